From an optimization exercise on the open Yosys and OpenROAD flow, aimed at small area, a short achievable clock period and few clock cycles per item; shortcuts taken in it are not production practice. Only simulation tests tie the RTL to the original design; equivalence was not proved. Runs are listed by start time; runs that overlapped did not see each other's results, and the first one shown may already differ from the original design. Not every run is shown, and edits may drop behaviour that the tests do not exercise.

$ cat run.sh
#!/bin/bash
# synth_recipe.tcl (not shown) runs the flow's synth.tcl, then flattens the netlist and writes it again
# the make line also repeats each setting of config.mk as NAME=value (left out here)
make -C /OpenROAD-flow-scripts/flow DESIGN_CONFIG=/design/flow/config.mk WORK_HOME=/design/flow/orfs CLKGATE_MAP_FILE= SYNTH_SCRIPT=/design/flow/synth_recipe.tcl finish
$ cat config.mk
export PLATFORM = sky130hd
export DESIGN_NAME = log2_top
export DESIGN_NICKNAME = log2_top
export VERILOG_FILES = /design/flow/design.v
export SDC_FILE = /design/flow/constraint.sdc
export NUM_CORES = 4
export LEC_CHECK = 0
export CAP_MARGIN = 20
export CORE_MARGIN = 2
export CORE_UTILIZATION = 40
export SLEW_MARGIN = 20
$ cat constraint.sdc
create_clock -name core_clock -period 18.5 [get_ports {clk}]
set_input_delay 3.7000 -clock core_clock [delete_from_list [all_inputs] [get_ports {clk}]]
set_output_delay 3.7000 -clock core_clock [all_outputs]
set_load 0.01 [all_outputs]
$ cat design.v
package log2_pkg;
  typedef logic [31:0]        float_t;
  typedef logic signed [9:0]  exp_t;     
  typedef logic [23:0]        sig_t;     
  typedef logic [22:0]        frac_t;
  typedef logic [3:0]         tab_idx_t;
  localparam int exp_bias = 127;
  localparam float_t fp_one       = 32'h3f80_0000;
  localparam float_t fp_minus_one = 32'hbf80_0000;
  localparam float_t fp_inv_ln2   = 32'h3fb8_aa3b;   
  localparam float_t fp_pos_inf   = 32'h7f80_0000;
  localparam float_t fp_neg_inf   = 32'hff80_0000;
  localparam float_t fp_qnan      = 32'h7fc0_0000;
  localparam int max_terms = 10;
  localparam logic [32*max_terms-1:0] taylor_coef = {
    32'hbdcc_cccd,   
    32'h3de3_8e39,   
    32'hbe00_0000,   
    32'h3e12_4925,   
    32'hbe2a_aaab,   
    32'h3e4c_cccd,   
    32'hbe80_0000,   
    32'h3eaa_aaab,   
    32'hbf00_0000,   
    32'h3f80_0000    
  };
  typedef enum logic [2:0] {
    cls_pos, cls_zero, cls_neg, cls_inf, cls_nan
  } in_class_t;
  typedef enum logic [3:0] {
    idle, reduce, sub_one, horner_mul, horner_add,
    mul_t, add_ln, mul_scale, add_exp, finish
  } seq_state_t;
endpackage
`timescale 1ns/1ps
module fp_unpack (
  input  log2_pkg::float_t    operand,
  output log2_pkg::in_class_t cls,
  output log2_pkg::exp_t      unb_exp,
  output log2_pkg::sig_t      norm_sig
);
  logic [7:0] bexp;
  log2_pkg::frac_t      frac;
  logic [4:0] lz;
  always_comb begin
    bexp = operand[30:23];
    frac = operand[22:0];
    lz   = 5'd0;
    for (int i = 0; i < 23; i++) begin
      if (frac[i]) lz = 5'(23 - i);   
    end
    if (bexp == 8'd0) begin
      norm_sig = log2_pkg::sig_t'({1'b0, frac} << lz);
      unb_exp  = -10'sd126 - log2_pkg::exp_t'({5'b0, lz});
    end else begin
      norm_sig = {1'b1, frac};
      unb_exp  = log2_pkg::exp_t'({2'b00, bexp}) - log2_pkg::exp_t'(log2_pkg::exp_bias);
    end
    if (bexp == 8'hff && frac != '0)          cls = log2_pkg::cls_nan;
    else if (bexp == 8'd0 && frac == '0)      cls = log2_pkg::cls_zero;
    else if (operand[31])                     cls = log2_pkg::cls_neg;    
    else if (bexp == 8'hff)                   cls = log2_pkg::cls_inf;
    else                                      cls = log2_pkg::cls_pos;
  end
endmodule
`timescale 1ns/1ps
module fp_mul (
  input  log2_pkg::float_t a,
  input  log2_pkg::float_t b,
  output log2_pkg::float_t y
);
  logic        sgn, zero_in, rnd, stk;
  logic [47:0] prod;
  log2_pkg::sig_t        mant;
  logic [24:0] mr;
  log2_pkg::exp_t        ez;
  always_comb begin
    sgn     = a[31] ^ b[31];
    zero_in = (a[30:23] == 8'd0) || (b[30:23] == 8'd0);
    prod    = {1'b1, a[22:0]} * {1'b1, b[22:0]};
    ez      = log2_pkg::exp_t'({2'b00, a[30:23]}) + log2_pkg::exp_t'({2'b00, b[30:23]}) - log2_pkg::exp_t'(log2_pkg::exp_bias);
    if (prod[47]) begin
      mant = prod[47:24];
      rnd  = prod[23];
      stk  = |prod[22:0];
      ez   = ez + 10'sd1;
    end else begin
      mant = prod[46:23];
      rnd  = prod[22];
      stk  = |prod[21:0];
    end
    mr = {1'b0, mant} + {24'b0, rnd & (stk | mant[0])};
    if (mr[24]) begin   
      mr = mr >> 1;
      ez = ez + 10'sd1;
    end
    if (zero_in || ez < 10'sd1)
      y = {sgn, 31'b0};
    else if (ez > 10'sd254)
      y = {sgn, 8'hff, 23'b0};
    else
      y = {sgn, ez[7:0], mr[22:0]};
  end
endmodule
`timescale 1ns/1ps
module fp_add (
  input  log2_pkg::float_t a,
  input  log2_pkg::float_t b,
  input  logic             sub,
  output log2_pkg::float_t y
);
  logic        sgn_b, swap, sgn_l, sgn_s, rnd;
  logic [7:0]  exp_l, exp_s, diff;
  log2_pkg::sig_t        sig_l, sig_s, mant;
  logic [4:0]  sh, lead, lsh;
  logic [49:0] wide;
  logic [26:0] small_al;
  logic [27:0] sum;
  logic [24:0] mr;
  log2_pkg::exp_t        ez;
  always_comb begin
    sgn_b = b[31] ^ sub;
    swap  = b[30:0] > a[30:0];   
    if (swap) begin
      sgn_l = sgn_b;
      exp_l = b[30:23];
      sig_l = {|b[30:23], b[22:0]};
      sgn_s = a[31];
      exp_s = a[30:23];
      sig_s = {|a[30:23], a[22:0]};
    end else begin
      sgn_l = a[31];
      exp_l = a[30:23];
      sig_l = {|a[30:23], a[22:0]};
      sgn_s = sgn_b;
      exp_s = b[30:23];
      sig_s = {|b[30:23], b[22:0]};
    end
    diff     = exp_l - exp_s;
    sh       = (diff > 8'd27) ? 5'd27 : diff[4:0];
    wide     = {sig_s, 26'b0} >> sh;
    small_al = {wide[49:24], |wide[23:0]};   
    if (sgn_l != sgn_s)
      sum = {1'b0, sig_l, 3'b000} - {1'b0, small_al};
    else
      sum = {1'b0, sig_l, 3'b000} + {1'b0, small_al};
    ez   = log2_pkg::exp_t'({2'b00, exp_l});
    lead = 5'd0;
    for (int i = 0; i < 27; i++) begin
      if (sum[i]) lead = 5'(i);
    end
    lsh = 5'd26 - lead;
    if (sum[27]) begin   
      sum = {1'b0, sum[27:2], sum[1] | sum[0]};
      ez  = ez + 10'sd1;
    end else begin
      sum = sum << lsh;
      ez  = ez - log2_pkg::exp_t'({5'b0, lsh});
    end
    mant = sum[26:3];
    rnd  = sum[2] & ((|sum[1:0]) | mant[0]);
    mr   = {1'b0, mant} + {24'b0, rnd};
    if (mr[24]) begin
      mr = mr >> 1;
      ez = ez + 10'sd1;
    end
    if (sum == 28'b0)
      y = 32'h0;   
    else if (ez < 10'sd1)
      y = {sgn_l, 31'b0};
    else if (ez > 10'sd254)
      y = {sgn_l, 8'hff, 23'b0};
    else
      y = {sgn_l, ez[7:0], mr[22:0]};
  end
endmodule
`timescale 1ns/1ps
module int_to_float (
  input  log2_pkg::exp_t   e,
  output log2_pkg::float_t f
);
  logic        neg;
  logic [8:0]  mag;
  logic [3:0]  lead;
  logic [31:0] wide;
  logic [7:0]  bexp;
  always_comb begin
    neg  = e[9];
    mag  = neg ? 9'(-e) : 9'(e);   
    lead = 4'd0;
    for (int i = 0; i < 9; i++) begin
      if (mag[i]) lead = 4'(i);
    end
    wide = {23'b0, mag} << (5'd23 - {1'b0, lead});   
    bexp = 8'(log2_pkg::exp_bias) + {4'b0, lead};
    if (mag == 9'd0)
      f = 32'h0;
    else
      f = {neg, bexp, wide[22:0]};
  end
endmodule
`timescale 1ns/1ps
module log2_tables (
  input  log2_pkg::tab_idx_t idx,
  output log2_pkg::float_t   recip,
  output log2_pkg::float_t   ln_val
);
  always_comb begin
    case (idx)
      4'd0:  begin recip = 32'h3f80_0000; ln_val = 32'h0000_0000; end   
      4'd1:  begin recip = 32'h3f70_f0f1; ln_val = 32'h3d78_5186; end
      4'd2:  begin recip = 32'h3f63_8e39; ln_val = 32'h3df1_383b; end
      4'd3:  begin recip = 32'h3f57_9436; ln_val = 32'h3e2f_f984; end
      4'd4:  begin recip = 32'h3f4c_cccd; ln_val = 32'h3e64_7fbe; end
      4'd5:  begin recip = 32'h3f43_0c31; ln_val = 32'h3e8b_3ae5; end
      4'd6:  begin recip = 32'h3f3a_2e8c; ln_val = 32'h3ea3_0c5e; end
      4'd7:  begin recip = 32'h3f32_1643; ln_val = 32'h3eb9_cec0; end
      4'd8:  begin recip = 32'h3f2a_aaab; ln_val = 32'h3ecf_991f; end
      4'd9:  begin recip = 32'h3f23_d70a; ln_val = 32'h3ee4_7fbe; end
      4'd10: begin recip = 32'h3f1d_89d9; ln_val = 32'h3ef8_947b; end
      4'd11: begin recip = 32'h3f17_b426; ln_val = 32'h3f05_f397; end
      4'd12: begin recip = 32'h3f12_4925; ln_val = 32'h3f0f_42fb; end
      4'd13: begin recip = 32'h3f0d_3dcb; ln_val = 32'h3f18_3eba; end
      4'd14: begin recip = 32'h3f08_8889; ln_val = 32'h3f20_ec7f; end
      default: begin recip = 32'h3f04_2108; ln_val = 32'h3f29_5169; end
    endcase
  end
endmodule
`timescale 1ns/1ps
module log2_seq #(
  parameter int taylor_terms = 9
) (
  input  logic                clk,
  input  logic                arst_n,
  input  log2_pkg::float_t    x,
  input  logic                start,
  output log2_pkg::float_t    operand,
  input  log2_pkg::in_class_t cls,
  input  log2_pkg::exp_t      unb_exp,
  input  log2_pkg::sig_t      norm_sig,
  output log2_pkg::tab_idx_t  tab_idx,
  input  log2_pkg::float_t    recip,
  input  log2_pkg::float_t    ln_val,
  output log2_pkg::float_t    mul_a,
  output log2_pkg::float_t    mul_b,
  input  log2_pkg::float_t    mul_y,
  output log2_pkg::float_t    add_a,
  output log2_pkg::float_t    add_b,
  output logic                add_sub,
  input  log2_pkg::float_t    add_y,
  input  log2_pkg::float_t    exp_f,
  output log2_pkg::exp_t      exp_out,
  output log2_pkg::float_t    result,
  output logic                busy,
  output logic                done
);
  log2_pkg::seq_state_t state;
  logic [3:0] cnt;    
  log2_pkg::float_t     acc;
  log2_pkg::float_t     t_reg;
  log2_pkg::float_t     m_val;
  log2_pkg::exp_t       exp_reg;
  assign tab_idx = norm_sig[22:19];
  assign m_val   = {1'b0, 8'(log2_pkg::exp_bias), norm_sig[22:0]};   
  assign exp_out = exp_reg;
  always_comb begin
    mul_a   = acc;
    mul_b   = t_reg;
    add_a   = acc;
    add_b   = log2_pkg::taylor_coef[32*cnt +: 32];
    add_sub = 1'b0;
    case (state)
      log2_pkg::reduce:    begin
        mul_a = m_val;
        mul_b = recip;
      end
      log2_pkg::sub_one:   begin
        add_b   = log2_pkg::fp_one;
        add_sub = 1'b1;
      end
      log2_pkg::add_ln:    add_b = ln_val;
      log2_pkg::mul_scale: mul_b = log2_pkg::fp_inv_ln2;
      log2_pkg::add_exp:   add_b = exp_f;   
      default:   ;
    endcase
  end
  always_ff @(posedge clk or negedge arst_n) begin
    if (!arst_n) begin
      state  <= log2_pkg::idle;
      cnt    <= '0;
      busy   <= 1'b0;
      done   <= 1'b0;
      result <= '0;
    end else begin
      done <= 1'b0;
      case (state)
        log2_pkg::idle: begin
          if (start) begin
            busy  <= 1'b1;
            state <= log2_pkg::reduce;
          end
        end
        log2_pkg::reduce:     state <= (cls == log2_pkg::cls_pos) ? log2_pkg::sub_one : log2_pkg::finish;
        log2_pkg::sub_one: begin
          cnt   <= 4'(taylor_terms - 2);
          state <= log2_pkg::horner_mul;
        end
        log2_pkg::horner_mul: state <= log2_pkg::horner_add;
        log2_pkg::horner_add: begin
          if (cnt == 4'd0) begin
            state <= log2_pkg::mul_t;
          end else begin
            cnt   <= cnt - 4'd1;
            state <= log2_pkg::horner_mul;
          end
        end
        log2_pkg::mul_t:      state <= log2_pkg::add_ln;
        log2_pkg::add_ln:     state <= log2_pkg::mul_scale;
        log2_pkg::mul_scale:  state <= log2_pkg::add_exp;
        log2_pkg::add_exp:    state <= log2_pkg::finish;
        log2_pkg::finish: begin
          result <= acc;
          done   <= 1'b1;
          busy   <= 1'b0;
          state  <= log2_pkg::idle;
        end
        default:    state <= log2_pkg::idle;
      endcase
    end
  end
  always_ff @(posedge clk) begin
    case (state)
      log2_pkg::idle: begin
        if (start) operand <= x;
      end
      log2_pkg::reduce: begin
        exp_reg <= unb_exp;
        case (cls)
          log2_pkg::cls_pos:  acc <= mul_y;   
          log2_pkg::cls_zero: acc <= log2_pkg::fp_neg_inf;
          log2_pkg::cls_inf:  acc <= log2_pkg::fp_pos_inf;
          default:  acc <= log2_pkg::fp_qnan;
        endcase
      end
      log2_pkg::sub_one: begin
        t_reg <= add_y;
        acc   <= log2_pkg::taylor_coef[32*(taylor_terms-1) +: 32];
      end
      log2_pkg::horner_mul, log2_pkg::mul_t, log2_pkg::mul_scale: acc <= mul_y;
      log2_pkg::horner_add, log2_pkg::add_ln, log2_pkg::add_exp:  acc <= add_y;
      default: ;
    endcase
  end
endmodule
`timescale 1ns/1ps
module log2_top #(
  parameter int taylor_terms = 9
) (
  input  logic             clk,
  input  logic             arst_n,
  input  log2_pkg::float_t x,
  input  logic             start,
  output log2_pkg::float_t result,
  output logic             busy,
  output logic             done
);
  log2_pkg::float_t    operand, recip, ln_val, exp_f;
  log2_pkg::float_t    mul_a, mul_b, mul_y;
  log2_pkg::float_t    add_a, add_b, add_y;
  logic      add_sub;
  log2_pkg::in_class_t cls;
  log2_pkg::exp_t      unb_exp, exp_out;
  log2_pkg::sig_t      norm_sig;
  log2_pkg::tab_idx_t  tab_idx;
  log2_seq #(
    .taylor_terms (taylor_terms)
  ) u_seq (
    .clk      (clk),
    .arst_n   (arst_n),
    .x        (x),
    .start    (start),
    .operand  (operand),
    .cls      (cls),
    .unb_exp  (unb_exp),
    .norm_sig (norm_sig),
    .tab_idx  (tab_idx),
    .recip    (recip),
    .ln_val   (ln_val),
    .mul_a    (mul_a),
    .mul_b    (mul_b),
    .mul_y    (mul_y),
    .add_a    (add_a),
    .add_b    (add_b),
    .add_sub  (add_sub),
    .add_y    (add_y),
    .exp_f    (exp_f),
    .exp_out  (exp_out),
    .result   (result),
    .busy     (busy),
    .done     (done)
  );
  fp_unpack u_unpack (
    .operand  (operand),
    .cls      (cls),
    .unb_exp  (unb_exp),
    .norm_sig (norm_sig)
  );
  log2_tables u_tables (
    .idx    (tab_idx),
    .recip  (recip),
    .ln_val (ln_val)
  );
  fp_mul u_mul (
    .a (mul_a),
    .b (mul_b),
    .y (mul_y)
  );
  fp_add u_add (
    .a   (add_a),
    .b   (add_b),
    .sub (add_sub),
    .y   (add_y)
  );
  int_to_float u_i2f (
    .e (exp_out),
    .f (exp_f)
  );
endmodule
==> results of run 1 <==
worst max-delay path, delay by kind of cell (launching register included):
kind	cells	cell delay, ns
mux	1	0.20
compound gates	43	8.90
simple gates	20	5.15
flops	1	0.44
fa+ha+maj	4	1.13
buf+inv	11	1.73
Yosys cell counts (all sizes together) (55+ instances only):
library cell,n
nand3,120
buf,83
o31ai,62
nand2,791
o21ai,263
a211oi,66
fa,485
mux2,66
xnor2,97
o211ai,60
and2,56
nor2,451
a21oi,335
ha,299
edfxtp,105
mux2i,68
and3,55
a31oi,56
a21o,66
nor3,123
inv,699
clkbuf,223
timing repair:
| item | in CTS | in global routing |
|---|---|---|
| gates cloned | 0 | 1 |
| pin swaps | 1 | 21 |
| resized for setup | 8 | 100 |
| setup buffers | 1 | 30 |
| hold endpoints to repair | 0 | 0 |
| setup endpoints to repair | 62 | 64 |
area by class of cell:
| type | instances | area [um2] |
|---|---|---|
| Fill cell | 10700 | 57900 |
| Inverter | 705 | 2650 |
| Antenna cell | 2 | 5.00 |
| Tap cell | 1391 | 1740 |
| Timing Repair Buffer | 400 | 3220 |
| Clock inverter | 14 | 163 |
| Multi-Input combinational cell | 4330 | 35200 |
| Sequential cell | 147 | 4200 |
| Clock buffer | 18 | 439 |
per-stage QoR:
stage                     instances  area [um2]  TNS, ns
final                          7007       47600        0
after floorplan                5487       42700        0
after global routing           7006       47600    -2.02
after CTS                      6974       47000        0
after global placement         6941       46300   -24.36
after detailed placement       6941       46300   -13.58
worst max path at each step:
stage                                      startpoint                      end  slack (ns)  cells past startpoint
after floorplan            u_seq.operand[4]$_DFFE_PP_  u_seq.acc[23]$_DFFE_PP_        0.95                     89
after global placement     u_seq.operand[4]$_DFFE_PP_   u_seq.acc[4]$_DFFE_PP_       -0.58                     78
after detailed placement  u_seq.operand[16]$_DFFE_PP_  u_seq.acc[16]$_DFFE_PP_       -0.40                     75
after CTS                 u_seq.operand[16]$_DFFE_PP_  u_seq.acc[16]$_DFFE_PP_        0.05                     74
after global routing      u_seq.operand[18]$_DFFE_PP_   u_seq.acc[4]$_DFFE_PP_       -0.11                     90
final                      u_seq.operand[6]$_DFFE_PP_   u_seq.acc[4]$_DFFE_PP_        0.62                     79
routing by layer:
| layer | GRT usage | up-vias | share of wire |
|---|---|---|---|
| met5 | 0 | - | 0.000040 |
| met4 | 0.126 | 2 | 0.047 |
| met3 | 0.0482 | 425 | 0.091 |
| met2 | 0.493 | 2381 | 0.44 |
| met1 | 0.435 | 21200 | 0.42 |
| li1 | - | 19200 | - |
cell usage in the layout (no fill, tap or decap), types with 28 or more instances in the layout:
| master | n |
|---|---|
| nand2b_1 | 44 |
| nand3_1 | 117 |
| edfxtp_1 | 105 |
| buf_4 | 324 |
| o31ai_1 | 49 |
| o22ai_1 | 35 |
| or2_2 | 31 |
| ha_1 | 295 |
| o21ai_0 | 221 |
| a31oi_1 | 53 |
| mux2_2 | 63 |
| o21bai_1 | 40 |
| a211oi_1 | 54 |
| a21oi_1 | 321 |
| mux2i_1 | 65 |
| nand4_1 | 42 |
| xnor2_1 | 92 |
| o21a_1 | 36 |
| dfrtp_1 | 42 |
| nand2_1 | 786 |
| nor3_1 | 117 |
| and2_1 | 53 |
| a21o_1 | 66 |
| inv_1 | 689 |
| nor2b_1 | 33 |
| xor2_1 | 51 |
| nor2_1 | 440 |
| fa_1 | 485 |
| nor4_1 | 33 |
| o21ai_1 | 28 |
| and3_1 | 52 |
| clkdlybuf4s50_1 | 67 |
| o211ai_1 | 58 |
logic make-up after synthesis:
logic type               synth area share
AO/OA/AOI/OAI                       0.221
XOR/XNOR                           0.0309
adder cells (fa/ha/maj)             0.315
buffers and inverters              0.0926
flip-flops                         0.0986
multiplexers                       0.0375
AND/OR/NAND/NOR                     0.204
==> summary.txt, run 1 <==
- Status: no timing/DRC/antenna violations
- Fmax: 55.9 MHz
- Worst-path fanout max: 23
- Skew-Pair Late Insertion Delay: 0.52 ns
- Clock Skews: 0.0290 ns
- Core area: 106,000 um2
- Slew margin rel.: 0.203
- Layout cell share with drive strength beyond 1: 0.119
- Post-Synthesis Cells: 5,487
- Top cells by area, synth: fa_1, ha_1, edfxtp_1, nand2_1, inv_1
- Layout area overhead: 11.7%
- Routed WL per cell: 24.8 um
- Pre-CTS setup slack: -0.397 ns
- Root buffer cell: clkbuf_16
- Clock transition at path regs: 0.07 ns
- Largest net degree at the start of global routing: 50
- Synth cell types: 138
- DIE WIDTH: 331 um
- Global-route wire length before repair: 262 mm
- Number of global-route vias before repair: 41,400
- Max_cap viols: 0
- Post-Route Utilization: 0.451
- Via count: 43,200
- Data required time of the critical path: 18.73 ns
- Final Max Tran Viols: 0
- Io pins: 69
- Post-synth EDFFs: 105
- Routability cong.: 1.01
- CTS tree: done
- Delay of the slowest critical-path stage: 0.61 ns
- Die area: 109,000 um2
- Total track usage: 0.315
- Num Clock Sinks: 147
- Crit start category: flop
- Hold Crit Start: u_seq.result[3]$_DFFE_PN0P_
- FP Rows: 119
- Number of buffers created by CTS: 17
- Antenna-violating nets left: 0
- DRC Markers: 0
- Total grt overflow: 0
- Final hold violations: 0
- Worst Setup Slack, final: 0.624 ns
- Drt pass-1 iters: 10
- Worst Hold End: u_seq.result[3]$_DFFE_PN0P_
- Reg-to-reg endpoint: u_seq.acc[4]$_DFFE_PP_
- Detailed-route wire length: 174 mm
- Via density: 6.17
- Top-area cell type share of the netlist area: 0.228
- Post-synth top area cell: fa_1
- DP Wirelength: 140 mm
- 1st-iter DRT viols: 4,888
- Hold Path Class: reg2reg
- Post-CTS Hold Fix Bufs: 0
- Synthesized area: 42,700 um2
- H-tree depth: 4
- Final min period: 17.88 ns
- Worst setup EP type: flop
- Asr flop ratio synth: 0.286
- R2R setup slack: 0.62 ns
- Initial antenna violation count: 4
- Min Hold Slack: 0.505 ns
- Slew @ Worst Pin: 1.20 ns
- Count of final setup violators: 0
- FF-to-FF path depth: 79
- Syn_area_per_cell: 7.77 um2
- Hold Path Depth: 1
- Sequential area share after synthesis: 0.0986
- CP Data Arrival Time: 18.11 ns
- Die height: 331 um
- Starting Density: 0.404
- Worst R2R Start: u_seq.operand[6]$_DFFE_PP_
- IO buf count: 68
- Net count, final: 6,420
- Slowest cell on crit path: or4_1
- Synthesis-stage register bit count: 147
- Tcrit/Tclk final: 0.966
- Main flop type after synthesis: edfxtp_1
- CTS Buffer Depth: 2
- Ys Warns: 6
- Worst setup path class: reg2reg
Testbench counts, summed over its fixed seeds: cycles 60,411, items 2,560.
Power of run 1 is left out: the tool's default activity adds up to more than one toggle a clock period on the data nets, which glitch-free logic cannot reach.
==> run 2, diff against run 1 <==
==> design.v (replaced) <==
package log2_pkg;
  typedef logic [31:0]        float_t;
  typedef logic signed [9:0]  exp_t;     
  typedef logic [23:0]        sig_t;     
  typedef logic [22:0]        frac_t;
  typedef logic [3:0]         tab_idx_t;
  localparam int exp_bias = 127;
  localparam float_t fp_one       = 32'h3f80_0000;
  localparam float_t fp_inv_ln2   = 32'h3fb8_aa3b;   
  localparam float_t fp_pos_inf   = 32'h7f80_0000;
  localparam float_t fp_neg_inf   = 32'hff80_0000;
  localparam float_t fp_qnan      = 32'h7fc0_0000;
  localparam int max_terms = 10;
  localparam logic [32*max_terms-1:0] taylor_coef = {
    32'hbdcc_cccd,   
    32'h3de3_8e39,   
    32'hbe00_0000,   
    32'h3e12_4925,   
    32'hbe2a_aaab,   
    32'h3e4c_cccd,   
    32'hbe80_0000,   
    32'h3eaa_aaab,   
    32'hbf00_0000,   
    32'h3f80_0000    
  };
  localparam int st_den = 0;   
  localparam int st_red = 1;   
  localparam int st_hor = 2;   
  localparam int st_ln  = 3;   
  localparam int st_sc  = 4;   
  localparam int n_st   = 5;
endpackage
`timescale 1ns/1ps
module fp_unpack (
  input  logic [23:0] v,
  output logic [23:0] y,
  output logic [4:0]  lz
);
  always_comb begin
    lz = 5'd24;
    for (int i = 0; i < 24; i++) begin
      if (v[i]) lz = 5'(23 - i);   
    end
    y = v << lz;
  end
endmodule
`timescale 1ns/1ps
module fp_mul (
  input  logic [23:0] a,
  input  logic [18:0] b,
  input  logic [52:0] x,
  output logic [52:0] p
);
  logic [9:0] one, two, neg;
  logic [24:0] pp0;
  logic [24:0] pp1;
  logic [24:0] pp2;
  logic [24:0] pp3;
  logic [24:0] pp4;
  logic [24:0] pp5;
  logic [24:0] pp6;
  logic [24:0] pp7;
  logic [24:0] pp8;
  logic [24:0] pp9;
  logic [20:0] bx;
  logic [24:0] ax;
  logic s1, c2, s3, c4, s5, c6, s7, c8, s9, c10, s11, c12, s13, c14, s15, c16, s17, c18, s19, c20, s21, c22, s23, c24, s25, c26, s27, c28, s29, c30, s31, c32, s33, c34, s35, c36, s37, c38, s39, c40, s41, c42, s43, c44, s45, c46, s47, c48, s49, c50, s51, c52, s53, c54, s55, c56, s57, c58, s59, c60, s61, c62, s63, c64, s65, c66, s67, c68, s69, c70, s71, c72, s73, c74, s75, c76, s77, c78, s79, c80, s81, c82, s83, c84, s85, c86, s87, c88, s89, c90, s91, c92, s93, c94, s95, c96, s97, c98, s99, c100, s101, c102, s103, c104, s105, c106, s107, c108, s109, c110, s111, c112, s113, c114, s115, c116, s117, c118, s119, c120, s121, c122, s123, c124, s125, c126, s127, c128, s129, c130, s131, c132, s133, c134, s135, c136, s137, c138, s139, c140, s141, c142, s143, c144, s145, c146, s147, c148, s149, c150, s151, c152, s153, c154, s155, c156, s157, c158, s159, c160, s161, c162, s163, c164, s165, c166, s167, c168, s169, c170, s171, c172, s173, c174, s175, c176, s177, c178, s179, c180, s181, c182, s183, c184, s185, c186, s187, c188, s189, c190, s191, c192, s193, c194, s195, c196, s197, c198, s199, c200, s201, c202, s203, c204, s205, c206, s207, c208, s209, c210, s211, c212, s213, c214, s215, c216, s217, c218, s219, c220, s221, c222, s223, c224, s225, c226, s227, c228, s229, c230, s231, c232, s233, c234, s235, c236, s237, c238, s239, c240, s241, c242, s243, c244, s245, c246, s247, c248, s249, c250, s251, c252, s253, c254, s255, c256, s257, c258, s259, c260, s261, c262, s263, c264, s265, c266, s267, c268, s269, c270, s271, c272, s273, c274, s275, c276, s277, c278, s279, c280, s281, c282, s283, c284, s285, c286, s287, c288, s289, c290, s291, c292, s293, c294, s295, c296, s297, c298, s299, c300, s301, c302, s303, c304, s305, c306, s307, c308, s309, c310, s311, c312, s313, c314, s315, c316, s317, c318, s319, c320, s321, c322, s323, c324, s325, c326, s327, c328, s329, c330, s331, c332, s333, c334, s335, c336, s337, c338, s339, c340, s341, c342, s343, c344, s345, c346, s347, c348, s349, c350, s351, c352, s353, c354, s355, c356, s357, c358, s359, c360, s361, c362, s363, c364, s365, c366, s367, c368, s369, c370, s371, c372, s373, c374, s375, c376, s377, c378, s379, c380, s381, c382, s383, c384, s385, c386, s387, c388, s389, c390, s391, c392, s393, c394, s395, c396, s397, c398, s399, c400, s401, c402, s403, c404, s405, c406, s407, c408, s409, c410, s411, c412, s413, c414, s415, c416, s417, c418, s419, c420, s421, c422, s423, c424, s425, c426, s427, c428, s429, c430, s431, c432, s433, c434, s435, c436, s437, c438, s439, c440, s441, c442, s443, c444, s445, c446, s447, c448, s449, c450, s451, c452, s453, c454, s455, c456, s457, c458, s459, c460, s461, c462, s463, c464, s465, c466, s467, c468, s469, c470, s471, c472, s473, c474, s475, c476, s477, c478, s479, c480, s481, c482, s483, c484, s485, c486, s487, c488, s489, c490, s491, c492, s493, c494, s495, c496, s497, c498, s499, c500, s501, c502, s503, c504, s505, c506, s507, c508, s509, c510, s511, c512, s513, c514, s515, c516, s517, c518, s519, c520, s521, c522, s523, c524, s525, c526, s527, c528, s529, c530, s531, c532;
  logic [52:0] ra, rb;
  assign bx = {1'b0, b, 1'b0};   
  assign ax = {a, 1'b0};         
  assign one[0] = bx[1] ^ bx[0];
  assign two[0] = (bx[2] & ~bx[1] & ~bx[0]) | (~bx[2] & bx[1] & bx[0]);
  assign neg[0] = bx[2];
  assign one[1] = bx[3] ^ bx[2];
  assign two[1] = (bx[4] & ~bx[3] & ~bx[2]) | (~bx[4] & bx[3] & bx[2]);
  assign neg[1] = bx[4];
  assign one[2] = bx[5] ^ bx[4];
  assign two[2] = (bx[6] & ~bx[5] & ~bx[4]) | (~bx[6] & bx[5] & bx[4]);
  assign neg[2] = bx[6];
  assign one[3] = bx[7] ^ bx[6];
  assign two[3] = (bx[8] & ~bx[7] & ~bx[6]) | (~bx[8] & bx[7] & bx[6]);
  assign neg[3] = bx[8];
  assign one[4] = bx[9] ^ bx[8];
  assign two[4] = (bx[10] & ~bx[9] & ~bx[8]) | (~bx[10] & bx[9] & bx[8]);
  assign neg[4] = bx[10];
  assign one[5] = bx[11] ^ bx[10];
  assign two[5] = (bx[12] & ~bx[11] & ~bx[10]) | (~bx[12] & bx[11] & bx[10]);
  assign neg[5] = bx[12];
  assign one[6] = bx[13] ^ bx[12];
  assign two[6] = (bx[14] & ~bx[13] & ~bx[12]) | (~bx[14] & bx[13] & bx[12]);
  assign neg[6] = bx[14];
  assign one[7] = bx[15] ^ bx[14];
  assign two[7] = (bx[16] & ~bx[15] & ~bx[14]) | (~bx[16] & bx[15] & bx[14]);
  assign neg[7] = bx[16];
  assign one[8] = bx[17] ^ bx[16];
  assign two[8] = (bx[18] & ~bx[17] & ~bx[16]) | (~bx[18] & bx[17] & bx[16]);
  assign neg[8] = bx[18];
  assign one[9] = bx[19] ^ bx[18];
  assign two[9] = (bx[20] & ~bx[19] & ~bx[18]) | (~bx[20] & bx[19] & bx[18]);
  assign neg[9] = bx[20];
  assign pp0 = (({25{one[0]}} & {1'b0, a}) | ({25{two[0]}} & ax)) ^ {25{neg[0]}};
  assign pp1 = (({25{one[1]}} & {1'b0, a}) | ({25{two[1]}} & ax)) ^ {25{neg[1]}};
  assign pp2 = (({25{one[2]}} & {1'b0, a}) | ({25{two[2]}} & ax)) ^ {25{neg[2]}};
  assign pp3 = (({25{one[3]}} & {1'b0, a}) | ({25{two[3]}} & ax)) ^ {25{neg[3]}};
  assign pp4 = (({25{one[4]}} & {1'b0, a}) | ({25{two[4]}} & ax)) ^ {25{neg[4]}};
  assign pp5 = (({25{one[5]}} & {1'b0, a}) | ({25{two[5]}} & ax)) ^ {25{neg[5]}};
  assign pp6 = (({25{one[6]}} & {1'b0, a}) | ({25{two[6]}} & ax)) ^ {25{neg[6]}};
  assign pp7 = (({25{one[7]}} & {1'b0, a}) | ({25{two[7]}} & ax)) ^ {25{neg[7]}};
  assign pp8 = (({25{one[8]}} & {1'b0, a}) | ({25{two[8]}} & ax)) ^ {25{neg[8]}};
  assign pp9 = (({25{one[9]}} & {1'b0, a}) | ({25{two[9]}} & ax)) ^ {25{neg[9]}};
  assign s1 = pp0[14] ^ pp1[12];
  assign c2 = pp0[14] & pp1[12];
  assign s3 = pp0[15] ^ pp1[13];
  assign c4 = pp0[15] & pp1[13];
  assign s5 = pp0[16] ^ pp1[14] ^ pp2[12];
  assign c6 = (pp0[16] & pp1[14]) | (pp0[16] & pp2[12]) | (pp1[14] & pp2[12]);
  assign s7 = pp3[10] ^ pp4[8];
  assign c8 = pp3[10] & pp4[8];
  assign s9 = pp0[17] ^ pp1[15] ^ pp2[13];
  assign c10 = (pp0[17] & pp1[15]) | (pp0[17] & pp2[13]) | (pp1[15] & pp2[13]);
  assign s11 = pp3[11] ^ pp4[9];
  assign c12 = pp3[11] & pp4[9];
  assign s13 = pp0[18] ^ pp1[16] ^ pp2[14];
  assign c14 = (pp0[18] & pp1[16]) | (pp0[18] & pp2[14]) | (pp1[16] & pp2[14]);
  assign s15 = pp3[12] ^ pp4[10] ^ pp5[8];
  assign c16 = (pp3[12] & pp4[10]) | (pp3[12] & pp5[8]) | (pp4[10] & pp5[8]);
  assign s17 = pp0[19] ^ pp1[17] ^ pp2[15];
  assign c18 = (pp0[19] & pp1[17]) | (pp0[19] & pp2[15]) | (pp1[17] & pp2[15]);
  assign s19 = pp3[13] ^ pp4[11] ^ pp5[9];
  assign c20 = (pp3[13] & pp4[11]) | (pp3[13] & pp5[9]) | (pp4[11] & pp5[9]);
  assign s21 = pp0[20] ^ pp1[18] ^ pp2[16];
  assign c22 = (pp0[20] & pp1[18]) | (pp0[20] & pp2[16]) | (pp1[18] & pp2[16]);
  assign s23 = pp3[14] ^ pp4[12] ^ pp5[10];
  assign c24 = (pp3[14] & pp4[12]) | (pp3[14] & pp5[10]) | (pp4[12] & pp5[10]);
  assign s25 = pp0[21] ^ pp1[19] ^ pp2[17];
  assign c26 = (pp0[21] & pp1[19]) | (pp0[21] & pp2[17]) | (pp1[19] & pp2[17]);
  assign s27 = pp3[15] ^ pp4[13] ^ pp5[11];
  assign c28 = (pp3[15] & pp4[13]) | (pp3[15] & pp5[11]) | (pp4[13] & pp5[11]);
  assign s29 = pp0[22] ^ pp1[20] ^ pp2[18];
  assign c30 = (pp0[22] & pp1[20]) | (pp0[22] & pp2[18]) | (pp1[20] & pp2[18]);
  assign s31 = pp3[16] ^ pp4[14] ^ pp5[12];
  assign c32 = (pp3[16] & pp4[14]) | (pp3[16] & pp5[12]) | (pp4[14] & pp5[12]);
  assign s33 = pp0[23] ^ pp1[21] ^ pp2[19];
  assign c34 = (pp0[23] & pp1[21]) | (pp0[23] & pp2[19]) | (pp1[21] & pp2[19]);
  assign s35 = pp3[17] ^ pp4[15] ^ pp5[13];
  assign c36 = (pp3[17] & pp4[15]) | (pp3[17] & pp5[13]) | (pp4[15] & pp5[13]);
  assign s37 = pp0[24] ^ pp1[22] ^ pp2[20];
  assign c38 = (pp0[24] & pp1[22]) | (pp0[24] & pp2[20]) | (pp1[22] & pp2[20]);
  assign s39 = pp3[18] ^ pp4[16] ^ pp5[14];
  assign c40 = (pp3[18] & pp4[16]) | (pp3[18] & pp5[14]) | (pp4[16] & pp5[14]);
  assign s41 = ~neg[0] ^ pp1[23] ^ pp2[21];
  assign c42 = (~neg[0] & pp1[23]) | (~neg[0] & pp2[21]) | (pp1[23] & pp2[21]);
  assign s43 = pp3[19] ^ pp4[17] ^ pp5[15];
  assign c44 = (pp3[19] & pp4[17]) | (pp3[19] & pp5[15]) | (pp4[17] & pp5[15]);
  assign s45 = pp6[13] ^ pp7[11];
  assign c46 = pp6[13] & pp7[11];
  assign s47 = pp1[24] ^ pp2[22] ^ pp3[20];
  assign c48 = (pp1[24] & pp2[22]) | (pp1[24] & pp3[20]) | (pp2[22] & pp3[20]);
  assign s49 = pp4[18] ^ pp5[16] ^ pp6[14];
  assign c50 = (pp4[18] & pp5[16]) | (pp4[18] & pp6[14]) | (pp5[16] & pp6[14]);
  assign s51 = pp7[12] ^ pp8[10];
  assign c52 = pp7[12] & pp8[10];
  assign s53 = ~neg[1] ^ pp2[23] ^ pp3[21];
  assign c54 = (~neg[1] & pp2[23]) | (~neg[1] & pp3[21]) | (pp2[23] & pp3[21]);
  assign s55 = pp4[19] ^ pp5[17] ^ pp6[15];
  assign c56 = (pp4[19] & pp5[17]) | (pp4[19] & pp6[15]) | (pp5[17] & pp6[15]);
  assign s57 = pp2[24] ^ pp3[22] ^ pp4[20];
  assign c58 = (pp2[24] & pp3[22]) | (pp2[24] & pp4[20]) | (pp3[22] & pp4[20]);
  assign s59 = pp5[18] ^ pp6[16];
  assign c60 = pp5[18] & pp6[16];
  assign s61 = ~neg[2] ^ pp3[23] ^ pp4[21];
  assign c62 = (~neg[2] & pp3[23]) | (~neg[2] & pp4[21]) | (pp3[23] & pp4[21]);
  assign s63 = pp3[24] ^ pp4[22];
  assign c64 = pp3[24] & pp4[22];
  assign s65 = pp0[8] ^ pp1[6];
  assign c66 = pp0[8] & pp1[6];
  assign s67 = pp0[9] ^ pp1[7];
  assign c68 = pp0[9] & pp1[7];
  assign s69 = pp0[10] ^ pp1[8] ^ pp2[6];
  assign c70 = (pp0[10] & pp1[8]) | (pp0[10] & pp2[6]) | (pp1[8] & pp2[6]);
  assign s71 = pp3[4] ^ pp4[2];
  assign c72 = pp3[4] & pp4[2];
  assign s73 = pp0[11] ^ pp1[9] ^ pp2[7];
  assign c74 = (pp0[11] & pp1[9]) | (pp0[11] & pp2[7]) | (pp1[9] & pp2[7]);
  assign s75 = pp3[5] ^ pp4[3];
  assign c76 = pp3[5] & pp4[3];
  assign s77 = pp0[12] ^ pp1[10] ^ pp2[8];
  assign c78 = (pp0[12] & pp1[10]) | (pp0[12] & pp2[8]) | (pp1[10] & pp2[8]);
  assign s79 = pp3[6] ^ pp4[4] ^ pp5[2];
  assign c80 = (pp3[6] & pp4[4]) | (pp3[6] & pp5[2]) | (pp4[4] & pp5[2]);
  assign s81 = pp6[0] ^ neg[6];
  assign c82 = pp6[0] & neg[6];
  assign s83 = pp0[13] ^ pp1[11] ^ pp2[9];
  assign c84 = (pp0[13] & pp1[11]) | (pp0[13] & pp2[9]) | (pp1[11] & pp2[9]);
  assign s85 = pp3[7] ^ pp4[5] ^ pp5[3];
  assign c86 = (pp3[7] & pp4[5]) | (pp3[7] & pp5[3]) | (pp4[5] & pp5[3]);
  assign s87 = pp6[1] ^ x[18];
  assign c88 = pp6[1] & x[18];
  assign s89 = s1 ^ pp2[10] ^ pp3[8];
  assign c90 = (s1 & pp2[10]) | (s1 & pp3[8]) | (pp2[10] & pp3[8]);
  assign s91 = pp4[6] ^ pp5[4] ^ pp6[2];
  assign c92 = (pp4[6] & pp5[4]) | (pp4[6] & pp6[2]) | (pp5[4] & pp6[2]);
  assign s93 = pp7[0] ^ neg[7] ^ x[19];
  assign c94 = (pp7[0] & neg[7]) | (pp7[0] & x[19]) | (neg[7] & x[19]);
  assign s95 = s3 ^ pp2[11] ^ pp3[9];
  assign c96 = (s3 & pp2[11]) | (s3 & pp3[9]) | (pp2[11] & pp3[9]);
  assign s97 = pp4[7] ^ pp5[5] ^ pp6[3];
  assign c98 = (pp4[7] & pp5[5]) | (pp4[7] & pp6[3]) | (pp5[5] & pp6[3]);
  assign s99 = pp7[1] ^ x[20] ^ c2;
  assign c100 = (pp7[1] & x[20]) | (pp7[1] & c2) | (x[20] & c2);
  assign s101 = s5 ^ s7 ^ pp5[6];
  assign c102 = (s5 & s7) | (s5 & pp5[6]) | (s7 & pp5[6]);
  assign s103 = pp6[4] ^ pp7[2] ^ pp8[0];
  assign c104 = (pp6[4] & pp7[2]) | (pp6[4] & pp8[0]) | (pp7[2] & pp8[0]);
  assign s105 = neg[8] ^ x[21] ^ c4;
  assign c106 = (neg[8] & x[21]) | (neg[8] & c4) | (x[21] & c4);
  assign s107 = s9 ^ s11 ^ pp5[7];
  assign c108 = (s9 & s11) | (s9 & pp5[7]) | (s11 & pp5[7]);
  assign s109 = pp6[5] ^ pp7[3] ^ pp8[1];
  assign c110 = (pp6[5] & pp7[3]) | (pp6[5] & pp8[1]) | (pp7[3] & pp8[1]);
  assign s111 = x[22] ^ c6 ^ c8;
  assign c112 = (x[22] & c6) | (x[22] & c8) | (c6 & c8);
  assign s113 = s13 ^ s15 ^ pp6[6];
  assign c114 = (s13 & s15) | (s13 & pp6[6]) | (s15 & pp6[6]);
  assign s115 = pp7[4] ^ pp8[2] ^ pp9[0];
  assign c116 = (pp7[4] & pp8[2]) | (pp7[4] & pp9[0]) | (pp8[2] & pp9[0]);
  assign s117 = x[23] ^ c10 ^ c12;
  assign c118 = (x[23] & c10) | (x[23] & c12) | (c10 & c12);
  assign s119 = s17 ^ s19 ^ pp6[7];
  assign c120 = (s17 & s19) | (s17 & pp6[7]) | (s19 & pp6[7]);
  assign s121 = pp7[5] ^ pp8[3] ^ pp9[1];
  assign c122 = (pp7[5] & pp8[3]) | (pp7[5] & pp9[1]) | (pp8[3] & pp9[1]);
  assign s123 = x[24] ^ c14 ^ c16;
  assign c124 = (x[24] & c14) | (x[24] & c16) | (c14 & c16);
  assign s125 = s21 ^ s23 ^ pp6[8];
  assign c126 = (s21 & s23) | (s21 & pp6[8]) | (s23 & pp6[8]);
  assign s127 = pp7[6] ^ pp8[4] ^ pp9[2];
  assign c128 = (pp7[6] & pp8[4]) | (pp7[6] & pp9[2]) | (pp8[4] & pp9[2]);
  assign s129 = x[25] ^ c18 ^ c20;
  assign c130 = (x[25] & c18) | (x[25] & c20) | (c18 & c20);
  assign s131 = s25 ^ s27 ^ pp6[9];
  assign c132 = (s25 & s27) | (s25 & pp6[9]) | (s27 & pp6[9]);
  assign s133 = pp7[7] ^ pp8[5] ^ pp9[3];
  assign c134 = (pp7[7] & pp8[5]) | (pp7[7] & pp9[3]) | (pp8[5] & pp9[3]);
  assign s135 = x[26] ^ c22 ^ c24;
  assign c136 = (x[26] & c22) | (x[26] & c24) | (c22 & c24);
  assign s137 = s29 ^ s31 ^ pp6[10];
  assign c138 = (s29 & s31) | (s29 & pp6[10]) | (s31 & pp6[10]);
  assign s139 = pp7[8] ^ pp8[6] ^ pp9[4];
  assign c140 = (pp7[8] & pp8[6]) | (pp7[8] & pp9[4]) | (pp8[6] & pp9[4]);
  assign s141 = x[27] ^ c26 ^ c28;
  assign c142 = (x[27] & c26) | (x[27] & c28) | (c26 & c28);
  assign s143 = s33 ^ s35 ^ pp6[11];
  assign c144 = (s33 & s35) | (s33 & pp6[11]) | (s35 & pp6[11]);
  assign s145 = pp7[9] ^ pp8[7] ^ pp9[5];
  assign c146 = (pp7[9] & pp8[7]) | (pp7[9] & pp9[5]) | (pp8[7] & pp9[5]);
  assign s147 = x[28] ^ c30 ^ c32;
  assign c148 = (x[28] & c30) | (x[28] & c32) | (c30 & c32);
  assign s149 = s37 ^ s39 ^ pp6[12];
  assign c150 = (s37 & s39) | (s37 & pp6[12]) | (s39 & pp6[12]);
  assign s151 = pp7[10] ^ pp8[8] ^ pp9[6];
  assign c152 = (pp7[10] & pp8[8]) | (pp7[10] & pp9[6]) | (pp8[8] & pp9[6]);
  assign s153 = x[29] ^ c34 ^ c36;
  assign c154 = (x[29] & c34) | (x[29] & c36) | (c34 & c36);
  assign s155 = s41 ^ s43 ^ s45;
  assign c156 = (s41 & s43) | (s41 & s45) | (s43 & s45);
  assign s157 = pp8[9] ^ pp9[7] ^ x[30];
  assign c158 = (pp8[9] & pp9[7]) | (pp8[9] & x[30]) | (pp9[7] & x[30]);
  assign s159 = 1'b1 ^ c38 ^ c40;
  assign c160 = (1'b1 & c38) | (1'b1 & c40) | (c38 & c40);
  assign s161 = s47 ^ s49 ^ s51;
  assign c162 = (s47 & s49) | (s47 & s51) | (s49 & s51);
  assign s163 = pp9[8] ^ x[31] ^ 1'b1;
  assign c164 = (pp9[8] & x[31]) | (pp9[8] & 1'b1) | (x[31] & 1'b1);
  assign s165 = c42 ^ c44 ^ c46;
  assign c166 = (c42 & c44) | (c42 & c46) | (c44 & c46);
  assign s167 = s53 ^ s55 ^ pp7[13];
  assign c168 = (s53 & s55) | (s53 & pp7[13]) | (s55 & pp7[13]);
  assign s169 = pp8[11] ^ pp9[9] ^ x[32];
  assign c170 = (pp8[11] & pp9[9]) | (pp8[11] & x[32]) | (pp9[9] & x[32]);
  assign s171 = c48 ^ c50 ^ c52;
  assign c172 = (c48 & c50) | (c48 & c52) | (c50 & c52);
  assign s173 = s57 ^ s59 ^ pp7[14];
  assign c174 = (s57 & s59) | (s57 & pp7[14]) | (s59 & pp7[14]);
  assign s175 = pp8[12] ^ pp9[10] ^ x[33];
  assign c176 = (pp8[12] & pp9[10]) | (pp8[12] & x[33]) | (pp9[10] & x[33]);
  assign s177 = 1'b1 ^ c54 ^ c56;
  assign c178 = (1'b1 & c54) | (1'b1 & c56) | (c54 & c56);
  assign s179 = s61 ^ pp5[19] ^ pp6[17];
  assign c180 = (s61 & pp5[19]) | (s61 & pp6[17]) | (pp5[19] & pp6[17]);
  assign s181 = pp7[15] ^ pp8[13] ^ pp9[11];
  assign c182 = (pp7[15] & pp8[13]) | (pp7[15] & pp9[11]) | (pp8[13] & pp9[11]);
  assign s183 = x[34] ^ c58 ^ c60;
  assign c184 = (x[34] & c58) | (x[34] & c60) | (c58 & c60);
  assign s185 = s63 ^ pp5[20] ^ pp6[18];
  assign c186 = (s63 & pp5[20]) | (s63 & pp6[18]) | (pp5[20] & pp6[18]);
  assign s187 = pp7[16] ^ pp8[14] ^ pp9[12];
  assign c188 = (pp7[16] & pp8[14]) | (pp7[16] & pp9[12]) | (pp8[14] & pp9[12]);
  assign s189 = x[35] ^ 1'b1 ^ c62;
  assign c190 = (x[35] & 1'b1) | (x[35] & c62) | (1'b1 & c62);
  assign s191 = ~neg[3] ^ pp4[23] ^ pp5[21];
  assign c192 = (~neg[3] & pp4[23]) | (~neg[3] & pp5[21]) | (pp4[23] & pp5[21]);
  assign s193 = pp6[19] ^ pp7[17] ^ pp8[15];
  assign c194 = (pp6[19] & pp7[17]) | (pp6[19] & pp8[15]) | (pp7[17] & pp8[15]);
  assign s195 = pp9[13] ^ x[36] ^ c64;
  assign c196 = (pp9[13] & x[36]) | (pp9[13] & c64) | (x[36] & c64);
  assign s197 = pp4[24] ^ pp5[22] ^ pp6[20];
  assign c198 = (pp4[24] & pp5[22]) | (pp4[24] & pp6[20]) | (pp5[22] & pp6[20]);
  assign s199 = pp7[18] ^ pp8[16] ^ pp9[14];
  assign c200 = (pp7[18] & pp8[16]) | (pp7[18] & pp9[14]) | (pp8[16] & pp9[14]);
  assign s201 = x[37] ^ 1'b1;
  assign c202 = x[37] & 1'b1;
  assign s203 = ~neg[4] ^ pp5[23] ^ pp6[21];
  assign c204 = (~neg[4] & pp5[23]) | (~neg[4] & pp6[21]) | (pp5[23] & pp6[21]);
  assign s205 = pp7[19] ^ pp8[17] ^ pp9[15];
  assign c206 = (pp7[19] & pp8[17]) | (pp7[19] & pp9[15]) | (pp8[17] & pp9[15]);
  assign s207 = pp5[24] ^ pp6[22] ^ pp7[20];
  assign c208 = (pp5[24] & pp6[22]) | (pp5[24] & pp7[20]) | (pp6[22] & pp7[20]);
  assign s209 = pp8[18] ^ pp9[16];
  assign c210 = pp8[18] & pp9[16];
  assign s211 = ~neg[5] ^ pp6[23] ^ pp7[21];
  assign c212 = (~neg[5] & pp6[23]) | (~neg[5] & pp7[21]) | (pp6[23] & pp7[21]);
  assign s213 = pp6[24] ^ pp7[22];
  assign c214 = pp6[24] & pp7[22];
  assign s215 = pp0[4] ^ pp1[2];
  assign c216 = pp0[4] & pp1[2];
  assign s217 = pp0[5] ^ pp1[3];
  assign c218 = pp0[5] & pp1[3];
  assign s219 = pp0[6] ^ pp1[4] ^ pp2[2];
  assign c220 = (pp0[6] & pp1[4]) | (pp0[6] & pp2[2]) | (pp1[4] & pp2[2]);
  assign s221 = pp3[0] ^ neg[3];
  assign c222 = pp3[0] & neg[3];
  assign s223 = pp0[7] ^ pp1[5] ^ pp2[3];
  assign c224 = (pp0[7] & pp1[5]) | (pp0[7] & pp2[3]) | (pp1[5] & pp2[3]);
  assign s225 = pp3[1] ^ x[12];
  assign c226 = pp3[1] & x[12];
  assign s227 = s65 ^ pp2[4] ^ pp3[2];
  assign c228 = (s65 & pp2[4]) | (s65 & pp3[2]) | (pp2[4] & pp3[2]);
  assign s229 = pp4[0] ^ neg[4] ^ x[13];
  assign c230 = (pp4[0] & neg[4]) | (pp4[0] & x[13]) | (neg[4] & x[13]);
  assign s231 = s67 ^ pp2[5] ^ pp3[3];
  assign c232 = (s67 & pp2[5]) | (s67 & pp3[3]) | (pp2[5] & pp3[3]);
  assign s233 = pp4[1] ^ x[14] ^ c66;
  assign c234 = (pp4[1] & x[14]) | (pp4[1] & c66) | (x[14] & c66);
  assign s235 = s69 ^ s71 ^ pp5[0];
  assign c236 = (s69 & s71) | (s69 & pp5[0]) | (s71 & pp5[0]);
  assign s237 = neg[5] ^ x[15] ^ c68;
  assign c238 = (neg[5] & x[15]) | (neg[5] & c68) | (x[15] & c68);
  assign s239 = s73 ^ s75 ^ pp5[1];
  assign c240 = (s73 & s75) | (s73 & pp5[1]) | (s75 & pp5[1]);
  assign s241 = x[16] ^ c70 ^ c72;
  assign c242 = (x[16] & c70) | (x[16] & c72) | (c70 & c72);
  assign s243 = s77 ^ s79 ^ s81;
  assign c244 = (s77 & s79) | (s77 & s81) | (s79 & s81);
  assign s245 = x[17] ^ c74 ^ c76;
  assign c246 = (x[17] & c74) | (x[17] & c76) | (c74 & c76);
  assign s247 = s83 ^ s85 ^ s87;
  assign c248 = (s83 & s85) | (s83 & s87) | (s85 & s87);
  assign s249 = c78 ^ c80 ^ c82;
  assign c250 = (c78 & c80) | (c78 & c82) | (c80 & c82);
  assign s251 = s89 ^ s91 ^ s93;
  assign c252 = (s89 & s91) | (s89 & s93) | (s91 & s93);
  assign s253 = c84 ^ c86 ^ c88;
  assign c254 = (c84 & c86) | (c84 & c88) | (c86 & c88);
  assign s255 = s95 ^ s97 ^ s99;
  assign c256 = (s95 & s97) | (s95 & s99) | (s97 & s99);
  assign s257 = c90 ^ c92 ^ c94;
  assign c258 = (c90 & c92) | (c90 & c94) | (c92 & c94);
  assign s259 = s101 ^ s103 ^ s105;
  assign c260 = (s101 & s103) | (s101 & s105) | (s103 & s105);
  assign s261 = c96 ^ c98 ^ c100;
  assign c262 = (c96 & c98) | (c96 & c100) | (c98 & c100);
  assign s263 = s107 ^ s109 ^ s111;
  assign c264 = (s107 & s109) | (s107 & s111) | (s109 & s111);
  assign s265 = c102 ^ c104 ^ c106;
  assign c266 = (c102 & c104) | (c102 & c106) | (c104 & c106);
  assign s267 = s113 ^ s115 ^ s117;
  assign c268 = (s113 & s115) | (s113 & s117) | (s115 & s117);
  assign s269 = c108 ^ c110 ^ c112;
  assign c270 = (c108 & c110) | (c108 & c112) | (c110 & c112);
  assign s271 = s119 ^ s121 ^ s123;
  assign c272 = (s119 & s121) | (s119 & s123) | (s121 & s123);
  assign s273 = c114 ^ c116 ^ c118;
  assign c274 = (c114 & c116) | (c114 & c118) | (c116 & c118);
  assign s275 = s125 ^ s127 ^ s129;
  assign c276 = (s125 & s127) | (s125 & s129) | (s127 & s129);
  assign s277 = c120 ^ c122 ^ c124;
  assign c278 = (c120 & c122) | (c120 & c124) | (c122 & c124);
  assign s279 = s131 ^ s133 ^ s135;
  assign c280 = (s131 & s133) | (s131 & s135) | (s133 & s135);
  assign s281 = c126 ^ c128 ^ c130;
  assign c282 = (c126 & c128) | (c126 & c130) | (c128 & c130);
  assign s283 = s137 ^ s139 ^ s141;
  assign c284 = (s137 & s139) | (s137 & s141) | (s139 & s141);
  assign s285 = c132 ^ c134 ^ c136;
  assign c286 = (c132 & c134) | (c132 & c136) | (c134 & c136);
  assign s287 = s143 ^ s145 ^ s147;
  assign c288 = (s143 & s145) | (s143 & s147) | (s145 & s147);
  assign s289 = c138 ^ c140 ^ c142;
  assign c290 = (c138 & c140) | (c138 & c142) | (c140 & c142);
  assign s291 = s149 ^ s151 ^ s153;
  assign c292 = (s149 & s151) | (s149 & s153) | (s151 & s153);
  assign s293 = c144 ^ c146 ^ c148;
  assign c294 = (c144 & c146) | (c144 & c148) | (c146 & c148);
  assign s295 = s155 ^ s157 ^ s159;
  assign c296 = (s155 & s157) | (s155 & s159) | (s157 & s159);
  assign s297 = c150 ^ c152 ^ c154;
  assign c298 = (c150 & c152) | (c150 & c154) | (c152 & c154);
  assign s299 = s161 ^ s163 ^ s165;
  assign c300 = (s161 & s163) | (s161 & s165) | (s163 & s165);
  assign s301 = c156 ^ c158 ^ c160;
  assign c302 = (c156 & c158) | (c156 & c160) | (c158 & c160);
  assign s303 = s167 ^ s169 ^ s171;
  assign c304 = (s167 & s169) | (s167 & s171) | (s169 & s171);
  assign s305 = c162 ^ c164 ^ c166;
  assign c306 = (c162 & c164) | (c162 & c166) | (c164 & c166);
  assign s307 = s173 ^ s175 ^ s177;
  assign c308 = (s173 & s175) | (s173 & s177) | (s175 & s177);
  assign s309 = c168 ^ c170 ^ c172;
  assign c310 = (c168 & c170) | (c168 & c172) | (c170 & c172);
  assign s311 = s179 ^ s181 ^ s183;
  assign c312 = (s179 & s181) | (s179 & s183) | (s181 & s183);
  assign s313 = c174 ^ c176 ^ c178;
  assign c314 = (c174 & c176) | (c174 & c178) | (c176 & c178);
  assign s315 = s185 ^ s187 ^ s189;
  assign c316 = (s185 & s187) | (s185 & s189) | (s187 & s189);
  assign s317 = c180 ^ c182 ^ c184;
  assign c318 = (c180 & c182) | (c180 & c184) | (c182 & c184);
  assign s319 = s191 ^ s193 ^ s195;
  assign c320 = (s191 & s193) | (s191 & s195) | (s193 & s195);
  assign s321 = c186 ^ c188 ^ c190;
  assign c322 = (c186 & c188) | (c186 & c190) | (c188 & c190);
  assign s323 = s197 ^ s199 ^ s201;
  assign c324 = (s197 & s199) | (s197 & s201) | (s199 & s201);
  assign s325 = c192 ^ c194 ^ c196;
  assign c326 = (c192 & c194) | (c192 & c196) | (c194 & c196);
  assign s327 = s203 ^ s205 ^ x[38];
  assign c328 = (s203 & s205) | (s203 & x[38]) | (s205 & x[38]);
  assign s329 = c198 ^ c200 ^ c202;
  assign c330 = (c198 & c200) | (c198 & c202) | (c200 & c202);
  assign s331 = s207 ^ s209 ^ x[39];
  assign c332 = (s207 & s209) | (s207 & x[39]) | (s209 & x[39]);
  assign s333 = 1'b1 ^ c204 ^ c206;
  assign c334 = (1'b1 & c204) | (1'b1 & c206) | (c204 & c206);
  assign s335 = s211 ^ pp8[19] ^ pp9[17];
  assign c336 = (s211 & pp8[19]) | (s211 & pp9[17]) | (pp8[19] & pp9[17]);
  assign s337 = x[40] ^ c208 ^ c210;
  assign c338 = (x[40] & c208) | (x[40] & c210) | (c208 & c210);
  assign s339 = s213 ^ pp8[20] ^ pp9[18];
  assign c340 = (s213 & pp8[20]) | (s213 & pp9[18]) | (pp8[20] & pp9[18]);
  assign s341 = x[41] ^ 1'b1 ^ c212;
  assign c342 = (x[41] & 1'b1) | (x[41] & c212) | (1'b1 & c212);
  assign s343 = ~neg[6] ^ pp7[23] ^ pp8[21];
  assign c344 = (~neg[6] & pp7[23]) | (~neg[6] & pp8[21]) | (pp7[23] & pp8[21]);
  assign s345 = pp9[19] ^ x[42] ^ c214;
  assign c346 = (pp9[19] & x[42]) | (pp9[19] & c214) | (x[42] & c214);
  assign s347 = pp7[24] ^ pp8[22] ^ pp9[20];
  assign c348 = (pp7[24] & pp8[22]) | (pp7[24] & pp9[20]) | (pp8[22] & pp9[20]);
  assign s349 = x[43] ^ 1'b1;
  assign c350 = x[43] & 1'b1;
  assign s351 = ~neg[7] ^ pp8[23] ^ pp9[21];
  assign c352 = (~neg[7] & pp8[23]) | (~neg[7] & pp9[21]) | (pp8[23] & pp9[21]);
  assign s353 = pp8[24] ^ pp9[22];
  assign c354 = pp8[24] & pp9[22];
  assign s355 = pp0[2] ^ pp1[0];
  assign c356 = pp0[2] & pp1[0];
  assign s357 = pp0[3] ^ pp1[1];
  assign c358 = pp0[3] & pp1[1];
  assign s359 = s215 ^ pp2[0] ^ neg[2];
  assign c360 = (s215 & pp2[0]) | (s215 & neg[2]) | (pp2[0] & neg[2]);
  assign s361 = s217 ^ pp2[1] ^ x[10];
  assign c362 = (s217 & pp2[1]) | (s217 & x[10]) | (pp2[1] & x[10]);
  assign s363 = s219 ^ s221 ^ x[11];
  assign c364 = (s219 & s221) | (s219 & x[11]) | (s221 & x[11]);
  assign s365 = s223 ^ s225 ^ c220;
  assign c366 = (s223 & s225) | (s223 & c220) | (s225 & c220);
  assign s367 = s227 ^ s229 ^ c224;
  assign c368 = (s227 & s229) | (s227 & c224) | (s229 & c224);
  assign s369 = s231 ^ s233 ^ c228;
  assign c370 = (s231 & s233) | (s231 & c228) | (s233 & c228);
  assign s371 = s235 ^ s237 ^ c232;
  assign c372 = (s235 & s237) | (s235 & c232) | (s237 & c232);
  assign s373 = s239 ^ s241 ^ c236;
  assign c374 = (s239 & s241) | (s239 & c236) | (s241 & c236);
  assign s375 = s243 ^ s245 ^ c240;
  assign c376 = (s243 & s245) | (s243 & c240) | (s245 & c240);
  assign s377 = s247 ^ s249 ^ c244;
  assign c378 = (s247 & s249) | (s247 & c244) | (s249 & c244);
  assign s379 = s251 ^ s253 ^ c248;
  assign c380 = (s251 & s253) | (s251 & c248) | (s253 & c248);
  assign s381 = s255 ^ s257 ^ c252;
  assign c382 = (s255 & s257) | (s255 & c252) | (s257 & c252);
  assign s383 = s259 ^ s261 ^ c256;
  assign c384 = (s259 & s261) | (s259 & c256) | (s261 & c256);
  assign s385 = s263 ^ s265 ^ c260;
  assign c386 = (s263 & s265) | (s263 & c260) | (s265 & c260);
  assign s387 = s267 ^ s269 ^ c264;
  assign c388 = (s267 & s269) | (s267 & c264) | (s269 & c264);
  assign s389 = s271 ^ s273 ^ c268;
  assign c390 = (s271 & s273) | (s271 & c268) | (s273 & c268);
  assign s391 = s275 ^ s277 ^ c272;
  assign c392 = (s275 & s277) | (s275 & c272) | (s277 & c272);
  assign s393 = s279 ^ s281 ^ c276;
  assign c394 = (s279 & s281) | (s279 & c276) | (s281 & c276);
  assign s395 = s283 ^ s285 ^ c280;
  assign c396 = (s283 & s285) | (s283 & c280) | (s285 & c280);
  assign s397 = s287 ^ s289 ^ c284;
  assign c398 = (s287 & s289) | (s287 & c284) | (s289 & c284);
  assign s399 = s291 ^ s293 ^ c288;
  assign c400 = (s291 & s293) | (s291 & c288) | (s293 & c288);
  assign s401 = s295 ^ s297 ^ c292;
  assign c402 = (s295 & s297) | (s295 & c292) | (s297 & c292);
  assign s403 = s299 ^ s301 ^ c296;
  assign c404 = (s299 & s301) | (s299 & c296) | (s301 & c296);
  assign s405 = s303 ^ s305 ^ c300;
  assign c406 = (s303 & s305) | (s303 & c300) | (s305 & c300);
  assign s407 = s307 ^ s309 ^ c304;
  assign c408 = (s307 & s309) | (s307 & c304) | (s309 & c304);
  assign s409 = s311 ^ s313 ^ c308;
  assign c410 = (s311 & s313) | (s311 & c308) | (s313 & c308);
  assign s411 = s315 ^ s317 ^ c312;
  assign c412 = (s315 & s317) | (s315 & c312) | (s317 & c312);
  assign s413 = s319 ^ s321 ^ c316;
  assign c414 = (s319 & s321) | (s319 & c316) | (s321 & c316);
  assign s415 = s323 ^ s325 ^ c320;
  assign c416 = (s323 & s325) | (s323 & c320) | (s325 & c320);
  assign s417 = s327 ^ s329 ^ c324;
  assign c418 = (s327 & s329) | (s327 & c324) | (s329 & c324);
  assign s419 = s331 ^ s333 ^ c328;
  assign c420 = (s331 & s333) | (s331 & c328) | (s333 & c328);
  assign s421 = s335 ^ s337 ^ c332;
  assign c422 = (s335 & s337) | (s335 & c332) | (s337 & c332);
  assign s423 = s339 ^ s341 ^ c336;
  assign c424 = (s339 & s341) | (s339 & c336) | (s341 & c336);
  assign s425 = s343 ^ s345 ^ c340;
  assign c426 = (s343 & s345) | (s343 & c340) | (s345 & c340);
  assign s427 = s347 ^ s349 ^ c344;
  assign c428 = (s347 & s349) | (s347 & c344) | (s349 & c344);
  assign s429 = s351 ^ x[44] ^ c348;
  assign c430 = (s351 & x[44]) | (s351 & c348) | (x[44] & c348);
  assign s431 = s353 ^ x[45] ^ 1'b1;
  assign c432 = (s353 & x[45]) | (s353 & 1'b1) | (x[45] & 1'b1);
  assign s433 = ~neg[8] ^ pp9[23] ^ x[46];
  assign c434 = (~neg[8] & pp9[23]) | (~neg[8] & x[46]) | (pp9[23] & x[46]);
  assign s435 = pp9[24] ^ x[47];
  assign c436 = pp9[24] & x[47];
  assign s437 = pp0[0] ^ neg[0];
  assign c438 = pp0[0] & neg[0];
  assign s439 = pp0[1] ^ x[6];
  assign c440 = pp0[1] & x[6];
  assign s441 = s355 ^ neg[1] ^ x[7];
  assign c442 = (s355 & neg[1]) | (s355 & x[7]) | (neg[1] & x[7]);
  assign s443 = s357 ^ x[8] ^ c356;
  assign c444 = (s357 & x[8]) | (s357 & c356) | (x[8] & c356);
  assign s445 = s359 ^ x[9] ^ c358;
  assign c446 = (s359 & x[9]) | (s359 & c358) | (x[9] & c358);
  assign s447 = s361 ^ c216 ^ c360;
  assign c448 = (s361 & c216) | (s361 & c360) | (c216 & c360);
  assign s449 = s363 ^ c218 ^ c362;
  assign c450 = (s363 & c218) | (s363 & c362) | (c218 & c362);
  assign s451 = s365 ^ c222 ^ c364;
  assign c452 = (s365 & c222) | (s365 & c364) | (c222 & c364);
  assign s453 = s367 ^ c226 ^ c366;
  assign c454 = (s367 & c226) | (s367 & c366) | (c226 & c366);
  assign s455 = s369 ^ c230 ^ c368;
  assign c456 = (s369 & c230) | (s369 & c368) | (c230 & c368);
  assign s457 = s371 ^ c234 ^ c370;
  assign c458 = (s371 & c234) | (s371 & c370) | (c234 & c370);
  assign s459 = s373 ^ c238 ^ c372;
  assign c460 = (s373 & c238) | (s373 & c372) | (c238 & c372);
  assign s461 = s375 ^ c242 ^ c374;
  assign c462 = (s375 & c242) | (s375 & c374) | (c242 & c374);
  assign s463 = s377 ^ c246 ^ c376;
  assign c464 = (s377 & c246) | (s377 & c376) | (c246 & c376);
  assign s465 = s379 ^ c250 ^ c378;
  assign c466 = (s379 & c250) | (s379 & c378) | (c250 & c378);
  assign s467 = s381 ^ c254 ^ c380;
  assign c468 = (s381 & c254) | (s381 & c380) | (c254 & c380);
  assign s469 = s383 ^ c258 ^ c382;
  assign c470 = (s383 & c258) | (s383 & c382) | (c258 & c382);
  assign s471 = s385 ^ c262 ^ c384;
  assign c472 = (s385 & c262) | (s385 & c384) | (c262 & c384);
  assign s473 = s387 ^ c266 ^ c386;
  assign c474 = (s387 & c266) | (s387 & c386) | (c266 & c386);
  assign s475 = s389 ^ c270 ^ c388;
  assign c476 = (s389 & c270) | (s389 & c388) | (c270 & c388);
  assign s477 = s391 ^ c274 ^ c390;
  assign c478 = (s391 & c274) | (s391 & c390) | (c274 & c390);
  assign s479 = s393 ^ c278 ^ c392;
  assign c480 = (s393 & c278) | (s393 & c392) | (c278 & c392);
  assign s481 = s395 ^ c282 ^ c394;
  assign c482 = (s395 & c282) | (s395 & c394) | (c282 & c394);
  assign s483 = s397 ^ c286 ^ c396;
  assign c484 = (s397 & c286) | (s397 & c396) | (c286 & c396);
  assign s485 = s399 ^ c290 ^ c398;
  assign c486 = (s399 & c290) | (s399 & c398) | (c290 & c398);
  assign s487 = s401 ^ c294 ^ c400;
  assign c488 = (s401 & c294) | (s401 & c400) | (c294 & c400);
  assign s489 = s403 ^ c298 ^ c402;
  assign c490 = (s403 & c298) | (s403 & c402) | (c298 & c402);
  assign s491 = s405 ^ c302 ^ c404;
  assign c492 = (s405 & c302) | (s405 & c404) | (c302 & c404);
  assign s493 = s407 ^ c306 ^ c406;
  assign c494 = (s407 & c306) | (s407 & c406) | (c306 & c406);
  assign s495 = s409 ^ c310 ^ c408;
  assign c496 = (s409 & c310) | (s409 & c408) | (c310 & c408);
  assign s497 = s411 ^ c314 ^ c410;
  assign c498 = (s411 & c314) | (s411 & c410) | (c314 & c410);
  assign s499 = s413 ^ c318 ^ c412;
  assign c500 = (s413 & c318) | (s413 & c412) | (c318 & c412);
  assign s501 = s415 ^ c322 ^ c414;
  assign c502 = (s415 & c322) | (s415 & c414) | (c322 & c414);
  assign s503 = s417 ^ c326 ^ c416;
  assign c504 = (s417 & c326) | (s417 & c416) | (c326 & c416);
  assign s505 = s419 ^ c330 ^ c418;
  assign c506 = (s419 & c330) | (s419 & c418) | (c330 & c418);
  assign s507 = s421 ^ c334 ^ c420;
  assign c508 = (s421 & c334) | (s421 & c420) | (c334 & c420);
  assign s509 = s423 ^ c338 ^ c422;
  assign c510 = (s423 & c338) | (s423 & c422) | (c338 & c422);
  assign s511 = s425 ^ c342 ^ c424;
  assign c512 = (s425 & c342) | (s425 & c424) | (c342 & c424);
  assign s513 = s427 ^ c346 ^ c426;
  assign c514 = (s427 & c346) | (s427 & c426) | (c346 & c426);
  assign s515 = s429 ^ c350 ^ c428;
  assign c516 = (s429 & c350) | (s429 & c428) | (c350 & c428);
  assign s517 = s431 ^ c352 ^ c430;
  assign c518 = (s431 & c352) | (s431 & c430) | (c352 & c430);
  assign s519 = s433 ^ c354 ^ c432;
  assign c520 = (s433 & c354) | (s433 & c432) | (c354 & c432);
  assign s521 = s435 ^ 1'b1 ^ c434;
  assign c522 = (s435 & 1'b1) | (s435 & c434) | (1'b1 & c434);
  assign s523 = x[48] ^ 1'b1 ^ c436;
  assign c524 = (x[48] & 1'b1) | (x[48] & c436) | (1'b1 & c436);
  assign s525 = x[49] ^ 1'b1;
  assign c526 = x[49] & 1'b1;
  assign s527 = x[50] ^ 1'b1;
  assign c528 = x[50] & 1'b1;
  assign s529 = x[51] ^ 1'b1;
  assign c530 = x[51] & 1'b1;
  assign s531 = x[52] ^ 1'b1;
  assign c532 = x[52] & 1'b1;
  assign ra = {s531, s529, s527, s525, s523, s521, s519, s517, s515, s513, s511, s509, s507, s505, s503, s501, s499, s497, s495, s493, s491, s489, s487, s485, s483, s481, s479, s477, s475, s473, s471, s469, s467, s465, s463, s461, s459, s457, s455, s453, s451, s449, s447, s445, s443, s441, s439, s437, x[4], x[3], x[2], x[1], x[0]};
  assign rb = {c530, c528, c526, c524, c522, c520, c518, c516, c514, c512, c510, c508, c506, c504, c502, c500, c498, c496, c494, c492, c490, c488, c486, c484, c482, c480, c478, c476, c474, c472, c470, c468, c466, c464, c462, c460, c458, c456, c454, c452, c450, c448, c446, c444, c442, c440, c438, x[5], 1'b0, 1'b0, 1'b0, 1'b0, 1'b0};
  assign p = ra + rb;
endmodule
module fp_mul_round (
  input  logic [47:0] prod,
  output logic [25:0] r
);
  logic nb, inc0, inc1;
  logic [25:0] sum;
  always_comb begin
    nb   = prod[47];
    inc0 = prod[22] & ((|prod[21:0]) | prod[23]);
    inc1 = prod[23] & ((|prod[22:0]) | prod[24]);
    sum  = {1'b0, prod[47:23]} + (nb ? {24'b0, inc1, 1'b0} : {25'b0, inc0});
    r    = {sum[25:1], sum[0] & ~nb};
  end
endmodule
`timescale 1ns/1ps
module fp_add (
  input  log2_pkg::float_t a,      
  input  logic [25:0]      r,      
  input  logic [4:0]       d,      
  input  logic             sub,    
  output log2_pkg::float_t y
);
  logic        rnd;
  log2_pkg::sig_t sig_l, mant;
  logic [59:0] wide;
  logic [26:0] small_al;
  logic [27:0] sum;
  logic [24:0] mr;
  logic [7:0]  ez;
  always_comb begin
    sig_l    = {1'b1, a[22:0]};
    wide     = {1'b0, r, 3'b000, 30'b0} >> d;
    small_al = {wide[56:31], |wide[30:0]};   
    if (sub)
      sum = {1'b0, sig_l, 3'b000} - {1'b0, small_al};
    else
      sum = {1'b0, sig_l, 3'b000} + {1'b0, small_al};
    ez = a[30:23];
    if (sum[27]) begin   
      sum = {1'b0, sum[27:2], sum[1] | sum[0]};
      ez  = ez + 8'd1;
    end else if (!sum[26]) begin
      sum = {sum[26:0], 1'b0};
      ez  = ez - 8'd1;
    end
    mant = sum[26:3];
    rnd  = sum[2] & ((|sum[1:0]) | mant[0]);
    mr   = {1'b0, mant} + {24'b0, rnd};
    if (mr[24]) ez = ez + 8'd1;
    y = {a[31], ez, mr[24] ? mr[23:1] : mr[22:0]};
  end
endmodule
`timescale 1ns/1ps
module int_to_float (
  input  log2_pkg::exp_t   e,
  output log2_pkg::float_t f
);
  logic        neg;
  logic [8:0]  mag;
  logic [3:0]  lead;
  logic [31:0] wide;
  logic [7:0]  bexp;
  always_comb begin
    neg  = e[9];
    mag  = neg ? 9'(-e) : 9'(e);   
    lead = 4'd0;
    for (int i = 0; i < 9; i++) begin
      if (mag[i]) lead = 4'(i);
    end
    wide = {23'b0, mag} << (5'd23 - {1'b0, lead});   
    bexp = 8'(log2_pkg::exp_bias) + {4'b0, lead};
    if (mag == 9'd0)
      f = 32'h0;
    else
      f = {neg, bexp, wide[22:0]};
  end
endmodule
`timescale 1ns/1ps
module log2_tables (
  input  log2_pkg::tab_idx_t idx,
  output logic [23:0]        recip_sig,
  output logic [28:0]        recip_k,
  output log2_pkg::float_t   ln_val
);
  localparam logic [383:0] rs_tab = {
    24'h842108,
    24'h888889,
    24'h8d3dcb,
    24'h924925,
    24'h97b426,
    24'h9d89d9,
    24'ha3d70a,
    24'haaaaab,
    24'hb21643,
    24'hba2e8c,
    24'hc30c31,
    24'hcccccd,
    24'hd79436,
    24'he38e39,
    24'hf0f0f1,
    24'h800000
  };
  localparam logic [463:0] rk_tab = {
    29'h0ffffff8,
    29'h1000000e,
    29'h0fffffff,
    29'h1000000c,
    29'h10000002,
    29'h1000000a,
    29'h0ffffffa,
    29'h10000008,
    29'h10000005,
    29'h10000008,
    29'h10000005,
    29'h10000004,
    29'h10000002,
    29'h10000002,
    29'h10000001,
    29'h08000000
  };
  localparam logic [511:0] ln_tab = {
    32'h3f295169,
    32'h3f20ec7f,
    32'h3f183eba,
    32'h3f0f42fb,
    32'h3f05f397,
    32'h3ef8947b,
    32'h3ee47fbe,
    32'h3ecf991f,
    32'h3eb9cec0,
    32'h3ea30c5e,
    32'h3e8b3ae5,
    32'h3e647fbe,
    32'h3e2ff984,
    32'h3df1383b,
    32'h3d785186,
    32'h00000000
  };
  assign recip_sig = rs_tab[24*idx +: 24];
  assign recip_k   = rk_tab[29*idx +: 29];
  assign ln_val    = ln_tab[32*idx +: 32];
endmodule
module log2_cmul5 (
  input  logic [4:0]  lo,
  output logic [28:0] y
);
  localparam logic [927:0] cm_tab = {
    29'h165c9d25,
    29'h15a3f2ea,
    29'h14eb48af,
    29'h14329e74,
    29'h1379f439,
    29'h12c149fe,
    29'h12089fc3,
    29'h114ff588,
    29'h10974b4d,
    29'h0fdea112,
    29'h0f25f6d7,
    29'h0e6d4c9c,
    29'h0db4a261,
    29'h0cfbf826,
    29'h0c434deb,
    29'h0b8aa3b0,
    29'h0ad1f975,
    29'h0a194f3a,
    29'h0960a4ff,
    29'h08a7fac4,
    29'h07ef5089,
    29'h0736a64e,
    29'h067dfc13,
    29'h05c551d8,
    29'h050ca79d,
    29'h0453fd62,
    29'h039b5327,
    29'h02e2a8ec,
    29'h0229feb1,
    29'h01715476,
    29'h00b8aa3b,
    29'h00000000
  };
  assign y = cm_tab[29*lo +: 29];
endmodule
`timescale 1ns/1ps
module log2_seq #(
  parameter int taylor_terms = 9
) (
  input  logic             clk,
  input  logic             arst_n,
  input  log2_pkg::float_t x,
  input  logic             start,
  output log2_pkg::float_t result,
  output logic             busy,
  output logic             done
);
  logic [log2_pkg::n_st-1:0] st;   
  logic [2:0]           cnt;    
  log2_pkg::float_t     acc;
  logic [18:0]          tb;     
  logic [7:0]           texp;   
  logic                 tz;     
  logic signed [8:0]    e;      
  log2_pkg::tab_idx_t   k;
  assign result = acc;
  logic s_den, s_red, s_hor, s_ln, s_sc;
  assign s_den = st[log2_pkg::st_den];
  assign s_red = st[log2_pkg::st_red];
  assign s_hor = st[log2_pkg::st_hor];
  assign s_ln  = st[log2_pkg::st_ln];
  assign s_sc  = st[log2_pkg::st_sc];
  logic [23:0]      recip_sig_x, recip_sig_n, rs_unused;
  logic [28:0]      recip_k, rk_unused_x, rk_unused_n;
  log2_pkg::float_t ln_val, ln_unused_x, ln_unused_n;
  logic [28:0]      cm5;
  logic [23:0]      ny;
  logic [4:0]       nlz;
  log2_tables u_tab_x (   
    .idx       (x[22:19]),
    .recip_sig (recip_sig_x),
    .recip_k   (rk_unused_x),
    .ln_val    (ln_unused_x)
  );
  log2_tables u_tab_n (   
    .idx       (ny[22:19]),
    .recip_sig (recip_sig_n),
    .recip_k   (rk_unused_n),
    .ln_val    (ln_unused_n)
  );
  log2_tables u_tab_k (
    .idx       (k),
    .recip_sig (rs_unused),
    .recip_k   (recip_k),
    .ln_val    (ln_val)
  );
  log2_cmul5 u_cm5 (
    .lo (acc[4:0]),
    .y  (cm5)
  );
  logic [23:0] mul_a;
  logic [52:0] mul_x, mul_p;
  always_comb begin
    mul_a = s_sc ? (log2_pkg::fp_inv_ln2[23:0] | 24'h800000) : {1'b1, acc[22:0]};
    mul_x = s_red ? {recip_k, 24'b0} : s_sc ? {24'b0, cm5} : '0;
  end
  fp_mul u_mul (
    .a (mul_a),
    .b (tb),
    .x (mul_x),
    .p (mul_p)
  );
  logic [25:0] pr;
  logic        p_zero;
  logic [9:0]  p_ebase;    
  fp_mul_round u_rnd (
    .prod (mul_p[47:0]),
    .r    (pr)
  );
  always_comb begin
    p_zero  = s_sc ? (acc[30:23] == 8'd0) : tz;
    p_ebase = s_sc ? {2'b0, acc[30:23]} : {2'b0, acc[30:23]} + {2'b0, texp} - 10'd127;
  end
  log2_pkg::float_t p;
  logic [23:0]      p_sig;
  logic [9:0]       p_exp;
  always_comb begin
    if (pr[25]) begin
      p_sig = 24'h800000;
      p_exp = p_ebase + 10'd2;
    end else if (pr[24]) begin
      p_sig = pr[24:1];
      p_exp = p_ebase + 10'd1;
    end else begin
      p_sig = pr[23:0];
      p_exp = p_ebase;
    end
    p = p_zero ? 32'h0 : {acc[31], p_exp[7:0], p_sig[22:0]};
  end
  logic [25:0] rr;
  logic [18:0] t_n;
  fp_mul_round u_rnd_r (
    .prod (mul_p[52:5]),
    .r    (rr)
  );
  assign t_n = rr[24] ? rr[19:1] : rr[18:0];
  logic [23:0] nv;
  always_comb begin
    if (s_den)      nv = {1'b0, acc[22:0]};
    else if (s_red) nv = {5'b0, t_n};
    else            nv = 24'(25'h100_0000 - {1'b0, p_sig});   
  end
  fp_unpack u_norm (
    .v  (nv),
    .y  (ny),
    .lz (nlz)
  );
  log2_pkg::float_t add_b, add_y, e_f;
  logic [9:0]       add_d;
  logic [4:0]       add_ds;
  int_to_float u_i2f (
    .e (log2_pkg::exp_t'(e)),
    .f (e_f)
  );
  always_comb begin
    if (s_ln)      add_b = ln_val;
    else if (s_sc) add_b = e_f;
    else           add_b = log2_pkg::taylor_coef[32*cnt +: 32];
    add_d  = {2'b0, add_b[30:23]} - (p_zero ? 10'd0 : p_ebase);
    add_ds = (add_d > 10'd31) ? 5'd31 : add_d[4:0];
  end
  fp_add u_add (
    .a   (add_b),
    .r   (p_zero ? 26'b0 : pr),
    .d   (add_ds),
    .sub (add_b[31] ^ acc[31]),
    .y   (add_y)
  );
  logic       x_nan, x_zero, x_inf, x_spec, x_pow2, x_den;
  log2_pkg::float_t x_spec_val;
  always_comb begin
    x_nan  = (x[30:23] == 8'hff) && (x[22:0] != '0);
    x_zero = (x[30:0] == '0);
    x_inf  = (x[30:23] == 8'hff);
    x_spec = x_nan || x_zero || x[31] || x_inf;
    x_pow2 = (x[22:0] == '0);     
    x_den  = (x[30:23] == 8'd0);  
    if (x_nan)       x_spec_val = log2_pkg::fp_qnan;
    else if (x_zero) x_spec_val = log2_pkg::fp_neg_inf;
    else if (x[31])  x_spec_val = log2_pkg::fp_qnan;
    else             x_spec_val = log2_pkg::fp_pos_inf;
  end
  logic accept;
  assign accept = start && !busy;
  always_ff @(posedge clk or negedge arst_n) begin
    if (!arst_n) begin
      st   <= '0;
      cnt  <= '0;
      busy <= 1'b0;
      done <= 1'b0;
    end else begin
      done <= 1'b0;
      st   <= '0;
      if (accept) begin
        if (x_spec) begin
          done <= 1'b1;
        end else begin
          busy <= 1'b1;
          st[log2_pkg::st_sc]  <= x_pow2;
          st[log2_pkg::st_den] <= !x_pow2 && x_den;
          st[log2_pkg::st_red] <= !x_pow2 && !x_den;
        end
      end
      if (s_den) st[log2_pkg::st_red] <= 1'b1;
      if (s_red) begin
        cnt <= 3'(taylor_terms - 2);
        st[log2_pkg::st_hor] <= 1'b1;
      end
      if (s_hor) begin
        cnt <= cnt - 3'd1;
        st[log2_pkg::st_hor] <= (cnt != 3'd0);
        st[log2_pkg::st_ln]  <= (cnt == 3'd0);
      end
      if (s_ln) st[log2_pkg::st_sc] <= 1'b1;
      if (s_sc) begin
        busy <= 1'b0;
        done <= 1'b1;
      end
    end
  end
  always_ff @(posedge clk) begin
    if (accept) begin
      acc  <= x_spec ? x_spec_val : x_pow2 ? 32'h0 :
              x_den ? x : {9'h07f, recip_sig_x[22:0]};
      tb   <= x[18:0];
      k    <= x[22:19];
      e    <= {1'b0, x[30:23]} - 9'd127;
    end
    if (s_den) begin
      acc <= {9'h07f, recip_sig_n[22:0]};
      tb  <= ny[18:0];
      k   <= ny[22:19];
      e   <= 9'd386 - {4'b0, nlz};   
    end
    if (s_red) begin
      acc  <= log2_pkg::taylor_coef[32*(taylor_terms-1) +: 32];
      tb   <= ny[23:5];
      texp <= 8'd127 - {3'b0, nlz};
      tz   <= (t_n == '0);
    end
    if (s_hor) acc <= add_y;
    if (s_ln) begin
      acc <= (k == '0) ? p : add_y;
      tb  <= (k == '0) ? {1'b1, p[22:5]} : {1'b1, add_y[22:5]};
    end
    if (s_sc) begin
      if (e == '0)
        acc <= p;
      else if (e == -9'sd1 && !p_zero && p_exp[7:0] == 8'd126)
        acc <= {1'b1, 8'(8'd126 - {3'b0, nlz}), ny[22:0]};   
      else
        acc <= add_y;
    end
  end
endmodule
`timescale 1ns/1ps
module log2_top #(
  parameter int taylor_terms = 9
) (
  input  logic             clk,
  input  logic             arst_n,
  input  log2_pkg::float_t x,
  input  logic             start,
  output log2_pkg::float_t result,
  output logic             busy,
  output logic             done
);
  log2_seq #(
    .taylor_terms (taylor_terms)
  ) u_seq (
    .clk    (clk),
    .arst_n (arst_n),
    .x      (x),
    .start  (start),
    .result (result),
    .busy   (busy),
    .done   (done)
  );
endmodule
--- a/config.mk
+++ b/config.mk
@@ -6,4 +6,5 @@
 export NUM_CORES = 4
 export LEC_CHECK = 0
+export ABC_AREA = 1
 export CAP_MARGIN = 20
 export CORE_MARGIN = 2
==> summary.txt, run 2 <==
- Status: no timing/DRC/antenna violations (unchanged)
- Worst R2R Start: u_seq.st[4]$_DFF_PN0_ (was u_seq.operand[6]$_DFFE_PP_)
- Final min period: 16.62 ns (was 17.88 ns)
- Root buffer cell: clkbuf_16 (unchanged)
- Number of global-route vias before repair: 36,800 (was 41,400)
- Sum of buffers and inverters on the critical path: 12 (was 11)
- Count leader, synth: nand2_1 (unchanged)
- H-tree depth: 3 (was 4)
- Final hold violations: 0 (unchanged)
- Commonest cells after routing, fill and taps aside: nand2_1, inv_1, nor2_1 (was nand2_1, inv_1, fa_1)
- Hold Path Depth: 2 (was 1)
- Net count, final: 6,203 (was 6,420)
- CP Data Arrival Time: 16.74 ns (was 18.11 ns)
- Synth cell types: 77 (was 138)
- Sequential area share after synthesis: 0.0671 (was 0.0986)
- Via density: 5.74 (was 6.17)
- Routed WL per cell: 22.1 um (was 24.8 um)
- CTS Buffer Depth: 2 (unchanged)
- Fmax: 60.2 MHz (was 55.9 MHz)
- Core area: 86,800 um2 (was 106,000 um2)
- Max reg flops: 32
- Io pins: 69 (unchanged)
- Number of buffers created by CTS: 9 (was 17)
- Num Clock Sinks: 80 (was 147)
- 1st-iter DRT viols: 4,730 (was 4,888)
- RSZ-0062 raised after global routing: no
- Main flop type after synthesis: edfxtp_1 (unchanged)
- Worst setup path class: reg2reg (unchanged)
- Area post-placement: 36,600 um2 (was 46,300 um2)
- Total grt overflow: 0 (unchanged)
- Crit-path most repeated cell: nand2_1
- Initial antenna violation count: 0 (was 4)
- Ys Warns: 5 (was 6)
- Crit start category: flop (unchanged)
- Pre-CTS setup slack: 2.24 ns (was -0.397 ns)
- Antenna-violating nets left: 0 (unchanged)
- Final Max Tran Viols: 0 (unchanged)
- Worst Setup Slack, final: 1.88 ns (was 0.624 ns)
- Hold Path Class: reg2reg (unchanged)
- Post-synth top area cell: nand2_1 (was fa_1)
- Data required time of the critical path: 18.62 ns (was 18.73 ns)
- Tcrit/Tclk final: 0.898 (was 0.966)
- Layout cell share with drive strength beyond 1: 0.0529 (was 0.119)
- Count of final setup violators: 0 (unchanged)
- Die height: 300 um (was 331 um)
- Top-area cell type share of the netlist area: 0.166 (was 0.228)
- Detailed-route wire length: 153 mm (was 174 mm)
- CTS tree: done (unchanged)
- Layout filler cell count: 9,547 (was 10,700)
- Largest registers: u_seq.acc: 32 flops, u_seq.tb: 19 flops, u_seq.e: 9 flops
- Cts repair resizes: 0 (was 8)
- Post-CTS Setup Bufs: 0 (was 1)
- Drt pass-1 iters: 10 (unchanged)
- Slowest cell on crit path: nor2_1 (was or4_1)
- Skew-Pair Late Insertion Delay: 0.36 ns (was 0.52 ns)
- Synthesis-stage register bit count: 80 (was 147)
- Layout area overhead: 5.16% (was 11.7%)
- Top cells by area, synth: nand2_1, fa_1, inv_1, xor2_1, ha_1 (was fa_1, ha_1, edfxtp_1, nand2_1, inv_1)
- Global-route wire length before repair: 228 mm (was 262 mm)
- Starting Density: 0.404 (about the same)
- IO buf count: 68 (unchanged)
- Asr flop ratio synth: 0.125 (was 0.286)
- Worst Hold End: u_seq.busy$_DFFE_PN0P_ (was u_seq.result[3]$_DFFE_PN0P_)
- Reg-to-reg endpoint: u_seq.tb[2]$_DFFE_PP_ (was u_seq.acc[4]$_DFFE_PP_)
- Clock Skews: 0.0127 ns (was 0.0290 ns)
- Top reg by flops: u_seq.acc
- Setup_tns: 0 ns (unchanged)
- Design area: 36,900 um2 (was 47,600 um2)
- Syn_area_per_cell: 6.00 um2 (was 7.77 um2)
- Post-CTS Hold Fix Bufs: 0 (unchanged)
- Hold Crit Start: u_seq.busy$_DFFE_PN0P_ (was u_seq.result[3]$_DFFE_PN0P_)
- DP Wirelength: 123 mm (was 140 mm)
- Slew margin rel.: 0.264 (was 0.203)
- Synthesized area: 35,100 um2 (was 42,700 um2)
- Post-synth EDFFs: 70 (was 105)
- DRC Markers: 0 (unchanged)
- Worst-path fanout max: 29 (was 23)
- FF-to-FF path depth: 85 (was 79)
- Post-Synthesis Cells: 5,844 (was 5,487)
- FP Rows: 108 (was 119)
- Slew @ Worst Pin: 1.10 ns (was 1.20 ns)
- Post-synth top cells: nand2_1, inv_1, nor2_1, nand3_1, xor2_1 (was nand2_1, inv_1, fa_1, nor2_1, a21oi_1)
- Commonest non-fill, non-tap cell in the layout: nand2_1 (unchanged)
- Largest net degree at the start of global routing: 62 (was 50)
- Worst setup EP type: flop (unchanged)
- DIE WIDTH: 300 um (was 331 um)
- Max_cap viols: 0 (unchanged)
- Routability cong.: 1.01 (about the same)
- Via count: 39,600 (was 43,200)
- Delay of the slowest critical-path stage: 0.73 ns (was 0.61 ns)
- CP top delay family: simple AND/OR/NAND/NOR gates (was compound AO/OA/AOI/OAI gates)
- R2R setup slack: 1.88 ns (was 0.62 ns)
- Total track usage: 0.329 (was 0.315)
- Die area: 90,000 um2 (was 109,000 um2)
- Clock transition at path regs: 0.08 ns (was 0.07 ns)
==> run 2: cell types whose count changed after synthesis, moves of 101 or more <==
cell,previous run,this run
fa_1,485,228
ha_1,299,198
inv_1,692,857
nand2_1,787,1552
nand3_1,118,421
o22ai_1,37,221
xor2_1,52,288
==> run 2: cell type report <==
type	instances	area, um2	share of cell area
antenna	1	2.50	0.0000679
clock inverter	7	76.3	0.00207
clock buffer	9	225	0.00611
inverter	937	3520	0.0956
sequential	80	2350	0.0639
tap	1155	1450	0.0392
timing repair buffer	139	1210	0.0329
multi-input combinational	4575	28000	0.760
==> run 2: how the worst max path moves through the flow <==
stage,startpoint,to,slack [ns],depth (start not counted)
after detailed placement,u_seq.tb[9]$_DFFE_PP_,u_seq.tb[2]$_DFFE_PP_,2.24,85
after floorplan,u_seq.st[4]$_DFF_PN0_,u_seq.acc[27]$_DFFE_PP_,5.08,87
final,u_seq.st[4]$_DFF_PN0_,u_seq.tb[2]$_DFFE_PP_,1.88,85
after CTS,u_seq.tb[9]$_DFFE_PP_,u_seq.tb[2]$_DFFE_PP_,2.18,85
after global placement,u_seq.st[4]$_DFF_PN0_,u_seq.tb[2]$_DFFE_PP_,2.41,86
after global routing,u_seq.st[4]$_DFF_PN0_,u_seq.acc[7]$_DFFE_PP_,0.31,87
==> run 2: stage by stage <==
step           hold WS (ns)  utilization  cells
6_report              0.601        0.425   6903
3_5_place_dp          0.587        0.421   6886
5_1_grt               0.614        0.425   6902
3_3_place_gp          0.561        0.421   6886
4_1_cts               0.600        0.425   6902
2_1_floorplan         0.515            -   5844
==> run 2: layer usage <==
metal	GRT usage	up-vias	share of wire
li1	-	18700	-
met1	0.423	18500	0.40
met2	0.530	1963	0.45
met3	0.0397	409	0.079
met4	0.195	0	0.070
met5	0	-	0
==> run 2: cells by family after synthesis <==
kind of cell	Yosys count	share of synthesized area
simple gates	2746	0.336
flops	80	0.0671
xor+xnor	312	0.0782
buf+inv	1189	0.134
fa+ha+maj	426	0.201
mux	3	0.000857
compound gates	1088	0.183
==> run 2: tightest hold or removal path, cell delays in order, from the launching register on <==
cell and delay [ns]:
dfrtp_1 0.40, inv_1 0.10, a21oi_1 0.07
Testbench counts for the RTL of run 2, summed over its fixed seeds: cycles 29,800, items 2,560.
Power of run 2 is left out for the same reason.
==> run 3, diff against run 2 <==
--- a/design.v
+++ b/design.v
@@ -667,7 +667,7 @@
   output log2_pkg::float_t y
 );
-  logic        rnd;
+  logic        rnd, stk;
   log2_pkg::sig_t sig_l, mant;
-  logic [59:0] wide;
+  logic [27:0] r4, al, msk;
   logic [26:0] small_al;
   logic [27:0] sum;
@@ -676,10 +676,10 @@
   always_comb begin
     sig_l    = {1'b1, a[22:0]};
-    wide     = {1'b0, r, 3'b000, 30'b0} >> d;
-    small_al = {wide[56:31], |wide[30:0]};   
-    if (sub)
-      sum = {1'b0, sig_l, 3'b000} - {1'b0, small_al};
-    else
-      sum = {1'b0, sig_l, 3'b000} + {1'b0, small_al};
+    r4       = {r, 2'b00};
+    al       = r4 >> d;
+    msk      = ~(28'hfff_ffff << d);      
+    stk      = |(r4 & msk);
+    small_al = {al[25:0], stk};           
+    sum = {1'b0, sig_l, 3'b000} + ({1'b0, small_al} ^ {28{sub}}) + {27'b0, sub};
     ez = a[30:23];
     if (sum[27]) begin   
@@ -854,22 +854,16 @@
   assign s_ln  = st[log2_pkg::st_ln];
   assign s_sc  = st[log2_pkg::st_sc];
-  logic [23:0]      recip_sig_x, recip_sig_n, rs_unused;
-  logic [28:0]      recip_k, rk_unused_x, rk_unused_n;
-  log2_pkg::float_t ln_val, ln_unused_x, ln_unused_n;
+  logic [23:0]      recip_sig_x, rs_unused;
+  logic [28:0]      recip_k, rk_unused_x;
+  log2_pkg::float_t ln_val, ln_unused_x;
   logic [28:0]      cm5;
   logic [23:0]      ny;
   logic [4:0]       nlz;
   log2_tables u_tab_x (   
-    .idx       (x[22:19]),
+    .idx       (s_den ? ny[22:19] : x[22:19]),
     .recip_sig (recip_sig_x),
     .recip_k   (rk_unused_x),
     .ln_val    (ln_unused_x)
   );
-  log2_tables u_tab_n (   
-    .idx       (ny[22:19]),
-    .recip_sig (recip_sig_n),
-    .recip_k   (rk_unused_n),
-    .ln_val    (ln_unused_n)
-  );
   log2_tables u_tab_k (
     .idx       (k),
@@ -1021,5 +1015,5 @@
     end
     if (s_den) begin
-      acc <= {9'h07f, recip_sig_n[22:0]};
+      acc <= {9'h07f, recip_sig_x[22:0]};
       tb  <= ny[18:0];
       k   <= ny[22:19];
--- a/config.mk
+++ b/config.mk
@@ -10,3 +10,4 @@
 export CORE_MARGIN = 2
 export CORE_UTILIZATION = 40
+export SETUP_SLACK_MARGIN = 4
 export SLEW_MARGIN = 20
==> summary.txt, run 3 <==
- Status: no timing/DRC/antenna violations (unchanged)
- CTS tree: done (unchanged)
- CP Data Arrival Time: 14.12 ns (was 16.74 ns)
- Crit start category: flop (unchanged)
- Num Clock Sinks: 80 (unchanged)
- Final min period: 13.97 ns (was 16.62 ns)
- Initial antenna violation count: 2 (was 0)
- Die height: 292 um (was 300 um)
- Layout filler cell count: 8,904 (was 9,547)
- 1st-iter DRT viols: 4,246 (was 4,730)
- Top reg by flops: u_seq.acc (unchanged)
- CP top delay family: simple AND/OR/NAND/NOR gates (unchanged)
- Worst setup path class: reg2reg (unchanged)
- Post-synth EDFFs: 70 (unchanged)
- Delay of the slowest critical-path stage: 0.70 ns (was 0.73 ns)
- Largest family of logic cells by synthesized area: simple AND/OR/NAND/NOR gates (unchanged)
- Sequential area share after synthesis: 0.0708 (was 0.0671)
- Net count, final: 5,913 (was 6,203)
- Io pins: 69 (unchanged)
- Count leader, synth: nand2_1 (unchanged)
- Routability cong.: 1.02 (was 1.01)
- Clock Skews: 0.0107 ns (was 0.0127 ns)
- Largest registers: u_seq.acc: 32 flops, u_seq.tb: 19 flops, u_seq.e: 9 flops (unchanged)
- Asr flop ratio synth: 0.125 (unchanged)
- Final Non-Filler Cells: 6,558 (was 6,903)
- Largest net degree at the start of global routing: 54 (was 62)
- Synthesized area: 33,200 um2 (was 35,100 um2)
- Top cells by area, synth: nand2_1, fa_1, inv_1, xor2_1, ha_1 (unchanged)
- Post-Route Utilization: 0.444 (was 0.425)
- Post-synthesis mux area share: 0.00331 (was 0.000857)
- Routed WL per cell: 23.2 um (was 22.1 um)
- Commonest cells after routing, fill and taps aside: nand2_1, inv_1, nor2_1 (unchanged)
- Worst setup EP type: flop (unchanged)
- Syn_area_per_cell: 6.07 um2 (was 6.00 um2)
- Tcrit/Tclk final: 0.755 (was 0.898)
- FP Rows: 105 (was 108)
- FF-to-FF path depth: 67 (was 85)
- Layout area overhead: 9.64% (was 5.16%)
- Antenna-violating nets left: 0 (unchanged)
- Slowest cell on crit path: fa_2 (was nor2_1)
- Commonest non-fill, non-tap cell in the layout: nand2_1 (unchanged)
- Data required time of the critical path: 18.65 ns (was 18.62 ns)
- Setup_tns: 0 ns (unchanged)
- Drt pass-1 iters: 9 (was 10)
- Core area: 82,100 um2 (was 86,800 um2)
- Via count: 38,400 (was 39,600)
- Ys Warns: 5 (unchanged)
- DRC Markers: 0 (unchanged)
- Count of final setup violators: 0 (unchanged)
- Synth cell types: 76 (was 77)
- Synthesis-stage register bit count: 80 (unchanged)
- IO buf count: 68 (unchanged)
- Pre-CTS setup slack: 3.10 ns (was 2.24 ns)
- H-tree depth: 3 (unchanged)
- Compound-gate portion of the synthesized area: 0.177 (was 0.183)
- Fmax: 71.6 MHz (was 60.2 MHz)
- Hold Path Depth: 2 (unchanged)
- CTS Buffer Depth: 2 (unchanged)
- Layout cell share with drive strength beyond 1: 0.0815 (was 0.0529)
- Hold Path Class: reg2reg (unchanged)
- Post-Synthesis Cells: 5,473 (was 5,844)
- Post-synthesis xor/xnor area fraction: 0.0920 (was 0.0782)
- Global-route wire length before repair: 221 mm (was 228 mm)
- Levels on crit path: 67 (was 85)
- Detailed-route wire length: 152 mm (was 153 mm)
- Post-CTS Hold Fix Bufs: 0 (unchanged)
- Crit-path most repeated cell: inv_1 (was nand2_1)
- Root buffer cell: clkbuf_16 (unchanged)
- Final hold violations: 0 (unchanged)
- Final Max Tran Viols: 0 (unchanged)
- Number of buffers created by CTS: 9 (unchanged)
- Max_cap viols: 0 (unchanged)
- Slew margin rel.: 0.279 (was 0.264)
- Adder-cell share of the synthesized area: 0.200 (was 0.201)
- Total grt overflow: 0 (unchanged)
- Worst-path fanout max: 18 (was 29)
- Total track usage: 0.340 (was 0.329)
- DIE WIDTH: 292 um (was 300 um)
- DP Cell Count: 6,458 (was 6,886)
- RSZ-0062 raised after global routing: yes (was no)
- Simple-gate area share of the yosys netlist: 0.325 (was 0.336)
- Die area: 85,400 um2 (was 90,000 um2)
- Via density: 5.86 (was 5.74)
- Max reg flops: 32 (unchanged)
- Skew-Pair Late Insertion Delay: 0.36 ns (about the same)
- Top-area cell type share of the netlist area: 0.162 (was 0.166)
- Post-synth top area cell: nand2_1 (unchanged)
- Post-synth top cells: nand2_1, inv_1, nor2_1, nand3_1, xor2_1 (unchanged)
- Starting Density: 0.405 (was 0.404)
- Number of global-route vias before repair: 35,700 (was 36,800)
- Clock transition at path regs: 0.07 ns (was 0.08 ns)
- Worst Setup Slack, final: 4.53 ns (was 1.88 ns)
- Sum of buffers and inverters on the critical path: 11 (was 12)
- DP Wirelength: 119 mm (was 123 mm)
- Slew @ Worst Pin: 1.08 ns (was 1.10 ns)
- Main flop type after synthesis: edfxtp_1 (unchanged)
[run 3: worst paths after layout]
path,from,end,slack [ns]
max in group asynchronous,arst_n,u_seq.st[4]$_DFF_PN0_,14.16
max,u_seq.st[4]$_DFF_PN0_,u_seq.tb[17]$_DFFE_PP_,4.53
max reg2reg,u_seq.st[4]$_DFF_PN0_,u_seq.tb[17]$_DFFE_PP_,4.53
min,u_seq.busy$_DFFE_PN0P_,u_seq.busy$_DFFE_PN0P_,0.55
min in group asynchronous,arst_n,u_seq.done$_DFF_PN0_,3.78
min reg2reg,u_seq.busy$_DFFE_PN0P_,u_seq.busy$_DFFE_PN0P_,0.55
[run 3: routing by layer]
metal	vias to the layer above	global-route usage	wire length, um
met4	0	0.204	11700
met5	-	0	0
met2	2252	0.561	68700
li1	17800	-	-
met1	17900	0.426	57900
met3	551	0.0422	13700
[run 3: per-stage QoR]
stage,hold slack (ns),cell area [um2]
3_5_place_dp,0.541,34800
2_1_floorplan,0.515,33200
6_report,0.549,36400
3_3_place_gp,0.538,34800
5_1_grt,0.608,36400
4_1_cts,0.554,35500
[run 3: cell type report]
| class | count | area, um2 | area share |
|---|---|---|---|
| Antenna cell | 1 | 2.50 | 0.0000687 |
| Clock buffer | 10 | 229 | 0.00628 |
| Clock inverter | 6 | 58.8 | 0.00161 |
| Inverter | 895 | 3440 | 0.0945 |
| Multi-Input combinational cell | 4273 | 27000 | 0.741 |
| Sequential cell | 80 | 2360 | 0.0647 |
| Tap cell | 1070 | 1340 | 0.0367 |
| Timing Repair Buffer | 220 | 1980 | 0.0544 |
| Timing Repair inverter | 3 | 20.0 | 0.000549 |
[run 3: timing repair]
item,CTS,global route
endpoints found under the setup margin,49,51
pin swaps,2,15
resized for setup,55,121
setup buffers,19,53
gates cloned,3,8
[run 3: cells by family (layout without fill, tap and decap cells)]
family / Yosys count / count (layout)
multiplexers: 11 / 11
AND/OR/NAND/NOR: 2533 / 2538
buffers and inverters: 1125 / 1134
flip-flops: 80 / 80
other: 0 / 1
adder cells (fa/ha/maj): 396 / 396
AO/OA/AOI/OAI: 980 / 980
XOR/XNOR: 348 / 348
[run 3: worst register-to-register path, delay by kind of cell (launching register included)]
| kind | cells | cell delay (ns) |
|---|---|---|
| buf+inv | 11 | 1.15 |
| xor+xnor | 2 | 0.33 |
| flops | 1 | 0.59 |
| fa+ha+maj | 11 | 4.41 |
| compound gates | 12 | 2.39 |
| simple gates | 31 | 4.88 |
Testbench counts for the RTL of run 3, summed over its fixed seeds: cycles 29,800, items 2,560.
Power of run 3 is left out for the same reason.
==> run 4, diff against run 3 <==
--- a/config.mk
+++ b/config.mk
@@ -10,4 +10,3 @@
 export CORE_MARGIN = 2
 export CORE_UTILIZATION = 40
-export SETUP_SLACK_MARGIN = 4
 export SLEW_MARGIN = 20
==> summary.txt, run 4 <==
- DRC Markers: 0 (unchanged)
- Delay of the slowest critical-path stage: 0.80 ns (was 0.70 ns)
- R2R setup slack: 2.71 ns (was 4.53 ns)
- Ys Warns: 5 (unchanged)
- Via density: 5.82 (was 5.86)
- Root buffer cell: clkbuf_16 (unchanged)
- IO buf count: 68 (unchanged)
- Commonest cells after routing, fill and taps aside: nand2_1, inv_1, nor2_1 (unchanged)
- Min Hold Slack: 0.552 ns (was 0.549 ns)
- Worst setup path class: reg2reg (unchanged)
- Synth cell types: 76 (unchanged)
- Count of final setup violators: 0 (unchanged)
- Pre-CTS setup slack: 3.10 ns (unchanged)
- Num Clock Sinks: 80 (unchanged)
- Hold Path Class: reg2reg (unchanged)
- Main flop type after synthesis: edfxtp_1 (unchanged)
- H-tree depth: 3 (unchanged)
- Diodes inserted: 0 (was 1)
- Top cells by area, synth: nand2_1, fa_1, inv_1, xor2_1, ha_1 (unchanged)
- CTS tree: done (unchanged)
- Total grt overflow: 0 (unchanged)
- Synthesis-stage register bit count: 80 (unchanged)
- Post-Synthesis Cells: 5,473 (unchanged)
- Top reg by flops: u_seq.acc (unchanged)
- Io pins: 69 (unchanged)
- Commonest non-fill, non-tap cell in the layout: nand2_1 (unchanged)
- FP Rows: 105 (unchanged)
- Routability cong.: 1.02 (unchanged)
- DP Wirelength: 119 mm (unchanged)
- Sequential area share after synthesis: 0.0708 (unchanged)
- DIE WIDTH: 292 um (unchanged)
- Starting Density: 0.405 (unchanged)
- RSZ-0062 raised after global routing: no (was yes)
- Setup_tns: 0 ns (unchanged)
- CP Data Arrival Time: 15.89 ns (was 14.12 ns)
- Final min period: 15.79 ns (was 13.97 ns)
- Fmax: 63.3 MHz (was 71.6 MHz)
- Clock Skews: 0.0111 ns (was 0.0107 ns)
- 1st-iter DRT viols: 4,151 (was 4,246)
- Slew margin rel.: 0.211 (was 0.279)
- Post-CTS Hold Fix Bufs: 0 (unchanged)
- Global-route wire length before repair: 220 mm (was 221 mm)
- Die height: 292 um (unchanged)
- CP top delay family: simple AND/OR/NAND/NOR gates (unchanged)
- Status: no timing/DRC/antenna violations (unchanged)
- Detailed-route wire length: 149 mm (was 152 mm)
- Core area: 82,100 um2 (unchanged)
- CTS Buffer Depth: 2 (unchanged)
- Final Max Tran Viols: 0 (unchanged)
- Syn_area_per_cell: 6.07 um2 (unchanged)
- Tcrit/Tclk final: 0.853 (was 0.755)
- Largest net degree at the start of global routing: 54 (unchanged)
- Routed WL per cell: 22.9 um (was 23.2 um)
- Initial antenna violation count: 1 (was 2)
- Cts repair resizes: 0 (was 55)
- Worst Setup Slack, final: 2.71 ns (was 4.53 ns)
- Slew @ Worst Pin: 1.18 ns (was 1.08 ns)
- Synthesized area: 33,200 um2 (unchanged)
- Post-synth top cells: nand2_1, inv_1, nor2_1, nand3_1, xor2_1 (unchanged)
- Layout cell share with drive strength beyond 1: 0.0492 (was 0.0815)
- Crit-path most repeated cell: inv_1 (unchanged)
- Worst setup EP type: flop (unchanged)
- Top-area cell type share of the netlist area: 0.162 (unchanged)
- Crit start category: flop (unchanged)
- Via count: 37,700 (was 38,400)
- Number of global-route vias before repair: 35,500 (was 35,700)
- Antenna-violating nets left: 0 (unchanged)
- Slowest cell on crit path: clkinv_1 (was fa_2)
- Post-synth EDFFs: 70 (unchanged)
- Drt pass-1 iters: 6 (was 9)
- Clock transition at path regs: 0.07 ns (about the same)
- Max_cap viols: 0 (unchanged)
- Post-synth top area cell: nand2_1 (unchanged)
- Worst-path fanout max: 28 (was 18)
- Total track usage: 0.337 (was 0.340)
- Layout area overhead: 5.79% (was 9.64%)
- Asr flop ratio synth: 0.125 (unchanged)
- Final hold violations: 0 (unchanged)
- Data required time of the critical path: 18.60 ns (was 18.65 ns)
- Net count, final: 5,832 (was 5,913)
- Number of buffers created by CTS: 9 (unchanged)
- Die area: 85,400 um2 (unchanged)
- Largest registers: u_seq.acc: 32 flops, u_seq.tb: 19 flops, u_seq.e: 9 flops (unchanged)
- Sum of buffers and inverters on the critical path: 11 (unchanged)
- Skew-Pair Late Insertion Delay: 0.36 ns (about the same)
- Max reg flops: 32 (unchanged)
- Post-CTS Setup Bufs: 0 (was 19)
- Count leader, synth: nand2_1 (unchanged)
==> run 4: cell counts after synthesis <==
No cell type changed its count.
==> run 4: worst min-delay path, cell delays in order (launching register included) <==
cell and delay (ns):
dfrtp_1 0.38, inv_1 0.07, a21oi_1 0.07
==> run 4: layout make-up <==
cell class                      count  area (um2)
Tap cell                         1070        1340
Clock inverter                      6        58.8
Clock buffer                       10         229
Timing Repair Buffer              147        1290
Multi-Input combinational cell   4268       26500
Inverter                          895        3360
Fill cell                        9004       47000
Sequential cell                    80        2350
==> run 4: layer usage <==
layer  up-vias  track usage  part of all wire
met4         2        0.195             0.070
met1     17600        0.420              0.39
met5         -            0          0.000074
met3       461       0.0446             0.079
li1      17600            -                 -
met2      1994        0.560              0.46
==> run 4: cells by family after synthesis <==
| group | share of synthesized area |
|---|---|
| fa+ha+maj | 0.200 |
| flops | 0.0708 |
| simple gates | 0.325 |
| xor+xnor | 0.0920 |
| buf+inv | 0.132 |
| mux | 0.00331 |
| compound gates | 0.177 |
==> run 4: final timing paths <==
path	end	startpoint	cells past startpoint
setup / recovery	u_seq.tb[17]$_DFFE_PP_	u_seq.st[4]$_DFF_PN0_	66
hold / removal	u_seq.busy$_DFFE_PN0P_	u_seq.busy$_DFFE_PN0P_	2
setup reg to reg	u_seq.tb[17]$_DFFE_PP_	u_seq.st[4]$_DFF_PN0_	66
hold reg to reg	u_seq.busy$_DFFE_PN0P_	u_seq.busy$_DFFE_PN0P_	2
max in group asynchronous	u_seq.st[4]$_DFF_PN0_	arst_n	1
min in group asynchronous	u_seq.done$_DFF_PN0_	arst_n	1
==> run 4: through the flow <==
| step | std cells | instance area, um2 | utilization |
|---|---|---|---|
| 3_5_place_dp | 6458 | 34800 | 0.424 |
| 4_1_cts | 6474 | 35100 | 0.428 |
| 3_3_place_gp | 6458 | 34800 | 0.424 |
| 5_1_grt | 6476 | 35200 | 0.428 |
| 6_report | 6476 | 35200 | 0.428 |
| 2_1_floorplan | 5473 | 33200 | - |
Power of run 4 is left out for the same reason.
==> run 5, diff against run 4 <==
--- a/design.v
+++ b/design.v
@@ -924,5 +924,5 @@
   logic [23:0] nv;
   always_comb begin
-    if (s_den)      nv = {1'b0, acc[22:0]};
+    if (s_den)      nv = {1'b0, k, tb};
     else if (s_red) nv = {5'b0, t_n};
     else            nv = 24'(25'h100_0000 - {1'b0, p_sig});   
@@ -977,66 +977,46 @@
       done <= 1'b0;
     end else begin
-      done <= 1'b0;
-      st   <= '0;
-      if (accept) begin
-        if (x_spec) begin
-          done <= 1'b1;
-        end else begin
-          busy <= 1'b1;
-          st[log2_pkg::st_sc]  <= x_pow2;
-          st[log2_pkg::st_den] <= !x_pow2 && x_den;
-          st[log2_pkg::st_red] <= !x_pow2 && !x_den;
-        end
-      end
-      if (s_den) st[log2_pkg::st_red] <= 1'b1;
-      if (s_red) begin
-        cnt <= 3'(taylor_terms - 2);
-        st[log2_pkg::st_hor] <= 1'b1;
-      end
-      if (s_hor) begin
-        cnt <= cnt - 3'd1;
-        st[log2_pkg::st_hor] <= (cnt != 3'd0);
-        st[log2_pkg::st_ln]  <= (cnt == 3'd0);
-      end
-      if (s_ln) st[log2_pkg::st_sc] <= 1'b1;
-      if (s_sc) begin
-        busy <= 1'b0;
-        done <= 1'b1;
-      end
+      st[log2_pkg::st_den] <= accept && !x_spec && !x_pow2 && x_den;
+      st[log2_pkg::st_red] <= (accept && !x_spec && !x_pow2 && !x_den) || s_den;
+      st[log2_pkg::st_hor] <= s_red || (s_hor && cnt != 3'd0);
+      st[log2_pkg::st_ln]  <= s_hor && cnt == 3'd0;
+      st[log2_pkg::st_sc]  <= (accept && !x_spec && x_pow2) || s_ln;
+      if (s_red || s_hor) cnt <= s_red ? 3'(taylor_terms - 2) : cnt - 3'd1;
+      busy <= accept ? !x_spec : busy && !s_sc;
+      done <= (accept && x_spec) || s_sc;
     end
   end
+  logic use_add, use_p, use_near, acc_en;
+  log2_pkg::float_t acc_d, near;
+  logic [18:0] tb_d;
+  always_comb begin
+    near     = {1'b1, 8'(8'd126 - {3'b0, nlz}), ny[22:0]};   
+    use_p    = (s_ln && k == '0) || (s_sc && e == '0);
+    use_near = s_sc && e == -9'sd1 && !p_zero && p_exp[7:0] == 8'd126;
+    use_add  = s_hor || (s_ln && k != '0) || (s_sc && e != '0 && !use_near);
+    acc_en   = accept || s_den || s_red || s_hor || s_ln || s_sc;
+    acc_d    = ({32{accept}} & (x_spec ? x_spec_val :
+                                {1'b0, x_pow2 ? 8'h00 : 8'h7f, recip_sig_x[22:0]}))
+             | ({32{s_den}} & {9'h07f, recip_sig_x[22:0]})
+             | ({32{s_red}} & log2_pkg::taylor_coef[32*(taylor_terms-1) +: 32])
+             | ({32{use_add}} & add_y)
+             | ({32{use_p}} & p)
+             | ({32{use_near}} & near);
+    tb_d     = ({19{accept}} & x[18:0])
+             | ({19{s_den}} & ny[18:0])
+             | ({19{s_red}} & ny[23:5])
+             | ({19{s_ln}} & {1'b1, (k == '0) ? p[22:5] : add_y[22:5]});
+  end
   always_ff @(posedge clk) begin
-    if (accept) begin
-      acc  <= x_spec ? x_spec_val : x_pow2 ? 32'h0 :
-              x_den ? x : {9'h07f, recip_sig_x[22:0]};
-      tb   <= x[18:0];
-      k    <= x[22:19];
-      e    <= {1'b0, x[30:23]} - 9'd127;
-    end
-    if (s_den) begin
-      acc <= {9'h07f, recip_sig_x[22:0]};
-      tb  <= ny[18:0];
-      k   <= ny[22:19];
-      e   <= 9'd386 - {4'b0, nlz};   
+    if (acc_en) acc <= acc_d;
+    if (accept || s_den || s_red || s_ln) tb <= tb_d;
+    if (accept || s_den) begin
+      k <= s_den ? ny[22:19] : x[22:19];
+      e <= s_den ? 9'd386 - {4'b0, nlz} : {1'b0, x[30:23]} - 9'd127;   
     end
     if (s_red) begin
-      acc  <= log2_pkg::taylor_coef[32*(taylor_terms-1) +: 32];
-      tb   <= ny[23:5];
       texp <= 8'd127 - {3'b0, nlz};
       tz   <= (t_n == '0);
     end
-    if (s_hor) acc <= add_y;
-    if (s_ln) begin
-      acc <= (k == '0) ? p : add_y;
-      tb  <= (k == '0) ? {1'b1, p[22:5]} : {1'b1, add_y[22:5]};
-    end
-    if (s_sc) begin
-      if (e == '0)
-        acc <= p;
-      else if (e == -9'sd1 && !p_zero && p_exp[7:0] == 8'd126)
-        acc <= {1'b1, 8'(8'd126 - {3'b0, nlz}), ny[22:0]};   
-      else
-        acc <= add_y;
-    end
   end
 endmodule
--- a/config.mk
+++ b/config.mk
@@ -10,3 +10,4 @@
 export CORE_MARGIN = 2
 export CORE_UTILIZATION = 40
+export SETUP_SLACK_MARGIN = 5
 export SLEW_MARGIN = 20
==> summary.txt, run 5 <==
- Status: no timing/DRC/antenna violations (unchanged)
- Gr busiest metal: met2 (unchanged)
- H-tree depth: 3 (unchanged)
- Tcrit/Tclk final: 0.711 (was 0.853)
- Net count, final: 5,613 (was 5,832)
- Count of final setup violators: 0 (unchanged)
- DRC Markers: 0 (unchanged)
- Worst-path fanout max: 12 (was 28)
- Largest registers: u_seq.acc: 32 flops, u_seq.tb: 19 flops, u_seq.e: 9 flops (unchanged)
- Num Clock Sinks: 80 (unchanged)
- Asr flop ratio synth: 0.125 (unchanged)
- R2R setup slack: 5.34 ns (was 2.71 ns)
- Core area: 80,300 um2 (was 82,100 um2)
- Antenna-violating nets left: 0 (unchanged)
- Routed WL per cell: 24.5 um (was 22.9 um)
- Data required time of the critical path: 18.62 ns (was 18.60 ns)
- DIE WIDTH: 288 um (was 292 um)
- Commonest cells after routing, fill and taps aside: nand2_1, inv_1, nand3_1 (was nand2_1, inv_1, nor2_1)
- CTS Buffer Depth: 2 (unchanged)
- Met3 Use GR: 0.0648 (was 0.0446)
- Slowest cell on crit path: o211ai_1 (was clkinv_1)
- Post-synth EDFFs: 70 (unchanged)
- Die area: 83,100 um2 (was 85,400 um2)
- Synthesis-stage register bit count: 80 (unchanged)
- IO buf count: 68 (unchanged)
- Clock Skews: 0.0169 ns (was 0.0111 ns)
- Post-synth top cells: nand2_1, inv_1, nor2_1, nand3_1, xor2_1 (unchanged)
- Number of global-route vias before repair: 34,600 (was 35,500)
- Commonest non-fill, non-tap cell in the layout: nand2_1 (unchanged)
- Starting Density: 0.403 (was 0.405)
- 1st-iter DRT viols: 4,563 (was 4,151)
- FF-to-FF path depth: 63 (was 66)
- DP Wirelength: 118 mm (was 119 mm)
- Layout cell share with drive strength beyond 1: 0.127 (was 0.0492)
- Layout filler cell count: 8,607 (was 9,004)
- Clock transition at path regs: 0.07 ns (about the same)
- Main flop type after synthesis: edfxtp_1 (unchanged)
- CTS tree: done (unchanged)
- Top-area cell type share of the netlist area: 0.145 (was 0.162)
- FP Rows: 104 (was 105)
- Hold Path Depth: 2 (unchanged)
- Slew @ Worst Pin: 1.02 ns (was 1.18 ns)
- Worst setup path class: reg2reg (unchanged)
- CP Data Arrival Time: 13.27 ns (was 15.89 ns)
- Count leader, synth: nand2_1 (unchanged)
- Final Max Tran Viols: 0 (unchanged)
- Total grt overflow: 0 (unchanged)
- Final hold violations: 0 (unchanged)
- Crit start category: flop (unchanged)
- Io pins: 69 (unchanged)
- Sequential area share after synthesis: 0.0728 (was 0.0708)
- Multi-input gate area: 27,100 um2 (was 26,500 um2)
- Initial antenna violation count: 2 (was 1)
- Final min period: 13.16 ns (was 15.79 ns)
- Via count: 37,300 (was 37,700)
- Ys Warns: 5 (unchanged)
- Drt pass-1 iters: 6 (unchanged)
- Met2 usage: 0.564 (was 0.560)
- Syn_area_per_cell: 6.29 um2 (was 6.07 um2)
- Hold Path Class: reg2reg (unchanged)
- Max reg flops: 32 (unchanged)
- Detailed-route wire length: 153 mm (was 149 mm)
- Delay of the slowest critical-path stage: 0.62 ns (was 0.80 ns)
- Skew-Pair Late Insertion Delay: 0.38 ns (was 0.36 ns)
- Fmax: 76.0 MHz (was 63.3 MHz)
- Total track usage: 0.350 (was 0.337)
- Post-synth top area cell: nand2_1 (unchanged)
- Number of buffers created by CTS: 9 (unchanged)
- Grt met1 use: 0.432 (was 0.420)
- Max_cap viols: 0 (unchanged)
- Top cells by area, synth: nand2_1, fa_1, inv_1, xor2_1, ha_1 (unchanged)
- Global-route wire length before repair: 219 mm (was 220 mm)
- Slew margin rel.: 0.312 (was 0.211)
- Largest net degree at the start of global routing: 38 (was 54)
- Worst setup EP type: flop (unchanged)
- Layout area overhead: 13.1% (was 5.79%)
- Routability cong.: 1.05 (was 1.02)
- Root buffer cell: clkbuf_16 (unchanged)
- Crit-path most repeated cell: nand2_1 (was inv_1)
- RSZ-0062 raised after global routing: yes (was no)
- Post-Synthesis Cells: 5,137 (was 5,473)
- Top reg by flops: u_seq.acc (unchanged)
- Via density: 5.97 (was 5.82)
- Synthesized area: 32,300 um2 (was 33,200 um2)
- Synth cell types: 85 (was 76)
- Reg area: 2350 um2 (unchanged)
- Die height: 288 um (was 292 um)
- Setup_tns: 0 ns (unchanged)
==> run 5: worst paths after layout <==
| path | startpoint | to |
|---|---|---|
| setup / recovery | u_seq.k[0]$_DFFE_PP_ | u_seq.acc[4]$_DFFE_PP_ |
| hold / removal | u_seq.st[2]$_DFF_PN0_ | u_seq.st[2]$_DFF_PN0_ |
| setup reg to reg | u_seq.k[0]$_DFFE_PP_ | u_seq.acc[4]$_DFFE_PP_ |
| hold reg to reg | u_seq.st[2]$_DFF_PN0_ | u_seq.st[2]$_DFF_PN0_ |
| max in group asynchronous | arst_n | u_seq.st[4]$_DFF_PN0_ |
| min in group asynchronous | arst_n | u_seq.done$_DFF_PN0_ |
==> run 5: per-layer routing <==
layer  part of all wire  wire [um]
met4              0.079      12000
met3               0.10      15300
met2               0.45      68000
met5           0.000085         13
met1               0.38      57400
==> run 5: worst max-delay path, delay by kind of cell, from the launching register on <==
family | cells | cell delay (ns)
and+or+nand+nor | 34 | 5.12
buffers and inverters | 6 | 0.66
DFF | 1 | 0.60
AOI/OAI and AO/OA | 12 | 2.61
adders and majority gates | 8 | 3.28
muxes | 1 | 0.21
xor gates and xnor gates | 2 | 0.39
==> run 5: repair_timing <==
action,4_1_cts,5_1_grt
resized for setup,144,211
setup endpoints to repair,54,55
gates cloned,4,19
hold endpoints to repair,0,0
setup buffers,29,67
pin swaps,10,49
hold buffers,0,0
==> run 5: final cells by class <==
cell class,instances,share of cell area
flip-flops and latches,80,0.0644
repair inverters,1,0.000137
clock inverters,7,0.00291
clock buffers,9,0.00616
well taps,1060,0.0363
multi-input cells,4030,0.742
inverters,826,0.0873
diodes,1,0.0000684
repair buffers,233,0.0613
==> run 5: metrics by stage <==
stage	hold slack, ns	utilization	area (um2)	cells	worst slack [ns]
after CTS	0.557	0.435	34900	6159	5.01
after global routing	0.590	0.455	36600	6246	4.91
after floorplan	0.489	-	32300	5137	6.38
after detailed placement	0.541	0.420	33800	6110	2.83
final	0.558	0.455	36600	6247	5.34
after global placement	0.533	0.420	33800	6110	2.82
==> run 5: kinds of logic (layout without fill, tap and decap cells) <==
group                    Yosys count  in the layout  share of synthesized area
XOR/XNOR                         345            345                     0.0942
other                              0              1                          0
flip-flops                        80             80                     0.0728
buffers and inverters           1039           1076                      0.128
AO/OA/AOI/OAI                    906            907                      0.170
AND/OR/NAND/NOR                 2365           2376                      0.328
multiplexers                       5              5                    0.00155
adder cells (fa/ha/maj)          397            397                      0.206
Testbench counts for the RTL of run 5, summed over its fixed seeds: cycles 29,800, items 2,560.
Power of run 5 is left out for the same reason.
==> run 6, diff against run 5 <==
--- a/config.mk
+++ b/config.mk
@@ -9,5 +9,5 @@
 export CAP_MARGIN = 20
 export CORE_MARGIN = 2
-export CORE_UTILIZATION = 40
+export CORE_UTILIZATION = 60
 export SETUP_SLACK_MARGIN = 5
 export SLEW_MARGIN = 20
==> summary.txt, run 6 <==
- Status: no timing/DRC/antenna violations (unchanged)
- Worst Setup Slack, final: 5.02 ns (was 5.34 ns)
- Root buffer cell: clkbuf_16 (unchanged)
- Post-Synthesis Cells: 5,137 (unchanged)
- Top reg by flops: u_seq.acc (unchanged)
- Count of final setup violators: 0 (unchanged)
- Hold Path Class: reg2reg (unchanged)
- Worst setup path class: reg2reg (unchanged)
- Max_cap viols: 0 (unchanged)
- Skew-Pair Late Insertion Delay: 0.38 ns (about the same)
- Max reg flops: 32 (unchanged)
- Total grt overflow: 0 (unchanged)
- 1st-iter DRT viols: 6,099 (was 4,563)
- CP top delay family: simple AND/OR/NAND/NOR gates (unchanged)
- Drt pass-1 iters: 17 (was 6)
- Io pins: 69 (unchanged)
- IO buf count: 68 (unchanged)
- Fmax: 74.2 MHz (was 76.0 MHz)
- Clock transition at path regs: 0.08 ns (was 0.07 ns)
- FP Rows: 85 (was 104)
- Core area: 53,500 um2 (was 80,300 um2)
- Largest net degree at the start of global routing: 38 (unchanged)
- Top-area cell type share of the netlist area: 0.145 (unchanged)
- Post-CTS Hold Fix Bufs: 0 (unchanged)
- CTS tree: done (unchanged)
- Net count, final: 5,572 (was 5,613)
- Sum of buffers and inverters on the critical path: 10 (was 6)
- Post-synth top cells: nand2_1, inv_1, nor2_1, nand3_1, xor2_1 (unchanged)
- Final min period: 13.48 ns (was 13.16 ns)
- Via count: 38,400 (was 37,300)
- Synth cell types: 85 (unchanged)
- Syn_area_per_cell: 6.29 um2 (unchanged)
- Top cells by area, synth: nand2_1, fa_1, inv_1, xor2_1, ha_1 (unchanged)
- Via density: 6.57 (was 5.97)
- Initial antenna violation count: 5 (was 2)
- Antenna-violating nets left: 0 (unchanged)
- Final Max Tran Viols: 0 (unchanged)
- Layout filler cell count: 5,028 (was 8,607)
- Worst-path fanout max: 13 (was 12)
- Clock Skews: 0.0186 ns (was 0.0169 ns)
- Number of buffers created by CTS: 9 (unchanged)
- Worst setup EP type: flop (unchanged)
- Delay of the slowest critical-path stage: 0.64 ns (was 0.62 ns)
- Slowest cell on crit path: o31ai_1 (was o211ai_1)
- Die height: 236 um (was 288 um)
- Number of global-route vias before repair: 35,800 (was 34,600)
- Slew margin rel.: 0.196 (was 0.312)
- Sequential area share after synthesis: 0.0728 (unchanged)
- Starting Density: 0.604 (was 0.403)
- Layout cell share with drive strength beyond 1: 0.108 (was 0.127)
- Total track usage: 0.500 (was 0.350)
- Pre-CTS setup slack: 3.86 ns (was 2.83 ns)
- Largest registers: u_seq.acc: 32 flops, u_seq.tb: 19 flops, u_seq.e: 9 flops (unchanged)
- Die area: 55,700 um2 (was 83,100 um2)
- CP Data Arrival Time: 13.56 ns (was 13.27 ns)
- Routability cong.: 1.14 (was 1.05)
- Data required time of the critical path: 18.58 ns (was 18.62 ns)
- Min Hold Slack: 0.539 ns (was 0.558 ns)
- H-tree depth: 3 (unchanged)
- Count leader, synth: nand2_1 (unchanged)
- DIE WIDTH: 236 um (was 288 um)
- Crit start category: flop (unchanged)
- Tcrit/Tclk final: 0.729 (was 0.711)
- Setup_tns: 0 ns (unchanged)
- Post-synth EDFFs: 70 (unchanged)
- Asr flop ratio synth: 0.125 (unchanged)
- Global-route wire length before repair: 213 mm (was 219 mm)
- Synthesized area: 32,300 um2 (unchanged)
- Layout area overhead: 9.08% (was 13.1%)
- DP Wirelength: 110 mm (was 118 mm)
- Routed WL per cell: 25.0 um (was 24.5 um)
- Detailed-route wire length: 146 mm (was 153 mm)
- Synthesis-stage register bit count: 80 (unchanged)
- DRC Markers: 0 (unchanged)
- DP Cell Count: 5,755 (was 6,110)
- Final Non-Filler Cells: 5,842 (was 6,247)
- Num Clock Sinks: 80 (unchanged)
- Slew @ Worst Pin: 1.20 ns (was 1.02 ns)
- Post-synth top area cell: nand2_1 (unchanged)
- Main flop type after synthesis: edfxtp_1 (unchanged)
- Final hold violations: 0 (unchanged)
- RSZ-0062 raised after global routing: yes (unchanged)
- Commonest non-fill, non-tap cell in the layout: nand2_1 (unchanged)
- Commonest cells after routing, fill and taps aside: nand2_1, inv_1, nand3_1 (unchanged)
- CTS Buffer Depth: 2 (unchanged)
- Ys Warns: 5 (unchanged)
## run 6: worst paths after layout
check	start	to	slack, ns	depth (start not counted)
max	u_seq.tb[5]$_DFFE_PP_	u_seq.tb[10]$_DFFE_PP_	5.02	62
min	u_seq.st[2]$_DFF_PN0_	u_seq.cnt[0]$_DFFE_PN0P_	0.54	1
max reg2reg	u_seq.tb[5]$_DFFE_PP_	u_seq.tb[10]$_DFFE_PP_	5.02	62
min reg2reg	u_seq.st[2]$_DFF_PN0_	u_seq.cnt[0]$_DFFE_PN0P_	0.54	1
max in group asynchronous	arst_n	u_seq.st[4]$_DFF_PN0_	14.30	1
min in group asynchronous	arst_n	u_seq.st[3]$_DFF_PN0_	3.73	1
## run 6: layer usage
metal / track usage / vias to the layer above / part of all wire
met5: 0.0182 / - / 0.00077
met4: 0.405 / 10 / 0.11
met3: 0.171 / 1031 / 0.14
met2: 0.760 / 3186 / 0.42
met1: 0.572 / 17400 / 0.33
li1: - / 16800 / -
## run 6: stage by stage
stage,area (um2),util
6_report,35300,0.659
5_1_grt,35300,0.659
4_1_cts,34000,0.636
3_5_place_dp,33400,0.624
3_3_place_gp,33400,0.623
2_1_floorplan,32300,-
## run 6: timing repair
action	in CTS	in global routing
pin swaps	2	31
cloned	1	13
setup buffers	11	44
setup endpoints to repair	51	55
gates resized for setup	61	190
## run 6: logic make-up (layout without fill, tap and decap cells)
family / count (synthesis) / after routing / synth area share
multiplexers: 5 / 5 / 0.00155
adder cells (fa/ha/maj): 397 / 397 / 0.206
XOR/XNOR: 345 / 345 / 0.0942
AND/OR/NAND/NOR: 2365 / 2372 / 0.328
AO/OA/AOI/OAI: 906 / 906 / 0.170
buffers and inverters: 1039 / 1040 / 0.128
flip-flops: 80 / 80 / 0.0728
other: 0 / 1 / 0
## run 6: layout make-up
cell class                 count  area (um2)  area share
tap                          696         871      0.0247
inverter                     826        3190      0.0904
timing repair buffer         196        1910      0.0542
multi-input combinational   4025       26600       0.755
antenna                        1        2.50   0.0000710
sequential                    80        2350      0.0668
clock inverter                 7        76.3     0.00217
timing repair inverter         2        10.0    0.000284
clock buffer                   9         225     0.00639
Power of run 6 is left out for the same reason.
==> run 7, diff against run 6 <==
==> flow/run.sh (new file) <==
#!/bin/bash
# Standard layout (standard.sh, all ORFS steps) with one change:
# synthesis maps adders to plain gates instead of extracting full and half
# adder cells (ADDER_MAP_FILE empty), so ABC sees whole arithmetic paths.
set -euo pipefail
bash standard.sh ADDER_MAP_FILE= finish > standard.log 2>&1
==> standard.sh (new file) <==
#!/bin/bash
# synth_recipe.tcl (not shown) runs the flow's synth.tcl, then flattens the netlist and writes it again
# the make line also repeats each setting of config.mk as NAME=value (left out here)
make -C /OpenROAD-flow-scripts/flow DESIGN_CONFIG=/design/flow/config.mk WORK_HOME=/design/flow/orfs CLKGATE_MAP_FILE= SYNTH_SCRIPT=/design/flow/synth_recipe.tcl "${@:-finish}"
--- a/config.mk
+++ b/config.mk
@@ -9,5 +9,5 @@
 export CAP_MARGIN = 20
 export CORE_MARGIN = 2
-export CORE_UTILIZATION = 60
+export CORE_UTILIZATION = 40
 export SETUP_SLACK_MARGIN = 5
 export SLEW_MARGIN = 20
removed: run.sh
==> summary.txt, run 7 <==
- Beginning of the critical path: u_seq.k[0]$_DFFE_PP_ (was u_seq.tb[5]$_DFFE_PP_)
- Via density: 5.58 (was 6.57)
- Number of buffers created by CTS: 9 (unchanged)
- Worst-path fanout max: 35 (was 13)
- FP Rows: 113 (was 85)
- Final min period: 12.46 ns (was 13.48 ns)
- Post-CTS Setup Bufs: 0 (was 11)
- DIE WIDTH: 312 um (was 236 um)
- Synth cell types: 100 (was 85)
- Crit start category: flop (unchanged)
- Crit-path most repeated cell: nand2_1
- H-tree depth: 3 (unchanged)
- Layout cell share with drive strength beyond 1: 0.103 (was 0.108)
- Net count, final: 7,281 (was 5,572)
- Total track usage: 0.328 (was 0.500)
- CTS Buffer Depth: 2 (unchanged)
- Hold Path Class: reg2reg (unchanged)
- Num Clock Sinks: 80 (unchanged)
- Tcrit/Tclk final: 0.674 (was 0.729)
- Asr flop ratio synth: 0.125 (unchanged)
- CTS tree: done (unchanged)
- Routed WL per cell: 19.5 um (was 25.0 um)
- Clock Skews: 0.0160 ns (was 0.0186 ns)
- IO buf count: 68 (unchanged)
- Main flop type after synthesis: edfxtp_1 (unchanged)
- Number of global-route vias before repair: 42,400 (was 35,800)
- Ys Warns: 5 (unchanged)
- Starting Density: 0.402 (was 0.604)
- Design area: 39,000 um2 (was 35,300 um2)
- Area post-placement: 38,700 um2 (was 33,400 um2)
- Via count: 47,600 (was 38,400)
- Die area: 97,600 um2 (was 55,700 um2)
- Die height: 312 um (was 236 um)
- Commonest cells after routing, fill and taps aside: nand2_1, nand3_1, inv_1 (was nand2_1, inv_1, nand3_1)
- Post-synth EDFFs: 70 (unchanged)
- Final Max Tran Viols: 0 (unchanged)
- RSZ-0062 raised after global routing: no (was yes)
- Routability cong.: 1.07 (was 1.14)
- Antenna-violating nets left: 0 (unchanged)
- Initial antenna violation count: 5 (unchanged)
- Delay of the slowest critical-path stage: 0.84 ns (was 0.64 ns)
- Clock transition at path regs: 0.08 ns (about the same)
- Slew @ Worst Pin: 1.12 ns (was 1.20 ns)
- Post-synth top cells: nand2_1, nand3_1, inv_1, nor2_1, xor2_1 (was nand2_1, inv_1, nor2_1, nand3_1, xor2_1)
- Core area: 94,600 um2 (was 53,500 um2)
- Post-Synthesis Cells: 7,376 (was 5,137)
- Cts repair resizes: 0 (was 61)
- Slew margin rel.: 0.254 (was 0.196)
- Total grt overflow: 0 (unchanged)
- Commonest non-fill, non-tap cell in the layout: nand2_1 (unchanged)
- Io pins: 69 (unchanged)
- Root buffer cell: clkbuf_16 (unchanged)
- 1st-iter DRT viols: 4,956 (was 6,099)
- Syn_area_per_cell: 5.16 um2 (was 6.29 um2)
- Worst setup path class: reg2reg (unchanged)
- Global-route wire length before repair: 250 mm (was 213 mm)
- Largest registers: u_seq.acc: 32 flops, u_seq.tb: 19 flops, u_seq.e: 9 flops (unchanged)
- Fmax: 80.2 MHz (was 74.2 MHz)
- CP Data Arrival Time: 12.54 ns (was 13.56 ns)
- Top reg by flops: u_seq.acc (unchanged)
- Top cells by area, synth: nand2_1, nand3_1, inv_1, edfxtp_1, xor2_1 (was nand2_1, fa_1, inv_1, xor2_1, ha_1)
- Post-synth top area cell: nand2_1 (unchanged)
- Max reg flops: 32 (unchanged)
- Sequential area share after synthesis: 0.0618 (was 0.0728)
- Worst R2R Start: u_seq.k[0]$_DFFE_PP_ (was u_seq.tb[5]$_DFFE_PP_)
- Worst setup EP type: flop (unchanged)
- DRC Markers: 0 (unchanged)
- Max_cap viols: 0 (unchanged)
- Post-CTS Hold Fix Bufs: 0 (unchanged)
- Status: no timing/DRC/antenna violations (unchanged)
- Layout area overhead: 2.55% (was 9.08%)
- Final Non-Filler Cells: 8,517 (was 5,842)
- Synthesized area: 38,000 um2 (was 32,300 um2)
- Data required time of the critical path: 18.58 ns (about the same)
- Drt pass-1 iters: 7 (was 17)
- Slowest cell on crit path: edfxtp_1 (was o31ai_1)
- Largest net degree at the start of global routing: 45 (was 38)
- Final hold violations: 0 (unchanged)
- Hold Crit Start: u_seq.st[2]$_DFF_PN0_ (unchanged)
- Skew-Pair Late Insertion Delay: 0.38 ns (about the same)
- DP Wirelength: 135 mm (was 110 mm)
- Count of final setup violators: 0 (unchanged)
- CP top delay family: simple AND/OR/NAND/NOR gates (unchanged)
- Sum of buffers and inverters on the critical path: 10 (unchanged)
- Detailed-route wire length: 166 mm (was 146 mm)
- Top-area cell type share of the netlist area: 0.313 (was 0.145)
- Setup_tns: 0 ns (unchanged)
- Count leader, synth: nand2_1 (unchanged)
- Synthesis-stage register bit count: 80 (unchanged)
- DP Cell Count: 8,500 (was 5,755)
run 7: cell count changes after synthesis, moves of 57 or more:
cell	previous run	this run
ha_1	170	0
inv_1	759	667
xor2_1	302	195
o21ai_0	242	185
nand3_1	389	986
o21ai_1	46	112
inv_2	52	143
clkbuf_1	141	42
nand2_2	51	173
o22ai_1	225	85
nand2_1	1246	3172
fa_1	227	0
run 7: layout make-up:
cell class	count	area, um2
Fill cell	10700	55600
Multi-Input combinational cell	6197	30500
Inverter	850	3310
Sequential cell	80	2350
Tap cell	1265	1580
Timing Repair Buffer	108	981
Clock buffer	9	225
Clock inverter	7	52.6
Antenna cell	1	2.50
run 7: worst paths after layout:
path / to / slack (ns) / cells after the start
worst max-delay path: u_seq.acc[13]$_DFFE_PP_ / 6.04 / 62
worst min-delay path: u_seq.cnt[0]$_DFFE_PN0P_ / 0.55 / 1
worst min register to register: u_seq.cnt[0]$_DFFE_PN0P_ / 0.55 / 1
min in group asynchronous: u_seq.done$_DFF_PN0_ / 3.70 / 1
worst max register to register: u_seq.acc[13]$_DFFE_PP_ / 6.04 / 62
max in group asynchronous: u_seq.st[4]$_DFF_PN0_ / 14.36 / 1
run 7: layer usage:
metal | vias up | GRT usage | part of all wire
li1 | 23500 | - | -
met1 | 21500 | 0.403 | 0.40
met2 | 2171 | 0.538 | 0.45
met3 | 468 | 0.0410 | 0.078
met4 | 4 | 0.215 | 0.078
met5 | - | 0 | 0.00014
run 7: cells by family after synthesis:
| family | count (synthesis) | share of synthesized area |
|---|---|---|
| AND/OR/NAND/NOR | 5241 | 0.625 |
| XOR/XNOR | 231 | 0.0559 |
| flip-flops | 80 | 0.0618 |
| buffers and inverters | 1099 | 0.138 |
| adder cells (fa/ha/maj) | 1 | 0.000263 |
| AO/OA/AOI/OAI | 724 | 0.119 |
run 7: stage by stage:
stage	hold slack (ns)	utilization	setup slack (ns)
final	0.547	0.412	6.04
after detailed placement	0.539	0.409	5.65
after global placement	0.532	0.409	5.87
after floorplan	0.504	-	10.41
after CTS	0.547	0.412	5.60
after global routing	0.612	0.412	5.02
run 7: worst reg2reg max path: cells and delay by family, from the launching register on:
kind | cells | cell delay [ns]
xor+xnor | 1 | 0.38
compound gates | 1 | 0.74
simple gates | 50 | 8.32
flops | 1 | 0.84
buf+inv | 10 | 1.92
Power of run 7 is left out for the same reason.
==> run 8, diff against run 7 <==
==> design.v (replaced) <==
package log2_pkg;
  typedef logic [31:0]        float_t;
  typedef logic signed [9:0]  exp_t;     
  typedef logic [23:0]        sig_t;     
  typedef logic [22:0]        frac_t;
  typedef logic [3:0]         tab_idx_t;
  localparam int exp_bias = 127;
  localparam float_t fp_one       = 32'h3f80_0000;
  localparam float_t fp_inv_ln2   = 32'h3fb8_aa3b;   
  localparam float_t fp_pos_inf   = 32'h7f80_0000;
  localparam float_t fp_neg_inf   = 32'hff80_0000;
  localparam float_t fp_qnan      = 32'h7fc0_0000;
  localparam int max_terms = 10;
  localparam logic [32*max_terms-1:0] taylor_coef = {
    32'hbdcc_cccd,   
    32'h3de3_8e39,   
    32'hbe00_0000,   
    32'h3e12_4925,   
    32'hbe2a_aaab,   
    32'h3e4c_cccd,   
    32'hbe80_0000,   
    32'h3eaa_aaab,   
    32'hbf00_0000,   
    32'h3f80_0000    
  };
  localparam int st_den = 0;   
  localparam int st_red = 1;   
  localparam int st_hor = 2;   
  localparam int st_ln  = 3;   
  localparam int st_sc  = 4;   
  localparam int n_st   = 5;
endpackage
`timescale 1ns/1ps
module fp_unpack (
  input  logic [23:0] v,
  output logic [23:0] y,
  output logic [4:0]  lz
);
  always_comb begin
    lz = 5'd24;
    for (int i = 0; i < 24; i++) begin
      if (v[i]) lz = 5'(23 - i);   
    end
    y = v << lz;
  end
endmodule
`timescale 1ns/1ps
module fp_mul (
  input  logic [23:0] a,
  input  logic [18:0] b,
  input  logic [52:0] x,
  input  logic [23:0] x2,
  output logic [52:0] p
);
  logic [9:0] one, two, neg;
  logic [24:0] pp0;
  logic [24:0] pp1;
  logic [24:0] pp2;
  logic [24:0] pp3;
  logic [24:0] pp4;
  logic [24:0] pp5;
  logic [24:0] pp6;
  logic [24:0] pp7;
  logic [24:0] pp8;
  logic [24:0] pp9;
  logic [20:0] bx;
  logic [24:0] ax;
  logic s1, c2, s3, c4, s5, c6, s7, c8, s9, c10, s11, c12, s13, c14, s15, c16, s17, c18, s19, c20, s21, c22, s23, c24, s25, c26, s27, c28, s29, c30, s31, c32, s33, c34, s35, c36, s37, c38, s39, c40, s41, c42, s43, c44, s45, c46, s47, c48, s49, c50, s51, c52, s53, c54, s55, c56, s57, c58, s59, c60, s61, c62, s63, c64, s65, c66, s67, c68, s69, c70, s71, c72, s73, c74, s75, c76, s77, c78, s79, c80, s81, c82, s83, c84, s85, c86, s87, c88, s89, c90, s91, c92, s93, c94, s95, c96, s97, c98, s99, c100, s101, c102, s103, c104, s105, c106, s107, c108, s109, c110, s111, c112, s113, c114, s115, c116, s117, c118, s119, c120, s121, c122, s123, c124, s125, c126, s127, c128, s129, c130, s131, c132, s133, c134, s135, c136, s137, c138, s139, c140, s141, c142, s143, c144, s145, c146, s147, c148, s149, c150, s151, c152, s153, c154, s155, c156, s157, c158, s159, c160, s161, c162, s163, c164, s165, c166, s167, c168, s169, c170, s171, c172, s173, c174, s175, c176, s177, c178, s179, c180, s181, c182, s183, c184, s185, c186, s187, c188, s189, c190, s191, c192, s193, c194, s195, c196, s197, c198, s199, c200, s201, c202, s203, c204, s205, c206, s207, c208, s209, c210, s211, c212, s213, c214, s215, c216, s217, c218, s219, c220, s221, c222, s223, c224, s225, c226, s227, c228, s229, c230, s231, c232, s233, c234, s235, c236, s237, c238, s239, c240, s241, c242, s243, c244, s245, c246, s247, c248, s249, c250, s251, c252, s253, c254, s255, c256, s257, c258, s259, c260, s261, c262, s263, c264, s265, c266, s267, c268, s269, c270, s271, c272, s273, c274, s275, c276, s277, c278, s279, c280, s281, c282, s283, c284, s285, c286, s287, c288, s289, c290, s291, c292, s293, c294, s295, c296, s297, c298, s299, c300, s301, c302, s303, c304, s305, c306, s307, c308, s309, c310, s311, c312, s313, c314, s315, c316, s317, c318, s319, c320, s321, c322, s323, c324, s325, c326, s327, c328, s329, c330, s331, c332, s333, c334, s335, c336, s337, c338, s339, c340, s341, c342, s343, c344, s345, c346, s347, c348, s349, c350, s351, c352, s353, c354, s355, c356, s357, c358, s359, c360, s361, c362, s363, c364, s365, c366, s367, c368, s369, c370, s371, c372, s373, c374, s375, c376, s377, c378, s379, c380, s381, c382, s383, c384, s385, c386, s387, c388, s389, c390, s391, c392, s393, c394, s395, c396, s397, c398, s399, c400, s401, c402, s403, c404, s405, c406, s407, c408, s409, c410, s411, c412, s413, c414, s415, c416, s417, c418, s419, c420, s421, c422, s423, c424, s425, c426, s427, c428, s429, c430, s431, c432, s433, c434, s435, c436, s437, c438, s439, c440, s441, c442, s443, c444, s445, c446, s447, c448, s449, c450, s451, c452, s453, c454, s455, c456, s457, c458, s459, c460, s461, c462, s463, c464, s465, c466, s467, c468, s469, c470, s471, c472, s473, c474, s475, c476, s477, c478, s479, c480, s481, c482, s483, c484, s485, c486, s487, c488, s489, c490, s491, c492, s493, c494, s495, c496, s497, c498, s499, c500, s501, c502, s503, c504, s505, c506, s507, c508, s509, c510, s511, c512, s513, c514, s515, c516, s517, c518, s519, c520, s521, c522, s523, c524, s525, c526, s527, c528, s529, c530, s531, c532, s533, c534, s535, c536, s537, c538, s539, c540, s541, c542, s543, c544, s545, c546, s547, c548, s549, c550, s551, c552, s553, c554, s555, c556, s557, c558, s559, c560, s561, c562, s563, c564, s565, c566, s567, c568, s569, c570, s571, c572, s573, c574, s575, c576, s577, c578, s579, c580, s581, c582;
  logic [52:0] ra, rb;
  assign bx = {1'b0, b, 1'b0};   
  assign ax = {a, 1'b0};         
  assign one[0] = bx[1] ^ bx[0];
  assign two[0] = (bx[2] & ~bx[1] & ~bx[0]) | (~bx[2] & bx[1] & bx[0]);
  assign neg[0] = bx[2];
  assign one[1] = bx[3] ^ bx[2];
  assign two[1] = (bx[4] & ~bx[3] & ~bx[2]) | (~bx[4] & bx[3] & bx[2]);
  assign neg[1] = bx[4];
  assign one[2] = bx[5] ^ bx[4];
  assign two[2] = (bx[6] & ~bx[5] & ~bx[4]) | (~bx[6] & bx[5] & bx[4]);
  assign neg[2] = bx[6];
  assign one[3] = bx[7] ^ bx[6];
  assign two[3] = (bx[8] & ~bx[7] & ~bx[6]) | (~bx[8] & bx[7] & bx[6]);
  assign neg[3] = bx[8];
  assign one[4] = bx[9] ^ bx[8];
  assign two[4] = (bx[10] & ~bx[9] & ~bx[8]) | (~bx[10] & bx[9] & bx[8]);
  assign neg[4] = bx[10];
  assign one[5] = bx[11] ^ bx[10];
  assign two[5] = (bx[12] & ~bx[11] & ~bx[10]) | (~bx[12] & bx[11] & bx[10]);
  assign neg[5] = bx[12];
  assign one[6] = bx[13] ^ bx[12];
  assign two[6] = (bx[14] & ~bx[13] & ~bx[12]) | (~bx[14] & bx[13] & bx[12]);
  assign neg[6] = bx[14];
  assign one[7] = bx[15] ^ bx[14];
  assign two[7] = (bx[16] & ~bx[15] & ~bx[14]) | (~bx[16] & bx[15] & bx[14]);
  assign neg[7] = bx[16];
  assign one[8] = bx[17] ^ bx[16];
  assign two[8] = (bx[18] & ~bx[17] & ~bx[16]) | (~bx[18] & bx[17] & bx[16]);
  assign neg[8] = bx[18];
  assign one[9] = bx[19] ^ bx[18];
  assign two[9] = (bx[20] & ~bx[19] & ~bx[18]) | (~bx[20] & bx[19] & bx[18]);
  assign neg[9] = bx[20];
  assign pp0 = (({25{one[0]}} & {1'b0, a}) | ({25{two[0]}} & ax)) ^ {25{neg[0]}};
  assign pp1 = (({25{one[1]}} & {1'b0, a}) | ({25{two[1]}} & ax)) ^ {25{neg[1]}};
  assign pp2 = (({25{one[2]}} & {1'b0, a}) | ({25{two[2]}} & ax)) ^ {25{neg[2]}};
  assign pp3 = (({25{one[3]}} & {1'b0, a}) | ({25{two[3]}} & ax)) ^ {25{neg[3]}};
  assign pp4 = (({25{one[4]}} & {1'b0, a}) | ({25{two[4]}} & ax)) ^ {25{neg[4]}};
  assign pp5 = (({25{one[5]}} & {1'b0, a}) | ({25{two[5]}} & ax)) ^ {25{neg[5]}};
  assign pp6 = (({25{one[6]}} & {1'b0, a}) | ({25{two[6]}} & ax)) ^ {25{neg[6]}};
  assign pp7 = (({25{one[7]}} & {1'b0, a}) | ({25{two[7]}} & ax)) ^ {25{neg[7]}};
  assign pp8 = (({25{one[8]}} & {1'b0, a}) | ({25{two[8]}} & ax)) ^ {25{neg[8]}};
  assign pp9 = (({25{one[9]}} & {1'b0, a}) | ({25{two[9]}} & ax)) ^ {25{neg[9]}};
  assign s1 = pp0[12] ^ pp1[10];
  assign c2 = pp0[12] & pp1[10];
  assign s3 = pp0[13] ^ pp1[11];
  assign c4 = pp0[13] & pp1[11];
  assign s5 = pp0[14] ^ pp1[12] ^ pp2[10];
  assign c6 = (pp0[14] & pp1[12]) | (pp0[14] & pp2[10]) | (pp1[12] & pp2[10]);
  assign s7 = pp3[8] ^ pp4[6];
  assign c8 = pp3[8] & pp4[6];
  assign s9 = pp0[15] ^ pp1[13] ^ pp2[11];
  assign c10 = (pp0[15] & pp1[13]) | (pp0[15] & pp2[11]) | (pp1[13] & pp2[11]);
  assign s11 = pp3[9] ^ pp4[7];
  assign c12 = pp3[9] & pp4[7];
  assign s13 = pp0[16] ^ pp1[14] ^ pp2[12];
  assign c14 = (pp0[16] & pp1[14]) | (pp0[16] & pp2[12]) | (pp1[14] & pp2[12]);
  assign s15 = pp3[10] ^ pp4[8] ^ pp5[6];
  assign c16 = (pp3[10] & pp4[8]) | (pp3[10] & pp5[6]) | (pp4[8] & pp5[6]);
  assign s17 = pp6[4] ^ pp7[2];
  assign c18 = pp6[4] & pp7[2];
  assign s19 = pp0[17] ^ pp1[15] ^ pp2[13];
  assign c20 = (pp0[17] & pp1[15]) | (pp0[17] & pp2[13]) | (pp1[15] & pp2[13]);
  assign s21 = pp3[11] ^ pp4[9] ^ pp5[7];
  assign c22 = (pp3[11] & pp4[9]) | (pp3[11] & pp5[7]) | (pp4[9] & pp5[7]);
  assign s23 = pp6[5] ^ pp7[3];
  assign c24 = pp6[5] & pp7[3];
  assign s25 = pp0[18] ^ pp1[16] ^ pp2[14];
  assign c26 = (pp0[18] & pp1[16]) | (pp0[18] & pp2[14]) | (pp1[16] & pp2[14]);
  assign s27 = pp3[12] ^ pp4[10] ^ pp5[8];
  assign c28 = (pp3[12] & pp4[10]) | (pp3[12] & pp5[8]) | (pp4[10] & pp5[8]);
  assign s29 = pp6[6] ^ pp7[4] ^ pp8[2];
  assign c30 = (pp6[6] & pp7[4]) | (pp6[6] & pp8[2]) | (pp7[4] & pp8[2]);
  assign s31 = pp0[19] ^ pp1[17] ^ pp2[15];
  assign c32 = (pp0[19] & pp1[17]) | (pp0[19] & pp2[15]) | (pp1[17] & pp2[15]);
  assign s33 = pp3[13] ^ pp4[11] ^ pp5[9];
  assign c34 = (pp3[13] & pp4[11]) | (pp3[13] & pp5[9]) | (pp4[11] & pp5[9]);
  assign s35 = pp6[7] ^ pp7[5];
  assign c36 = pp6[7] & pp7[5];
  assign s37 = pp0[20] ^ pp1[18] ^ pp2[16];
  assign c38 = (pp0[20] & pp1[18]) | (pp0[20] & pp2[16]) | (pp1[18] & pp2[16]);
  assign s39 = pp3[14] ^ pp4[12] ^ pp5[10];
  assign c40 = (pp3[14] & pp4[12]) | (pp3[14] & pp5[10]) | (pp4[12] & pp5[10]);
  assign s41 = pp6[8] ^ pp7[6];
  assign c42 = pp6[8] & pp7[6];
  assign s43 = pp0[21] ^ pp1[19] ^ pp2[17];
  assign c44 = (pp0[21] & pp1[19]) | (pp0[21] & pp2[17]) | (pp1[19] & pp2[17]);
  assign s45 = pp3[15] ^ pp4[13] ^ pp5[11];
  assign c46 = (pp3[15] & pp4[13]) | (pp3[15] & pp5[11]) | (pp4[13] & pp5[11]);
  assign s47 = pp6[9] ^ pp7[7];
  assign c48 = pp6[9] & pp7[7];
  assign s49 = pp0[22] ^ pp1[20] ^ pp2[18];
  assign c50 = (pp0[22] & pp1[20]) | (pp0[22] & pp2[18]) | (pp1[20] & pp2[18]);
  assign s51 = pp3[16] ^ pp4[14] ^ pp5[12];
  assign c52 = (pp3[16] & pp4[14]) | (pp3[16] & pp5[12]) | (pp4[14] & pp5[12]);
  assign s53 = pp6[10] ^ pp7[8];
  assign c54 = pp6[10] & pp7[8];
  assign s55 = pp0[23] ^ pp1[21] ^ pp2[19];
  assign c56 = (pp0[23] & pp1[21]) | (pp0[23] & pp2[19]) | (pp1[21] & pp2[19]);
  assign s57 = pp3[17] ^ pp4[15] ^ pp5[13];
  assign c58 = (pp3[17] & pp4[15]) | (pp3[17] & pp5[13]) | (pp4[15] & pp5[13]);
  assign s59 = pp6[11] ^ pp7[9];
  assign c60 = pp6[11] & pp7[9];
  assign s61 = pp0[24] ^ pp1[22] ^ pp2[20];
  assign c62 = (pp0[24] & pp1[22]) | (pp0[24] & pp2[20]) | (pp1[22] & pp2[20]);
  assign s63 = pp3[18] ^ pp4[16] ^ pp5[14];
  assign c64 = (pp3[18] & pp4[16]) | (pp3[18] & pp5[14]) | (pp4[16] & pp5[14]);
  assign s65 = pp6[12] ^ pp7[10];
  assign c66 = pp6[12] & pp7[10];
  assign s67 = ~neg[0] ^ pp1[23] ^ pp2[21];
  assign c68 = (~neg[0] & pp1[23]) | (~neg[0] & pp2[21]) | (pp1[23] & pp2[21]);
  assign s69 = pp3[19] ^ pp4[17] ^ pp5[15];
  assign c70 = (pp3[19] & pp4[17]) | (pp3[19] & pp5[15]) | (pp4[17] & pp5[15]);
  assign s71 = pp6[13] ^ pp7[11] ^ pp8[9];
  assign c72 = (pp6[13] & pp7[11]) | (pp6[13] & pp8[9]) | (pp7[11] & pp8[9]);
  assign s73 = pp1[24] ^ pp2[22] ^ pp3[20];
  assign c74 = (pp1[24] & pp2[22]) | (pp1[24] & pp3[20]) | (pp2[22] & pp3[20]);
  assign s75 = pp4[18] ^ pp5[16] ^ pp6[14];
  assign c76 = (pp4[18] & pp5[16]) | (pp4[18] & pp6[14]) | (pp5[16] & pp6[14]);
  assign s77 = pp7[12] ^ pp8[10];
  assign c78 = pp7[12] & pp8[10];
  assign s79 = ~neg[1] ^ pp2[23] ^ pp3[21];
  assign c80 = (~neg[1] & pp2[23]) | (~neg[1] & pp3[21]) | (pp2[23] & pp3[21]);
  assign s81 = pp4[19] ^ pp5[17] ^ pp6[15];
  assign c82 = (pp4[19] & pp5[17]) | (pp4[19] & pp6[15]) | (pp5[17] & pp6[15]);
  assign s83 = pp2[24] ^ pp3[22] ^ pp4[20];
  assign c84 = (pp2[24] & pp3[22]) | (pp2[24] & pp4[20]) | (pp3[22] & pp4[20]);
  assign s85 = pp5[18] ^ pp6[16];
  assign c86 = pp5[18] & pp6[16];
  assign s87 = ~neg[2] ^ pp3[23] ^ pp4[21];
  assign c88 = (~neg[2] & pp3[23]) | (~neg[2] & pp4[21]) | (pp3[23] & pp4[21]);
  assign s89 = pp3[24] ^ pp4[22];
  assign c90 = pp3[24] & pp4[22];
  assign s91 = pp0[6] ^ pp1[4];
  assign c92 = pp0[6] & pp1[4];
  assign s93 = pp0[7] ^ pp1[5];
  assign c94 = pp0[7] & pp1[5];
  assign s95 = pp0[8] ^ pp1[6] ^ pp2[4];
  assign c96 = (pp0[8] & pp1[6]) | (pp0[8] & pp2[4]) | (pp1[6] & pp2[4]);
  assign s97 = pp3[2] ^ pp4[0];
  assign c98 = pp3[2] & pp4[0];
  assign s99 = pp0[9] ^ pp1[7] ^ pp2[5];
  assign c100 = (pp0[9] & pp1[7]) | (pp0[9] & pp2[5]) | (pp1[7] & pp2[5]);
  assign s101 = pp3[3] ^ pp4[1];
  assign c102 = pp3[3] & pp4[1];
  assign s103 = pp0[10] ^ pp1[8] ^ pp2[6];
  assign c104 = (pp0[10] & pp1[8]) | (pp0[10] & pp2[6]) | (pp1[8] & pp2[6]);
  assign s105 = pp3[4] ^ pp4[2] ^ pp5[0];
  assign c106 = (pp3[4] & pp4[2]) | (pp3[4] & pp5[0]) | (pp4[2] & pp5[0]);
  assign s107 = neg[5] ^ x[15];
  assign c108 = neg[5] & x[15];
  assign s109 = pp0[11] ^ pp1[9] ^ pp2[7];
  assign c110 = (pp0[11] & pp1[9]) | (pp0[11] & pp2[7]) | (pp1[9] & pp2[7]);
  assign s111 = pp3[5] ^ pp4[3] ^ pp5[1];
  assign c112 = (pp3[5] & pp4[3]) | (pp3[5] & pp5[1]) | (pp4[3] & pp5[1]);
  assign s113 = x[16] ^ x2[16];
  assign c114 = x[16] & x2[16];
  assign s115 = s1 ^ pp2[8] ^ pp3[6];
  assign c116 = (s1 & pp2[8]) | (s1 & pp3[6]) | (pp2[8] & pp3[6]);
  assign s117 = pp4[4] ^ pp5[2] ^ pp6[0];
  assign c118 = (pp4[4] & pp5[2]) | (pp4[4] & pp6[0]) | (pp5[2] & pp6[0]);
  assign s119 = neg[6] ^ x[17] ^ x2[17];
  assign c120 = (neg[6] & x[17]) | (neg[6] & x2[17]) | (x[17] & x2[17]);
  assign s121 = s3 ^ pp2[9] ^ pp3[7];
  assign c122 = (s3 & pp2[9]) | (s3 & pp3[7]) | (pp2[9] & pp3[7]);
  assign s123 = pp4[5] ^ pp5[3] ^ pp6[1];
  assign c124 = (pp4[5] & pp5[3]) | (pp4[5] & pp6[1]) | (pp5[3] & pp6[1]);
  assign s125 = x[18] ^ x2[18] ^ c2;
  assign c126 = (x[18] & x2[18]) | (x[18] & c2) | (x2[18] & c2);
  assign s127 = s5 ^ s7 ^ pp5[4];
  assign c128 = (s5 & s7) | (s5 & pp5[4]) | (s7 & pp5[4]);
  assign s129 = pp6[2] ^ pp7[0] ^ neg[7];
  assign c130 = (pp6[2] & pp7[0]) | (pp6[2] & neg[7]) | (pp7[0] & neg[7]);
  assign s131 = x[19] ^ x2[19] ^ c4;
  assign c132 = (x[19] & x2[19]) | (x[19] & c4) | (x2[19] & c4);
  assign s133 = s9 ^ s11 ^ pp5[5];
  assign c134 = (s9 & s11) | (s9 & pp5[5]) | (s11 & pp5[5]);
  assign s135 = pp6[3] ^ pp7[1] ^ x[20];
  assign c136 = (pp6[3] & pp7[1]) | (pp6[3] & x[20]) | (pp7[1] & x[20]);
  assign s137 = x2[20] ^ c6 ^ c8;
  assign c138 = (x2[20] & c6) | (x2[20] & c8) | (c6 & c8);
  assign s139 = s13 ^ s15 ^ s17;
  assign c140 = (s13 & s15) | (s13 & s17) | (s15 & s17);
  assign s141 = pp8[0] ^ neg[8] ^ x[21];
  assign c142 = (pp8[0] & neg[8]) | (pp8[0] & x[21]) | (neg[8] & x[21]);
  assign s143 = x2[21] ^ c10 ^ c12;
  assign c144 = (x2[21] & c10) | (x2[21] & c12) | (c10 & c12);
  assign s145 = s19 ^ s21 ^ s23;
  assign c146 = (s19 & s21) | (s19 & s23) | (s21 & s23);
  assign s147 = pp8[1] ^ x[22] ^ x2[22];
  assign c148 = (pp8[1] & x[22]) | (pp8[1] & x2[22]) | (x[22] & x2[22]);
  assign s149 = c14 ^ c16 ^ c18;
  assign c150 = (c14 & c16) | (c14 & c18) | (c16 & c18);
  assign s151 = s25 ^ s27 ^ s29;
  assign c152 = (s25 & s27) | (s25 & s29) | (s27 & s29);
  assign s153 = pp9[0] ^ x[23] ^ x2[23];
  assign c154 = (pp9[0] & x[23]) | (pp9[0] & x2[23]) | (x[23] & x2[23]);
  assign s155 = c20 ^ c22 ^ c24;
  assign c156 = (c20 & c22) | (c20 & c24) | (c22 & c24);
  assign s157 = s31 ^ s33 ^ s35;
  assign c158 = (s31 & s33) | (s31 & s35) | (s33 & s35);
  assign s159 = pp8[3] ^ pp9[1] ^ x[24];
  assign c160 = (pp8[3] & pp9[1]) | (pp8[3] & x[24]) | (pp9[1] & x[24]);
  assign s161 = c26 ^ c28 ^ c30;
  assign c162 = (c26 & c28) | (c26 & c30) | (c28 & c30);
  assign s163 = s37 ^ s39 ^ s41;
  assign c164 = (s37 & s39) | (s37 & s41) | (s39 & s41);
  assign s165 = pp8[4] ^ pp9[2] ^ x[25];
  assign c166 = (pp8[4] & pp9[2]) | (pp8[4] & x[25]) | (pp9[2] & x[25]);
  assign s167 = c32 ^ c34 ^ c36;
  assign c168 = (c32 & c34) | (c32 & c36) | (c34 & c36);
  assign s169 = s43 ^ s45 ^ s47;
  assign c170 = (s43 & s45) | (s43 & s47) | (s45 & s47);
  assign s171 = pp8[5] ^ pp9[3] ^ x[26];
  assign c172 = (pp8[5] & pp9[3]) | (pp8[5] & x[26]) | (pp9[3] & x[26]);
  assign s173 = c38 ^ c40 ^ c42;
  assign c174 = (c38 & c40) | (c38 & c42) | (c40 & c42);
  assign s175 = s49 ^ s51 ^ s53;
  assign c176 = (s49 & s51) | (s49 & s53) | (s51 & s53);
  assign s177 = pp8[6] ^ pp9[4] ^ x[27];
  assign c178 = (pp8[6] & pp9[4]) | (pp8[6] & x[27]) | (pp9[4] & x[27]);
  assign s179 = c44 ^ c46 ^ c48;
  assign c180 = (c44 & c46) | (c44 & c48) | (c46 & c48);
  assign s181 = s55 ^ s57 ^ s59;
  assign c182 = (s55 & s57) | (s55 & s59) | (s57 & s59);
  assign s183 = pp8[7] ^ pp9[5] ^ x[28];
  assign c184 = (pp8[7] & pp9[5]) | (pp8[7] & x[28]) | (pp9[5] & x[28]);
  assign s185 = c50 ^ c52 ^ c54;
  assign c186 = (c50 & c52) | (c50 & c54) | (c52 & c54);
  assign s187 = s61 ^ s63 ^ s65;
  assign c188 = (s61 & s63) | (s61 & s65) | (s63 & s65);
  assign s189 = pp8[8] ^ pp9[6] ^ x[29];
  assign c190 = (pp8[8] & pp9[6]) | (pp8[8] & x[29]) | (pp9[6] & x[29]);
  assign s191 = c56 ^ c58 ^ c60;
  assign c192 = (c56 & c58) | (c56 & c60) | (c58 & c60);
  assign s193 = s67 ^ s69 ^ s71;
  assign c194 = (s67 & s69) | (s67 & s71) | (s69 & s71);
  assign s195 = pp9[7] ^ x[30] ^ 1'b1;
  assign c196 = (pp9[7] & x[30]) | (pp9[7] & 1'b1) | (x[30] & 1'b1);
  assign s197 = c62 ^ c64 ^ c66;
  assign c198 = (c62 & c64) | (c62 & c66) | (c64 & c66);
  assign s199 = s73 ^ s75 ^ s77;
  assign c200 = (s73 & s75) | (s73 & s77) | (s75 & s77);
  assign s201 = pp9[8] ^ x[31] ^ 1'b1;
  assign c202 = (pp9[8] & x[31]) | (pp9[8] & 1'b1) | (x[31] & 1'b1);
  assign s203 = c68 ^ c70 ^ c72;
  assign c204 = (c68 & c70) | (c68 & c72) | (c70 & c72);
  assign s205 = s79 ^ s81 ^ pp7[13];
  assign c206 = (s79 & s81) | (s79 & pp7[13]) | (s81 & pp7[13]);
  assign s207 = pp8[11] ^ pp9[9] ^ x[32];
  assign c208 = (pp8[11] & pp9[9]) | (pp8[11] & x[32]) | (pp9[9] & x[32]);
  assign s209 = c74 ^ c76 ^ c78;
  assign c210 = (c74 & c76) | (c74 & c78) | (c76 & c78);
  assign s211 = s83 ^ s85 ^ pp7[14];
  assign c212 = (s83 & s85) | (s83 & pp7[14]) | (s85 & pp7[14]);
  assign s213 = pp8[12] ^ pp9[10] ^ x[33];
  assign c214 = (pp8[12] & pp9[10]) | (pp8[12] & x[33]) | (pp9[10] & x[33]);
  assign s215 = 1'b1 ^ c80 ^ c82;
  assign c216 = (1'b1 & c80) | (1'b1 & c82) | (c80 & c82);
  assign s217 = s87 ^ pp5[19] ^ pp6[17];
  assign c218 = (s87 & pp5[19]) | (s87 & pp6[17]) | (pp5[19] & pp6[17]);
  assign s219 = pp7[15] ^ pp8[13] ^ pp9[11];
  assign c220 = (pp7[15] & pp8[13]) | (pp7[15] & pp9[11]) | (pp8[13] & pp9[11]);
  assign s221 = x[34] ^ c84 ^ c86;
  assign c222 = (x[34] & c84) | (x[34] & c86) | (c84 & c86);
  assign s223 = s89 ^ pp5[20] ^ pp6[18];
  assign c224 = (s89 & pp5[20]) | (s89 & pp6[18]) | (pp5[20] & pp6[18]);
  assign s225 = pp7[16] ^ pp8[14] ^ pp9[12];
  assign c226 = (pp7[16] & pp8[14]) | (pp7[16] & pp9[12]) | (pp8[14] & pp9[12]);
  assign s227 = x[35] ^ 1'b1 ^ c88;
  assign c228 = (x[35] & 1'b1) | (x[35] & c88) | (1'b1 & c88);
  assign s229 = ~neg[3] ^ pp4[23] ^ pp5[21];
  assign c230 = (~neg[3] & pp4[23]) | (~neg[3] & pp5[21]) | (pp4[23] & pp5[21]);
  assign s231 = pp6[19] ^ pp7[17] ^ pp8[15];
  assign c232 = (pp6[19] & pp7[17]) | (pp6[19] & pp8[15]) | (pp7[17] & pp8[15]);
  assign s233 = pp9[13] ^ x[36] ^ c90;
  assign c234 = (pp9[13] & x[36]) | (pp9[13] & c90) | (x[36] & c90);
  assign s235 = pp4[24] ^ pp5[22] ^ pp6[20];
  assign c236 = (pp4[24] & pp5[22]) | (pp4[24] & pp6[20]) | (pp5[22] & pp6[20]);
  assign s237 = pp7[18] ^ pp8[16] ^ pp9[14];
  assign c238 = (pp7[18] & pp8[16]) | (pp7[18] & pp9[14]) | (pp8[16] & pp9[14]);
  assign s239 = x[37] ^ 1'b1;
  assign c240 = x[37] & 1'b1;
  assign s241 = ~neg[4] ^ pp5[23] ^ pp6[21];
  assign c242 = (~neg[4] & pp5[23]) | (~neg[4] & pp6[21]) | (pp5[23] & pp6[21]);
  assign s243 = pp7[19] ^ pp8[17] ^ pp9[15];
  assign c244 = (pp7[19] & pp8[17]) | (pp7[19] & pp9[15]) | (pp8[17] & pp9[15]);
  assign s245 = pp5[24] ^ pp6[22] ^ pp7[20];
  assign c246 = (pp5[24] & pp6[22]) | (pp5[24] & pp7[20]) | (pp6[22] & pp7[20]);
  assign s247 = pp8[18] ^ pp9[16];
  assign c248 = pp8[18] & pp9[16];
  assign s249 = ~neg[5] ^ pp6[23] ^ pp7[21];
  assign c250 = (~neg[5] & pp6[23]) | (~neg[5] & pp7[21]) | (pp6[23] & pp7[21]);
  assign s251 = pp6[24] ^ pp7[22];
  assign c252 = pp6[24] & pp7[22];
  assign s253 = pp0[2] ^ pp1[0];
  assign c254 = pp0[2] & pp1[0];
  assign s255 = pp0[3] ^ pp1[1];
  assign c256 = pp0[3] & pp1[1];
  assign s257 = pp0[4] ^ pp1[2] ^ pp2[0];
  assign c258 = (pp0[4] & pp1[2]) | (pp0[4] & pp2[0]) | (pp1[2] & pp2[0]);
  assign s259 = neg[2] ^ x[9];
  assign c260 = neg[2] & x[9];
  assign s261 = pp0[5] ^ pp1[3] ^ pp2[1];
  assign c262 = (pp0[5] & pp1[3]) | (pp0[5] & pp2[1]) | (pp1[3] & pp2[1]);
  assign s263 = x[10] ^ x2[10];
  assign c264 = x[10] & x2[10];
  assign s265 = s91 ^ pp2[2] ^ pp3[0];
  assign c266 = (s91 & pp2[2]) | (s91 & pp3[0]) | (pp2[2] & pp3[0]);
  assign s267 = neg[3] ^ x[11] ^ x2[11];
  assign c268 = (neg[3] & x[11]) | (neg[3] & x2[11]) | (x[11] & x2[11]);
  assign s269 = s93 ^ pp2[3] ^ pp3[1];
  assign c270 = (s93 & pp2[3]) | (s93 & pp3[1]) | (pp2[3] & pp3[1]);
  assign s271 = x[12] ^ x2[12] ^ c92;
  assign c272 = (x[12] & x2[12]) | (x[12] & c92) | (x2[12] & c92);
  assign s273 = s95 ^ s97 ^ neg[4];
  assign c274 = (s95 & s97) | (s95 & neg[4]) | (s97 & neg[4]);
  assign s275 = x[13] ^ x2[13] ^ c94;
  assign c276 = (x[13] & x2[13]) | (x[13] & c94) | (x2[13] & c94);
  assign s277 = s99 ^ s101 ^ x[14];
  assign c278 = (s99 & s101) | (s99 & x[14]) | (s101 & x[14]);
  assign s279 = x2[14] ^ c96 ^ c98;
  assign c280 = (x2[14] & c96) | (x2[14] & c98) | (c96 & c98);
  assign s281 = s103 ^ s105 ^ s107;
  assign c282 = (s103 & s105) | (s103 & s107) | (s105 & s107);
  assign s283 = x2[15] ^ c100 ^ c102;
  assign c284 = (x2[15] & c100) | (x2[15] & c102) | (c100 & c102);
  assign s285 = s109 ^ s111 ^ s113;
  assign c286 = (s109 & s111) | (s109 & s113) | (s111 & s113);
  assign s287 = c104 ^ c106 ^ c108;
  assign c288 = (c104 & c106) | (c104 & c108) | (c106 & c108);
  assign s289 = s115 ^ s117 ^ s119;
  assign c290 = (s115 & s117) | (s115 & s119) | (s117 & s119);
  assign s291 = c110 ^ c112 ^ c114;
  assign c292 = (c110 & c112) | (c110 & c114) | (c112 & c114);
  assign s293 = s121 ^ s123 ^ s125;
  assign c294 = (s121 & s123) | (s121 & s125) | (s123 & s125);
  assign s295 = c116 ^ c118 ^ c120;
  assign c296 = (c116 & c118) | (c116 & c120) | (c118 & c120);
  assign s297 = s127 ^ s129 ^ s131;
  assign c298 = (s127 & s129) | (s127 & s131) | (s129 & s131);
  assign s299 = c122 ^ c124 ^ c126;
  assign c300 = (c122 & c124) | (c122 & c126) | (c124 & c126);
  assign s301 = s133 ^ s135 ^ s137;
  assign c302 = (s133 & s135) | (s133 & s137) | (s135 & s137);
  assign s303 = c128 ^ c130 ^ c132;
  assign c304 = (c128 & c130) | (c128 & c132) | (c130 & c132);
  assign s305 = s139 ^ s141 ^ s143;
  assign c306 = (s139 & s141) | (s139 & s143) | (s141 & s143);
  assign s307 = c134 ^ c136 ^ c138;
  assign c308 = (c134 & c136) | (c134 & c138) | (c136 & c138);
  assign s309 = s145 ^ s147 ^ s149;
  assign c310 = (s145 & s147) | (s145 & s149) | (s147 & s149);
  assign s311 = c140 ^ c142 ^ c144;
  assign c312 = (c140 & c142) | (c140 & c144) | (c142 & c144);
  assign s313 = s151 ^ s153 ^ s155;
  assign c314 = (s151 & s153) | (s151 & s155) | (s153 & s155);
  assign s315 = c146 ^ c148 ^ c150;
  assign c316 = (c146 & c148) | (c146 & c150) | (c148 & c150);
  assign s317 = s157 ^ s159 ^ s161;
  assign c318 = (s157 & s159) | (s157 & s161) | (s159 & s161);
  assign s319 = c152 ^ c154 ^ c156;
  assign c320 = (c152 & c154) | (c152 & c156) | (c154 & c156);
  assign s321 = s163 ^ s165 ^ s167;
  assign c322 = (s163 & s165) | (s163 & s167) | (s165 & s167);
  assign s323 = c158 ^ c160 ^ c162;
  assign c324 = (c158 & c160) | (c158 & c162) | (c160 & c162);
  assign s325 = s169 ^ s171 ^ s173;
  assign c326 = (s169 & s171) | (s169 & s173) | (s171 & s173);
  assign s327 = c164 ^ c166 ^ c168;
  assign c328 = (c164 & c166) | (c164 & c168) | (c166 & c168);
  assign s329 = s175 ^ s177 ^ s179;
  assign c330 = (s175 & s177) | (s175 & s179) | (s177 & s179);
  assign s331 = c170 ^ c172 ^ c174;
  assign c332 = (c170 & c172) | (c170 & c174) | (c172 & c174);
  assign s333 = s181 ^ s183 ^ s185;
  assign c334 = (s181 & s183) | (s181 & s185) | (s183 & s185);
  assign s335 = c176 ^ c178 ^ c180;
  assign c336 = (c176 & c178) | (c176 & c180) | (c178 & c180);
  assign s337 = s187 ^ s189 ^ s191;
  assign c338 = (s187 & s189) | (s187 & s191) | (s189 & s191);
  assign s339 = c182 ^ c184 ^ c186;
  assign c340 = (c182 & c184) | (c182 & c186) | (c184 & c186);
  assign s341 = s193 ^ s195 ^ s197;
  assign c342 = (s193 & s195) | (s193 & s197) | (s195 & s197);
  assign s343 = c188 ^ c190 ^ c192;
  assign c344 = (c188 & c190) | (c188 & c192) | (c190 & c192);
  assign s345 = s199 ^ s201 ^ s203;
  assign c346 = (s199 & s201) | (s199 & s203) | (s201 & s203);
  assign s347 = c194 ^ c196 ^ c198;
  assign c348 = (c194 & c196) | (c194 & c198) | (c196 & c198);
  assign s349 = s205 ^ s207 ^ s209;
  assign c350 = (s205 & s207) | (s205 & s209) | (s207 & s209);
  assign s351 = c200 ^ c202 ^ c204;
  assign c352 = (c200 & c202) | (c200 & c204) | (c202 & c204);
  assign s353 = s211 ^ s213 ^ s215;
  assign c354 = (s211 & s213) | (s211 & s215) | (s213 & s215);
  assign s355 = c206 ^ c208 ^ c210;
  assign c356 = (c206 & c208) | (c206 & c210) | (c208 & c210);
  assign s357 = s217 ^ s219 ^ s221;
  assign c358 = (s217 & s219) | (s217 & s221) | (s219 & s221);
  assign s359 = c212 ^ c214 ^ c216;
  assign c360 = (c212 & c214) | (c212 & c216) | (c214 & c216);
  assign s361 = s223 ^ s225 ^ s227;
  assign c362 = (s223 & s225) | (s223 & s227) | (s225 & s227);
  assign s363 = c218 ^ c220 ^ c222;
  assign c364 = (c218 & c220) | (c218 & c222) | (c220 & c222);
  assign s365 = s229 ^ s231 ^ s233;
  assign c366 = (s229 & s231) | (s229 & s233) | (s231 & s233);
  assign s367 = c224 ^ c226 ^ c228;
  assign c368 = (c224 & c226) | (c224 & c228) | (c226 & c228);
  assign s369 = s235 ^ s237 ^ s239;
  assign c370 = (s235 & s237) | (s235 & s239) | (s237 & s239);
  assign s371 = c230 ^ c232 ^ c234;
  assign c372 = (c230 & c232) | (c230 & c234) | (c232 & c234);
  assign s373 = s241 ^ s243 ^ x[38];
  assign c374 = (s241 & s243) | (s241 & x[38]) | (s243 & x[38]);
  assign s375 = c236 ^ c238 ^ c240;
  assign c376 = (c236 & c238) | (c236 & c240) | (c238 & c240);
  assign s377 = s245 ^ s247 ^ x[39];
  assign c378 = (s245 & s247) | (s245 & x[39]) | (s247 & x[39]);
  assign s379 = 1'b1 ^ c242 ^ c244;
  assign c380 = (1'b1 & c242) | (1'b1 & c244) | (c242 & c244);
  assign s381 = s249 ^ pp8[19] ^ pp9[17];
  assign c382 = (s249 & pp8[19]) | (s249 & pp9[17]) | (pp8[19] & pp9[17]);
  assign s383 = x[40] ^ c246 ^ c248;
  assign c384 = (x[40] & c246) | (x[40] & c248) | (c246 & c248);
  assign s385 = s251 ^ pp8[20] ^ pp9[18];
  assign c386 = (s251 & pp8[20]) | (s251 & pp9[18]) | (pp8[20] & pp9[18]);
  assign s387 = x[41] ^ 1'b1 ^ c250;
  assign c388 = (x[41] & 1'b1) | (x[41] & c250) | (1'b1 & c250);
  assign s389 = ~neg[6] ^ pp7[23] ^ pp8[21];
  assign c390 = (~neg[6] & pp7[23]) | (~neg[6] & pp8[21]) | (pp7[23] & pp8[21]);
  assign s391 = pp9[19] ^ x[42] ^ c252;
  assign c392 = (pp9[19] & x[42]) | (pp9[19] & c252) | (x[42] & c252);
  assign s393 = pp7[24] ^ pp8[22] ^ pp9[20];
  assign c394 = (pp7[24] & pp8[22]) | (pp7[24] & pp9[20]) | (pp8[22] & pp9[20]);
  assign s395 = x[43] ^ 1'b1;
  assign c396 = x[43] & 1'b1;
  assign s397 = ~neg[7] ^ pp8[23] ^ pp9[21];
  assign c398 = (~neg[7] & pp8[23]) | (~neg[7] & pp9[21]) | (pp8[23] & pp9[21]);
  assign s399 = pp8[24] ^ pp9[22];
  assign c400 = pp8[24] & pp9[22];
  assign s401 = pp0[0] ^ neg[0];
  assign c402 = pp0[0] & neg[0];
  assign s403 = pp0[1] ^ x[6];
  assign c404 = pp0[1] & x[6];
  assign s405 = s253 ^ neg[1] ^ x[7];
  assign c406 = (s253 & neg[1]) | (s253 & x[7]) | (neg[1] & x[7]);
  assign s407 = s255 ^ x[8] ^ x2[8];
  assign c408 = (s255 & x[8]) | (s255 & x2[8]) | (x[8] & x2[8]);
  assign s409 = s257 ^ s259 ^ x2[9];
  assign c410 = (s257 & s259) | (s257 & x2[9]) | (s259 & x2[9]);
  assign s411 = s261 ^ s263 ^ c258;
  assign c412 = (s261 & s263) | (s261 & c258) | (s263 & c258);
  assign s413 = s265 ^ s267 ^ c262;
  assign c414 = (s265 & s267) | (s265 & c262) | (s267 & c262);
  assign s415 = s269 ^ s271 ^ c266;
  assign c416 = (s269 & s271) | (s269 & c266) | (s271 & c266);
  assign s417 = s273 ^ s275 ^ c270;
  assign c418 = (s273 & s275) | (s273 & c270) | (s275 & c270);
  assign s419 = s277 ^ s279 ^ c274;
  assign c420 = (s277 & s279) | (s277 & c274) | (s279 & c274);
  assign s421 = s281 ^ s283 ^ c278;
  assign c422 = (s281 & s283) | (s281 & c278) | (s283 & c278);
  assign s423 = s285 ^ s287 ^ c282;
  assign c424 = (s285 & s287) | (s285 & c282) | (s287 & c282);
  assign s425 = s289 ^ s291 ^ c286;
  assign c426 = (s289 & s291) | (s289 & c286) | (s291 & c286);
  assign s427 = s293 ^ s295 ^ c290;
  assign c428 = (s293 & s295) | (s293 & c290) | (s295 & c290);
  assign s429 = s297 ^ s299 ^ c294;
  assign c430 = (s297 & s299) | (s297 & c294) | (s299 & c294);
  assign s431 = s301 ^ s303 ^ c298;
  assign c432 = (s301 & s303) | (s301 & c298) | (s303 & c298);
  assign s433 = s305 ^ s307 ^ c302;
  assign c434 = (s305 & s307) | (s305 & c302) | (s307 & c302);
  assign s435 = s309 ^ s311 ^ c306;
  assign c436 = (s309 & s311) | (s309 & c306) | (s311 & c306);
  assign s437 = s313 ^ s315 ^ c310;
  assign c438 = (s313 & s315) | (s313 & c310) | (s315 & c310);
  assign s439 = s317 ^ s319 ^ c314;
  assign c440 = (s317 & s319) | (s317 & c314) | (s319 & c314);
  assign s441 = s321 ^ s323 ^ c318;
  assign c442 = (s321 & s323) | (s321 & c318) | (s323 & c318);
  assign s443 = s325 ^ s327 ^ c322;
  assign c444 = (s325 & s327) | (s325 & c322) | (s327 & c322);
  assign s445 = s329 ^ s331 ^ c326;
  assign c446 = (s329 & s331) | (s329 & c326) | (s331 & c326);
  assign s447 = s333 ^ s335 ^ c330;
  assign c448 = (s333 & s335) | (s333 & c330) | (s335 & c330);
  assign s449 = s337 ^ s339 ^ c334;
  assign c450 = (s337 & s339) | (s337 & c334) | (s339 & c334);
  assign s451 = s341 ^ s343 ^ c338;
  assign c452 = (s341 & s343) | (s341 & c338) | (s343 & c338);
  assign s453 = s345 ^ s347 ^ c342;
  assign c454 = (s345 & s347) | (s345 & c342) | (s347 & c342);
  assign s455 = s349 ^ s351 ^ c346;
  assign c456 = (s349 & s351) | (s349 & c346) | (s351 & c346);
  assign s457 = s353 ^ s355 ^ c350;
  assign c458 = (s353 & s355) | (s353 & c350) | (s355 & c350);
  assign s459 = s357 ^ s359 ^ c354;
  assign c460 = (s357 & s359) | (s357 & c354) | (s359 & c354);
  assign s461 = s361 ^ s363 ^ c358;
  assign c462 = (s361 & s363) | (s361 & c358) | (s363 & c358);
  assign s463 = s365 ^ s367 ^ c362;
  assign c464 = (s365 & s367) | (s365 & c362) | (s367 & c362);
  assign s465 = s369 ^ s371 ^ c366;
  assign c466 = (s369 & s371) | (s369 & c366) | (s371 & c366);
  assign s467 = s373 ^ s375 ^ c370;
  assign c468 = (s373 & s375) | (s373 & c370) | (s375 & c370);
  assign s469 = s377 ^ s379 ^ c374;
  assign c470 = (s377 & s379) | (s377 & c374) | (s379 & c374);
  assign s471 = s381 ^ s383 ^ c378;
  assign c472 = (s381 & s383) | (s381 & c378) | (s383 & c378);
  assign s473 = s385 ^ s387 ^ c382;
  assign c474 = (s385 & s387) | (s385 & c382) | (s387 & c382);
  assign s475 = s389 ^ s391 ^ c386;
  assign c476 = (s389 & s391) | (s389 & c386) | (s391 & c386);
  assign s477 = s393 ^ s395 ^ c390;
  assign c478 = (s393 & s395) | (s393 & c390) | (s395 & c390);
  assign s479 = s397 ^ x[44] ^ c394;
  assign c480 = (s397 & x[44]) | (s397 & c394) | (x[44] & c394);
  assign s481 = s399 ^ x[45] ^ 1'b1;
  assign c482 = (s399 & x[45]) | (s399 & 1'b1) | (x[45] & 1'b1);
  assign s483 = ~neg[8] ^ pp9[23] ^ x[46];
  assign c484 = (~neg[8] & pp9[23]) | (~neg[8] & x[46]) | (pp9[23] & x[46]);
  assign s485 = pp9[24] ^ x[47];
  assign c486 = pp9[24] & x[47];
  assign s487 = s401 ^ x[5];
  assign c488 = s401 & x[5];
  assign s489 = s403 ^ x2[6] ^ c402;
  assign c490 = (s403 & x2[6]) | (s403 & c402) | (x2[6] & c402);
  assign s491 = s405 ^ x2[7] ^ c404;
  assign c492 = (s405 & x2[7]) | (s405 & c404) | (x2[7] & c404);
  assign s493 = s407 ^ c254 ^ c406;
  assign c494 = (s407 & c254) | (s407 & c406) | (c254 & c406);
  assign s495 = s409 ^ c256 ^ c408;
  assign c496 = (s409 & c256) | (s409 & c408) | (c256 & c408);
  assign s497 = s411 ^ c260 ^ c410;
  assign c498 = (s411 & c260) | (s411 & c410) | (c260 & c410);
  assign s499 = s413 ^ c264 ^ c412;
  assign c500 = (s413 & c264) | (s413 & c412) | (c264 & c412);
  assign s501 = s415 ^ c268 ^ c414;
  assign c502 = (s415 & c268) | (s415 & c414) | (c268 & c414);
  assign s503 = s417 ^ c272 ^ c416;
  assign c504 = (s417 & c272) | (s417 & c416) | (c272 & c416);
  assign s505 = s419 ^ c276 ^ c418;
  assign c506 = (s419 & c276) | (s419 & c418) | (c276 & c418);
  assign s507 = s421 ^ c280 ^ c420;
  assign c508 = (s421 & c280) | (s421 & c420) | (c280 & c420);
  assign s509 = s423 ^ c284 ^ c422;
  assign c510 = (s423 & c284) | (s423 & c422) | (c284 & c422);
  assign s511 = s425 ^ c288 ^ c424;
  assign c512 = (s425 & c288) | (s425 & c424) | (c288 & c424);
  assign s513 = s427 ^ c292 ^ c426;
  assign c514 = (s427 & c292) | (s427 & c426) | (c292 & c426);
  assign s515 = s429 ^ c296 ^ c428;
  assign c516 = (s429 & c296) | (s429 & c428) | (c296 & c428);
  assign s517 = s431 ^ c300 ^ c430;
  assign c518 = (s431 & c300) | (s431 & c430) | (c300 & c430);
  assign s519 = s433 ^ c304 ^ c432;
  assign c520 = (s433 & c304) | (s433 & c432) | (c304 & c432);
  assign s521 = s435 ^ c308 ^ c434;
  assign c522 = (s435 & c308) | (s435 & c434) | (c308 & c434);
  assign s523 = s437 ^ c312 ^ c436;
  assign c524 = (s437 & c312) | (s437 & c436) | (c312 & c436);
  assign s525 = s439 ^ c316 ^ c438;
  assign c526 = (s439 & c316) | (s439 & c438) | (c316 & c438);
  assign s527 = s441 ^ c320 ^ c440;
  assign c528 = (s441 & c320) | (s441 & c440) | (c320 & c440);
  assign s529 = s443 ^ c324 ^ c442;
  assign c530 = (s443 & c324) | (s443 & c442) | (c324 & c442);
  assign s531 = s445 ^ c328 ^ c444;
  assign c532 = (s445 & c328) | (s445 & c444) | (c328 & c444);
  assign s533 = s447 ^ c332 ^ c446;
  assign c534 = (s447 & c332) | (s447 & c446) | (c332 & c446);
  assign s535 = s449 ^ c336 ^ c448;
  assign c536 = (s449 & c336) | (s449 & c448) | (c336 & c448);
  assign s537 = s451 ^ c340 ^ c450;
  assign c538 = (s451 & c340) | (s451 & c450) | (c340 & c450);
  assign s539 = s453 ^ c344 ^ c452;
  assign c540 = (s453 & c344) | (s453 & c452) | (c344 & c452);
  assign s541 = s455 ^ c348 ^ c454;
  assign c542 = (s455 & c348) | (s455 & c454) | (c348 & c454);
  assign s543 = s457 ^ c352 ^ c456;
  assign c544 = (s457 & c352) | (s457 & c456) | (c352 & c456);
  assign s545 = s459 ^ c356 ^ c458;
  assign c546 = (s459 & c356) | (s459 & c458) | (c356 & c458);
  assign s547 = s461 ^ c360 ^ c460;
  assign c548 = (s461 & c360) | (s461 & c460) | (c360 & c460);
  assign s549 = s463 ^ c364 ^ c462;
  assign c550 = (s463 & c364) | (s463 & c462) | (c364 & c462);
  assign s551 = s465 ^ c368 ^ c464;
  assign c552 = (s465 & c368) | (s465 & c464) | (c368 & c464);
  assign s553 = s467 ^ c372 ^ c466;
  assign c554 = (s467 & c372) | (s467 & c466) | (c372 & c466);
  assign s555 = s469 ^ c376 ^ c468;
  assign c556 = (s469 & c376) | (s469 & c468) | (c376 & c468);
  assign s557 = s471 ^ c380 ^ c470;
  assign c558 = (s471 & c380) | (s471 & c470) | (c380 & c470);
  assign s559 = s473 ^ c384 ^ c472;
  assign c560 = (s473 & c384) | (s473 & c472) | (c384 & c472);
  assign s561 = s475 ^ c388 ^ c474;
  assign c562 = (s475 & c388) | (s475 & c474) | (c388 & c474);
  assign s563 = s477 ^ c392 ^ c476;
  assign c564 = (s477 & c392) | (s477 & c476) | (c392 & c476);
  assign s565 = s479 ^ c396 ^ c478;
  assign c566 = (s479 & c396) | (s479 & c478) | (c396 & c478);
  assign s567 = s481 ^ c398 ^ c480;
  assign c568 = (s481 & c398) | (s481 & c480) | (c398 & c480);
  assign s569 = s483 ^ c400 ^ c482;
  assign c570 = (s483 & c400) | (s483 & c482) | (c400 & c482);
  assign s571 = s485 ^ 1'b1 ^ c484;
  assign c572 = (s485 & 1'b1) | (s485 & c484) | (1'b1 & c484);
  assign s573 = x[48] ^ 1'b1 ^ c486;
  assign c574 = (x[48] & 1'b1) | (x[48] & c486) | (1'b1 & c486);
  assign s575 = x[49] ^ 1'b1;
  assign c576 = x[49] & 1'b1;
  assign s577 = x[50] ^ 1'b1;
  assign c578 = x[50] & 1'b1;
  assign s579 = x[51] ^ 1'b1;
  assign c580 = x[51] & 1'b1;
  assign s581 = x[52] ^ 1'b1;
  assign c582 = x[52] & 1'b1;
  assign ra = {s581, s579, s577, s575, s573, s571, s569, s567, s565, s563, s561, s559, s557, s555, s553, s551, s549, s547, s545, s543, s541, s539, s537, s535, s533, s531, s529, s527, s525, s523, s521, s519, s517, s515, s513, s511, s509, s507, s505, s503, s501, s499, s497, s495, s493, s491, s489, s487, x[4], x[3], x[2], x[1], x[0]};
  assign rb = {c580, c578, c576, c574, c572, c570, c568, c566, c564, c562, c560, c558, c556, c554, c552, c550, c548, c546, c544, c542, c540, c538, c536, c534, c532, c530, c528, c526, c524, c522, c520, c518, c516, c514, c512, c510, c508, c506, c504, c502, c500, c498, c496, c494, c492, c490, c488, x2[5], x2[4], x2[3], x2[2], x2[1], x2[0]};
  assign p = ra + rb;
endmodule
module fp_mul_round (
  input  logic [47:0] prod,
  output logic [25:0] r
);
  logic nb, inc0, inc1;
  logic [25:0] sum;
  always_comb begin
    nb   = prod[47];
    inc0 = prod[22] & ((|prod[21:0]) | prod[23]);
    inc1 = prod[23] & ((|prod[22:0]) | prod[24]);
    sum  = {1'b0, prod[47:23]} + (nb ? {24'b0, inc1, 1'b0} : {25'b0, inc0});
    r    = {sum[25:1], sum[0] & ~nb};
  end
endmodule
`timescale 1ns/1ps
module fp_add (
  input  log2_pkg::float_t a,      
  input  logic [25:0]      r,      
  input  logic [4:0]       d,      
  input  logic             sub,    
  output log2_pkg::float_t y,
  output logic             yr      
);
  logic        rnd, stk;
  log2_pkg::sig_t sig_l, mant;
  logic [27:0] r4, al, msk;
  logic [26:0] small_al;
  logic [27:0] sum;
  logic [7:0]  ez;
  always_comb begin
    sig_l    = {1'b1, a[22:0]};
    r4       = {r, 2'b00};
    al       = r4 >> d;
    msk      = ~(28'hfff_ffff << d);      
    stk      = |(r4 & msk);
    small_al = {al[25:0], stk};           
    sum = {1'b0, sig_l, 3'b000} + ({1'b0, small_al} ^ {28{sub}}) + {27'b0, sub};
    ez = a[30:23];
    if (sum[27]) begin   
      sum = {1'b0, sum[27:2], sum[1] | sum[0]};
      ez  = ez + 8'd1;
    end else if (!sum[26]) begin
      sum = {sum[26:0], 1'b0};
      ez  = ez - 8'd1;
    end
    mant = sum[26:3];
    rnd  = sum[2] & ((|sum[1:0]) | mant[0]);
    y    = {a[31], ez, mant[22:0]};
    yr   = rnd;
  end
endmodule
`timescale 1ns/1ps
module int_to_float (
  input  log2_pkg::exp_t   e,
  output log2_pkg::float_t f
);
  logic        neg;
  logic [8:0]  mag;
  logic [3:0]  lead;
  logic [31:0] wide;
  logic [7:0]  bexp;
  always_comb begin
    neg  = e[9];
    mag  = neg ? 9'(-e) : 9'(e);   
    lead = 4'd0;
    for (int i = 0; i < 9; i++) begin
      if (mag[i]) lead = 4'(i);
    end
    wide = {23'b0, mag} << (5'd23 - {1'b0, lead});   
    bexp = 8'(log2_pkg::exp_bias) + {4'b0, lead};
    if (mag == 9'd0)
      f = 32'h0;
    else
      f = {neg, bexp, wide[22:0]};
  end
endmodule
`timescale 1ns/1ps
module log2_tables (
  input  log2_pkg::tab_idx_t idx,
  output logic [23:0]        recip_sig,
  output logic [28:0]        recip_k,
  output log2_pkg::float_t   ln_val
);
  localparam logic [383:0] rs_tab = {
    24'h842108,
    24'h888889,
    24'h8d3dcb,
    24'h924925,
    24'h97b426,
    24'h9d89d9,
    24'ha3d70a,
    24'haaaaab,
    24'hb21643,
    24'hba2e8c,
    24'hc30c31,
    24'hcccccd,
    24'hd79436,
    24'he38e39,
    24'hf0f0f1,
    24'h800000
  };
  localparam logic [463:0] rk_tab = {
    29'h0ffffff8,
    29'h1000000e,
    29'h0fffffff,
    29'h1000000c,
    29'h10000002,
    29'h1000000a,
    29'h0ffffffa,
    29'h10000008,
    29'h10000005,
    29'h10000008,
    29'h10000005,
    29'h10000004,
    29'h10000002,
    29'h10000002,
    29'h10000001,
    29'h08000000
  };
  localparam logic [511:0] ln_tab = {
    32'h3f295169,
    32'h3f20ec7f,
    32'h3f183eba,
    32'h3f0f42fb,
    32'h3f05f397,
    32'h3ef8947b,
    32'h3ee47fbe,
    32'h3ecf991f,
    32'h3eb9cec0,
    32'h3ea30c5e,
    32'h3e8b3ae5,
    32'h3e647fbe,
    32'h3e2ff984,
    32'h3df1383b,
    32'h3d785186,
    32'h00000000
  };
  assign recip_sig = rs_tab[24*idx +: 24];
  assign recip_k   = rk_tab[29*idx +: 29];
  assign ln_val    = ln_tab[32*idx +: 32];
endmodule
module log2_cmul5 (
  input  logic [4:0]  lo,
  output logic [28:0] y
);
  localparam logic [927:0] cm_tab = {
    29'h165c9d25,
    29'h15a3f2ea,
    29'h14eb48af,
    29'h14329e74,
    29'h1379f439,
    29'h12c149fe,
    29'h12089fc3,
    29'h114ff588,
    29'h10974b4d,
    29'h0fdea112,
    29'h0f25f6d7,
    29'h0e6d4c9c,
    29'h0db4a261,
    29'h0cfbf826,
    29'h0c434deb,
    29'h0b8aa3b0,
    29'h0ad1f975,
    29'h0a194f3a,
    29'h0960a4ff,
    29'h08a7fac4,
    29'h07ef5089,
    29'h0736a64e,
    29'h067dfc13,
    29'h05c551d8,
    29'h050ca79d,
    29'h0453fd62,
    29'h039b5327,
    29'h02e2a8ec,
    29'h0229feb1,
    29'h01715476,
    29'h00b8aa3b,
    29'h00000000
  };
  assign y = cm_tab[29*lo +: 29];
endmodule
`timescale 1ns/1ps
module log2_seq #(
  parameter int taylor_terms = 9
) (
  input  logic             clk,
  input  logic             arst_n,
  input  log2_pkg::float_t x,
  input  logic             start,
  output log2_pkg::float_t result,
  output logic             busy,
  output logic             done
);
  logic [log2_pkg::n_st-1:0] st;   
  logic [2:0]           cnt;    
  log2_pkg::float_t     acc;    
  logic                 accr;   
  logic [18:0]          tb;     
  logic [7:0]           texp;   
  logic                 tz;     
  logic signed [8:0]    e;      
  log2_pkg::tab_idx_t   k;
  assign result = {acc[31], acc[30:0] + {30'b0, accr}};
  logic s_den, s_red, s_hor, s_ln, s_sc;
  assign s_den = st[log2_pkg::st_den];
  assign s_red = st[log2_pkg::st_red];
  assign s_hor = st[log2_pkg::st_hor];
  assign s_ln  = st[log2_pkg::st_ln];
  assign s_sc  = st[log2_pkg::st_sc];
  logic [23:0]      recip_sig_x, rs_unused;
  logic [28:0]      recip_k, rk_unused_x;
  log2_pkg::float_t ln_val, ln_unused_x;
  logic [28:0]      cm5;
  logic [23:0]      ny;
  logic [4:0]       nlz;
  log2_tables u_tab_x (   
    .idx       (s_den ? ny[22:19] : x[22:19]),
    .recip_sig (recip_sig_x),
    .recip_k   (rk_unused_x),
    .ln_val    (ln_unused_x)
  );
  log2_tables u_tab_k (
    .idx       (k),
    .recip_sig (rs_unused),
    .recip_k   (recip_k),
    .ln_val    (ln_val)
  );
  log2_cmul5 u_cm5 (
    .lo (acc[4:0]),
    .y  (cm5)
  );
  logic [23:0] mul_a;
  logic [52:0] mul_x, mul_p;
  logic [23:0] mul_x2;
  always_comb begin
    mul_a = s_sc ? (log2_pkg::fp_inv_ln2[23:0] | 24'h800000) : {1'b1, acc[22:0]};
    mul_x = s_red ? {recip_k, 24'b0} : s_sc ? {24'b0, cm5} : '0;
    mul_x2 = !accr ? '0 : s_sc ? (log2_pkg::fp_inv_ln2[23:0] | 24'h800000) : {tb, 5'b0};
  end
  fp_mul u_mul (
    .a (mul_a),
    .b (tb),
    .x (mul_x),
    .x2(mul_x2),
    .p (mul_p)
  );
  logic [25:0] pr;
  logic        p_zero;
  logic [9:0]  p_ebase;    
  fp_mul_round u_rnd (
    .prod (mul_p[47:0]),
    .r    (pr)
  );
  always_comb begin
    p_zero  = s_sc ? (acc[30:23] == 8'd0) : tz;
    p_ebase = s_sc ? {2'b0, acc[30:23]} : {2'b0, acc[30:23]} + {2'b0, texp} - 10'd127;
  end
  log2_pkg::float_t p;
  logic [23:0]      p_sig;
  logic [9:0]       p_exp;
  always_comb begin
    if (pr[25]) begin
      p_sig = 24'h800000;
      p_exp = p_ebase + 10'd2;
    end else if (pr[24]) begin
      p_sig = pr[24:1];
      p_exp = p_ebase + 10'd1;
    end else begin
      p_sig = pr[23:0];
      p_exp = p_ebase;
    end
    p = p_zero ? 32'h0 : {acc[31], p_exp[7:0], p_sig[22:0]};
  end
  logic        r_nb, r_inc;
  logic [18:0] t_n;
  always_comb begin
    r_nb  = mul_p[52];
    r_inc = mul_p[28] & ((|mul_p[27:5]) | mul_p[29]);
    if (k == '0)
      t_n = tb;
    else if (r_nb)
      t_n = mul_p[47:29] + {18'b0, r_inc};
    else
      t_n = '0;
  end
  logic [23:0] nv;
  always_comb begin
    if (s_den)      nv = {1'b0, k, tb};
    else if (s_red) nv = {5'b0, t_n};
    else            nv = 24'(25'h100_0000 - {1'b0, p_sig});   
  end
  fp_unpack u_norm (
    .v  (nv),
    .y  (ny),
    .lz (nlz)
  );
  log2_pkg::float_t add_b, add_y, e_f;
  logic             add_r;
  logic [9:0]       add_d;
  logic [4:0]       add_ds;
  int_to_float u_i2f (
    .e (log2_pkg::exp_t'(e)),
    .f (e_f)
  );
  always_comb begin
    if (s_ln)      add_b = ln_val;
    else if (s_sc) add_b = e_f;
    else           add_b = log2_pkg::taylor_coef[32*cnt +: 32];
    add_d  = {2'b0, add_b[30:23]} - (p_zero ? 10'd0 : p_ebase);
    add_ds = (add_d > 10'd31) ? 5'd31 : add_d[4:0];
  end
  fp_add u_add (
    .a   (add_b),
    .r   (p_zero ? 26'b0 : pr),
    .d   (add_ds),
    .sub (add_b[31] ^ acc[31]),
    .y   (add_y),
    .yr  (add_r)
  );
  logic       x_nan, x_zero, x_inf, x_spec, x_pow2, x_den;
  log2_pkg::float_t x_spec_val;
  always_comb begin
    x_nan  = (x[30:23] == 8'hff) && (x[22:0] != '0);
    x_zero = (x[30:0] == '0);
    x_inf  = (x[30:23] == 8'hff);
    x_spec = x_nan || x_zero || x[31] || x_inf;
    x_pow2 = (x[22:0] == '0);     
    x_den  = (x[30:23] == 8'd0);  
    if (x_nan)       x_spec_val = log2_pkg::fp_qnan;
    else if (x_zero) x_spec_val = log2_pkg::fp_neg_inf;
    else if (x[31])  x_spec_val = log2_pkg::fp_qnan;
    else             x_spec_val = log2_pkg::fp_pos_inf;
  end
  logic accept;
  assign accept = start && !busy;
  always_ff @(posedge clk or negedge arst_n) begin
    if (!arst_n) begin
      st   <= '0;
      cnt  <= '0;
      busy <= 1'b0;
      done <= 1'b0;
    end else begin
      st[log2_pkg::st_den] <= accept && !x_spec && !x_pow2 && x_den;
      st[log2_pkg::st_red] <= (accept && !x_spec && !x_pow2 && !x_den) || s_den;
      st[log2_pkg::st_hor] <= s_red || (s_hor && cnt != 3'd0);
      st[log2_pkg::st_ln]  <= s_hor && cnt == 3'd0;
      st[log2_pkg::st_sc]  <= (accept && !x_spec && x_pow2) || s_ln;
      if (s_red || s_hor) cnt <= s_red ? 3'(taylor_terms - 2) : cnt - 3'd1;
      busy <= accept ? !x_spec : busy && !s_sc;
      done <= (accept && x_spec) || s_sc;
    end
  end
  logic use_add, use_p, use_near, acc_en;
  log2_pkg::float_t acc_d, near;
  logic [18:0] tb_d;
  always_comb begin
    near     = {1'b1, 8'(8'd126 - {3'b0, nlz}), ny[22:0]};   
    use_p    = (s_ln && k == '0) || (s_sc && e == '0);
    use_near = s_sc && e == -9'sd1 && !p_zero && p_exp[7:0] == 8'd126;
    use_add  = s_hor || (s_ln && k != '0) || (s_sc && e != '0 && !use_near);
    acc_en   = accept || s_den || s_red || s_hor || s_ln || s_sc;
    acc_d    = ({32{accept}} & (x_spec ? x_spec_val :
                                {1'b0, x_pow2 ? 8'h00 : 8'h7f, recip_sig_x[22:0]}))
             | ({32{s_den}} & {9'h07f, recip_sig_x[22:0]})
             | ({32{s_red}} & log2_pkg::taylor_coef[32*(taylor_terms-1) +: 32])
             | ({32{use_add}} & add_y)
             | ({32{use_p}} & p)
             | ({32{use_near}} & near);
    tb_d     = ({19{accept}} & x[18:0])
             | ({19{s_den}} & ny[18:0])
             | ({19{s_red}} & ny[23:5])
             | ({19{s_ln}} & {1'b1, (k == '0) ? p[22:5] : add_y[22:5]});
  end
  always_ff @(posedge clk) begin
    if (acc_en) begin
      acc  <= acc_d;
      accr <= use_add && add_r;
    end
    if (accept || s_den || s_red || s_ln) tb <= tb_d;
    if (accept || s_den) begin
      k <= s_den ? ny[22:19] : x[22:19];
      e <= s_den ? 9'd386 - {4'b0, nlz} : {1'b0, x[30:23]} - 9'd127;   
    end
    if (s_red) begin
      texp <= 8'd127 - {3'b0, nlz};
      tz   <= (t_n == '0);
    end
  end
endmodule
`timescale 1ns/1ps
module log2_top #(
  parameter int taylor_terms = 9
) (
  input  logic             clk,
  input  logic             arst_n,
  input  log2_pkg::float_t x,
  input  logic             start,
  output log2_pkg::float_t result,
  output logic             busy,
  output logic             done
);
  log2_seq #(
    .taylor_terms (taylor_terms)
  ) u_seq (
    .clk    (clk),
    .arst_n (arst_n),
    .x      (x),
    .start  (start),
    .result (result),
    .busy   (busy),
    .done   (done)
  );
endmodule
==> run.sh (new file) <==
#!/bin/bash
# synth_recipe.tcl (not shown) runs the flow's synth.tcl, then flattens the netlist and writes it again
# the make line also repeats each setting of config.mk as NAME=value (left out here)
make -C /OpenROAD-flow-scripts/flow DESIGN_CONFIG=/design/flow/config.mk WORK_HOME=/design/flow/orfs CLKGATE_MAP_FILE= SYNTH_SCRIPT=/design/flow/synth_recipe.tcl finish
--- a/config.mk
+++ b/config.mk
@@ -12,2 +12,3 @@
 export SETUP_SLACK_MARGIN = 5
 export SLEW_MARGIN = 20
+export TNS_END_PERCENT = 5
removed: flow/run.sh
removed: standard.sh
==> summary.txt, run 8 <==
- Largest net degree at the start of global routing: 56 (was 45)
- Initial antenna violation count: 4 (was 5)
- H-tree depth: 3 (unchanged)
- Post-synth top area cell: fa_1 (was nand2_1)
- Antenna-violating nets left: 0 (unchanged)
- Net count, final: 5,553 (was 7,281)
- Die area: 82,500 um2 (was 97,600 um2)
- Slew margin rel.: 0.256 (was 0.254)
- Synthesized area: 32,100 um2 (was 38,000 um2)
- FP Rows: 103 (was 113)
- Count of final setup violators: 0 (unchanged)
- Post-synth EDFFs: 71 (was 70)
- Delay of the slowest critical-path stage: 0.71 ns (was 0.84 ns)
- Top-area cell type share of the netlist area: 0.154 (was 0.313)
- Data required time of the critical path: 18.60 ns (was 18.58 ns)
- CTS tree: done (unchanged)
- DRC Markers: 0 (unchanged)
- Clock Skews: 0.0121 ns (was 0.0160 ns)
- Drt pass-1 iters: 7 (unchanged)
- Tcrit/Tclk final: 0.707 (was 0.674)
- Synthesis-stage register bit count: 81 (was 80)
- Commonest cells after routing, fill and taps aside: nand2_1, inv_1, nor2_1 (was nand2_1, nand3_1, inv_1)
- Number of global-route vias before repair: 34,300 (was 42,400)
- Via density: 5.90 (was 5.58)
- FF-to-FF path depth: 61 (was 62)
- Detailed-route wire length: 152 mm (was 166 mm)
- Via count: 36,300 (was 47,600)
- Slew @ Worst Pin: 1.10 ns (was 1.12 ns)
- Total grt overflow: 0 (unchanged)
- Top reg by flops: u_seq.acc (unchanged)
- Root buffer cell: clkbuf_16 (unchanged)
- Final min period: 13.08 ns (was 12.46 ns)
- Crit start category: flop (unchanged)
- Worst R2R Start: u_seq.st[1]$_DFF_PN0_ (was u_seq.k[0]$_DFFE_PP_)
- Synth cell types: 75 (was 100)
- Top cells by area, synth: fa_1, nand2_1, inv_1, xor2_1, ha_1 (was nand2_1, nand3_1, inv_1, edfxtp_1, xor2_1)
- RSZ-0062 raised after global routing: yes (was no)
- Crit path capture: u_seq.acc[11]$_DFFE_PP_ (was u_seq.acc[13]$_DFFE_PP_)
- Worst-path fanout max: 21 (was 35)
- Asr flop ratio synth: 0.123 (was 0.125)
- Layout area overhead: 9.68% (was 2.55%)
- Sequential area share after synthesis: 0.0743 (was 0.0618)
- Core area: 79,100 um2 (was 94,600 um2)
- DP Wirelength: 120 mm (was 135 mm)
- Post-Synthesis Cells: 5,099 (was 7,376)
- Status: no timing/DRC/antenna violations (unchanged)
- Setup_tns: 0 ns (unchanged)
- Worst setup EP type: flop (unchanged)
- DIE WIDTH: 287 um (was 312 um)
- Routability cong.: 1.07 (about the same)
- Worst setup path class: reg2reg (unchanged)
- Post-synth top cells: nand2_1, inv_1, nor2_1, xor2_1, nand3_1 (was nand2_1, nand3_1, inv_1, nor2_1, xor2_1)
- Crit-path most repeated cell: nand2_1 (unchanged)
- Io pins: 69 (unchanged)
- Max_cap viols: 0 (unchanged)
- Main flop type after synthesis: edfxtp_1 (unchanged)
- Hold Path Class: reg2reg (unchanged)
- Starting Density: 0.405 (was 0.402)
- Diodes inserted: 0 (was 1)
- Slowest cell on crit path: o21ai_0 (was edfxtp_1)
- Clock transition at path regs: 0.07 ns (was 0.08 ns)
- Final Max Tran Viols: 0 (unchanged)
- 1st-iter DRT viols: 4,046 (was 4,956)
- Count leader, synth: nand2_1 (unchanged)
- Skew-Pair Late Insertion Delay: 0.36 ns (was 0.38 ns)
- Reg-to-reg endpoint: u_seq.acc[11]$_DFFE_PP_ (was u_seq.acc[13]$_DFFE_PP_)
- Max reg flops: 32 (unchanged)
- R2R setup slack: 5.42 ns (was 6.04 ns)
- IO buf count: 68 (unchanged)
- Global-route wire length before repair: 222 mm (was 250 mm)
- Largest registers: u_seq.acc: 32 flops, u_seq.tb: 19 flops, u_seq.e: 9 flops (unchanged)
- Fmax: 76.4 MHz (was 80.2 MHz)
- Total track usage: 0.357 (was 0.328)
- Num Clock Sinks: 81 (was 80)
- Commonest non-fill, non-tap cell in the layout: nand2_1 (unchanged)
- CP Data Arrival Time: 13.18 ns (was 12.54 ns)
- Layout cell share with drive strength beyond 1: 0.0888 (was 0.103)
- Final hold violations: 0 (unchanged)
- Ys Warns: 5 (unchanged)
- Layout filler cell count: 8,545 (was 10,700)
- CTS Buffer Depth: 2 (unchanged)
- Number of buffers created by CTS: 9 (unchanged)
- Die height: 287 um (was 312 um)
- Beginning of the critical path: u_seq.st[1]$_DFF_PN0_ (was u_seq.k[0]$_DFFE_PP_)
- Syn_area_per_cell: 6.29 um2 (was 5.16 um2)
- Routed WL per cell: 24.7 um (was 19.5 um)
-- run 8: cell count changes after synthesis, moves of 66 or more --
| cell | delta |
|---|---|
| nand2_1 | -1971 |
| nand3_1 | -680 |
| fa_1 | +246 |
| ha_1 | +178 |
| nand2_2 | -142 |
| o22ai_1 | +136 |
| xor2_1 | +115 |
| clkbuf_1 | +106 |
| o21ai_0 | +80 |
| o21ai_1 | -75 |
| inv_1 | +73 |
| a21oi_1 | +71 |
| inv_2 | -66 |
-- run 8: worst min path at each step --
stage | from | endpoint | depth (start not counted)
floorplan | u_seq.st[2]$_DFF_PN0_ | u_seq.cnt[0]$_DFFE_PN0P_ | 1
global placement | u_seq.cnt[1]$_DFFE_PN0P_ | u_seq.cnt[1]$_DFFE_PN0P_ | 2
detailed placement | u_seq.cnt[1]$_DFFE_PN0P_ | u_seq.cnt[1]$_DFFE_PN0P_ | 2
CTS | u_seq.cnt[1]$_DFFE_PN0P_ | u_seq.cnt[1]$_DFFE_PN0P_ | 2
global route | u_seq.cnt[1]$_DFFE_PN0P_ | u_seq.cnt[1]$_DFFE_PN0P_ | 2
finish | u_seq.cnt[1]$_DFFE_PN0P_ | u_seq.cnt[1]$_DFFE_PN0P_ | 2
-- run 8: layout make-up --
type / instances / area [um2] / area share
clock inverter: 7 / 78.8 / 0.00224
timing repair inverter: 2 / 15.0 / 0.000427
timing repair buffer: 186 / 1710 / 0.0485
tap: 1050 / 1310 / 0.0373
sequential: 81 / 2390 / 0.0679
inverter: 837 / 3230 / 0.0917
multi-input combinational: 3977 / 26200 / 0.745
clock buffer: 9 / 225 / 0.00640
-- run 8: cell families after synthesis --
kind of cell,after synthesis,share of synthesized area
adder cells (fa/ha/maj),424,0.223
AND/OR/NAND/NOR,2252,0.303
AO/OA/AOI/OAI,942,0.177
multiplexers,5,0.00156
flip-flops,81,0.0743
buffers and inverters,1046,0.126
XOR/XNOR,349,0.0958
-- run 8: worst max-delay path: cells and delay by family (launching register included) --
kind            cells  cell delay, ns
compound gates      8            2.29
xor+xnor            1            0.12
fa+ha+maj           7            3.22
buf+inv            12            2.39
flops               1            0.36
simple gates       33            4.37
-- run 8: per-layer routing --
layer | global-route usage | up-vias | wire [um]
met5 | 0 | - | 86
met3 | 0.0640 | 511 | 13500
met4 | 0.212 | 8 | 11400
li1 | - | 16600 | -
met1 | 0.438 | 17100 | 58400
met2 | 0.584 | 1990 | 68600
-- run 8: what timing repair did --
item                                    4_1_cts  5_1_grt
setup buffers                                23       24
endpoints found under the setup margin       54       59
pin swaps                                     2       15
cloned                                        3        6
hold buffers                                  0        0
resized for setup                            49      142
-- run 8: metrics by stage --
stage / hold WS [ns] / worst slack [ns] / area [um2] / util / cells
floorplan: 0.489 / 6.77 / 32100 / - / 5099
global placement: 0.518 / 3.37 / 33700 / 0.426 / 6075
detailed placement: 0.524 / 3.83 / 33800 / 0.427 / 6077
CTS: 0.539 / 4.93 / 34400 / 0.435 / 6119
global route: 0.556 / 4.97 / 35200 / 0.445 / 6149
finish: 0.544 / 5.42 / 35200 / 0.445 / 6149
Testbench counts for the RTL of run 8, summed over its fixed seeds: cycles 29,800, items 2,560.
Power of run 8 is left out for the same reason.
==> run 9, diff against run 8 <==
--- a/config.mk
+++ b/config.mk
@@ -12,3 +12,2 @@
 export SETUP_SLACK_MARGIN = 5
 export SLEW_MARGIN = 20
-export TNS_END_PERCENT = 5
==> summary.txt, run 9 <==
- Syn_area_per_cell: 6.29 um2 (unchanged)
- Num Clock Sinks: 81 (unchanged)
- Skew-Pair Late Insertion Delay: 0.36 ns (about the same)
- Ys Warns: 5 (unchanged)
- Global-route wire length before repair: 221 mm (was 222 mm)
- Worst setup EP type: flop (unchanged)
- Clock transition at path regs: 0.08 ns (was 0.07 ns)
- IO buf count: 68 (unchanged)
- DIE WIDTH: 287 um (unchanged)
- Die area: 82,500 um2 (unchanged)
- Starting Density: 0.405 (unchanged)
- Count of final setup violators: 0 (unchanged)
- Status: no timing/DRC/antenna violations (unchanged)
- Worst R2R Start: u_seq.tb[9]$_DFFE_PP_ (was u_seq.st[1]$_DFF_PN0_)
- Top cells by area, synth: fa_1, nand2_1, inv_1, xor2_1, ha_1 (unchanged)
- Largest registers: u_seq.acc: 32 flops, u_seq.tb: 19 flops, u_seq.e: 9 flops (unchanged)
- DP Wirelength: 120 mm (unchanged)
- Top-area cell type share of the netlist area: 0.154 (unchanged)
- Layout area overhead: 10.1% (was 9.68%)
- Root buffer cell: clkbuf_16 (unchanged)
- Slew @ Worst Pin: 1.12 ns (was 1.10 ns)
- Routed WL per cell: 24.8 um (was 24.7 um)
- Hold Path Class: reg2reg (unchanged)
- Die height: 287 um (unchanged)
- Top reg by flops: u_seq.acc (unchanged)
- Net count, final: 5,561 (was 5,553)
- Total track usage: 0.356 (was 0.357)
- Final min period: 12.97 ns (was 13.08 ns)
- 1st-iter DRT viols: 4,338 (was 4,046)
- Commonest cells after routing, fill and taps aside: nand2_1, inv_1, nor2_1 (unchanged)
- Routability cong.: 1.07 (unchanged)
- Worst-path fanout max: 24 (was 21)
- Initial antenna violation count: 3 (was 4)
- Crit-path most repeated cell: nand2_1 (unchanged)
- Post-synth top cells: nand2_1, inv_1, nor2_1, xor2_1, nand3_1 (unchanged)
- Via density: 5.91 (was 5.90)
- Final hold violations: 0 (unchanged)
- H-tree depth: 3 (unchanged)
- Drt pass-1 iters: 8 (was 7)
- Delay of the slowest critical-path stage: 0.60 ns (was 0.71 ns)
- Total grt overflow: 0 (unchanged)
- Number of buffers created by CTS: 9 (unchanged)
- Setup_tns: 0 ns (unchanged)
- Post-Synthesis Cells: 5,099 (unchanged)
- FP Rows: 103 (unchanged)
- Core area: 79,100 um2 (unchanged)
- Worst setup path class: reg2reg (unchanged)
- Count leader, synth: nand2_1 (unchanged)
- Post-CTS Hold Fix Bufs: 0 (unchanged)
- DRC Markers: 0 (unchanged)
- Number of global-route vias before repair: 34,300 (about the same)
- Synth cell types: 75 (unchanged)
- Sequential area share after synthesis: 0.0743 (unchanged)
- Layout cell share with drive strength beyond 1: 0.0907 (was 0.0888)
- Slew margin rel.: 0.247 (was 0.256)
- Tcrit/Tclk final: 0.701 (was 0.707)
- Fmax: 77.1 MHz (was 76.4 MHz)
- Commonest non-fill, non-tap cell in the layout: nand2_1 (unchanged)
- Main flop type after synthesis: edfxtp_1 (unchanged)
- Clock Skews: 0.0135 ns (was 0.0121 ns)
- Data required time of the critical path: 18.62 ns (was 18.60 ns)
- Hold Crit Start: u_seq.cnt[1]$_DFFE_PN0P_ (unchanged)
- Synthesis-stage register bit count: 81 (unchanged)
- Slowest cell on crit path: fa_1 (was o21ai_0)
- Max_cap viols: 0 (unchanged)
- Final Max Tran Viols: 0 (unchanged)
- RSZ-0062 raised after global routing: no (was yes)
- Detailed-route wire length: 152 mm (about the same)
- CTS Buffer Depth: 2 (unchanged)
- CP Data Arrival Time: 13.09 ns (was 13.18 ns)
- Synthesized area: 32,100 um2 (unchanged)
- Post-synth EDFFs: 71 (unchanged)
- Diodes inserted: 0 (unchanged)
- CTS tree: done (unchanged)
- Antenna-violating nets left: 0 (unchanged)
- Max reg flops: 32 (unchanged)
- Crit start category: flop (unchanged)
- Via count: 36,400 (was 36,300)
- Beginning of the critical path: u_seq.tb[9]$_DFFE_PP_ (was u_seq.st[1]$_DFF_PN0_)
- Largest net degree at the start of global routing: 56 (unchanged)
- Post-synth top area cell: fa_1 (unchanged)
- Io pins: 69 (unchanged)
- Asr flop ratio synth: 0.123 (unchanged)
run 9: final cells by class:
cell class              instances  area, um2
repair inverters                2       15.0
fillers                      8518      43800
clock inverters                 7       78.8
multi-input cells            3977      26200
repair buffers                194       1820
clock buffers                   9        225
inverters                     837       3230
flip-flops and latches         81       2390
well taps                    1050       1310
run 9: routing by layer:
metal,up-vias,wire [um],GRT usage
met5,-,35,0
met4,6,11800,0.214
met3,550,13800,0.0633
met2,2049,68400,0.583
met1,17100,58500,0.437
li1,16700,-,-
run 9: per-stage QoR:
| stage | hold WS [ns] | cell area (um2) | utilization | std cells | setup slack [ns] |
|---|---|---|---|---|---|
| final | 0.543 | 35300 | 0.446 | 6157 | 5.53 |
| after floorplan | 0.489 | 32100 | - | 5099 | 6.77 |
| after global routing | 0.556 | 35300 | 0.446 | 6157 | 4.98 |
| after CTS | 0.539 | 34400 | 0.435 | 6119 | 4.98 |
| after detailed placement | 0.524 | 33800 | 0.427 | 6077 | 3.83 |
| after global placement | 0.518 | 33700 | 0.426 | 6075 | 3.37 |
run 9: timing repair:
item	4_1_cts	5_1_grt
setup buffers	23	29
gates resized for setup	53	152
setup endpoints to repair	54	59
gates cloned	3	9
pin swaps	2	14
run 9: critical path: cells and delay by family (launching register included):
| kind | cells | cell delay, ns |
|---|---|---|
| AO/OA/AOI/OAI | 9 | 2.02 |
| XOR/XNOR | 2 | 0.30 |
| adder cells (fa/ha/maj) | 9 | 3.96 |
| buffers and inverters | 13 | 1.63 |
| flip-flops | 1 | 0.34 |
| AND/OR/NAND/NOR | 32 | 4.41 |
run 9: final timing paths:
check,cells past startpoint,slack [ns],endpoint
worst min register to register,2,0.54,u_seq.cnt[1]$_DFFE_PN0P_
max in group asynchronous,1,14.33,u_seq.st[4]$_DFF_PN0_
min in group asynchronous,1,3.72,u_seq.done$_DFF_PN0_
worst max-delay path,65,5.53,u_seq.acc[10]$_DFFE_PP_
worst max register to register,65,5.53,u_seq.acc[10]$_DFFE_PP_
worst min-delay path,2,0.54,u_seq.cnt[1]$_DFFE_PN0P_
run 9: cells by family after synthesis:
logic type,count (synthesis),share of synthesized area
AOI/OAI and AO/OA,942,0.177
xor gates and xnor gates,349,0.0958
adders and majority gates,424,0.223
buffers and inverters,1046,0.126
DFF,81,0.0743
muxes,5,0.00156
and+or+nand+nor,2252,0.303
Power of run 9 is left out for the same reason.
==> run 10, diff against run 9 <==
==> flow/run.sh (new file) <==
#!/bin/bash
# Standard layout (standard.sh, all ORFS steps) with two changes:
# synthesis maps adders to plain gates instead of extracting full and half
# adder cells (ADDER_MAP_FILE empty), so ABC sees whole arithmetic paths,
# and a larger setup margin for ORFS's timing repair.
set -euo pipefail
bash standard.sh ADDER_MAP_FILE= SETUP_SLACK_MARGIN=7 finish > standard.log 2>&1
==> standard.sh (new file) <==
#!/bin/bash
# synth_recipe.tcl (not shown) runs the flow's synth.tcl, then flattens the netlist and writes it again
# the make line also repeats each setting of config.mk as NAME=value (left out here)
make -C /OpenROAD-flow-scripts/flow DESIGN_CONFIG=/design/flow/config.mk WORK_HOME=/design/flow/orfs CLKGATE_MAP_FILE= SYNTH_SCRIPT=/design/flow/synth_recipe.tcl "${@:-finish}"
removed: run.sh
==> summary.txt, run 10 <==
- Via count: 51,800 (was 36,400)
- 1st-iter DRT viols: 7,379 (was 4,338)
- Ys Warns: 5 (unchanged)
- Max reg flops: 32 (unchanged)
- Skew-Pair Late Insertion Delay: 0.37 ns (was 0.36 ns)
- Data required time of the critical path: 18.58 ns (was 18.62 ns)
- Crit-path most repeated cell: nand2_1 (unchanged)
- Global-route wire length before repair: 270 mm (was 221 mm)
- R2R setup slack: 7.56 ns (was 5.53 ns)
- Final Max Tran Viols: 0 (unchanged)
- Count of final setup violators: 0 (unchanged)
- Worst setup EP type: flop (unchanged)
- Tcrit/Tclk final: 0.592 (was 0.701)
- Top cells by area, synth: nand2_1, nand3_1, inv_1, edfxtp_1, xor2_1 (was fa_1, nand2_1, inv_1, xor2_1, ha_1)
- Crit start category: flop (unchanged)
- IO buf count: 68 (unchanged)
- Post-Synthesis Cells: 7,659 (was 5,099)
- Total grt overflow: 0 (unchanged)
- H-tree depth: 3 (unchanged)
- Syn_area_per_cell: 4.87 um2 (was 6.29 um2)
- Initial antenna violation count: 3 (unchanged)
- Routed WL per cell: 21.0 um (was 24.8 um)
- Layout area overhead: 9.28% (was 10.1%)
- Sequential area share after synthesis: 0.0639 (was 0.0743)
- Layout filler cell count: 10,300 (was 8,518)
- Synthesis-stage register bit count: 81 (unchanged)
- Starting Density: 0.405 (about the same)
- Synth cell types: 84 (was 75)
- DP Cell Count: 8,771 (was 6,077)
- Post-synth top area cell: nand2_1 (was fa_1)
- Clock Skews: 0.0138 ns (was 0.0135 ns)
- Slew @ Worst Pin: 1.13 ns (was 1.12 ns)
- Synthesized area: 37,300 um2 (was 32,100 um2)
- Detailed-route wire length: 187 mm (was 152 mm)
- Post-CTS Hold Fix Bufs: 0 (unchanged)
- Top reg by flops: u_seq.acc (unchanged)
- Delay of the slowest critical-path stage: 0.41 ns (was 0.60 ns)
- Die area: 95,700 um2 (was 82,500 um2)
- Final min period: 10.94 ns (was 12.97 ns)
- Slowest cell on crit path: edfxtp_1 (was fa_1)
- Post-synth EDFFs: 71 (unchanged)
- Via density: 5.83 (was 5.91)
- Hold Path Class: reg2reg (unchanged)
- CTS tree: done (unchanged)
- Top-area cell type share of the netlist area: 0.349 (was 0.154)
- Post-synth top cells: nand2_1, nand3_1, inv_1, nor2_1, o21ai_0 (was nand2_1, inv_1, nor2_1, xor2_1, nand3_1)
- Total track usage: 0.366 (was 0.356)
- Fmax: 91.4 MHz (was 77.1 MHz)
- Max_cap viols: 0 (unchanged)
- Count leader, synth: nand2_1 (unchanged)
- Commonest non-fill, non-tap cell in the layout: nand2_1 (unchanged)
- Io pins: 69 (unchanged)
- Antenna-violating nets left: 0 (unchanged)
- Status: no timing/DRC/antenna violations (unchanged)
- Commonest cells after routing, fill and taps aside: nand2_1, nand3_1, inv_1 (was nand2_1, inv_1, nor2_1)
- DP Wirelength: 143 mm (was 120 mm)
- Num Clock Sinks: 81 (unchanged)
- Clock transition at path regs: 0.07 ns (was 0.08 ns)
- RSZ-0062 raised after global routing: no (unchanged)
- Layout cell share with drive strength beyond 1: 0.0868 (was 0.0907)
- Number of global-route vias before repair: 45,000 (was 34,300)
- Net count, final: 7,682 (was 5,561)
- Worst-path fanout max: 50 (was 24)
- CP Data Arrival Time: 11.02 ns (was 13.09 ns)
- Routability cong.: 1.08 (was 1.07)
- Setup_tns: 0 ns (unchanged)
- Root buffer cell: clkbuf_16 (unchanged)
- Largest registers: u_seq.acc: 32 flops, u_seq.tb: 19 flops, u_seq.e: 9 flops (unchanged)
- Main flop type after synthesis: edfxtp_1 (unchanged)
- CTS Buffer Depth: 2 (unchanged)
- Slew margin rel.: 0.243 (was 0.247)
- Final Non-Filler Cells: 8,897 (was 6,157)
- Die height: 309 um (was 287 um)
- Worst setup path class: reg2reg (unchanged)
- Final hold violations: 0 (unchanged)
- Asr flop ratio synth: 0.123 (unchanged)
- FP Rows: 111 (was 103)
- DRC Markers: 0 (unchanged)
- Core area: 92,100 um2 (was 79,100 um2)
- Largest net degree at the start of global routing: 51 (was 56)
- Number of buffers created by CTS: 9 (unchanged)
- Drt pass-1 iters: 8 (unchanged)
- DIE WIDTH: 309 um (was 287 um)
-- run 10: changes by cell type after synthesis, moves of 75 or more --
cell,previous run,this run
nand3_1,306,1137
xor2_1,310,200
ha_1,178,0
inv_2,77,152
nand2_1,1201,3472
o22ai_1,221,115
fa_1,246,0
clkbuf_1,148,52
-- run 10: path summary, 6_finish.rpt --
check                                                end                  start  cells after the start
worst max-delay path             u_seq.acc[14]$_DFFE_PP_  u_seq.tb[3]$_DFFE_PP_                     84
worst min-delay path            u_seq.cnt[0]$_DFFE_PN0P_  u_seq.st[2]$_DFF_PN0_                      1
worst max register to register   u_seq.acc[14]$_DFFE_PP_  u_seq.tb[3]$_DFFE_PP_                     84
worst min register to register  u_seq.cnt[0]$_DFFE_PN0P_  u_seq.st[2]$_DFF_PN0_                      1
max in group asynchronous          u_seq.st[4]$_DFF_PN0_                 arst_n                      1
min in group asynchronous          u_seq.st[3]$_DFF_PN0_                 arst_n                      1
-- run 10: stage by stage --
step	setup slack (ns)	utilization	cell area [um2]	hold WS (ns)
global placement	5.79	0.417	38400	0.478
floorplan	10.45	-	37300	0.447
detailed placement	5.76	0.417	38400	0.487
finish	7.56	0.443	40800	0.492
global route	6.96	0.443	40800	0.527
CTS	7.02	0.423	39000	0.497
-- run 10: logic make-up after synthesis --
logic type	synth area share
AO/OA/AOI/OAI	0.118
AND/OR/NAND/NOR	0.632
XOR/XNOR	0.0545
buffers and inverters	0.131
flip-flops	0.0639
-- run 10: layout make-up --
class                      instances  area, um2  share of cell area
timing repair buffer             220       2200              0.0540
timing repair inverter             2       17.5            0.000430
multi-input combinational       6460      30800               0.756
tap                             1243       1560              0.0382
sequential                        81       2390              0.0586
antenna                            2       5.00            0.000123
clock inverter                     7       86.3             0.00212
inverter                         873       3470              0.0851
clock buffer                       9        225             0.00553
-- run 10: what timing repair did --
action	CTS	global route
hold endpoints to repair	0	0
gates cloned	2	15
setup endpoints to repair	63	62
setup buffers	7	84
pin swaps	2	27
resized for setup	49	205
-- run 10: layer usage --
metal / GRT usage / wire length (um) / part of all wire
met2: 0.578 / 77900 / 0.42
met4: 0.239 / 16000 / 0.085
met1: 0.457 / 70900 / 0.38
met5: 0 / 25 / 0.00013
met3: 0.0651 / 22100 / 0.12
-- run 10: worst max-delay path, delay by kind of cell, from the launching register on --
| kind | cells | cell delay, ns |
|---|---|---|
| AO/OA/AOI/OAI | 2 | 0.32 |
| flip-flops | 1 | 0.41 |
| AND/OR/NAND/NOR | 71 | 8.32 |
| buffers and inverters | 11 | 1.49 |
Power of run 10 is left out for the same reason.
==> run 11, diff against run 10 <==
--- a/design.v
+++ b/design.v
@@ -24,9 +24,9 @@
     32'h3f80_0000    
   };
-  localparam int st_den = 0;   
-  localparam int st_red = 1;   
-  localparam int st_hor = 2;   
-  localparam int st_ln  = 3;   
-  localparam int st_sc  = 4;   
+  localparam int st_red = 0;   
+  localparam int st_hor = 1;   
+  localparam int st_ln  = 2;   
+  localparam int st_sc  = 3;   
+  localparam int st_nr  = 4;   
   localparam int n_st   = 5;
 endpackage
@@ -899,10 +899,10 @@
   log2_pkg::tab_idx_t   k;
   assign result = {acc[31], acc[30:0] + {30'b0, accr}};
-  logic s_den, s_red, s_hor, s_ln, s_sc;
-  assign s_den = st[log2_pkg::st_den];
+  logic s_red, s_hor, s_ln, s_sc, s_nr;
   assign s_red = st[log2_pkg::st_red];
   assign s_hor = st[log2_pkg::st_hor];
   assign s_ln  = st[log2_pkg::st_ln];
   assign s_sc  = st[log2_pkg::st_sc];
+  assign s_nr  = st[log2_pkg::st_nr];
   logic [23:0]      recip_sig_x, rs_unused;
   logic [28:0]      recip_k, rk_unused_x;
@@ -912,5 +912,5 @@
   logic [4:0]       nlz;
   log2_tables u_tab_x (   
-    .idx       (s_den ? ny[22:19] : x[22:19]),
+    .idx       (x_den ? ny[22:19] : x[22:19]),
     .recip_sig (recip_sig_x),
     .recip_k   (rk_unused_x),
@@ -983,7 +983,7 @@
   logic [23:0] nv;
   always_comb begin
-    if (s_den)      nv = {1'b0, k, tb};
+    if (!busy)      nv = {1'b0, x[22:0]};   
     else if (s_red) nv = {5'b0, t_n};
-    else            nv = 24'(25'h100_0000 - {1'b0, p_sig});   
+    else            nv = 24'(25'h100_0000 - {2'b01, acc[22:0]});   
   end
   fp_unpack u_norm (
@@ -1038,32 +1038,32 @@
       done <= 1'b0;
     end else begin
-      st[log2_pkg::st_den] <= accept && !x_spec && !x_pow2 && x_den;
-      st[log2_pkg::st_red] <= (accept && !x_spec && !x_pow2 && !x_den) || s_den;
+      st[log2_pkg::st_red] <= accept && !x_spec && !x_pow2;
       st[log2_pkg::st_hor] <= s_red || (s_hor && cnt != 3'd0);
       st[log2_pkg::st_ln]  <= s_hor && cnt == 3'd0;
       st[log2_pkg::st_sc]  <= (accept && !x_spec && x_pow2) || s_ln;
+      st[log2_pkg::st_nr]  <= sc_near;
       if (s_red || s_hor) cnt <= s_red ? 3'(taylor_terms - 2) : cnt - 3'd1;
-      busy <= accept ? !x_spec : busy && !s_sc;
-      done <= (accept && x_spec) || s_sc;
+      busy <= accept ? !x_spec : busy && !((s_sc && !sc_near) || s_nr);
+      done <= (accept && x_spec) || (s_sc && !sc_near) || s_nr;
     end
   end
   logic use_add, use_p, use_near, acc_en;
+  logic sc_near;    
   log2_pkg::float_t acc_d, near;
   logic [18:0] tb_d;
   always_comb begin
     near     = {1'b1, 8'(8'd126 - {3'b0, nlz}), ny[22:0]};   
-    use_p    = (s_ln && k == '0) || (s_sc && e == '0);
-    use_near = s_sc && e == -9'sd1 && !p_zero && p_exp[7:0] == 8'd126;
-    use_add  = s_hor || (s_ln && k != '0) || (s_sc && e != '0 && !use_near);
-    acc_en   = accept || s_den || s_red || s_hor || s_ln || s_sc;
+    sc_near  = s_sc && e == -9'sd1 && !p_zero && p_exp[7:0] == 8'd126;
+    use_p    = (s_ln && k == '0) || (s_sc && (e == '0 || sc_near));
+    use_near = s_nr;
+    use_add  = s_hor || (s_ln && k != '0) || (s_sc && e != '0 && !sc_near);
+    acc_en   = accept || s_red || s_hor || s_ln || s_sc || s_nr;
     acc_d    = ({32{accept}} & (x_spec ? x_spec_val :
                                 {1'b0, x_pow2 ? 8'h00 : 8'h7f, recip_sig_x[22:0]}))
-             | ({32{s_den}} & {9'h07f, recip_sig_x[22:0]})
              | ({32{s_red}} & log2_pkg::taylor_coef[32*(taylor_terms-1) +: 32])
              | ({32{use_add}} & add_y)
              | ({32{use_p}} & p)
              | ({32{use_near}} & near);
-    tb_d     = ({19{accept}} & x[18:0])
-             | ({19{s_den}} & ny[18:0])
+    tb_d     = ({19{accept}} & (x_den ? ny[18:0] : x[18:0]))
              | ({19{s_red}} & ny[23:5])
              | ({19{s_ln}} & {1'b1, (k == '0) ? p[22:5] : add_y[22:5]});
@@ -1074,8 +1074,8 @@
       accr <= use_add && add_r;
     end
-    if (accept || s_den || s_red || s_ln) tb <= tb_d;
-    if (accept || s_den) begin
-      k <= s_den ? ny[22:19] : x[22:19];
-      e <= s_den ? 9'd386 - {4'b0, nlz} : {1'b0, x[30:23]} - 9'd127;   
+    if (accept || s_red || s_ln) tb <= tb_d;
+    if (accept) begin
+      k <= x_den ? ny[22:19] : x[22:19];
+      e <= x_den ? 9'd386 - {4'b0, nlz} : {1'b0, x[30:23]} - 9'd127;   
     end
     if (s_red) begin
==> run.sh (new file) <==
#!/bin/bash
# synth_recipe.tcl (not shown) runs the flow's synth.tcl, then flattens the netlist and writes it again
# the make line also repeats each setting of config.mk as NAME=value (left out here)
make -C /OpenROAD-flow-scripts/flow DESIGN_CONFIG=/design/flow/config.mk WORK_HOME=/design/flow/orfs CLKGATE_MAP_FILE= SYNTH_SCRIPT=/design/flow/synth_recipe.tcl finish
--- a/config.mk
+++ b/config.mk
@@ -12,2 +12,3 @@
 export SETUP_SLACK_MARGIN = 5
 export SLEW_MARGIN = 20
+export TNS_END_PERCENT = 5
removed: flow/run.sh
removed: standard.sh
==> summary.txt, run 11 <==
- R2R setup slack: 5.52 ns (was 7.56 ns)
- Top-area cell type share of the netlist area: 0.154 (was 0.349)
- Slowest cell on crit path: edfxtp_1 (unchanged)
- Worst setup EP type: flop (unchanged)
- Die area: 82,100 um2 (was 95,700 um2)
- FP Rows: 103 (was 111)
- CP top delay family: simple AND/OR/NAND/NOR gates (unchanged)
- Final hold violations: 0 (unchanged)
- Clock transition at path regs: 0.07 ns (about the same)
- Max reg flops: 32 (unchanged)
- Synthesis-stage register bit count: 81 (unchanged)
- Via density: 5.97 (was 5.83)
- Post-synth top cells: nand2_1, inv_1, nor2_1, nand3_1, xor2_1 (was nand2_1, nand3_1, inv_1, nor2_1, o21ai_0)
- Diodes inserted: 0 (was 2)
- Max_cap viols: 0 (unchanged)
- Skew-Pair Late Insertion Delay: 0.36 ns (was 0.37 ns)
- Initial antenna violation count: 2 (was 3)
- Number of buffers created by CTS: 9 (unchanged)
- Crit-path most repeated cell: nand2_1 (unchanged)
- Slew margin rel.: 0.200 (was 0.243)
- Total track usage: 0.347 (was 0.366)
- RSZ-0062 raised after global routing: yes (was no)
- Top reg by flops: u_seq.acc (unchanged)
- Post-synth EDFFs: 71 (unchanged)
- Final min period: 12.98 ns (was 10.94 ns)
- Synthesized area: 31,900 um2 (was 37,300 um2)
- Routed WL per cell: 24.7 um (was 21.0 um)
- CTS tree: done (unchanged)
- Syn_area_per_cell: 6.45 um2 (was 4.87 um2)
- Asr flop ratio synth: 0.123 (unchanged)
- Min Hold Slack: 0.565 ns (was 0.492 ns)
- Count leader, synth: nand2_1 (unchanged)
- Layout area overhead: 9.26% (was 9.28%)
- Reg area: 2380 um2 (was 2390 um2)
- Layout filler cell count: 8,429 (was 10,300)
- Main flop type after synthesis: edfxtp_1 (unchanged)
- DP Wirelength: 117 mm (was 143 mm)
- Largest net degree at the start of global routing: 46 (was 51)
- Ys Warns: 5 (unchanged)
- Post-Synthesis Cells: 4,948 (was 7,659)
- Worst setup path class: reg2reg (unchanged)
- Sequential area share after synthesis: 0.0746 (was 0.0639)
- Largest registers: u_seq.acc: 32 flops, u_seq.tb: 19 flops, u_seq.e: 9 flops (unchanged)
- Delay of the slowest critical-path stage: 0.68 ns (was 0.41 ns)
- Sum of buffers and inverters on the critical path: 10 (was 11)
- Starting Density: 0.404 (was 0.405)
- DRC Markers: 0 (unchanged)
- Antenna-violating nets left: 0 (unchanged)
- Global-route wire length before repair: 216 mm (was 270 mm)
- Io pins: 69 (unchanged)
- DIE WIDTH: 287 um (was 309 um)
- Hold Path Class: reg2reg (unchanged)
- Number of global-route vias before repair: 33,500 (was 45,000)
- Commonest cells after routing, fill and taps aside: nand2_1, inv_1, nor2_1 (was nand2_1, nand3_1, inv_1)
- Routability cong.: 1.05 (was 1.08)
- Layout cell share with drive strength beyond 1: 0.0890 (was 0.0868)
- Post-synth top area cell: fa_1 (was nand2_1)
- Setup_tns: 0 ns (unchanged)
- Post-Route Utilization: 0.442 (was 0.443)
- Via count: 35,800 (was 51,800)
- Detailed-route wire length: 148 mm (was 187 mm)
- Status: no timing/DRC/antenna violations (unchanged)
- Count of final setup violators: 0 (unchanged)
- Drt pass-1 iters: 6 (was 8)
- Fmax: 77.0 MHz (was 91.4 MHz)
- Worst-path fanout max: 21 (was 50)
- Synth cell types: 84 (unchanged)
- Multi-input gate area: 25,800 um2 (was 30,800 um2)
- Num Clock Sinks: 81 (unchanged)
- Commonest non-fill, non-tap cell in the layout: nand2_1 (unchanged)
- CP Data Arrival Time: 13.08 ns (was 11.02 ns)
- Root buffer cell: clkbuf_16 (unchanged)
- 1st-iter DRT viols: 4,453 (was 7,379)
- Core area: 79,000 um2 (was 92,100 um2)
- IO buf count: 68 (unchanged)
- Slew @ Worst Pin: 1.19 ns (was 1.13 ns)
- CTS Buffer Depth: 2 (unchanged)
- Data required time of the critical path: 18.60 ns (was 18.58 ns)
- Post-CTS Hold Fix Bufs: 0 (unchanged)
- Die height: 287 um (was 309 um)
- Total grt overflow: 0 (unchanged)
- Clock Skews: 0.00923 ns (was 0.0138 ns)
- Final Max Tran Viols: 0 (unchanged)
- H-tree depth: 3 (unchanged)
- Net count, final: 5,400 (was 7,682)
- Top cells by area, synth: fa_1, nand2_1, inv_1, xor2_1, ha_1 (was nand2_1, nand3_1, inv_1, edfxtp_1, xor2_1)
- Tcrit/Tclk final: 0.702 (was 0.592)
- Crit start category: flop (unchanged)
[run 11: worst reg2reg max path: cells and delay by family, from the launching register on]
kind / cells / cell delay (ns)
compound gates: 11 / 2.01
xor+xnor: 4 / 0.92
fa+ha+maj: 9 / 4.02
buf+inv: 10 / 0.94
flops: 1 / 0.68
simple gates: 33 / 4.19
[run 11: cell type report]
| type | instances | share of cell area |
|---|---|---|
| Sequential cell | 81 | 0.0683 |
| Clock inverter | 7 | 0.00154 |
| Multi-Input combinational cell | 3811 | 0.738 |
| Clock buffer | 9 | 0.00646 |
| Inverter | 835 | 0.0938 |
| Timing Repair inverter | 1 | 0.000215 |
| Timing Repair Buffer | 200 | 0.0539 |
| Tap cell | 1050 | 0.0377 |
[run 11: routing by layer]
metal	track usage	part of all wire	wire length, um	vias up
li1	-	-	-	16300
met1	0.441	0.38	56400	16900
met2	0.566	0.45	66800	2185
met3	0.0553	0.10	14800	489
met4	0.184	0.067	9860	2
met5	0	0.000068	10	-
[run 11: cell families after synthesis]
kind of cell / Yosys count / synth area share
compound gates: 1030 / 0.192
xor+xnor: 341 / 0.0979
fa+ha+maj: 426 / 0.225
buf+inv: 1057 / 0.129
flops: 81 / 0.0746
mux: 5 / 0.00157
simple gates: 2008 / 0.281
[run 11: repair_timing]
action,in CTS,in global routing
hold endpoints to repair,0,0
pin swaps,0,5
gates cloned,0,6
resized for setup,19,164
setup buffers,1,51
endpoints found under the setup margin,50,50
[run 11: final timing paths]
check	startpoint	endpoint	cells past startpoint
max reg2reg	u_seq.tb[4]$_DFFE_PP_	u_seq.acc[17]$_DFFE_PP_	67
min reg2reg	u_seq.cnt[1]$_DFFE_PN0P_	u_seq.cnt[1]$_DFFE_PN0P_	2
min	u_seq.cnt[1]$_DFFE_PN0P_	u_seq.cnt[1]$_DFFE_PN0P_	2
max	u_seq.tb[4]$_DFFE_PP_	u_seq.acc[17]$_DFFE_PP_	67
min in group asynchronous	arst_n	u_seq.done$_DFF_PN0_	1
max in group asynchronous	arst_n	u_seq.st[3]$_DFF_PN0_	1
[run 11: per-stage QoR]
stage | std cells | cell area (um2) | worst slack (ns)
after detailed placement | 5920 | 33500 | 4.29
after global routing | 5994 | 34900 | 4.98
after CTS | 5937 | 33900 | 5.01
final | 5994 | 34900 | 5.52
after floorplan | 4948 | 31900 | 6.94
after global placement | 5919 | 33500 | 4.33
Testbench counts for the RTL of run 11, summed over its fixed seeds: cycles 29,876, items 2,560.
Power of run 11 is left out for the same reason.
==> run 12, diff against run 11 <==
==> flow/run.sh (new file) <==
#!/bin/bash
# Standard layout (standard.sh, all ORFS steps) with two changes:
# synthesis maps adders to plain gates instead of extracting full and half
# adder cells (ADDER_MAP_FILE empty), so ABC sees whole arithmetic paths,
# and a larger setup margin for ORFS's timing repair.
set -euo pipefail
bash standard.sh ADDER_MAP_FILE= SETUP_SLACK_MARGIN=7 finish > standard.log 2>&1
==> standard.sh (new file) <==
#!/bin/bash
# synth_recipe.tcl (not shown) runs the flow's synth.tcl, then flattens the netlist and writes it again
# the make line also repeats each setting of config.mk as NAME=value (left out here)
make -C /OpenROAD-flow-scripts/flow DESIGN_CONFIG=/design/flow/config.mk WORK_HOME=/design/flow/orfs CLKGATE_MAP_FILE= SYNTH_SCRIPT=/design/flow/synth_recipe.tcl "${@:-finish}"
removed: run.sh
==> summary.txt, run 12 <==
- DP Wirelength: 146 mm (was 117 mm)
- Worst Setup Slack, final: 7.56 ns (was 5.52 ns)
- 1st-iter DRT viols: 5,486 (was 4,453)
- Detailed-route wire length: 185 mm (was 148 mm)
- Largest registers: u_seq.acc: 32 flops, u_seq.tb: 19 flops, u_seq.e: 9 flops (unchanged)
- Commonest non-fill, non-tap cell in the layout: nand2_1 (unchanged)
- Global-route wire length before repair: 273 mm (was 216 mm)
- Crit-path most repeated cell: nand2_1 (unchanged)
- DRC Markers: 0 (unchanged)
- CTS Buffer Depth: 2 (unchanged)
- Final min period: 10.94 ns (was 12.98 ns)
- Via count: 51,000 (was 35,800)
- Starting Density: 0.403 (was 0.404)
- Post-CTS Hold Fix Bufs: 0 (unchanged)
- Pre-CTS setup slack: 6.72 ns (was 4.29 ns)
- Asr flop ratio synth: 0.123 (unchanged)
- Worst R2R Start: u_seq.tb[3]$_DFFE_PP_ (was u_seq.tb[4]$_DFFE_PP_)
- Io pins: 69 (unchanged)
- Ys Warns: 5 (unchanged)
- Synthesized area: 37,500 um2 (was 31,900 um2)
- Root buffer cell: clkbuf_16 (unchanged)
- Slowest cell on crit path: a21oi_1 (was edfxtp_1)
- CTS tree: done (unchanged)
- Final hold violations: 0 (unchanged)
- Number of buffers created by CTS: 9 (unchanged)
- Clock transition at path regs: 0.07 ns (about the same)
- Number of global-route vias before repair: 45,600 (was 33,500)
- Worst setup path class: reg2reg (unchanged)
- Design area: 39,500 um2 (was 34,900 um2)
- Max reg flops: 32 (unchanged)
- Via density: 5.73 (was 5.97)
- Delay of the slowest critical-path stage: 0.53 ns (was 0.68 ns)
- Largest net degree at the start of global routing: 46 (unchanged)
- Crit path capture: u_seq.acc[7]$_DFFE_PP_ (was u_seq.acc[17]$_DFFE_PP_)
- Post-synth EDFFs: 71 (unchanged)
- Antenna-violating nets left: 0 (unchanged)
- Reg-to-reg endpoint: u_seq.acc[7]$_DFFE_PP_ (was u_seq.acc[17]$_DFFE_PP_)
- Final Max Tran Viols: 0 (unchanged)
- Routability cong.: 1.07 (was 1.05)
- Sequential area share after synthesis: 0.0635 (was 0.0746)
- Count of final setup violators: 0 (unchanged)
- Net count, final: 7,672 (was 5,400)
- Drt pass-1 iters: 7 (was 6)
- Post-synth top area cell: nand2_1 (was fa_1)
- H-tree depth: 3 (unchanged)
- Layout cell share with drive strength beyond 1: 0.0636 (was 0.0890)
- Crit start category: flop (unchanged)
- Levels on crit path: 60 (was 67)
- IO buf count: 68 (unchanged)
- Total track usage: 0.372 (was 0.347)
- Setup_tns: 0 ns (unchanged)
- Synth cell types: 85 (was 84)
- Die height: 310 um (was 287 um)
- Top reg by flops: u_seq.acc (unchanged)
- RSZ-0062 raised after global routing: no (was yes)
- Syn_area_per_cell: 4.85 um2 (was 6.45 um2)
- CP top delay family: simple AND/OR/NAND/NOR gates (unchanged)
- Data required time of the critical path: 18.61 ns (was 18.60 ns)
- Routed WL per cell: 20.8 um (was 24.7 um)
- Fmax: 91.4 MHz (was 77.0 MHz)
- Commonest cells after routing, fill and taps aside: nand2_1, nand3_1, inv_1 (was nand2_1, inv_1, nor2_1)
- Main flop type after synthesis: edfxtp_1 (unchanged)
- DIE WIDTH: 310 um (was 287 um)
- Status: no timing/DRC/antenna violations (unchanged)
- Skew-Pair Late Insertion Delay: 0.38 ns (was 0.36 ns)
- Max_cap viols: 0 (unchanged)
- Die area: 96,300 um2 (was 82,100 um2)
- Tcrit/Tclk final: 0.592 (was 0.702)
- Clock Skews: 0.0156 ns (was 0.00923 ns)
- Total grt overflow: 0 (unchanged)
- Top-area cell type share of the netlist area: 0.345 (was 0.154)
- Hold Path Class: reg2reg (unchanged)
- Initial antenna violation count: 3 (was 2)
- Core area: 93,200 um2 (was 79,000 um2)
- Beginning of the critical path: u_seq.tb[3]$_DFFE_PP_ (was u_seq.tb[4]$_DFFE_PP_)
- Count leader, synth: nand2_1 (unchanged)
- R2R setup slack: 7.56 ns (was 5.52 ns)
- Worst-path fanout max: 43 (was 21)
- Area post-placement: 38,800 um2 (was 33,500 um2)
- Layout area overhead: 5.14% (was 9.26%)
- Sum of buffers and inverters on the critical path: 9 (was 10)
- Slew @ Worst Pin: 1.15 ns (was 1.19 ns)
- CP Data Arrival Time: 11.06 ns (was 13.08 ns)
- Post-Synthesis Cells: 7,738 (was 4,948)
- Top cells by area, synth: nand2_1, nand3_1, inv_1, edfxtp_1, nor2_1 (was fa_1, nand2_1, inv_1, xor2_1, ha_1)
- FF-to-FF path depth: 60 (was 67)
- Slew margin rel.: 0.211 (was 0.200)
- Post-synth top cells: nand2_1, nand3_1, inv_1, nor2_1, o21ai_0 (was nand2_1, inv_1, nor2_1, nand3_1, xor2_1)
- Synthesis-stage register bit count: 81 (unchanged)
- Worst setup EP type: flop (unchanged)
- Num Clock Sinks: 81 (unchanged)
- FP Rows: 112 (was 103)
==> run 12: cell types whose count changed after synthesis, sizes merged, moves of 79 or more <==
cell	previous run	this run
nand3	328	1163
nor2	430	574
nand2	1049	3568
fa	246	0
xor2	310	202
o22ai	215	82
buf	67	179
clkbuf	155	71
ha	180	0
a21oi	264	185
==> run 12: worst min path at each step <==
stage                                     to  cells after the start  slack (ns)                  start
floorplan           u_seq.cnt[0]$_DFFE_PN0P_                      1        0.48  u_seq.st[1]$_DFF_PN0_
global placement    u_seq.cnt[0]$_DFFE_PN0P_                      1        0.56  u_seq.st[1]$_DFF_PN0_
detailed placement  u_seq.cnt[0]$_DFFE_PN0P_                      1        0.57  u_seq.st[1]$_DFF_PN0_
CTS                 u_seq.cnt[0]$_DFFE_PN0P_                      1        0.58  u_seq.st[1]$_DFF_PN0_
global route        u_seq.cnt[1]$_DFFE_PN0P_                      1        0.63  u_seq.st[1]$_DFF_PN0_
finish              u_seq.cnt[0]$_DFFE_PN0P_                      1        0.60  u_seq.st[1]$_DFF_PN0_
==> run 12: area by class of cell <==
cell class	count	area [um2]
clock inverter	7	101
sequential	81	2390
fill	10800	53700
inverter	886	3400
timing repair buffer	138	1260
tap	1254	1570
multi-input combinational	6521	30500
clock buffer	9	225
antenna	1	2.50
==> run 12: kinds of logic (layout without fill, tap and decap cells) <==
| kind of cell | count (synthesis) | in the layout | share of synthesized area |
|---|---|---|---|
| simple gates | 5530 | 5531 | 0.634 |
| buf+inv | 1137 | 1040 | 0.128 |
| compound gates | 766 | 766 | 0.122 |
| xor+xnor | 224 | 224 | 0.0531 |
| flops | 81 | 81 | 0.0635 |
| other cells | 0 | 1 | 0 |
==> run 12: worst reg2reg max path, delay by kind of cell, from the launching register on <==
family	cells	cell delay [ns]
AO/OA/AOI/OAI	12	2.41
buffers and inverters	9	1.83
flip-flops	1	0.37
AND/OR/NAND/NOR	39	6.04
==> run 12: repair_timing <==
item	in CTS	in global routing
setup buffers	0	13
cloned	0	1
resized for setup	3	73
hold endpoints to repair	0	0
pin swaps	0	2
setup endpoints to repair	12	52
==> run 12: routing by layer <==
metal	track usage	wire (um)	vias up
met2	0.626	83400	2601
met3	0.0532	16300	703
li1	-	-	24700
met4	0.232	13900	0
met5	0	0	-
met1	0.446	71800	23000
==> run 12: stage by stage <==
step,hold slack (ns),cells,utilization
finish,0.596,8897,0.423
global route,0.630,8896,0.423
CTS,0.575,8882,0.420
detailed placement,0.566,8866,0.416
global placement,0.564,8866,0.416
floorplan,0.478,7738,-
Power of run 12 is left out for the same reason.
==> run 13, diff against run 12 <==
--- a/design.v
+++ b/design.v
@@ -51,5 +51,6 @@
   input  logic [52:0] x,
   input  logic [23:0] x2,
-  output logic [52:0] p
+  output logic [52:0] ra,     
+  output logic [52:0] rb      
 );
   logic [9:0] one, two, neg;
@@ -67,5 +68,4 @@
   logic [24:0] ax;
   logic s1, c2, s3, c4, s5, c6, s7, c8, s9, c10, s11, c12, s13, c14, s15, c16, s17, c18, s19, c20, s21, c22, s23, c24, s25, c26, s27, c28, s29, c30, s31, c32, s33, c34, s35, c36, s37, c38, s39, c40, s41, c42, s43, c44, s45, c46, s47, c48, s49, c50, s51, c52, s53, c54, s55, c56, s57, c58, s59, c60, s61, c62, s63, c64, s65, c66, s67, c68, s69, c70, s71, c72, s73, c74, s75, c76, s77, c78, s79, c80, s81, c82, s83, c84, s85, c86, s87, c88, s89, c90, s91, c92, s93, c94, s95, c96, s97, c98, s99, c100, s101, c102, s103, c104, s105, c106, s107, c108, s109, c110, s111, c112, s113, c114, s115, c116, s117, c118, s119, c120, s121, c122, s123, c124, s125, c126, s127, c128, s129, c130, s131, c132, s133, c134, s135, c136, s137, c138, s139, c140, s141, c142, s143, c144, s145, c146, s147, c148, s149, c150, s151, c152, s153, c154, s155, c156, s157, c158, s159, c160, s161, c162, s163, c164, s165, c166, s167, c168, s169, c170, s171, c172, s173, c174, s175, c176, s177, c178, s179, c180, s181, c182, s183, c184, s185, c186, s187, c188, s189, c190, s191, c192, s193, c194, s195, c196, s197, c198, s199, c200, s201, c202, s203, c204, s205, c206, s207, c208, s209, c210, s211, c212, s213, c214, s215, c216, s217, c218, s219, c220, s221, c222, s223, c224, s225, c226, s227, c228, s229, c230, s231, c232, s233, c234, s235, c236, s237, c238, s239, c240, s241, c242, s243, c244, s245, c246, s247, c248, s249, c250, s251, c252, s253, c254, s255, c256, s257, c258, s259, c260, s261, c262, s263, c264, s265, c266, s267, c268, s269, c270, s271, c272, s273, c274, s275, c276, s277, c278, s279, c280, s281, c282, s283, c284, s285, c286, s287, c288, s289, c290, s291, c292, s293, c294, s295, c296, s297, c298, s299, c300, s301, c302, s303, c304, s305, c306, s307, c308, s309, c310, s311, c312, s313, c314, s315, c316, s317, c318, s319, c320, s321, c322, s323, c324, s325, c326, s327, c328, s329, c330, s331, c332, s333, c334, s335, c336, s337, c338, s339, c340, s341, c342, s343, c344, s345, c346, s347, c348, s349, c350, s351, c352, s353, c354, s355, c356, s357, c358, s359, c360, s361, c362, s363, c364, s365, c366, s367, c368, s369, c370, s371, c372, s373, c374, s375, c376, s377, c378, s379, c380, s381, c382, s383, c384, s385, c386, s387, c388, s389, c390, s391, c392, s393, c394, s395, c396, s397, c398, s399, c400, s401, c402, s403, c404, s405, c406, s407, c408, s409, c410, s411, c412, s413, c414, s415, c416, s417, c418, s419, c420, s421, c422, s423, c424, s425, c426, s427, c428, s429, c430, s431, c432, s433, c434, s435, c436, s437, c438, s439, c440, s441, c442, s443, c444, s445, c446, s447, c448, s449, c450, s451, c452, s453, c454, s455, c456, s457, c458, s459, c460, s461, c462, s463, c464, s465, c466, s467, c468, s469, c470, s471, c472, s473, c474, s475, c476, s477, c478, s479, c480, s481, c482, s483, c484, s485, c486, s487, c488, s489, c490, s491, c492, s493, c494, s495, c496, s497, c498, s499, c500, s501, c502, s503, c504, s505, c506, s507, c508, s509, c510, s511, c512, s513, c514, s515, c516, s517, c518, s519, c520, s521, c522, s523, c524, s525, c526, s527, c528, s529, c530, s531, c532, s533, c534, s535, c536, s537, c538, s539, c540, s541, c542, s543, c544, s545, c546, s547, c548, s549, c550, s551, c552, s553, c554, s555, c556, s557, c558, s559, c560, s561, c562, s563, c564, s565, c566, s567, c568, s569, c570, s571, c572, s573, c574, s575, c576, s577, c578, s579, c580, s581, c582;
-  logic [52:0] ra, rb;
   assign bx = {1'b0, b, 1'b0};   
   assign ax = {a, 1'b0};         
@@ -694,5 +694,4 @@
   assign ra = {s581, s579, s577, s575, s573, s571, s569, s567, s565, s563, s561, s559, s557, s555, s553, s551, s549, s547, s545, s543, s541, s539, s537, s535, s533, s531, s529, s527, s525, s523, s521, s519, s517, s515, s513, s511, s509, s507, s505, s503, s501, s499, s497, s495, s493, s491, s489, s487, x[4], x[3], x[2], x[1], x[0]};
   assign rb = {c580, c578, c576, c574, c572, c570, c568, c566, c564, c562, c560, c558, c556, c554, c552, c550, c548, c546, c544, c542, c540, c538, c536, c534, c532, c530, c528, c526, c524, c522, c520, c518, c516, c514, c512, c510, c508, c506, c504, c502, c500, c498, c496, c494, c492, c490, c488, x2[5], x2[4], x2[3], x2[2], x2[1], x2[0]};
-  assign p = ra + rb;
 endmodule
 module fp_mul_round (
@@ -928,5 +927,5 @@
   );
   logic [23:0] mul_a;
-  logic [52:0] mul_x, mul_p;
+  logic [52:0] mul_x, mul_p, mul_ra, mul_rb;
   logic [23:0] mul_x2;
   always_comb begin
@@ -940,6 +939,8 @@
     .x (mul_x),
     .x2(mul_x2),
-    .p (mul_p)
+    .ra(mul_ra),
+    .rb(mul_rb)
   );
+  assign mul_p = mul_ra + mul_rb;
   logic [25:0] pr;
   logic        p_zero;
==> flow/run.sh (replaced) <==
#!/bin/bash
# The standard layout (standard.sh, all ORFS steps) with two changes:
# - synthesis keeps the multiplier tree (module fp_mul) apart until the end
#   and extracts full/half adder cells only there, so that ABC maps all the
#   logic after the tree (carry-propagate adder, rounding, alignment, add,
#   normalisation) as one network and sees its whole depth; the standard flow's
#   synthesis script is otherwise unchanged (synth -nofsm -noshare, flatten,
#   rename), so the registers are the standard synthesis's;
# - a larger setup margin for ORFS's timing repair.
# Each tool's output goes to standard.log here and to ORFS's own logs.
set -euo pipefail
here=$(pwd)
sed 's/^  extract_fa {\*}\[dont_use_extract_fa_args\]$/  extract_fa {*}[dont_use_extract_fa_args] fp_mul/' \
  "$FLOW_HOME/scripts/synth.tcl" > "$here/synth_fa.tcl"
grep -q 'extract_fa {\*}\[dont_use_extract_fa_args\] fp_mul' "$here/synth_fa.tcl"
sed "s#source \$::env(SCRIPTS_DIR)/synth.tcl#source $here/synth_fa.tcl#" synth_recipe.tcl > "$here/synth_recipe_fa.tcl"
grep -q "source $here/synth_fa.tcl" "$here/synth_recipe_fa.tcl"
bash standard.sh SYNTH_SCRIPT="$here/synth_recipe_fa.tcl" SYNTH_KEEP_MODULES=fp_mul \
  SETUP_SLACK_MARGIN=7 finish > standard.log 2>&1
==> summary.txt, run 13 <==
- FP Rows: 109 (was 112)
- Post-synth top area cell: nand2_1 (unchanged)
- Largest net degree at the start of global routing: 48 (was 46)
- Commonest cells after routing, fill and taps aside: nand2_1, inv_1, nand3_1 (was nand2_1, nand3_1, inv_1)
- Commonest non-fill, non-tap cell in the layout: nand2_1 (unchanged)
- Top-area cell type share of the netlist area: 0.205 (was 0.345)
- Antenna-violating nets left: 0 (unchanged)
- Final Max Tran Viols: 0 (unchanged)
- CP Data Arrival Time: 11.14 ns (was 11.06 ns)
- DIE WIDTH: 302 um (was 310 um)
- Fmax: 90.9 MHz (was 91.4 MHz)
- R2R setup slack: 7.49 ns (was 7.56 ns)
- Clock transition at path regs: 0.07 ns (about the same)
- Net count, final: 6,295 (was 7,672)
- Ys Warns: 5 (unchanged)
- Crit-path most repeated cell: nand2_1 (unchanged)
- Reg-to-reg endpoint: u_seq.acc[8]$_DFFE_PP_ (was u_seq.acc[7]$_DFFE_PP_)
- Die height: 302 um (was 310 um)
- Worst R2R Start: u_seq.tb[3]$_DFFE_PP_ (unchanged)
- Synthesized area: 35,400 um2 (was 37,500 um2)
- Setup_tns: 0 ns (unchanged)
- DP Wirelength: 126 mm (was 146 mm)
- 1st-iter DRT viols: 4,955 (was 5,486)
- Main flop type after synthesis: edfxtp_1 (unchanged)
- Die area: 90,900 um2 (was 96,300 um2)
- Core area: 88,100 um2 (was 93,200 um2)
- Routability cong.: 1.07 (about the same)
- Sum of buffers and inverters on the critical path: 11 (was 9)
- Syn_area_per_cell: 5.77 um2 (was 4.85 um2)
- Synthesis-stage register bit count: 81 (unchanged)
- Post-Synthesis Cells: 6,135 (was 7,738)
- CTS Buffer Depth: 2 (unchanged)
- Via count: 41,900 (was 51,000)
- Drt pass-1 iters: 9 (was 7)
- Asr flop ratio synth: 0.123 (unchanged)
- IO buf count: 68 (unchanged)
- Max_cap viols: 0 (unchanged)
- Delay of the slowest critical-path stage: 0.57 ns (was 0.53 ns)
- Num Clock Sinks: 81 (unchanged)
- Initial antenna violation count: 1 (was 3)
- Hold Path Depth: 1 (unchanged)
- Final min period: 11.01 ns (was 10.94 ns)
- Global-route wire length before repair: 239 mm (was 273 mm)
- Io pins: 69 (unchanged)
- Slew @ Worst Pin: 1.15 ns (about the same)
- Starting Density: 0.402 (was 0.403)
- Skew-Pair Late Insertion Delay: 0.38 ns (about the same)
- FF-to-FF path depth: 56 (was 60)
- Hold Crit Start: u_seq.cnt[2]$_DFFE_PN0P_ (was u_seq.st[1]$_DFF_PN0_)
- Total grt overflow: 0 (unchanged)
- Status: no timing/DRC/antenna violations (unchanged)
- Hold Path Class: reg2reg (unchanged)
- Count leader, synth: nand2_1 (unchanged)
- Post-synth EDFFs: 71 (unchanged)
- Via density: 5.86 (was 5.73)
- Number of buffers created by CTS: 9 (unchanged)
- Layout area overhead: 6.60% (was 5.14%)
- Top cells by area, synth: nand2_1, fa_1, inv_1, nand3_1, edfxtp_1 (was nand2_1, nand3_1, inv_1, edfxtp_1, nor2_1)
- Crit start category: flop (unchanged)
- Routed WL per cell: 22.9 um (was 20.8 um)
- Tcrit/Tclk final: 0.595 (was 0.592)
- H-tree depth: 3 (unchanged)
- CTS tree: done (unchanged)
- DRC Markers: 0 (unchanged)
- Detailed-route wire length: 164 mm (was 185 mm)
- RSZ-0062 raised after global routing: yes (was no)
- Layout cell share with drive strength beyond 1: 0.0970 (was 0.0636)
- Sequential area share after synthesis: 0.0673 (was 0.0635)
- Final hold violations: 0 (unchanged)
- Largest registers: u_seq.acc: 32 flops, u_seq.tb: 19 flops, u_seq.e: 9 flops (unchanged)
- Worst-path fanout max: 29 (was 43)
- Top reg by flops: u_seq.acc (unchanged)
- Number of global-route vias before repair: 38,700 (was 45,600)
- Synth cell types: 88 (was 85)
- Slowest cell on crit path: fa_1 (was a21oi_1)
- CP top delay family: simple AND/OR/NAND/NOR gates (unchanged)
- Total track usage: 0.346 (was 0.372)
- Max reg flops: 32 (unchanged)
- Worst setup path class: reg2reg (unchanged)
- Worst setup EP type: flop (unchanged)
- Post-synth top cells: nand2_1, inv_1, nand3_1, nor2_1, o21ai_0 (was nand2_1, nand3_1, inv_1, nor2_1, o21ai_0)
- Clock Skews: 0.00810 ns (was 0.0156 ns)
- Slew margin rel.: 0.234 (was 0.211)
- Root buffer cell: clkbuf_16 (unchanged)
- Count of final setup violators: 0 (unchanged)
- Data required time of the critical path: 18.63 ns (was 18.61 ns)
- Layout filler cell count: 9,670 (was 10,800)
- Worst Hold End: u_seq.st[2]$_DFF_PN0_ (was u_seq.cnt[0]$_DFFE_PN0P_)
[run 13: cell count changes in the layout (fill, tap and decap cells not counted), moves of 44 or more]
cell and delta:
nand2_1 -1529, nand3_1 -585, fa_1 +242, o211ai_1 +157, o21ai_0 +108, xor2_1 -86, nor2_1 -54, a21oi_1 +44
nand2_2 -44
[run 13: metrics by stage]
step | std cells | setup WS (ns) | instance area (um2) | util | hold slack, ns
CTS | 7072 | 6.94 | 36300 | 0.412 | 0.599
detailed placement | 7040 | 4.96 | 35500 | 0.403 | 0.588
global route | 7146 | 6.92 | 37700 | 0.428 | 0.614
finish | 7148 | 7.49 | 37700 | 0.428 | 0.607
floorplan | 6137 | 8.62 | 35400 | - | 0.488
global placement | 7040 | 4.93 | 35500 | 0.403 | 0.584
[run 13: logic make-up after synthesis]
group,Yosys count,share of synthesized area
other,2,0.000212
adder cells (fa/ha/maj),284,0.152
XOR/XNOR,140,0.0355
buffers and inverters,1306,0.170
flip-flops,81,0.0673
AO/OA/AOI/OAI,1006,0.172
AND/OR/NAND/NOR,3316,0.404
[run 13: worst max path at each step]
stage	from	endpoint	slack, ns	cells past startpoint
floorplan	u_seq.st[3]$_DFF_PN0_	u_seq.tb[0]$_DFFE_PP_	8.62	60
global placement	u_seq.st[3]$_DFF_PN0_	u_seq.acc[1]$_DFFE_PP_	4.93	54
detailed placement	u_seq.acc[4]$_DFFE_PP_	u_seq.acc[1]$_DFFE_PP_	4.96	53
CTS	u_seq.tb[5]$_DFFE_PP_	u_seq.acc[12]$_DFFE_PP_	6.94	53
global route	u_seq.tb[13]$_DFFE_PP_	u_seq.acc[6]$_DFFE_PP_	6.92	57
finish	u_seq.tb[3]$_DFFE_PP_	u_seq.acc[8]$_DFFE_PP_	7.49	56
[run 13: layer usage]
layer | GRT usage | up-vias | wire, um
met4 | 0.199 | 0 | 12100
met2 | 0.560 | 2578 | 72200
met5 | 0 | - | 0
met1 | 0.431 | 19400 | 61800
li1 | - | 19300 | -
met3 | 0.0620 | 589 | 17600
[run 13: Yosys stat by module, one instance, submodules excluded]
module | times used | area (um2) | cells inside | flops+latches
fp_mul | 1 | 13600 | 1889 | 0
log2_top | 1 | 21900 | 4246 | 81
[run 13: timing repair]
item	CTS	global route
gates cloned	6	10
setup endpoints to repair	62	58
endpoints found under the hold margin	0	0
resized for setup	105	189
setup buffers	10	63
hold buffers	0	0
pin swaps	5	24
[run 13: cell type report]
cell class	instances	area, um2	share of cell area
flip-flops and latches	81	2380	0.0632
multi-input cells	4757	27800	0.737
repair buffers	199	2060	0.0545
diodes	2	5.00	0.000133
repair inverters	5	32.5	0.000862
inverters	923	3710	0.0983
clock buffers	9	225	0.00597
clock inverters	7	67.6	0.00179
well taps	1165	1460	0.0386
Testbench counts for the RTL of run 13, summed over its fixed seeds: cycles 29,876, items 2,560.
Power of run 13 is left out for the same reason.
==> run 14, diff against run 13 <==
==> design.v: back to that of run 11 <==
==> run.sh (new file) <==
#!/bin/bash
# synth_recipe.tcl (not shown) runs the flow's synth.tcl, then flattens the netlist and writes it again
# the make line also repeats each setting of config.mk as NAME=value (left out here)
make -C /OpenROAD-flow-scripts/flow DESIGN_CONFIG=/design/flow/config.mk WORK_HOME=/design/flow/orfs CLKGATE_MAP_FILE= SYNTH_SCRIPT=/design/flow/synth_recipe.tcl finish
--- a/config.mk
+++ b/config.mk
@@ -10,4 +10,5 @@
 export CORE_MARGIN = 2
 export CORE_UTILIZATION = 40
+export PLACE_DENSITY = 0.75
 export SETUP_SLACK_MARGIN = 5
 export SLEW_MARGIN = 20
removed: flow/run.sh
removed: standard.sh
==> summary.txt, run 14 <==
- Status: no timing/DRC/antenna violations (unchanged)
- Final Max Tran Viols: 0 (unchanged)
- Worst setup EP type: flop (unchanged)
- Antenna-violating nets left: 0 (unchanged)
- 1st-iter DRT viols: 5,047 (was 4,955)
- FF-to-FF path depth: 61 (was 56)
- Synthesized area: 31,900 um2 (was 35,400 um2)
- Gr busiest metal: met2 (unchanged)
- Worst-path fanout max: 26 (was 29)
- Routed WL per cell: 25.6 um (was 22.9 um)
- Die height: 287 um (was 302 um)
- Count leader, synth: nand2_1 (unchanged)
- Final min period: 13.05 ns (was 11.01 ns)
- Fmax: 76.6 MHz (was 90.9 MHz)
- DP Cell Count: 5,922 (was 7,040)
- Core area: 79,000 um2 (was 88,100 um2)
- Final hold violations: 0 (unchanged)
- Asr flop ratio synth: 0.123 (unchanged)
- Largest net degree at the start of global routing: 37 (was 48)
- Met2 usage: 0.587 (was 0.560)
- Grt met1 use: 0.448 (was 0.431)
- Ys Warns: 5 (unchanged)
- RSZ-0062 raised after global routing: yes (unchanged)
- IO buf count: 68 (unchanged)
- Post-Synthesis Cells: 4,948 (was 6,135)
- Max reg flops: 32 (unchanged)
- Crit-path most repeated cell: nand2_1 (unchanged)
- Post-CTS Hold Fix Bufs: 0 (unchanged)
- CP Data Arrival Time: 13.13 ns (was 11.14 ns)
- FP Rows: 103 (was 109)
- CTS tree: done (unchanged)
- Skew-Pair Late Insertion Delay: 0.36 ns (was 0.38 ns)
- Slew @ Worst Pin: 1.35 ns (was 1.15 ns)
- Delay of the slowest critical-path stage: 0.63 ns (was 0.57 ns)
- Total track usage: 0.362 (was 0.346)
- Net count, final: 5,424 (was 6,295)
- Crit start category: flop (unchanged)
- Global-route wire length before repair: 223 mm (was 239 mm)
- Met3 Use GR: 0.0665 (was 0.0620)
- Hold Path Depth: 2 (was 1)
- Detailed-route wire length: 154 mm (was 164 mm)
- Worst Setup Slack, final: 5.45 ns (was 7.49 ns)
- Num Clock Sinks: 81 (unchanged)
- Synthesis-stage register bit count: 81 (unchanged)
- CTS Buffer Depth: 2 (unchanged)
- Hold Path Class: reg2reg (unchanged)
- Max_cap viols: 0 (unchanged)
- Commonest cells after routing, fill and taps aside: nand2_1, inv_1, nor2_1 (was nand2_1, inv_1, nand3_1)
- Layout filler cell count: 8,401 (was 9,670)
- Pre-CTS setup slack: 4.03 ns (was 4.96 ns)
- Slowest cell on crit path: xor2_1 (was fa_1)
- Syn_area_per_cell: 6.45 um2 (was 5.77 um2)
- Count of final setup violators: 0 (unchanged)
- Post-Route Utilization: 0.447 (was 0.428)
- Starting Density: 0.404 (was 0.402)
- Via count: 36,500 (was 41,900)
- DRC Markers: 0 (unchanged)
- Setup_tns: 0 ns (unchanged)
- Largest registers: u_seq.acc: 32 flops, u_seq.tb: 19 flops, u_seq.e: 9 flops (unchanged)
- Top cells by area, synth: fa_1, nand2_1, inv_1, xor2_1, ha_1 (was nand2_1, fa_1, inv_1, nand3_1, edfxtp_1)
- Total grt overflow: 0 (unchanged)
- Post-synth top area cell: fa_1 (was nand2_1)
- Main flop type after synthesis: edfxtp_1 (unchanged)
- Top reg by flops: u_seq.acc (unchanged)
- Die area: 82,100 um2 (was 90,900 um2)
- Sequential area share after synthesis: 0.0746 (was 0.0673)
- Initial antenna violation count: 4 (was 1)
- Tcrit/Tclk final: 0.705 (was 0.595)
- Clock transition at path regs: 0.07 ns (about the same)
- Number of buffers created by CTS: 9 (unchanged)
- Post-synth top cells: nand2_1, inv_1, nor2_1, nand3_1, xor2_1 (was nand2_1, inv_1, nand3_1, nor2_1, o21ai_0)
- Slew margin rel.: 0.0888 (was 0.234)
- Clock Skews: 0.0134 ns (was 0.00810 ns)
- Via density: 6.06 (was 5.86)
- Post-synth EDFFs: 71 (unchanged)
- Number of global-route vias before repair: 34,200 (was 38,700)
- DIE WIDTH: 287 um (was 302 um)
- Layout cell share with drive strength beyond 1: 0.0974 (was 0.0970)
- Io pins: 69 (unchanged)
- DP Wirelength: 122 mm (was 126 mm)
- Data required time of the critical path: 18.58 ns (was 18.63 ns)
- Root buffer cell: clkbuf_16 (unchanged)
- Routability cong.: 1.06 (was 1.07)
- Drt pass-1 iters: 6 (was 9)
- Worst setup path class: reg2reg (unchanged)
- H-tree depth: 3 (unchanged)
- Top-area cell type share of the netlist area: 0.154 (was 0.205)
- Layout area overhead: 10.5% (was 6.60%)
- Commonest non-fill, non-tap cell in the layout: nand2_1 (unchanged)
- Synth cell types: 84 (was 88)
- Final Non-Filler Cells: 6,020 (was 7,148)
[run 14: changes by cell type after synthesis, sizes merged, moves of 18 or more]
cell / change
a22oi: +18
clkbuf: +22
inv: -80
a21oi: +33
ha: +138
nand3: -217
o22ai: +158
o21ai: -102
nand2: -958
nor2: -129
xor2: +190
a31oi: +21
buf: -183
o211ai: -152
[run 14: metrics by stage]
step	cell area, um2	hold slack [ns]
after global placement	33600	0.522
after CTS	34100	0.540
after global routing	35300	0.590
after detailed placement	33600	0.525
final	35300	0.536
after floorplan	31900	0.494
[run 14: cell type report]
type	instances	area (um2)	area share
clock buffers	10	229	0.00649
clock inverters	6	92.6	0.00262
well taps	1050	1310	0.0372
flip-flops and latches	81	2380	0.0676
repair buffers	224	2050	0.0580
repair inverters	1	7.51	0.000213
inverters	835	3280	0.0929
multi-input cells	3811	25900	0.735
diodes	2	5.00	0.000142
[run 14: worst max-delay path, delay by kind of cell, from the launching register on]
family / cells / cell delay [ns]
adders and majority gates: 9 / 3.94
DFF: 1 / 0.50
AOI/OAI and AO/OA: 12 / 2.51
and+or+nand+nor: 27 / 3.65
xor gates and xnor gates: 3 / 1.03
buffers and inverters: 10 / 1.09
[run 14: metal layers]
metal | share of wire | wire length (um)
met1 | 0.37 | 57200
met3 | 0.10 | 16000
met2 | 0.45 | 68900
met5 | 0.000052 | 8
met4 | 0.078 | 12000
[run 14: kinds of logic after synthesis]
kind of cell | Yosys count | synth area share
AO/OA/AOI/OAI | 1030 | 0.192
adder cells (fa/ha/maj) | 426 | 0.225
buffers and inverters | 1057 | 0.129
flip-flops | 81 | 0.0746
XOR/XNOR | 341 | 0.0979
multiplexers | 5 | 0.00157
AND/OR/NAND/NOR | 2008 | 0.281
[run 14: timing repair]
item                                    in CTS  in global routing
cloned                                       1                  6
pin swaps                                    0                 15
endpoints found under the setup margin      50                 50
setup buffers                               13                 60
resized for setup                           44                170
[run 14: final timing paths]
path	end	start	slack, ns
min in group asynchronous	u_seq.done$_DFF_PN0_	arst_n	3.70
min reg2reg	u_seq.cnt[1]$_DFFE_PN0P_	u_seq.cnt[1]$_DFFE_PN0P_	0.54
max reg2reg	u_seq.tb[5]$_DFFE_PP_	u_seq.tb[0]$_DFFE_PP_	5.45
max in group asynchronous	u_seq.st[3]$_DFF_PN0_	arst_n	14.40
min	u_seq.cnt[1]$_DFFE_PN0P_	u_seq.cnt[1]$_DFFE_PN0P_	0.54
max	u_seq.tb[5]$_DFFE_PP_	u_seq.tb[0]$_DFFE_PP_	5.45
Testbench counts for the RTL of run 14, summed over its fixed seeds: cycles 29,876, items 2,560.
Power of run 14 is left out for the same reason.
==> run 15, diff against run 14 <==
--- a/design.v
+++ b/design.v
@@ -48,10 +48,12 @@
 module fp_mul (
   input  logic [23:0] a,
-  input  logic [18:0] b,
+  input  logic [9:0]  one,    
+  input  logic [9:0]  two,    
+  input  logic [9:0]  neg,    
   input  logic [52:0] x,
   input  logic [23:0] x2,
-  output logic [52:0] p
+  output logic [52:0] ra,     
+  output logic [52:0] rb      
 );
-  logic [9:0] one, two, neg;
   logic [24:0] pp0;
   logic [24:0] pp1;
@@ -64,40 +66,7 @@
   logic [24:0] pp8;
   logic [24:0] pp9;
-  logic [20:0] bx;
   logic [24:0] ax;
   logic s1, c2, s3, c4, s5, c6, s7, c8, s9, c10, s11, c12, s13, c14, s15, c16, s17, c18, s19, c20, s21, c22, s23, c24, s25, c26, s27, c28, s29, c30, s31, c32, s33, c34, s35, c36, s37, c38, s39, c40, s41, c42, s43, c44, s45, c46, s47, c48, s49, c50, s51, c52, s53, c54, s55, c56, s57, c58, s59, c60, s61, c62, s63, c64, s65, c66, s67, c68, s69, c70, s71, c72, s73, c74, s75, c76, s77, c78, s79, c80, s81, c82, s83, c84, s85, c86, s87, c88, s89, c90, s91, c92, s93, c94, s95, c96, s97, c98, s99, c100, s101, c102, s103, c104, s105, c106, s107, c108, s109, c110, s111, c112, s113, c114, s115, c116, s117, c118, s119, c120, s121, c122, s123, c124, s125, c126, s127, c128, s129, c130, s131, c132, s133, c134, s135, c136, s137, c138, s139, c140, s141, c142, s143, c144, s145, c146, s147, c148, s149, c150, s151, c152, s153, c154, s155, c156, s157, c158, s159, c160, s161, c162, s163, c164, s165, c166, s167, c168, s169, c170, s171, c172, s173, c174, s175, c176, s177, c178, s179, c180, s181, c182, s183, c184, s185, c186, s187, c188, s189, c190, s191, c192, s193, c194, s195, c196, s197, c198, s199, c200, s201, c202, s203, c204, s205, c206, s207, c208, s209, c210, s211, c212, s213, c214, s215, c216, s217, c218, s219, c220, s221, c222, s223, c224, s225, c226, s227, c228, s229, c230, s231, c232, s233, c234, s235, c236, s237, c238, s239, c240, s241, c242, s243, c244, s245, c246, s247, c248, s249, c250, s251, c252, s253, c254, s255, c256, s257, c258, s259, c260, s261, c262, s263, c264, s265, c266, s267, c268, s269, c270, s271, c272, s273, c274, s275, c276, s277, c278, s279, c280, s281, c282, s283, c284, s285, c286, s287, c288, s289, c290, s291, c292, s293, c294, s295, c296, s297, c298, s299, c300, s301, c302, s303, c304, s305, c306, s307, c308, s309, c310, s311, c312, s313, c314, s315, c316, s317, c318, s319, c320, s321, c322, s323, c324, s325, c326, s327, c328, s329, c330, s331, c332, s333, c334, s335, c336, s337, c338, s339, c340, s341, c342, s343, c344, s345, c346, s347, c348, s349, c350, s351, c352, s353, c354, s355, c356, s357, c358, s359, c360, s361, c362, s363, c364, s365, c366, s367, c368, s369, c370, s371, c372, s373, c374, s375, c376, s377, c378, s379, c380, s381, c382, s383, c384, s385, c386, s387, c388, s389, c390, s391, c392, s393, c394, s395, c396, s397, c398, s399, c400, s401, c402, s403, c404, s405, c406, s407, c408, s409, c410, s411, c412, s413, c414, s415, c416, s417, c418, s419, c420, s421, c422, s423, c424, s425, c426, s427, c428, s429, c430, s431, c432, s433, c434, s435, c436, s437, c438, s439, c440, s441, c442, s443, c444, s445, c446, s447, c448, s449, c450, s451, c452, s453, c454, s455, c456, s457, c458, s459, c460, s461, c462, s463, c464, s465, c466, s467, c468, s469, c470, s471, c472, s473, c474, s475, c476, s477, c478, s479, c480, s481, c482, s483, c484, s485, c486, s487, c488, s489, c490, s491, c492, s493, c494, s495, c496, s497, c498, s499, c500, s501, c502, s503, c504, s505, c506, s507, c508, s509, c510, s511, c512, s513, c514, s515, c516, s517, c518, s519, c520, s521, c522, s523, c524, s525, c526, s527, c528, s529, c530, s531, c532, s533, c534, s535, c536, s537, c538, s539, c540, s541, c542, s543, c544, s545, c546, s547, c548, s549, c550, s551, c552, s553, c554, s555, c556, s557, c558, s559, c560, s561, c562, s563, c564, s565, c566, s567, c568, s569, c570, s571, c572, s573, c574, s575, c576, s577, c578, s579, c580, s581, c582;
-  logic [52:0] ra, rb;
-  assign bx = {1'b0, b, 1'b0};   
   assign ax = {a, 1'b0};         
-  assign one[0] = bx[1] ^ bx[0];
-  assign two[0] = (bx[2] & ~bx[1] & ~bx[0]) | (~bx[2] & bx[1] & bx[0]);
-  assign neg[0] = bx[2];
-  assign one[1] = bx[3] ^ bx[2];
-  assign two[1] = (bx[4] & ~bx[3] & ~bx[2]) | (~bx[4] & bx[3] & bx[2]);
-  assign neg[1] = bx[4];
-  assign one[2] = bx[5] ^ bx[4];
-  assign two[2] = (bx[6] & ~bx[5] & ~bx[4]) | (~bx[6] & bx[5] & bx[4]);
-  assign neg[2] = bx[6];
-  assign one[3] = bx[7] ^ bx[6];
-  assign two[3] = (bx[8] & ~bx[7] & ~bx[6]) | (~bx[8] & bx[7] & bx[6]);
-  assign neg[3] = bx[8];
-  assign one[4] = bx[9] ^ bx[8];
-  assign two[4] = (bx[10] & ~bx[9] & ~bx[8]) | (~bx[10] & bx[9] & bx[8]);
-  assign neg[4] = bx[10];
-  assign one[5] = bx[11] ^ bx[10];
-  assign two[5] = (bx[12] & ~bx[11] & ~bx[10]) | (~bx[12] & bx[11] & bx[10]);
-  assign neg[5] = bx[12];
-  assign one[6] = bx[13] ^ bx[12];
-  assign two[6] = (bx[14] & ~bx[13] & ~bx[12]) | (~bx[14] & bx[13] & bx[12]);
-  assign neg[6] = bx[14];
-  assign one[7] = bx[15] ^ bx[14];
-  assign two[7] = (bx[16] & ~bx[15] & ~bx[14]) | (~bx[16] & bx[15] & bx[14]);
-  assign neg[7] = bx[16];
-  assign one[8] = bx[17] ^ bx[16];
-  assign two[8] = (bx[18] & ~bx[17] & ~bx[16]) | (~bx[18] & bx[17] & bx[16]);
-  assign neg[8] = bx[18];
-  assign one[9] = bx[19] ^ bx[18];
-  assign two[9] = (bx[20] & ~bx[19] & ~bx[18]) | (~bx[20] & bx[19] & bx[18]);
-  assign neg[9] = bx[20];
   assign pp0 = (({25{one[0]}} & {1'b0, a}) | ({25{two[0]}} & ax)) ^ {25{neg[0]}};
   assign pp1 = (({25{one[1]}} & {1'b0, a}) | ({25{two[1]}} & ax)) ^ {25{neg[1]}};
@@ -694,5 +663,20 @@
   assign ra = {s581, s579, s577, s575, s573, s571, s569, s567, s565, s563, s561, s559, s557, s555, s553, s551, s549, s547, s545, s543, s541, s539, s537, s535, s533, s531, s529, s527, s525, s523, s521, s519, s517, s515, s513, s511, s509, s507, s505, s503, s501, s499, s497, s495, s493, s491, s489, s487, x[4], x[3], x[2], x[1], x[0]};
   assign rb = {c580, c578, c576, c574, c572, c570, c568, c566, c564, c562, c560, c558, c556, c554, c552, c550, c548, c546, c544, c542, c540, c538, c536, c534, c532, c530, c528, c526, c524, c522, c520, c518, c516, c514, c512, c510, c508, c506, c504, c502, c500, c498, c496, c494, c492, c490, c488, x2[5], x2[4], x2[3], x2[2], x2[1], x2[0]};
-  assign p = ra + rb;
+endmodule
+module booth_enc (
+  input  logic [18:0] b,
+  output logic [9:0]  one,
+  output logic [9:0]  two,
+  output logic [9:0]  neg
+);
+  logic [20:0] bx;
+  always_comb begin
+    bx = {1'b0, b, 1'b0};
+    for (int j = 0; j < 10; j++) begin
+      one[j] = bx[2*j+1] ^ bx[2*j];
+      two[j] = (bx[2*j+2] & ~bx[2*j+1] & ~bx[2*j]) | (~bx[2*j+2] & bx[2*j+1] & bx[2*j]);
+      neg[j] = bx[2*j+2];
+    end
+  end
 endmodule
 module fp_mul_round (
@@ -893,4 +877,5 @@
   log2_pkg::float_t     acc;    
   logic                 accr;   
+  logic [9:0]           tb_one, tb_two, tb_neg;   
   logic [18:0]          tb;     
   logic [7:0]           texp;   
@@ -928,5 +913,5 @@
   );
   logic [23:0] mul_a;
-  logic [52:0] mul_x, mul_p;
+  logic [52:0] mul_x, mul_p, mul_ra, mul_rb;
   logic [23:0] mul_x2;
   always_comb begin
@@ -937,9 +922,13 @@
   fp_mul u_mul (
     .a (mul_a),
-    .b (tb),
+    .one (tb_one),
+    .two (tb_two),
+    .neg (tb_neg),
     .x (mul_x),
     .x2(mul_x2),
-    .p (mul_p)
+    .ra(mul_ra),
+    .rb(mul_rb)
   );
+  assign mul_p = mul_ra + mul_rb;
   logic [25:0] pr;
   logic        p_zero;
@@ -1052,4 +1041,17 @@
   log2_pkg::float_t acc_d, near;
   logic [18:0] tb_d;
+  logic [9:0]  tb_d_one, tb_d_two, tb_d_neg;
+  booth_enc u_enc (
+    .b   (tb_d),
+    .one (tb_d_one),
+    .two (tb_d_two),
+    .neg (tb_d_neg)
+  );
+  always_comb begin
+    for (int j = 0; j < 10; j++) begin
+      tb[2*j] = tb_one[j] ^ ((j == 0) ? 1'b0 : tb_neg[(j == 0) ? 0 : j-1]);
+      if (j < 9) tb[2*j+1] = tb_neg[j];
+    end
+  end
   always_comb begin
     near     = {1'b1, 8'(8'd126 - {3'b0, nlz}), ny[22:0]};   
@@ -1074,5 +1076,9 @@
       accr <= use_add && add_r;
     end
-    if (accept || s_red || s_ln) tb <= tb_d;
+    if (accept || s_red || s_ln) begin
+      tb_one <= tb_d_one;
+      tb_two <= tb_d_two;
+      tb_neg <= tb_d_neg;
+    end
     if (accept) begin
       k <= x_den ? ny[22:19] : x[22:19];
==> flow/run.sh (new file) <==
#!/bin/bash
# The standard layout (standard.sh, all ORFS steps) with two changes:
# - synthesis keeps the multiplier tree (module fp_mul) apart until the end
#   and extracts full/half adder cells only there, so that ABC maps all the
#   logic after the tree (carry-propagate adder, rounding, alignment, add,
#   normalisation) as one network and sees its whole depth; the standard flow's
#   synthesis script is otherwise unchanged (synth -nofsm -noshare, flatten,
#   rename), so the registers are the standard synthesis's;
# - a larger setup margin for ORFS's timing repair.
# Each tool's output goes to standard.log here and to ORFS's own logs.
set -euo pipefail
here=$(pwd)
sed 's/^  extract_fa {\*}\[dont_use_extract_fa_args\]$/  extract_fa {*}[dont_use_extract_fa_args] fp_mul/' \
  "$FLOW_HOME/scripts/synth.tcl" > "$here/synth_fa.tcl"
grep -q 'extract_fa {\*}\[dont_use_extract_fa_args\] fp_mul' "$here/synth_fa.tcl"
sed "s#source \$::env(SCRIPTS_DIR)/synth.tcl#source $here/synth_fa.tcl#" synth_recipe.tcl > "$here/synth_recipe_fa.tcl"
grep -q "source $here/synth_fa.tcl" "$here/synth_recipe_fa.tcl"
bash standard.sh SYNTH_SCRIPT="$here/synth_recipe_fa.tcl" SYNTH_KEEP_MODULES=fp_mul \
  SETUP_SLACK_MARGIN=7 finish > standard.log 2>&1
==> standard.sh (new file) <==
#!/bin/bash
# synth_recipe.tcl (not shown) runs the flow's synth.tcl, then flattens the netlist and writes it again
# the make line also repeats each setting of config.mk as NAME=value (left out here)
make -C /OpenROAD-flow-scripts/flow DESIGN_CONFIG=/design/flow/config.mk WORK_HOME=/design/flow/orfs CLKGATE_MAP_FILE= SYNTH_SCRIPT=/design/flow/synth_recipe.tcl "${@:-finish}"
--- a/config.mk
+++ b/config.mk
@@ -10,5 +10,4 @@
 export CORE_MARGIN = 2
 export CORE_UTILIZATION = 40
-export PLACE_DENSITY = 0.75
 export SETUP_SLACK_MARGIN = 5
 export SLEW_MARGIN = 20
removed: run.sh
==> summary.txt, run 15 <==
- Count leader, synth: nand2_1 (unchanged)
- Io pins: 69 (unchanged)
- Antenna-violating nets left: 0 (unchanged)
- Worst setup path class: reg2reg (unchanged)
- Routed WL per cell: 22.5 um (was 25.6 um)
- Diodes inserted: 0 (was 2)
- Tcrit/Tclk final: 0.604 (was 0.705)
- Total track usage: 0.336 (was 0.362)
- Synthesized area: 36,100 um2 (was 31,900 um2)
- Top cells by area, synth: nand2_1, fa_1, inv_1, nand3_1, xor2_1 (was fa_1, nand2_1, inv_1, xor2_1, ha_1)
- Delay of the slowest critical-path stage: 0.74 ns (was 0.63 ns)
- Top-area cell type share of the netlist area: 0.221 (was 0.154)
- Post-synth EDFFs: 81 (was 71)
- Count of final setup violators: 0 (unchanged)
- Core area: 89,700 um2 (was 79,000 um2)
- CTS Buffer Depth: 2 (unchanged)
- Status: no timing/DRC/antenna violations (unchanged)
- CTS tree: done (unchanged)
- Hold Path Depth: 1 (was 2)
- Setup_tns: 0 ns (unchanged)
- Worst R2R Start: u_seq.tb_neg[8]$_DFFE_PP_ (was u_seq.tb[0]$_DFFE_PP_)
- Skew-Pair Late Insertion Delay: 0.37 ns (was 0.36 ns)
- CP Data Arrival Time: 11.30 ns (was 13.13 ns)
- Worst setup EP type: flop (unchanged)
- Post-synth top cells: nand2_1, inv_1, nor2_1, nand3_1, xor2_1 (unchanged)
- Worst Hold End: u_seq.st[2]$_DFF_PN0_ (was u_seq.cnt[1]$_DFFE_PN0P_)
- H-tree depth: 3 (unchanged)
- Top reg by flops: u_seq.acc (unchanged)
- Max reg flops: 32 (unchanged)
- Final hold violations: 0 (unchanged)
- Commonest cells after routing, fill and taps aside: nand2_1, inv_1, nand3_1 (was nand2_1, inv_1, nor2_1)
- Global-route wire length before repair: 239 mm (was 223 mm)
- Layout cell share with drive strength beyond 1: 0.0844 (was 0.0974)
- Hold Path Class: reg2reg (unchanged)
- Largest net degree at the start of global routing: 38 (was 37)
- Via count: 40,200 (was 36,500)
- Post-Synthesis Cells: 6,174 (was 4,948)
- Net count, final: 6,354 (was 5,424)
- FF-to-FF path depth: 53 (was 61)
- Ys Warns: 6 (was 5)
- Main flop type after synthesis: edfxtp_1 (unchanged)
- Grt met1 use: 0.428 (was 0.448)
- DRC Markers: 0 (unchanged)
- Starting Density: 0.402 (was 0.404)
- Routability cong.: 1.07 (was 1.06)
- Number of global-route vias before repair: 37,600 (was 34,200)
- Hold Crit Start: u_seq.cnt[2]$_DFFE_PN0P_ (was u_seq.cnt[1]$_DFFE_PN0P_)
- Detailed-route wire length: 163 mm (was 154 mm)
- Slew @ Worst Pin: 1.03 ns (was 1.35 ns)
- Syn_area_per_cell: 5.85 um2 (was 6.45 um2)
- R2R setup slack: 7.32 ns (was 5.45 ns)
- Total grt overflow: 0 (unchanged)
- Slowest cell on crit path: fa_1 (was xor2_1)
- Num Clock Sinks: 91 (was 81)
- FP Rows: 110 (was 103)
- 1st-iter DRT viols: 4,630 (was 5,047)
- IO buf count: 68 (unchanged)
- Post-Route Utilization: 0.421 (was 0.447)
- DP Wirelength: 127 mm (was 122 mm)
- CP top delay family: simple AND/OR/NAND/NOR gates (was adder cells)
- Clock transition at path regs: 0.07 ns (about the same)
- Commonest non-fill, non-tap cell in the layout: nand2_1 (unchanged)
- Post-synth top area cell: nand2_1 (was fa_1)
- Gr busiest metal: met2 (unchanged)
- Final min period: 11.18 ns (was 13.05 ns)
- Final Max Tran Viols: 0 (unchanged)
- Data required time of the critical path: 18.62 ns (was 18.58 ns)
- Max_cap viols: 0 (unchanged)
- Met2 usage: 0.558 (was 0.587)
- Pre-CTS setup slack: 5.14 ns (was 4.03 ns)
- Met3 Use GR: 0.0494 (was 0.0665)
- Number of buffers created by CTS: 9 (unchanged)
- Synthesis-stage register bit count: 91 (was 81)
- Root buffer cell: clkbuf_16 (unchanged)
- Drt pass-1 iters: 9 (was 6)
- Initial antenna violation count: 3 (was 4)
- Synth cell types: 88 (was 84)
- Sum of buffers and inverters on the critical path: 7 (was 10)
- Sequential area share after synthesis: 0.0743 (was 0.0746)
- Die area: 92,700 um2 (was 82,100 um2)
- Via density: 5.58 (was 6.06)
- Worst Setup Slack, final: 7.32 ns (was 5.45 ns)
- DIE WIDTH: 304 um (was 287 um)
- Die height: 304 um (was 287 um)
- Fmax: 89.4 MHz (was 76.6 MHz)
- Reg-to-reg endpoint: u_seq.tb_one[6]$_DFFE_PP_ (was u_seq.tb[5]$_DFFE_PP_)
- Layout area overhead: 4.56% (was 10.5%)
- Clock Skews: 0.0142 ns (was 0.0134 ns)
- Largest registers: u_seq.acc: 32 flops, u_seq.tb_one: 10 flops, u_seq.tb_two: 10 flops (was u_seq.acc: 32 flops, u_seq.tb: 19 flops, u_seq.e: 9 flops)
- Asr flop ratio synth: 0.110 (was 0.123)
- Crit-path most repeated cell: nand2_1 (unchanged)
- RSZ-0062 raised after global routing: yes (unchanged)
- Slew margin rel.: 0.303 (was 0.0888)
- Worst-path fanout max: 18 (was 26)
- Crit start category: flop (unchanged)
[run 15: cell count changes in the layout (fill, tap and decap cells not counted), sizes merged, moves of 35 or more]
| cell | before | now |
|---|---|---|
| ha | 180 | 41 |
| nand3 | 328 | 586 |
| buf | 154 | 119 |
| a21oi | 264 | 212 |
| o21ai | 324 | 199 |
| inv | 809 | 894 |
| nor2 | 430 | 619 |
| o22ai | 215 | 14 |
| nand2 | 1050 | 2189 |
[run 15: worst max path at each step]
stage	start	to	slack, ns	depth (start not counted)
2_1_floorplan	u_seq.st[0]$_DFF_PN0_	u_seq.tb_one[1]$_DFFE_PP_	8.88	53
3_3_place_gp	u_seq.st[3]$_DFF_PN0_	u_seq.acc[27]$_DFFE_PP_	4.67	44
3_5_place_dp	u_seq.st[3]$_DFF_PN0_	u_seq.tb_two[4]$_DFFE_PP_	5.14	50
4_1_cts	u_seq.st[3]$_DFF_PN0_	u_seq.tb_one[7]$_DFFE_PP_	7.00	51
5_1_grt	u_seq.st[3]$_DFF_PN0_	u_seq.tb_two[3]$_DFFE_PP_	6.92	57
6_report	u_seq.tb_neg[8]$_DFFE_PP_	u_seq.tb_one[6]$_DFFE_PP_	7.32	53
[run 15: cells by family after synthesis]
kind of cell | Yosys count | share of synthesized area
buffers and inverters | 1266 | 0.169
AOI/OAI and AO/OA | 585 | 0.0958
DFF | 91 | 0.0743
other | 2 | 0.000208
xor gates and xnor gates | 350 | 0.0863
adders and majority gates | 283 | 0.148
and+or+nand+nor | 3597 | 0.426
[run 15: final cells by class]
cell class | instances | area (um2)
clock inverters | 5 | 58.8
repair buffers | 190 | 1680
clock buffers | 11 | 253
inverters | 914 | 3490
fillers | 9918 | 52000
well taps | 1176 | 1470
flip-flops and latches | 91 | 2680
multi-input cells | 4825 | 28100
repair inverters | 5 | 31.3
[run 15: per-module statistics from Yosys, one instance, submodules excluded]
module | cells inside | times used | area, um2 | flops+latches
fp_mul | 1754 | 1 | 13200 | 0
log2_top | 4420 | 1 | 22900 | 91
[run 15: routing by layer]
metal / wire length [um] / up-vias
met5: 42 / -
met3: 14600 / 456
met1: 64100 / 18800
li1: - / 18900
met2: 74200 / 2131
met4: 9790 / 6
[run 15: metrics by stage]
| step | hold WS (ns) | cell area [um2] | cells |
|---|---|---|---|
| final | 0.615 | 37800 | 7217 |
| after global routing | 0.671 | 37800 | 7217 |
| after CTS | 0.617 | 36800 | 7174 |
| after detailed placement | 0.605 | 36200 | 7138 |
| after global placement | 0.622 | 36100 | 7138 |
| after floorplan | 0.536 | 36100 | 6176 |
[run 15: timing repair]
item,CTS,global route
hold buffers,0,0
setup buffers,15,31
pin swaps,1,17
gates cloned,5,12
setup endpoints to repair,75,69
gates resized for setup,46,148
Testbench counts for the RTL of run 15, summed over its fixed seeds: cycles 29,876, items 2,560.
Power of run 15 is left out for the same reason.
==> run 16, diff against run 15 <==
==> design.v: back to that of run 13 <==
--- a/flow/run.sh
+++ b/flow/run.sh
@@ -17,3 +17,3 @@
 grep -q "source $here/synth_fa.tcl" "$here/synth_recipe_fa.tcl"
 bash standard.sh SYNTH_SCRIPT="$here/synth_recipe_fa.tcl" SYNTH_KEEP_MODULES=fp_mul \
-  SETUP_SLACK_MARGIN=7 finish > standard.log 2>&1
+  SETUP_SLACK_MARGIN=8 finish > standard.log 2>&1
==> summary.txt, run 16 <==
- Status: no timing/DRC/antenna violations (unchanged)
- Total track usage: 0.357 (was 0.336)
- Design area: 40,600 um2 (was 37,800 um2)
- Worst Setup Slack, final: 7.96 ns (was 7.32 ns)
- Main flop type after synthesis: edfxtp_1 (unchanged)
- Global-route wire length before repair: 246 mm (was 239 mm)
- Die area: 90,900 um2 (was 92,700 um2)
- Crit start category: flop (unchanged)
- Post-synth top area cell: nand2_1 (unchanged)
- IO buf count: 68 (unchanged)
- Die height: 302 um (was 304 um)
- Layout cell share with drive strength beyond 1: 0.155 (was 0.0844)
- Initial antenna violation count: 4 (was 3)
- Commonest non-fill, non-tap cell in the layout: nand2_1 (unchanged)
- Tcrit/Tclk final: 0.570 (was 0.604)
- CTS tree: done (unchanged)
- Final Max Tran Viols: 0 (unchanged)
- Post-synth top cells: nand2_1, inv_1, nand3_1, nor2_1, o21ai_0 (was nand2_1, inv_1, nor2_1, nand3_1, xor2_1)
- Synth cell types: 88 (unchanged)
- R2R setup slack: 7.96 ns (was 7.32 ns)
- Via count: 43,200 (was 40,200)
- Post-synth EDFFs: 71 (was 81)
- Worst R2R Start: u_seq.tb[5]$_DFFE_PP_ (was u_seq.tb_neg[8]$_DFFE_PP_)
- Number of global-route vias before repair: 39,400 (was 37,600)
- FF-to-FF path depth: 56 (was 53)
- Syn_area_per_cell: 5.77 um2 (was 5.85 um2)
- DRC Markers: 0 (unchanged)
- Fmax: 94.9 MHz (was 89.4 MHz)
- Num Clock Sinks: 81 (was 91)
- Antenna-violating nets left: 0 (unchanged)
- Worst setup EP type: flop (unchanged)
- Starting Density: 0.402 (about the same)
- Routed WL per cell: 23.7 um (was 22.5 um)
- Sum of buffers and inverters on the critical path: 8 (was 7)
- Reg-to-reg endpoint: u_seq.acc[4]$_DFFE_PP_ (was u_seq.tb_one[6]$_DFFE_PP_)
- Setup_tns: 0 ns (unchanged)
- Top-area cell type share of the netlist area: 0.205 (was 0.221)
- Count leader, synth: nand2_1 (unchanged)
- Slowest cell on crit path: fa_1 (unchanged)
- Skew-Pair Late Insertion Delay: 0.38 ns (was 0.37 ns)
- FP Rows: 109 (was 110)
- Routability cong.: 1.07 (about the same)
- Max reg flops: 32 (unchanged)
- Root buffer cell: clkbuf_16 (unchanged)
- 1st-iter DRT viols: 5,364 (was 4,630)
- Slew margin rel.: 0.255 (was 0.303)
- Crit-path most repeated cell: nand2_1 (unchanged)
- Top reg by flops: u_seq.acc (unchanged)
- Worst setup path class: reg2reg (unchanged)
- Post-Synthesis Cells: 6,135 (was 6,174)
- Final min period: 10.54 ns (was 11.18 ns)
- Drt pass-1 iters: 9 (unchanged)
- Worst Hold End: u_seq.st[2]$_DFF_PN0_ (unchanged)
- Asr flop ratio synth: 0.123 (was 0.110)
- DIE WIDTH: 302 um (was 304 um)
- Layout area overhead: 14.7% (was 4.56%)
- CTS Buffer Depth: 2 (unchanged)
- Hold Crit Start: u_seq.cnt[2]$_DFFE_PN0P_ (unchanged)
- Worst-path fanout max: 10 (was 18)
- Clock transition at path regs: 0.08 ns (was 0.07 ns)
- Hold Path Depth: 1 (unchanged)
- CP top delay family: simple AND/OR/NAND/NOR gates (unchanged)
- Synthesis-stage register bit count: 81 (was 91)
- Sequential area share after synthesis: 0.0673 (was 0.0743)
- Number of buffers created by CTS: 9 (unchanged)
- Pre-CTS setup slack: 4.96 ns (was 5.14 ns)
- Total grt overflow: 0 (unchanged)
- Delay of the slowest critical-path stage: 0.67 ns (was 0.74 ns)
- Slew @ Worst Pin: 1.12 ns (was 1.03 ns)
- Min Hold Slack: 0.605 ns (was 0.615 ns)
- Max_cap viols: 0 (unchanged)
- Commonest cells after routing, fill and taps aside: nand2_1, inv_1, nand3_1 (unchanged)
- Clock Skews: 0.00911 ns (was 0.0142 ns)
- CP Data Arrival Time: 10.68 ns (was 11.30 ns)
- Core area: 88,100 um2 (was 89,700 um2)
- DP Wirelength: 126 mm (was 127 mm)
- Via density: 5.93 (was 5.58)
- Final hold violations: 0 (unchanged)
- Area post-placement: 35,500 um2 (was 36,200 um2)
- Top cells by area, synth: nand2_1, fa_1, inv_1, nand3_1, edfxtp_1 (was nand2_1, fa_1, inv_1, nand3_1, xor2_1)
- Data required time of the critical path: 18.64 ns (was 18.62 ns)
- Ys Warns: 5 (was 6)
- Net count, final: 6,429 (was 6,354)
- Count of final setup violators: 0 (unchanged)
- Post-CTS Hold Fix Bufs: 0 (unchanged)
- Synthesized area: 35,400 um2 (was 36,100 um2)
- Hold Path Class: reg2reg (unchanged)
- Detailed-route wire length: 172 mm (was 163 mm)
- Largest net degree at the start of global routing: 48 (was 38)
- RSZ-0062 raised after global routing: yes (unchanged)
- Io pins: 69 (unchanged)
- Largest registers: u_seq.acc: 32 flops, u_seq.tb: 19 flops, u_seq.e: 9 flops (was u_seq.acc: 32 flops, u_seq.tb_one: 10 flops, u_seq.tb_two: 10 flops)
- H-tree depth: 3 (unchanged)
## run 16: cell types whose count changed after synthesis, sizes merged, moves of 16 or more
cell / change
a21oi: +19
buf: -23
clkbuf: +54
clkinv: +16
nand2: -177
nand3: -41
nand4: -27
nor2: -59
o211ai: +163
o21ai: +227
o22ai: +43
xnor2: -19
xor2: -191
## run 16: kinds of logic after synthesis
group	synth area share
AO/OA/AOI/OAI	0.172
AND/OR/NAND/NOR	0.404
other	0.000212
XOR/XNOR	0.0355
adder cells (fa/ha/maj)	0.152
buffers and inverters	0.170
flip-flops	0.0673
## run 16: routing by layer
metal	wire length (um)	part of all wire	vias to the layer above	GRT usage
met4	14200	0.083	2	0.218
met2	75000	0.43	2777	0.573
met1	63300	0.37	20200	0.446
li1	-	-	19500	-
met3	19900	0.12	724	0.0628
met5	14	0.000081	-	0.00106
## run 16: worst reg2reg max path, delay by kind of cell, from the launching register on
family	cells	cell delay [ns]
simple gates	36	4.75
xor+xnor	1	0.24
fa+ha+maj	5	2.76
compound gates	6	0.80
flops	1	0.54
buf+inv	8	1.20
## run 16: final cells by class
type	instances	area, um2
diodes	1	2.50
clock buffers	9	225
clock inverters	7	67.6
fillers	9414	47500
inverters	923	3820
multi-input cells	4763	29300
flip-flops and latches	81	2380
well taps	1165	1460
repair buffers	324	3350
repair inverters	8	58.8
## run 16: repair_timing
item                                    4_1_cts  5_1_grt
resized for setup                           274      396
gates cloned                                 21       16
endpoints found under the hold margin         0        0
pin swaps                                    29      139
endpoints found under the setup margin       72       64
setup buffers                                65      121
## run 16: worst max path at each step
stage                                      start                 endpoint  slack, ns  depth (start not counted)
after global routing       u_seq.st[3]$_DFF_PN0_  u_seq.acc[11]$_DFFE_PP_       7.55                         65
after floorplan            u_seq.st[3]$_DFF_PN0_    u_seq.tb[0]$_DFFE_PP_       8.62                         60
after CTS                  u_seq.tb[1]$_DFFE_PP_  u_seq.acc[23]$_DFFE_PP_       7.84                         66
final                      u_seq.tb[5]$_DFFE_PP_   u_seq.acc[4]$_DFFE_PP_       7.96                         56
after detailed placement  u_seq.acc[4]$_DFFE_PP_   u_seq.acc[1]$_DFFE_PP_       4.96                         53
after global placement     u_seq.st[3]$_DFF_PN0_   u_seq.acc[1]$_DFFE_PP_       4.93                         54
## run 16: Yosys stat by module (local to each module, per instance)
module	cell area (um2)	flops+latches	copies in the design
fp_mul	13600	0	1
log2_top	21900	81	1
## run 16: metrics by stage
stage / util / std cells
floorplan: - / 6137
finish: 0.461 / 7281
global route: 0.461 / 7281
global placement: 0.403 / 7040
detailed placement: 0.403 / 7040
CTS: 0.428 / 7142
Testbench counts for the RTL of run 16, summed over its fixed seeds: cycles 29,876, items 2,560.
Power of run 16 is left out for the same reason.
==> run 17, diff against run 16 <==
--- a/flow/run.sh
+++ b/flow/run.sh
@@ -17,3 +17,3 @@
 grep -q "source $here/synth_fa.tcl" "$here/synth_recipe_fa.tcl"
 bash standard.sh SYNTH_SCRIPT="$here/synth_recipe_fa.tcl" SYNTH_KEEP_MODULES=fp_mul \
-  SETUP_SLACK_MARGIN=8 finish > standard.log 2>&1
+  SETUP_SLACK_MARGIN=7 finish > standard.log 2>&1
--- a/config.mk
+++ b/config.mk
@@ -7,8 +7,8 @@
 export LEC_CHECK = 0
 export ABC_AREA = 1
-export CAP_MARGIN = 20
+export CAP_MARGIN = 10
 export CORE_MARGIN = 2
 export CORE_UTILIZATION = 40
 export SETUP_SLACK_MARGIN = 5
-export SLEW_MARGIN = 20
+export SLEW_MARGIN = 10
 export TNS_END_PERCENT = 5
==> summary.txt, run 17 <==
- Status: no timing/DRC/antenna violations (unchanged)
- Post-Synthesis Cells: 6,135 (unchanged)
- Number of global-route vias before repair: 38,700 (was 39,400)
- Worst setup EP type: flop (unchanged)
- Commonest cells after routing, fill and taps aside: nand2_1, inv_1, nand3_1 (unchanged)
- Via density: 5.84 (was 5.93)
- Levels on crit path: 57 (was 56)
- CTS tree: done (unchanged)
- Number of buffers created by CTS: 9 (unchanged)
- Starting Density: 0.402 (unchanged)
- Delay of the slowest critical-path stage: 0.57 ns (was 0.67 ns)
- Setup_tns: 0 ns (unchanged)
- Post-synth EDFFs: 71 (unchanged)
- Count leader, synth: nand2_1 (unchanged)
- Crit start category: flop (unchanged)
- Clock Skews: 0.00740 ns (was 0.00911 ns)
- Largest registers: u_seq.acc: 32 flops, u_seq.tb: 19 flops, u_seq.e: 9 flops (unchanged)
- FF-to-FF path depth: 57 (was 56)
- Die area: 90,900 um2 (unchanged)
- Synthesis-stage register bit count: 81 (unchanged)
- Layout area overhead: 6.59% (was 14.7%)
- Slowest cell on crit path: fa_1 (unchanged)
- Initial antenna violation count: 1 (was 4)
- Antenna-violating nets left: 0 (unchanged)
- CTS Buffer Depth: 2 (unchanged)
- Fmax: 90.2 MHz (was 94.9 MHz)
- Hold Path Class: reg2reg (unchanged)
- Skew-Pair Late Insertion Delay: 0.38 ns (about the same)
- Commonest non-fill, non-tap cell in the layout: nand2_1 (unchanged)
- H-tree depth: 3 (unchanged)
- Core area: 88,100 um2 (unchanged)
- Root buffer cell: clkbuf_16 (unchanged)
- Top reg by flops: u_seq.acc (unchanged)
- Max_cap viols: 0 (unchanged)
- Tcrit/Tclk final: 0.599 (was 0.570)
- Post-synth top area cell: nand2_1 (unchanged)
- DP Cell Count: 7,040 (unchanged)
- Worst setup path class: reg2reg (unchanged)
- CP top delay family: simple AND/OR/NAND/NOR gates (unchanged)
- Final Max Tran Viols: 0 (unchanged)
- Post-synth top cells: nand2_1, inv_1, nand3_1, nor2_1, o21ai_0 (unchanged)
- Layout cell share with drive strength beyond 1: 0.0979 (was 0.155)
- Crit-path most repeated cell: nand2_1 (unchanged)
- Largest net degree at the start of global routing: 48 (unchanged)
- IO buf count: 68 (unchanged)
- 1st-iter DRT viols: 5,051 (was 5,364)
- Clock transition at path regs: 0.07 ns (was 0.08 ns)
- Syn_area_per_cell: 5.77 um2 (unchanged)
- Via count: 41,800 (was 43,200)
- Global-route wire length before repair: 239 mm (was 246 mm)
- Net count, final: 6,298 (was 6,429)
- Routability cong.: 1.07 (unchanged)
- FP Rows: 109 (unchanged)
- Synth cell types: 88 (unchanged)
- Final min period: 11.09 ns (was 10.54 ns)
- Sequential area share after synthesis: 0.0673 (unchanged)
- Routed WL per cell: 22.9 um (was 23.7 um)
- Detailed-route wire length: 164 mm (was 172 mm)
- Asr flop ratio synth: 0.123 (unchanged)
- DIE WIDTH: 302 um (unchanged)
- Num Clock Sinks: 81 (unchanged)
- Io pins: 69 (unchanged)
- Slew margin rel.: 0.136 (was 0.255)
- Worst-path fanout max: 29 (was 10)
- DRC Markers: 0 (unchanged)
- Total track usage: 0.346 (was 0.357)
- Hold Path Depth: 1 (unchanged)
- Total grt overflow: 0 (unchanged)
- Main flop type after synthesis: edfxtp_1 (unchanged)
- CP Data Arrival Time: 11.23 ns (was 10.68 ns)
- Die height: 302 um (unchanged)
- Top cells by area, synth: nand2_1, fa_1, inv_1, nand3_1, edfxtp_1 (unchanged)
- Top-area cell type share of the netlist area: 0.205 (unchanged)
- DP Wirelength: 126 mm (unchanged)
- RSZ-0062 raised after global routing: yes (unchanged)
- Count of final setup violators: 0 (unchanged)
- Data required time of the critical path: 18.64 ns (about the same)
- Ys Warns: 5 (unchanged)
- Sum of buffers and inverters on the critical path: 9 (was 8)
- Final hold violations: 0 (unchanged)
- Max reg flops: 32 (unchanged)
- Drt pass-1 iters: 7 (was 9)
- Slew @ Worst Pin: 1.29 ns (was 1.12 ns)
- Final Non-Filler Cells: 7,151 (was 7,281)
- Synthesized area: 35,400 um2 (unchanged)
-- run 17: timing repair --
action	4_1_cts	5_1_grt
cloned	6	11
resized for setup	105	189
pin swaps	5	24
setup endpoints to repair	62	58
hold buffers	0	0
setup buffers	10	66
-- run 17: logic make-up after synthesis --
logic type                 synth area share
DFF                                  0.0673
xor gates and xnor gates             0.0355
adders and majority gates             0.152
and+or+nand+nor                       0.404
AOI/OAI and AO/OA                     0.172
other                              0.000212
buffers and inverters                 0.170
-- run 17: final timing paths --
kind,from,endpoint,slack [ns]
min reg2reg,u_seq.cnt[2]$_DFFE_PN0P_,u_seq.st[2]$_DFF_PN0_,0.60
max in group asynchronous,arst_n,u_seq.st[3]$_DFF_PN0_,14.29
min in group asynchronous,arst_n,u_seq.st[3]$_DFF_PN0_,3.74
max reg2reg,u_seq.tb[7]$_DFFE_PP_,u_seq.acc[6]$_DFFE_PP_,7.41
max,u_seq.tb[7]$_DFFE_PP_,u_seq.acc[6]$_DFFE_PP_,7.41
min,u_seq.cnt[2]$_DFFE_PN0P_,u_seq.st[2]$_DFF_PN0_,0.60
-- run 17: final cells by class --
cell class | instances | area, um2
tap | 1165 | 1460
inverter | 923 | 3710
antenna | 2 | 5.00
clock inverter | 7 | 67.6
clock buffer | 9 | 225
multi-input combinational | 4757 | 27800
sequential | 81 | 2380
timing repair buffer | 202 | 2060
timing repair inverter | 5 | 32.5
fill | 9682 | 50400
-- run 17: metal layers --
layer / up-vias / part of all wire / global-route usage
li1: 19300 / - / -
met2: 2503 / 0.44 / 0.560
met4: 0 / 0.073 / 0.199
met3: 578 / 0.11 / 0.0620
met5: - / 0 / 0
met1: 19400 / 0.37 / 0.431
-- run 17: worst register-to-register path: cells and delay by family (launching register included) --
family	cells	cell delay [ns]
AND/OR/NAND/NOR	37	5.41
adder cells (fa/ha/maj)	5	2.66
AO/OA/AOI/OAI	5	0.75
XOR/XNOR	1	0.25
buffers and inverters	9	1.38
flip-flops	1	0.39
-- run 17: metrics by stage --
step | utilization | instance area (um2) | setup slack, ns | hold WS (ns)
4_1_cts | 0.412 | 36300 | 6.94 | 0.599
5_1_grt | 0.428 | 37700 | 6.91 | 0.614
3_3_place_gp | 0.403 | 35500 | 4.93 | 0.584
2_1_floorplan | - | 35400 | 8.62 | 0.488
3_5_place_dp | 0.403 | 35500 | 4.96 | 0.588
6_report | 0.428 | 37700 | 7.41 | 0.603
-- run 17: modules after synthesis (local to each module, per instance) --
| module | flops+latches | copies in the design | cells |
|---|---|---|---|
| fp_mul | 0 | 1 | 1889 |
| log2_top | 81 | 1 | 4246 |
Power of run 17 is left out for the same reason.
==> run 18, diff against run 17 <==
--- a/flow/run.sh
+++ b/flow/run.sh
@@ -17,3 +17,3 @@
 grep -q "source $here/synth_fa.tcl" "$here/synth_recipe_fa.tcl"
 bash standard.sh SYNTH_SCRIPT="$here/synth_recipe_fa.tcl" SYNTH_KEEP_MODULES=fp_mul \
-  SETUP_SLACK_MARGIN=7 finish > standard.log 2>&1
+  SETUP_SLACK_MARGIN=6 finish > standard.log 2>&1
--- a/config.mk
+++ b/config.mk
@@ -7,8 +7,8 @@
 export LEC_CHECK = 0
 export ABC_AREA = 1
-export CAP_MARGIN = 10
+export CAP_MARGIN = 20
 export CORE_MARGIN = 2
 export CORE_UTILIZATION = 40
 export SETUP_SLACK_MARGIN = 5
-export SLEW_MARGIN = 10
+export SLEW_MARGIN = 20
 export TNS_END_PERCENT = 5
==> summary.txt, run 18 <==
- Final hold violations: 0 (unchanged)
- Worst Hold End: u_seq.st[2]$_DFF_PN0_ (unchanged)
- Num Clock Sinks: 81 (unchanged)
- Number of global-route vias before repair: 38,300 (was 38,700)
- Drt pass-1 iters: 6 (was 7)
- Hold Path Depth: 1 (unchanged)
- Slew @ Worst Pin: 1.10 ns (was 1.29 ns)
- Slew margin rel.: 0.265 (was 0.136)
- FF-to-FF path depth: 47 (was 57)
- Tcrit/Tclk final: 0.649 (was 0.599)
- Worst setup EP type: flop (unchanged)
- Final Non-Filler Cells: 7,102 (was 7,151)
- Worst R2R Start: u_seq.st[0]$_DFF_PN0_ (was u_seq.tb[7]$_DFFE_PP_)
- RSZ-0062 raised after global routing: no (was yes)
- Layout cell share with drive strength beyond 1: 0.0778 (was 0.0979)
- Starting Density: 0.402 (unchanged)
- Fmax: 83.3 MHz (was 90.2 MHz)
- Worst setup path class: reg2reg (unchanged)
- Core area: 88,100 um2 (unchanged)
- Detailed-route wire length: 160 mm (was 164 mm)
- Routed WL per cell: 22.5 um (was 22.9 um)
- Final Max Tran Viols: 0 (unchanged)
- Post-synth EDFFs: 71 (unchanged)
- Design area: 36,500 um2 (was 37,700 um2)
- Total track usage: 0.341 (was 0.346)
- Count leader, synth: nand2_1 (unchanged)
- IO buf count: 68 (unchanged)
- Die area: 90,900 um2 (unchanged)
- Reg-to-reg endpoint: u_seq.acc[28]$_DFFE_PP_ (was u_seq.acc[6]$_DFFE_PP_)
- Largest registers: u_seq.acc: 32 flops, u_seq.tb: 19 flops, u_seq.e: 9 flops (unchanged)
- Skew-Pair Late Insertion Delay: 0.38 ns (about the same)
- Net count, final: 6,250 (was 6,298)
- Via count: 41,300 (was 41,800)
- Via density: 5.81 (was 5.84)
- DRC Markers: 0 (unchanged)
- Max reg flops: 32 (unchanged)
- Top-area cell type share of the netlist area: 0.205 (unchanged)
- Clock transition at path regs: 0.07 ns (about the same)
- CTS Buffer Depth: 2 (unchanged)
- Synth cell types: 88 (unchanged)
- Count of final setup violators: 0 (unchanged)
- Layout area overhead: 3.09% (was 6.59%)
- Top cells by area, synth: nand2_1, fa_1, inv_1, nand3_1, edfxtp_1 (unchanged)
- Hold Path Class: reg2reg (unchanged)
- Synthesis-stage register bit count: 81 (unchanged)
- Largest net degree at the start of global routing: 48 (unchanged)
- Sequential area share after synthesis: 0.0673 (unchanged)
- Asr flop ratio synth: 0.123 (unchanged)
- DIE WIDTH: 302 um (unchanged)
- Syn_area_per_cell: 5.77 um2 (unchanged)
- Routability cong.: 1.07 (unchanged)
- Antenna-violating nets left: 0 (unchanged)
- CP Data Arrival Time: 12.08 ns (was 11.23 ns)
- Commonest cells after routing, fill and taps aside: nand2_1, inv_1, nand3_1 (unchanged)
- Top reg by flops: u_seq.acc (unchanged)
- R2R setup slack: 6.50 ns (was 7.41 ns)
- Total grt overflow: 0 (unchanged)
- FP Rows: 109 (unchanged)
- Global-route wire length before repair: 236 mm (was 239 mm)
- Root buffer cell: clkbuf_16 (unchanged)
- Post-synth top area cell: nand2_1 (unchanged)
- Io pins: 69 (unchanged)
- Max_cap viols: 0 (unchanged)
- Data required time of the critical path: 18.58 ns (was 18.64 ns)
- Commonest non-fill, non-tap cell in the layout: nand2_1 (unchanged)
- Synthesized area: 35,400 um2 (unchanged)
- Worst-path fanout max: 28 (was 29)
- Main flop type after synthesis: edfxtp_1 (unchanged)
- Setup_tns: 0 ns (unchanged)
- Clock Skews: 0.00883 ns (was 0.00740 ns)
- Delay of the slowest critical-path stage: 0.80 ns (was 0.57 ns)
- Post-synth top cells: nand2_1, inv_1, nand3_1, nor2_1, o21ai_0 (unchanged)
- Initial antenna violation count: 0 (was 1)
- H-tree depth: 3 (unchanged)
- CTS tree: done (unchanged)
- Post-Synthesis Cells: 6,135 (unchanged)
- DP Wirelength: 126 mm (unchanged)
- Area post-placement: 35,500 um2 (unchanged)
- Final min period: 12.00 ns (was 11.09 ns)
- Ys Warns: 5 (unchanged)
- 1st-iter DRT viols: 4,922 (was 5,051)
- Crit start category: flop (unchanged)
- DP Cell Count: 7,040 (unchanged)
- Die height: 302 um (unchanged)
- Number of buffers created by CTS: 9 (unchanged)
- Status: no timing/DRC/antenna violations (unchanged)
- Post-Route Utilization: 0.414 (was 0.428)
- Slowest cell on crit path: clkinv_1 (was fa_1)
- Hold Crit Start: u_seq.cnt[2]$_DFFE_PN0P_ (unchanged)
- Post-CTS Hold Fix Bufs: 0 (unchanged)
==> run 18: changes by cell type in the layout (fill, tap and decap cells not counted), sizes merged, moves of 2 or more <==
cell / delta
nand2: -2
clkbuf: -7
o21ai: -2
inv: -4
clkinvlp: +7
buf: -35
clkinv: -4
==> run 18: worst max path at each step <==
stage                                 from                 endpoint  slack [ns]
floorplan            u_seq.st[3]$_DFF_PN0_    u_seq.tb[0]$_DFFE_PP_        8.62
global placement     u_seq.st[3]$_DFF_PN0_   u_seq.acc[1]$_DFFE_PP_        4.93
detailed placement  u_seq.acc[4]$_DFFE_PP_   u_seq.acc[1]$_DFFE_PP_        4.96
CTS                  u_seq.tb[9]$_DFFE_PP_   u_seq.acc[1]$_DFFE_PP_        6.07
global route         u_seq.tb[7]$_DFFE_PP_  u_seq.acc[12]$_DFFE_PP_        5.98
finish               u_seq.st[0]$_DFF_PN0_  u_seq.acc[28]$_DFFE_PP_        6.50
==> run 18: routing by layer <==
metal | vias up | global-route usage | wire length [um]
met5 | - | 0 | 0
met2 | 2462 | 0.556 | 71600
li1 | 19200 | - | -
met3 | 482 | 0.0509 | 16200
met1 | 19200 | 0.432 | 61400
met4 | 0 | 0.186 | 10800
==> run 18: final cells by class <==
cell class / instances / area [um2]
timing repair inverter: 3 / 17.5
fill: 9772 / 51600
antenna: 1 / 2.50
tap: 1165 / 1460
clock buffer: 9 / 225
inverter: 923 / 3600
timing repair buffer: 160 / 1450
clock inverter: 7 / 67.6
sequential: 81 / 2380
multi-input combinational: 4753 / 27300
==> run 18: worst max-delay path: cells and delay by family (launching register included) <==
family | cells | cell delay (ns)
xor+xnor | 1 | 0.54
fa+ha+maj | 4 | 2.17
buf+inv | 12 | 2.70
flops | 1 | 0.68
compound gates | 3 | 0.39
simple gates | 27 | 5.18
==> run 18: per-stage QoR <==
step	hold slack [ns]	worst slack, ns
floorplan	0.488	8.62
global placement	0.584	4.93
detailed placement	0.588	4.96
CTS	0.599	6.07
global route	0.614	5.98
finish	0.607	6.50
==> run 18: per-module statistics from Yosys, one instance, submodules excluded <==
| module | flip-flops and latches | cells | area [um2] |
|---|---|---|---|
| log2_top | 81 | 4246 | 21900 |
| fp_mul | 0 | 1889 | 13600 |
==> run 18: cells by family (layout without fill, tap and decap cells) <==
logic type	count (synthesis)	in the layout	synth area share
other	2	5	0.000212
AND/OR/NAND/NOR	3316	3316	0.404
AO/OA/AOI/OAI	1006	1009	0.172
adder cells (fa/ha/maj)	284	284	0.152
buffers and inverters	1306	1102	0.170
XOR/XNOR	140	140	0.0355
flip-flops	81	81	0.0673
==> run 18: what timing repair did <==
action                                 4_1_cts  5_1_grt
resized for setup                           24       90
setup buffers                                1       38
setup endpoints to repair                   51       52
pin swaps                                    0        4
cloned                                       0        6
endpoints found under the hold margin        0        0
Power of run 18 is left out for the same reason.
==> run 19, diff against run 18 <==
--- a/design.v
+++ b/design.v
@@ -1049,5 +1049,5 @@
     end
   end
-  logic use_add, use_p, use_near, acc_en;
+  logic use_add, use_p, use_near;
   logic sc_near;    
   log2_pkg::float_t acc_d, near;
@@ -1059,5 +1059,4 @@
     use_near = s_nr;
     use_add  = s_hor || (s_ln && k != '0) || (s_sc && e != '0 && !sc_near);
-    acc_en   = accept || s_red || s_hor || s_ln || s_sc || s_nr;
     acc_d    = ({32{accept}} & (x_spec ? x_spec_val :
                                 {1'b0, x_pow2 ? 8'h00 : 8'h7f, recip_sig_x[22:0]}))
@@ -1071,8 +1070,6 @@
   end
   always_ff @(posedge clk) begin
-    if (acc_en) begin
-      acc  <= acc_d;
-      accr <= use_add && add_r;
-    end
+    acc  <= acc_d;
+    accr <= use_add && add_r;
     if (accept || s_red || s_ln) tb <= tb_d;
     if (accept) begin
--- a/flow/run.sh
+++ b/flow/run.sh
@@ -17,3 +17,3 @@
 grep -q "source $here/synth_fa.tcl" "$here/synth_recipe_fa.tcl"
 bash standard.sh SYNTH_SCRIPT="$here/synth_recipe_fa.tcl" SYNTH_KEEP_MODULES=fp_mul \
-  SETUP_SLACK_MARGIN=6 finish > standard.log 2>&1
+  SETUP_SLACK_MARGIN=7 finish > standard.log 2>&1
==> summary.txt, run 19 <==
- DRC Markers: 0 (unchanged)
- Routed WL per cell: 23.3 um (was 22.5 um)
- Number of global-route vias before repair: 38,300 (about the same)
- Tcrit/Tclk final: 0.600 (was 0.649)
- Slew margin rel.: 0.315 (was 0.265)
- Num Clock Sinks: 81 (unchanged)
- Synthesized area: 34,400 um2 (was 35,400 um2)
- Diodes inserted: 0 (was 1)
- Initial antenna violation count: 0 (unchanged)
- Synthesis-stage register bit count: 81 (unchanged)
- RSZ-0062 raised after global routing: yes (was no)
- CTS Buffer Depth: 2 (unchanged)
- Ys Warns: 5 (unchanged)
- Worst R2R Start: u_seq.tb[0]$_DFFE_PP_ (was u_seq.st[0]$_DFF_PN0_)
- CTS tree: done (unchanged)
- Final min period: 11.11 ns (was 12.00 ns)
- Global-route wire length before repair: 243 mm (was 236 mm)
- Slew @ Worst Pin: 1.02 ns (was 1.10 ns)
- Final Max Tran Viols: 0 (unchanged)
- Reg-to-reg endpoint: u_seq.acc[0]$_DFF_P_ (was u_seq.acc[28]$_DFFE_PP_)
- Commonest non-fill, non-tap cell in the layout: nand2_1 (unchanged)
- Largest registers: u_seq.acc: 32 flops, u_seq.tb: 19 flops, u_seq.e: 9 flops (unchanged)
- Crit start category: flop (unchanged)
- Worst setup path class: reg2reg (unchanged)
- CP Data Arrival Time: 11.34 ns (was 12.08 ns)
- Data required time of the critical path: 18.74 ns (was 18.58 ns)
- Layout area overhead: 7.46% (was 3.09%)
- Delay of the slowest critical-path stage: 0.73 ns (was 0.80 ns)
- Pre-CTS setup slack: 4.73 ns (was 4.96 ns)
- Core area: 85,100 um2 (was 88,100 um2)
- IO buf count: 68 (unchanged)
- Largest net degree at the start of global routing: 48 (unchanged)
- Layout cell share with drive strength beyond 1: 0.0866 (was 0.0778)
- Die area: 88,300 um2 (was 90,900 um2)
- H-tree depth: 3 (unchanged)
- Clock Skews: 0.0141 ns (was 0.00883 ns)
- Main flop type after synthesis: edfxtp_1 (unchanged)
- Hold Crit Start: u_seq.cnt[1]$_DFFE_PN0P_ (was u_seq.cnt[2]$_DFFE_PN0P_)
- Top cells by area, synth: nand2_1, fa_1, inv_1, nand3_1, nor2_1 (was nand2_1, fa_1, inv_1, nand3_1, edfxtp_1)
- Number of buffers created by CTS: 9 (unchanged)
- Antenna-violating nets left: 0 (unchanged)
- Slowest cell on crit path: edfxtp_1 (was clkinv_1)
- Total grt overflow: 0 (unchanged)
- Detailed-route wire length: 166 mm (was 160 mm)
- R2R setup slack: 7.39 ns (was 6.50 ns)
- Top-area cell type share of the netlist area: 0.218 (was 0.205)
- FP Rows: 107 (was 109)
- Root buffer cell: clkbuf_16 (unchanged)
- Final hold violations: 0 (unchanged)
- Post-synth EDFFs: 38 (was 71)
- DP Wirelength: 129 mm (was 126 mm)
- Worst setup EP type: flop (unchanged)
- Hold Path Class: reg2reg (unchanged)
- Drt pass-1 iters: 7 (was 6)
- Commonest cells after routing, fill and taps aside: nand2_1, inv_1, nand3_1 (unchanged)
- DIE WIDTH: 297 um (was 302 um)
- Worst Setup Slack, final: 7.39 ns (was 6.50 ns)
- Crit-path most repeated cell: nand2_1
- Die height: 297 um (was 302 um)
- FF-to-FF path depth: 50 (was 47)
- Post-Synthesis Cells: 6,135 (unchanged)
- Via density: 5.85 (was 5.81)
- Max_cap viols: 0 (unchanged)
- Skew-Pair Late Insertion Delay: 0.37 ns (was 0.38 ns)
- Final Non-Filler Cells: 7,123 (was 7,102)
- Hold Path Depth: 2 (was 1)
- Post-Route Utilization: 0.434 (was 0.414)
- DP Cell Count: 7,031 (was 7,040)
- Post-synth top cells: nand2_1, inv_1, nor2_1, nand3_1, o21ai_0 (was nand2_1, inv_1, nand3_1, nor2_1, o21ai_0)
- Worst-path fanout max: 25 (was 28)
- Syn_area_per_cell: 5.60 um2 (was 5.77 um2)
- Top reg by flops: u_seq.acc (unchanged)
- Fmax: 90.0 MHz (was 83.3 MHz)
- Net count, final: 6,293 (was 6,250)
- Post-synth top area cell: nand2_1 (unchanged)
- Count of final setup violators: 0 (unchanged)
- Starting Density: 0.404 (was 0.402)
- Setup_tns: 0 ns (unchanged)
- Max reg flops: 32 (unchanged)
- Worst Hold End: u_seq.cnt[1]$_DFFE_PN0P_ (was u_seq.st[2]$_DFF_PN0_)
- Via count: 41,700 (was 41,300)
- Status: no timing/DRC/antenna violations (unchanged)
- Sequential area share after synthesis: 0.0597 (was 0.0673)
- Asr flop ratio synth: 0.123 (unchanged)
- 1st-iter DRT viols: 5,088 (was 4,922)
- Routability cong.: 1.03 (was 1.07)
- Clock transition at path regs: 0.07 ns (about the same)
- Io pins: 69 (unchanged)
- Layout filler cell count: 9,432 (was 9,772)
- Synth cell types: 79 (was 88)
- Total track usage: 0.358 (was 0.341)
- Count leader, synth: nand2_1 (unchanged)
## run 19: changes by cell type after synthesis, moves of 13 or more
cell and delta:
nand2_1 +65, nor2_1 +37, dfxtp_1 +33, edfxtp_1 -33
nand2_2 -25, clkbuf_1 +21, clkbuf_8 -21, nand4_1 +21
nor2_2 -21, a31oi_1 +13, nor2_4 -13
## run 19: cells by family after synthesis
group,synth area share
buf+inv,0.165
flops,0.0597
simple gates,0.409
compound gates,0.170
fa+ha+maj,0.156
xor+xnor,0.0397
other cells,0.000219
## run 19: final cells by class
class,instances,area [um2],share of cell area
multi-input combinational,4772,27600,0.748
inverter,909,3600,0.0974
tap,1144,1430,0.0388
sequential,81,2060,0.0558
clock buffer,9,225,0.00610
timing repair inverter,4,26.3,0.000712
timing repair buffer,197,1920,0.0520
clock inverter,7,51.3,0.00139
## run 19: per-module statistics from Yosys (local to each module, per instance)
module / cell area (um2) / cells inside / flops+latches / copies in the design
fp_mul: 13600 / 1889 / 0 / 1
log2_top: 20800 / 4246 / 81 / 1
## run 19: metal layers
layer	GRT usage	part of all wire	vias up
met3	0.0478	0.097	536
met4	0.183	0.067	0
li1	-	-	19200
met5	0	0	-
met2	0.591	0.45	2452
met1	0.457	0.39	19500
## run 19: metrics by stage
step	cell area, um2	hold WS (ns)
final	36900	0.547
after global routing	36900	0.628
after CTS	35600	0.540
after detailed placement	34800	0.523
after global placement	34700	0.538
after floorplan	34400	0.489
## run 19: how the worst max path moves through the flow
| stage | start | end | slack [ns] | depth (start not counted) |
|---|---|---|---|---|
| floorplan | u_seq.st[3]$_DFF_PN0_ | u_seq.tb[0]$_DFFE_PP_ | 8.31 | 62 |
| global placement | u_seq.st[3]$_DFF_PN0_ | u_seq.acc[1]$_DFF_P_ | 4.74 | 49 |
| detailed placement | u_seq.st[3]$_DFF_PN0_ | u_seq.acc[1]$_DFF_P_ | 4.73 | 49 |
| CTS | u_seq.tb[3]$_DFFE_PP_ | u_seq.tb[5]$_DFFE_PP_ | 6.94 | 55 |
| global route | u_seq.tb[3]$_DFFE_PP_ | u_seq.tb[7]$_DFFE_PP_ | 6.91 | 65 |
| finish | u_seq.tb[0]$_DFFE_PP_ | u_seq.acc[0]$_DFF_P_ | 7.39 | 50 |
## run 19: timing repair
action	in CTS	in global routing
gates cloned	5	6
setup buffers	18	47
hold buffers	0	0
resized for setup	87	247
endpoints found under the setup margin	66	56
pin swaps	7	18
## run 19: critical path: cells and delay by family (launching register included)
kind / cells / cell delay (ns)
compound gates: 6 / 1.12
xor+xnor: 3 / 0.68
fa+ha+maj: 5 / 2.94
buf+inv: 7 / 1.09
flops: 1 / 0.73
simple gates: 29 / 4.34
Testbench counts for the RTL of run 19, summed over its fixed seeds: cycles 29,876, items 2,560.
Power of run 19 is left out for the same reason.
==> run 20, diff against run 19 <==
--- a/config.mk
+++ b/config.mk
@@ -12,3 +12,2 @@
 export SETUP_SLACK_MARGIN = 5
 export SLEW_MARGIN = 20
-export TNS_END_PERCENT = 5
==> summary.txt, run 20 <==
- Hold Path Class: reg2reg (unchanged)
- Syn_area_per_cell: 5.60 um2 (unchanged)
- Min Hold Slack: 0.549 ns (was 0.547 ns)
- Top reg by flops: u_seq.acc (unchanged)
- Core area: 85,100 um2 (unchanged)
- Number of global-route vias before repair: 38,400 (was 38,300)
- Synth cell types: 79 (unchanged)
- CP Data Arrival Time: 11.17 ns (was 11.34 ns)
- Routability cong.: 1.03 (unchanged)
- Worst Hold End: u_seq.cnt[1]$_DFFE_PN0P_ (unchanged)
- Io pins: 69 (unchanged)
- Clock Skews: 0.0133 ns (was 0.0141 ns)
- Largest registers: u_seq.acc: 32 flops, u_seq.tb: 19 flops, u_seq.e: 9 flops (unchanged)
- Ys Warns: 5 (unchanged)
- IO buf count: 68 (unchanged)
- Via count: 41,700 (about the same)
- Initial antenna violation count: 0 (unchanged)
- Status: no timing/DRC/antenna violations (unchanged)
- Sum of buffers and inverters on the critical path: 7 (unchanged)
- Post-Synthesis Cells: 6,135 (unchanged)
- Setup_tns: 0 ns (unchanged)
- Worst R2R Start: u_seq.tb[0]$_DFFE_PP_ (unchanged)
- Post-synth EDFFs: 38 (unchanged)
- Delay of the slowest critical-path stage: 0.71 ns (was 0.73 ns)
- Worst setup path class: reg2reg (unchanged)
- Crit start category: flop (unchanged)
- Total track usage: 0.358 (about the same)
- Top-area cell type share of the netlist area: 0.218 (unchanged)
- Num Clock Sinks: 81 (unchanged)
- Area post-placement: 34,800 um2 (unchanged)
- Skew-Pair Late Insertion Delay: 0.37 ns (about the same)
- CP top delay family: simple AND/OR/NAND/NOR gates (unchanged)
- Clock transition at path regs: 0.07 ns (about the same)
- Diodes inserted: 0 (unchanged)
- Drt pass-1 iters: 11 (was 7)
- Die height: 297 um (unchanged)
- RSZ-0062 raised after global routing: no (was yes)
- Final hold violations: 0 (unchanged)
- Post-synth top cells: nand2_1, inv_1, nor2_1, nand3_1, o21ai_0 (unchanged)
- FP Rows: 107 (unchanged)
- Sequential area share after synthesis: 0.0597 (unchanged)
- Layout cell share with drive strength beyond 1: 0.0837 (was 0.0866)
- Slew @ Worst Pin: 1.03 ns (was 1.02 ns)
- Fmax: 90.3 MHz (was 90.0 MHz)
- Count of final setup violators: 0 (unchanged)
- Crit-path most repeated cell: nand2_1 (unchanged)
- Reg-to-reg endpoint: u_seq.tb[17]$_DFFE_PP_ (was u_seq.acc[0]$_DFF_P_)
- Detailed-route wire length: 166 mm (about the same)
- CTS Buffer Depth: 2 (unchanged)
- Root buffer cell: clkbuf_16 (unchanged)
- Via density: 5.85 (about the same)
- DIE WIDTH: 297 um (unchanged)
- Max_cap viols: 0 (unchanged)
- Synthesized area: 34,400 um2 (unchanged)
- Routed WL per cell: 23.3 um (about the same)
- Synthesis-stage register bit count: 81 (unchanged)
- Global-route wire length before repair: 243 mm (about the same)
- R2R setup slack: 7.43 ns (was 7.39 ns)
- Top cells by area, synth: nand2_1, fa_1, inv_1, nand3_1, nor2_1 (unchanged)
- Starting Density: 0.404 (unchanged)
- Layout filler cell count: 9,440 (was 9,432)
- Tcrit/Tclk final: 0.598 (was 0.600)
- Worst-path fanout max: 25 (unchanged)
- Antenna-violating nets left: 0 (unchanged)
- Slowest cell on crit path: edfxtp_1 (unchanged)
- Largest net degree at the start of global routing: 48 (unchanged)
- Final min period: 11.07 ns (was 11.11 ns)
- Total grt overflow: 0 (unchanged)
- Count leader, synth: nand2_1 (unchanged)
- Max reg flops: 32 (unchanged)
- Slew margin rel.: 0.314 (was 0.315)
- Design area: 36,800 um2 (was 36,900 um2)
- 1st-iter DRT viols: 5,204 (was 5,088)
- Hold Path Depth: 2 (unchanged)
- Commonest cells after routing, fill and taps aside: nand2_1, inv_1, nand3_1 (unchanged)
- Main flop type after synthesis: edfxtp_1 (unchanged)
- Commonest non-fill, non-tap cell in the layout: nand2_1 (unchanged)
- Number of buffers created by CTS: 9 (unchanged)
- Post-synth top area cell: nand2_1 (unchanged)
- H-tree depth: 3 (unchanged)
- Hold Crit Start: u_seq.cnt[1]$_DFFE_PN0P_ (unchanged)
- Data required time of the critical path: 18.60 ns (was 18.74 ns)
- Net count, final: 6,290 (was 6,293)
- DP Wirelength: 129 mm (unchanged)
- Die area: 88,300 um2 (unchanged)
- FF-to-FF path depth: 51 (was 50)
- Final Max Tran Viols: 0 (unchanged)
- CTS tree: done (unchanged)
- Layout area overhead: 7.23% (was 7.46%)
- DRC Markers: 0 (unchanged)
- Worst setup EP type: flop (unchanged)
- Post-CTS Hold Fix Bufs: 0 (unchanged)
- Asr flop ratio synth: 0.123 (unchanged)
-- run 20: cell counts after synthesis --
Identical to the previous run, type by type.
-- run 20: final cells by class --
type | count | area, um2 | area share
Multi-Input combinational cell | 4771 | 27500 | 0.748
Inverter | 909 | 3590 | 0.0976
Sequential cell | 81 | 2060 | 0.0559
Timing Repair Buffer | 195 | 1900 | 0.0517
Tap cell | 1144 | 1430 | 0.0389
Clock buffer | 9 | 225 | 0.00611
Clock inverter | 7 | 51.3 | 0.00139
Timing Repair inverter | 4 | 26.3 | 0.000713
-- run 20: how the worst max path moves through the flow --
| stage | start | end | depth (start not counted) |
|---|---|---|---|
| global placement | u_seq.st[3]$_DFF_PN0_ | u_seq.acc[1]$_DFF_P_ | 49 |
| global route | u_seq.tb[3]$_DFFE_PP_ | u_seq.acc[0]$_DFF_P_ | 64 |
| floorplan | u_seq.st[3]$_DFF_PN0_ | u_seq.tb[0]$_DFFE_PP_ | 62 |
| CTS | u_seq.tb[1]$_DFFE_PP_ | u_seq.tb[2]$_DFFE_PP_ | 57 |
| finish | u_seq.tb[0]$_DFFE_PP_ | u_seq.tb[17]$_DFFE_PP_ | 51 |
| detailed placement | u_seq.st[3]$_DFF_PN0_ | u_seq.acc[1]$_DFF_P_ | 49 |
-- run 20: worst register-to-register path: cells and delay by family (launching register included) --
family	cells	cell delay (ns)
simple gates	31	4.15
fa+ha+maj	5	2.83
compound gates	6	1.53
buf+inv	7	1.14
flops	1	0.71
xor+xnor	2	0.46
-- run 20: cell families after synthesis --
logic type / Yosys count / synth area share
buffers and inverters: 1290 / 0.165
adder cells (fa/ha/maj): 284 / 0.156
other: 2 / 0.000219
AO/OA/AOI/OAI: 976 / 0.170
flip-flops: 81 / 0.0597
AND/OR/NAND/NOR: 3352 / 0.409
XOR/XNOR: 150 / 0.0397
-- run 20: per-module statistics from Yosys (local to each module, per instance) --
module | cell area [um2] | cells inside | copies in the design
log2_top | 20800 | 4246 | 1
fp_mul | 13600 | 1889 | 1
-- run 20: timing repair --
item,CTS,global route
setup buffers,18,45
gates resized for setup,100,212
pin swaps,7,17
gates cloned,5,5
endpoints found under the setup margin,66,56
-- run 20: metrics by stage --
step	setup slack (ns)	utilization	instances
2_1_floorplan	8.31	-	6137
3_3_place_gp	4.74	0.408	7030
3_5_place_dp	4.73	0.408	7031
4_1_cts	7.01	0.418	7070
5_1_grt	6.87	0.433	7120
6_report	7.43	0.433	7120
-- run 20: per-layer routing --
layer	track usage	wire length [um]	vias to the layer above
li1	-	-	19200
met3	0.0487	16400	536
met2	0.592	74600	2506
met4	0.184	11200	0
met5	0	0	-
met1	0.455	63600	19400
Power of run 20 is left out for the same reason.
==> run 21, diff against run 20 <==
--- a/flow/run.sh
+++ b/flow/run.sh
@@ -17,3 +17,3 @@
 grep -q "source $here/synth_fa.tcl" "$here/synth_recipe_fa.tcl"
 bash standard.sh SYNTH_SCRIPT="$here/synth_recipe_fa.tcl" SYNTH_KEEP_MODULES=fp_mul \
-  SETUP_SLACK_MARGIN=7 finish > standard.log 2>&1
+  SETUP_SLACK_MARGIN=7.5 finish > standard.log 2>&1
--- a/config.mk
+++ b/config.mk
@@ -12,2 +12,3 @@
 export SETUP_SLACK_MARGIN = 5
 export SLEW_MARGIN = 20
+export TNS_END_PERCENT = 5
==> summary.txt, run 21 <==
- Status: no timing/DRC/antenna violations (unchanged)
- Skew-Pair Late Insertion Delay: 0.37 ns (about the same)
- Synthesized area: 34,400 um2 (unchanged)
- Via count: 41,900 (was 41,700)
- Largest registers: u_seq.acc: 32 flops, u_seq.tb: 19 flops, u_seq.e: 9 flops (unchanged)
- Top-area cell type share of the netlist area: 0.218 (unchanged)
- Met2 usage: 0.598 (was 0.592)
- Post-synth EDFFs: 38 (unchanged)
- Routability cong.: 1.03 (unchanged)
- DIE WIDTH: 297 um (unchanged)
- Io pins: 69 (unchanged)
- Commonest non-fill, non-tap cell in the layout: nand2_1 (unchanged)
- Core area: 85,100 um2 (unchanged)
- H-tree depth: 3 (unchanged)
- Grt met1 use: 0.459 (was 0.455)
- Layout area overhead: 10.4% (was 7.23%)
- Detailed-route wire length: 168 mm (was 166 mm)
- RSZ-0062 raised after global routing: yes (was no)
- Asr flop ratio synth: 0.123 (unchanged)
- Total track usage: 0.361 (was 0.358)
- CTS tree: done (unchanged)
- Worst-path fanout max: 16 (was 25)
- Crit-path most repeated cell: nand2_1 (unchanged)
- Slew @ Worst Pin: 1.04 ns (was 1.03 ns)
- Fmax: 93.4 MHz (was 90.3 MHz)
- Die area: 88,300 um2 (unchanged)
- Max_cap viols: 0 (unchanged)
- Gr busiest metal: met2 (unchanged)
- Clock Skews: 0.0139 ns (was 0.0133 ns)
- Net count, final: 6,333 (was 6,290)
- Worst setup path class: reg2reg (unchanged)
- Final min period: 10.71 ns (was 11.07 ns)
- Hold Path Class: reg2reg (unchanged)
- 1st-iter DRT viols: 5,471 (was 5,204)
- Max reg flops: 32 (unchanged)
- Main flop type after synthesis: edfxtp_1 (unchanged)
- Top reg by flops: u_seq.acc (unchanged)
- Crit start category: flop (unchanged)
- Global-route wire length before repair: 245 mm (was 243 mm)
- Setup_tns: 0 ns (unchanged)
- Worst setup EP type: flop (unchanged)
- Synthesis-stage register bit count: 81 (unchanged)
- Final Max Tran Viols: 0 (unchanged)
- Data required time of the critical path: 18.61 ns (was 18.60 ns)
- Post-CTS Hold Fix Bufs: 0 (unchanged)
- Delay of the slowest critical-path stage: 0.63 ns (was 0.71 ns)
- Routed WL per cell: 23.5 um (was 23.3 um)
- Num Clock Sinks: 81 (unchanged)
- Slowest cell on crit path: fa_1 (was edfxtp_1)
- Largest net degree at the start of global routing: 48 (unchanged)
- DP Wirelength: 129 mm (unchanged)
- Number of global-route vias before repair: 38,600 (was 38,400)
- CP Data Arrival Time: 10.82 ns (was 11.17 ns)
- Die height: 297 um (unchanged)
- Total grt overflow: 0 (unchanged)
- Initial antenna violation count: 0 (unchanged)
- Syn_area_per_cell: 5.60 um2 (unchanged)
- Post-Synthesis Cells: 6,135 (unchanged)
- Slew margin rel.: 0.307 (was 0.314)
- Count leader, synth: nand2_1 (unchanged)
- FP Rows: 107 (unchanged)
- Post-synth top cells: nand2_1, inv_1, nor2_1, nand3_1, o21ai_0 (unchanged)
- Count of final setup violators: 0 (unchanged)
- Number of buffers created by CTS: 9 (unchanged)
- Final hold violations: 0 (unchanged)
- Ys Warns: 5 (unchanged)
- Starting Density: 0.404 (unchanged)
- Drt pass-1 iters: 6 (was 11)
- Diodes inserted: 0 (unchanged)
- Antenna-violating nets left: 0 (unchanged)
- CTS Buffer Depth: 2 (unchanged)
- IO buf count: 68 (unchanged)
- Via density: 5.85 (about the same)
- Clock transition at path regs: 0.07 ns (about the same)
- Post-synth top area cell: nand2_1 (unchanged)
- Sum of buffers and inverters on the critical path: 10 (was 7)
- DRC Markers: 0 (unchanged)
- Tcrit/Tclk final: 0.579 (was 0.598)
- Sequential area share after synthesis: 0.0597 (unchanged)
- Layout cell share with drive strength beyond 1: 0.109 (was 0.0837)
- Commonest cells after routing, fill and taps aside: nand2_1, inv_1, nand3_1 (unchanged)
- Layout filler cell count: 9,346 (was 9,440)
- Met3 Use GR: 0.0486 (was 0.0487)
- CP top delay family: simple AND/OR/NAND/NOR gates (unchanged)
- Top cells by area, synth: nand2_1, fa_1, inv_1, nand3_1, nor2_1 (unchanged)
- Synth cell types: 79 (unchanged)
- Root buffer cell: clkbuf_16 (unchanged)
==> run 21: cell counts after synthesis <==
No cell type changed its count.
==> run 21: cells by family (layout without fill, tap and decap cells) <==
family,Yosys count,count (layout),synth area share
simple gates,3352,3358,0.409
buf+inv,1290,1163,0.165
compound gates,976,979,0.170
fa+ha+maj,284,284,0.156
xor+xnor,150,150,0.0397
flops,81,81,0.0597
other cells,2,4,0.000219
==> run 21: per-module statistics from Yosys (local to each module, per instance) <==
module | cell area [um2] | times used
log2_top | 20800 | 1
fp_mul | 13600 | 1
==> run 21: metal layers <==
metal	wire, um	vias to the layer above
li1	-	19300
met1	64700	19500
met2	75100	2591
met3	16700	574
met4	11900	0
met5	0	-
==> run 21: timing repair <==
action / 4_1_cts / 5_1_grt
pin swaps: 11 / 37
resized for setup: 176 / 319
endpoints found under the setup margin: 68 / 56
setup buffers: 31 / 67
cloned: 9 / 9
==> run 21: worst register-to-register path: cells and delay by family (launching register included) <==
family / cells / cell delay (ns)
compound gates: 8 / 1.35
flops: 1 / 0.44
buf+inv: 10 / 1.42
xor+xnor: 1 / 0.30
fa+ha+maj: 5 / 2.69
simple gates: 33 / 4.26
==> run 21: worst paths after layout <==
| path | startpoint | end | slack [ns] | cells past startpoint |
|---|---|---|---|---|
| max | u_seq.tb[3]$_DFFE_PP_ | u_seq.tb[17]$_DFFE_PP_ | 7.79 | 57 |
| max reg2reg | u_seq.tb[3]$_DFFE_PP_ | u_seq.tb[17]$_DFFE_PP_ | 7.79 | 57 |
| max in group asynchronous | arst_n | u_seq.st[3]$_DFF_PN0_ | 14.18 | 1 |
| min reg2reg | u_seq.cnt[1]$_DFFE_PN0P_ | u_seq.cnt[1]$_DFFE_PN0P_ | 0.55 | 2 |
| min | u_seq.cnt[1]$_DFFE_PN0P_ | u_seq.cnt[1]$_DFFE_PN0P_ | 0.55 | 2 |
| min in group asynchronous | arst_n | u_seq.done$_DFF_PN0_ | 3.78 | 1 |
==> run 21: area by class of cell <==
class                      instances  area, um2  area share
clock buffer                       9        225     0.00594
clock inverter                     7       51.3     0.00135
inverter                         909       3620      0.0954
multi-input combinational       4775      28200       0.744
sequential                        81       2070      0.0545
tap                             1144       1430      0.0377
timing repair buffer             232       2300      0.0605
timing repair inverter             6       40.0     0.00106
==> run 21: stage by stage <==
step	cell area [um2]	utilization	setup slack (ns)	instances	hold slack [ns]
global route	37900	0.445	7.35	7163	0.628
global placement	34700	0.408	4.74	7030	0.538
CTS	36000	0.423	7.47	7087	0.540
finish	37900	0.445	7.79	7163	0.553
floorplan	34400	-	8.31	6137	0.489
detailed placement	34800	0.408	4.73	7031	0.523
Power of run 21 is left out for the same reason.
==> run 22, diff against run 21 <==
--- a/flow/run.sh
+++ b/flow/run.sh
@@ -17,3 +17,3 @@
 grep -q "source $here/synth_fa.tcl" "$here/synth_recipe_fa.tcl"
 bash standard.sh SYNTH_SCRIPT="$here/synth_recipe_fa.tcl" SYNTH_KEEP_MODULES=fp_mul \
-  SETUP_SLACK_MARGIN=7.5 finish > standard.log 2>&1
+  SETUP_SLACK_MARGIN=7 finish > standard.log 2>&1
--- a/config.mk
+++ b/config.mk
@@ -9,6 +9,5 @@
 export CAP_MARGIN = 20
 export CORE_MARGIN = 2
-export CORE_UTILIZATION = 40
+export CORE_UTILIZATION = 50
 export SETUP_SLACK_MARGIN = 5
 export SLEW_MARGIN = 20
-export TNS_END_PERCENT = 5
==> summary.txt, run 22 <==
- Status: no timing/DRC/antenna violations (unchanged)
- Layout cell share with drive strength beyond 1: 0.0815 (was 0.109)
- Count of final setup violators: 0 (unchanged)
- Max_cap viols: 0 (unchanged)
- Global-route wire length before repair: 237 mm (was 245 mm)
- Main flop type after synthesis: edfxtp_1 (unchanged)
- FP Rows: 96 (was 107)
- Final Non-Filler Cells: 6,855 (was 7,163)
- Top cells by area, synth: nand2_1, fa_1, inv_1, nand3_1, nor2_1 (unchanged)
- Slowest cell on crit path: fa_1 (unchanged)
- Clock transition at path regs: 0.07 ns (about the same)
- Slew @ Worst Pin: 1.06 ns (was 1.04 ns)
- Commonest non-fill, non-tap cell in the layout: nand2_1 (unchanged)
- Slew margin rel.: 0.295 (was 0.307)
- Num Clock Sinks: 81 (unchanged)
- Diodes inserted: 0 (unchanged)
- Antenna-violating nets left: 0 (unchanged)
- Synth cell types: 79 (unchanged)
- Layout area overhead: 6.64% (was 10.4%)
- Top reg by flops: u_seq.acc (unchanged)
- Number of global-route vias before repair: 38,600 (about the same)
- Asr flop ratio synth: 0.123 (unchanged)
- Root buffer cell: clkbuf_16 (unchanged)
- DRC Markers: 0 (unchanged)
- Ys Warns: 5 (unchanged)
- Synthesis-stage register bit count: 81 (unchanged)
- Net count, final: 6,287 (was 6,333)
- Post-Synthesis Cells: 6,135 (unchanged)
- DP Cell Count: 6,766 (was 7,031)
- Count leader, synth: nand2_1 (unchanged)
- Largest net degree at the start of global routing: 48 (unchanged)
- CP Data Arrival Time: 11.21 ns (was 10.82 ns)
- Worst-path fanout max: 23 (was 16)
- Die area: 70,800 um2 (was 88,300 um2)
- Post-synth top area cell: nand2_1 (unchanged)
- Number of buffers created by CTS: 9 (unchanged)
- Total grt overflow: 0 (unchanged)
- Final min period: 11.16 ns (was 10.71 ns)
- Max reg flops: 32 (unchanged)
- Via density: 6.13 (was 5.85)
- Syn_area_per_cell: 5.60 um2 (unchanged)
- RSZ-0062 raised after global routing: no (was yes)
- Detailed-route wire length: 163 mm (was 168 mm)
- Post-synth EDFFs: 38 (unchanged)
- Crit-path most repeated cell: nand2_1 (unchanged)
- Min Hold Slack: 0.552 ns (was 0.553 ns)
- H-tree depth: 3 (unchanged)
- Skew-Pair Late Insertion Delay: 0.36 ns (was 0.37 ns)
- Data required time of the critical path: 18.54 ns (was 18.61 ns)
- Initial antenna violation count: 2 (was 0)
- IO buf count: 68 (unchanged)
- Hold Path Class: reg2reg (unchanged)
- CTS Buffer Depth: 2 (unchanged)
- Delay of the slowest critical-path stage: 0.61 ns (was 0.63 ns)
- Io pins: 69 (unchanged)
- Routability cong.: 1.11 (was 1.03)
- Starting Density: 0.503 (was 0.404)
- DP Wirelength: 124 mm (was 129 mm)
- Commonest cells after routing, fill and taps aside: nand2_1, inv_1, nand3_1 (unchanged)
- Final hold violations: 0 (unchanged)
- Sequential area share after synthesis: 0.0597 (unchanged)
- Final Max Tran Viols: 0 (unchanged)
- Setup_tns: 0 ns (unchanged)
- CTS tree: done (unchanged)
- Core area: 68,300 um2 (was 85,100 um2)
- Post-Route Utilization: 0.536 (was 0.445)
- Via count: 42,000 (was 41,900)
- Worst setup EP type: flop (unchanged)
- DIE WIDTH: 266 um (was 297 um)
- Largest registers: u_seq.acc: 32 flops, u_seq.tb: 19 flops, u_seq.e: 9 flops (unchanged)
- 1st-iter DRT viols: 5,815 (was 5,471)
- Total track usage: 0.442 (was 0.361)
- Crit start category: flop (unchanged)
- Clock Skews: 0.00950 ns (was 0.0139 ns)
- Tcrit/Tclk final: 0.603 (was 0.579)
- Routed WL per cell: 23.8 um (was 23.5 um)
- Post-synth top cells: nand2_1, inv_1, nor2_1, nand3_1, o21ai_0 (unchanged)
- Worst setup path class: reg2reg (unchanged)
- Fmax: 89.6 MHz (was 93.4 MHz)
- Die height: 266 um (was 297 um)
- Drt pass-1 iters: 10 (was 6)
- Synthesized area: 34,400 um2 (unchanged)
- Top-area cell type share of the netlist area: 0.218 (unchanged)
## run 22: cell types whose count changed in the layout (fill, tap and decap cells not counted), sizes merged
cell	change
buf	-40
clkinv	-6
clkinvlp	-4
inv	+4
bufinv	+2
clkbuf	-2
nand2	-2
o21ai	+2
## run 22: kinds of logic after synthesis
logic type | synth area share
AOI/OAI and AO/OA | 0.170
xor gates and xnor gates | 0.0397
adders and majority gates | 0.156
buffers and inverters | 0.165
DFF | 0.0597
other | 0.000219
and+or+nand+nor | 0.409
## run 22: cell type report
cell class              instances  area, um2
repair buffers                190       2010
fillers                      7375      31700
well taps                     882       1100
inverters                     909       3600
multi-input cells            4775      27500
flip-flops and latches         81       2060
repair inverters                2       12.5
clock inverters                 7        106
clock buffers                   9        225
## run 22: worst max-delay path: cells and delay by family, from the launching register on
kind / cells / cell delay [ns]
buffers and inverters: 10 / 1.44
AOI/OAI and AO/OA: 4 / 0.82
adders and majority gates: 5 / 2.62
xor gates and xnor gates: 1 / 0.13
DFF: 1 / 0.38
and+or+nand+nor: 38 / 5.35
## run 22: layer usage
| metal | vias up | track usage | wire length, um |
|---|---|---|---|
| met2 | 2713 | 0.714 | 71100 |
| met4 | 0 | 0.338 | 16300 |
| li1 | 19200 | - | - |
| met1 | 19300 | 0.519 | 58600 |
| met5 | - | 0 | 0 |
| met3 | 843 | 0.0839 | 17000 |
## run 22: per-module statistics from Yosys (local to each module, per instance)
module / cells inside / flops+latches / area (um2)
log2_top: 4246 / 81 / 20800
fp_mul: 1889 / 0 / 13600
## run 22: path summary, 6_finish.rpt
kind,from,endpoint,slack (ns),cells after the start
min in group asynchronous,arst_n,u_seq.done$_DFF_PN0_,3.75,1
max in group asynchronous,arst_n,u_seq.st[3]$_DFF_PN0_,14.30,1
worst min register to register,u_seq.cnt[1]$_DFFE_PN0P_,u_seq.cnt[1]$_DFFE_PN0P_,0.55,2
worst max register to register,u_seq.tb[9]$_DFFE_PP_,u_seq.tb[0]$_DFFE_PP_,7.34,58
worst min-delay path,u_seq.cnt[1]$_DFFE_PN0P_,u_seq.cnt[1]$_DFFE_PN0P_,0.55,2
worst max-delay path,u_seq.tb[9]$_DFFE_PP_,u_seq.tb[0]$_DFFE_PP_,7.34,58
## run 22: stage by stage
step,worst slack (ns),instance area (um2)
after floorplan,8.31,34400
after global placement,5.02,34400
after detailed placement,5.06,34400
after CTS,7.01,35500
after global routing,6.91,36600
final,7.34,36600
## run 22: repair_timing
item	4_1_cts	5_1_grt
cloned	6	9
hold endpoints to repair	0	0
resized for setup	116	189
pin swaps	12	13
hold buffers	0	0
endpoints found under the setup margin	61	56
setup buffers	29	28
Power of run 22 is left out for the same reason.
==> run 23, diff against run 22 <==
--- a/flow/run.sh
+++ b/flow/run.sh
@@ -17,3 +17,3 @@
 grep -q "source $here/synth_fa.tcl" "$here/synth_recipe_fa.tcl"
 bash standard.sh SYNTH_SCRIPT="$here/synth_recipe_fa.tcl" SYNTH_KEEP_MODULES=fp_mul \
-  SETUP_SLACK_MARGIN=7 finish > standard.log 2>&1
+  SETUP_SLACK_MARGIN=7.5 finish > standard.log 2>&1
--- a/config.mk
+++ b/config.mk
@@ -9,5 +9,5 @@
 export CAP_MARGIN = 20
 export CORE_MARGIN = 2
-export CORE_UTILIZATION = 50
+export CORE_UTILIZATION = 40
 export SETUP_SLACK_MARGIN = 5
 export SLEW_MARGIN = 20
==> summary.txt, run 23 <==
- Via density: 5.86 (was 6.13)
- Drt pass-1 iters: 12 (was 10)
- Synth cell types: 79 (unchanged)
- Asr flop ratio synth: 0.123 (unchanged)
- Final min period: 10.69 ns (was 11.16 ns)
- Routability cong.: 1.03 (was 1.11)
- Total track usage: 0.361 (was 0.442)
- CTS Buffer Depth: 2 (unchanged)
- Reg-to-reg endpoint: u_seq.acc[24]$_DFF_P_ (was u_seq.tb[0]$_DFFE_PP_)
- Post-synth EDFFs: 38 (unchanged)
- Worst-path fanout max: 25 (was 23)
- Slew @ Worst Pin: 0.990 ns (was 1.06 ns)
- DIE WIDTH: 297 um (was 266 um)
- Commonest non-fill, non-tap cell in the layout: nand2_1 (unchanged)
- Global-route wire length before repair: 244 mm (was 237 mm)
- Clock transition at path regs: 0.08 ns (was 0.07 ns)
- Max_cap viols: 0 (unchanged)
- Commonest cells after routing, fill and taps aside: nand2_1, inv_1, nand3_1 (unchanged)
- Slowest cell on crit path: edfxtp_1 (was fa_1)
- Top-area cell type share of the netlist area: 0.218 (unchanged)
- Skew-Pair Late Insertion Delay: 0.37 ns (was 0.36 ns)
- Top cells by area, synth: nand2_1, fa_1, inv_1, nand3_1, nor2_1 (unchanged)
- Tcrit/Tclk final: 0.578 (was 0.603)
- DP Wirelength: 129 mm (was 124 mm)
- Net count, final: 6,332 (was 6,287)
- Hold Path Depth: 2 (unchanged)
- Post-Synthesis Cells: 6,135 (unchanged)
- Hold Path Class: reg2reg (unchanged)
- R2R setup slack: 7.81 ns (was 7.34 ns)
- Count of final setup violators: 0 (unchanged)
- Top reg by flops: u_seq.acc (unchanged)
- Layout area overhead: 10.5% (was 6.64%)
- Worst Hold End: u_seq.cnt[1]$_DFFE_PN0P_ (unchanged)
- Via count: 41,900 (was 42,000)
- Post-synth top cells: nand2_1, inv_1, nor2_1, nand3_1, o21ai_0 (unchanged)
- Layout filler cell count: 9,355 (was 7,375)
- Final Max Tran Viols: 0 (unchanged)
- H-tree depth: 3 (unchanged)
- FP Rows: 107 (was 96)
- Count leader, synth: nand2_1 (unchanged)
- RSZ-0062 raised after global routing: no (unchanged)
- Ys Warns: 5 (unchanged)
- Delay of the slowest critical-path stage: 0.76 ns (was 0.61 ns)
- Setup_tns: 0 ns (unchanged)
- Main flop type after synthesis: edfxtp_1 (unchanged)
- Number of buffers created by CTS: 9 (unchanged)
- 1st-iter DRT viols: 5,313 (was 5,815)
- Detailed-route wire length: 168 mm (was 163 mm)
- Number of global-route vias before repair: 38,600 (about the same)
- FF-to-FF path depth: 50 (was 58)
- Starting Density: 0.404 (was 0.503)
- Max reg flops: 32 (unchanged)
- Diodes inserted: 0 (unchanged)
- Num Clock Sinks: 81 (unchanged)
- CTS tree: done (unchanged)
- Total grt overflow: 0 (unchanged)
- Crit start category: flop (unchanged)
- Worst setup path class: reg2reg (unchanged)
- Sequential area share after synthesis: 0.0597 (unchanged)
- Worst R2R Start: u_seq.tb[12]$_DFFE_PP_ (was u_seq.tb[9]$_DFFE_PP_)
- Die area: 88,300 um2 (was 70,800 um2)
- Routed WL per cell: 23.5 um (was 23.8 um)
- Post-synth top area cell: nand2_1 (unchanged)
- Status: no timing/DRC/antenna violations (unchanged)
- CP Data Arrival Time: 10.95 ns (was 11.21 ns)
- Largest net degree at the start of global routing: 48 (unchanged)
- DRC Markers: 0 (unchanged)
- Fmax: 93.6 MHz (was 89.6 MHz)
- Io pins: 69 (unchanged)
- Die height: 297 um (was 266 um)
- Clock Skews: 0.0131 ns (was 0.00950 ns)
- Layout cell share with drive strength beyond 1: 0.109 (was 0.0815)
- Final hold violations: 0 (unchanged)
- IO buf count: 68 (unchanged)
- Core area: 85,100 um2 (was 68,300 um2)
- Post-CTS Hold Fix Bufs: 0 (unchanged)
- Syn_area_per_cell: 5.60 um2 (unchanged)
- Synthesized area: 34,400 um2 (unchanged)
- Hold Crit Start: u_seq.cnt[1]$_DFFE_PN0P_ (unchanged)
- Data required time of the critical path: 18.76 ns (was 18.54 ns)
- Synthesis-stage register bit count: 81 (unchanged)
- Initial antenna violation count: 1 (was 2)
- Antenna-violating nets left: 0 (unchanged)
- Crit-path most repeated cell: nand2_1 (unchanged)
- Root buffer cell: clkbuf_16 (unchanged)
- Slew margin rel.: 0.336 (was 0.295)
- Worst setup EP type: flop (unchanged)
- Largest registers: u_seq.acc: 32 flops, u_seq.tb: 19 flops, u_seq.e: 9 flops (unchanged)
run 23: cell families (layout without fill, tap and decap cells):
family / count (synthesis) / in the layout / share of synthesized area
DFF: 81 / 81 / 0.0597
buffers and inverters: 1290 / 1160 / 0.165
xor gates and xnor gates: 150 / 150 / 0.0397
and+or+nand+nor: 3352 / 3360 / 0.409
AOI/OAI and AO/OA: 976 / 979 / 0.170
other: 2 / 4 / 0.000219
adders and majority gates: 284 / 284 / 0.156
run 23: metal layers:
metal  up-vias  routed length [um]  global-route usage
li1      19300                   -                   -
met1     19500               64200               0.459
met2      2592               75200               0.594
met3       559               16600              0.0496
met4         0               12000               0.190
met5         -                   0                   0
run 23: area by class of cell:
| class | count | area (um2) | area share |
|---|---|---|---|
| Multi-Input combinational cell | 4777 | 28200 | 0.743 |
| Inverter | 909 | 3630 | 0.0956 |
| Timing Repair inverter | 5 | 35.0 | 0.000923 |
| Tap cell | 1144 | 1430 | 0.0377 |
| Sequential cell | 81 | 2070 | 0.0544 |
| Clock inverter | 7 | 51.3 | 0.00135 |
| Timing Repair Buffer | 230 | 2310 | 0.0608 |
| Clock buffer | 9 | 225 | 0.00593 |
run 23: worst max-delay path by stage:
stage                                start               endpoint  slack, ns
global placement     u_seq.st[3]$_DFF_PN0_   u_seq.acc[1]$_DFF_P_       4.74
global route         u_seq.st[3]$_DFF_PN0_  u_seq.tb[6]$_DFFE_PP_       7.48
CTS                  u_seq.st[3]$_DFF_PN0_  u_seq.tb[7]$_DFFE_PP_       7.51
finish              u_seq.tb[12]$_DFFE_PP_  u_seq.acc[24]$_DFF_P_       7.81
detailed placement   u_seq.st[3]$_DFF_PN0_   u_seq.acc[1]$_DFF_P_       4.73
floorplan            u_seq.st[3]$_DFF_PN0_  u_seq.tb[0]$_DFFE_PP_       8.31
run 23: worst max-delay path: cells and delay by family (launching register included):
family / cells / cell delay [ns]
xor+xnor: 2 / 0.34
compound gates: 7 / 0.96
buf+inv: 10 / 1.91
simple gates: 26 / 3.83
flops: 1 / 0.76
fa+ha+maj: 5 / 2.69
run 23: modules after synthesis (local to each module, per instance):
| module | copies in the design | cell area [um2] | cells inside |
|---|---|---|---|
| fp_mul | 1 | 13600 | 1889 |
| log2_top | 1 | 20800 | 4246 |
run 23: per-stage QoR:
step | util | std cells | instance area (um2) | hold WS [ns] | setup slack (ns)
finish | 0.446 | 7162 | 38000 | 0.552 | 7.81
CTS | 0.424 | 7089 | 36100 | 0.540 | 7.51
detailed placement | 0.408 | 7031 | 34800 | 0.523 | 4.73
global placement | 0.408 | 7030 | 34700 | 0.538 | 4.74
global route | 0.446 | 7162 | 38000 | 0.628 | 7.48
floorplan | - | 6137 | 34400 | 0.489 | 8.31
run 23: timing repair:
item                                    4_1_cts  5_1_grt
gates cloned                                  9       11
endpoints found under the setup margin       68       56
setup buffers                                33       62
endpoints found under the hold margin         0        0
resized for setup                           185      306
pin swaps                                    11       40
Power of run 23 is left out for the same reason.

[port drivers added, routing unchanged]
In the flow no input, the clock included, has a driving cell. The finished layouts below were timed again as built, in two steps.
Step 1 assumes that a clkbuf_16 drives the clock port and a buf_2 every other input.
Step 2 times the ports against the registers' clock, not the clock port: input delays grow and output delays shrink by t, the midpoint of the rising clock arrivals with the driver on.
Three values: ideal ports, drivers, drivers and shift; two values: the first two.
run	t, ns	setup WS [ns]	worst setup path at the end
run 1	0.562	0.624 / 0.624 / 0.624	register to register
run 2	0.402	1.879 / 1.879 / 1.879	register to register
run 3	0.411	4.527 / 4.527 / 4.527	register to register
run 4	0.410	2.711 / 2.711 / 2.711	register to register
run 5	0.416	5.344 / 5.344 / 5.344	register to register
run 6	0.429	5.017 / 5.017 / 5.017	register to register
run 7	0.418	6.037 / 6.037 / 6.037	register to register
run 8	0.401	5.419 / 5.419 / 5.419	register to register
run 9	0.399	5.526 / 5.526 / 5.526	register to register
run 10	0.411	7.557 / 7.557 / 7.557	register to register
run 11	0.402	5.521 / 5.521 / 5.521	register to register
run 12	0.428	7.557 / 7.557 / 7.557	register to register
run 13	0.425	7.494 / 7.494 / 7.494	register to register
run 14	0.410	5.448 / 5.448 / 5.448	register to register
run 15	0.425	7.318 / 7.318 / 7.318	register to register
run 16	0.423	7.958 / 7.958 / 7.958	register to register
run 17	0.423	7.413 / 7.413 / 7.413	register to register
run 18	0.431	6.499 / 6.499 / 6.499	register to register
run 19	0.413	7.394 / 7.394 / 7.394	register to register
run 20	0.416	7.430 / 7.430 / 7.430	register to register
run 21	0.422	7.790 / 7.790 / 7.790	register to register
run 22	0.413	7.337 / 7.337 / 7.337	register to register
run 23	0.414	7.813 / 7.813 / 7.813	register to register
After both steps every run listed still meets setup and hold.
